Context: an optimization exercise on an open-source flow, tuned for small area, a short achievable clock period and few clock cycles per item. The choices shown serve that exercise and are no tape-out recipe. At most, simulation tests tie the RTL to the original design; equivalence was not proved. The runs stand in the order in which they began. Some may have run side by side, so a run need not build on the results above it, and the first need not be the original design. The series may have gaps, and a smaller design here may also do less where the tests do not look. No functional check of the RTL was part of runs 4 to 17, 25, 26 and 28 to 30. Power and IR drop assume default switching activity.

$ cat design/flow/design.v
`timescale 1ns/10ps
package lc4_isa_pkg;
   localparam int WORD_W    = 16;  
   localparam int REG_SEL_W = 3;   
   localparam int NZP_W     = 3;
   localparam logic [3:0] OP_ARITH = 4'b0001;
   localparam logic [3:0] OP_LOGIC = 4'b0101;
   localparam logic [3:0] OP_CONST = 4'b1001;
   localparam logic [2:0] ARITH_ADD = 3'b000;
   localparam logic [2:0] ARITH_SUB = 3'b010;
   localparam logic [2:0] LOGIC_AND = 3'b000;
   localparam logic [2:0] LOGIC_NOT = 3'b001;
   localparam logic [2:0] LOGIC_OR  = 3'b010;
   localparam logic [2:0] LOGIC_XOR = 3'b011;
   localparam logic [NZP_W-1:0] NZP_NEG  = 3'b100;
   localparam logic [NZP_W-1:0] NZP_ZERO = 3'b010;
   localparam logic [NZP_W-1:0] NZP_POS  = 3'b001;
   typedef struct packed {
      logic [3:0]           opcode;
      logic [REG_SEL_W-1:0] rd;
      logic [REG_SEL_W-1:0] rs;
      logic [2:0]           sub;   
      logic [REG_SEL_W-1:0] rt;
   } insn_reg_t;
   typedef struct packed {
      logic [3:0]           opcode;
      logic [REG_SEL_W-1:0] rd;
      logic [REG_SEL_W-1:0] rs;
      logic                 imm_flag;  
      logic [4:0]           imm5;
   } insn_imm_t;
   typedef struct packed {
      logic [3:0]           opcode;
      logic [REG_SEL_W-1:0] rd;
      logic [8:0]           imm9;  
   } insn_cst_t;
   typedef union packed {
      insn_reg_t r;
      insn_imm_t i;
      insn_cst_t c;
   } lc4_insn_u;
endpackage
`timescale 1ns/10ps
package lc4_pipe_pkg;
   localparam int WORD_W    = 16;
   localparam int REG_SEL_W = 3;
   localparam int NZP_W     = 3;
   typedef enum logic [1:0] {
      STALL_NONE  = 2'd0,  
      STALL_SPLIT = 2'd1,  
      STALL_RESET = 2'd2   
   } stall_e;
   typedef struct packed {
      logic [REG_SEL_W-1:0] rs_sel;
      logic                              rs_re;
      logic [REG_SEL_W-1:0] rt_sel;
      logic                              rt_re;
      logic [REG_SEL_W-1:0] rd_sel;
      logic                              rf_we;
      logic                              nzp_we;
   } ctrl_t;
   typedef struct packed {
      stall_e                           stall;
      logic [WORD_W-1:0]   pc;
      logic [WORD_W-1:0]                insn;  
      ctrl_t                            ctrl;
   } issue_t;
   typedef struct packed {
      logic                              we;
      logic [REG_SEL_W-1:0] sel;
      logic [WORD_W-1:0]    data;
   } wr_port_t;
   typedef struct packed {
      stall_e                            stall;
      logic [WORD_W-1:0]    pc;
      logic [WORD_W-1:0]    insn;
      logic                              rf_we;
      logic [REG_SEL_W-1:0] wsel;
      logic [WORD_W-1:0]    wdata;
      logic                              nzp_we;
      logic [NZP_W-1:0]     nzp;
   } commit_t;
endpackage
`timescale 1ns/10ps
module lc4_decoder (
   input  lc4_isa_pkg::lc4_insn_u i_insn,
   output lc4_pipe_pkg::ctrl_t    o_ctrl
);
   always_comb begin
      o_ctrl = '0;  
      case (i_insn.r.opcode)
         lc4_isa_pkg::OP_ARITH: begin
            o_ctrl.rs_sel = i_insn.r.rs;
            o_ctrl.rs_re  = 1'b1;
            o_ctrl.rt_sel = i_insn.r.rt;
            o_ctrl.rt_re  = !i_insn.i.imm_flag;  
            o_ctrl.rd_sel = i_insn.r.rd;
            o_ctrl.rf_we  = 1'b1;
            o_ctrl.nzp_we = 1'b1;
         end
         lc4_isa_pkg::OP_LOGIC: begin
            o_ctrl.rs_sel = i_insn.r.rs;
            o_ctrl.rs_re  = 1'b1;
            o_ctrl.rt_sel = i_insn.r.rt;
            o_ctrl.rt_re  = !i_insn.i.imm_flag &&
                            (i_insn.r.sub != lc4_isa_pkg::LOGIC_NOT);
            o_ctrl.rd_sel = i_insn.r.rd;
            o_ctrl.rf_we  = 1'b1;
            o_ctrl.nzp_we = 1'b1;
         end
         lc4_isa_pkg::OP_CONST: begin
            o_ctrl.rd_sel = i_insn.c.rd;  
            o_ctrl.rf_we  = 1'b1;
            o_ctrl.nzp_we = 1'b1;
         end
         default: ;
      endcase
   end
endmodule
`timescale 1ns/10ps
module lc4_alu (
   input  lc4_isa_pkg::lc4_insn_u           i_insn,
   input  logic [lc4_isa_pkg::WORD_W-1:0]   i_rs_val,
   input  logic [lc4_isa_pkg::WORD_W-1:0]   i_rt_val,
   output logic [lc4_isa_pkg::WORD_W-1:0]   o_result
);
   logic [lc4_isa_pkg::WORD_W-1:0] imm5_sx, imm9_sx;
   assign imm5_sx = {{(lc4_isa_pkg::WORD_W-5){i_insn.i.imm5[4]}}, i_insn.i.imm5};
   assign imm9_sx = {{(lc4_isa_pkg::WORD_W-9){i_insn.c.imm9[8]}}, i_insn.c.imm9};
   always_comb begin
      o_result = '0;
      case (i_insn.r.opcode)
         lc4_isa_pkg::OP_ARITH: begin
            if (i_insn.i.imm_flag) o_result = i_rs_val + imm5_sx;
            else begin
               case (i_insn.r.sub)
                  lc4_isa_pkg::ARITH_ADD: o_result = i_rs_val + i_rt_val;
                  lc4_isa_pkg::ARITH_SUB: o_result = i_rs_val - i_rt_val;
                  default:                o_result = '0;  
               endcase
            end
         end
         lc4_isa_pkg::OP_LOGIC: begin
            if (i_insn.i.imm_flag) o_result = i_rs_val & imm5_sx;
            else begin
               case (i_insn.r.sub)
                  lc4_isa_pkg::LOGIC_AND: o_result = i_rs_val & i_rt_val;
                  lc4_isa_pkg::LOGIC_NOT: o_result = ~i_rs_val;
                  lc4_isa_pkg::LOGIC_OR:  o_result = i_rs_val | i_rt_val;
                  lc4_isa_pkg::LOGIC_XOR: o_result = i_rs_val ^ i_rt_val;
                  default:                o_result = '0;
               endcase
            end
         end
         lc4_isa_pkg::OP_CONST: o_result = imm9_sx;
         default: ;
      endcase
   end
endmodule
`timescale 1ns/10ps
module lc4_fetch_split #(
   parameter logic [lc4_isa_pkg::WORD_W-1:0] START_PC = 16'h8200
) (
   input  logic                                gwe,
   input  logic                                i_rst,
   input  lc4_isa_pkg::lc4_insn_u              i_insn_a,   
   input  lc4_isa_pkg::lc4_insn_u              i_insn_b,   
   output logic [lc4_isa_pkg::WORD_W-1:0]      o_pc,
   output logic [lc4_isa_pkg::REG_SEL_W-1:0]   o_rs_sel_a,
   output logic [lc4_isa_pkg::REG_SEL_W-1:0]   o_rt_sel_a,
   output logic [lc4_isa_pkg::REG_SEL_W-1:0]   o_rs_sel_b,
   output logic [lc4_isa_pkg::REG_SEL_W-1:0]   o_rt_sel_b,
   output lc4_pipe_pkg::issue_t                o_issue_a,
   output lc4_pipe_pkg::issue_t                o_issue_b
);
   typedef struct packed {
      lc4_pipe_pkg::stall_e             stall;
      logic [lc4_isa_pkg::WORD_W-1:0]   pc;
      lc4_isa_pkg::lc4_insn_u           insn;
   } d_slot_t;
   logic [lc4_isa_pkg::WORD_W-1:0] pc_q;
   d_slot_t                        d_a_q, d_b_q;  
   lc4_pipe_pkg::ctrl_t            ctrl_a, ctrl_b;
   logic                           split;
   lc4_decoder dec_a (.i_insn(d_a_q.insn), .o_ctrl(ctrl_a));
   lc4_decoder dec_b (.i_insn(d_b_q.insn), .o_ctrl(ctrl_b));
   assign split = ctrl_a.rf_we &&
                  ((ctrl_b.rs_re && ctrl_b.rs_sel == ctrl_a.rd_sel) ||
                   (ctrl_b.rt_re && ctrl_b.rt_sel == ctrl_a.rd_sel));
   assign o_pc       = pc_q;
   assign o_rs_sel_a = ctrl_a.rs_sel;
   assign o_rt_sel_a = ctrl_a.rt_sel;
   assign o_rs_sel_b = ctrl_b.rs_sel;
   assign o_rt_sel_b = ctrl_b.rt_sel;
   always_comb begin
      o_issue_a.stall = d_a_q.stall;
      o_issue_a.pc    = d_a_q.pc;
      o_issue_a.insn  = d_a_q.insn;
      o_issue_a.ctrl  = ctrl_a;
      if (split) begin
         o_issue_b       = '0;  
         o_issue_b.stall = lc4_pipe_pkg::STALL_SPLIT;
      end else begin
         o_issue_b.stall = d_b_q.stall;
         o_issue_b.pc    = d_b_q.pc;
         o_issue_b.insn  = d_b_q.insn;
         o_issue_b.ctrl  = ctrl_b;
      end
   end
   always_ff @(posedge gwe) begin
      if (i_rst) begin
         pc_q        <= START_PC;
         d_a_q       <= '0;
         d_a_q.stall <= lc4_pipe_pkg::STALL_RESET;
         d_b_q       <= '0;
         d_b_q.stall <= lc4_pipe_pkg::STALL_RESET;
      end else if (split) begin
         d_a_q <= d_b_q;
         d_b_q.stall <= lc4_pipe_pkg::STALL_NONE;
         d_b_q.pc    <= pc_q;
         d_b_q.insn  <= i_insn_a;
         pc_q  <= pc_q + 16'd1;
      end else begin
         d_a_q.stall <= lc4_pipe_pkg::STALL_NONE;
         d_a_q.pc    <= pc_q;
         d_a_q.insn  <= i_insn_a;
         d_b_q.stall <= lc4_pipe_pkg::STALL_NONE;
         d_b_q.pc    <= pc_q + 16'd1;
         d_b_q.insn  <= i_insn_b;
         pc_q  <= pc_q + 16'd2;  
      end
   end
endmodule
`timescale 1ns/10ps
module lc4_regfile_dual (
   input  logic                              gwe,
   input  logic                              i_rst,
   input  logic [lc4_isa_pkg::REG_SEL_W-1:0] i_rs_sel_a,
   input  logic [lc4_isa_pkg::REG_SEL_W-1:0] i_rt_sel_a,
   input  logic [lc4_isa_pkg::REG_SEL_W-1:0] i_rs_sel_b,
   input  logic [lc4_isa_pkg::REG_SEL_W-1:0] i_rt_sel_b,
   output logic [lc4_isa_pkg::WORD_W-1:0]    o_rs_val_a,
   output logic [lc4_isa_pkg::WORD_W-1:0]    o_rt_val_a,
   output logic [lc4_isa_pkg::WORD_W-1:0]    o_rs_val_b,
   output logic [lc4_isa_pkg::WORD_W-1:0]    o_rt_val_b,
   input  lc4_pipe_pkg::wr_port_t            i_wr_a,     
   input  lc4_pipe_pkg::wr_port_t            i_wr_b      
);
   logic [lc4_isa_pkg::WORD_W-1:0] regs [8];
   function automatic logic [lc4_isa_pkg::WORD_W-1:0] rd_port(
      input logic [lc4_isa_pkg::REG_SEL_W-1:0] sel);
      logic [lc4_isa_pkg::WORD_W-1:0] val;
      val = regs[sel];
      if (i_wr_a.we && i_wr_a.sel == sel) val = i_wr_a.data;
      if (i_wr_b.we && i_wr_b.sel == sel) val = i_wr_b.data;
      rd_port = val;
   endfunction
   always_comb begin
      o_rs_val_a = rd_port(i_rs_sel_a);
      o_rt_val_a = rd_port(i_rt_sel_a);
      o_rs_val_b = rd_port(i_rs_sel_b);
      o_rt_val_b = rd_port(i_rt_sel_b);
   end
   always_ff @(posedge gwe) begin
      if (i_rst) begin
         for (int r = 0; r < 8; r++) regs[r] <= '0;
      end else begin
         if (i_wr_a.we) regs[i_wr_a.sel] <= i_wr_a.data;
         if (i_wr_b.we) regs[i_wr_b.sel] <= i_wr_b.data;  
      end
   end
endmodule
`timescale 1ns/10ps
module lc4_execute (
   input  logic                            gwe,
   input  logic                            i_rst,
   input  lc4_pipe_pkg::issue_t            i_issue_a,
   input  lc4_pipe_pkg::issue_t            i_issue_b,
   input  logic [lc4_isa_pkg::WORD_W-1:0]  i_rs_val_a,
   input  logic [lc4_isa_pkg::WORD_W-1:0]  i_rt_val_a,
   input  logic [lc4_isa_pkg::WORD_W-1:0]  i_rs_val_b,
   input  logic [lc4_isa_pkg::WORD_W-1:0]  i_rt_val_b,
   output lc4_pipe_pkg::wr_port_t          o_wr_a,
   output lc4_pipe_pkg::wr_port_t          o_wr_b,
   output lc4_pipe_pkg::commit_t           o_commit_a,
   output lc4_pipe_pkg::commit_t           o_commit_b
);
   typedef struct packed {
      lc4_pipe_pkg::issue_t            iss;
      logic [lc4_isa_pkg::WORD_W-1:0]  rs_val;  
      logic [lc4_isa_pkg::WORD_W-1:0]  rt_val;
   } x_slot_t;
   x_slot_t                        x_a_q, x_b_q;
   lc4_pipe_pkg::commit_t          w_a_q, w_b_q;
   logic [lc4_isa_pkg::WORD_W-1:0] op_rs_a, op_rt_a, op_rs_b, op_rt_b;
   logic [lc4_isa_pkg::WORD_W-1:0] res_a, res_b;
   function automatic logic [lc4_isa_pkg::WORD_W-1:0] fwd(
      input logic [lc4_isa_pkg::REG_SEL_W-1:0] sel,
      input logic [lc4_isa_pkg::WORD_W-1:0]    val);
      logic [lc4_isa_pkg::WORD_W-1:0] v;
      v = val;
      if (w_a_q.rf_we && w_a_q.wsel == sel) v = w_a_q.wdata;
      if (w_b_q.rf_we && w_b_q.wsel == sel) v = w_b_q.wdata;
      fwd = v;
   endfunction
   function automatic lc4_pipe_pkg::commit_t mk_commit(
      input x_slot_t                        x,
      input logic [lc4_isa_pkg::WORD_W-1:0] res);
      lc4_pipe_pkg::commit_t c;
      c.stall  = x.iss.stall;
      c.pc     = x.iss.pc;
      c.insn   = x.iss.insn;
      c.rf_we  = x.iss.ctrl.rf_we;
      c.wsel   = x.iss.ctrl.rd_sel;
      c.wdata  = res;
      c.nzp_we = x.iss.ctrl.nzp_we;
      if (res[lc4_isa_pkg::WORD_W-1]) c.nzp = lc4_isa_pkg::NZP_NEG;  
      else if (res != '0)             c.nzp = lc4_isa_pkg::NZP_POS;
      else                            c.nzp = lc4_isa_pkg::NZP_ZERO;
      mk_commit = c;
   endfunction
   always_comb begin
      op_rs_a = fwd(x_a_q.iss.ctrl.rs_sel, x_a_q.rs_val);
      op_rt_a = fwd(x_a_q.iss.ctrl.rt_sel, x_a_q.rt_val);
      op_rs_b = fwd(x_b_q.iss.ctrl.rs_sel, x_b_q.rs_val);
      op_rt_b = fwd(x_b_q.iss.ctrl.rt_sel, x_b_q.rt_val);
   end
   lc4_alu alu_a (.i_insn(x_a_q.iss.insn), .i_rs_val(op_rs_a), .i_rt_val(op_rt_a),
                  .o_result(res_a));
   lc4_alu alu_b (.i_insn(x_b_q.iss.insn), .i_rs_val(op_rs_b), .i_rt_val(op_rt_b),
                  .o_result(res_b));
   always_ff @(posedge gwe) begin
      if (i_rst) begin
         x_a_q           <= '0;
         x_a_q.iss.stall <= lc4_pipe_pkg::STALL_RESET;
         x_b_q           <= '0;
         x_b_q.iss.stall <= lc4_pipe_pkg::STALL_RESET;
         w_a_q           <= '0;  
         w_a_q.stall     <= lc4_pipe_pkg::STALL_RESET;
         w_b_q           <= '0;
         w_b_q.stall     <= lc4_pipe_pkg::STALL_RESET;
      end else begin
         x_a_q.iss    <= i_issue_a;
         x_a_q.rs_val <= i_rs_val_a;
         x_a_q.rt_val <= i_rt_val_a;
         x_b_q.iss    <= i_issue_b;
         x_b_q.rs_val <= i_rs_val_b;
         x_b_q.rt_val <= i_rt_val_b;
         w_a_q <= mk_commit(x_a_q, res_a);
         w_b_q <= mk_commit(x_b_q, res_b);
      end
   end
   assign o_wr_a.we   = w_a_q.rf_we;
   assign o_wr_a.sel  = w_a_q.wsel;
   assign o_wr_a.data = w_a_q.wdata;
   assign o_wr_b.we   = w_b_q.rf_we;
   assign o_wr_b.sel  = w_b_q.wsel;
   assign o_wr_b.data = w_b_q.wdata;
   assign o_commit_a = w_a_q;
   assign o_commit_b = w_b_q;
endmodule
`timescale 1ns/10ps
module lc4_superscalar #(
   parameter logic [lc4_isa_pkg::WORD_W-1:0] START_PC = 16'h8200
) (
   input  logic                            gwe,
   input  logic                            i_rst,
   output logic [lc4_isa_pkg::WORD_W-1:0]  o_pc,
   input  lc4_isa_pkg::lc4_insn_u          i_insn_a,
   input  lc4_isa_pkg::lc4_insn_u          i_insn_b,
   output lc4_pipe_pkg::commit_t           o_commit_a,
   output lc4_pipe_pkg::commit_t           o_commit_b
);
   logic [lc4_isa_pkg::REG_SEL_W-1:0] rs_sel_a, rt_sel_a, rs_sel_b, rt_sel_b;  
   logic [lc4_isa_pkg::WORD_W-1:0]    rs_val_a, rt_val_a, rs_val_b, rt_val_b;
   lc4_pipe_pkg::issue_t              issue_a, issue_b;
   lc4_pipe_pkg::wr_port_t            wr_a, wr_b;  
   lc4_fetch_split #(.START_PC(START_PC)) u_fetch (
      .gwe(gwe), .i_rst(i_rst),
      .i_insn_a(i_insn_a), .i_insn_b(i_insn_b), .o_pc(o_pc),
      .o_rs_sel_a(rs_sel_a), .o_rt_sel_a(rt_sel_a),
      .o_rs_sel_b(rs_sel_b), .o_rt_sel_b(rt_sel_b),
      .o_issue_a(issue_a), .o_issue_b(issue_b)
   );
   lc4_regfile_dual u_regfile (
      .gwe(gwe), .i_rst(i_rst),
      .i_rs_sel_a(rs_sel_a), .i_rt_sel_a(rt_sel_a),
      .i_rs_sel_b(rs_sel_b), .i_rt_sel_b(rt_sel_b),
      .o_rs_val_a(rs_val_a), .o_rt_val_a(rt_val_a),
      .o_rs_val_b(rs_val_b), .o_rt_val_b(rt_val_b),
      .i_wr_a(wr_a), .i_wr_b(wr_b)
   );
   lc4_execute u_execute (
      .gwe(gwe), .i_rst(i_rst),
      .i_issue_a(issue_a), .i_issue_b(issue_b),
      .i_rs_val_a(rs_val_a), .i_rt_val_a(rt_val_a),
      .i_rs_val_b(rs_val_b), .i_rt_val_b(rt_val_b),
      .o_wr_a(wr_a), .o_wr_b(wr_b),
      .o_commit_a(o_commit_a), .o_commit_b(o_commit_b)
   );
endmodule
$ cat design/flow/config.mk
export PLATFORM = sky130hd
export DESIGN_NAME = lc4_superscalar
export DESIGN_NICKNAME = lc4_superscalar
export VERILOG_FILES = /design/flow/design.v
export SDC_FILE = /design/flow/constraint.sdc
export NUM_CORES = 4
export LEC_CHECK = 0
export CAP_MARGIN = 20
export CORE_MARGIN = 2
export CORE_UTILIZATION = 40
export SLEW_MARGIN = 20
$ cat design/flow/run.sh
#!/bin/bash
# synth_recipe.tcl (not shown) runs the flow's synth.tcl, then flattens the netlist and writes it again
# the make line also repeats each setting of config.mk as NAME=value (left out here)
make -C /OpenROAD-flow-scripts/flow DESIGN_CONFIG=/design/flow/config.mk WORK_HOME=/design/flow/orfs CLKGATE_MAP_FILE= SYNTH_SCRIPT=/design/flow/synth_recipe.tcl finish
$ cat design/flow/constraint.sdc
create_clock -name core_clock -period 5.5 [get_ports {gwe}]
set_input_delay 1.1000 -clock core_clock [delete_from_list [all_inputs] [get_ports {gwe}]]
set_output_delay 1.1000 -clock core_clock [all_outputs]
set_load 0.01 [all_outputs]
==> run summary, run 1 <==
* Critical Path Slowest Stage Cell: a221oi_2
* Clk Latency, worst-skew pair at 0.66 ns
* Setup TNS at 0 ns
* Residual DRC at 0
* Most used cell, CP: xnor2_1
* Number of port buffers at 164
* Largest net degree at the start of global routing at between 90 and 100
* Total Wirelength at 129000 µm
* Fin worst setup slack at 0.226 ns
* Period utilization at 0.959
* Register area share after synthesis at 0.350
* Hold Crit Depth at 1
* Top_reg_cell synth: dfxtp_1
* Worst-path maximum fanout at 15
* Drt wl/cell at about 27 µm
* Critical Path RT at about 6.0 ns
* Max-slew violations at 0
* Max Clock Skew at ~0.038 ns
* Top cells by count, synth: 344 x dfxtp_1, 296 x nor2_1, 288 x clkbuf_1, 276 x nand2_1, 257 x a21oi_1
* Final #Nets at 3768
* Ys async rst share at 0
* Synth Instances at about 3600
* Die width at approximately 280 µm
* Unique masters post-synth at 99
* Max-Cap Viols at 0
* Worst setup SP type: register
* Top-count cell post-synth: dfxtp_1
* Maximum VDD drop at 255 µV
* Starting Density at 0.404
* Placed instance count at about 4600
* Worst Max-Slew Pin Slew at 1.15 ns
* Fillers at 7403
* HPWL Detailed at 89300 µm
* Arrival time at the worst endpoint at 5.75 ns
* Layout cell share with drive strength beyond 1 at 0.133
* #FFs+latches synth at ~470
* Hold Violations, Final at 0
* Register area at 10700 µm²
* Initial antenna violation count at 2
* Yosys warning count at 5
* Critical-path cell list: buf_4 -> xnor2_1 -> nand4_4 -> a221oi_2 -> or2_2 -> nor2_1 -> xnor2_1 -> fa_1 -> nand2b_1 -> a21oi_1 -> xnor2_1 -> o21ai_0 -> a2111o_1 -> nor4_1 -> nand4_1 -> nor4_1 -> nand4_1 -> nor3b_1
* Vias per cell at 6.17
* Post-Layout Cell Count at 4680
* H-tree levels at 2
* Routability cong. at 1.00
* All-layer global routing usage at 0.317
* LEAKAGE at approximately 14 nW
* Power Density at 278 nW/µm²
* CTS Buffer Depth at 3
* Top-level I/O count at 166
* N_diodes at 0
* Place WS at 0.176 ns
* Crit-path max cell delay at 0.62 ns
* Final min period at 5.27 ns
* CTS root buf: clkbuf_16
* Number of global-route vias before repair at 26600
* R2r worst-path depth at 18
* Total gr overflow at 0
* Postcts setup bufs at 0
* First-pass GRT wire length at 184000 µm
* HP Class: register to register
* Router iterations before antenna repair at 6
* Final setup fails at 0
* Row count at 101
* Ranking of synthesized cells by area: dfxtp_1 22%, edfxtp_1 13%, mux2_2 5.6%
* CTS tree: built
* Status: timing/DRC/antenna clean
* Yosys top cell by area: dfxtp_1
* Die Span Y at ~280 µm
* Multi-input logic area at 18500 µm²
* Crit Path Class: register to register
* Fmax at 190 MHz
* Core Region at 75900 µm²
* Crit end category: register
* Clock transition at path regs at 0.06 ns
* Mean post-synth cell area at 8.64 µm²
* Share of the synthesized area in the top cell type at 0.224
* Area Growth Syn to Fin at 16.3%
* Rel. slew slack at 0.236
* TritonCTS Buffers at 53
* Routed Antenna Nets at 0
* Iter 0 DRT Violations at 3916
* RSZ-0062 raised after global routing: no
* Die ar. at 79000 µm²
* EDFF count, synth at 128
* Post-Syn Area at 30700 µm²
* Vias at 28900
* Clk sinks at 472
[sequential cells by signal, summed over array words and instances (netlist names)]
signal           flops
u_regfile.regs     128
u_fetch.pc_q        16
u_execute.x_a_q     75
u_execute.w_a_q     55
u_execute.x_b_q     76
u_fetch.d_b_q       33
u_fetch.d_a_q       33
u_execute.w_b_q     56
[report_power, final]
group | switching, mW | internal (mW)
Combinational | 1.34 | 0.805
Sequential | 0.147 | 3.71
Clock | 1.63 | 2.30
Total | 3.11 | 6.82
[layout make-up]
cell class / count / share of cell area
multi-input combinational: 2660 / 0.518
sequential: 472 / 0.301
timing repair buffer: 329 / 0.0814
clock buffer: 66 / 0.0412
tap: 1030 / 0.0361
clock inverter: 32 / 0.0130
inverter: 91 / 0.00957
[cell usage in the layout (no fill, tap or decap), drive strengths merged, types with 61 or more instances in the layout]
master / count
mux2i: 95
xnor2: 78
a21oi: 258
nand3: 62
buf: 165
a221oi: 62
nor3: 80
nor2: 297
inv: 93
xor2: 61
nor2b: 187
a22o: 177
a211oi: 73
clkdlybuf4s50: 163
clkbuf: 67
edfxtp: 128
nand2: 276
dfxtp: 344
mux2: 155
o21ai: 145
ha: 123
a31oi: 62
[worst max-delay path: cells and delay by family (launching register included)]
kind / cells / cell delay, ns
adder cells (fa/ha/maj): 1 / 0.44
buffers and inverters: 1 / 0.19
AO/OA/AOI/OAI: 4 / 1.34
flip-flops: 1 / 0.37
XOR/XNOR: 3 / 0.57
AND/OR/NAND/NOR: 9 / 2.19
[final timing paths]
kind | from | endpoint | slack, ns
worst min-delay path | u_execute.x_a_q[78] | u_execute.w_a_q[57] | 0.41
worst max-delay path | u_execute.w_a_q[22] | u_execute.w_b_q[0] | 0.23
worst min register to register | u_execute.x_a_q[78] | u_execute.w_a_q[57] | 0.41
worst max register to register | u_execute.w_a_q[22] | u_execute.w_b_q[0] | 0.23
[what timing repair did]
item / 4_1_cts / 5_1_grt
setup endpoints to repair: 0 / 4
gates resized for setup: 0 / 7
hold buffers: 0 / 0
[layer usage]
layer / routed length (µm) / GRT usage
met5: 0 / 0
met4: 7840 / 0.169
met3: 12800 / 0.0761
met2: 53900 / 0.467
met1: 54000 / 0.426
[metrics by stage]
step           power (mW)   util  cell area (µm²)  hold slack (ns)
3_3_place_gp         5.99  0.444            33700            0.393
3_5_place_dp         5.98  0.444            33700            0.393
5_1_grt              10.3  0.470            35700            0.418
2_1_floorplan        5.24      -            30700            0.389
6_report             9.93  0.470            35700            0.406
4_1_cts              9.89  0.469            35700            0.407
[logic make-up after synthesis]
family / share of synthesized area
fa+ha+maj: 0.0528
simple gates: 0.178
flops: 0.350
buf+inv: 0.0534
other cells: 0.000122
mux: 0.0885
compound gates: 0.238
xor+xnor: 0.0397
Testbench counts, summed over its fixed seeds: cycles 7,800, items 12,000.
==> run 2, diff against run 1 <==
==> design/flow/design.v (replaced) <==
`timescale 1ns/10ps
package lc4_isa_pkg;
   localparam int WORD_W    = 16;  
   localparam int REG_SEL_W = 3;   
   localparam int NZP_W     = 3;
   localparam logic [3:0] OP_ARITH = 4'b0001;
   localparam logic [3:0] OP_LOGIC = 4'b0101;
   localparam logic [3:0] OP_CONST = 4'b1001;
   localparam logic [2:0] ARITH_ADD = 3'b000;
   localparam logic [2:0] ARITH_SUB = 3'b010;
   localparam logic [2:0] LOGIC_AND = 3'b000;
   localparam logic [2:0] LOGIC_NOT = 3'b001;
   localparam logic [2:0] LOGIC_OR  = 3'b010;
   localparam logic [2:0] LOGIC_XOR = 3'b011;
   localparam logic [NZP_W-1:0] NZP_NEG  = 3'b100;
   localparam logic [NZP_W-1:0] NZP_ZERO = 3'b010;
   localparam logic [NZP_W-1:0] NZP_POS  = 3'b001;
   typedef struct packed {
      logic [3:0]           opcode;
      logic [REG_SEL_W-1:0] rd;
      logic [REG_SEL_W-1:0] rs;
      logic [2:0]           sub;   
      logic [REG_SEL_W-1:0] rt;
   } insn_reg_t;
   typedef struct packed {
      logic [3:0]           opcode;
      logic [REG_SEL_W-1:0] rd;
      logic [REG_SEL_W-1:0] rs;
      logic                 imm_flag;  
      logic [4:0]           imm5;
   } insn_imm_t;
   typedef struct packed {
      logic [3:0]           opcode;
      logic [REG_SEL_W-1:0] rd;
      logic [8:0]           imm9;  
   } insn_cst_t;
   typedef union packed {
      insn_reg_t r;
      insn_imm_t i;
      insn_cst_t c;
   } lc4_insn_u;
endpackage
`timescale 1ns/10ps
package lc4_pipe_pkg;
   localparam int WORD_W    = 16;
   localparam int REG_SEL_W = 3;
   localparam int NZP_W     = 3;
   typedef enum logic [1:0] {
      STALL_NONE  = 2'd0,  
      STALL_SPLIT = 2'd1,  
      STALL_RESET = 2'd2   
   } stall_e;
   typedef struct packed {
      logic [REG_SEL_W-1:0] rs_sel;
      logic                              rs_re;
      logic [REG_SEL_W-1:0] rt_sel;
      logic                              rt_re;
      logic [REG_SEL_W-1:0] rd_sel;
      logic                              rf_we;
      logic                              nzp_we;
   } ctrl_t;
   typedef struct packed {
      stall_e                           stall;
      logic [WORD_W-1:0]   pc;
      logic [WORD_W-1:0]                insn;  
      ctrl_t                            ctrl;
   } issue_t;
   typedef struct packed {
      logic                              we;
      logic [REG_SEL_W-1:0] sel;
      logic [WORD_W-1:0]    data;
   } wr_port_t;
   typedef struct packed {
      stall_e                            stall;
      logic [WORD_W-1:0]    pc;
      logic [WORD_W-1:0]    insn;
      logic                              rf_we;
      logic [REG_SEL_W-1:0] wsel;
      logic [WORD_W-1:0]    wdata;
      logic                              nzp_we;
      logic [NZP_W-1:0]     nzp;
   } commit_t;
endpackage
`timescale 1ns/10ps
`timescale 1ns/10ps
`timescale 1ns/10ps
`timescale 1ns/10ps
`timescale 1ns/10ps
`timescale 1ns/10ps
module lc4_superscalar #(
   parameter logic [lc4_isa_pkg::WORD_W-1:0] START_PC = 16'h8200
) (
   input  logic                            gwe,
   input  logic                            i_rst,
   output logic [lc4_isa_pkg::WORD_W-1:0]  o_pc,
   input  lc4_isa_pkg::lc4_insn_u          i_insn_a,
   input  lc4_isa_pkg::lc4_insn_u          i_insn_b,
   output lc4_pipe_pkg::commit_t           o_commit_a,
   output lc4_pipe_pkg::commit_t           o_commit_b
);
   logic [15:0] pc_q;
   always_ff @(posedge gwe) begin
      if (i_rst) pc_q <= START_PC;
      else       pc_q <= pc_q + 16'd1;
   end
   assign o_pc = pc_q;
   logic        d_v;
   logic [15:0] d_insn;
   always_ff @(posedge gwe) begin
      d_v    <= !i_rst;
      d_insn <= i_insn_a;
   end
   logic [15:0] regs [8];
   logic        d_wr, d_imm;
   logic [2:0]  d_rs, d_rt;
   logic [15:0] d_a, d_b;
   assign d_wr  = (d_insn[15:12] == 4'b0001) || (d_insn[15:12] == 4'b0101) ||
                  (d_insn[15:12] == 4'b1001);
   assign d_imm = d_insn[5];
   assign d_rs  = d_insn[8:6];
   assign d_rt  = d_insn[2:0];
   assign d_a   = regs[d_rs];
   assign d_b   = d_imm ? {{11{d_insn[4]}}, d_insn[4:0]} : regs[d_rt];
   logic        x_v, x_we, x_fa, x_fb;
   logic [15:0] x_insn, x_a, x_b;
   logic        w_v, w_we;
   logic [15:0] w_insn, w_data, w_pc;
   always_ff @(posedge gwe) begin
      if (i_rst) begin
         x_v  <= 1'b0;
         x_we <= 1'b0;
      end else begin
         x_v  <= d_v;
         x_we <= d_v && d_wr;
      end
      x_insn <= d_insn;
      x_a    <= d_a;
      x_b    <= d_b;
      x_fa   <= x_we && (x_insn[11:9] == d_rs);
      x_fb   <= x_we && !d_imm && (x_insn[11:9] == d_rt);
   end
   logic [15:0] op_a, op_b, op_b2, sum, lres, res;
   logic        is_arith, is_logic, is_const, is_sub, is_zero;
   assign op_a     = x_fa ? w_data : x_a;
   assign op_b     = x_fb ? w_data : x_b;
   assign is_arith = x_insn[15:12] == 4'b0001;
   assign is_logic = x_insn[15:12] == 4'b0101;
   assign is_const = x_insn[15:12] == 4'b1001;
   assign is_sub   = !x_insn[5] && x_insn[4:3] == 2'b10;
   assign is_zero  = !x_insn[5] && x_insn[3];
   assign op_b2    = is_sub ? ~op_b : op_b;
   assign sum      = op_a + op_b2 + {15'd0, is_sub};
   always_comb begin
      if (x_insn[5]) lres = op_a & op_b;
      else case (x_insn[4:3])
         2'b00:   lres = op_a & op_b;
         2'b01:   lres = ~op_a;
         2'b10:   lres = op_a | op_b;
         default: lres = op_a ^ op_b;
      endcase
      if (is_const)      res = {{7{x_insn[8]}}, x_insn[8:0]};
      else if (is_logic) res = lres;
      else if (is_zero)  res = 16'd0;
      else               res = sum;
   end
   always_ff @(posedge gwe) begin
      if (i_rst) begin
         for (int r = 0; r < 8; r++) regs[r] <= '0;
      end else if (x_we) begin
         regs[x_insn[11:9]] <= res;
      end
   end
   always_ff @(posedge gwe) begin
      if (i_rst) begin
         w_v  <= 1'b0;
         w_we <= 1'b0;
         w_pc <= START_PC - 16'd3;
      end else begin
         w_v  <= x_v;
         w_we <= x_we;
         w_pc <= w_pc + 16'd1;
      end
      w_insn <= x_insn;
      w_data <= res;
   end
   always_comb begin
      o_commit_a.stall  = w_v ? lc4_pipe_pkg::STALL_NONE : lc4_pipe_pkg::STALL_SPLIT;
      o_commit_a.pc     = w_pc;
      o_commit_a.insn   = w_insn;
      o_commit_a.rf_we  = w_we;
      o_commit_a.wsel   = w_insn[11:9];
      o_commit_a.wdata  = w_data;
      o_commit_a.nzp_we = w_we;
      if (w_data[15])          o_commit_a.nzp = lc4_isa_pkg::NZP_NEG;
      else if (w_data != '0)   o_commit_a.nzp = lc4_isa_pkg::NZP_POS;
      else                     o_commit_a.nzp = lc4_isa_pkg::NZP_ZERO;
   end
   assign o_commit_b = {lc4_pipe_pkg::STALL_SPLIT, 56'd0};
endmodule
==> run summary, run 2 <==
* Crit Path Class: register to register
* Iter 0 DRT Violations at 683 (-83%)
* Initial antenna violation count at 0 (-2)
* Largest net degree at the start of global routing at 35 (-62%)
* Residual DRC at 0 (unchanged)
* HP Class: register to register
* Period utilization at 0.740 (-0.218)
* Ys async rst share at 0 (unchanged)
* EDFF count, synth at 128 (unchanged)
* RSZ-0062 raised after global routing: no
* Area after DPL at 14300 µm² (-58%)
* Fillers at 2962 (-60%)
* Crit end category: register
* Total Wirelength at 32600 µm (-75%)
* Yosys top cell by area: edfxtp_1
* Power Density at 343 nW/µm² (+23%)
* Routability cong. at 0.854 (-15%)
* CTS tree: built
* Ranking of synthesized cells by area: edfxtp_1 29%, dfxtp_1 21%, mux4_2 11%
* First-pass GRT wire length at 49700 µm (-73%)
* Area Growth Syn to Fin at 16.0%
* Postcts setup bufs at 0 (unchanged)
* Die ar. at 34300 µm² (-57%)
* Arrival time at the worst endpoint at 4.33 ns (-1.42 ns)
* Final setup fails at 0 (unchanged)
* Critical-path cell list: buf_4 -> mux2i_1 -> inv_2 -> mux2_4 -> fa_1 -> a211oi_1 -> nor2_1 -> a221o_1 -> a41oi_1 -> xnor2_1 -> a21oi_1 -> nor2_1
* Routed Antenna Nets at 0 (unchanged)
* Final #Nets at 1309 (-65%)
* Final min period at 4.07 ns (-1.20 ns)
* Hold buffers post-CTS at 0 (unchanged)
* Top cells by count, synth: 174 x nor2_1, 135 x dfxtp_1, 128 x edfxtp_1, 65 x buf_4, 64 x mux4_2
* Die Span Y at 185 µm (-34%)
* Router iterations before antenna repair at 6 (unchanged)
* H-tree levels at 1 (-1)
* Synth Instances at 1147 (-68%)
* Most common cell after layout, fill and taps aside: nor2_1
* All-layer global routing usage at 0.191 (-0.126)
* Top-level I/O count at 166 (unchanged)
* Fmax at 246 MHz (+30%)
* Max-slew violations at 0 (unchanged)
* Max FFs per register at 128 (unchanged)
* Worst setup SP type: register
* Vias at 8879 (-69%)
* Total gr overflow at 0 (unchanged)
* LEAKAGE at 5.94 nW (-58%)
* CTS Buffer Depth at 3 (unchanged)
* Cts repair resizes at 0 (unchanged)
* R2r worst-path depth at 12 (-6)
* Drt wl/cell at 19.3 µm (-30%)
* Critical Path RT at 5.75 ns (-0.23 ns)
* Core Region at 32500 µm² (-57%)
* Clk Latency, worst-skew pair at 0.55 ns (-0.11 ns)
* Place WS at 1.50 ns (+1.33 ns)
* Fin worst setup slack at 1.43 ns (+1.20 ns)
* Die width at 185 µm (-34%)
* Crit-path max cell delay at 0.62 ns (about the same)
* Share of the synthesized area in the top cell type at 0.292 (+0.0680)
* Post-Layout Cell Count at 1688 (-64%)
* CTS root buf: clkbuf_16
* Worst-path maximum fanout at 17 (+2)
* Number of port buffers at 90 (-45%)
* Layout cell share with drive strength beyond 1 at 0.133 (+0.000624)
* Register area share after synthesis at 0.498 (+0.148)
* Hold Crit Depth at 0 (-1)
* Mean post-synth cell area at 11.5 µm² (+33%)
* Max-Cap Viols at 0 (unchanged)
* Yosys warning count at 1 (-4)
* TritonCTS Buffers at 28 (-47%)
* Unique masters post-synth at 63 (-36%)
* Rel. slew slack at 0.305 (+0.0690)
* Row count at 66 (-35%)
* Top-count cell post-synth: nor2_1
* Placed instance count at 1635 (-64%)
* Setup TNS at 0 ns (unchanged)
* Critical Path Slowest Stage Cell: a21oi_1
* Most frequent cells in the layout: 174 x nor2_1, 133 x dfxtp_1, 128 x edfxtp_1, 90 x clkdlybuf4s50_1, 64 x mux4_2
* Hold Violations, Final at 0 (unchanged)
* Vias per cell at 5.26 (-15%)
* Clk sinks at 263 (-44%)
* Fin area at 15200 µm² (-57%)
* Max Clock Skew at 0.0268 ns (-0.0108 ns)
* Number of global-route vias before repair at 8717 (-67%)
* Maximum VDD drop at 252 µV (-0.98%)
* HPWL Detailed at 21200 µm (-76%)
* N_diodes at 0 (unchanged)
* Worst Max-Slew Pin Slew at 1.04 ns (-0.103 ns)
* #FFs+latches synth at 263 (-44%)
* Top_reg_cell synth: dfxtp_1
* Clock transition at path regs at 0.06 ns (about the same)
* Post-Syn Area at 13100 µm² (-57%)
* Largest register by flop count: regs
* Most used cell, CP: nor2_1
* Starting Density at 0.405 (+0.000931)
* Status: timing/DRC/antenna clean
==> run 2: cell types whose count changed in the layout (fill, tap and decap cells not counted), sizes merged, moves of 73 or more <==
cell,change
clkdlybuf4s50,-73
dfxtp,-209
buf,-136
o21ai,-115
nor2b,-167
a21oi,-227
mux2,-137
nor2,-123
nand2,-220
a22o,-177
ha,-73
==> run 2: area by class of cell <==
class	instances	area [µm²]	share of cell area
repair buffers	119	1120	0.0734
flip-flops and latches	263	6550	0.429
clock buffers	38	788	0.0517
clock inverters	14	163	0.0107
well taps	442	553	0.0363
inverters	56	210	0.0138
multi-input cells	756	5870	0.385
==> run 2: metal layers <==
| metal | up-vias | GRT usage | routed length [µm] |
|---|---|---|---|
| met3 | 48 | 0.0295 | 2030 |
| met2 | 302 | 0.338 | 16500 |
| met1 | 4389 | 0.239 | 13400 |
| met5 | - | 0 | 0 |
| met4 | 0 | 0.0559 | 737 |
| li1 | 4140 | - | - |
==> run 2: logic make-up (layout without fill, tap and decap cells) <==
| family | count (synthesis) | in the layout | synth area share |
|---|---|---|---|
| flip-flops | 263 | 263 | 0.498 |
| AO/OA/AOI/OAI | 138 | 138 | 0.0746 |
| XOR/XNOR | 58 | 58 | 0.0386 |
| adder cells (fa/ha/maj) | 51 | 51 | 0.0491 |
| AND/OR/NAND/NOR | 333 | 333 | 0.114 |
| multiplexers | 117 | 117 | 0.152 |
| other | 2 | 59 | 0.000571 |
| buffers and inverters | 185 | 227 | 0.0727 |
==> run 2: final timing paths <==
check | from | end | slack [ns]
max reg2reg | x_fa | regs[1][12] | 1.43
max | x_fa | regs[1][12] | 1.43
min | d_insn[9] | x_insn[9] | 0.33
min reg2reg | d_insn[9] | x_insn[9] | 0.33
==> run 2: stage by stage <==
step / utilization / hold slack (ns) / power, mW
2_1_floorplan: - / 0.310 / 2.98
3_3_place_gp: 0.440 / 0.311 / 3.33
3_5_place_dp: 0.440 / 0.318 / 3.35
4_1_cts: 0.470 / 0.333 / 5.27
5_1_grt: 0.470 / 0.344 / 5.46
6_report: 0.470 / 0.331 / 5.23
==> run 2: power breakdown <==
group / total [mW] / switching [mW] / leakage (nW) / internal, mW
logic: 1.01 / 0.584 / 3.03 / 0.430
registers: 2.30 / 0.117 / 2.45 / 2.19
clock network: 1.91 / 0.769 / 0.465 / 1.15
total: 5.23 / 1.47 / 5.94 / 3.76
==> run 2: worst max-delay path: cells and delay by family, from the launching register on <==
| kind | cells | cell delay (ns) |
|---|---|---|
| AO/OA/AOI/OAI | 4 | 1.55 |
| multiplexers | 2 | 0.70 |
| adder cells (fa/ha/maj) | 1 | 0.48 |
| buffers and inverters | 2 | 0.39 |
| flip-flops | 1 | 0.31 |
| AND/OR/NAND/NOR | 2 | 0.24 |
| XOR/XNOR | 1 | 0.11 |
Testbench counts for the RTL of run 2, summed over its fixed seeds: cycles 12,024, items 12,000.
==> run 3, diff against run 2 <==
--- a/design/flow/config.mk
+++ b/design/flow/config.mk
@@ -5,7 +5,9 @@
 export SDC_FILE = /design/flow/constraint.sdc
 export NUM_CORES = 4
 export LEC_CHECK = 0
+export ABC_CLOCK_PERIOD_IN_PS = 2500
 export CAP_MARGIN = 20
 export CORE_MARGIN = 2
 export CORE_UTILIZATION = 40
+export SETUP_SLACK_MARGIN = 2.8
 export SLEW_MARGIN = 20
==> run summary, run 3 <==
* CTS tree: built
* Crit Path Class: register to register
* Worst setup SP type: register
* Routed Antenna Nets at 0 (unchanged)
* Power Density at 339 nW/µm² (-1.1%)
* First-pass GRT wire length at 53400 µm (+7.5%)
* Post-Syn Area at 13100 µm² (unchanged)
* Max-slew violations at 0 (unchanged)
* Period utilization at 0.600 (-0.140)
* Drt wl/cell at 20.7 µm (+7.4%)
* Routability cong. at 0.859 (+0.55%)
* Die width at 185 µm (unchanged)
* Max FFs per register at 128 (unchanged)
* N_diodes at 0 (unchanged)
* Area Growth Syn to Fin at 32.1%
* RSZ-0062 raised after global routing: yes
* Ys async rst share at 0 (unchanged)
* Residual DRC at 0 (unchanged)
* CTS Buffer Depth at 3 (unchanged)
* #FFs+latches synth at 263 (unchanged)
* Clk Latency, worst-skew pair at 0.56 ns (about the same)
* Final min period at 3.30 ns (-0.770 ns)
* CTS root buf: clkbuf_16
* Number of port buffers at 90 (unchanged)
* Hold Crit Depth at 0 (unchanged)
* Max-Cap Viols at 0 (unchanged)
* Fmax at 303 MHz (+23%)
* Clk sinks at 263 (unchanged)
* Die Span Y at 185 µm (unchanged)
* Yosys top cell by area: edfxtp_1
* Largest net degree at the start of global routing at 35 (unchanged)
* Top_reg_cell synth: dfxtp_1
* Worst R2R Setup Slack at 2.20 ns (+0.77 ns)
* Setup TNS at 0 ns (unchanged)
* Most frequent cells in the layout: 160 x nor2_1, 128 x edfxtp_1, 106 x dfxtp_1, 84 x clkdlybuf4s50_1, 82 x buf_4
* Top cells by count, synth: 174 x nor2_1, 135 x dfxtp_1, 128 x edfxtp_1, 65 x buf_4, 64 x mux4_2
* Top-level I/O count at 166 (unchanged)
* Final setup fails at 0 (unchanged)
* Starting Density at 0.405 (unchanged)
* Design Power at 5.89 mW (+13%)
* TritonCTS Buffers at 29 (+3.6%)
* Final #Nets at 1407 (+7.5%)
* Largest register by flop count: regs
* Unique masters post-synth at 63 (unchanged)
* Status: timing/DRC/antenna clean
* Arrival time at the worst endpoint at 3.61 ns (-0.72 ns)
* Synth Instances at 1147 (unchanged)
* Max Clock Skew at 0.0138 ns (-0.0129 ns)
* Register area share after synthesis at 0.498 (unchanged)
* Origin of the worst setup path: x_fb
* Total gr overflow at 0 (unchanged)
* R2r worst-path depth at 12 (unchanged)
* HPWL Detailed at 21400 µm (+1.4%)
* Worst-path maximum fanout at 5 (-12)
* Initial antenna violation count at 0 (unchanged)
* R2R Path End: regs[6][12]
* Clock transition at path regs at 0.07 ns (about the same)
* Hold Violations, Final at 0 (unchanged)
* Router iterations before antenna repair at 6 (unchanged)
* Most common cell after layout, fill and taps aside: nor2_1
* Rel. slew slack at 0.362 (+0.0571)
* Yosys warning count at 1 (unchanged)
* Fin worst setup slack at 2.20 ns (+0.770 ns)
* Iter 0 DRT Violations at 1004 (+47%)
* Vias at 9570 (+7.8%)
* Core Region at 32500 µm² (unchanged)
* Crit end category: register
* Critical Path RT at 5.80 ns (+0.05 ns)
* Ranking of synthesized cells by area: edfxtp_1 29%, dfxtp_1 21%, mux4_2 11%
* Share of the synthesized area in the top cell type at 0.292 (unchanged)
* Top-count cell post-synth: nor2_1
* All-layer global routing usage at 0.207 (+0.0161)
* Maximum VDD drop at 279 µV (+11%)
* Layout cell share with drive strength beyond 1 at 0.311 (+0.178)
* Reg-to-reg critical path startpoint: x_fb
* Mean post-synth cell area at 11.5 µm² (unchanged)
* Vias per cell at 5.36 (+1.9%)
* LEAKAGE at 6.69 nW (+13%)
* Worst Setup EP: regs[6][12]
* Total Wirelength at 37000 µm (+14%)
* Row count at 66 (unchanged)
* Place WS at 1.51 ns (+0.0102 ns)
* H-tree levels at 1 (unchanged)
* HP Class: register to register
* Die ar. at 34300 µm² (unchanged)
* EDFF count, synth at 128 (unchanged)
* Worst Max-Slew Pin Slew at 0.954 ns (-0.0876 ns)
* Number of global-route vias before repair at 9316 (+6.9%)
run 3: cell types whose count changed in the layout (fill, tap and decap cells not counted), sizes merged, moves of 2 or more:
cell,change
clkinvlp,+3
clkinv,-3
clkbuf,+6
bufinv,-2
dlymetal6s2s,+3
buf,+93
clkdlybuf4s50,-6
run 3: worst min path at each step:
stage / start / end / slack [ns]
2_1_floorplan: d_insn[10] / x_insn[10] / 0.31
3_3_place_gp: d_insn[11] / x_insn[11] / 0.31
3_5_place_dp: d_insn[10] / x_insn[10] / 0.31
4_1_cts: d_insn[10] / x_insn[10] / 0.33
5_1_grt: d_insn[11] / x_insn[11] / 0.33
6_report: d_insn[10] / x_insn[10] / 0.33
run 3: power by group:
group          switching [mW]  internal (mW)  total (mW)
combinational           0.814          0.816        1.63
clock                   0.790           1.10        1.89
sequential              0.172           2.20        2.37
run 3: per-stage QoR:
stage	util	std cells	hold slack, ns	area [µm²]
CTS	0.515	1754	0.327	16700
detailed placement	0.444	1635	0.313	14400
global placement	0.444	1635	0.312	14400
finish	0.535	1785	0.326	17400
global route	0.535	1785	0.335	17400
floorplan	-	1204	0.310	13500
run 3: layer usage:
layer  vias up  share of wire  global-route usage
met5         -              0                   0
met4         0          0.030              0.0619
met3        94          0.073              0.0330
met2       366           0.50               0.361
met1      4769           0.40               0.264
li1       4341              -                   -
run 3: critical path, cell delays in order (launching register included):
cell      delay, ns
dfxtp_4        0.39
mux2_4         0.32
mux2_4         0.31
fa_2           0.38
a211oi_2       0.23
nor2_2         0.09
a221o_1        0.42
a41oi_2        0.28
xnor2_2        0.14
a21oi_4        0.19
buf_6          0.12
buf_12         0.12
nor2_2         0.04
run 3: cells by family (layout without fill, tap and decap cells):
group	count (synthesis)	after routing	synth area share
and+or+nand+nor	333	333	0.114
DFF	263	263	0.498
buffers and inverters	185	320	0.0727
AOI/OAI and AO/OA	138	141	0.0746
muxes	117	118	0.152
xor gates and xnor gates	58	58	0.0386
adders and majority gates	51	51	0.0491
other	2	59	0.000571
run 3: final cells by class:
class                           instances  area [µm²]
Tap cell                              442         553
Multi-Input combinational cell        760        6910
Timing Repair inverter                  1        5.00
Inverter                               56         218
Clock inverter                         10        95.1
Sequential cell                       263        6600
Timing Repair Buffer                  211        2140
Fill cell                            2711       15100
Clock buffer                           42         835
run 3: repair_timing:
item,CTS,global route
endpoints found under the setup margin,272,197
pin swaps,40,44
gates cloned,4,5
resized for setup,142,101
hold buffers,0,0
setup buffers,63,26
==> run 4, diff against run 3 <==
--- a/design/flow/design.v
+++ b/design/flow/design.v
@@ -104,45 +104,21 @@
       else       pc_q <= pc_q + 16'd1;
    end
    assign o_pc = pc_q;
-   logic        d_v;
-   logic [15:0] d_insn;
-   always_ff @(posedge gwe) begin
-      d_v    <= !i_rst;
-      d_insn <= i_insn_a;
-   end
-   logic [15:0] regs [8];
-   logic        d_wr, d_imm;
-   logic [2:0]  d_rs, d_rt;
-   logic [15:0] d_a, d_b;
-   assign d_wr  = (d_insn[15:12] == 4'b0001) || (d_insn[15:12] == 4'b0101) ||
-                  (d_insn[15:12] == 4'b1001);
-   assign d_imm = d_insn[5];
-   assign d_rs  = d_insn[8:6];
-   assign d_rt  = d_insn[2:0];
-   assign d_a   = regs[d_rs];
-   assign d_b   = d_imm ? {{11{d_insn[4]}}, d_insn[4:0]} : regs[d_rt];
-   logic        x_v, x_we, x_fa, x_fb;
-   logic [15:0] x_insn, x_a, x_b;
+   logic        x_v, x_we;
+   logic [15:0] x_insn;
    logic        w_v, w_we;
    logic [15:0] w_insn, w_data, w_pc;
+   logic [15:0] regs [8];
    always_ff @(posedge gwe) begin
-      if (i_rst) begin
-         x_v  <= 1'b0;
-         x_we <= 1'b0;
-      end else begin
-         x_v  <= d_v;
-         x_we <= d_v && d_wr;
-      end
-      x_insn <= d_insn;
-      x_a    <= d_a;
-      x_b    <= d_b;
-      x_fa   <= x_we && (x_insn[11:9] == d_rs);
-      x_fb   <= x_we && !d_imm && (x_insn[11:9] == d_rt);
+      x_v    <= !i_rst;
+      x_insn <= i_insn_a;
    end
+   assign x_we = x_v && ((x_insn[15:12] == 4'b0001) || (x_insn[15:12] == 4'b0101) ||
+                         (x_insn[15:12] == 4'b1001));
    logic [15:0] op_a, op_b, op_b2, sum, lres, res;
    logic        is_arith, is_logic, is_const, is_sub, is_zero;
-   assign op_a     = x_fa ? w_data : x_a;
-   assign op_b     = x_fb ? w_data : x_b;
+   assign op_a     = regs[x_insn[8:6]];
+   assign op_b     = x_insn[5] ? {{11{x_insn[4]}}, x_insn[4:0]} : regs[x_insn[2:0]];
    assign is_arith = x_insn[15:12] == 4'b0001;
    assign is_logic = x_insn[15:12] == 4'b0101;
    assign is_const = x_insn[15:12] == 4'b1001;
@@ -174,7 +150,7 @@
       if (i_rst) begin
          w_v  <= 1'b0;
          w_we <= 1'b0;
-         w_pc <= START_PC - 16'd3;
+         w_pc <= START_PC - 16'd2;
       end else begin
          w_v  <= x_v;
          w_we <= x_we;
--- a/design/flow/config.mk
+++ b/design/flow/config.mk
@@ -5,7 +5,6 @@
 export SDC_FILE = /design/flow/constraint.sdc
 export NUM_CORES = 4
 export LEC_CHECK = 0
-export ABC_CLOCK_PERIOD_IN_PS = 2500
 export CAP_MARGIN = 20
 export CORE_MARGIN = 2
 export CORE_UTILIZATION = 40
==> run summary, run 4 <==
* Iter 0 DRT Violations at 721 (-28%)
* Design Power at 5.04 mW (-14%)
* All-layer global routing usage at 0.211 (+0.00410)
* Unique masters post-synth at 77 (+22%)
* Max FFs per register at 128 (unchanged)
* H-tree levels at 1 (unchanged)
* Clk Latency, worst-skew pair at 0.52 ns (-0.04 ns)
* Fillers at 2526 (-6.8%)
* Internal Power at 3.48 mW (-15%)
* Router iterations before antenna repair at 5 (-1)
* Yosys warning count at 1 (unchanged)
* Synth Instances at 1108 (-3.4%)
* Die ar. at 31600 µm² (-7.9%)
* Total Wirelength at 35200 µm (-5.1%)
* Vias per cell at 5.45 (+1.7%)
* Share of the synthesized area in the top cell type at 0.318 (+0.0257)
* Final setup fails at 0 (unchanged)
* Power share of the clock group at 0.315 (-0.006)
* Number of global-route vias before repair at 8884 (-4.6%)
* Top cells by count, synth: 167 x nor2_1, 128 x edfxtp_1, 85 x nand2_1, 83 x dfxtp_1, 70 x buf_4
* RSZ-0062 raised after global routing: yes
* Die Span Y at 178 µm (-4.0%)
* Ranking of synthesized cells by area: edfxtp_1 32%, dfxtp_1 14%, mux4_2 11%
* Rel. slew slack at 0.205 (-0.157)
* Arrival time at the worst endpoint at 4.20 ns (+0.59 ns)
* Clock transition at path regs at 0.06 ns (about the same)
* Top-count cell post-synth: nor2_1
* Maximum VDD drop at 275 µV (-1.6%)
* Register area at 5530 µm² (-16%)
* Register area share after synthesis at 0.456 (-0.0424)
* Setup TNS at 0 ns (unchanged)
* Largest register by flop count: regs
* Residual DRC at 0 (unchanged)
* Most frequent cells in the layout: 145 x nor2_1, 128 x edfxtp_1, 87 x clkdlybuf4s50_1, 75 x dfxtp_1, 74 x nand2_1
* Power Density at 314 nW/µm² (-7.3%)
* Crit end category: register
* Crit Path Class: register to register
* Largest net degree at the start of global routing at 60 (+71%)
* Yosys top cell by area: edfxtp_1
* Die width at 178 µm (-4.0%)
* Number of port buffers at 90 (unchanged)
* Area Growth Syn to Fin at 32.7%
* First-pass GRT wire length at 50900 µm (-4.8%)
* Routed Antenna Nets at 0 (unchanged)
* NetSw at 1.56 mW (-12%)
* Hold Violations, Final at 0 (unchanged)
* Status: timing/DRC/antenna clean
* Final #Nets at 1369 (-2.7%)
* Initial antenna violation count at 0 (unchanged)
* Drt wl/cell at 20.8 µm (+0.19%)
* CTS Buffer Depth at 3 (unchanged)
* CTS tree: built
* Final min period at 3.95 ns (+0.650 ns)
* Most common cell after layout, fill and taps aside: nor2_1
* Top_reg_cell synth: edfxtp_1
* EDFF count, synth at 128 (unchanged)
* Max-Cap Viols at 0 (unchanged)
* Switch share at 0.310 (+0.00843)
* TritonCTS Buffers at 24 (-17%)
* CTS root buf: clkbuf_16
* Ys async rst share at 0 (unchanged)
* Total gr overflow at 0 (unchanged)
* Mean post-synth cell area at 10.9 µm² (-4.8%)
* Fmax at 253 MHz (-16%)
* Top-level I/O count at 166 (unchanged)
* Max-slew violations at 0 (unchanged)
* Starting Density at 0.407 (+0.00155)
* #FFs+latches synth at 211 (-20%)
* Flop pwr share at 0.369 (-0.033)
* HP Class: register to register
* Post-Syn Area at 12100 µm² (-8.1%)
* HPWL Detailed at 22000 µm (+2.4%)
* LEAKAGE at 6.28 nW (-6.1%)
* Multi-input logic area at 6850 µm² (-0.96%)
* Vias at 9217 (-3.7%)
* Combinational power share at 0.316 (+0.039)
* Worst R2R Setup Slack at 1.55 ns (-0.65 ns)
* Clk sinks at 211 (-20%)
* Row count at 63 (-4.5%)
* Critical Path RT at 5.75 ns (-0.05 ns)
* Core Region at 29700 µm² (-8.4%)
* Worst-path maximum fanout at 9 (+4)
* N_diodes at 0 (unchanged)
* Layout cell share with drive strength beyond 1 at 0.299 (-0.0122)
* Period utilization at 0.719 (+0.118)
* Routability cong. at 0.836 (-2.7%)
* Worst Max-Slew Pin Slew at 1.19 ns (+0.234 ns)
* Max Clock Skew at 0.0197 ns (+0.00585 ns)
* Worst setup SP type: register
run 4: cell count changes in the layout (fill, tap and decap cells not counted), sizes merged, moves of 7 or more:
cell	change
mux2i	-12
nor2b	-10
a21oi	+15
xnor2	-7
clkbuf	-11
o21ai	+18
nand2	+33
nor2	-7
a211oi	-10
dfxtp	-52
run 4: kinds of logic (layout without fill, tap and decap cells):
group,after synthesis,after routing,share of synthesized area
buf+inv,176,304,0.0793
mux,104,105,0.151
xor+xnor,48,48,0.0348
fa+ha+maj,52,52,0.0545
other cells,2,59,0.000622
flops,211,211,0.456
compound gates,163,166,0.0943
simple gates,352,356,0.130
run 4: power by group through the flow:
stage	sequential (mW)	combinational, mW	clock (mW)
floorplan	1.89	0.737	0
global placement	1.89	1.07	0
detailed placement	1.89	1.07	0
CTS	1.86	1.35	1.61
global route	1.87	1.69	1.67
finish	1.86	1.59	1.59
run 4: worst paths after layout:
check	startpoint	to	cells past startpoint
worst max-delay path	x_insn[0]	regs[5][13]	16
worst min-delay path	x_insn[12]	w_insn[12]	0
worst max register to register	x_insn[0]	regs[5][13]	16
worst min register to register	x_insn[12]	w_insn[12]	0
run 4: final cells by class:
type | count | area share
sequential | 211 | 0.345
timing repair buffer | 205 | 0.136
inverter | 55 | 0.0132
multi-input combinational | 786 | 0.427
clock buffer | 32 | 0.0406
tap | 390 | 0.0304
clock inverter | 12 | 0.00812
run 4: critical path: stages, from the launching register on:
cell	delay, ns
dfxtp_4	0.46
buf_12	0.16
buf_12	0.10
buf_6	0.08
mux4_2	0.51
mux2_4	0.29
o21ai_4	0.21
xnor2_2	0.16
ha_4	0.26
a21oi_4	0.18
o21ai_1	0.10
a21oi_1	0.17
o22ai_1	0.15
a211o_1	0.32
a221oi_4	0.27
buf_12	0.16
a21oi_1	0.07
run 4: what timing repair did:
action / in CTS / in global routing
setup buffers: 56 / 28
hold endpoints to repair: 0 / 0
pin swaps: 31 / 39
gates resized for setup: 101 / 87
hold buffers: 0 / 0
setup endpoints to repair: 275 / 210
cloned: 7 / 6
run 4: through the flow:
step,util,setup WS [ns],std cells,instance area [µm²],hold slack (ns)
floorplan,-,1.90,1165,12700,0.326
CTS,0.516,1.60,1657,15300,0.386
global route,0.540,1.43,1691,16000,0.395
global placement,0.453,1.01,1550,13500,0.375
finish,0.540,1.55,1691,16000,0.387
detailed placement,0.453,0.997,1550,13500,0.380
run 4: layer usage:
layer	track usage	share of wire	up-vias
met1	0.285	0.43	4546
met4	0.0731	0.028	0
met2	0.352	0.47	363
met3	0.0234	0.072	55
li1	-	-	4253
met5	0	0	-
==> run 5, diff against run 4 <==
--- a/design/flow/config.mk
+++ b/design/flow/config.mk
@@ -5,6 +5,7 @@
 export SDC_FILE = /design/flow/constraint.sdc
 export NUM_CORES = 4
 export LEC_CHECK = 0
+export ABC_AREA = 1
 export CAP_MARGIN = 20
 export CORE_MARGIN = 2
 export CORE_UTILIZATION = 40
==> run summary, run 5 <==
* Place WS at 1.56 ns (+0.558 ns)
* Die ar. at 32400 µm² (+2.5%)
* HP Class: register to register
* Total Wirelength at 38900 µm (+11%)
* Drt wl/cell at 18.7 µm (-10%)
* Reg-to-reg critical path startpoint: x_insn[0]
* Clk Latency, worst-skew pair at 0.52 ns (about the same)
* Top-count cell post-synth: nand2_1
* Worst-path maximum fanout at 6 (-3)
* Synth Instances at 1528 (+38%)
* N_diodes at 0 (unchanged)
* Initial antenna violation count at 0 (unchanged)
* Share of the synthesized area in the top cell type at 0.310 (-0.00793)
* Worst R2R Setup Slack at 2.05 ns (+0.50 ns)
* Hold Path End: w_insn[13]
* Yosys warning count at 1 (unchanged)
* Rel. slew slack at 0.449 (+0.244)
* Hold buffers post-CTS at 0 (unchanged)
* Fillers at 2756 (+9.1%)
* H-tree levels at 1 (unchanged)
* Area after DPL at 13400 µm² (-0.78%)
* Die width at 180 µm (+1.2%)
* Total gr overflow at 0 (unchanged)
* Hold Violations, Final at 0 (unchanged)
* Period utilization at 0.627 (-0.0918)
* EDFF count, synth at 128 (unchanged)
* Fmax at 290 MHz (+15%)
* Min-delay src: x_insn[13]
* Crit-path max cell delay at 0.42 ns (-0.09 ns)
* Clk sinks at 211 (unchanged)
* Critical-path cell list: buf_12 -> buf_16 -> o211ai_1 -> nand3_2 -> nand2_4 -> xor2_2 -> inv_1 -> fa_2 -> inv_2 -> nand3_2 -> nand2_2 -> a21oi_4 -> o21ai_2 -> a21boi_2 -> xor2_1 -> o22ai_2 -> nand2_2 -> a21oi_2
* Yosys top cell by area: edfxtp_1
* Top cells by count, synth: 218 x nand2_1, 176 x nor2_1, 158 x a21oi_1, 141 x o21ai_0, 128 x edfxtp_1
* Largest net degree at the start of global routing at 73 (+22%)
* Layout cell share with drive strength beyond 1 at 0.209 (-0.0901)
* RSZ-0062 raised after global routing: yes
* #FFs+latches synth at 211 (unchanged)
* Top_reg_cell synth: edfxtp_1
* Routability cong. at 0.904 (+8.1%)
* Arrival time at the worst endpoint at 3.82 ns (-0.38 ns)
* Fin area at 15900 µm² (-1.1%)
* Row count at 64 (+1.6%)
* Worst setup SP type: register
* Worst Max-Slew Pin Slew at 0.827 ns (-0.361 ns)
* Final #Nets at 1753 (+28%)
* Clock transition at path regs at 0.06 ns (about the same)
* LEAKAGE at 6.60 nW (+5.1%)
* Critical Path RT at 5.87 ns (+0.12 ns)
* Largest register by flop count: regs
* Number of global-route vias before repair at 10400 (+17%)
* Max Clock Skew at 0.0173 ns (-0.00233 ns)
* R2r worst-path depth at 18 (+2)
* Iter 0 DRT Violations at 1194 (+66%)
* Die Span Y at 180 µm (+1.2%)
* First-pass GRT wire length at 58600 µm (+15%)
* Hold Crit Depth at 0 (unchanged)
* Vias per cell at 5.43 (-0.35%)
* Critical Path Slowest Stage Cell: dfxtp_4
* Ranking of synthesized cells by area: edfxtp_1 31%, dfxtp_1 13%, nand2_1 6.6%
* Mean post-synth cell area at 8.11 µm² (-26%)
* CTS Buffer Depth at 3 (unchanged)
* CTS root buf: clkbuf_16
* Vias at 11300 (+23%)
* Core Region at 30500 µm² (+2.7%)
* Unique masters post-synth at 49 (-36%)
* Max-slew violations at 0 (unchanged)
* Fin worst setup slack at 2.05 ns (+0.505 ns)
* Number of port buffers at 90 (unchanged)
* Router iterations before antenna repair at 6 (+1)
* Most common cell after layout, fill and taps aside: nand2_1
* Residual DRC at 0 (unchanged)
* Ys async rst share at 0 (unchanged)
* Hold Slack at 0.352 ns (-0.0352 ns)
* Starting Density at 0.406 (-0.000425)
* Crit end category: register
* Power Density at 303 nW/µm² (-3.6%)
* Final core utilization at 0.520 (-0.0197)
* Max-Cap Viols at 0 (unchanged)
* Area Growth Syn to Fin at 28.0%
* Top-level I/O count at 166 (unchanged)
* Crit Path Class: register to register
* HPWL Detailed at 23300 µm (+6.0%)
* Post-Syn Area at 12400 µm² (+2.6%)
* Register area share after synthesis at 0.444 (-0.0114)
* Setup TNS at 0 ns (unchanged)
* Max FFs per register at 128 (unchanged)
* Routed Antenna Nets at 0 (unchanged)
* Most frequent cells in the layout: 198 x nand2_1, 172 x nor2_1, 134 x a21oi_1, 128 x edfxtp_1, 118 x o21ai_0
* Maximum VDD drop at 240 µV (-13%)
* R2R Path End: regs[5][10]
* TritonCTS Buffers at 24 (unchanged)
* Status: timing/DRC/antenna clean
* CTS tree: built
* Final min period at 3.45 ns (-0.505 ns)
* Final setup fails at 0 (unchanged)
* All-layer global routing usage at 0.226 (+0.0152)
## run 5: repair_timing
action | 4_1_cts | 5_1_grt
setup endpoints to repair | 268 | 270
setup buffers | 65 | 12
resized for setup | 144 | 64
endpoints found under the hold margin | 0 | 0
cloned | 9 | 4
pin swaps | 53 | 28
## run 5: worst max path at each step
stage | slack, ns | endpoint | start
after floorplan | 2.60 | regs[1][10] | x_insn[0]
after global placement | 1.58 | regs[7][6] | i_rst
after detailed placement | 1.56 | regs[7][14] | x_insn[5]
after CTS | 2.18 | regs[1][10] | x_insn[0]
after global routing | 1.94 | regs[6][10] | x_insn[0]
final | 2.05 | regs[5][10] | x_insn[0]
## run 5: critical path: cells and delay by family (launching register included)
| family | cells | cell delay, ns |
|---|---|---|
| buffers and inverters | 4 | 0.45 |
| XOR/XNOR | 2 | 0.34 |
| flip-flops | 1 | 0.42 |
| AO/OA/AOI/OAI | 6 | 1.09 |
| adder cells (fa/ha/maj) | 1 | 0.33 |
| AND/OR/NAND/NOR | 5 | 0.66 |
## run 5: cells by family (layout without fill, tap and decap cells)
group                      Yosys count  count (layout)  synth area share
and+or+nand+nor                    555             556             0.198
adders and majority gates           52              52            0.0531
AOI/OAI and AO/OA                  391             392             0.171
buffers and inverters              298             396             0.119
DFF                                211             211             0.444
other                                2              59          0.000606
xor gates and xnor gates            19              19            0.0134
## run 5: metal layers
layer	part of all wire	global-route usage	vias to the layer above
li1	-	-	5316
met1	0.42	0.307	5346
met2	0.47	0.372	550
met3	0.085	0.0333	91
met4	0.031	0.0719	0
met5	0	0	-
## run 5: power breakdown
group,internal [mW],switching [mW]
clock network,0.997,0.653
logic,0.529,0.776
registers,1.77,0.0813
## run 5: layout make-up
type	count	area, µm²	share of cell area
clock buffers	36	757	0.0477
repair buffers	200	2110	0.133
multi-input cells	1078	6260	0.395
clock inverters	8	75.1	0.00473
inverters	152	633	0.0399
well taps	396	495	0.0312
flip-flops and latches	211	5530	0.349
## run 5: stage by stage
| stage | cells | total power [mW] |
|---|---|---|
| global placement | 1947 | 2.83 |
| CTS | 2065 | 4.72 |
| finish | 2081 | 4.81 |
| floorplan | 1585 | 2.54 |
| detailed placement | 1947 | 2.84 |
| global route | 2081 | 5.00 |
==> run 6, diff against run 5 <==
--- a/design/flow/design.v
+++ b/design/flow/design.v
@@ -104,53 +104,88 @@
       else       pc_q <= pc_q + 16'd1;
    end
    assign o_pc = pc_q;
-   logic        x_v, x_we;
-   logic [15:0] x_insn;
+   logic        d_v;
+   logic [15:0] d_insn;
+   always_ff @(posedge gwe) begin
+      d_v    <= !i_rst;
+      d_insn <= i_insn_a;
+   end
+   logic        x_v, x_we, x_fa, x_fb, x_sub;
+   logic [15:0] x_insn, x_a, x_b;
    logic        w_v, w_we;
    logic [15:0] w_insn, w_data, w_pc;
    logic [15:0] regs [8];
-   always_ff @(posedge gwe) begin
-      x_v    <= !i_rst;
-      x_insn <= i_insn_a;
-   end
-   assign x_we = x_v && ((x_insn[15:12] == 4'b0001) || (x_insn[15:12] == 4'b0101) ||
-                         (x_insn[15:12] == 4'b1001));
-   logic [15:0] op_a, op_b, op_b2, sum, lres, res;
-   logic        is_arith, is_logic, is_const, is_sub, is_zero;
-   assign op_a     = regs[x_insn[8:6]];
-   assign op_b     = x_insn[5] ? {{11{x_insn[4]}}, x_insn[4:0]} : regs[x_insn[2:0]];
+   logic        d_wr, d_imm, d_sub;
+   logic [2:0]  d_rs, d_rt;
+   logic [15:0] d_a, d_b;
+   assign d_wr  = (d_insn[15:12] == 4'b0001) || (d_insn[15:12] == 4'b0101) ||
+                  (d_insn[15:12] == 4'b1001);
+   assign d_imm = d_insn[5];
+   assign d_sub = d_insn[15:12] == 4'b0001 && d_insn[5:3] == 3'b010;
+   assign d_rs  = d_insn[8:6];
+   assign d_rt  = d_insn[2:0];
+   assign d_a   = (w_we && w_insn[11:9] == d_rs) ? w_data : regs[d_rs];
+   assign d_b   = d_imm ? {{11{d_insn[4]}}, d_insn[4:0]} :
+                  (w_we && w_insn[11:9] == d_rt) ? w_data : regs[d_rt];
+   always_ff @(posedge gwe) begin
+      if (i_rst) begin
+         x_v  <= 1'b0;
+         x_we <= 1'b0;
+      end else begin
+         x_v  <= d_v;
+         x_we <= d_v && d_wr;
+      end
+      x_insn <= d_insn;
+      x_sub  <= d_sub;
+      x_a    <= d_a;
+      x_b    <= d_b ^ {16{d_sub}};    
+      x_fa   <= x_we && (x_insn[11:9] == d_rs);
+      x_fb   <= x_we && !d_imm && (x_insn[11:9] == d_rt);
+   end
+   logic [15:0] op_a, bb, g, p, gg, pp, sum, res;
+   logic        is_arith, is_logic, is_const, is_imm;
+   logic        s_sum, s_and, s_not, s_or, s_xor;
    assign is_arith = x_insn[15:12] == 4'b0001;
    assign is_logic = x_insn[15:12] == 4'b0101;
    assign is_const = x_insn[15:12] == 4'b1001;
-   assign is_sub   = !x_insn[5] && x_insn[4:3] == 2'b10;
-   assign is_zero  = !x_insn[5] && x_insn[3];
-   assign op_b2    = is_sub ? ~op_b : op_b;
-   assign sum      = op_a + op_b2 + {15'd0, is_sub};
+   assign is_imm   = x_insn[5];
+   assign s_sum    = is_arith && (is_imm || !x_insn[3]);    
+   assign s_and    = is_logic && (is_imm || x_insn[4:3] == 2'b00);
+   assign s_not    = is_logic && !is_imm && x_insn[4:3] == 2'b01;
+   assign s_or     = is_logic && !is_imm && x_insn[4:3] == 2'b10;
+   assign s_xor    = is_logic && !is_imm && x_insn[4:3] == 2'b11;
+   assign op_a = x_fa ? w_data : x_a;
+   assign bb   = x_fb ? (w_data ^ {16{x_sub}}) : x_b;
+   assign g    = op_a & bb;
+   assign p    = op_a ^ bb;
    always_comb begin
-      if (x_insn[5]) lres = op_a & op_b;
-      else case (x_insn[4:3])
-         2'b00:   lres = op_a & op_b;
-         2'b01:   lres = ~op_a;
-         2'b10:   lres = op_a | op_b;
-         default: lres = op_a ^ op_b;
-      endcase
-      if (is_const)      res = {{7{x_insn[8]}}, x_insn[8:0]};
-      else if (is_logic) res = lres;
-      else if (is_zero)  res = 16'd0;
-      else               res = sum;
-   end
-   always_ff @(posedge gwe) begin
-      if (i_rst) begin
-         for (int r = 0; r < 8; r++) regs[r] <= '0;
-      end else if (x_we) begin
-         regs[x_insn[11:9]] <= res;
-      end
-   end
+      logic [15:0] gn, pn;
+      gg    = g;
+      pp    = p;
+      gg[0] = g[0] | (p[0] & x_sub);
+      for (int d = 1; d < 16; d = d * 2) begin
+         gn = gg;
+         pn = pp;
+         for (int i = d; i < 16; i++) begin
+            gn[i] = gg[i] | (pp[i] & gg[i-d]);
+            pn[i] = pp[i] & pp[i-d];
+         end
+         gg = gn;
+         pp = pn;
+      end
+   end
+   assign sum = p ^ {gg[14:0], x_sub};
+   assign res = ({16{s_sum}} & sum) |
+                ({16{s_and}} & g) |
+                ({16{s_not}} & ~op_a) |
+                ({16{s_or}}  & (g | p)) |
+                ({16{s_xor}} & p) |
+                ({16{is_const}} & {{7{x_insn[8]}}, x_insn[8:0]});
    always_ff @(posedge gwe) begin
       if (i_rst) begin
          w_v  <= 1'b0;
          w_we <= 1'b0;
-         w_pc <= START_PC - 16'd2;
+         w_pc <= START_PC - 16'd3;
       end else begin
          w_v  <= x_v;
          w_we <= x_we;
@@ -158,6 +193,13 @@
       end
       w_insn <= x_insn;
       w_data <= res;
+   end
+   always_ff @(posedge gwe) begin
+      if (i_rst) begin
+         for (int r = 0; r < 8; r++) regs[r] <= '0;
+      end else if (w_we) begin
+         regs[w_insn[11:9]] <= w_data;
+      end
    end
    always_comb begin
       o_commit_a.stall  = w_v ? lc4_pipe_pkg::STALL_NONE : lc4_pipe_pkg::STALL_SPLIT;
==> run summary, run 6 <==
* Status: timing/DRC/antenna clean
* Ys async rst share at 0 (unchanged)
* Layout cell share with drive strength beyond 1 at 0.0854 (-0.123)
* Number of port buffers at 90 (unchanged)
* Vias per cell at 5.17 (-4.9%)
* Initial antenna violation count at 0 (unchanged)
* LEAKAGE at 7.04 nW (+6.6%)
* Setup TNS at 0 ns (unchanged)
* Hold Crit Depth at 0 (unchanged)
* Post-Syn Area at 14300 µm² (+15%)
* Min-delay src: d_insn[11]
* Top_reg_cell synth: dfxtp_1
* Routed Antenna Nets at 0 (unchanged)
* Reg-to-reg critical path startpoint: w_data[0]
* Ranking of synthesized cells by area: edfxtp_1 27%, dfxtp_1 19%, nand2_1 12%
* Clock transition at path regs at 0.06 ns (about the same)
* Hold Path End: x_insn[11]
* Routability cong. at 0.911 (+0.77%)
* Worst R2R Setup Slack at 2.97 ns (+0.92 ns)
* Register area at 6640 µm² (+20%)
* Hold buffers post-CTS at 0 (unchanged)
* Critical Path Slowest Stage Cell: nor4_4
* Power Density at 296 nW/µm² (-2.3%)
* Hold Violations, Final at 0 (unchanged)
* Crit end category: output port
* Critical-path cell list: clkinvlp_4 -> nand4_1 -> nor4_4 -> nor2_1 -> buf_2
* Worst-path maximum fanout at 4 (-2)
* Top-level I/O count at 166 (unchanged)
* Max-Cap Viols at 0 (unchanged)
* All-layer global routing usage at 0.216 (-0.00998)
* Placed instance count at 2351 (+21%)
* CTS tree: built
* Worst setup SP type: register
* Row count at 69 (+7.8%)
* CP bufs+invs at 2 (-2)
* Core Region at 35400 µm² (+16%)
* Worst Max-Slew Pin Slew at 0.838 ns (+0.0109 ns)
* Crit Path Class: register to output port
* Yosys warning count at 1 (unchanged)
* Largest net degree at the start of global routing at 68 (-6.8%)
* H-tree levels at 1 (unchanged)
* Fillers at 3481 (+26%)
* TritonCTS Buffers at 29 (+21%)
* Vias at 12500 (+11%)
* Max-slew violations at 0 (unchanged)
* Max FFs per register at 128 (unchanged)
* Multi-input logic area at 6520 µm² (+4.2%)
* HP Class: register to register
* Final setup fails at 0 (unchanged)
* CTS Buffer Depth at 3 (unchanged)
* Clk Latency, worst-skew pair at 0.56 ns (+0.04 ns)
* Most frequent cells in the layout: 443 x nand2_1, 288 x nor2_1, 198 x nand3_1, 149 x inv_1, 128 x edfxtp_1
* Final #Nets at 2015 (+15%)
* HPWL Detailed at 27100 µm (+16%)
* Mean post-synth cell area at 7.58 µm² (-6.5%)
* Synth Instances at 1884 (+23%)
* Number of global-route vias before repair at 11600 (+12%)
* Fmax at 348 MHz (+20%)
* Top-count cell post-synth: nand2_1
* Top delay family on crit path: simple AND/OR/NAND/NOR gates
* Crit-path max cell delay at 0.38 ns (-0.04 ns)
* Rel. slew slack at 0.441 (-0.00728)
* Post-Layout Cell Count at 2428 (+17%)
* R2R Path End: w_data[8]
* Top cells by count, synth: 453 x nand2_1, 288 x nor2_1, 199 x nand3_1, 153 x inv_1, 136 x dfxtp_1
* Die Span Y at 193 µm (+7.2%)
* Largest register by flop count: regs
* RSZ-0062 raised after global routing: yes
* Period utilization at 0.523 (-0.104)
* Max Clock Skew at 0.0134 ns (-0.00389 ns)
* Starting Density at 0.404 (-0.00249)
* Drt wl/cell at 16.9 µm (-9.5%)
* Residual DRC at 0 (unchanged)
* Die width at 193 µm (+7.2%)
* Maximum VDD drop at 268 µV (+12%)
* Iter 0 DRT Violations at 1219 (+2.1%)
* Die ar. at 37200 µm² (+15%)
* First-pass GRT wire length at 63000 µm (+7.5%)
* Router iterations before antenna repair at 6 (unchanged)
* Clk sinks at 264 (+25%)
* CTS root buf: clkbuf_16
* Most common cell after layout, fill and taps aside: nand2_1
* Yosys top cell by area: edfxtp_1
* Share of the synthesized area in the top cell type at 0.269 (-0.0412)
* Critical Path RT at 4.40 ns (-1.47 ns)
* #FFs+latches synth at 264 (+25%)
* Arrival time at the worst endpoint at 1.77 ns (-2.05 ns)
* Total Wirelength at 41100 µm (+5.6%)
* R2r worst-path depth at 14 (-4)
* Register area share after synthesis at 0.460 (+0.0153)
* Total gr overflow at 0 (unchanged)
* Unique masters post-synth at 36 (-27%)
* N_diodes at 0 (unchanged)
* Area Growth Syn to Fin at 16.2%
* EDFF count, synth at 128 (unchanged)
* Final min period at 2.87 ns (-0.573 ns)
## run 6: cell count changes after synthesis, moves of 14 or more
cell and delta:
nor2_2 -15, inv_2 -18, inv_1 +33, ha_1 -17
nand3_1 +127, nor2_1 +112, xnor2_1 +17, nand2_1 +235
o21a_1 +29, buf_2 +14, dfxtp_1 +53, o21ai_0 -30
o21ai_1 -27, a21oi_1 -126
## run 6: how the worst max path moves through the flow
stage,start,end,slack [ns],cells past startpoint
2_1_floorplan,i_rst,regs[0][0],2.77,7
3_3_place_gp,i_rst,regs[7][10],1.86,7
3_5_place_dp,i_rst,regs[5][10],1.84,7
4_1_cts,w_data[6],o_commit_a[0],2.61,5
5_1_grt,w_data[6],o_commit_a[0],2.56,5
6_report,w_data[1],o_commit_a[0],2.63,5
## run 6: kinds of logic (layout without fill, tap and decap cells)
logic type | after synthesis | count (layout) | share of synthesized area
AO/OA/AOI/OAI | 225 | 225 | 0.0913
buffers and inverters | 328 | 354 | 0.108
XOR/XNOR | 25 | 25 | 0.0153
other | 2 | 59 | 0.000526
adder cells (fa/ha/maj) | 36 | 36 | 0.0326
flip-flops | 264 | 264 | 0.460
AND/OR/NAND/NOR | 1004 | 1004 | 0.293
## run 6: where the power goes
group / leakage (nW) / internal (mW) / total [mW] / switching [mW]
sequential: 2.46 / 2.15 / 2.23 / 0.0782
clock: 0.455 / 1.08 / 1.91 / 0.830
combinational: 4.12 / 0.274 / 0.777 / 0.502
total: 7.04 / 3.50 / 4.91 / 1.41
## run 6: metal layers
layer	wire length (µm)	GRT usage	share of wire	vias up
li1	-	-	-	6129
met1	17600	0.285	0.43	5826
met2	19900	0.368	0.48	503
met3	2750	0.0262	0.067	83
met4	955	0.0734	0.023	0
met5	0	0	0	-
## run 6: cell type report
type,instances,area share
sequential,264,0.400
timing repair inverter,1,0.000302
multi-input combinational,1349,0.393
inverter,176,0.0467
clock inverter,17,0.00776
tap,461,0.0348
clock buffer,36,0.0479
timing repair buffer,124,0.0696
## run 6: what timing repair did
item                       in CTS  in global routing
setup endpoints to repair     184                135
setup buffers                  20                  3
resized for setup             103                 21
gates cloned                    0                  1
pin swaps                       4                  2
## run 6: stage by stage
step                utilization  power (mW)  setup slack (ns)  area (µm²)  hold WS [ns]
floorplan                     -        2.79              2.77       14500         0.310
global placement          0.429        3.00              1.86       15200         0.314
detailed placement        0.429        3.01              1.84       15200         0.316
CTS                       0.466        4.93              2.61       16500         0.331
global route              0.469        5.13              2.56       16600         0.342
finish                    0.469        4.91              2.63       16600         0.329
==> run 7, diff against run 6 <==
--- a/design/flow/config.mk
+++ b/design/flow/config.mk
@@ -5,7 +5,6 @@
 export SDC_FILE = /design/flow/constraint.sdc
 export NUM_CORES = 4
 export LEC_CHECK = 0
-export ABC_AREA = 1
 export CAP_MARGIN = 20
 export CORE_MARGIN = 2
 export CORE_UTILIZATION = 40
==> run summary, run 7 <==
* Mean post-synth cell area at 11.4 µm² (+50%)
* Reg-to-reg critical path startpoint: x_sub
* Maximum VDD drop at 269 µV (+0.23%)
* Arrival time at the worst endpoint at 3.52 ns (+1.75 ns)
* Router iterations before antenna repair at 5 (-1)
* Clk Latency, worst-skew pair at 0.56 ns (about the same)
* Fmax at 326 MHz (-6.4%)
* Post-Syn Area at 13900 µm² (-3.1%)
* Yosys top cell by area: edfxtp_1
* Final #Nets at 1396 (-31%)
* Post-synthesis compound-gate area fraction at 0.0817 (-0.00967)
* Total gr overflow at 0 (unchanged)
* Layout cell share with drive strength beyond 1 at 0.224 (+0.138)
* #FFs+latches synth at 264 (unchanged)
* Total Wirelength at 35100 µm (-15%)
* Initial antenna violation count at 0 (unchanged)
* Largest register by flop count: regs
* Hold buffers post-CTS at 0 (unchanged)
* Simple-Gate Fraction of Synth Area at 0.140 (-0.153)
* Clk sinks at 264 (unchanged)
* Routability cong. at 0.847 (-7.0%)
* Period utilization at 0.558 (+0.0356)
* Synth Instances at 1214 (-36%)
* Share of the synthesized area in the top cell type at 0.278 (+0.00851)
* Max-slew violations at 0 (unchanged)
* N_diodes at 0 (unchanged)
* Row count at 68 (-1.4%)
* Final setup fails at 0 (unchanged)
* Die Span Y at 190 µm (-1.5%)
* Crit Path Class: register to register
* LEAKAGE at 6.62 nW (-5.9%)
* CTS Buffer Depth at 3 (unchanged)
* Clock transition at path regs at 0.06 ns (about the same)
* Max Clock Skew at 0.0161 ns (+0.00265 ns)
* Top_reg_cell synth: dfxtp_1
* Place WS at 1.71 ns (-0.130 ns)
* Drt wl/cell at 19.4 µm (+15%)
* Ranking of synthesized cells by area: edfxtp_1 28%, dfxtp_1 20%, mux4_2 9.6%
* Max-Cap Viols at 0 (unchanged)
* Residual DRC at 0 (unchanged)
* Register area share after synthesis at 0.474 (+0.0145)
* Top cells by count, synth: 136 x dfxtp_1, 133 x and2_1, 128 x edfxtp_1, 72 x nor2_1, 67 x buf_4
* Hold Violations, Final at 0 (unchanged)
* Routed Antenna Nets at 0 (unchanged)
* Starting Density at 0.404 (about the same)
* RSZ-0062 raised after global routing: yes
* Worst setup SP type: register
* Post-synthesis mux area share at 0.144 (+0.144)
* TritonCTS Buffers at 30 (+3.4%)
* Largest family of logic cells by synthesized area: multiplexers
* Number of port buffers at 90 (unchanged)
* Fin worst setup slack at 2.43 ns (-0.196 ns)
* Top-count cell post-synth: dfxtp_1
* Rel. slew slack at 0.321 (-0.120)
* Vias per cell at 5.15 (-0.26%)
* Most frequent cells in the layout: 133 x and2_1, 128 x edfxtp_1, 105 x dfxtp_1, 75 x clkdlybuf4s50_1, 71 x nor2_1
* Origin of the worst setup path: x_sub
* Ys async rst share at 0 (unchanged)
* Setup TNS at 0 ns (unchanged)
* Crit end category: register
* Die width at 190 µm (-1.5%)
* CTS root buf: clkbuf_16
* H-tree levels at 1 (unchanged)
* All-layer global routing usage at 0.191 (-0.0247)
* Adder-cell area share of the yosys netlist at 0.0336 (+0.00103)
* Critical Path RT at 5.95 ns (+1.55 ns)
* CTS tree: built
* Top-level I/O count at 166 (unchanged)
* HPWL Detailed at 21800 µm (-19%)
* Worst Max-Slew Pin Slew at 1.02 ns (+0.181 ns)
* Number of global-route vias before repair at 9112 (-22%)
* Most common cell after layout, fill and taps aside: and2_1
* Largest net degree at the start of global routing at 37 (-46%)
* Worst-path maximum fanout at 3 (-1)
* XOR/XNOR share of the synthesized area at 0.0430 (+0.0277)
* Unique masters post-synth at 72 (+100%)
* Area Growth Syn to Fin at 20.5%
* Yosys warning count at 1 (unchanged)
* Final min period at 3.07 ns (+0.196 ns)
* HP Class: register to register
* Iter 0 DRT Violations at 671 (-45%)
* EDFF count, synth at 128 (unchanged)
* Power Density at 301 nW/µm² (+1.8%)
* First-pass GRT wire length at 52900 µm (-16%)
* Min-delay src: d_insn[11]
* Core Region at 34300 µm² (-3.1%)
* Die ar. at 36100 µm² (-3.0%)
* Status: timing/DRC/antenna clean
* Max FFs per register at 128 (unchanged)
* Vias at 9299 (-26%)
-- run 7: cell count changes after synthesis, sizes merged, moves of 30 or more --
cell    before  now
o21ai      116   51
mux4         0   64
o211ai      36    6
nand2      465   57
inv        159   42
a21oi       32   65
nor2       292   72
and2         1  133
mux2i        0   46
nand3      199   21
-- run 7: power by group --
part / internal (mW) / total (mW) / switching, mW
Clock: 1.21 / 2.05 / 0.836
Sequential: 2.15 / 2.23 / 0.0792
Combinational: 0.353 / 0.746 / 0.393
Total: 3.72 / 5.03 / 1.31
-- run 7: worst max-delay path, cell delays in order, from the launching register on --
cell      delay (ns)
dfxtp_2         0.33
buf_12          0.13
xnor2_4         0.13
a21oi_2         0.16
inv_2           0.07
buf_4           0.14
buf_6           0.10
buf_4           0.13
buf_4           0.13
buf_4           0.12
buf_4           0.12
buf_4           0.12
buf_4           0.12
buf_6           0.11
buf_4           0.12
buf_4           0.12
buf_4           0.12
buf_4           0.13
buf_4           0.12
buf_6           0.11
ha_4            0.15
o211ai_1        0.20
-- run 7: cells by family (layout without fill, tap and decap cells) --
kind of cell | Yosys count | in the layout
AND/OR/NAND/NOR | 359 | 360
XOR/XNOR | 68 | 68
AO/OA/AOI/OAI | 177 | 177
flip-flops | 264 | 264
adder cells (fa/ha/maj) | 36 | 36
buffers and inverters | 191 | 269
multiplexers | 117 | 117
other | 2 | 59
-- run 7: metal layers --
| layer | part of all wire | up-vias | track usage |
|---|---|---|---|
| met5 | 0 | - | 0 |
| met4 | 0.022 | 0 | 0.0498 |
| met3 | 0.048 | 47 | 0.0227 |
| met2 | 0.51 | 267 | 0.343 |
| met1 | 0.42 | 4570 | 0.245 |
| li1 | - | 4415 | - |
-- run 7: timing repair --
action	CTS	global route
hold endpoints to repair	0	0
setup buffers	43	10
setup endpoints to repair	119	107
pin swaps	8	14
gates cloned	1	0
gates resized for setup	106	42
-- run 7: cell type report --
| type | count | area, µm² |
|---|---|---|
| Fill cell | 3035 | 17600 |
| Multi-Input combinational cell | 817 | 6660 |
| Sequential cell | 264 | 6650 |
| Timing Repair Buffer | 171 | 1610 |
| Clock buffer | 34 | 818 |
| Tap cell | 455 | 569 |
| Clock inverter | 22 | 213 |
| Inverter | 42 | 163 |
-- run 7: stage by stage --
| step | power [mW] | instances | util | cell area (µm²) | hold WS (ns) |
|---|---|---|---|---|---|
| CTS | 5.03 | 1795 | 0.480 | 16400 | 0.314 |
| floorplan | 2.74 | 1271 | - | 14100 | 0.310 |
| detailed placement | 2.92 | 1695 | 0.431 | 14800 | 0.313 |
| finish | 5.03 | 1805 | 0.487 | 16700 | 0.317 |
| global route | 5.22 | 1805 | 0.487 | 16700 | 0.332 |
| global placement | 2.91 | 1695 | 0.431 | 14800 | 0.314 |
-- run 7: path summary, 6_finish.rpt --
kind	endpoint	depth (start not counted)	slack (ns)
hold reg to reg	x_insn[11]	0	0.32
hold / removal	x_insn[11]	0	0.32
setup reg to reg	w_data[0]	21	2.43
setup / recovery	w_data[0]	21	2.43
==> run 8, diff against run 7 <==
--- a/design/flow/design.v
+++ b/design/flow/design.v
@@ -104,12 +104,8 @@
       else       pc_q <= pc_q + 16'd1;
    end
    assign o_pc = pc_q;
-   logic        d_v;
    logic [15:0] d_insn;
-   always_ff @(posedge gwe) begin
-      d_v    <= !i_rst;
-      d_insn <= i_insn_a;
-   end
+   assign d_insn = i_insn_a;
    logic        x_v, x_we, x_fa, x_fb, x_sub;
    logic [15:0] x_insn, x_a, x_b;
    logic        w_v, w_we;
@@ -132,8 +128,8 @@
          x_v  <= 1'b0;
          x_we <= 1'b0;
       end else begin
-         x_v  <= d_v;
-         x_we <= d_v && d_wr;
+         x_v  <= 1'b1;
+         x_we <= d_wr;
       end
       x_insn <= d_insn;
       x_sub  <= d_sub;
@@ -185,7 +181,7 @@
       if (i_rst) begin
          w_v  <= 1'b0;
          w_we <= 1'b0;
-         w_pc <= START_PC - 16'd3;
+         w_pc <= START_PC - 16'd2;
       end else begin
          w_v  <= x_v;
          w_we <= x_we;
@@ -194,12 +190,11 @@
       w_insn <= x_insn;
       w_data <= res;
    end
-   always_ff @(posedge gwe) begin
-      if (i_rst) begin
-         for (int r = 0; r < 8; r++) regs[r] <= '0;
-      end else if (w_we) begin
-         regs[w_insn[11:9]] <= w_data;
-      end
+   logic [15:0] rf_wd;
+   assign rf_wd = w_data & ~{16{i_rst}};
+   always_ff @(posedge gwe) begin
+      for (int r = 0; r < 8; r++)
+         if (i_rst || (w_we && w_insn[11:9] == 3'(r))) regs[r] <= rf_wd;
    end
    always_comb begin
       o_commit_a.stall  = w_v ? lc4_pipe_pkg::STALL_NONE : lc4_pipe_pkg::STALL_SPLIT;
--- a/design/flow/config.mk
+++ b/design/flow/config.mk
@@ -5,6 +5,7 @@
 export SDC_FILE = /design/flow/constraint.sdc
 export NUM_CORES = 4
 export LEC_CHECK = 0
+export ABC_AREA = 1
 export CAP_MARGIN = 20
 export CORE_MARGIN = 2
 export CORE_UTILIZATION = 40
==> run summary, run 8 <==
* First-pass GRT wire length at 63500 µm (+20%)
* Die width at 189 µm (-0.58%)
* Layout cell share with drive strength beyond 1 at 0.0946 (-0.129)
* Core Region at 33600 µm² (-2.0%)
* Rel. slew slack at 0.286 (-0.0348)
* Worst-path maximum fanout at 2 (-1)
* Vias at 12000 (+29%)
* EDFF count, synth at 128 (unchanged)
* Register area at 6290 µm² (-5.4%)
* Reg-to-reg critical path startpoint: w_data[0]
* Number of port buffers at 90 (unchanged)
* Ranking of synthesized cells by area: edfxtp_1 28%, dfxtp_1 17%, nand2_1 12%
* Worst R2R Setup Slack at 3.00 ns (+0.57 ns)
* Share of the synthesized area in the top cell type at 0.281 (+0.00330)
* HPWL Detailed at 27300 µm (+25%)
* RSZ-0062 raised after global routing: yes
* All-layer global routing usage at 0.227 (+0.0355)
* Register area share after synthesis at 0.455 (-0.0192)
* Top-level I/O count at 166 (unchanged)
* Yosys warning count at 2 (+1)
* Ys async rst share at 0 (unchanged)
* Crit end category: output port
* N_diodes at 0 (unchanged)
* Design Power at 4.81 mW (-4.4%)
* R2R Path End: w_data[10]
* Row count at 67 (-1.5%)
* Status: timing/DRC/antenna clean
* Top_reg_cell synth: edfxtp_1
* Worst Max-Slew Pin Slew at 1.07 ns (+0.0488 ns)
* Period utilization at 0.514 (-0.0445)
* Largest net degree at the start of global routing at 67 (+81%)
* Arrival time at the worst endpoint at 1.72 ns (-1.80 ns)
* Top cells by count, synth: 446 x nand2_1, 189 x inv_1, 179 x nor2_1, 155 x nand3_1, 128 x edfxtp_1
* Crit Path Class: register to output port
* Setup TNS at 0 ns (unchanged)
* H-tree levels at 1 (unchanged)
* Post-Syn Area at 13700 µm² (-1.2%)
* Origin of the worst setup path: w_data[4]
* Mean post-synth cell area at 7.73 µm² (-32%)
* Area after DPL at 14700 µm² (-0.78%)
* Yosys top cell by area: edfxtp_1
* Hold Violations, Final at 0 (unchanged)
* Max-Cap Viols at 0 (unchanged)
* Iter 0 DRT Violations at 1003 (+49%)
* Die Span Y at 189 µm (-0.58%)
* Die ar. at 35700 µm² (-1.2%)
* Final #Nets at 1920 (+38%)
* Total Wirelength at 41300 µm (+18%)
* Synth Instances at 1770 (+46%)
* Fin area at 16000 µm² (-4.3%)
* HP Class: register to register
* Initial antenna violation count at 0 (unchanged)
* Number of global-route vias before repair at 11200 (+23%)
* R2r worst-path depth at 16 (-24%)
* TritonCTS Buffers at 28 (-6.7%)
* Hold Crit Depth at 0 (unchanged)
* Power Density at 301 nW/µm² (about the same)
* CTS tree: built
* Drt wl/cell at 17.8 µm (-8.5%)
* Starting Density at 0.407 (+0.00324)
* CTS Buffer Depth at 3 (unchanged)
* Max FFs per register at 128 (unchanged)
* Vias per cell at 5.17 (+0.30%)
* Fillers at 3301 (+8.8%)
* Top-count cell post-synth: nand2_1
* Routed Antenna Nets at 0 (unchanged)
* Final setup fails at 0 (unchanged)
* Area Growth Syn to Fin at 16.6%
* Residual DRC at 0 (unchanged)
* Unique masters post-synth at 41 (-43%)
* Worst setup SP type: register
* Fmax at 354 MHz (+8.7%)
* Hold Path End: w_insn[1]
* Clock transition at path regs at 0.06 ns (about the same)
* Post-Layout Cell Count at 2320 (+29%)
* Router iterations before antenna repair at 5 (unchanged)
* Final min period at 2.82 ns (-0.245 ns)
* Most frequent cells in the layout: 444 x nand2_1, 178 x inv_1, 175 x nor2_1, 152 x nand3_1, 128 x edfxtp_1
* Multi-input logic area at 6150 µm² (-7.6%)
* Largest register by flop count: regs
* Hold Slack at 0.366 ns (+0.0484 ns)
* LEAKAGE at 7.15 nW (+7.9%)
* Final core utilization at 0.475 (-0.0117)
* Placed instance count at 2244 (+32%)
* Clk Latency, worst-skew pair at 0.55 ns (about the same)
* Total gr overflow at 0 (unchanged)
* Clk sinks at 247 (-6.4%)
* #FFs+latches synth at 247 (-6.4%)
* Max Clock Skew at 0.0234 ns (+0.00732 ns)
* Place WS at 1.59 ns (-0.121 ns)
* Max-slew violations at 0 (unchanged)
* Maximum VDD drop at 261 µV (-2.9%)
* Most common cell after layout, fill and taps aside: nand2_1
* Fin worst setup slack at 2.68 ns (+0.245 ns)
* Min-delay src: x_insn[1]
* Routability cong. at 0.892 (+5.3%)
* Critical Path RT at 4.40 ns (-1.55 ns)
* CTS root buf: clkbuf_16
run 8: repair_timing:
| item | 4_1_cts | 5_1_grt |
|---|---|---|
| pin swaps | 6 | 2 |
| resized for setup | 86 | 11 |
| setup buffers | 18 | 3 |
| setup endpoints to repair | 153 | 37 |
| hold buffers | 0 | 0 |
| endpoints found under the hold margin | 0 | 0 |
| cloned | 3 | 0 |
run 8: kinds of logic after synthesis:
kind of cell / share of synthesized area
flops: 0.455
simple gates: 0.301
fa+ha+maj: 0.0340
buf+inv: 0.118
other cells: 0.000549
xor+xnor: 0.0160
compound gates: 0.0754
run 8: worst max-delay path, stage by stage, from the launching register on:
cell and delay [ns]:
dfxtp_4 0.36, inv_2 0.07, nand4_1 0.16, nor4_4 0.39, nor2_1 0.07, buf_2 0.14
run 8: worst max path at each step:
stage	cells after the start	end	slack, ns
finish	5	o_commit_a[0]	2.68
detailed placement	5	regs[3][8]	1.59
global placement	12	x_b[11]	1.57
global route	5	o_commit_a[0]	2.58
floorplan	15	w_data[10]	2.97
CTS	5	o_commit_a[0]	2.63
run 8: routing by layer:
metal | global-route usage | up-vias | share of wire
met1 | 0.299 | 5557 | 0.43
li1 | - | 5903 | -
met4 | 0.0733 | 0 | 0.027
met5 | 0 | - | 0
met3 | 0.0332 | 76 | 0.069
met2 | 0.382 | 452 | 0.47
run 8: cell type report:
cell class | instances | share of cell area
flip-flops and latches | 247 | 0.394
multi-input cells | 1238 | 0.385
inverters | 198 | 0.0476
well taps | 448 | 0.0351
repair inverters | 2 | 0.000627
clock buffers | 41 | 0.0531
repair buffers | 135 | 0.0777
clock inverters | 11 | 0.00635
run 8: report_power, final:
part           switching [mW]  internal (mW)  total, mW
clock network           0.763           1.12       1.88
registers              0.0729           2.06       2.13
logic                   0.529          0.267      0.796
total                    1.36           3.44       4.81
==> run 9, diff against run 8 <==
--- a/design/flow/config.mk
+++ b/design/flow/config.mk
@@ -8,6 +8,6 @@
 export ABC_AREA = 1
 export CAP_MARGIN = 20
 export CORE_MARGIN = 2
-export CORE_UTILIZATION = 40
-export SETUP_SLACK_MARGIN = 2.8
+export CORE_UTILIZATION = 60
+export SETUP_SLACK_MARGIN = 3.2
 export SLEW_MARGIN = 20
==> run summary, run 9 <==
* Status: timing/DRC/antenna clean
* Worst R2R Setup Slack at 3.10 ns (+0.10 ns)
* Routed Antenna Nets at 0 (unchanged)
* H-tree levels at 1 (unchanged)
* Row count at 55 (-18%)
* Final core utilization at 0.722 (+0.247)
* Place WS at 1.80 ns (+0.203 ns)
* Critical-path cell list: inv_2 -> nand4_1 -> nor4_4 -> nor2_1 -> buf_2
* Arrival time at the worst endpoint at 1.78 ns (+0.06 ns)
* Share of the synthesized area in the top cell type at 0.281 (unchanged)
* Initial antenna violation count at 0 (unchanged)
* Rel. slew slack at 0.257 (-0.0291)
* Yosys warning count at 2 (unchanged)
* Total gr overflow at 0 (unchanged)
* First-pass GRT wire length at 59600 µm (-6.2%)
* CTS Buffer Depth at 3 (unchanged)
* Unique masters post-synth at 41 (unchanged)
* Crit Path Class: register to output port
* Post-Layout Cell Count at 2178 (-6.1%)
* Final #Nets at 1944 (+1.3%)
* RSZ-0062 raised after global routing: yes
* Starting Density at 0.608 (+0.201)
* Ys async rst share at 0 (unchanged)
* Crit-path max cell delay at 0.41 ns (+0.02 ns)
* Top Layer Used: met4
* Hold Crit Depth at 0 (unchanged)
* Top-count cell post-synth: nand2_1
* Power Density at 300 nW/µm² (-0.28%)
* Largest net degree at the start of global routing at 67 (unchanged)
* M1 wire length at 16500 µm (-7.9%)
* Layout cell share with drive strength beyond 1 at 0.145 (+0.0502)
* Fin worst setup slack at 2.62 ns (-0.0551 ns)
* Setup TNS at 0 ns (unchanged)
* Largest register by flop count: regs
* Top-level I/O count at 166 (unchanged)
* Max Clock Skew at 0.0254 ns (+0.00198 ns)
* Placed instance count at 2083 (-7.2%)
* R2r worst-path depth at 15 (-1)
* Clk Latency, worst-skew pair at 0.56 ns (about the same)
* Number of port buffers at 90 (unchanged)
* EDFF count, synth at 128 (unchanged)
* Max FFs per register at 128 (unchanged)
* R2R Path End: w_data[12]
* Clock transition at path regs at 0.06 ns (about the same)
* CTS root buf: clkbuf_16
* N_diodes at 0 (unchanged)
* Period utilization at 0.524 (+0.0100)
* Top_reg_cell synth: edfxtp_1
* Area Growth Syn to Fin at 18.7%
* Vias at 12300 (+2.3%)
* Worst setup SP type: register
* Worst Max-Slew Pin Slew at 1.11 ns (+0.0410 ns)
* Yosys top cell by area: edfxtp_1
* Die ar. at 24000 µm² (-33%)
* #FFs+latches synth at 247 (unchanged)
* Register area share after synthesis at 0.455 (unchanged)
* Detailed-routed wire length on met2 at 18300 µm (-6.0%)
* Area after DPL at 14500 µm² (-1.2%)
* Fin area at 16200 µm² (+1.8%)
* LEAKAGE at 7.36 nW (+2.9%)
* Most common cell after layout, fill and taps aside: nand2_1
* Hold Violations, Final at 0 (unchanged)
* All-layer global routing usage at 0.315 (+0.0878)
* Fillers at 1822 (-45%)
* HPWL Detailed at 24600 µm (-10%)
* Fmax at 347 MHz (-1.9%)
* Routability cong. at 0.908 (+1.8%)
* Top cells by count, synth: 446 x nand2_1, 189 x inv_1, 179 x nor2_1, 155 x nand3_1, 128 x edfxtp_1
* Die width at 155 µm (-18%)
* Max-slew violations at 0 (unchanged)
* Final setup fails at 0 (unchanged)
* Router iterations before antenna repair at 7 (+2)
* HP Class: register to register
* Most frequent cells in the layout: 439 x nand2_1, 175 x inv_1, 175 x nor2_1, 147 x nand3_1, 128 x edfxtp_1
* Synth Instances at 1770 (unchanged)
* Total Wirelength at 39000 µm (-5.6%)
* Core Region at 22500 µm² (-33%)
* Crit end category: output port
* Maximum VDD drop at 308 µV (+18%)
* Max-Cap Viols at 0 (unchanged)
* Critical Path RT at 4.40 ns (about the same)
* CTS tree: built
* Number of global-route vias before repair at 11100 (-1.4%)
* Critical Path Slowest Stage Cell: nor4_4
* Residual DRC at 0 (unchanged)
* TritonCTS Buffers at 27 (-3.6%)
* Drt wl/cell at 17.9 µm (+0.58%)
* Post-Syn Area at 13700 µm² (unchanged)
* Die Span Y at 155 µm (-18%)
* Clk sinks at 247 (unchanged)
* Met3 wire len at 3250 µm (+14%)
* Final min period at 2.88 ns (+0.0551 ns)
* Hold Path End: w_insn[8]
* Vias per cell at 5.63 (+9.0%)
* Reg-to-reg critical path startpoint: w_data[0]
* Iter 0 DRT Violations at 1203 (+20%)
* Ranking of synthesized cells by area: edfxtp_1 28%, dfxtp_1 17%, nand2_1 12%
* Min-delay src: x_insn[8]
* Worst-path maximum fanout at 2 (unchanged)
* Mean post-synth cell area at 7.73 µm² (unchanged)
[run 9: cell counts after synthesis]
No cell type changed its count.
[run 9: cells by family (layout without fill, tap and decap cells)]
group | count (synthesis) | count (layout) | synth area share
DFF | 247 | 247 | 0.455
buffers and inverters | 343 | 408 | 0.118
xor gates and xnor gates | 25 | 25 | 0.0160
other | 2 | 59 | 0.000549
adders and majority gates | 36 | 36 | 0.0340
AOI/OAI and AO/OA | 180 | 180 | 0.0754
and+or+nand+nor | 937 | 938 | 0.301
[run 9: worst max-delay path, delay by kind of cell (launching register included)]
kind          cells  cell delay (ns)
simple gates      3             0.68
flops             1             0.36
buf+inv           2             0.19
[run 9: cell type report]
cell class,instances,area [µm²],area share
multi-input combinational,1238,6310,0.388
timing repair buffer,160,1530,0.0940
sequential,247,6330,0.390
timing repair inverter,2,15.0,0.000924
clock buffer,36,749,0.0461
tap,285,357,0.0219
inverter,198,769,0.0474
clock inverter,12,188,0.0116
[run 9: repair_timing]
action | in CTS | in global routing
pin swaps | 7 | 10
endpoints found under the setup margin | 254 | 225
setup buffers | 23 | 20
resized for setup | 264 | 103
hold buffers | 0 | 0
cloned | 4 | 0
[run 9: worst max path at each step]
stage                startpoint            end  slack, ns  cells after the start
floorplan                 i_rst     regs[0][0]       3.06                      3
global placement    i_insn_a[8]         x_a[6]       1.80                     10
detailed placement  i_insn_a[7]         x_a[3]       1.80                      8
CTS                   w_data[9]  o_commit_a[0]       2.63                      5
global route         w_data[10]  o_commit_a[0]       2.61                      5
finish                w_data[9]  o_commit_a[0]       2.62                      5
[run 9: through the flow]
step / power (mW) / hold WS, ns
floorplan: 2.69 / 0.331
global route: 5.05 / 0.369
CTS: 4.82 / 0.358
detailed placement: 2.91 / 0.348
finish: 4.88 / 0.355
global placement: 2.90 / 0.344
[run 9: metal layers]
metal | up-vias | global-route usage
li1 | 5960 | -
met1 | 5672 | 0.440
met2 | 556 | 0.513
met3 | 75 | 0.0357
met4 | 0 | 0.105
met5 | - | 0
[run 9: report_power, final]
part / leakage [nW] / internal, mW / switching [mW]
combinational: 4.58 / 0.298 / 0.546
sequential: 2.33 / 2.05 / 0.0713
clock: 0.450 / 1.15 / 0.758
total: 7.36 / 3.50 / 1.38
==> run 10, diff against run 9 <==
--- a/design/flow/design.v
+++ b/design/flow/design.v
@@ -108,7 +108,7 @@
    assign d_insn = i_insn_a;
    logic        x_v, x_we, x_fa, x_fb, x_sub;
    logic [15:0] x_insn, x_a, x_b;
-   logic        w_v, w_we;
+   logic        w_v, w_we, w_z;
    logic [15:0] w_insn, w_data, w_pc;
    logic [15:0] regs [8];
    logic        d_wr, d_imm, d_sub;
@@ -171,12 +171,17 @@
       end
    end
    assign sum = p ^ {gg[14:0], x_sub};
-   assign res = ({16{s_sum}} & sum) |
-                ({16{s_and}} & g) |
-                ({16{s_not}} & ~op_a) |
-                ({16{s_or}}  & (g | p)) |
-                ({16{s_xor}} & p) |
-                ({16{is_const}} & {{7{x_insn[8]}}, x_insn[8:0]});
+   logic [15:0] res_ns, t;
+   logic        z_sum, res_z;
+   assign res_ns = ({16{s_and}} & g) |
+                   ({16{s_not}} & ~op_a) |
+                   ({16{s_or}}  & (g | p)) |
+                   ({16{s_xor}} & p) |
+                   ({16{is_const}} & {{7{x_insn[8]}}, x_insn[8:0]});
+   assign res    = ({16{s_sum}} & sum) | res_ns;
+   assign t      = op_a | bb;
+   assign z_sum  = &(p ~^ {t[14:0], x_sub});
+   assign res_z  = s_sum ? z_sum : (res_ns == 16'd0);
    always_ff @(posedge gwe) begin
       if (i_rst) begin
          w_v  <= 1'b0;
@@ -189,6 +194,7 @@
       end
       w_insn <= x_insn;
       w_data <= res;
+      w_z    <= res_z;
    end
    logic [15:0] rf_wd;
    assign rf_wd = w_data & ~{16{i_rst}};
@@ -205,8 +211,8 @@
       o_commit_a.wdata  = w_data;
       o_commit_a.nzp_we = w_we;
       if (w_data[15])          o_commit_a.nzp = lc4_isa_pkg::NZP_NEG;
-      else if (w_data != '0)   o_commit_a.nzp = lc4_isa_pkg::NZP_POS;
-      else                     o_commit_a.nzp = lc4_isa_pkg::NZP_ZERO;
+      else if (w_z)            o_commit_a.nzp = lc4_isa_pkg::NZP_ZERO;
+      else                     o_commit_a.nzp = lc4_isa_pkg::NZP_POS;
    end
    assign o_commit_b = {lc4_pipe_pkg::STALL_SPLIT, 56'd0};
 endmodule
--- a/design/flow/config.mk
+++ b/design/flow/config.mk
@@ -8,6 +8,7 @@
 export ABC_AREA = 1
 export CAP_MARGIN = 20
 export CORE_MARGIN = 2
-export CORE_UTILIZATION = 60
-export SETUP_SLACK_MARGIN = 3.2
+export CORE_UTILIZATION = 40
+export CTS_BUF_LIST = sky130_fd_sc_hd__clkbuf_4
+export SETUP_SLACK_MARGIN = 2.8
 export SLEW_MARGIN = 20
==> run summary, run 10 <==
* Status: timing/DRC/antenna clean
* Crit Path Class: input port to register
* Residual DRC at 0 (unchanged)
* Initial antenna violation count at 1 (+1)
* CP bufs+invs at 2 (unchanged)
* Ranking of synthesized cells by area: edfxtp_1 29%, dfxtp_1 18%, nand2_1 9.0%
* Hold Slack at 0.352 ns (-0.00325 ns)
* Core Region at 32600 µm² (+45%)
* Clk sinks at 248 (+0.40%)
* Most common cell after layout, fill and taps aside: nand2_1
* NetSw at 1.33 mW (-3.4%)
* CTS tree: built
* Power Density at 292 nW/µm² (-2.7%)
* Starting Density at 0.408 (-0.200)
* Combinational power share at 0.179 (+0.006)
* Top-count cell post-synth: nand2_1
* Yosys top cell by area: edfxtp_1
* Min-delay src: x_insn[15]
* Routed Antenna Nets at 0 (unchanged)
* Maximum VDD drop at 118 µV (-62%)
* HPWL Detailed at 26300 µm (+7.3%)
* Hold Violations, Final at 0 (unchanged)
* Vias at 11200 (-8.7%)
* Critical Path Slowest Stage Cell: clkdlybuf4s50_1
* Crit-path max cell delay at 0.74 ns (+0.33 ns)
* Hold Crit Depth at 0 (unchanged)
* Clk Latency, worst-skew pair at 0.71 ns (+0.15 ns)
* H-tree levels at 3 (+2)
* Layout cell share with drive strength beyond 1 at 0.109 (-0.0354)
* Hold buffers post-CTS at 0 (unchanged)
* Total Wirelength at 37600 µm (-3.6%)
* Worst setup SP type: input port
* Die ar. at 34700 µm² (+44%)
* Flop pwr share at 0.475 (+0.039)
* GR Layer Usage met1 at 0.272 (-0.168)
* Routability cong. at 0.892 (-1.7%)
* EDFF count, synth at 128 (unchanged)
* #FFs+latches synth at 248 (+0.40%)
* Period utilization at 0.488 (-0.0353)
* Setup TNS at 0 ns (unchanged)
* Unique masters post-synth at 46 (+12%)
* Worst Max-Slew Pin Slew at 1.12 ns (+0.0117 ns)
* Mean post-synth cell area at 8.15 µm² (+5.3%)
* Post-Syn Area at 13300 µm² (-2.8%)
* Busiest layer in global routing: met2
* Vias per cell at 5.01 (-11%)
* Rel. slew slack at 0.251 (-0.00654)
* Final #Nets at 1833 (-5.7%)
* Internal Power at 3.15 mW (-10%)
* RSZ-0062 raised after global routing: yes
* R2r worst-path depth at 10 (-5)
* Yosys warning count at 2 (unchanged)
* Drt wl/cell at 16.8 µm (-6.1%)
* Largest register by flop count: regs
* Iter 0 DRT Violations at 913 (-24%)
* Placed instance count at 2119 (+1.7%)
* LEAKAGE at 6.87 nW (-6.6%)
* Number of port buffers at 90 (unchanged)
* Switch share at 0.297 (+0.0146)
* All-layer global routing usage at 0.211 (-0.103)
* Reg-to-reg critical path startpoint: x_fa
* Design Power at 4.48 mW (-8.1%)
* HP Class: register to register
* Arrival time at the worst endpoint at 3.23 ns (+1.45 ns)
* CTS root buf: clkbuf_4
* Max Clock Skew at 0.0534 ns (+0.0280 ns)
* Area Growth Syn to Fin at 15.3%
* Origin of the worst setup path: i_insn_a[8]
* Final min period at 2.69 ns (-0.194 ns)
* Max-slew violations at 0 (unchanged)
* Fmax at 372 MHz (+7.2%)
* Top_reg_cell synth: edfxtp_1
* Grt met3 use at 0.0433 (+0.00760)
* Top-level I/O count at 166 (unchanged)
* Synth Instances at 1633 (-7.7%)
* Crit end category: register
* Clock transition at path regs at 0.06 ns (about the same)
* Critical Path RT at 6.04 ns (+1.64 ns)
* CTS Buffer Depth at 3 (unchanged)
* TritonCTS Buffers at 67 (+150%)
* Power share of the clock group at 0.346 (-0.045)
* Most frequent cells in the layout: 316 x nand2_1, 229 x inv_1, 135 x nor2_1, 128 x edfxtp_1, 110 x nand3_1
* Global routing usage on met2 at 0.349 (-0.164)
* Number of global-route vias before repair at 10400 (-5.7%)
* Top delay family on crit path: buffers and inverters
* Share of the synthesized area in the top cell type at 0.289 (+0.00816)
* Ys async rst share at 0 (unchanged)
* WP depth at 8 (+3)
* Register area share after synthesis at 0.470 (+0.0147)
* First-pass GRT wire length at 57900 µm (-2.9%)
* Fillers at 3230 (+77%)
* Final setup fails at 0 (unchanged)
* Max FFs per register at 128 (unchanged)
* Max-Cap Viols at 0 (unchanged)
* Post-Layout Cell Count at 2236 (+2.7%)
* Critical-path cell list: clkdlybuf4s50_1 -> nor2_1 -> nand2_1 -> clkinvlp_4 -> a21oi_1 -> o2111ai_1 -> o211ai_1 -> o21ai_0
* Die width at 186 µm (+20%)
* Router iterations before antenna repair at 5 (-2)
* Row count at 66 (+20%)
* Top cells by count, synth: 320 x nand2_1, 236 x inv_1, 135 x nor2_1, 128 x edfxtp_1, 124 x o21ai_0
* Total gr overflow at 0 (unchanged)
* Worst-path maximum fanout at 14 (+12)
* Largest net degree at the start of global routing at 43 (-36%)
* Die Span Y at 186 µm (+20%)
[run 10: power groups by stage]
stage               combinational, mW  clock, mW  sequential (mW)
CTS                             0.783       1.60             2.13
detailed placement              0.788          0             2.17
finish                          0.802       1.55             2.13
floorplan                       0.554          0             2.16
global placement                0.779          0             2.16
global route                    0.898       1.70             2.14
[run 10: layout make-up]
class | count | area (µm²) | share of cell area
multi-input combinational | 1078 | 5680 | 0.370
clock buffer | 92 | 691 | 0.0450
antenna | 2 | 5.00 | 0.000326
clock inverter | 12 | 87.6 | 0.00571
timing repair buffer | 115 | 1080 | 0.0704
sequential | 248 | 6280 | 0.409
inverter | 247 | 963 | 0.0628
tap | 442 | 553 | 0.0360
[run 10: timing repair]
action	4_1_cts	5_1_grt
cloned	0	1
pin swaps	1	2
setup buffers	4	6
endpoints found under the setup margin	229	47
resized for setup	94	34
[run 10: worst paths after layout]
kind | end | slack, ns
worst min-delay path | w_insn[15] | 0.35
worst max-delay path | x_a[13] | 2.81
worst min register to register | w_insn[15] | 0.35
worst max register to register | w_data[13] | 3.01
[run 10: through the flow]
stage	setup WS, ns	instance area (µm²)	utilization
detailed placement	1.61	14300	0.440
CTS	2.80	15200	0.465
finish	2.81	15300	0.470
global placement	1.62	14300	0.440
global route	2.75	15300	0.470
floorplan	2.85	13500	-
[run 10: kinds of logic (layout without fill, tap and decap cells)]
group | after synthesis | after routing | synth area share
XOR/XNOR | 36 | 36 | 0.0237
AND/OR/NAND/NOR | 643 | 644 | 0.209
AO/OA/AOI/OAI | 297 | 297 | 0.131
other | 2 | 61 | 0.000565
adder cells (fa/ha/maj) | 42 | 42 | 0.0401
buffers and inverters | 365 | 466 | 0.126
flip-flops | 248 | 248 | 0.470
[run 10: per-layer routing]
| layer | vias to the layer above | share of wire | routed length (µm) |
|---|---|---|---|
| met3 | 103 | 0.076 | 2860 |
| li1 | 5560 | - | - |
| met5 | - | 0 | 0 |
| met4 | 0 | 0.036 | 1340 |
| met2 | 448 | 0.47 | 17500 |
| met1 | 5090 | 0.42 | 15900 |
==> run 11, diff against run 10 <==
--- a/design/flow/config.mk
+++ b/design/flow/config.mk
@@ -9,6 +9,5 @@
 export CAP_MARGIN = 20
 export CORE_MARGIN = 2
 export CORE_UTILIZATION = 40
-export CTS_BUF_LIST = sky130_fd_sc_hd__clkbuf_4
 export SETUP_SLACK_MARGIN = 2.8
 export SLEW_MARGIN = 20
==> run summary, run 11 <==
* CTS Buffer Depth at 3 (unchanged)
* Final #Nets at 1798 (-1.9%)
* Period utilization at 0.483 (-0.00578)
* CTS root buf: clkbuf_16
* Largest net degree at the start of global routing at 43 (unchanged)
* #FFs+latches synth at 248 (unchanged)
* Max-Cap Viols at 0 (unchanged)
* Routed Antenna Nets at 0 (unchanged)
* Yosys top cell by area: edfxtp_1
* Total gr overflow at 0 (unchanged)
* Rel. slew slack at 0.254 (+0.00368)
* Critical-path cell list: clkdlybuf4s50_1
* Arrival time at the worst endpoint at 1.55 ns (-1.68 ns)
* All-layer global routing usage at 0.209 (-0.00263)
* Top cells by count, synth: 320 x nand2_1, 236 x inv_1, 135 x nor2_1, 128 x edfxtp_1, 124 x o21ai_0
* Routability cong. at 0.892 (unchanged)
* Fmax at 377 MHz (+1.2%)
* Max Clock Skew at 0.0121 ns (-0.0412 ns)
* Top-level I/O count at 166 (unchanged)
* RSZ-0062 raised after global routing: yes
* LEAKAGE at 6.74 nW (-1.9%)
* Total Wirelength at 37600 µm (about the same)
* Number of global-route vias before repair at 10100 (-3.1%)
* Setup TNS at 0 ns (unchanged)
* Most frequent cells in the layout: 316 x nand2_1, 227 x inv_1, 135 x nor2_1, 128 x edfxtp_1, 109 x nand3_1
* Core Region at 32600 µm² (unchanged)
* Crit end category: output port
* Most common cell after layout, fill and taps aside: nand2_1
* Area Growth Syn to Fin at 17.9%
* Top delay family on crit path: buffers and inverters
* Ys async rst share at 0 (unchanged)
* Vias at 11000 (-1.6%)
* Max-slew violations at 0 (unchanged)
* Critical Path Slowest Stage Cell: clkdlybuf4s50_1
* Status: timing/DRC/antenna clean
* Yosys warning count at 2 (unchanged)
* Power Density at 316 nW/µm² (+8.1%)
* Die width at 186 µm (unchanged)
* Die ar. at 34700 µm² (unchanged)
* Area after DPL at 14300 µm² (unchanged)
* HP Class: register to register
* Row count at 66 (unchanged)
* Synth Instances at 1633 (unchanged)
* Clk sinks at 248 (unchanged)
* Crit Path Class: register to output port
* Worst setup SP type: register
* Max FFs per register at 128 (unchanged)
* Router iterations before antenna repair at 5 (unchanged)
* Final setup fails at 0 (unchanged)
* CTS tree: built
* Unique masters post-synth at 46 (unchanged)
* Final min period at 2.65 ns (-0.0318 ns)
* HPWL Detailed at 26300 µm (unchanged)
* Hold Violations, Final at 0 (unchanged)
* Top-count cell post-synth: nand2_1
* Maximum VDD drop at 216 µV (+83%)
* Worst Max-Slew Pin Slew at 1.11 ns (-0.00550 ns)
* Starting Density at 0.408 (unchanged)
* Post-Syn Area at 13300 µm² (unchanged)
* First-pass GRT wire length at 57500 µm (-0.65%)
* Clock transition at path regs at 0.06 ns (about the same)
* Residual DRC at 0 (unchanged)
* Die Span Y at 186 µm (unchanged)
* Drt wl/cell at 17.2 µm (+2.3%)
* Worst-path maximum fanout at 5 (-9)
* CP bufs+invs at 1 (-1)
* H-tree levels at 1 (-2)
* Fin area at 15700 µm² (+2.3%)
* Number of port buffers at 90 (unchanged)
* Vias per cell at 5.04 (+0.66%)
* Clk Latency, worst-skew pair at 0.54 ns (-0.17 ns)
* Iter 0 DRT Violations at 961 (+5.3%)
* Ranking of synthesized cells by area: edfxtp_1 29%, dfxtp_1 18%, nand2_1 9.0%
* Worst R2R Setup Slack at 3.01 ns (about the same)
* Critical Path RT at 4.40 ns (-1.64 ns)
* Top_reg_cell synth: edfxtp_1
* Share of the synthesized area in the top cell type at 0.289 (unchanged)
* Initial antenna violation count at 0 (-1)
* N_diodes at 0 (-2)
* Mean post-synth cell area at 8.15 µm² (unchanged)
* TritonCTS Buffers at 28 (-58%)
* EDFF count, synth at 128 (unchanged)
* Fillers at 3115 (-3.6%)
* Register area share after synthesis at 0.470 (unchanged)
* Layout cell share with drive strength beyond 1 at 0.0815 (-0.0279)
* Crit-path max cell delay at 0.59 ns (-0.15 ns)
* Largest register by flop count: regs
-- run 11: kinds of logic (layout without fill, tap and decap cells) --
logic type	after synthesis	in the layout	synth area share
DFF	248	248	0.470
buffers and inverters	365	417	0.126
AOI/OAI and AO/OA	297	297	0.131
other	2	59	0.000565
xor gates and xnor gates	36	36	0.0237
and+or+nand+nor	643	644	0.209
adders and majority gates	42	42	0.0401
-- run 11: layout make-up --
class	count	area, µm²	area share
multi-input combinational	1078	5720	0.364
clock inverter	11	161	0.0103
inverter	247	975	0.0621
tap	442	553	0.0353
clock buffer	40	850	0.0542
timing repair buffer	119	1160	0.0742
sequential	248	6270	0.400
-- run 11: worst paths after layout --
| check | from | end | cells past startpoint |
|---|---|---|---|
| max reg2reg | x_fa | w_data[13] | 10 |
| min | x_insn[15] | w_insn[15] | 0 |
| min reg2reg | x_insn[15] | w_insn[15] | 0 |
| max | w_pc[12] | o_commit_a[52] | 1 |
-- run 11: worst register-to-register path, stage by stage (launching register included) --
cell	delay, ns
dfxtp_4	0.40
o21ai_0	0.48
inv_1	0.09
ha_1	0.38
a21oi_1	0.30
o21bai_1	0.17
a31oi_1	0.21
nand2_1	0.08
nand2_1	0.06
nand3_1	0.11
nand2_1	0.15
-- run 11: through the flow --
step / hold WS, ns / std cells / total power, mW / utilization / setup slack [ns]
floorplan: 0.331 / 1690 / 2.71 / - / 2.85
global placement: 0.342 / 2119 / 2.94 / 0.440 / 1.62
detailed placement: 0.347 / 2119 / 2.95 / 0.440 / 1.61
CTS: 0.357 / 2180 / 4.97 / 0.477 / 2.73
global route: 0.366 / 2185 / 5.18 / 0.481 / 2.77
finish: 0.357 / 2185 / 4.95 / 0.481 / 2.85
-- run 11: power by group --
group          internal, mW  switching, mW
combinational         0.292          0.532
sequential             2.07         0.0618
clock                  1.26          0.743
total                  3.62           1.34
-- run 11: routing by layer --
metal  vias up  global-route usage  part of all wire
met3        75              0.0286             0.069
met5         -                   0                 0
li1       5464                   -                 -
met1      5084               0.278              0.43
met4         0              0.0677             0.033
met2       395               0.351              0.47
-- run 11: what timing repair did --
| item | 4_1_cts | 5_1_grt |
|---|---|---|
| resized for setup | 41 | 39 |
| pin swaps | 1 | 1 |
| cloned | 0 | 1 |
| hold buffers | 0 | 0 |
| setup buffers | 10 | 4 |
| hold endpoints to repair | 0 | 0 |
| endpoints found under the setup margin | 183 | 46 |
==> run 12, diff against run 11 <==
==> design/flow/flow/run.sh (new file) <==
#!/bin/bash
# The standard layout, with plain buffers (not delay cells) on the ports.
set -euo pipefail
export BUFFER_PORTS_ARGS="-buffer_cell sky130_fd_sc_hd__buf_2"
bash standard.sh > standard.log 2>&1
==> design/flow/standard.sh (new file) <==
#!/bin/bash
# synth_recipe.tcl (not shown) runs the flow's synth.tcl, then flattens the netlist and writes it again
# the make line also repeats each setting of config.mk as NAME=value (left out here)
make -C /OpenROAD-flow-scripts/flow DESIGN_CONFIG=/design/flow/config.mk WORK_HOME=/design/flow/orfs CLKGATE_MAP_FILE= SYNTH_SCRIPT=/design/flow/synth_recipe.tcl "${@:-finish}"
removed: design/flow/run.sh
==> run summary, run 12 <==
* Maximum VDD drop at 210 µV (-2.8%)
* NetSw at 1.32 mW (-0.92%)
* Combinational power share at 0.160 (-0.006)
* Crit Path Class: input port to register
* Top_reg_cell synth: edfxtp_1
* Hold Violations, Final at 0 (unchanged)
* Initial antenna violation count at 2 (+2)
* H-tree levels at 1 (unchanged)
* Unique masters post-synth at 46 (unchanged)
* Fin worst setup slack at 2.95 ns (+0.106 ns)
* Number of global-route vias before repair at 10000 (-0.76%)
* Residual DRC at 0 (unchanged)
* Critical Path Slowest Stage Cell: inv_1
* Rel. slew slack at 0.366 (+0.112)
* Fin area at 14900 µm² (-5.2%)
* Router iterations before antenna repair at 5 (unchanged)
* Area Growth Syn to Fin at 11.8%
* Crit-path max cell delay at 0.58 ns (about the same)
* Register area share after synthesis at 0.470 (unchanged)
* Most frequent cells in the layout: 319 x nand2_1, 236 x inv_1, 134 x nor2_1, 128 x edfxtp_1, 117 x dfxtp_1
* Top cells by count, synth: 320 x nand2_1, 236 x inv_1, 135 x nor2_1, 128 x edfxtp_1, 124 x o21ai_0
* Synth Instances at 1633 (unchanged)
* TritonCTS Buffers at 27 (-3.6%)
* Final core utilization at 0.456 (-0.0251)
* Top-level I/O count at 166 (unchanged)
* Routability cong. at 0.888 (-0.49%)
* Yosys warning count at 2 (unchanged)
* HPWL Detailed at 26400 µm (+0.14%)
* Yosys top cell by area: edfxtp_1
* Clk sinks at 248 (unchanged)
* Max Clock Skew at 0.0148 ns (+0.00264 ns)
* Status: timing/DRC/antenna clean
* Period utilization at 0.463 (-0.0193)
* Vias at 11000 (-0.62%)
* Ys async rst share at 0 (unchanged)
* CTS tree: built
* EDFF count, synth at 128 (unchanged)
* Number of port buffers at 90 (unchanged)
* Critical-path cell list: buf_2 -> inv_2 -> nand3_1 -> inv_1 -> a22oi_1 -> nand2_1 -> nor2_1 -> o21bai_1 -> nand2_1 -> nand2_1 -> nand2_1
* Critical Path RT at 5.94 ns (+1.54 ns)
* Reg-to-reg critical path startpoint: x_fb
* Final min period at 2.55 ns (-0.106 ns)
* Area after DPL at 13900 µm² (-3.2%)
* Iter 0 DRT Violations at 884 (-8.0%)
* Most used cell, CP: nand2_1
* Mean post-synth cell area at 8.15 µm² (unchanged)
* Crit end category: register
* Ranking of synthesized cells by area: edfxtp_1 29%, dfxtp_1 18%, nand2_1 9.0%
* Post-Layout Cell Count at 2171 (-0.64%)
* Post-Syn Area at 13300 µm² (unchanged)
* Placed instance count at 2118 (-0.047%)
* Max FFs per register at 128 (unchanged)
* Die Span Y at 186 µm (unchanged)
* Worst-path maximum fanout at 14 (+9)
* Hold Slack at 0.354 ns (-0.00370 ns)
* Fmax at 392 MHz (+4.2%)
* Vias per cell at 5.04 (about the same)
* Die ar. at 34700 µm² (unchanged)
* Power share of the clock group at 0.392 (-0.012)
* Largest net degree at the start of global routing at 43 (unchanged)
* Internal Power at 3.43 mW (-5.3%)
* Min-delay src: x_insn[15]
* HP Class: register to register
* Routed Antenna Nets at 0 (unchanged)
* Total Wirelength at 37000 µm (-1.5%)
* CTS root buf: clkbuf_16
* Share of the synthesized area in the top cell type at 0.289 (unchanged)
* First-pass GRT wire length at 56700 µm (-1.4%)
* Max-slew violations at 0 (unchanged)
* RSZ-0062 raised after global routing: yes
* Arrival time at the worst endpoint at 2.99 ns (+1.44 ns)
* Layout cell share with drive strength beyond 1 at 0.111 (+0.0291)
* Power Density at 319 nW/µm² (+1.2%)
* All-layer global routing usage at 0.205 (-0.00379)
* #FFs+latches synth at 248 (unchanged)
* Final #Nets at 1783 (-0.83%)
* Drt wl/cell at 17.0 µm (-0.88%)
* CTS Buffer Depth at 3 (unchanged)
* Total gr overflow at 0 (unchanged)
* Worst Max-Slew Pin Slew at 0.950 ns (-0.164 ns)
* Design Power at 4.75 mW (-4.1%)
* Starting Density at 0.408 (unchanged)
* Clock transition at path regs at 0.06 ns (about the same)
* Final setup fails at 0 (unchanged)
* Die width at 186 µm (unchanged)
* Core Region at 32600 µm² (unchanged)
* LEAKAGE at 6.67 nW (-0.94%)
* Place WS at 2.02 ns (+0.409 ns)
* Worst setup SP type: input port
* Setup TNS at 0 ns (unchanged)
* Max-Cap Viols at 0 (unchanged)
* Switch share at 0.279 (+0.00899)
* Flop pwr share at 0.448 (+0.019)
* Hold buffers post-CTS at 0 (unchanged)
* Top-count cell post-synth: nand2_1
* Most common cell after layout, fill and taps aside: nand2_1
* Row count at 66 (unchanged)
* Clk Latency, worst-skew pair at 0.55 ns (about the same)
* Origin of the worst setup path: i_insn_a[2]
* Largest register by flop count: regs
* Fillers at 3165 (+1.6%)
## run 12: worst max-delay path: cells and delay by family
kind,cells,cell delay [ns]
AO/OA/AOI/OAI,2,0.45
AND/OR/NAND/NOR,6,0.54
buffers and inverters,3,0.88
## run 12: power by group through the flow
stage	clock, mW	sequential (mW)	combinational, mW
2_1_floorplan	0	2.16	0.554
3_3_place_gp	0	2.16	0.741
3_5_place_dp	0	2.17	0.749
4_1_cts	1.88	2.13	0.753
5_1_grt	1.96	2.14	0.849
6_report	1.86	2.13	0.762
## run 12: cell type report
type	count	area, µm²	area share
inverters	247	927	0.0624
repair buffers	105	567	0.0381
multi-input cells	1078	5640	0.380
flip-flops and latches	248	6260	0.421
clock inverters	7	100	0.00673
diodes	2	5.00	0.000337
clock buffers	42	813	0.0547
well taps	442	553	0.0372
## run 12: final timing paths
path | endpoint | cells past startpoint | slack [ns]
min reg2reg | w_insn[15] | 0 | 0.35
min | w_insn[15] | 0 | 0.35
max reg2reg | w_data[15] | 12 | 2.97
max | x_b[3] | 11 | 2.95
## run 12: cells by family (layout without fill, tap and decap cells)
logic type	count (synthesis)	after routing	synth area share
adder cells (fa/ha/maj)	42	42	0.0401
AO/OA/AOI/OAI	297	297	0.131
flip-flops	248	248	0.470
XOR/XNOR	36	36	0.0237
buffers and inverters	365	401	0.126
AND/OR/NAND/NOR	643	644	0.209
other	2	61	0.000565
## run 12: routing by layer
metal	global-route usage	share of wire
met1	0.276	0.43
met2	0.346	0.47
met3	0.0226	0.065
met4	0.0643	0.030
met5	0	0
## run 12: what timing repair did
item	CTS	global route
gates resized for setup	5	21
endpoints found under the setup margin	22	28
pin swaps	0	1
setup buffers	0	1
cloned	0	1
==> run 13, diff against run 12 <==
--- a/design/flow/config.mk
+++ b/design/flow/config.mk
@@ -9,5 +9,6 @@
 export CAP_MARGIN = 20
 export CORE_MARGIN = 2
 export CORE_UTILIZATION = 40
+export CTS_BUF_LIST = sky130_fd_sc_hd__clkbuf_4
 export SETUP_SLACK_MARGIN = 2.8
 export SLEW_MARGIN = 20
==> run summary, run 13 <==
* Status: timing/DRC/antenna clean
* Final setup fails at 0 (unchanged)
* EDFF count, synth at 128 (unchanged)
* Ys async rst share at 0 (unchanged)
* Power Density at 310 nW/µm² (-2.8%)
* Routability cong. at 0.888 (unchanged)
* Rel. slew slack at 0.338 (-0.0285)
* Starting Density at 0.408 (unchanged)
* Routed Antenna Nets at 0 (unchanged)
* CTS root buf: clkbuf_4
* All-layer global routing usage at 0.209 (+0.00435)
* Max-Cap Viols at 0 (unchanged)
* CTS Buffer Depth at 3 (unchanged)
* LEAKAGE at 6.73 nW (+0.84%)
* Die width at 186 µm (unchanged)
* Share of the synthesized area in the top cell type at 0.289 (unchanged)
* Ranking of synthesized cells by area: edfxtp_1 29%, dfxtp_1 18%, nand2_1 9.0%
* First-pass GRT wire length at 57400 µm (+1.2%)
* Top cells by count, synth: 320 x nand2_1, 236 x inv_1, 135 x nor2_1, 128 x edfxtp_1, 124 x o21ai_0
* Top-count cell post-synth: nand2_1
* Clk sinks at 248 (unchanged)
* Area after DPL at 13900 µm² (unchanged)
* Setup TNS at 0 ns (unchanged)
* Yosys top cell by area: edfxtp_1
* RSZ-0062 raised after global routing: yes
* Critical Path Slowest Stage Cell: nand3_1
* Top_reg_cell synth: edfxtp_1
* Largest net degree at the start of global routing at 43 (unchanged)
* Die ar. at 34700 µm² (unchanged)
* Final #Nets at 1824 (+2.3%)
* Final min period at 2.59 ns (+0.0379 ns)
* Crit Path Class: input port to register
* Design Power at 4.60 mW (-3.1%)
* Core Region at 32600 µm² (unchanged)
* Top delay family on crit path: compound AO/OA/AOI/OAI gates
* #FFs+latches synth at 248 (unchanged)
* Flop pwr share at 0.462 (+0.014)
* HPWL Detailed at 26400 µm (unchanged)
* Row count at 66 (unchanged)
* Vias at 11300 (+2.8%)
* Number of global-route vias before repair at 10500 (+4.3%)
* Arrival time at the worst endpoint at 3.20 ns (+0.21 ns)
* Drt wl/cell at 16.8 µm (-1.7%)
* Worst-path maximum fanout at 16 (+2)
* Residual DRC at 0 (unchanged)
* Clk Latency, worst-skew pair at 0.69 ns (+0.14 ns)
* Fmax at 387 MHz (-1.5%)
* Max-slew violations at 0 (unchanged)
* Internal Power at 3.23 mW (-5.6%)
* H-tree levels at 3 (+2)
* Total Wirelength at 37600 µm (+1.6%)
* Router iterations before antenna repair at 5 (unchanged)
* NetSw at 1.37 mW (+3.2%)
* Die Span Y at 186 µm (unchanged)
* Hold Violations, Final at 0 (unchanged)
* Yosys warning count at 2 (unchanged)
* Total gr overflow at 0 (unchanged)
* Area Growth Syn to Fin at 11.5%
* Power share of the clock group at 0.372 (-0.020)
* Mean post-synth cell area at 8.15 µm² (unchanged)
* Fin area at 14800 µm² (-0.28%)
* Combinational power share at 0.166 (+0.006)
* Iter 0 DRT Violations at 883 (-0.11%)
* Most frequent cells in the layout: 320 x nand2_1, 236 x inv_1, 134 x nor2_1, 128 x edfxtp_1, 117 x dfxtp_1
* Crit end category: register
* TritonCTS Buffers at 68 (+150%)
* Number of port buffers at 90 (unchanged)
* Unique masters post-synth at 46 (unchanged)
* Crit-path max cell delay at 0.74 ns (+0.16 ns)
* Largest register by flop count: regs
* Post-Syn Area at 13300 µm² (unchanged)
* Critical-path cell list: buf_2 -> inv_1 -> nand3_1 -> o2111ai_1 -> o211ai_1 -> o21ai_0
* CTS tree: built
* Critical Path RT at 6.12 ns (+0.18 ns)
* Period utilization at 0.470 (+0.00689)
* Most common cell after layout, fill and taps aside: nand2_1
* Worst Max-Slew Pin Slew at 0.991 ns (+0.0410 ns)
* HP Class: register to register
* Synth Instances at 1633 (unchanged)
* Hold Slack at 0.346 ns (-0.00810 ns)
* CP bufs+invs at 2 (-1)
* Initial antenna violation count at 3 (+1)
* Max FFs per register at 128 (unchanged)
* Clock transition at path regs at 0.06 ns (about the same)
* Max Clock Skew at 0.0505 ns (+0.0358 ns)
* Register area share after synthesis at 0.470 (unchanged)
* Top-level I/O count at 166 (unchanged)
* Layout cell share with drive strength beyond 1 at 0.139 (+0.0284)
* Maximum VDD drop at 121 µV (-42%)
* Worst setup SP type: input port
* Vias per cell at 5.02 (-0.49%)
* Switch share at 0.297 (+0.0182)
-- run 13: cell type report --
class | count | area [µm²]
well taps | 442 | 553
fillers | 3225 | 17800
repair buffers | 105 | 567
multi-input cells | 1078 | 5620
diodes | 2 | 5.00
inverters | 247 | 927
flip-flops and latches | 248 | 6260
clock inverters | 22 | 150
clock buffers | 99 | 743
-- run 13: cells by family (layout without fill, tap and decap cells) --
kind of cell	Yosys count	count (layout)	share of synthesized area
flops	248	248	0.470
fa+ha+maj	42	42	0.0401
xor+xnor	36	36	0.0237
buf+inv	365	473	0.126
other cells	2	61	0.000565
compound gates	297	297	0.131
simple gates	643	644	0.209
-- run 13: final timing paths --
path,start,end,slack (ns),depth (start not counted)
worst max-delay path,i_insn_a[6],x_a[13],2.91,6
worst min-delay path,x_insn[15],w_insn[15],0.35,0
worst max register to register,x_fa,w_data[14],2.98,12
worst min register to register,x_insn[15],w_insn[15],0.35,0
-- run 13: per-layer routing --
metal,wire (µm),global-route usage
met1,16300,0.269
met2,17800,0.347
met3,2370,0.0387
met4,1110,0.0865
met5,8,0
-- run 13: stage by stage --
| step | setup slack, ns | instances | util |
|---|---|---|---|
| 6_report | 2.91 | 2243 | 0.455 |
| 5_1_grt | 2.76 | 2243 | 0.455 |
| 4_1_cts | 2.75 | 2239 | 0.453 |
| 3_5_place_dp | 2.02 | 2118 | 0.425 |
| 3_3_place_gp | 1.99 | 2118 | 0.425 |
| 2_1_floorplan | 2.85 | 1690 | - |
-- run 13: power groups by stage --
stage          logic (mW)  registers, mW  clock network (mW)
2_1_floorplan       0.554           2.16                   0
3_3_place_gp        0.741           2.16                   0
3_5_place_dp        0.749           2.17                   0
4_1_cts             0.753           2.13                1.76
5_1_grt             0.849           2.14                1.86
6_report            0.763           2.13                1.71
-- run 13: what timing repair did --
action,CTS,global route
hold buffers,0,0
setup buffers,0,1
pin swaps,0,1
gates resized for setup,6,16
cloned,0,1
setup endpoints to repair,14,12
==> run 14, diff against run 13 <==
==> design/flow/flow/run.sh (replaced) <==
#!/bin/bash
# The standard layout with two changes: synthesis leaves adders to abc (no
# full/half-adder cells), and the ports get plain buffers, not delay cells.
set -euo pipefail
bash standard.sh ADDER_MAP_FILE= "BUFFER_PORTS_ARGS=-buffer_cell sky130_fd_sc_hd__buf_2" finish > standard.log 2>&1
--- a/design/flow/config.mk
+++ b/design/flow/config.mk
@@ -9,6 +9,5 @@
 export CAP_MARGIN = 20
 export CORE_MARGIN = 2
 export CORE_UTILIZATION = 40
-export CTS_BUF_LIST = sky130_fd_sc_hd__clkbuf_4
 export SETUP_SLACK_MARGIN = 2.8
 export SLEW_MARGIN = 20
==> run summary, run 14 <==
* Status: timing/DRC/antenna clean
* Crit Path Class: input port to register
* Max-Cap Viols at 0 (unchanged)
* Crit-path max cell delay at 0.62 ns (-0.12 ns)
* CTS root buf: clkbuf_16
* Power Density at 318 nW/µm² (+2.5%)
* Fillers at 3130 (-2.9%)
* Residual DRC at 0 (unchanged)
* Max-slew violations at 0 (unchanged)
* Share of the synthesized area in the top cell type at 0.295 (+0.00653)
* Layout cell share with drive strength beyond 1 at 0.172 (+0.0331)
* Largest net degree at the start of global routing at 34 (-21%)
* Top cells by count, synth: 390 x nand2_1, 203 x inv_1, 131 x nor2_1, 128 x edfxtp_1, 120 x dfxtp_1
* #FFs+latches synth at 248 (unchanged)
* HPWL Detailed at 27500 µm (+4.1%)
* Hold Violations, Final at 0 (unchanged)
* Total gr overflow at 0 (unchanged)
* Period utilization at 0.478 (+0.00814)
* Final min period at 2.63 ns (+0.0448 ns)
* Total Wirelength at 38200 µm (+1.5%)
* Starting Density at 0.403 (-0.00493)
* Clk Latency, worst-skew pair at 0.55 ns (-0.14 ns)
* Max FFs per register at 128 (unchanged)
* CTS tree: built
* Arrival time at the worst endpoint at 3.02 ns (-0.18 ns)
* Worst-path maximum fanout at 8 (-8)
* Clk sinks at 248 (unchanged)
* Die Span Y at 184 µm (-1.1%)
* EDFF count, synth at 128 (unchanged)
* Ys async rst share at 0 (unchanged)
* Post-Layout Cell Count at 2174 (-3.1%)
* Yosys top cell by area: edfxtp_1
* Synth Instances at 1611 (-1.3%)
* HP Class: register to register
* Top-count cell post-synth: nand2_1
* LEAKAGE at 6.54 nW (-2.8%)
* Clock transition at path regs at 0.06 ns (about the same)
* CTS Buffer Depth at 3 (unchanged)
* First-pass GRT wire length at 57500 µm (+0.12%)
* Drt wl/cell at 17.5 µm (+4.7%)
* Register area share after synthesis at 0.480 (+0.0106)
* Final #Nets at 1744 (-4.4%)
* Worst setup SP type: input port
* Most used cell, CP: o21ai_0
* Worst Max-Slew Pin Slew at 0.790 ns (-0.201 ns)
* Core Region at 32300 µm² (-1.0%)
* Origin of the worst setup path: i_insn_a[6]
* Place WS at 1.92 ns (-0.105 ns)
* Placed instance count at 2103 (-0.71%)
* Iter 0 DRT Violations at 1140 (+29%)
* N_diodes at 0 (-2)
* Die width at 184 µm (-1.1%)
* Initial antenna violation count at 0 (-3)
* Router iterations before antenna repair at 5 (unchanged)
* Number of port buffers at 90 (unchanged)
* TritonCTS Buffers at 28 (-59%)
* Routability cong. at 0.944 (+6.4%)
* Post-Syn Area at 13000 µm² (-2.2%)
* Row count at 66 (unchanged)
* Top_reg_cell synth: edfxtp_1
* Most frequent cells in the layout: 388 x nand2_1, 194 x inv_1, 131 x nor2_1, 128 x edfxtp_1, 118 x dfxtp_1
* Die ar. at 34000 µm² (-2.2%)
* Ranking of synthesized cells by area: edfxtp_1 30%, dfxtp_1 18%, nand2_1 11%
* Hold buffers post-CTS at 0 (unchanged)
* Top-level I/O count at 166 (unchanged)
* Critical Path Slowest Stage Cell: o41ai_1
* Rel. slew slack at 0.471 (+0.134)
* Min-delay src: x_insn[13]
* Design Power at 4.72 mW (+2.5%)
* RSZ-0062 raised after global routing: yes
* Critical Path RT at 5.89 ns (-0.23 ns)
* Fin worst setup slack at 2.87 ns (-0.0448 ns)
* Setup TNS at 0 ns (unchanged)
* Vias per cell at 5.02 (about the same)
* Critical-path cell list: buf_2 -> inv_1 -> nand3_2 -> clkinvlp_4 -> buf_4 -> nand2_1 -> o21ai_0 -> o41ai_1 -> o21ai_0
* Hold Slack at 0.353 ns (+0.00783 ns)
* Reg-to-reg critical path startpoint: x_insn[3]
* Fmax at 380 MHz (-1.7%)
* Mean post-synth cell area at 8.07 µm² (-0.88%)
* Max Clock Skew at 0.0140 ns (-0.0365 ns)
* Vias at 10900 (-3.0%)
* Maximum VDD drop at 249 µV (+100%)
* Unique masters post-synth at 54 (+17%)
* H-tree levels at 1 (-2)
* Final setup fails at 0 (unchanged)
* Yosys warning count at 2 (unchanged)
* All-layer global routing usage at 0.220 (+0.0104)
* Routed Antenna Nets at 0 (unchanged)
* Number of global-route vias before repair at 10100 (-3.9%)
* Largest register by flop count: regs
* Area Growth Syn to Fin at 14.0%
* Most common cell after layout, fill and taps aside: nand2_1
* Crit end category: register
-- run 14: cell count changes after synthesis, sizes merged, moves of 11 or more --
cell and delta:
a22oi -13, inv -24, nand2 +94, ha -41, a221oi +13, o21ai -15
nand3 -11, xnor2 -14, o21a -16
-- run 14: repair_timing --
action / 4_1_cts / 5_1_grt
pin swaps: 0 / 1
gates resized for setup: 14 / 22
cloned: 0 / 0
endpoints found under the hold margin: 0 / 0
endpoints found under the setup margin: 20 / 38
setup buffers: 12 / 7
-- run 14: layout make-up --
type | count | area [µm²] | share of cell area
clock inverters | 5 | 56.3 | 0.00380
well taps | 442 | 553 | 0.0373
clock buffers | 47 | 843 | 0.0569
repair buffers | 126 | 757 | 0.0510
multi-input cells | 1082 | 5490 | 0.370
inverters | 224 | 878 | 0.0592
flip-flops and latches | 248 | 6250 | 0.421
-- run 14: worst max-delay path: cells and delay by family --
kind | cells | cell delay (ns)
AOI/OAI and AO/OA | 3 | 0.87
buffers and inverters | 4 | 0.73
and+or+nand+nor | 2 | 0.32
-- run 14: routing by layer --
metal	track usage	vias to the layer above	share of wire
li1	-	5412	-
met1	0.279	5047	0.42
met2	0.378	380	0.48
met3	0.0322	81	0.062
met4	0.0826	0	0.034
met5	0	-	0
-- run 14: worst paths after layout --
path / end / slack [ns] / depth (start not counted)
max: x_a[15] / 2.87 / 9
min: w_insn[13] / 0.35 / 0
max reg2reg: w_z / 3.06 / 13
min reg2reg: w_insn[13] / 0.35 / 0
-- run 14: kinds of logic (layout without fill, tap and decap cells) --
family,count (synthesis),count (layout),share of synthesized area
AOI/OAI and AO/OA,269,269,0.130
xor gates and xnor gates,26,26,0.0175
buffers and inverters,338,402,0.121
DFF,248,248,0.480
other,2,59,0.000577
and+or+nand+nor,728,728,0.251
-- run 14: through the flow --
stage | instance area, µm² | utilization
floorplan | 13200 | -
global placement | 13600 | 0.422
detailed placement | 13600 | 0.422
CTS | 14700 | 0.455
global route | 14800 | 0.459
finish | 14800 | 0.459
-- run 14: report_power, final --
group	total [mW]	leakage [nW]	switching, mW	internal [mW]
clock network	1.82	0.442	0.734	1.09
registers	2.13	2.32	0.0645	2.06
logic	0.768	3.78	0.533	0.235
total	4.72	6.54	1.33	3.39
==> run 15, diff against run 14 <==
--- a/design/flow/config.mk
+++ b/design/flow/config.mk
@@ -9,5 +9,5 @@
 export CAP_MARGIN = 20
 export CORE_MARGIN = 2
 export CORE_UTILIZATION = 40
-export SETUP_SLACK_MARGIN = 2.8
+export SETUP_SLACK_MARGIN = 3.2
 export SLEW_MARGIN = 20
==> run summary, run 15 <==
* Arrival time at the worst endpoint at 2.74 ns (-0.28 ns)
* Post-synthesis mux area share at 0 (unchanged)
* Power Density at 312 nW/µm² (-2.0%)
* Worst setup SP type: input port
* Iter 0 DRT Violations at 969 (-15%)
* Rel. slew slack at 0.499 (+0.0275)
* Largest register by flop count: regs
* Final setup fails at 0 (unchanged)
* Top delay family on crit path: buffers and inverters
* Residual DRC at 0 (unchanged)
* Worst-path maximum fanout at 8 (unchanged)
* Critical Path Slowest Stage Cell: a221oi_1
* Drt wl/cell at 18.4 µm (+4.7%)
* Initial antenna violation count at 0 (unchanged)
* Placed instance count at 2100 (-0.14%)
* Critical-path cell list: buf_4 -> clkinvlp_4 -> buf_4 -> nand3_4 -> inv_1 -> a221oi_1 -> nand3_1 -> o21ai_0 -> o21ai_0
* Reg-to-reg critical path startpoint: x_sub
* H-tree levels at 1 (unchanged)
* Final #Nets at 1788 (+2.5%)
* Router iterations before antenna repair at 6 (+1)
* Crit Path Class: input port to register
* CTS root buf: clkbuf_16
* Routed Antenna Nets at 0 (unchanged)
* RSZ-0062 raised after global routing: yes
* Synth Instances at 1611 (unchanged)
* WP depth at 9 (unchanged)
* Unique masters post-synth at 54 (unchanged)
* TritonCTS Buffers at 28 (unchanged)
* Area Growth Syn to Fin at 22.2%
* Setup TNS at 0 ns (unchanged)
* Top-count cell post-synth: nand2_1
* Post-Layout Cell Count at 2217 (+2.0%)
* Most frequent cells in the layout: 357 x nand2_1, 186 x inv_1, 128 x edfxtp_1, 121 x nor2_1, 106 x dfxtp_1
* Die width at 184 µm (unchanged)
* Post-synthesis compound-gate area fraction at 0.130 (unchanged)
* Hold buffers post-CTS at 0 (unchanged)
* Largest family of logic cells by synthesized area: simple AND/OR/NAND/NOR gates
* Maximum VDD drop at 274 µV (+10%)
* Die Span Y at 184 µm (unchanged)
* Adder-cell area share of the yosys netlist at 0 (unchanged)
* Total Wirelength at 40700 µm (+6.8%)
* Max FFs per register at 128 (unchanged)
* CP bufs+invs at 4 (unchanged)
* Ys async rst share at 0 (unchanged)
* Top-level I/O count at 166 (unchanged)
* Status: timing/DRC/antenna clean
* Ranking of synthesized cells by area: edfxtp_1 30%, dfxtp_1 18%, nand2_1 11%
* First-pass GRT wire length at 59200 µm (+3.0%)
* Worst Max-Slew Pin Slew at 0.749 ns (-0.0412 ns)
* Simple-Gate Fraction of Synth Area at 0.251 (unchanged)
* #FFs+latches synth at 248 (unchanged)
* Clock transition at path regs at 0.06 ns (about the same)
* Clk sinks at 248 (unchanged)
* Routability cong. at 0.926 (-2.0%)
* Register area share after synthesis at 0.480 (unchanged)
* Post-Syn Area at 13000 µm² (unchanged)
* Number of global-route vias before repair at 10400 (+2.9%)
* R2r worst-path depth at 14 (+1)
* Layout cell share with drive strength beyond 1 at 0.241 (+0.0691)
* Top_reg_cell synth: edfxtp_1
* XOR/XNOR share of the synthesized area at 0.0175 (unchanged)
* Yosys top cell by area: edfxtp_1
* Crit-path max cell delay at 0.35 ns (-0.27 ns)
* Mean post-synth cell area at 8.07 µm² (unchanged)
* Starting Density at 0.403 (unchanged)
* CTS Buffer Depth at 3 (unchanged)
* EDFF count, synth at 128 (unchanged)
* Critical Path RT at 5.92 ns (+0.03 ns)
* Max-Cap Viols at 0 (unchanged)
* Vias at 11400 (+4.1%)
* LEAKAGE at 6.96 nW (+6.4%)
* Max-slew violations at 0 (unchanged)
* Final min period at 2.33 ns (-0.304 ns)
* Crit end category: register
* Worst Setup EP: x_a[6]
* Clk Latency, worst-skew pair at 0.55 ns (about the same)
* HPWL Detailed at 27700 µm (+0.88%)
* Number of port buffers at 90 (unchanged)
* Most common cell after layout, fill and taps aside: nand2_1
* Largest net degree at the start of global routing at 34 (unchanged)
* Top cells by count, synth: 390 x nand2_1, 203 x inv_1, 131 x nor2_1, 128 x edfxtp_1, 120 x dfxtp_1
* Yosys warning count at 2 (unchanged)
* Total gr overflow at 0 (unchanged)
* Share of the synthesized area in the top cell type at 0.295 (unchanged)
* Hold Violations, Final at 0 (unchanged)
* Row count at 66 (unchanged)
* Vias per cell at 5.13 (+2.1%)
* Die ar. at 34000 µm² (unchanged)
* Core Region at 32300 µm² (unchanged)
* Origin of the worst setup path: i_insn_a[7]
* Period utilization at 0.423 (-0.0553)
* Max Clock Skew at 0.0135 ns (-0.000516 ns)
* R2R Path End: w_data[7]
* HP Class: register to register
* Fmax at 430 MHz (+13%)
* CTS tree: built
* All-layer global routing usage at 0.228 (+0.00799)
* N_diodes at 0 (unchanged)
* Worst R2R Setup Slack at 3.33 ns (+0.27 ns)
## run 15: cell counts after synthesis
No cell type changed its count.
## run 15: cell families (layout without fill, tap and decap cells)
logic type | after synthesis | in the layout
simple gates | 728 | 728
buf+inv | 338 | 445
compound gates | 269 | 269
flops | 248 | 248
xor+xnor | 26 | 26
other cells | 2 | 59
## run 15: worst min-delay path by stage
stage | from | endpoint | slack (ns) | cells past startpoint
6_report | x_insn[13] | w_insn[13] | 0.35 | 0
5_1_grt | x_insn[7] | w_insn[7] | 0.37 | 0
4_1_cts | x_insn[13] | w_insn[13] | 0.35 | 0
3_5_place_dp | x_insn[13] | w_insn[13] | 0.34 | 0
3_3_place_gp | x_insn[13] | w_insn[13] | 0.34 | 0
2_1_floorplan | x_insn[13] | w_insn[13] | 0.33 | 0
## run 15: through the flow
stage | total power, mW | util | hold slack [ns] | instance area (µm²) | worst slack (ns)
floorplan | 2.72 | - | 0.331 | 13400 | 2.91
global placement | 2.91 | 0.425 | 0.335 | 13700 | 1.92
detailed placement | 2.92 | 0.425 | 0.341 | 13700 | 1.89
CTS | 4.89 | 0.468 | 0.353 | 15100 | 3.20
global route | 5.16 | 0.492 | 0.368 | 15900 | 3.13
finish | 4.96 | 0.492 | 0.350 | 15900 | 3.17
## run 15: cell type report
cell class / count / area [µm²]
Clock buffer: 32 / 737
Tap cell: 442 / 553
Sequential cell: 248 / 6270
Clock inverter: 19 / 230
Multi-Input combinational cell: 1082 / 5920
Timing Repair Buffer: 170 / 1280
Inverter: 224 / 902
Fill cell: 3024 / 16400
## run 15: worst reg2reg max path: cells and delay by family (launching register included)
family	cells	cell delay [ns]
AOI/OAI and AO/OA	1	0.09
xor gates and xnor gates	1	0.14
buffers and inverters	3	0.45
DFF	1	0.40
and+or+nand+nor	9	0.97
## run 15: where the power goes
part	total (mW)	switching [mW]	internal [mW]
sequential	2.13	0.0660	2.06
clock	1.95	0.758	1.19
combinational	0.873	0.583	0.290
total	4.96	1.41	3.55
## run 15: layer usage
| layer | up-vias | GRT usage | routed length, µm |
|---|---|---|---|
| met2 | 508 | 0.389 | 19700 |
| met4 | 0 | 0.0912 | 1490 |
| met3 | 98 | 0.0316 | 2910 |
| li1 | 5510 | - | - |
| met5 | - | 0 | 0 |
| met1 | 5251 | 0.290 | 16600 |
## run 15: repair_timing
action / CTS / global route
pin swaps: 7 / 34
gates cloned: 0 / 5
endpoints found under the setup margin: 60 / 62
setup buffers: 23 / 38
gates resized for setup: 61 / 101
==> run 16, diff against run 15 <==
--- a/design/flow/design.v
+++ b/design/flow/design.v
@@ -104,39 +104,18 @@
       else       pc_q <= pc_q + 16'd1;
    end
    assign o_pc = pc_q;
-   logic [15:0] d_insn;
-   assign d_insn = i_insn_a;
-   logic        x_v, x_we, x_fa, x_fb, x_sub;
-   logic [15:0] x_insn, x_a, x_b;
+   logic        x_v, x_sub;
+   logic [15:0] x_insn;
+   logic [7:0]  x_rs1h, x_rt1h;    
    logic        w_v, w_we, w_z;
    logic [15:0] w_insn, w_data, w_pc;
    logic [15:0] regs [8];
-   logic        d_wr, d_imm, d_sub;
-   logic [2:0]  d_rs, d_rt;
-   logic [15:0] d_a, d_b;
-   assign d_wr  = (d_insn[15:12] == 4'b0001) || (d_insn[15:12] == 4'b0101) ||
-                  (d_insn[15:12] == 4'b1001);
-   assign d_imm = d_insn[5];
-   assign d_sub = d_insn[15:12] == 4'b0001 && d_insn[5:3] == 3'b010;
-   assign d_rs  = d_insn[8:6];
-   assign d_rt  = d_insn[2:0];
-   assign d_a   = (w_we && w_insn[11:9] == d_rs) ? w_data : regs[d_rs];
-   assign d_b   = d_imm ? {{11{d_insn[4]}}, d_insn[4:0]} :
-                  (w_we && w_insn[11:9] == d_rt) ? w_data : regs[d_rt];
-   always_ff @(posedge gwe) begin
-      if (i_rst) begin
-         x_v  <= 1'b0;
-         x_we <= 1'b0;
-      end else begin
-         x_v  <= 1'b1;
-         x_we <= d_wr;
-      end
-      x_insn <= d_insn;
-      x_sub  <= d_sub;
-      x_a    <= d_a;
-      x_b    <= d_b ^ {16{d_sub}};    
-      x_fa   <= x_we && (x_insn[11:9] == d_rs);
-      x_fb   <= x_we && !d_imm && (x_insn[11:9] == d_rt);
+   always_ff @(posedge gwe) begin
+      x_v    <= !i_rst;
+      x_insn <= i_insn_a;
+      x_sub  <= i_insn_a[15:12] == 4'b0001 && i_insn_a[5:3] == 3'b010;
+      x_rs1h <= 8'd1 << i_insn_a[8:6];
+      x_rt1h <= 8'd1 << i_insn_a[2:0];
    end
    logic [15:0] op_a, bb, g, p, gg, pp, sum, res;
    logic        is_arith, is_logic, is_const, is_imm;
@@ -150,8 +129,19 @@
    assign s_not    = is_logic && !is_imm && x_insn[4:3] == 2'b01;
    assign s_or     = is_logic && !is_imm && x_insn[4:3] == 2'b10;
    assign s_xor    = is_logic && !is_imm && x_insn[4:3] == 2'b11;
-   assign op_a = x_fa ? w_data : x_a;
-   assign bb   = x_fb ? (w_data ^ {16{x_sub}}) : x_b;
+   logic        x_we;
+   assign x_we = x_v && (is_arith || is_logic || is_const);
+   logic [15:0] rd_s, rd_t;
+   always_comb begin
+      rd_s = '0;
+      rd_t = '0;
+      for (int r = 0; r < 8; r++) begin
+         rd_s = rd_s | (regs[r] & {16{x_rs1h[r]}});
+         rd_t = rd_t | (regs[r] & {16{x_rt1h[r]}});
+      end
+   end
+   assign op_a = rd_s;
+   assign bb   = (is_imm ? {{11{x_insn[4]}}, x_insn[4:0]} : rd_t) ^ {16{x_sub}};
    assign g    = op_a & bb;
    assign p    = op_a ^ bb;
    always_comb begin
@@ -197,10 +187,10 @@
       w_z    <= res_z;
    end
    logic [15:0] rf_wd;
-   assign rf_wd = w_data & ~{16{i_rst}};
+   assign rf_wd = res & ~{16{i_rst}};
    always_ff @(posedge gwe) begin
       for (int r = 0; r < 8; r++)
-         if (i_rst || (w_we && w_insn[11:9] == 3'(r))) regs[r] <= rf_wd;
+         if (i_rst || (x_we && x_insn[11:9] == 3'(r))) regs[r] <= rf_wd;
    end
    always_comb begin
       o_commit_a.stall  = w_v ? lc4_pipe_pkg::STALL_NONE : lc4_pipe_pkg::STALL_SPLIT;
--- a/design/flow/config.mk
+++ b/design/flow/config.mk
@@ -9,5 +9,5 @@
 export CAP_MARGIN = 20
 export CORE_MARGIN = 2
 export CORE_UTILIZATION = 40
-export SETUP_SLACK_MARGIN = 3.2
+export SETUP_SLACK_MARGIN = 3.3
 export SLEW_MARGIN = 20
==> run summary, run 16 <==
* Status: timing/DRC/antenna clean
* Vias at 10700 (-5.6%)
* Crit end category: register
* Router iterations before antenna repair at 6 (unchanged)
* Max-Cap Viols at 0 (unchanged)
* Hold buffers post-CTS at 0 (unchanged)
* Clock transition at path regs at 0.06 ns (about the same)
* Iter 0 DRT Violations at 846 (-13%)
* CTS root buf: clkbuf_16
* Number of global-route vias before repair at 9811 (-5.2%)
* Die Span Y at 178 µm (-3.4%)
* Fmax at 390 MHz (-9.2%)
* Crit-path max cell delay at 0.41 ns (+0.06 ns)
* Most frequent cells in the layout: 443 x nand2_1, 133 x inv_1, 128 x edfxtp_1, 89 x buf_2
* Yosys warning count at 2 (unchanged)
* H-tree levels at 1 (unchanged)
* Total gr overflow at 0 (unchanged)
* Routability cong. at 0.933 (+0.75%)
* Clk sinks at 229 (-7.7%)
* Post-Syn Area at 12100 µm² (-6.9%)
* Vias per cell at 5.16 (+0.65%)
* Area Growth Syn to Fin at 28.4%
* Crit Path Class: register to register
* Share of the synthesized area in the top cell type at 0.317 (+0.0220)
* Layout cell share with drive strength beyond 1 at 0.335 (+0.0940)
* All-layer global routing usage at 0.230 (+0.00206)
* First-pass GRT wire length at 55100 µm (-6.9%)
* Routed Antenna Nets at 0 (unchanged)
* HP Class: register to register
* Hold Violations, Final at 0 (unchanged)
* RSZ-0062 raised after global routing: yes
* Critical-path cell list: buf_8 -> nand2_1 -> nand2_1 -> nor2_1 -> nand3_2 -> nand2_2 -> nand2_1 -> nand3_4 -> nand2_4 -> nor2_4 -> and2_1 -> nand2_1 -> nand4_1 -> nand3_2 -> a21oi_4
* Mean post-synth cell area at 8.07 µm² (about the same)
* R2r worst-path depth at 15 (+1)
* Yosys top cell by area: edfxtp_1
* Max FFs per register at 128 (unchanged)
* Largest register by flop count: regs
* Most common cell after layout, fill and taps aside: nand2_1
* Core Region at 29700 µm² (-8.0%)
* Rel. slew slack at 0.598 (+0.0987)
* Critical Path RT at 5.80 ns (-0.12 ns)
* Top cells by count, synth: 507 x nand2_1, 153 x inv_1, 128 x edfxtp_1, 112 x nor2_1, 101 x dfxtp_1
* Arrival time at the worst endpoint at 2.86 ns (+0.12 ns)
* Fin worst setup slack at 2.94 ns (-0.235 ns)
* Initial antenna violation count at 0 (unchanged)
* Worst-path maximum fanout at 8 (unchanged)
* #FFs+latches synth at 229 (-7.7%)
* Top-level I/O count at 166 (unchanged)
* Final core utilization at 0.523 (+0.0309)
* Die width at 178 µm (-3.4%)
* Row count at 63 (-4.5%)
* Number of port buffers at 90 (unchanged)
* Place WS at 1.72 ns (-0.173 ns)
* Final #Nets at 1705 (-4.6%)
* CTS Buffer Depth at 3 (unchanged)
* Worst setup SP type: register
* Total Wirelength at 37500 µm (-7.9%)
* EDFF count, synth at 128 (unchanged)
* Register area share after synthesis at 0.484 (+0.00426)
* Hold Path End: w_insn[0]
* Placed instance count at 1935 (-7.9%)
* Synth Instances at 1500 (-6.9%)
* Post-Layout Cell Count at 2080 (-6.2%)
* Starting Density at 0.407 (+0.00458)
* Origin of the worst setup path: x_rt1h[6]
* Maximum VDD drop at 206 µV (-25%)
* LEAKAGE at 7.15 nW (+2.7%)
* Ranking of synthesized cells by area: edfxtp_1 32%, dfxtp_1 17%, nand2_1 16%
* Reg-to-reg critical path startpoint: x_rt1h[6]
* Die ar. at 31700 µm² (-6.8%)
* Drt wl/cell at 18.0 µm (-1.9%)
* Hold Crit Depth at 0 (unchanged)
* Final min period at 2.56 ns (+0.235 ns)
* Register area at 5950 µm² (-5.2%)
* Top-count cell post-synth: nand2_1
* Multi-input logic area at 6090 µm² (+2.9%)
* TritonCTS Buffers at 25 (-11%)
* Residual DRC at 0 (unchanged)
* Worst Max-Slew Pin Slew at 0.597 ns (-0.151 ns)
* Top_reg_cell synth: edfxtp_1
* Max Clock Skew at 0.0135 ns (+0.0000126 ns)
* Min-delay src: x_insn[0]
* Fillers at 2702 (-11%)
* Max-slew violations at 0 (unchanged)
* Unique masters post-synth at 48 (-11%)
* Final setup fails at 0 (unchanged)
* Power Density at 292 nW/µm² (-6.4%)
* Largest net degree at the start of global routing at 34 (unchanged)
* Ys async rst share at 0 (unchanged)
* R2R Path End: regs[0][12]
* Clk Latency, worst-skew pair at 0.53 ns (-0.02 ns)
* Critical Path Slowest Stage Cell: dfxtp_4
* Most used cell, CP: nand2_1
* HPWL Detailed at 22900 µm (-17%)
* Worst R2R Setup Slack at 2.94 ns (-0.39 ns)
* Period utilization at 0.466 (+0.0428)
* Setup TNS at 0 ns (unchanged)
* CTS tree: built
==> run 16: cell type report <==
type / instances / share of cell area
antenna: 1 / 0.000161
clock buffer: 34 / 0.0478
clock inverter: 11 / 0.00604
inverter: 157 / 0.0386
multi-input combinational: 1055 / 0.392
sequential: 229 / 0.382
tap: 390 / 0.0314
timing repair buffer: 203 / 0.102
==> run 16: critical path, delay by kind of cell, from the launching register on <==
kind / cells / cell delay (ns)
AO/OA/AOI/OAI: 1 / 0.32
buffers and inverters: 1 / 0.17
flip-flops: 1 / 0.41
AND/OR/NAND/NOR: 13 / 1.40
==> run 16: logic make-up (layout without fill, tap and decap cells) <==
kind of cell | Yosys count | in the layout | share of synthesized area
xor+xnor | 8 | 8 | 0.00579
simple gates | 840 | 840 | 0.308
compound gates | 148 | 148 | 0.0727
flops | 229 | 229 | 0.484
other cells | 2 | 60 | 0.000620
buf+inv | 273 | 405 | 0.128
==> run 16: per-layer routing <==
layer / vias up / GRT usage / part of all wire
met2: 511 / 0.395 / 0.49
met3: 110 / 0.0320 / 0.077
met4: 0 / 0.0813 / 0.041
met1: 5025 / 0.296 / 0.40
met5: - / 0 / 0
li1: 5088 / - / -
==> run 16: per-stage QoR <==
stage	area (µm²)	power (mW)	hold slack [ns]
after global routing	15500	4.73	0.356
after global placement	12600	2.62	0.336
after detailed placement	12600	2.63	0.341
final	15500	4.54	0.351
after CTS	14900	4.45	0.356
after floorplan	12400	2.47	0.331
==> run 16: how the worst max path moves through the flow <==
stage and end:
6_report regs[0][12], 5_1_grt regs[1][15], 4_1_cts regs[7][11], 3_5_place_dp regs[1][10], 3_3_place_gp regs[0][10], 2_1_floorplan regs[1][0]
==> run 16: power breakdown <==
| part | switching (mW) | internal (mW) | total (mW) |
|---|---|---|---|
| Combinational | 0.575 | 0.317 | 0.892 |
| Clock | 0.678 | 0.997 | 1.67 |
| Sequential | 0.0737 | 1.90 | 1.97 |
==> run 16: timing repair <==
item,4_1_cts,5_1_grt
setup buffers,77,22
hold endpoints to repair,0,0
gates resized for setup,219,127
pin swaps,66,72
endpoints found under the setup margin,287,280
==> run 17, diff against run 16 <==
--- a/design/flow/config.mk
+++ b/design/flow/config.mk
@@ -9,5 +9,5 @@
 export CAP_MARGIN = 20
 export CORE_MARGIN = 2
 export CORE_UTILIZATION = 40
-export SETUP_SLACK_MARGIN = 3.3
+export SETUP_SLACK_MARGIN = 2.8
 export SLEW_MARGIN = 20
==> run summary, run 17 <==
* CTS Buffer Depth at 3 (unchanged)
* LEAKAGE at 6.81 nW (-4.8%)
* Core Region at 29700 µm² (unchanged)
* CTS root buf: clkbuf_16
* Final min period at 2.64 ns (+0.0734 ns)
* Clk sinks at 229 (unchanged)
* Placed instance count at 1935 (unchanged)
* Final setup fails at 0 (unchanged)
* Most frequent cells in the layout: 488 x nand2_1, 145 x inv_1, 128 x edfxtp_1, 101 x nor2_1, 89 x buf_2
* Clk Latency, worst-skew pair at 0.53 ns (about the same)
* Status: timing/DRC/antenna clean
* Worst Max-Slew Pin Slew at 0.721 ns (+0.123 ns)
* Vias at 10400 (-2.9%)
* N_diodes at 0 (-1)
* Area after DPL at 12500 µm² (-0.73%)
* Routed Antenna Nets at 0 (unchanged)
* Min-delay src: x_insn[6]
* All-layer global routing usage at 0.214 (-0.0157)
* Clock transition at path regs at 0.06 ns (about the same)
* Critical Path RT at 5.81 ns (about the same)
* Total gr overflow at 0 (unchanged)
* EDFF count, synth at 128 (unchanged)
* Drt wl/cell at 17.8 µm (-1.5%)
* Yosys warning count at 2 (unchanged)
* Total Wirelength at 36400 µm (-3.0%)
* First-pass GRT wire length at 51000 µm (-7.4%)
* Worst R2R Setup Slack at 2.86 ns (-0.07 ns)
* Iter 0 DRT Violations at 945 (+12%)
* Largest net degree at the start of global routing at 34 (unchanged)
* R2R Path End: regs[2][14]
* Place WS at 1.74 ns (+0.0255 ns)
* Crit-path max cell delay at 0.39 ns (-0.02 ns)
* Crit end category: register
* Synth Instances at 1500 (unchanged)
* Max FFs per register at 128 (unchanged)
* Yosys top cell by area: edfxtp_1
* Maximum VDD drop at 207 µV (+0.66%)
* Rel. slew slack at 0.519 (-0.0781)
* Final #Nets at 1674 (-1.8%)
* Ys async rst share at 0 (unchanged)
* Die ar. at 31700 µm² (unchanged)
* Critical Path Slowest Stage Cell: dfxtp_4
* Final core utilization at 0.493 (-0.0301)
* Arrival time at the worst endpoint at 2.95 ns (+0.09 ns)
* Initial antenna violation count at 0 (unchanged)
* Routability cong. at 0.925 (-0.84%)
* Reg-to-reg critical path startpoint: x_rt1h[6]
* Most common cell after layout, fill and taps aside: nand2_1
* Residual DRC at 0 (unchanged)
* HPWL Detailed at 22800 µm (-0.18%)
* Max-slew violations at 0 (unchanged)
* H-tree levels at 1 (unchanged)
* Vias per cell at 5.09 (-1.4%)
* Post-Layout Cell Count at 2048 (-1.5%)
* R2r worst-path depth at 15 (unchanged)
* Hold Crit Depth at 0 (unchanged)
* Period utilization at 0.479 (+0.0134)
* Starting Density at 0.407 (unchanged)
* Top cells by count, synth: 507 x nand2_1, 153 x inv_1, 128 x edfxtp_1, 112 x nor2_1, 101 x dfxtp_1
* Hold Path End: w_insn[6]
* Register area share after synthesis at 0.484 (unchanged)
* Area Growth Syn to Fin at 21.0%
* Die width at 178 µm (unchanged)
* Mean post-synth cell area at 8.07 µm² (unchanged)
* Share of the synthesized area in the top cell type at 0.317 (unchanged)
* Setup TNS at 0 ns (unchanged)
* HP Class: register to register
* Worst setup SP type: register
* Top-level I/O count at 166 (unchanged)
* Max Clock Skew at 0.0140 ns (+0.000474 ns)
* Most used cell, CP: nand2_1
* Ranking of synthesized cells by area: edfxtp_1 32%, dfxtp_1 17%, nand2_1 16%
* Fmax at 379 MHz (-2.8%)
* Hold buffers post-CTS at 0 (unchanged)
* Critical-path cell list: buf_4 -> buf_4 -> a21oi_1 -> nand3_2 -> nand3_1 -> nand3_1 -> nand2_4 -> nor2_4 -> nand2_1 -> nand2_1 -> a21oi_2 -> nand2_1 -> nand2_1 -> nand3_2 -> a21oi_4
* Number of port buffers at 90 (unchanged)
* Die Span Y at 178 µm (unchanged)
* Hold Violations, Final at 0 (unchanged)
* Fin area at 14700 µm² (-5.8%)
* Layout cell share with drive strength beyond 1 at 0.256 (-0.0794)
* TritonCTS Buffers at 25 (unchanged)
* Unique masters post-synth at 48 (unchanged)
* RSZ-0062 raised after global routing: yes
* Largest register by flop count: regs
* #FFs+latches synth at 229 (unchanged)
* Row count at 63 (unchanged)
* Fin worst setup slack at 2.86 ns (-0.0734 ns)
* Worst-path maximum fanout at 8 (unchanged)
* CTS tree: built
* Max-Cap Viols at 0 (unchanged)
* Router iterations before antenna repair at 5 (-1)
* Power Density at 298 nW/µm² (+2.1%)
* Top-count cell post-synth: nand2_1
* Top_reg_cell synth: edfxtp_1
* Number of global-route vias before repair at 9057 (-7.7%)
* Crit Path Class: register to register
* Post-Syn Area at 12100 µm² (unchanged)
run 17: where the power goes:
| part | switching, mW | internal [mW] |
|---|---|---|
| sequential | 0.0716 | 1.90 |
| clock | 0.719 | 0.931 |
| combinational | 0.505 | 0.245 |
| total | 1.30 | 3.07 |
run 17: logic make-up (layout without fill, tap and decap cells):
group | after synthesis | in the layout | synth area share
flip-flops | 229 | 229 | 0.484
AND/OR/NAND/NOR | 840 | 840 | 0.308
XOR/XNOR | 8 | 8 | 0.00579
other | 2 | 59 | 0.000620
AO/OA/AOI/OAI | 148 | 148 | 0.0727
buffers and inverters | 273 | 374 | 0.128
run 17: layout make-up:
class,count,area (µm²)
Multi-Input combinational cell,1055,5560
Timing Repair inverter,1,7.51
Clock inverter,16,113
Sequential cell,229,5930
Inverter,157,597
Tap cell,390,488
Fill cell,2780,15100
Timing Repair Buffer,171,1250
Clock buffer,29,704
run 17: worst max path at each step:
stage	startpoint	to	slack, ns	cells after the start
floorplan	x_insn[12]	regs[0][0]	2.58	4
CTS	x_insn[12]	regs[6][9]	2.65	10
global placement	x_insn[5]	regs[7][12]	1.79	15
global route	x_rt1h[6]	regs[2][15]	2.74	17
finish	x_rt1h[6]	regs[2][14]	2.86	15
detailed placement	x_insn[5]	regs[0][12]	1.74	15
run 17: metrics by stage:
| step | hold WS (ns) | power (mW) |
|---|---|---|
| after CTS | 0.356 | 4.28 |
| after global routing | 0.364 | 4.54 |
| after floorplan | 0.331 | 2.46 |
| after detailed placement | 0.343 | 2.62 |
| after global placement | 0.337 | 2.61 |
| final | 0.353 | 4.37 |
run 17: critical path, delay by kind of cell, from the launching register on:
family | cells | cell delay, ns
AOI/OAI and AO/OA | 3 | 0.61
and+or+nand+nor | 10 | 1.06
buffers and inverters | 2 | 0.33
DFF | 1 | 0.39
run 17: repair_timing:
item	CTS	global route
resized for setup	67	129
endpoints found under the setup margin	141	202
gates cloned	1	1
pin swaps	3	38
setup buffers	22	44
run 17: metal layers:
metal	up-vias	wire length (µm)	part of all wire	GRT usage
met5	-	0	0	0
met4	0	1510	0.042	0.0922
met3	111	2760	0.076	0.0224
met2	476	17200	0.47	0.360
met1	4812	14900	0.41	0.280
li1	5019	-	-	-
==> run 18, diff against run 17 <==
--- a/design/flow/design.v
+++ b/design/flow/design.v
@@ -104,18 +104,43 @@
       else       pc_q <= pc_q + 16'd1;
    end
    assign o_pc = pc_q;
-   logic        x_v, x_sub;
-   logic [15:0] x_insn;
-   logic [7:0]  x_rs1h, x_rt1h;    
+   logic        d_v;
+   logic [15:0] d_insn;
+   always_ff @(posedge gwe) begin
+      d_v    <= !i_rst;
+      d_insn <= i_insn_a;
+   end
+   logic        x_v, x_we, x_fa, x_fb, x_sub;
+   logic [15:0] x_insn, x_a, x_b;
    logic        w_v, w_we, w_z;
    logic [15:0] w_insn, w_data, w_pc;
    logic [15:0] regs [8];
-   always_ff @(posedge gwe) begin
-      x_v    <= !i_rst;
-      x_insn <= i_insn_a;
-      x_sub  <= i_insn_a[15:12] == 4'b0001 && i_insn_a[5:3] == 3'b010;
-      x_rs1h <= 8'd1 << i_insn_a[8:6];
-      x_rt1h <= 8'd1 << i_insn_a[2:0];
+   logic        d_wr, d_imm, d_sub;
+   logic [2:0]  d_rs, d_rt;
+   logic [15:0] d_a, d_b;
+   assign d_wr  = (d_insn[15:12] == 4'b0001) || (d_insn[15:12] == 4'b0101) ||
+                  (d_insn[15:12] == 4'b1001);
+   assign d_imm = d_insn[5];
+   assign d_sub = d_insn[15:12] == 4'b0001 && d_insn[5:3] == 3'b010;
+   assign d_rs  = d_insn[8:6];
+   assign d_rt  = d_insn[2:0];
+   assign d_a   = (w_we && w_insn[11:9] == d_rs) ? w_data : regs[d_rs];
+   assign d_b   = d_imm ? {{11{d_insn[4]}}, d_insn[4:0]} :
+                  (w_we && w_insn[11:9] == d_rt) ? w_data : regs[d_rt];
+   always_ff @(posedge gwe) begin
+      if (i_rst) begin
+         x_v  <= 1'b0;
+         x_we <= 1'b0;
+      end else begin
+         x_v  <= d_v;
+         x_we <= d_v && d_wr;
+      end
+      x_insn <= d_insn;
+      x_sub  <= d_sub;
+      x_a    <= d_a;
+      x_b    <= d_b ^ {16{d_sub}};    
+      x_fa   <= x_we && (x_insn[11:9] == d_rs);
+      x_fb   <= x_we && !d_imm && (x_insn[11:9] == d_rt);
    end
    logic [15:0] op_a, bb, g, p, gg, pp, sum, res;
    logic        is_arith, is_logic, is_const, is_imm;
@@ -129,19 +154,8 @@
    assign s_not    = is_logic && !is_imm && x_insn[4:3] == 2'b01;
    assign s_or     = is_logic && !is_imm && x_insn[4:3] == 2'b10;
    assign s_xor    = is_logic && !is_imm && x_insn[4:3] == 2'b11;
-   logic        x_we;
-   assign x_we = x_v && (is_arith || is_logic || is_const);
-   logic [15:0] rd_s, rd_t;
-   always_comb begin
-      rd_s = '0;
-      rd_t = '0;
-      for (int r = 0; r < 8; r++) begin
-         rd_s = rd_s | (regs[r] & {16{x_rs1h[r]}});
-         rd_t = rd_t | (regs[r] & {16{x_rt1h[r]}});
-      end
-   end
-   assign op_a = rd_s;
-   assign bb   = (is_imm ? {{11{x_insn[4]}}, x_insn[4:0]} : rd_t) ^ {16{x_sub}};
+   assign op_a = x_fa ? w_data : x_a;
+   assign bb   = x_fb ? (w_data ^ {16{x_sub}}) : x_b;
    assign g    = op_a & bb;
    assign p    = op_a ^ bb;
    always_comb begin
@@ -176,7 +190,7 @@
       if (i_rst) begin
          w_v  <= 1'b0;
          w_we <= 1'b0;
-         w_pc <= START_PC - 16'd2;
+         w_pc <= START_PC - 16'd3;
       end else begin
          w_v  <= x_v;
          w_we <= x_we;
@@ -187,10 +201,10 @@
       w_z    <= res_z;
    end
    logic [15:0] rf_wd;
-   assign rf_wd = res & ~{16{i_rst}};
+   assign rf_wd = w_data & ~{16{i_rst}};
    always_ff @(posedge gwe) begin
       for (int r = 0; r < 8; r++)
-         if (i_rst || (x_we && x_insn[11:9] == 3'(r))) regs[r] <= rf_wd;
+         if (i_rst || (w_we && w_insn[11:9] == 3'(r))) regs[r] <= rf_wd;
    end
    always_comb begin
       o_commit_a.stall  = w_v ? lc4_pipe_pkg::STALL_NONE : lc4_pipe_pkg::STALL_SPLIT;
--- a/design/flow/config.mk
+++ b/design/flow/config.mk
@@ -9,5 +9,7 @@
 export CAP_MARGIN = 20
 export CORE_MARGIN = 2
 export CORE_UTILIZATION = 40
-export SETUP_SLACK_MARGIN = 2.8
+export CTS_CLUSTER_DIAMETER = 120
+export CTS_CLUSTER_SIZE = 30
+export SETUP_SLACK_MARGIN = 3.2
 export SLEW_MARGIN = 20
==> run summary, run 18 <==
* Clk Latency, worst-skew pair at 0.50 ns (-0.03 ns)
* Top cells by count, synth: 400 x nand2_1, 163 x inv_1, 137 x dfxtp_1, 128 x edfxtp_1, 127 x nor2_1
* Yosys top cell by area: edfxtp_1
* Number of global-route vias before repair at 10400 (+15%)
* Total gr overflow at 0 (unchanged)
* RSZ-0062 raised after global routing: yes
* Synth Instances at 1609 (+7.3%)
* Total Wirelength at 39300 µm (+8.0%)
* H-tree levels at 1 (unchanged)
* Die ar. at 34800 µm² (+9.9%)
* Starting Density at 0.408 (+0.000469)
* Worst setup SP type: register
* Die Span Y at 187 µm (+4.9%)
* Share of the synthesized area in the top cell type at 0.288 (-0.0293)
* Clock transition at path regs at 0.12 ns (+0.06 ns)
* #FFs+latches synth at 265 (+16%)
* Routability cong. at 0.909 (-1.7%)
* Top_reg_cell synth: dfxtp_1
* Fmax at 444 MHz (+17%)
* LEAKAGE at 6.45 nW (-5.2%)
* M1 wire length at 16400 µm (+10%)
* Initial antenna violation count at 0 (unchanged)
* Place WS at 2.29 ns (+0.542 ns)
* Iter 0 DRT Violations at 1067 (+13%)
* Arrival time at the worst endpoint at 1.15 ns (-1.80 ns)
* Die width at 187 µm (+4.9%)
* First-pass GRT wire length at 59500 µm (+17%)
* Crit Path Class: register to output port
* Most common cell after layout, fill and taps aside: nand2_1
* Top delay family on crit path: flip-flops
* Critical-path cell list: buf_2
* Crit-path max cell delay at 0.49 ns (+0.10 ns)
* Crit end category: output port
* Yosys warning count at 2 (unchanged)
* Status: timing/DRC/antenna clean
* Maximum VDD drop at 170 µV (-18%)
* Router iterations before antenna repair at 6 (+1)
* Fin worst setup slack at 3.25 ns (+0.381 ns)
* Largest register by flop count: regs
* Period utilization at 0.410 (-0.0693)
* Routed Antenna Nets at 0 (unchanged)
* Register area share after synthesis at 0.494 (+0.00931)
* CTS root buf: clkbuf_16
* Setup TNS at 0 ns (unchanged)
* Post-Syn Area at 13300 µm² (+10%)
* Unique masters post-synth at 48 (unchanged)
* TritonCTS Buffers at 13 (-48%)
* Clk sinks at 265 (+16%)
* Area Growth Syn to Fin at 11.5%
* Most frequent cells in the layout: 392 x nand2_1, 156 x inv_1, 128 x edfxtp_1, 125 x dfxtp_1, 123 x nor2_1
* Residual DRC at 0 (unchanged)
* Mean post-synth cell area at 8.29 µm² (+2.7%)
* Final min period at 2.25 ns (-0.381 ns)
* Final setup fails at 0 (unchanged)
* CTS tree: built
* Ranking of synthesized cells by area: edfxtp_1 29%, dfxtp_1 21%, nand2_1 11%
* Top-count cell post-synth: nand2_1
* HP Class: register to register
* N_diodes at 0 (unchanged)
* CP bufs+invs at 1 (-1)
* Power Density at 277 nW/µm² (-6.9%)
* Top-level I/O count at 166 (unchanged)
* Met3 wire len at 2520 µm (-8.8%)
* Max-slew violations at 0 (unchanged)
* Max Clock Skew at 0.0250 ns (+0.0110 ns)
* Max-Cap Viols at 0 (unchanged)
* Core Region at 32700 µm² (+10%)
* Detailed-routed wire length on met2 at 19300 µm (+12%)
* Vias per cell at 5.14 (+0.99%)
* Area after DPL at 14000 µm² (+12%)
* Ys async rst share at 0 (unchanged)
* Critical Path Slowest Stage Cell: dfxtp_1
* All-layer global routing usage at 0.217 (+0.00267)
* Hold Violations, Final at 0 (unchanged)
* Fin area at 14900 µm² (+1.5%)
* Critical Path RT at 4.40 ns (-1.41 ns)
* EDFF count, synth at 128 (unchanged)
* Top Layer Used: met4
* Max FFs per register at 128 (unchanged)
* CTS Buffer Depth at 3 (unchanged)
* Row count at 66 (+4.8%)
* Rel. slew slack at 0.572 (+0.0524)
* Layout cell share with drive strength beyond 1 at 0.194 (-0.0620)
* Vias at 11100 (+6.3%)
* HPWL Detailed at 28300 µm (+24%)
* Number of port buffers at 90 (unchanged)
* Final #Nets at 1742 (+4.1%)
* Worst Max-Slew Pin Slew at 0.640 ns (-0.0809 ns)
* Worst-path maximum fanout at 4 (-4)
* Largest net degree at the start of global routing at 34 (unchanged)
* Drt wl/cell at 18.2 µm (+2.6%)
==> run 18: cell types whose count changed after synthesis, sizes merged, moves of 15 or more <==
cell	change
a221oi	+18
buf	-19
nand2	-94
nor3	-15
dfxtp	+36
a22oi	+17
or2	+16
nand3	-19
o21ai	+78
inv	+30
==> run 18: area by class of cell <==
class                      count  area, µm²
tap                          442        553
clock buffer                  18        344
timing repair buffer         134        850
sequential                   265       6610
multi-input combinational   1102       5700
fill                        3238      17800
timing repair inverter         2       10.0
clock inverter                 3       51.3
inverter                     190        754
==> run 18: kinds of logic after synthesis <==
| group | after synthesis | share of synthesized area |
|---|---|---|
| buf+inv | 299 | 0.108 |
| compound gates | 278 | 0.130 |
| xor+xnor | 24 | 0.0158 |
| flops | 265 | 0.494 |
| other cells | 2 | 0.000563 |
| simple gates | 741 | 0.252 |
==> run 18: layer usage <==
metal | GRT usage | vias to the layer above
li1 | - | 5408
met1 | 0.284 | 5180
met2 | 0.370 | 419
met3 | 0.0280 | 69
met4 | 0.0708 | 0
met5 | 0 | -
==> run 18: path summary, 6_finish.rpt <==
check                           startpoint              to  slack [ns]  depth (start not counted)
worst max-delay path             w_data[6]  o_commit_a[10]        3.25                          1
worst min-delay path            d_insn[10]      x_insn[10]        0.33                          0
worst max register to register   d_insn[1]          x_b[4]        3.29                          8
worst min register to register  d_insn[10]      x_insn[10]        0.33                          0
==> run 18: timing repair <==
action / CTS / global route
gates resized for setup: 39 / 36
hold buffers: 0 / 0
pin swaps: 1 / 1
setup buffers: 13 / 14
gates cloned: 2 / 1
endpoints found under the setup margin: 184 / 56
==> run 18: per-stage QoR <==
step                      utilization  std cells  power, mW  hold slack, ns
after floorplan                     -       1666       2.83           0.310
after CTS                       0.447       2141       4.14           0.340
after detailed placement        0.428       2105       3.03           0.312
final                           0.455       2156       4.13           0.331
after global routing            0.455       2156       4.33           0.336
after global placement          0.428       2105       3.02           0.311
==> run 18: power by group <==
| group | leakage [nW] | switching (mW) | internal [mW] |
|---|---|---|---|
| combinational | 3.80 | 0.521 | 0.231 |
| sequential | 2.46 | 0.0773 | 2.19 |
| clock | 0.188 | 0.647 | 0.463 |
| total | 6.45 | 1.25 | 2.88 |
Testbench counts for the RTL of run 18, summed over its fixed seeds: cycles 12,024, items 12,000.
==> run 19, diff against run 18 <==
--- a/design/flow/config.mk
+++ b/design/flow/config.mk
@@ -9,7 +9,5 @@
 export CAP_MARGIN = 20
 export CORE_MARGIN = 2
 export CORE_UTILIZATION = 40
-export CTS_CLUSTER_DIAMETER = 120
-export CTS_CLUSTER_SIZE = 30
-export SETUP_SLACK_MARGIN = 3.2
+export SETUP_SLACK_MARGIN = 3.0
 export SLEW_MARGIN = 20
==> run summary, run 19 <==
* Status: timing/DRC/antenna clean
* Residual DRC at 0 (unchanged)
* Clock transition at path regs at 0.06 ns (-0.06 ns)
* Max Clock Skew at 0.0103 ns (-0.0147 ns)
* Yosys top cell by area: edfxtp_1
* Routability cong. at 0.952 (+4.7%)
* Max FFs per register at 128 (unchanged)
* First-pass GRT wire length at 60000 µm (+0.80%)
* Largest net degree at the start of global routing at 34 (unchanged)
* Max-slew violations at 0 (unchanged)
* Final #Nets at 1739 (-0.17%)
* Top-level I/O count at 166 (unchanged)
* Total gr overflow at 0 (unchanged)
* Register area share after synthesis at 0.494 (unchanged)
* Worst-path maximum fanout at 7 (+3)
* Die Span Y at 187 µm (unchanged)
* Final core utilization at 0.460 (+0.00520)
* Rel. slew slack at 0.478 (-0.0934)
* Most frequent cells in the layout: 396 x nand2_1, 158 x inv_1, 129 x dfxtp_1, 128 x edfxtp_1, 126 x nor2_1
* Total Wirelength at 39000 µm (-0.69%)
* Max-Cap Viols at 0 (unchanged)
* Number of port buffers at 90 (unchanged)
* Post-Syn Area at 13300 µm² (unchanged)
* Worst setup SP type: register
* Synth Instances at 1609 (unchanged)
* Worst Max-Slew Pin Slew at 0.780 ns (+0.141 ns)
* Number of global-route vias before repair at 10500 (+0.41%)
* RSZ-0062 raised after global routing: no
* CTS tree: built
* CTS Buffer Depth at 3 (unchanged)
* CTS root buf: clkbuf_16
* Vias per cell at 5.09 (-0.89%)
* Layout cell share with drive strength beyond 1 at 0.185 (-0.00877)
* Hold buffers post-CTS at 0 (unchanged)
* Hold Violations, Final at 0 (unchanged)
* All-layer global routing usage at 0.218 (+0.00131)
* Yosys warning count at 2 (unchanged)
* Crit Path Class: register to output port
* Arrival time at the worst endpoint at 1.31 ns (+0.16 ns)
* Detailed-routed wire length on met2 at 18700 µm (-3.1%)
* Met3 wire len at 2610 µm (+3.3%)
* Crit end category: output port
* Power Density at 320 nW/µm² (+15%)
* M1 wire length at 16600 µm (+1.3%)
* Final setup fails at 0 (unchanged)
* Place WS at 2.23 ns (-0.0553 ns)
* Share of the synthesized area in the top cell type at 0.288 (unchanged)
* Drt wl/cell at 18.0 µm (-1.2%)
* Hold Slack at 0.326 ns (-0.00532 ns)
* EDFF count, synth at 128 (unchanged)
* Top_reg_cell synth: dfxtp_1
* Top cells by count, synth: 400 x nand2_1, 163 x inv_1, 137 x dfxtp_1, 128 x edfxtp_1, 127 x nor2_1
* Row count at 66 (unchanged)
* Top Layer Used: met4
* Setup TNS at 0 ns (unchanged)
* Iter 0 DRT Violations at 1173 (+9.9%)
* Clk Latency, worst-skew pair at 0.55 ns (+0.05 ns)
* Starting Density at 0.408 (unchanged)
* TritonCTS Buffers at 28 (+15)
* Router iterations before antenna repair at 6 (unchanged)
* Period utilization at 0.439 (+0.0291)
* Ranking of synthesized cells by area: edfxtp_1 29%, dfxtp_1 21%, nand2_1 11%
* Largest register by flop count: regs
* LEAKAGE at 6.54 nW (+1.3%)
* Unique masters post-synth at 48 (unchanged)
* Critical Path RT at 4.40 ns (about the same)
* Top-count cell post-synth: nand2_1
* Core Region at 32700 µm² (unchanged)
* Final min period at 2.41 ns (+0.160 ns)
* H-tree levels at 1 (unchanged)
* HP Class: register to register
* HPWL Detailed at 28400 µm (+0.56%)
* Area Growth Syn to Fin at 12.8%
* Fmax at 414 MHz (-6.6%)
* Die ar. at 34800 µm² (unchanged)
* Initial antenna violation count at 0 (unchanged)
* Routed Antenna Nets at 0 (unchanged)
* #FFs+latches synth at 265 (unchanged)
* Die width at 187 µm (unchanged)
* Ys async rst share at 0 (unchanged)
* Design Power at 4.81 mW (+17%)
* N_diodes at 0 (unchanged)
* Vias at 11000 (-0.39%)
* Clk sinks at 265 (unchanged)
* Most common cell after layout, fill and taps aside: nand2_1
* Fin worst setup slack at 3.09 ns (-0.160 ns)
* Mean post-synth cell area at 8.29 µm² (unchanged)
* Maximum VDD drop at 264 µV (+56%)
[run 19: cell count changes in the layout (fill, tap and decap cells not counted), moves of 3 or more]
cell / change
dfxtp_2: -3
clkinv_1: +6
o21ai_0: +4
nor2_2: -3
buf_12: -3
nor2_1: +3
clkinv_2: +4
nand2_4: -5
dfxtp_1: +4
clkbuf_16: +14
buf_4: -13
nand2_1: +4
[run 19: final timing paths]
kind	cells after the start	to	start	slack, ns
hold reg to reg	0	x_insn[9]	d_insn[9]	0.33
setup reg to reg	11	x_b[0]	d_insn[1]	3.15
hold / removal	0	x_insn[9]	d_insn[9]	0.33
setup / recovery	2	o_commit_a[1]	w_data[15]	3.09
[run 19: repair_timing]
item | CTS | global route
resized for setup | 16 | 20
endpoints found under the setup margin | 170 | 32
setup buffers | 4 | 6
gates cloned | 2 | 0
pin swaps | 0 | 1
[run 19: stage by stage]
stage          instance area, µm²  cells
2_1_floorplan               13600   1666
3_3_place_gp                14000   2105
3_5_place_dp                14000   2105
4_1_cts                     14900   2161
5_1_grt                     15000   2167
6_report                    15000   2167
[run 19: kinds of logic (layout without fill, tap and decap cells)]
family	Yosys count	count (layout)	share of synthesized area
and+or+nand+nor	741	741	0.252
buffers and inverters	299	358	0.108
AOI/OAI and AO/OA	278	278	0.130
DFF	265	265	0.494
xor gates and xnor gates	24	24	0.0158
other	2	59	0.000563
[run 19: final cells by class]
type / instances / area (µm²)
inverter: 190 / 737
fill: 3247 / 17700
clock inverter: 16 / 149
multi-input combinational: 1102 / 5610
timing repair buffer: 116 / 652
timing repair inverter: 2 / 10.0
tap: 442 / 553
clock buffer: 34 / 723
sequential: 265 / 6610
[run 19: layer usage]
layer / GRT usage / up-vias
met5: 0 / -
met4: 0.0711 / 0
met3: 0.0295 / 75
met2: 0.371 / 396
met1: 0.286 / 5138
li1: - / 5424
[run 19: where the power goes]
part           internal (mW)  leakage, nW  switching, mW
clock                   1.03        0.424          0.776
sequential              2.19         2.46         0.0783
combinational          0.222         3.65          0.511
total                   3.44         6.54           1.37
[run 19: critical path, cell delays in order, from the launching register on]
cell and delay [ns]:
dfxtp_1 0.53, nor2_1 0.08, buf_2 0.15
==> run 20, diff against run 19 <==
--- a/design/flow/config.mk
+++ b/design/flow/config.mk
@@ -9,5 +9,7 @@
 export CAP_MARGIN = 20
 export CORE_MARGIN = 2
 export CORE_UTILIZATION = 40
-export SETUP_SLACK_MARGIN = 3.0
+export CTS_CLUSTER_DIAMETER = 100
+export CTS_CLUSTER_SIZE = 20
+export SETUP_SLACK_MARGIN = 3.2
 export SLEW_MARGIN = 20
==> run summary, run 20 <==
* Post-Layout Cell Count at 2155 (-0.55%)
* Area Growth Syn to Fin at 11.7%
* Die width at 187 µm (unchanged)
* Simple-Gate Fraction of Synth Area at 0.252 (unchanged)
* Final min period at 2.26 ns (-0.159 ns)
* Total gr overflow at 0 (unchanged)
* Design Power at 4.31 mW (-10%)
* TritonCTS Buffers at 17 (-39%)
* Crit end category: output port
* Final setup fails at 0 (unchanged)
* H-tree levels at 1 (unchanged)
* Core Region at 32700 µm² (unchanged)
* Routability cong. at 0.909 (-4.5%)
* Power Density at 289 nW/µm² (-9.6%)
* #FFs+latches synth at 265 (unchanged)
* Critical Path RT at 4.40 ns (about the same)
* Worst Max-Slew Pin Slew at 0.635 ns (-0.146 ns)
* Hold Slack at 0.330 ns (+0.00366 ns)
* Top cells by count, synth: 400 x nand2_1, 163 x inv_1, 137 x dfxtp_1, 128 x edfxtp_1, 127 x nor2_1
* Hold Violations, Final at 0 (unchanged)
* Die Span Y at 187 µm (unchanged)
* Vias per cell at 5.15 (+1.2%)
* Initial antenna violation count at 0 (unchanged)
* Fin area at 14900 µm² (-0.96%)
* Synth Instances at 1609 (unchanged)
* Largest net degree at the start of global routing at 34 (unchanged)
* Hold buffers post-CTS at 0 (unchanged)
* Yosys warning count at 2 (unchanged)
* All-layer global routing usage at 0.218 (about the same)
* First-pass GRT wire length at 59800 µm (-0.34%)
* Number of port buffers at 90 (unchanged)
* Max Clock Skew at 0.0298 ns (+0.0195 ns)
* Maximum VDD drop at 164 µV (-38%)
* LEAKAGE at 6.44 nW (-1.4%)
* Residual DRC at 0 (unchanged)
* Post-Syn Area at 13300 µm² (unchanged)
* Placed instance count at 2105 (unchanged)
* Layout cell share with drive strength beyond 1 at 0.191 (+0.00597)
* Unique masters post-synth at 48 (unchanged)
* Area after DPL at 14000 µm² (about the same)
* Status: timing/DRC/antenna clean
* Final #Nets at 1739 (unchanged)
* CTS Buffer Depth at 3 (unchanged)
* Total Wirelength at 39300 µm (+0.77%)
* Most common cell after layout, fill and taps aside: nand2_1
* EDFF count, synth at 128 (unchanged)
* Fin worst setup slack at 3.24 ns (+0.159 ns)
* Routed Antenna Nets at 0 (unchanged)
* Top-count cell post-synth: nand2_1
* Crit Path Class: register to output port
* RSZ-0062 raised after global routing: yes
* Max-Cap Viols at 0 (unchanged)
* Setup TNS at 0 ns (unchanged)
* Vias at 11100 (+0.64%)
* Final core utilization at 0.456 (-0.00444)
* Post-synthesis mux area share at 0 (unchanged)
* Post-synthesis compound-gate area fraction at 0.130 (unchanged)
* Register area share after synthesis at 0.494 (unchanged)
* Max-slew violations at 0 (unchanged)
* Max FFs per register at 128 (unchanged)
* XOR/XNOR share of the synthesized area at 0.0158 (unchanged)
* Fmax at 443 MHz (+7.0%)
* Critical-path cell list: buf_2
* Clock transition at path regs at 0.10 ns (+0.04 ns)
* Die ar. at 34800 µm² (unchanged)
* Place WS at 2.29 ns (+0.0553 ns)
* Ranking of synthesized cells by area: edfxtp_1 29%, dfxtp_1 21%, nand2_1 11%
* N_diodes at 0 (unchanged)
* Worst-path maximum fanout at 4 (-3)
* Starting Density at 0.408 (unchanged)
* Clk sinks at 265 (unchanged)
* Critical Path Slowest Stage Cell: dfxtp_1
* Ys async rst share at 0 (unchanged)
* Largest register by flop count: regs
* Drt wl/cell at 18.2 µm (+1.3%)
* CP bufs+invs at 1 (unchanged)
* Fillers at 3227 (-0.62%)
* Top-level I/O count at 166 (unchanged)
* Yosys top cell by area: edfxtp_1
* Crit-path max cell delay at 0.46 ns (-0.07 ns)
* CTS tree: built
* Adder-cell area share of the yosys netlist at 0 (unchanged)
* Clk Latency, worst-skew pair at 0.51 ns (-0.04 ns)
* Iter 0 DRT Violations at 1160 (-1.1%)
* Row count at 66 (unchanged)
* Largest family of logic cells by synthesized area: simple AND/OR/NAND/NOR gates
* CTS root buf: clkbuf_16
* Period utilization at 0.410 (-0.0289)
* Number of global-route vias before repair at 10500 (-0.17%)
* Rel. slew slack at 0.576 (+0.0978)
* HPWL Detailed at 28300 µm (-0.55%)
* Top_reg_cell synth: dfxtp_1
* Router iterations before antenna repair at 6 (unchanged)
* Arrival time at the worst endpoint at 1.16 ns (-0.15 ns)
* Worst setup SP type: register
* Top delay family on crit path: flip-flops
* Share of the synthesized area in the top cell type at 0.288 (unchanged)
* Mean post-synth cell area at 8.29 µm² (unchanged)
* Most frequent cells in the layout: 392 x nand2_1, 156 x inv_1, 128 x edfxtp_1, 125 x dfxtp_1, 124 x nor2_1
* HP Class: register to register
[run 20: cell types whose count changed in the layout (fill, tap and decap cells not counted), moves of 3 or more]
cell,before,now
buf_12,0,3
o21ai_1,16,20
clkinv_2,5,0
clkbuf_16,28,17
clkinv_1,7,1
nand2_1,396,392
nand2_4,7,11
buf_4,26,33
o21ai_0,83,79
dfxtp_1,129,125
clkinvlp_4,7,11
[run 20: final timing paths]
kind | startpoint | endpoint | slack, ns | cells past startpoint
setup / recovery | w_data[0] | o_commit_a[4] | 3.24 | 1
hold / removal | d_insn[10] | x_insn[10] | 0.33 | 0
setup reg to reg | d_insn[7] | x_a[13] | 3.31 | 7
hold reg to reg | d_insn[10] | x_insn[10] | 0.33 | 0
[run 20: routing by layer]
metal,global-route usage,routed length [µm],vias up
li1,-,-,5410
met1,0.285,16400,5153
met2,0.373,18900,459
met3,0.0293,2810,82
met4,0.0720,1170,0
met5,0,0,-
[run 20: what timing repair did]
| item | 4_1_cts | 5_1_grt |
|---|---|---|
| setup endpoints to repair | 183 | 61 |
| pin swaps | 1 | 1 |
| gates cloned | 2 | 0 |
| setup buffers | 13 | 8 |
| resized for setup | 38 | 35 |
[run 20: cell type report]
| cell class | count | area [µm²] | share of cell area |
|---|---|---|---|
| Multi-Input combinational cell | 1102 | 5690 | 0.382 |
| Tap cell | 442 | 553 | 0.0371 |
| Inverter | 190 | 752 | 0.0505 |
| Timing Repair Buffer | 127 | 779 | 0.0523 |
| Timing Repair inverter | 2 | 12.5 | 0.000840 |
| Clock inverter | 3 | 46.3 | 0.00311 |
| Sequential cell | 265 | 6620 | 0.444 |
| Clock buffer | 24 | 452 | 0.0303 |
[run 20: kinds of logic (layout without fill, tap and decap cells)]
family | Yosys count | after routing
XOR/XNOR | 24 | 24
AND/OR/NAND/NOR | 741 | 741
flip-flops | 265 | 265
buffers and inverters | 299 | 346
AO/OA/AOI/OAI | 278 | 278
other | 2 | 59
[run 20: power by group]
group	leakage [nW]	internal [mW]	switching, mW
combinational	3.75	0.228	0.519
sequential	2.46	2.19	0.0787
clock	0.236	0.626	0.666
==> run 21, diff against run 20 <==
--- a/design/flow/config.mk
+++ b/design/flow/config.mk
@@ -11,5 +11,5 @@
 export CORE_UTILIZATION = 40
 export CTS_CLUSTER_DIAMETER = 100
 export CTS_CLUSTER_SIZE = 20
-export SETUP_SLACK_MARGIN = 3.2
+export SETUP_SLACK_MARGIN = 3.4
 export SLEW_MARGIN = 20
==> run summary, run 21 <==
* All-layer global routing usage at 0.224 (+0.00561)
* Hold Violations, Final at 0 (unchanged)
* Hold Slack at 0.334 ns (+0.00469 ns)
* Max Clock Skew at 0.0109 ns (-0.0189 ns)
* Share of the synthesized area in the top cell type at 0.288 (unchanged)
* RSZ-0062 raised after global routing: yes
* Router iterations before antenna repair at 6 (unchanged)
* Most common cell after layout, fill and taps aside: nand2_1
* Post-Syn Area at 13300 µm² (unchanged)
* Final #Nets at 1832 (+5.3%)
* Arrival time at the worst endpoint at 1.11 ns (-0.05 ns)
* Fmax at 453 MHz (+2.1%)
* Residual DRC at 0 (unchanged)
* Simple-Gate Fraction of Synth Area at 0.252 (unchanged)
* Crit end category: output port
* Total gr overflow at 0 (unchanged)
* Hold Crit Depth at 0 (unchanged)
* Critical Path RT at 4.40 ns (about the same)
* Largest register by flop count: regs
* Iter 0 DRT Violations at 1166 (+0.52%)
* TritonCTS Buffers at 17 (unchanged)
* HP Class: register to register
* Critical Path Slowest Stage Cell: dfxtp_4
* CTS tree: built
* Unique masters post-synth at 48 (unchanged)
* Vias per cell at 5.13 (-0.40%)
* First-pass GRT wire length at 61100 µm (+2.2%)
* Ys async rst share at 0 (unchanged)
* Area Growth Syn to Fin at 23.7%
* CTS Buffer Depth at 3 (unchanged)
* Top cells by count, synth: 400 x nand2_1, 163 x inv_1, 137 x dfxtp_1, 128 x edfxtp_1, 127 x nor2_1
* Post-synthesis compound-gate area fraction at 0.130 (unchanged)
* Vias at 11500 (+3.9%)
* Die width at 187 µm (unchanged)
* Critical-path cell list: buf_12 -> buf_6
* Maximum VDD drop at 175 µV (+6.9%)
* Top-count cell post-synth: nand2_1
* Rel. slew slack at 0.539 (-0.0368)
* R2R Path End: x_b[7]
* Status: timing/DRC/antenna clean
* CP bufs+invs at 2 (+1)
* Max FFs per register at 128 (unchanged)
* Top delay family on crit path: flip-flops
* Die ar. at 34800 µm² (unchanged)
* Largest net degree at the start of global routing at 34 (unchanged)
* Number of port buffers at 90 (unchanged)
* Crit Path Class: register to output port
* HPWL Detailed at 28400 µm (+0.40%)
* Synth Instances at 1609 (unchanged)
* Die Span Y at 187 µm (unchanged)
* Setup TNS at 0 ns (unchanged)
* Fillers at 3091 (-4.2%)
* Mean post-synth cell area at 8.29 µm² (unchanged)
* Yosys warning count at 2 (unchanged)
* Final min period at 2.21 ns (-0.0466 ns)
* #FFs+latches synth at 265 (unchanged)
* Worst R2R Setup Slack at 3.43 ns (+0.12 ns)
* LEAKAGE at 7.09 nW (+10%)
* EDFF count, synth at 128 (unchanged)
* Multi-input logic area at 6050 µm² (+6.4%)
* Clock transition at path regs at 0.08 ns (-0.02 ns)
* R2r worst-path depth at 10 (+3)
* Adder-cell area share of the yosys netlist at 0 (unchanged)
* Place WS at 2.29 ns (+0.00162 ns)
* Design Power at 4.43 mW (+3.0%)
* XOR/XNOR share of the synthesized area at 0.0158 (unchanged)
* Power Density at 269 nW/µm² (-7.0%)
* Crit-path max cell delay at 0.38 ns (-0.08 ns)
* Ranking of synthesized cells by area: edfxtp_1 29%, dfxtp_1 21%, nand2_1 11%
* Clk Latency, worst-skew pair at 0.50 ns (about the same)
* Core Region at 32700 µm² (unchanged)
* Register area at 6750 µm² (+2.0%)
* Final setup fails at 0 (unchanged)
* Layout cell share with drive strength beyond 1 at 0.297 (+0.106)
* Routed Antenna Nets at 0 (unchanged)
* Reg-to-reg critical path startpoint: d_insn[2]
* N_diodes at 0 (unchanged)
* Clk sinks at 265 (unchanged)
* Initial antenna violation count at 1 (+1)
* Worst-path maximum fanout at 4 (unchanged)
* Worst Max-Slew Pin Slew at 0.688 ns (+0.0533 ns)
* Hold Path End: x_insn[9]
* Top-level I/O count at 166 (unchanged)
* Routability cong. at 0.893 (-1.8%)
* Most frequent cells in the layout: 380 x nand2_1, 144 x inv_1, 128 x edfxtp_1, 117 x nor2_1, 110 x buf_4
* Drt wl/cell at 18.5 µm (+1.5%)
* Worst setup SP type: register
* CTS root buf: clkbuf_16
* Starting Density at 0.408 (unchanged)
* Post-synthesis mux area share at 0 (unchanged)
* Fin worst setup slack at 3.29 ns (+0.0466 ns)
* H-tree levels at 1 (unchanged)
* Largest family of logic cells by synthesized area: simple AND/OR/NAND/NOR gates
* Register area share after synthesis at 0.494 (unchanged)
* Top_reg_cell synth: dfxtp_1
* Row count at 66 (unchanged)
* Period utilization at 0.402 (-0.00847)
* Min-delay src: d_insn[9]
* Max-Cap Viols at 0 (unchanged)
* Max-slew violations at 0 (unchanged)
* Number of global-route vias before repair at 10600 (+1.2%)
* Total Wirelength at 41700 µm (+5.9%)
* Yosys top cell by area: edfxtp_1
[run 21: cell counts after synthesis]
No cell type changed its count.
[run 21: timing repair]
item	4_1_cts	5_1_grt
endpoints found under the setup margin	246	217
setup buffers	59	54
cloned	3	1
hold buffers	0	0
pin swaps	6	32
gates resized for setup	160	148
[run 21: worst register-to-register path, stage by stage, from the launching register on]
cell	delay, ns
dfxtp_4	0.40
clkinvlp_4	0.16
nand3_4	0.15
clkinvlp_4	0.25
buf_4	0.22
a22oi_1	0.20
nand4_1	0.20
nand2_1	0.12
o211ai_1	0.11
nand3_1	0.11
nand2_1	0.07
[run 21: worst max-delay path by stage]
stage | startpoint | endpoint | slack [ns] | cells past startpoint
floorplan | i_rst | regs[2][0] | 3.24 | 3
global placement | i_rst | regs[1][7] | 2.32 | 4
detailed placement | i_rst | regs[3][7] | 2.29 | 4
CTS | w_data[15] | o_commit_a[0] | 3.29 | 2
global route | w_data[15] | o_commit_a[1] | 3.27 | 2
finish | w_data[15] | o_commit_a[2] | 3.29 | 2
[run 21: metrics by stage]
stage | utilization | instances | area (µm²)
floorplan | - | 1666 | 13600
global placement | 0.427 | 2104 | 14000
detailed placement | 0.427 | 2104 | 14000
CTS | 0.472 | 2194 | 15400
global route | 0.504 | 2249 | 16500
finish | 0.504 | 2249 | 16500
[run 21: logic make-up after synthesis]
group	after synthesis
other cells	2
simple gates	741
xor+xnor	24
buf+inv	299
flops	265
compound gates	278
[run 21: per-layer routing]
layer  part of all wire  global-route usage
met4              0.036              0.0757
met1               0.43               0.295
met3              0.059              0.0267
met5                  0                   0
met2               0.48               0.381
[run 21: report_power, final]
part	internal [mW]	switching [mW]	total, mW
clock	0.632	0.668	1.30
combinational	0.307	0.570	0.878
sequential	2.18	0.0727	2.26
[run 21: area by class of cell]
cell class	instances	share of cell area
flip-flops and latches	265	0.409
repair inverters	3	0.00121
well taps	442	0.0335
repair buffers	219	0.111
clock buffers	26	0.0278
inverters	190	0.0482
clock inverters	2	0.00250
multi-input cells	1102	0.367
==> run 22, diff against run 21 <==
--- a/design/flow/config.mk
+++ b/design/flow/config.mk
@@ -11,5 +11,6 @@
 export CORE_UTILIZATION = 40
 export CTS_CLUSTER_DIAMETER = 100
 export CTS_CLUSTER_SIZE = 20
-export SETUP_SLACK_MARGIN = 3.4
+export PLACE_DENSITY = 0.75
+export SETUP_SLACK_MARGIN = 3.2
 export SLEW_MARGIN = 20
==> run summary, run 22 <==
* Status: timing/DRC/antenna clean
* Iter 0 DRT Violations at 1207 (+3.5%)
* Final core utilization at 0.457 (-0.0474)
* Vias per cell at 5.21 (+1.5%)
* Period utilization at 0.423 (+0.0213)
* Starting Density at 0.408 (unchanged)
* Crit end category: register
* Worst-path maximum fanout at 15 (+11)
* Largest register by flop count: regs
* Top cells by count, synth: 400 x nand2_1, 163 x inv_1, 137 x dfxtp_1, 128 x edfxtp_1, 127 x nor2_1
* Fmax at 430 MHz (-5.0%)
* Crit-path max cell delay at 0.36 ns (-0.02 ns)
* Routed Antenna Nets at 0 (unchanged)
* Max-Cap Viols at 0 (unchanged)
* CTS tree: built
* Most common cell after layout, fill and taps aside: nand2_1
* Initial antenna violation count at 0 (-1)
* Core Region at 32700 µm² (unchanged)
* Area Growth Syn to Fin at 12.0%
* Yosys top cell by area: edfxtp_1
* Die ar. at 34800 µm² (unchanged)
* Mean post-synth cell area at 8.29 µm² (unchanged)
* Top-count cell post-synth: nand2_1
* Max Clock Skew at 0.0193 ns (+0.00845 ns)
* Worst Max-Slew Pin Slew at 0.703 ns (+0.0150 ns)
* Multi-input logic area at 5690 µm² (-6.0%)
* Clock transition at path regs at 0.08 ns (about the same)
* Rel. slew slack at 0.529 (-0.0100)
* Worst R2R Setup Slack at 3.17 ns (-0.26 ns)
* Largest net degree at the start of global routing at 34 (unchanged)
* Most frequent cells in the layout: 392 x nand2_1, 153 x inv_1, 128 x edfxtp_1, 126 x dfxtp_1, 123 x nor2_1
* Min-delay src: d_insn[11]
* Register area at 6610 µm² (-2.0%)
* Max-slew violations at 0 (unchanged)
* All-layer global routing usage at 0.207 (-0.0164)
* R2R Path End: x_a[0]
* Vias at 11300 (-2.5%)
* Post-Syn Area at 13300 µm² (unchanged)
* Max FFs per register at 128 (unchanged)
* Arrival time at the worst endpoint at 2.69 ns (+1.58 ns)
* Die Span Y at 187 µm (unchanged)
* TritonCTS Buffers at 17 (unchanged)
* Final setup fails at 0 (unchanged)
* Hold Path End: x_insn[11]
* Maximum VDD drop at 179 µV (+2.5%)
* Routability cong. at 0.963 (+7.9%)
* CTS root buf: clkbuf_16
* Die width at 187 µm (unchanged)
* Power Density at 285 nW/µm² (+6.2%)
* Yosys warning count at 2 (unchanged)
* Setup TNS at 0 ns (unchanged)
* Share of the synthesized area in the top cell type at 0.288 (unchanged)
* Hold Violations, Final at 0 (unchanged)
* Row count at 66 (unchanged)
* Top_reg_cell synth: dfxtp_1
* Residual DRC at 0 (unchanged)
* Total Wirelength at 37700 µm (-9.6%)
* Worst setup SP type: register
* Clk sinks at 265 (unchanged)
* Number of global-route vias before repair at 10700 (+1.2%)
* Number of port buffers at 90 (unchanged)
* Fillers at 3065 (-0.84%)
* CTS Buffer Depth at 3 (unchanged)
* HPWL Detailed at 27100 µm (-4.6%)
* RSZ-0062 raised after global routing: yes
* Ys async rst share at 0 (unchanged)
* Clk Latency, worst-skew pair at 0.50 ns (about the same)
* Critical-path cell list: buf_4 -> clkinvlp_4 -> nand3_4 -> clkinvlp_4 -> a221oi_1 -> nand4_1 -> o21ai_0 -> o21ai_0
* Final min period at 2.33 ns (+0.117 ns)
* Ranking of synthesized cells by area: edfxtp_1 29%, dfxtp_1 21%, nand2_1 11%
* EDFF count, synth at 128 (unchanged)
* Layout cell share with drive strength beyond 1 at 0.195 (-0.102)
* Final #Nets at 1745 (-4.7%)
* Synth Instances at 1609 (unchanged)
* Drt wl/cell at 17.4 µm (-5.9%)
* #FFs+latches synth at 265 (unchanged)
* Unique masters post-synth at 48 (unchanged)
* First-pass GRT wire length at 58200 µm (-4.7%)
* R2r worst-path depth at 8 (-2)
* Crit Path Class: register to register
* Register area share after synthesis at 0.494 (unchanged)
* Critical Path RT at 5.87 ns (+1.47 ns)
* Hold buffers post-CTS at 0 (unchanged)
* Router iterations before antenna repair at 7 (+1)
* LEAKAGE at 6.47 nW (-8.8%)
* Total gr overflow at 0 (unchanged)
* Reg-to-reg critical path startpoint: d_insn[6]
* Hold Crit Depth at 0 (unchanged)
* HP Class: register to register
* H-tree levels at 1 (unchanged)
* Top-level I/O count at 166 (unchanged)
* Critical Path Slowest Stage Cell: a221oi_1
-- run 22: cell counts after synthesis --
No cell type changed its count.
-- run 22: cells by family after synthesis --
group                     after synthesis  synth area share
AOI/OAI and AO/OA                     278             0.130
buffers and inverters                 299             0.108
xor gates and xnor gates               24            0.0158
DFF                                   265             0.494
other                                   2          0.000563
and+or+nand+nor                       741             0.252
-- run 22: layer usage --
metal / track usage / up-vias / routed length, µm
li1: - / 5424 / -
met1: 0.262 / 5162 / 15100
met2: 0.360 / 552 / 18400
met3: 0.0250 / 120 / 2710
met4: 0.0846 / 0 / 1490
met5: 0 / - / 0
-- run 22: repair_timing --
| item | CTS | global route |
|---|---|---|
| endpoints found under the setup margin | 178 | 44 |
| gates cloned | 2 | 0 |
| setup buffers | 16 | 11 |
| gates resized for setup | 34 | 39 |
| pin swaps | 2 | 3 |
-- run 22: how the worst max path moves through the flow --
stage | cells past startpoint | endpoint | from
final | 8 | x_a[0] | d_insn[6]
after global routing | 8 | x_a[0] | d_insn[6]
after CTS | 10 | x_b[0] | d_insn[2]
after detailed placement | 4 | regs[1][13] | i_rst
after global placement | 4 | regs[1][13] | i_rst
after floorplan | 3 | regs[0][0] | i_rst
-- run 22: final cells by class --
type,count,share of cell area
clock buffer,26,0.0321
timing repair inverter,2,0.000837
timing repair buffer,133,0.0553
inverter,190,0.0506
tap,442,0.0370
antenna,1,0.000167
clock inverter,1,0.000753
multi-input combinational,1102,0.381
sequential,265,0.442
-- run 22: worst max-delay path: cells and delay by family (launching register included) --
kind                   cells  cell delay [ns]
AND/OR/NAND/NOR            2             0.43
flip-flops                 1             0.31
AO/OA/AOI/OAI              3             0.70
buffers and inverters      3             0.75
-- run 22: report_power, final --
group | switching (mW) | internal (mW)
Combinational | 0.519 | 0.232
Clock | 0.638 | 0.610
Sequential | 0.0794 | 2.19
-- run 22: per-stage QoR --
| stage | setup slack [ns] | cells | power, mW | instance area, µm² | hold slack, ns |
|---|---|---|---|---|---|
| finish | 3.17 | 2162 | 4.27 | 14900 | 0.332 |
| global route | 3.13 | 2161 | 4.45 | 14900 | 0.339 |
| CTS | 3.07 | 2150 | 4.25 | 14700 | 0.328 |
| detailed placement | 2.35 | 2105 | 3.02 | 14000 | 0.312 |
| global placement | 2.36 | 2105 | 3.01 | 14000 | 0.311 |
| floorplan | 3.05 | 1666 | 2.83 | 13600 | 0.310 |
==> run 23, diff against run 22 <==
--- a/design/flow/design.v
+++ b/design/flow/design.v
@@ -106,9 +106,12 @@
    assign o_pc = pc_q;
    logic        d_v;
    logic [15:0] d_insn;
+   logic [7:0]  d_rs1h, d_rt1h;    
    always_ff @(posedge gwe) begin
       d_v    <= !i_rst;
       d_insn <= i_insn_a;
+      d_rs1h <= 8'd1 << i_insn_a[8:6];
+      d_rt1h <= 8'd1 << i_insn_a[2:0];
    end
    logic        x_v, x_we, x_fa, x_fb, x_sub;
    logic [15:0] x_insn, x_a, x_b;
@@ -124,9 +127,18 @@
    assign d_sub = d_insn[15:12] == 4'b0001 && d_insn[5:3] == 3'b010;
    assign d_rs  = d_insn[8:6];
    assign d_rt  = d_insn[2:0];
-   assign d_a   = (w_we && w_insn[11:9] == d_rs) ? w_data : regs[d_rs];
+   logic [15:0] rd_s, rd_t;
+   always_comb begin
+      rd_s = '0;
+      rd_t = '0;
+      for (int r = 0; r < 8; r++) begin
+         rd_s = rd_s | (regs[r] & {16{d_rs1h[r]}});
+         rd_t = rd_t | (regs[r] & {16{d_rt1h[r]}});
+      end
+   end
+   assign d_a   = (w_we && w_insn[11:9] == d_rs) ? w_data : rd_s;
    assign d_b   = d_imm ? {{11{d_insn[4]}}, d_insn[4:0]} :
-                  (w_we && w_insn[11:9] == d_rt) ? w_data : regs[d_rt];
+                  (w_we && w_insn[11:9] == d_rt) ? w_data : rd_t;
    always_ff @(posedge gwe) begin
       if (i_rst) begin
          x_v  <= 1'b0;
@@ -138,7 +150,7 @@
       x_insn <= d_insn;
       x_sub  <= d_sub;
       x_a    <= d_a;
-      x_b    <= d_b ^ {16{d_sub}};    
+      x_b    <= d_b;
       x_fa   <= x_we && (x_insn[11:9] == d_rs);
       x_fb   <= x_we && !d_imm && (x_insn[11:9] == d_rt);
    end
@@ -155,7 +167,7 @@
    assign s_or     = is_logic && !is_imm && x_insn[4:3] == 2'b10;
    assign s_xor    = is_logic && !is_imm && x_insn[4:3] == 2'b11;
    assign op_a = x_fa ? w_data : x_a;
-   assign bb   = x_fb ? (w_data ^ {16{x_sub}}) : x_b;
+   assign bb   = x_fb ? (w_data ^ {16{x_sub}}) : (x_b ^ {16{x_sub}});   
    assign g    = op_a & bb;
    assign p    = op_a ^ bb;
    always_comb begin
--- a/design/flow/config.mk
+++ b/design/flow/config.mk
@@ -11,6 +11,5 @@
 export CORE_UTILIZATION = 40
 export CTS_CLUSTER_DIAMETER = 100
 export CTS_CLUSTER_SIZE = 20
-export PLACE_DENSITY = 0.75
-export SETUP_SLACK_MARGIN = 3.2
+export SETUP_SLACK_MARGIN = 3.35
 export SLEW_MARGIN = 20
==> run summary, run 23 <==
* Vias at 11000 (-1.9%)
* Arrival time at the worst endpoint at 1.10 ns (-1.59 ns)
* Post-Layout Cell Count at 2151 (-0.51%)
* Rel. slew slack at 0.346 (-0.183)
* Crit end category: output port
* EDFF count, synth at 128 (unchanged)
* Most common cell after layout, fill and taps aside: nand2_1
* Final #Nets at 1727 (-1.0%)
* Worst-path maximum fanout at 5 (-10)
* Area Growth Syn to Fin at 15.3%
* #FFs+latches synth at 281 (+6.0%)
* Synth Instances at 1597 (-0.75%)
* Status: timing/DRC/antenna clean
* Max-Cap Viols at 0 (unchanged)
* Top-count cell post-synth: nand2_1
* Area after DPL at 14000 µm² (+0.52%)
* Router iterations before antenna repair at 8 (+1)
* Hold Violations, Final at 0 (unchanged)
* Setup TNS at 0 ns (unchanged)
* Maximum VDD drop at 172 µV (-3.9%)
* Fin area at 15500 µm² (+3.4%)
* First-pass GRT wire length at 59100 µm (+1.4%)
* Iter 0 DRT Violations at 1011 (-16%)
* Yosys warning count at 2 (unchanged)
* Placed instance count at 2082 (-1.1%)
* Routability cong. at 0.921 (-4.4%)
* Share of the synthesized area in the top cell type at 0.287 (-0.00161)
* Unique masters post-synth at 54 (+13%)
* All-layer global routing usage at 0.215 (+0.00777)
* Initial antenna violation count at 0 (unchanged)
* CTS Buffer Depth at 3 (unchanged)
* Clk Latency, worst-skew pair at 0.51 ns (about the same)
* Largest net degree at the start of global routing at 33 (-2.9%)
* Die Span Y at 187 µm (+0.27%)
* Worst setup SP type: register
* Final min period at 2.20 ns (-0.127 ns)
* Final setup fails at 0 (unchanged)
* Power share of the clock group at 0.304 (+0.011)
* Core Region at 33300 µm² (+1.8%)
* CTS tree: built
* Place WS at 2.62 ns (+0.271 ns)
* Final core utilization at 0.465 (+0.00753)
* Drt wl/cell at 18.1 µm (+4.2%)
* Post-Syn Area at 13400 µm² (+0.56%)
* Power Density at 288 nW/µm² (+0.87%)
* Starting Density at 0.403 (-0.00484)
* Flop pwr share at 0.540 (+0.009)
* Fillers at 3232 (+5.4%)
* Clk sinks at 281 (+6.0%)
* Yosys top cell by area: edfxtp_1
* Period utilization at 0.400 (-0.0231)
* Internal Power at 3.18 mW (+5.0%)
* Design Power at 4.45 mW (+4.4%)
* Ys async rst share at 0 (unchanged)
* Top_reg_cell synth: dfxtp_1
* Max Clock Skew at 0.0141 ns (-0.00522 ns)
* NetSw at 1.27 mW (+2.7%)
* H-tree levels at 1 (unchanged)
* Largest register by flop count: regs
* Mean post-synth cell area at 8.40 µm² (+1.3%)
* Die width at 187 µm (+0.27%)
* Ranking of synthesized cells by area: edfxtp_1 29%, dfxtp_1 23%, nand2_1 13%
* Register area share after synthesis at 0.515 (+0.0211)
* N_diodes at 0 (-1)
* Layout cell share with drive strength beyond 1 at 0.200 (+0.00477)
* Total Wirelength at 39000 µm (+3.6%)
* CTS root buf: clkbuf_16
* Number of global-route vias before repair at 10300 (-3.5%)
* Fmax at 455 MHz (+5.8%)
* Number of port buffers at 90 (unchanged)
* Vias per cell at 5.13 (-1.4%)
* Most frequent cells in the layout: 437 x nand2_1, 147 x inv_1, 128 x edfxtp_1, 104 x nor2_1, 101 x dfxtp_1
* Combinational power share at 0.156 (-0.020)
* LEAKAGE at 6.66 nW (+2.9%)
* Total gr overflow at 0 (unchanged)
* TritonCTS Buffers at 18 (+1)
* Crit Path Class: register to output port
* Critical Path RT at 4.40 ns (-1.47 ns)
* Hold Slack at 0.323 ns (-0.00935 ns)
* HPWL Detailed at 26900 µm (-0.56%)
* Top cells by count, synth: 454 x nand2_1, 153 x dfxtp_1, 147 x inv_1, 128 x edfxtp_1, 112 x nor2_1
* Row count at 67 (+1.5%)
* Routed Antenna Nets at 0 (unchanged)
* HP Class: register to register
* RSZ-0062 raised after global routing: yes
* Switch share at 0.285 (-0.00466)
* Top-level I/O count at 166 (unchanged)
* Worst Max-Slew Pin Slew at 0.979 ns (+0.276 ns)
* Die ar. at 35000 µm² (+0.55%)
* Clock transition at path regs at 0.09 ns (about the same)
* Residual DRC at 0 (unchanged)
* Fin worst setup slack at 3.30 ns (+0.127 ns)
* Max FFs per register at 128 (unchanged)
* Max-slew violations at 0 (unchanged)
## run 23: changes by cell type in the layout (fill, tap and decap cells not counted), moves of 18 or more
cell,change
dfxtp_2,+18
nand2_1,+45
nor2_1,-19
o21ai_0,-23
dfxtp_4,+23
dfxtp_1,-25
a221oi_1,+18
inv_2,-19
nand3_1,+25
## run 23: layout make-up
cell class / count / area (µm²) / area share
Clock buffer: 27 / 505 / 0.0327
Clock inverter: 3 / 26.3 / 0.00170
Inverter: 155 / 619 / 0.0401
Multi-Input combinational cell: 1100 / 5730 / 0.371
Sequential cell: 281 / 7040 / 0.455
Tap cell: 448 / 561 / 0.0363
Timing Repair Buffer: 137 / 976 / 0.0631
## run 23: cell families (layout without fill, tap and decap cells)
group / after synthesis / count (layout) / share of synthesized area
flip-flops: 281 / 281 / 0.515
XOR/XNOR: 21 / 21 / 0.0137
buffers and inverters: 273 / 322 / 0.101
AND/OR/NAND/NOR: 780 / 780 / 0.256
AO/OA/AOI/OAI: 240 / 240 / 0.114
other: 2 / 59 / 0.000560
## run 23: worst paths after layout
check | to | depth (start not counted) | start | slack, ns
setup / recovery | o_commit_a[1] | 2 | w_data[15] | 3.30
hold / removal | x_insn[9] | 0 | d_insn[9] | 0.32
setup reg to reg | w_z | 13 | x_fb | 3.45
hold reg to reg | x_insn[9] | 0 | d_insn[9] | 0.32
## run 23: power by group through the flow
stage | clock (mW) | combinational, mW | sequential [mW]
global placement | 0 | 0.611 | 2.46
CTS | 1.37 | 0.635 | 2.41
detailed placement | 0 | 0.615 | 2.46
global route | 1.46 | 0.772 | 2.42
finish | 1.35 | 0.696 | 2.40
floorplan | 0 | 0.481 | 2.42
## run 23: worst max-delay path: stages, from the launching register on
cell and delay [ns]:
dfxtp_4 0.37, nor2_2 0.10, buf_2 0.13
## run 23: layer usage
layer / GRT usage / part of all wire / wire (µm)
met3: 0.0274 / 0.064 / 2490
met1: 0.285 / 0.43 / 16800
met2: 0.368 / 0.48 / 18800
met4: 0.0629 / 0.024 / 930
met5: 0 / 0 / 0
## run 23: timing repair
| action | 4_1_cts | 5_1_grt |
|---|---|---|
| pin swaps | 2 | 8 |
| setup buffers | 13 | 24 |
| cloned | 0 | 2 |
| setup endpoints to repair | 197 | 75 |
| hold buffers | 0 | 0 |
| resized for setup | 84 | 85 |
Testbench counts for the RTL of run 23, summed over its fixed seeds: cycles 12,024, items 12,000.
==> run 24, diff against run 23 <==
==> design/flow/flow/run.sh (replaced) <==
#!/bin/bash
# The standard layout with two changes: synthesis leaves adders to abc (no
# full/half-adder cells), and the ports get plain buffers, not delay cells.
set -euo pipefail
bash standard.sh ADDER_MAP_FILE= "BUFFER_PORTS_ARGS=-buffer_cell sky130_fd_sc_hd__buf_4" finish > standard.log 2>&1
==> run summary, run 24 <==
* Ranking of synthesized cells by area: edfxtp_1 29%, dfxtp_1 23%, nand2_1 13%
* Rel. slew slack at 0.357 (+0.0107)
* Multi-input logic area at 5730 µm² (about the same)
* Largest net degree at the start of global routing at 33 (unchanged)
* Row count at 67 (unchanged)
* Power Density at 287 nW/µm² (-0.27%)
* Drt wl/cell at 18.4 µm (+1.4%)
* Residual DRC at 0 (unchanged)
* Arrival time at the worst endpoint at 1.07 ns (-0.03 ns)
* Worst Max-Slew Pin Slew at 0.963 ns (-0.0160 ns)
* Crit Path Class: register to output port
* Critical Path RT at 4.40 ns (about the same)
* Number of port buffers at 90 (unchanged)
* Die Span Y at 187 µm (unchanged)
* EDFF count, synth at 128 (unchanged)
* HPWL Detailed at 27200 µm (+0.76%)
* First-pass GRT wire length at 59600 µm (+0.85%)
* All-layer global routing usage at 0.216 (+0.00116)
* Yosys warning count at 2 (unchanged)
* Max Clock Skew at 0.0164 ns (+0.00232 ns)
* H-tree levels at 1 (unchanged)
* Mean post-synth cell area at 8.40 µm² (unchanged)
* Vias at 11100 (+0.95%)
* LEAKAGE at 6.66 nW (about the same)
* CTS root buf: clkbuf_16
* Final #Nets at 1718 (-0.52%)
* CTS Buffer Depth at 3 (unchanged)
* R2R Path End: w_z
* Top cells by count, synth: 454 x nand2_1, 153 x dfxtp_1, 147 x inv_1, 128 x edfxtp_1, 112 x nor2_1
* Total gr overflow at 0 (unchanged)
* Status: timing/DRC/antenna clean
* Hold Crit Depth at 0 (unchanged)
* TritonCTS Buffers at 18 (unchanged)
* Synth Instances at 1597 (unchanged)
* Post-Syn Area at 13400 µm² (unchanged)
* Reg-to-reg critical path startpoint: x_insn[15]
* Hold Path End: x_insn[10]
* Max FFs per register at 128 (unchanged)
* HP Class: register to register
* N_diodes at 0 (unchanged)
* Maximum VDD drop at 166 µV (-3.6%)
* Worst-path maximum fanout at 5 (unchanged)
* Crit end category: output port
* Origin of the worst setup path: w_data[15]
* Vias per cell at 5.21 (+1.4%)
* Ys async rst share at 0 (unchanged)
* Total Wirelength at 39400 µm (+0.90%)
* CTS tree: built
* Setup TNS at 0 ns (unchanged)
* Period utilization at 0.395 (-0.00492)
* Clock transition at path regs at 0.08 ns (about the same)
* Worst setup SP type: register
* Area Growth Syn to Fin at 16.1%
* Most frequent cells in the layout: 444 x nand2_1, 144 x inv_1, 128 x edfxtp_1, 115 x buf_4, 108 x dfxtp_1
* Die width at 187 µm (unchanged)
* Largest register by flop count: regs
* Clk Latency, worst-skew pair at 0.51 ns (about the same)
* Top-level I/O count at 166 (unchanged)
* Final min period at 2.17 ns (-0.0271 ns)
* Number of global-route vias before repair at 10500 (+1.4%)
* Clk sinks at 281 (unchanged)
* Fillers at 3230 (-0.062%)
* Hold buffers post-CTS at 0 (unchanged)
* Iter 0 DRT Violations at 1152 (+14%)
* Hold Violations, Final at 0 (unchanged)
* RSZ-0062 raised after global routing: yes
* Top-count cell post-synth: nand2_1
* Worst R2R Setup Slack at 3.47 ns (+0.02 ns)
* R2r worst-path depth at 14 (+1)
* Yosys top cell by area: edfxtp_1
* Most common cell after layout, fill and taps aside: nand2_1
* Router iterations before antenna repair at 6 (-2)
* Register area at 7020 µm² (-0.27%)
* Unique masters post-synth at 54 (unchanged)
* #FFs+latches synth at 281 (unchanged)
* Layout cell share with drive strength beyond 1 at 0.191 (-0.00886)
* Final setup fails at 0 (unchanged)
* Max-Cap Viols at 0 (unchanged)
* Starting Density at 0.403 (unchanged)
* Share of the synthesized area in the top cell type at 0.287 (unchanged)
* Register area share after synthesis at 0.515 (unchanged)
* Place WS at 2.76 ns (+0.133 ns)
* Max-slew violations at 0 (unchanged)
* Fin worst setup slack at 3.33 ns (+0.0271 ns)
* Fmax at 460 MHz (+1.2%)
* Routability cong. at 0.907 (-1.4%)
* Routed Antenna Nets at 0 (unchanged)
* Min-delay src: d_insn[10]
* Die ar. at 35000 µm² (unchanged)
* Core Region at 33300 µm² (unchanged)
* Top_reg_cell synth: dfxtp_1
* Initial antenna violation count at 0 (unchanged)
==> run 24: stage by stage <==
| stage | cell area [µm²] | hold WS, ns | total power [mW] | instances | util |
|---|---|---|---|---|---|
| floorplan | 13700 | 0.310 | 2.90 | 1654 | - |
| global placement | 14300 | 0.313 | 3.09 | 2082 | 0.429 |
| detailed placement | 14300 | 0.314 | 3.10 | 2082 | 0.429 |
| CTS | 15100 | 0.333 | 4.44 | 2121 | 0.452 |
| global route | 15600 | 0.345 | 4.67 | 2141 | 0.468 |
| finish | 15600 | 0.330 | 4.47 | 2141 | 0.468 |
==> run 24: where the power goes <==
part / switching, mW / total (mW) / internal, mW
sequential: 0.106 / 2.41 / 2.30
combinational: 0.462 / 0.709 / 0.247
clock: 0.695 / 1.35 / 0.658
total: 1.26 / 4.47 / 3.21
==> run 24: how the worst max path moves through the flow <==
stage / endpoint / slack [ns] / depth (start not counted)
after floorplan: regs[3][0] / 3.40 / 4
after CTS: w_z / 3.28 / 11
final: o_commit_a[0] / 3.33 / 2
after detailed placement: regs[4][8] / 2.76 / 3
after global routing: o_commit_a[1] / 3.26 / 3
after global placement: regs[4][8] / 2.77 / 3
==> run 24: area by class of cell <==
| cell class | instances | area share |
|---|---|---|
| Inverter | 155 | 0.0399 |
| Clock buffer | 27 | 0.0331 |
| Clock inverter | 2 | 0.00129 |
| Multi-Input combinational cell | 1100 | 0.368 |
| Timing Repair Buffer | 128 | 0.0706 |
| Sequential cell | 281 | 0.451 |
| Tap cell | 448 | 0.0360 |
==> run 24: timing repair <==
| action | 4_1_cts | 5_1_grt |
|---|---|---|
| cloned | 0 | 3 |
| setup endpoints to repair | 160 | 39 |
| setup buffers | 10 | 17 |
| resized for setup | 71 | 83 |
| endpoints found under the hold margin | 0 | 0 |
| pin swaps | 0 | 15 |
==> run 24: kinds of logic (layout without fill, tap and decap cells) <==
family                    count (synthesis)  in the layout  share of synthesized area
AOI/OAI and AO/OA                       240            240                      0.114
xor gates and xnor gates                 21             21                     0.0137
DFF                                     281            281                      0.515
other                                     2             59                   0.000560
buffers and inverters                   273            312                      0.101
and+or+nand+nor                         780            780                      0.256
==> run 24: layer usage <==
metal | vias to the layer above | GRT usage | part of all wire
met5 | - | 0 | 0
met4 | 0 | 0.0650 | 0.022
met3 | 62 | 0.0345 | 0.066
met2 | 474 | 0.374 | 0.50
met1 | 5214 | 0.278 | 0.42
li1 | 5397 | - | -
==> run 24: worst max-delay path: stages (launching register included) <==
cell,delay (ns)
dfxtp_4,0.36
nor2_1,0.09
buf_4,0.12
==> run 25, diff against run 24 <==
--- a/design/flow/design.v
+++ b/design/flow/design.v
@@ -226,9 +226,7 @@
       o_commit_a.wsel   = w_insn[11:9];
       o_commit_a.wdata  = w_data;
       o_commit_a.nzp_we = w_we;
-      if (w_data[15])          o_commit_a.nzp = lc4_isa_pkg::NZP_NEG;
-      else if (w_z)            o_commit_a.nzp = lc4_isa_pkg::NZP_ZERO;
-      else                     o_commit_a.nzp = lc4_isa_pkg::NZP_POS;
+      o_commit_a.nzp    = {w_data[15], w_z, !w_data[15] && !w_z};
    end
    assign o_commit_b = {lc4_pipe_pkg::STALL_SPLIT, 56'd0};
 endmodule
==> design/flow/flow/run.sh (replaced) <==
#!/bin/bash
# The standard layout with two changes: synthesis leaves adders to abc (no
# full/half-adder cells), and the ports get plain buffers, not delay cells.
set -euo pipefail
bash standard.sh ADDER_MAP_FILE= "BUFFER_PORTS_ARGS=-buffer_cell sky130_fd_sc_hd__buf_2" finish > standard.log 2>&1
--- a/design/flow/config.mk
+++ b/design/flow/config.mk
@@ -9,7 +9,7 @@
 export CAP_MARGIN = 20
 export CORE_MARGIN = 2
 export CORE_UTILIZATION = 40
-export CTS_CLUSTER_DIAMETER = 100
-export CTS_CLUSTER_SIZE = 20
-export SETUP_SLACK_MARGIN = 3.35
+export CTS_CLUSTER_DIAMETER = 150
+export CTS_CLUSTER_SIZE = 26
+export SETUP_SLACK_MARGIN = 3.2
 export SLEW_MARGIN = 20
==> run summary, run 25 <==
* Status: timing/DRC/antenna clean
* Mean post-synth cell area at 8.42 µm² (+0.24%)
* Hold Crit Depth at 0 (unchanged)
* Clock transition at path regs at 0.11 ns (+0.03 ns)
* Top-count cell post-synth: nand2_1
* Final #Nets at 1691 (-1.6%)
* Worst setup SP type: register
* Most frequent cells in the layout: 440 x nand2_1, 138 x dfxtp_1, 136 x inv_1, 128 x edfxtp_1, 125 x nor2_1
* Final setup fails at 0 (unchanged)
* Crit end category: output port
* CTS root buf: clkbuf_16
* NetSw at 1.20 mW (-5.1%)
* Vias per cell at 5.26 (+1.0%)
* Critical Path Slowest Stage Cell: dfxtp_2
* Power Density at 289 nW/µm² (+0.70%)
* Max-slew violations at 0 (unchanged)
* Die width at 188 µm (+0.24%)
* Fmax at 441 MHz (-4.3%)
* Die Span Y at 188 µm (+0.24%)
* TritonCTS Buffers at 14 (-4)
* Top delay family on crit path: flip-flops
* Residual DRC at 0 (unchanged)
* Flop pwr share at 0.574 (+0.035)
* Critical-path cell list: buf_2
* Max-Cap Viols at 0 (unchanged)
* Switch share at 0.284 (+0.00175)
* Total gr overflow at 0 (unchanged)
* CTS tree: built
* Final min period at 2.27 ns (+0.0969 ns)
* RSZ-0062 raised after global routing: no
* Arrival time at the worst endpoint at 1.17 ns (+0.10 ns)
* Vias at 11100 (-0.32%)
* Register area share after synthesis at 0.512 (-0.00253)
* Crit Path Class: register to output port
* #FFs+latches synth at 281 (unchanged)
* Routability cong. at 0.923 (+1.7%)
* Worst Max-Slew Pin Slew at 1.08 ns (+0.112 ns)
* H-tree levels at 1 (unchanged)
* Top-level I/O count at 166 (unchanged)
* Die ar. at 35200 µm² (+0.49%)
* Starting Density at 0.404 (+0.000975)
* Initial antenna violation count at 0 (unchanged)
* Max FFs per register at 128 (unchanged)
* Setup TNS at 0 ns (unchanged)
* Number of port buffers at 90 (unchanged)
* Hold Slack at 0.336 ns (+0.00609 ns)
* Power share of the clock group at 0.276 (-0.027)
* Area Growth Syn to Fin at 8.22%
* Fillers at 3288 (+1.8%)
* HPWL Detailed at 26800 µm (-1.3%)
* LEAKAGE at 6.38 nW (-4.3%)
* HP Class: register to register
* Largest register by flop count: regs
* Total Wirelength at 39500 µm (+0.22%)
* Yosys warning count at 2 (unchanged)
* Critical Path RT at 4.40 ns (about the same)
* Router iterations before antenna repair at 5 (-1)
* Top cells by count, synth: 445 x nand2_1, 153 x dfxtp_1, 138 x inv_1, 128 x edfxtp_1, 126 x nor2_1
* Reg-to-reg critical path startpoint: x_insn[4]
* Layout cell share with drive strength beyond 1 at 0.143 (-0.0478)
* Unique masters post-synth at 53 (-1.9%)
* Top_reg_cell synth: dfxtp_1
* Routed Antenna Nets at 0 (unchanged)
* Internal Power at 3.02 mW (-5.9%)
* Ranking of synthesized cells by area: edfxtp_1 29%, dfxtp_1 23%, nand2_1 12%
* Largest net degree at the start of global routing at 33 (unchanged)
* Max Clock Skew at 0.0272 ns (+0.0108 ns)
* Crit-path max cell delay at 0.49 ns (+0.13 ns)
* Origin of the worst setup path: w_data[0]
* Clk sinks at 281 (unchanged)
* Row count at 67 (unchanged)
* WP depth at 1 (-1)
* Synth Instances at 1601 (+0.25%)
* Min-delay src: d_insn[11]
* All-layer global routing usage at 0.216 (about the same)
* Ys async rst share at 0 (unchanged)
* Iter 0 DRT Violations at 919 (-20%)
* R2r worst-path depth at 13 (-1)
* Core Region at 33400 µm² (+0.25%)
* First-pass GRT wire length at 59500 µm (-0.10%)
* Rel. slew slack at 0.282 (-0.0748)
* CTS Buffer Depth at 3 (unchanged)
* Drt wl/cell at 18.7 µm (+1.6%)
* Maximum VDD drop at 158 µV (-4.8%)
* Yosys top cell by area: edfxtp_1
* Number of global-route vias before repair at 10300 (-2.1%)
* EDFF count, synth at 128 (unchanged)
* Period utilization at 0.413 (+0.0176)
* Worst-path maximum fanout at 5 (unchanged)
* Clk Latency, worst-skew pair at 0.50 ns (about the same)
* Design Power at 4.22 mW (-5.6%)
* N_diodes at 0 (unchanged)
* Hold Violations, Final at 0 (unchanged)
* CP bufs+invs at 1 (unchanged)
* Share of the synthesized area in the top cell type at 0.285 (-0.00141)
* Combinational power share at 0.149 (-0.010)
* Post-Syn Area at 13500 µm² (+0.49%)
* Hold buffers post-CTS at 0 (unchanged)
* Most common cell after layout, fill and taps aside: nand2_1
## run 25: cell count changes in the layout (fill, tap and decap cells not counted), sizes merged, moves of 4 or more
cell and change:
buf -17, a21oi -14, nor2 +14, a221oi +13, o211ai +10, clkbuf -8, nand2 -8, inv -7
nand3 +7, o2111ai -7, o21ai -7, o22ai -4, xor2 -4
## run 25: through the flow
| stage | std cells | util | area, µm² | worst slack (ns) |
|---|---|---|---|---|
| 6_report | 2112 | 0.437 | 14600 | 3.23 |
| 5_1_grt | 2112 | 0.437 | 14600 | 3.20 |
| 4_1_cts | 2107 | 0.434 | 14500 | 3.20 |
| 3_5_place_dp | 2082 | 0.420 | 14000 | 2.21 |
| 3_3_place_gp | 2082 | 0.420 | 14000 | 2.24 |
| 2_1_floorplan | 1658 | - | 13700 | 3.05 |
## run 25: path summary, 6_finish.rpt
| path | endpoint | slack (ns) |
|---|---|---|
| worst max-delay path | o_commit_a[4] | 3.23 |
| worst min-delay path | x_insn[11] | 0.34 |
| worst max register to register | w_z | 3.36 |
| worst min register to register | x_insn[11] | 0.34 |
## run 25: cell type report
cell class	count	area, µm²	share of cell area
inverter	149	593	0.0407
tap	448	561	0.0384
sequential	281	6930	0.475
timing repair inverter	2	12.5	0.000858
clock inverter	1	6.26	0.000429
clock buffer	22	402	0.0275
timing repair buffer	108	608	0.0417
multi-input combinational	1101	5480	0.375
## run 25: layer usage
| metal | vias up | GRT usage | share of wire |
|---|---|---|---|
| met5 | - | 0 | 0 |
| met1 | 5185 | 0.289 | 0.43 |
| li1 | 5369 | - | - |
| met4 | 0 | 0.0766 | 0.034 |
| met3 | 94 | 0.0241 | 0.066 |
| met2 | 463 | 0.365 | 0.47 |
## run 25: power groups by stage
stage               clock [mW]  sequential (mW)  combinational [mW]
global placement             0             2.46               0.609
detailed placement           0             2.46               0.615
finish                    1.17             2.42               0.630
floorplan                    0             2.42               0.480
global route              1.26             2.43               0.704
CTS                       1.19             2.42               0.621
## run 25: logic make-up after synthesis
logic type	Yosys count	synth area share
DFF	281	0.512
and+or+nand+nor	786	0.256
other	2	0.000557
AOI/OAI and AO/OA	242	0.120
xor gates and xnor gates	14	0.00910
buffers and inverters	276	0.102
## run 25: worst reg2reg max path: stages, from the launching register on
cell        delay [ns]
dfxtp_1           0.44
inv_1             0.06
nor2_1            0.13
inv_1             0.13
nor2_1            0.35
nand2_2           0.20
clkinvlp_4        0.22
nand3_1           0.09
nand3_1           0.14
nor2_1            0.09
nand2_1           0.06
nor2_1            0.05
nand2_1           0.06
nand2_1           0.06
## run 25: repair_timing
| item | in CTS | in global routing |
|---|---|---|
| endpoints found under the setup margin | 154 | 19 |
| cloned | 1 | 1 |
| resized for setup | 21 | 24 |
| pin swaps | 0 | 1 |
| setup buffers | 1 | 4 |
==> run 26, diff against run 25 <==
--- a/design/flow/config.mk
+++ b/design/flow/config.mk
@@ -9,7 +9,7 @@
 export CAP_MARGIN = 20
 export CORE_MARGIN = 2
 export CORE_UTILIZATION = 40
-export CTS_CLUSTER_DIAMETER = 150
-export CTS_CLUSTER_SIZE = 26
+export CTS_CLUSTER_DIAMETER = 100
+export CTS_CLUSTER_SIZE = 20
 export SETUP_SLACK_MARGIN = 3.2
 export SLEW_MARGIN = 20
==> run summary, run 26 <==
* Unique masters post-synth at 53 (unchanged)
* Routability cong. at 0.923 (unchanged)
* Worst Max-Slew Pin Slew at 1.09 ns (+0.0148 ns)
* Top-count cell post-synth: nand2_1
* Reg-to-reg critical path startpoint: x_insn[3]
* Vias at 11200 (+0.45%)
* CTS Buffer Depth at 3 (unchanged)
* Clk sinks at 281 (unchanged)
* Worst R2R Setup Slack at 3.27 ns (-0.09 ns)
* Starting Density at 0.404 (unchanged)
* Crit end category: output port
* Residual DRC at 0 (unchanged)
* #FFs+latches synth at 281 (unchanged)
* Row count at 67 (unchanged)
* Ranking of synthesized cells by area: edfxtp_1 29%, dfxtp_1 23%, nand2_1 12%
* H-tree levels at 1 (unchanged)
* Yosys warning count at 2 (unchanged)
* Arrival time at the worst endpoint at 1.18 ns (about the same)
* Final setup fails at 0 (unchanged)
* RSZ-0062 raised after global routing: yes
* Vias per cell at 5.27 (+0.17%)
* Max-Cap Viols at 0 (unchanged)
* All-layer global routing usage at 0.216 (about the same)
* Crit Path Class: register to output port
* Ys async rst share at 0 (unchanged)
* Rel. slew slack at 0.272 (-0.00989)
* Period utilization at 0.414 (+0.00118)
* Hold Violations, Final at 0 (unchanged)
* Yosys top cell by area: edfxtp_1
* Worst-path maximum fanout at 5 (unchanged)
* Final core utilization at 0.441 (+0.00341)
* Core Region at 33400 µm² (unchanged)
* Die width at 188 µm (unchanged)
* Final min period at 2.28 ns (+0.00651 ns)
* Clock transition at path regs at 0.08 ns (-0.03 ns)
* Largest net degree at the start of global routing at 33 (unchanged)
* LEAKAGE at 6.44 nW (+0.92%)
* Most common cell after layout, fill and taps aside: nand2_1
* R2r worst-path depth at 13 (unchanged)
* CP bufs+invs at 1 (unchanged)
* Hold Slack at 0.332 ns (-0.00402 ns)
* Clk Latency, worst-skew pair at 0.51 ns (about the same)
* Crit-path max cell delay at 0.48 ns (about the same)
* First-pass GRT wire length at 59600 µm (+0.10%)
* Design Power at 4.39 mW (+4.1%)
* HP Class: register to register
* Largest register by flop count: regs
* Max-slew violations at 0 (unchanged)
* Area Growth Syn to Fin at 9.07%
* Max Clock Skew at 0.0185 ns (-0.00870 ns)
* Routed Antenna Nets at 0 (unchanged)
* Initial antenna violation count at 0 (unchanged)
* Router iterations before antenna repair at 6 (+1)
* Post-Syn Area at 13500 µm² (unchanged)
* Critical-path cell list: buf_2
* Hold Path End: x_insn[11]
* Max FFs per register at 128 (unchanged)
* Register area share after synthesis at 0.512 (unchanged)
* Min-delay src: d_insn[11]
* EDFF count, synth at 128 (unchanged)
* Top cells by count, synth: 445 x nand2_1, 153 x dfxtp_1, 138 x inv_1, 128 x edfxtp_1, 126 x nor2_1
* Total Wirelength at 39400 µm (-0.18%)
* Mean post-synth cell area at 8.42 µm² (unchanged)
* Top delay family on crit path: flip-flops
* Top-level I/O count at 166 (unchanged)
* Power Density at 298 nW/µm² (+3.2%)
* Place WS at 2.21 ns (unchanged)
* Worst setup SP type: register
* Number of global-route vias before repair at 10300 (+0.30%)
* Hold Crit Depth at 0 (unchanged)
* Die ar. at 35200 µm² (unchanged)
* CTS root buf: clkbuf_16
* Iter 0 DRT Violations at 964 (+4.9%)
* Total gr overflow at 0 (unchanged)
* Maximum VDD drop at 188 µV (+19%)
* Number of port buffers at 90 (unchanged)
* Critical Path RT at 4.40 ns (about the same)
* Layout cell share with drive strength beyond 1 at 0.143 (-0.000514)
* Die Span Y at 188 µm (unchanged)
* Fmax at 439 MHz (-0.29%)
* Most frequent cells in the layout: 441 x nand2_1, 141 x dfxtp_1, 136 x inv_1, 128 x edfxtp_1, 126 x nor2_1
* Final #Nets at 1694 (+0.18%)
* Fin worst setup slack at 3.22 ns (-0.00651 ns)
* Drt wl/cell at 18.6 µm (-0.46%)
* R2R Path End: w_z
* HPWL Detailed at 26800 µm (unchanged)
* Top_reg_cell synth: dfxtp_1
* Share of the synthesized area in the top cell type at 0.285 (unchanged)
* TritonCTS Buffers at 18 (+4)
* Status: timing/DRC/antenna clean
* Critical Path Slowest Stage Cell: dfxtp_2
* N_diodes at 0 (unchanged)
* Setup TNS at 0 ns (unchanged)
* CTS tree: built
* Synth Instances at 1601 (unchanged)
## run 26: changes by cell type in the layout (fill, tap and decap cells not counted), sizes merged
cell      before  now
clkinvlp       4    3
clkbuf        22   27
inv          147  148
clkinv         1    2
## run 26: cell families after synthesis
kind of cell	synth area share
AOI/OAI and AO/OA	0.120
xor gates and xnor gates	0.00910
buffers and inverters	0.102
DFF	0.512
other	0.000557
and+or+nand+nor	0.256
## run 26: how the worst max path moves through the flow
stage,start,endpoint,slack (ns),depth (start not counted)
after floorplan,i_rst,regs[0][0],3.05,3
after global placement,i_rst,regs[6][14],2.24,4
after detailed placement,i_rst,regs[5][15],2.21,4
after CTS,w_data[1],o_commit_a[5],3.20,1
after global routing,x_insn[3],w_z,3.08,13
final,w_data[0],o_commit_a[4],3.22,1
## run 26: power breakdown
group          total (mW)  leakage (nW)  switching, mW  internal, mW
combinational       0.630          3.58          0.431         0.200
clock                1.34         0.257          0.691         0.646
sequential           2.42          2.60          0.116          2.30
total                4.39          6.44           1.24          3.15
## run 26: timing repair
action	4_1_cts	5_1_grt
endpoints found under the setup margin	154	144
gates resized for setup	20	18
cloned	1	0
hold buffers	0	0
pin swaps	0	1
setup buffers	0	5
endpoints found under the hold margin	0	0
## run 26: layer usage
layer / part of all wire / track usage / vias to the layer above
met4: 0.031 / 0.0769 / 0
met3: 0.070 / 0.0258 / 100
met5: 0 / 0 / -
li1: - / - / 5378
met2: 0.48 / 0.367 / 494
met1: 0.42 / 0.286 / 5189
## run 26: layout make-up
cell class,instances,area [µm²]
Clock inverter,3,23.8
Multi-Input combinational cell,1101,5470
Inverter,149,593
Sequential cell,281,6930
Timing Repair inverter,1,5.00
Fill cell,3259,18700
Tap cell,448,561
Clock buffer,27,505
Timing Repair Buffer,108,617
## run 26: metrics by stage
stage	area (µm²)	cells
5_1_grt	14700	2118
3_3_place_gp	14000	2082
4_1_cts	14600	2113
2_1_floorplan	13700	1658
6_report	14700	2118
3_5_place_dp	14000	2082
==> run 27, diff against run 26 <==
--- a/design/flow/design.v
+++ b/design/flow/design.v
@@ -226,7 +226,9 @@
       o_commit_a.wsel   = w_insn[11:9];
       o_commit_a.wdata  = w_data;
       o_commit_a.nzp_we = w_we;
-      o_commit_a.nzp    = {w_data[15], w_z, !w_data[15] && !w_z};
+      if (w_data[15])          o_commit_a.nzp = lc4_isa_pkg::NZP_NEG;
+      else if (w_z)            o_commit_a.nzp = lc4_isa_pkg::NZP_ZERO;
+      else                     o_commit_a.nzp = lc4_isa_pkg::NZP_POS;
    end
    assign o_commit_b = {lc4_pipe_pkg::STALL_SPLIT, 56'd0};
 endmodule
==> run summary, run 27 <==
* Status: timing/DRC/antenna clean
* Fin worst setup slack at 3.25 ns (+0.0223 ns)
* Setup TNS at 0 ns (unchanged)
* Top-level I/O count at 166 (unchanged)
* Die Span Y at 187 µm (-0.24%)
* Combinational power share at 0.144 (about the same)
* Max Clock Skew at 0.0166 ns (-0.00190 ns)
* WP depth at 1 (unchanged)
* NetSw at 1.26 mW (+1.5%)
* Post-Syn Area at 13400 µm² (-0.49%)
* Clk Latency, worst-skew pair at 0.52 ns (about the same)
* Critical-path cell list: buf_2
* Max FFs per register at 128 (unchanged)
* Total Wirelength at 37900 µm (-3.8%)
* Worst R2R Setup Slack at 3.38 ns (+0.11 ns)
* Top delay family on crit path: flip-flops
* Flop pwr share at 0.545 (-0.007)
* Top_reg_cell synth: dfxtp_1
* Largest net degree at the start of global routing at 33 (unchanged)
* Unique masters post-synth at 54 (+1.9%)
* Yosys warning count at 2 (unchanged)
* Routed Antenna Nets at 0 (unchanged)
* Power Density at 300 nW/µm² (+0.43%)
* Arrival time at the worst endpoint at 1.15 ns (-0.03 ns)
* Crit end category: output port
* Place WS at 2.04 ns (-0.171 ns)
* Rel. slew slack at 0.271 (-0.000700)
* Worst Max-Slew Pin Slew at 1.09 ns (+0.00240 ns)
* Row count at 67 (unchanged)
* CTS root buf: clkbuf_16
* EDFF count, synth at 128 (unchanged)
* Iter 0 DRT Violations at 1016 (+5.4%)
* Ys async rst share at 0 (unchanged)
* HPWL Detailed at 26900 µm (+0.56%)
* R2R Path End: w_z
* Starting Density at 0.403 (-0.000975)
* Register area share after synthesis at 0.515 (+0.00253)
* CTS tree: built
* Area Growth Syn to Fin at 10.3%
* Power share of the clock group at 0.311 (+0.006)
* Max-Cap Viols at 0 (unchanged)
* LEAKAGE at 6.39 nW (-0.78%)
* All-layer global routing usage at 0.212 (-0.00443)
* Number of global-route vias before repair at 10100 (-1.5%)
* Drt wl/cell at 17.9 µm (-3.8%)
* N_diodes at 0 (unchanged)
* Worst Setup EP: o_commit_a[13]
* Vias per cell at 5.13 (-2.6%)
* Most common cell after layout, fill and taps aside: nand2_1
* Hold Violations, Final at 0 (unchanged)
* Layout cell share with drive strength beyond 1 at 0.151 (+0.00838)
* CP bufs+invs at 1 (unchanged)
* Internal Power at 3.18 mW (+0.85%)
* Critical Path Slowest Stage Cell: dfxtp_1
* Yosys top cell by area: edfxtp_1
* Mean post-synth cell area at 8.40 µm² (-0.24%)
* Origin of the worst setup path: w_data[9]
* Crit Path Class: register to output port
* Final setup fails at 0 (unchanged)
* Period utilization at 0.410 (-0.00406)
* Top cells by count, synth: 454 x nand2_1, 153 x dfxtp_1, 147 x inv_1, 128 x edfxtp_1, 112 x nor2_1
* R2r worst-path depth at 13 (unchanged)
* Synth Instances at 1597 (-0.25%)
* Worst-path maximum fanout at 5 (unchanged)
* Initial antenna violation count at 0 (unchanged)
* Top-count cell post-synth: nand2_1
* Vias at 10900 (-2.6%)
* Largest register by flop count: regs
* Maximum VDD drop at 189 µV (+0.53%)
* Routability cong. at 0.934 (+1.2%)
* Clock transition at path regs at 0.09 ns (about the same)
* Final #Nets at 1695 (+0.059%)
* Critical Path RT at 4.40 ns (about the same)
* Number of port buffers at 90 (unchanged)
* Die width at 187 µm (-0.24%)
* Reg-to-reg critical path startpoint: x_insn[14]
* Fin area at 14800 µm² (+0.60%)
* TritonCTS Buffers at 18 (unchanged)
* Residual DRC at 0 (unchanged)
* Switch share at 0.283 (+0.00126)
* Router iterations before antenna repair at 5 (-1)
* Most frequent cells in the layout: 448 x nand2_1, 146 x inv_1, 134 x dfxtp_1, 128 x edfxtp_1, 109 x nor2_1
* First-pass GRT wire length at 57900 µm (-2.7%)
* CTS Buffer Depth at 3 (unchanged)
* Max-slew violations at 0 (unchanged)
* Fmax at 444 MHz (+0.99%)
* Ranking of synthesized cells by area: edfxtp_1 29%, dfxtp_1 23%, nand2_1 13%
* Crit-path max cell delay at 0.46 ns (-0.02 ns)
* Final min period at 2.25 ns (-0.0223 ns)
* Area after DPL at 14000 µm² (about the same)
* Die ar. at 35000 µm² (-0.48%)
* Final core utilization at 0.444 (+0.00374)
* HP Class: register to register
* Share of the synthesized area in the top cell type at 0.287 (+0.00141)
* Core Region at 33300 µm² (-0.25%)
* Clk sinks at 281 (unchanged)
* H-tree levels at 1 (unchanged)
* #FFs+latches synth at 281 (unchanged)
* RSZ-0062 raised after global routing: yes
* Worst setup SP type: register
* Total gr overflow at 0 (unchanged)
## run 27: cell count changes in the layout (fill, tap and decap cells not counted), sizes merged, moves of 4 or more
cell | previous run | this run
o211ai | 16 | 6
a21oi | 32 | 46
o2111ai | 3 | 10
a221oi | 48 | 35
xor2 | 11 | 15
nand2 | 470 | 478
nor2 | 143 | 129
nand3 | 122 | 115
buf | 108 | 103
o22ai | 13 | 17
inv | 148 | 154
o21ai | 82 | 89
## run 27: timing repair
item,in CTS,in global routing
setup buffers,4,1
pin swaps,0,1
hold buffers,0,0
endpoints found under the setup margin,150,27
gates cloned,1,1
gates resized for setup,16,45
## run 27: per-stage QoR
| stage | power, mW | instances | hold slack (ns) |
|---|---|---|---|
| CTS | 4.44 | 2116 | 0.331 |
| detailed placement | 3.08 | 2082 | 0.315 |
| global placement | 3.07 | 2082 | 0.313 |
| floorplan | 2.89 | 1654 | 0.310 |
| finish | 4.43 | 2118 | 0.331 |
| global route | 4.63 | 2118 | 0.345 |
## run 27: worst min path at each step
stage                          start          to  slack (ns)  depth (start not counted)
after global routing       d_insn[9]   x_insn[9]        0.34                          0
after floorplan           d_insn[10]  x_insn[10]        0.31                          0
after CTS                  d_insn[9]   x_insn[9]        0.33                          0
after global placement    d_insn[11]  x_insn[11]        0.31                          0
after detailed placement   d_insn[9]   x_insn[9]        0.32                          0
final                      d_insn[9]   x_insn[9]        0.33                          0
## run 27: final cells by class
cell class                 count  area [µm²]
clock inverter                 3        62.6
tap                          448         561
timing repair inverter         2        12.5
sequential                   281        6940
multi-input combinational   1100        5550
inverter                     155         607
fill                        3283       18500
clock buffer                  26         480
timing repair buffer         103         578
## run 27: cell families (layout without fill, tap and decap cells)
kind of cell / count (synthesis) / count (layout) / synth area share
AND/OR/NAND/NOR: 780 / 780 / 0.256
flip-flops: 281 / 281 / 0.515
buffers and inverters: 273 / 289 / 0.101
AO/OA/AOI/OAI: 240 / 240 / 0.114
XOR/XNOR: 21 / 21 / 0.0137
other: 2 / 59 / 0.000560
## run 27: power by group through the flow
stage / sequential (mW) / combinational, mW / clock, mW
final: 2.42 / 0.637 / 1.38
after global routing: 2.43 / 0.712 / 1.49
after CTS: 2.41 / 0.623 / 1.41
after detailed placement: 2.46 / 0.616 / 0
after global placement: 2.46 / 0.611 / 0
after floorplan: 2.42 / 0.477 / 0
## run 27: metal layers
layer | GRT usage | vias to the layer above | wire length (µm) | part of all wire
met5 | 0 | - | 0 | 0
met4 | 0.0662 | 0 | 1110 | 0.029
met3 | 0.0364 | 65 | 2460 | 0.065
met2 | 0.362 | 390 | 18200 | 0.48
met1 | 0.274 | 5054 | 16100 | 0.42
li1 | - | 5358 | - | -
Testbench counts for the RTL of run 27, summed over its fixed seeds: cycles 12,024, items 12,000.
==> run 28, diff against run 27 <==
--- a/design/flow/design.v
+++ b/design/flow/design.v
@@ -196,8 +196,8 @@
                    ({16{is_const}} & {{7{x_insn[8]}}, x_insn[8:0]});
    assign res    = ({16{s_sum}} & sum) | res_ns;
    assign t      = op_a | bb;
-   assign z_sum  = &(p ~^ {t[14:0], x_sub});
-   assign res_z  = s_sum ? z_sum : (res_ns == 16'd0);
+   assign z_sum  = &(p[15:8] ~^ t[14:7]);
+   assign res_z  = (res[7:0] == 8'd0) && (s_sum ? z_sum : (res_ns[15:8] == 8'd0));
    always_ff @(posedge gwe) begin
       if (i_rst) begin
          w_v  <= 1'b0;
@@ -226,9 +226,7 @@
       o_commit_a.wsel   = w_insn[11:9];
       o_commit_a.wdata  = w_data;
       o_commit_a.nzp_we = w_we;
-      if (w_data[15])          o_commit_a.nzp = lc4_isa_pkg::NZP_NEG;
-      else if (w_z)            o_commit_a.nzp = lc4_isa_pkg::NZP_ZERO;
-      else                     o_commit_a.nzp = lc4_isa_pkg::NZP_POS;
+      o_commit_a.nzp    = {w_data[15], w_z, !w_data[15] && !w_z};
    end
    assign o_commit_b = {lc4_pipe_pkg::STALL_SPLIT, 56'd0};
 endmodule
==> run summary, run 28 <==
* LEAKAGE at 6.32 nW (-1.1%)
* Top delay family on crit path: flip-flops
* Area Growth Syn to Fin at 10.4%
* CTS root buf: clkbuf_16
* Final setup fails at 0 (unchanged)
* Final core utilization at 0.447 (+0.00236)
* Die width at 185 µm (-1.2%)
* Initial antenna violation count at 0 (unchanged)
* Clk Latency, worst-skew pair at 0.53 ns (about the same)
* Vias per cell at 5.14 (+0.17%)
* Clock transition at path regs at 0.09 ns (about the same)
* Layout cell share with drive strength beyond 1 at 0.157 (+0.00568)
* Multi-input logic area at 5170 µm² (-6.9%)
* Most common cell after layout, fill and taps aside: nand2_1
* Power Density at 298 nW/µm² (-0.58%)
* Die Span Y at 185 µm (-1.2%)
* Setup TNS at 0 ns (unchanged)
* Top-level I/O count at 166 (unchanged)
* CP bufs+invs at 1 (unchanged)
* Routed Antenna Nets at 0 (unchanged)
* Router iterations before antenna repair at 6 (+1)
* Register area share after synthesis at 0.527 (+0.0124)
* Place WS at 2.25 ns (+0.214 ns)
* Hold Violations, Final at 0 (unchanged)
* Final #Nets at 1658 (-2.2%)
* Fmax at 441 MHz (-0.62%)
* Clk sinks at 281 (unchanged)
* Row count at 66 (-1.5%)
* Design Power at 4.31 mW (-2.8%)
* Max-slew violations at 0 (unchanged)
* Largest register by flop count: regs
* Synth Instances at 1549 (-3.0%)
* Share of the synthesized area in the top cell type at 0.293 (+0.00693)
* Max-Cap Viols at 0 (unchanged)
* Routability cong. at 0.907 (-2.9%)
* HP Class: register to register
* Critical Path Slowest Stage Cell: dfxtp_1
* Iter 0 DRT Violations at 1001 (-1.5%)
* Crit Path Class: register to output port
* Top_reg_cell synth: dfxtp_1
* Post-Layout Cell Count at 2077 (-1.9%)
* EDFF count, synth at 128 (unchanged)
* RSZ-0062 raised after global routing: yes
* TritonCTS Buffers at 18 (unchanged)
* Number of port buffers at 90 (unchanged)
* Arrival time at the worst endpoint at 1.17 ns (+0.02 ns)
* Yosys top cell by area: edfxtp_1
* H-tree levels at 1 (unchanged)
* Crit end category: output port
* Core Region at 32400 µm² (-2.7%)
* Ys async rst share at 0 (unchanged)
* Post-Syn Area at 13100 µm² (-2.4%)
* Total gr overflow at 0 (unchanged)
* Top cells by count, synth: 461 x nand2_1, 153 x dfxtp_1, 136 x inv_1, 128 x edfxtp_1, 116 x nor2_1
* Starting Density at 0.405 (+0.00155)
* Period utilization at 0.412 (+0.00255)
* Die ar. at 34200 µm² (-2.3%)
* Status: timing/DRC/antenna clean
* Number of global-route vias before repair at 9704 (-4.2%)
* Critical-path cell list: buf_2
* Placed instance count at 2028 (-2.6%)
* Vias at 10700 (-1.8%)
* Worst Max-Slew Pin Slew at 0.934 ns (-0.159 ns)
* Worst setup SP type: register
* Critical Path RT at 4.40 ns (about the same)
* Largest net degree at the start of global routing at 37 (+12%)
* Mean post-synth cell area at 8.46 µm² (+0.67%)
* Total Wirelength at 36400 µm (-4.0%)
* Unique masters post-synth at 47 (-13%)
* HPWL Detailed at 24800 µm (-7.9%)
* Max Clock Skew at 0.0395 ns (+0.0229 ns)
* Rel. slew slack at 0.377 (+0.105)
* Residual DRC at 0 (unchanged)
* First-pass GRT wire length at 54700 µm (-5.5%)
* Final min period at 2.27 ns (+0.0140 ns)
* CTS Buffer Depth at 3 (unchanged)
* Ranking of synthesized cells by area: edfxtp_1 29%, dfxtp_1 23%, nand2_1 13%
* Fin worst setup slack at 3.23 ns (-0.0140 ns)
* Top-count cell post-synth: nand2_1
* Fillers at 3190 (-2.8%)
* Yosys warning count at 2 (unchanged)
* N_diodes at 0 (unchanged)
* Worst-path maximum fanout at 5 (unchanged)
* All-layer global routing usage at 0.208 (-0.00420)
* CTS tree: built
* Register area at 6940 µm² (+0.11%)
* Max FFs per register at 128 (unchanged)
* Crit-path max cell delay at 0.47 ns (about the same)
* Maximum VDD drop at 170 µV (-10%)
* #FFs+latches synth at 281 (unchanged)
* Drt wl/cell at 17.5 µm (-2.1%)
* Most frequent cells in the layout: 457 x nand2_1, 134 x inv_1, 132 x dfxtp_1, 128 x edfxtp_1, 114 x nor2_1
-- run 28: repair_timing --
item | in CTS | in global routing
endpoints found under the setup margin | 157 | 34
gates cloned | 3 | 1
hold buffers | 0 | 0
resized for setup | 25 | 28
setup buffers | 0 | 14
-- run 28: worst paths after layout --
kind	from	to	slack [ns]	cells after the start
worst max-delay path	w_data[11]	o_commit_a[15]	3.23	1
worst min-delay path	d_insn[10]	x_insn[10]	0.33	0
worst max register to register	x_insn[14]	w_z	3.35	13
worst min register to register	d_insn[10]	x_insn[10]	0.33	0
-- run 28: kinds of logic (layout without fill, tap and decap cells) --
| group | Yosys count | in the layout | synth area share |
|---|---|---|---|
| simple gates | 767 | 767 | 0.253 |
| flops | 281 | 281 | 0.527 |
| buf+inv | 267 | 296 | 0.101 |
| compound gates | 222 | 222 | 0.111 |
| xor+xnor | 10 | 10 | 0.00669 |
| other cells | 2 | 59 | 0.000573 |
-- run 28: where the power goes --
part | internal, mW | switching, mW | total (mW)
registers | 2.31 | 0.111 | 2.42
logic | 0.182 | 0.379 | 0.562
clock network | 0.629 | 0.704 | 1.33
-- run 28: area by class of cell --
| class | instances | share of cell area |
|---|---|---|
| flip-flops and latches | 281 | 0.480 |
| multi-input cells | 1058 | 0.357 |
| repair buffers | 118 | 0.0478 |
| inverters | 144 | 0.0388 |
| well taps | 442 | 0.0382 |
| clock buffers | 28 | 0.0337 |
| clock inverters | 3 | 0.00268 |
| repair inverters | 3 | 0.00138 |
-- run 28: per-layer routing --
layer / up-vias / GRT usage / routed length (µm)
li1: 5206 / - / -
met1: 4981 / 0.273 / 15400
met2: 416 / 0.359 / 17700
met3: 72 / 0.0279 / 2340
met4: 0 / 0.0562 / 897
met5: - / 0 / 0
-- run 28: metrics by stage --
stage	area (µm²)	hold slack (ns)
final	14500	0.333
after global routing	14500	0.337
after CTS	14200	0.332
after detailed placement	13700	0.312
after global placement	13600	0.310
after floorplan	13300	0.310
==> run 29, diff against run 28 <==
--- a/design/flow/config.mk
+++ b/design/flow/config.mk
@@ -9,7 +9,7 @@
 export CAP_MARGIN = 20
 export CORE_MARGIN = 2
 export CORE_UTILIZATION = 40
-export CTS_CLUSTER_DIAMETER = 100
-export CTS_CLUSTER_SIZE = 20
+export CTS_CLUSTER_DIAMETER = 150
+export CTS_CLUSTER_SIZE = 26
 export SETUP_SLACK_MARGIN = 3.2
 export SLEW_MARGIN = 20
==> run summary, run 29 <==
* Status: timing/DRC/antenna clean
* Drt wl/cell at 17.5 µm (about the same)
* Ranking of synthesized cells by area: edfxtp_1 29%, dfxtp_1 23%, nand2_1 13%
* Worst R2R Setup Slack at 3.38 ns (+0.03 ns)
* Crit Path Class: register to output port
* Hold Violations, Final at 0 (unchanged)
* Power share of the clock group at 0.279 (-0.030)
* CTS root buf: clkbuf_16
* Busiest layer in global routing: met2
* Number of port buffers at 90 (unchanged)
* Flop pwr share at 0.584 (+0.023)
* GR Layer Usage met1 at 0.272 (-0.00103)
* Top-count cell post-synth: nand2_1
* Final #Nets at 1652 (-0.36%)
* Starting Density at 0.405 (unchanged)
* Post-Syn Area at 13100 µm² (unchanged)
* Internal Power at 3.00 mW (-3.6%)
* Switch share at 0.274 (-0.00298)
* R2r worst-path depth at 13 (unchanged)
* Min-delay src: d_insn[10]
* Die ar. at 34200 µm² (unchanged)
* Register area share after synthesis at 0.527 (unchanged)
* Max FFs per register at 128 (unchanged)
* Setup TNS at 0 ns (unchanged)
* Hold Crit Depth at 0 (unchanged)
* Largest register by flop count: regs
* Max Clock Skew at 0.0232 ns (-0.0163 ns)
* Most frequent cells in the layout: 458 x nand2_1, 133 x inv_1, 133 x dfxtp_1, 128 x edfxtp_1, 113 x nor2_1
* Final min period at 2.26 ns (-0.00671 ns)
* Rel. slew slack at 0.377 (+0.000621)
* N_diodes at 0 (unchanged)
* Largest net degree at the start of global routing at 37 (unchanged)
* Crit end category: output port
* Clock transition at path regs at 0.11 ns (+0.02 ns)
* First-pass GRT wire length at 54300 µm (-0.88%)
* Yosys warning count at 2 (unchanged)
* LEAKAGE at 6.25 nW (-1.0%)
* R2R Path End: w_data[11]
* Design Power at 4.14 mW (-4.0%)
* Clk sinks at 281 (unchanged)
* Vias at 10600 (-0.96%)
* Arrival time at the worst endpoint at 1.16 ns (about the same)
* Power Density at 288 nW/µm² (-3.4%)
* Hold Path End: x_insn[10]
* CTS tree: built
* NetSw at 1.13 mW (-5.0%)
* Grt met3 use at 0.0240 (-0.00393)
* Top cells by count, synth: 461 x nand2_1, 153 x dfxtp_1, 136 x inv_1, 128 x edfxtp_1, 116 x nor2_1
* All-layer global routing usage at 0.206 (-0.00227)
* H-tree levels at 1 (unchanged)
* Crit-path max cell delay at 0.48 ns (about the same)
* Number of global-route vias before repair at 9620 (-0.87%)
* HP Class: register to register
* Fmax at 442 MHz (+0.30%)
* Maximum VDD drop at 160 µV (-6.0%)
* Unique masters post-synth at 47 (unchanged)
* Worst Max-Slew Pin Slew at 0.933 ns (-0.000931 ns)
* Worst setup SP type: register
* Die Span Y at 185 µm (unchanged)
* Initial antenna violation count at 0 (unchanged)
* Top-level I/O count at 166 (unchanged)
* CP bufs+invs at 1 (unchanged)
* Core Region at 32400 µm² (unchanged)
* Critical Path RT at 4.40 ns (about the same)
* EDFF count, synth at 128 (unchanged)
* Mean post-synth cell area at 8.46 µm² (unchanged)
* Iter 0 DRT Violations at 1056 (+5.5%)
* Global routing usage on met2 at 0.358 (-0.000749)
* CTS Buffer Depth at 3 (unchanged)
* RSZ-0062 raised after global routing: yes
* Max-slew violations at 0 (unchanged)
* Period utilization at 0.411 (-0.00122)
* Max-Cap Viols at 0 (unchanged)
* Fin area at 14400 µm² (-0.62%)
* Yosys top cell by area: edfxtp_1
* Vias per cell at 5.11 (-0.52%)
* Area Growth Syn to Fin at 9.73%
* Routability cong. at 0.907 (unchanged)
* Top delay family on crit path: flip-flops
* Top_reg_cell synth: dfxtp_1
* Synth Instances at 1549 (unchanged)
* Critical Path Slowest Stage Cell: dfxtp_1
* Final setup fails at 0 (unchanged)
* Total Wirelength at 36200 µm (-0.49%)
* TritonCTS Buffers at 14 (-4)
* Ys async rst share at 0 (unchanged)
* Die width at 185 µm (unchanged)
* HPWL Detailed at 24800 µm (unchanged)
* Combinational power share at 0.137 (+0.007)
* Critical-path cell list: buf_2
* Routed Antenna Nets at 0 (unchanged)
* Layout cell share with drive strength beyond 1 at 0.154 (-0.00221)
* Total gr overflow at 0 (unchanged)
* Worst-path maximum fanout at 5 (unchanged)
* Area after DPL at 13700 µm² (unchanged)
* Residual DRC at 0 (unchanged)
* Row count at 66 (unchanged)
* Router iterations before antenna repair at 7 (+1)
* #FFs+latches synth at 281 (unchanged)
* Reg-to-reg critical path startpoint: x_fa
* Clk Latency, worst-skew pair at 0.50 ns (-0.03 ns)
* Share of the synthesized area in the top cell type at 0.293 (unchanged)
* Most common cell after layout, fill and taps aside: nand2_1
[run 29: cell counts after synthesis]
Identical to the previous run, type by type.
[run 29: how the worst max path moves through the flow]
stage	from	end	slack [ns]	cells after the start
after global placement	i_rst	regs[6][14]	2.26	4
after floorplan	i_rst	regs[0][0]	2.93	4
after detailed placement	i_rst	regs[7][13]	2.25	4
final	w_data[11]	o_commit_a[15]	3.24	1
after CTS	x_sub	w_data[11]	3.18	12
after global routing	x_fb	w_data[12]	3.18	16
[run 29: area by class of cell]
cell class              instances  area (µm²)
fillers                      3196       18000
flip-flops and latches        281        6940
multi-input cells            1058        5200
repair buffers                116         692
inverters                     144         556
well taps                     442         553
clock buffers                  23         405
repair inverters                3        20.0
clock inverters                 1        6.26
[run 29: per-layer routing]
metal  vias to the layer above  wire length (µm)
li1                       5187                 -
met1                      4939             15300
met2                       391             17900
met3                        56              2300
met4                         0               693
met5                         -                 0
[run 29: repair_timing]
item                       CTS  global route
cloned                       2             2
resized for setup           22            37
hold buffers                 0             0
setup buffers                0            12
pin swaps                    0             3
setup endpoints to repair  155            28
[run 29: metrics by stage]
| step | worst slack [ns] | utilization | cells | hold slack, ns |
|---|---|---|---|---|
| after floorplan | 2.93 | - | 1606 | 0.310 |
| after global placement | 2.26 | 0.422 | 2028 | 0.310 |
| after detailed placement | 2.25 | 0.422 | 2028 | 0.312 |
| after CTS | 3.18 | 0.436 | 2054 | 0.338 |
| after global routing | 3.18 | 0.444 | 2068 | 0.342 |
| final | 3.24 | 0.444 | 2068 | 0.336 |
[run 29: logic make-up after synthesis]
logic type / after synthesis / share of synthesized area
other cells: 2 / 0.000573
buf+inv: 267 / 0.101
simple gates: 767 / 0.253
xor+xnor: 10 / 0.00669
flops: 281 / 0.527
compound gates: 222 / 0.111
[run 29: power by group through the flow]
stage               sequential (mW)  combinational (mW)  clock [mW]
finish                         2.42               0.566        1.16
global route                   2.43               0.643        1.26
CTS                            2.41               0.552        1.19
detailed placement             2.46               0.548           0
global placement               2.46               0.541           0
floorplan                      2.42               0.441           0
==> run 30, diff against run 29 <==
--- a/design/flow/design.v
+++ b/design/flow/design.v
@@ -110,7 +110,7 @@
    always_ff @(posedge gwe) begin
       d_v    <= !i_rst;
       d_insn <= i_insn_a;
-      d_rs1h <= 8'd1 << i_insn_a[8:6];
+      d_rs1h <= (i_insn_a[15:12] == 4'b1001) ? 8'd0 : 8'd1 << i_insn_a[8:6];
       d_rt1h <= 8'd1 << i_insn_a[2:0];
    end
    logic        x_v, x_we, x_fa, x_fb, x_sub;
@@ -118,12 +118,14 @@
    logic        w_v, w_we, w_z;
    logic [15:0] w_insn, w_data, w_pc;
    logic [15:0] regs [8];
-   logic        d_wr, d_imm, d_sub;
+   logic        d_wr, d_imm, d_sub, d_const, d_not;
    logic [2:0]  d_rs, d_rt;
    logic [15:0] d_a, d_b;
    assign d_wr  = (d_insn[15:12] == 4'b0001) || (d_insn[15:12] == 4'b0101) ||
                   (d_insn[15:12] == 4'b1001);
-   assign d_imm = d_insn[5];
+   assign d_imm   = d_insn[5];
+   assign d_const = d_insn[15:12] == 4'b1001;
+   assign d_not   = d_insn[15:12] == 4'b0101 && d_insn[5:3] == 3'b001;
    assign d_sub = d_insn[15:12] == 4'b0001 && d_insn[5:3] == 3'b010;
    assign d_rs  = d_insn[8:6];
    assign d_rt  = d_insn[2:0];
@@ -136,8 +138,10 @@
          rd_t = rd_t | (regs[r] & {16{d_rt1h[r]}});
       end
    end
-   assign d_a   = (w_we && w_insn[11:9] == d_rs) ? w_data : rd_s;
-   assign d_b   = d_imm ? {{11{d_insn[4]}}, d_insn[4:0]} :
+   assign d_a   = (w_we && !d_const && w_insn[11:9] == d_rs) ? w_data : rd_s;
+   assign d_b   = d_const ? {{7{d_insn[8]}}, d_insn[8:0]} :
+                  d_not   ? 16'hffff :
+                  d_imm   ? {{11{d_insn[4]}}, d_insn[4:0]} :
                   (w_we && w_insn[11:9] == d_rt) ? w_data : rd_t;
    always_ff @(posedge gwe) begin
       if (i_rst) begin
@@ -151,21 +155,20 @@
       x_sub  <= d_sub;
       x_a    <= d_a;
       x_b    <= d_b;
-      x_fa   <= x_we && (x_insn[11:9] == d_rs);
-      x_fb   <= x_we && !d_imm && (x_insn[11:9] == d_rt);
+      x_fa   <= x_we && !d_const && (x_insn[11:9] == d_rs);
+      x_fb   <= x_we && !d_imm && !d_const && !d_not && (x_insn[11:9] == d_rt);
    end
    logic [15:0] op_a, bb, g, p, gg, pp, sum, res;
    logic        is_arith, is_logic, is_const, is_imm;
-   logic        s_sum, s_and, s_not, s_or, s_xor;
+   logic        s_sum, s_and, s_or, s_xor;
    assign is_arith = x_insn[15:12] == 4'b0001;
    assign is_logic = x_insn[15:12] == 4'b0101;
    assign is_const = x_insn[15:12] == 4'b1001;
    assign is_imm   = x_insn[5];
-   assign s_sum    = is_arith && (is_imm || !x_insn[3]);    
+   assign s_sum    = (is_arith && (is_imm || !x_insn[3])) || is_const;   
    assign s_and    = is_logic && (is_imm || x_insn[4:3] == 2'b00);
-   assign s_not    = is_logic && !is_imm && x_insn[4:3] == 2'b01;
    assign s_or     = is_logic && !is_imm && x_insn[4:3] == 2'b10;
-   assign s_xor    = is_logic && !is_imm && x_insn[4:3] == 2'b11;
+   assign s_xor    = is_logic && !is_imm && x_insn[3];           
    assign op_a = x_fa ? w_data : x_a;
    assign bb   = x_fb ? (w_data ^ {16{x_sub}}) : (x_b ^ {16{x_sub}});   
    assign g    = op_a & bb;
@@ -190,10 +193,8 @@
    logic [15:0] res_ns, t;
    logic        z_sum, res_z;
    assign res_ns = ({16{s_and}} & g) |
-                   ({16{s_not}} & ~op_a) |
                    ({16{s_or}}  & (g | p)) |
-                   ({16{s_xor}} & p) |
-                   ({16{is_const}} & {{7{x_insn[8]}}, x_insn[8:0]});
+                   ({16{s_xor}} & p);
    assign res    = ({16{s_sum}} & sum) | res_ns;
    assign t      = op_a | bb;
    assign z_sum  = &(p[15:8] ~^ t[14:7]);
--- a/design/flow/config.mk
+++ b/design/flow/config.mk
@@ -9,7 +9,7 @@
 export CAP_MARGIN = 20
 export CORE_MARGIN = 2
 export CORE_UTILIZATION = 40
-export CTS_CLUSTER_DIAMETER = 150
-export CTS_CLUSTER_SIZE = 26
+export CTS_CLUSTER_DIAMETER = 100
+export CTS_CLUSTER_SIZE = 20
 export SETUP_SLACK_MARGIN = 3.2
 export SLEW_MARGIN = 20
==> run summary, run 30 <==
* Hold buffers post-CTS at 0 (unchanged)
* Residual DRC at 0 (unchanged)
* Origin of the worst setup path: w_data[14]
* Iter 0 DRT Violations at 1044 (-1.1%)
* TritonCTS Buffers at 18 (+4)
* Post-synthesis compound-gate area fraction at 0.110 (-0.000983)
* Hold Violations, Final at 0 (unchanged)
* Rel. slew slack at 0.315 (-0.0622)
* H-tree levels at 1 (unchanged)
* Final min period at 2.24 ns (-0.0250 ns)
* Most common cell after layout, fill and taps aside: nand2_1
* Max-slew violations at 0 (unchanged)
* Max FFs per register at 128 (unchanged)
* Worst setup SP type: register
* Mean post-synth cell area at 8.54 µm² (+1.0%)
* Number of global-route vias before repair at 9640 (+0.21%)
* First-pass GRT wire length at 53400 µm (-1.6%)
* Yosys warning count at 2 (unchanged)
* Final #Nets at 1624 (-1.7%)
* Largest net degree at the start of global routing at 37 (unchanged)
* Layout cell share with drive strength beyond 1 at 0.144 (-0.0107)
* Top-count cell post-synth: nand2_1
* Share of the synthesized area in the top cell type at 0.296 (+0.00223)
* Most frequent cells in the layout: 412 x nand2_1, 144 x inv_1, 141 x dfxtp_1, 128 x edfxtp_1, 107 x nor2_1
* Post-Syn Area at 13000 µm² (-0.75%)
* Top cells by count, synth: 423 x nand2_1, 153 x dfxtp_1, 144 x inv_1, 128 x edfxtp_1, 111 x nor2_1
* Reg-to-reg critical path startpoint: d_insn[0]
* Critical-path cell list: buf_2
* Simple-Gate Fraction of Synth Area at 0.244 (-0.00895)
* Max-Cap Viols at 0 (unchanged)
* Clk Latency, worst-skew pair at 0.52 ns (+0.02 ns)
* Vias at 10300 (-2.4%)
* Critical Path RT at 4.40 ns (about the same)
* Core Region at 32300 µm² (-0.25%)
* Unique masters post-synth at 49 (+4.3%)
* Worst-path maximum fanout at 5 (unchanged)
* Routability cong. at 0.898 (-1.0%)
* Adder-cell area share of the yosys netlist at 0 (unchanged)
* Row count at 66 (unchanged)
* Fmax at 447 MHz (+1.1%)
* CTS root buf: clkbuf_16
* Placed instance count at 2009 (-0.94%)
* Total gr overflow at 0 (unchanged)
* Yosys top cell by area: edfxtp_1
* XOR/XNOR share of the synthesized area at 0.00943 (+0.00275)
* Ranking of synthesized cells by area: edfxtp_1 30%, dfxtp_1 24%, nand2_1 12%
* Crit-path max cell delay at 0.45 ns (-0.03 ns)
* Worst R2R Setup Slack at 3.35 ns (-0.03 ns)
* Status: timing/DRC/antenna clean
* EDFF count, synth at 128 (unchanged)
* Synth Instances at 1522 (-1.7%)
* CTS tree: built
* Die width at 184 µm (-0.37%)
* Post-synthesis mux area share at 0 (unchanged)
* Ys async rst share at 0 (unchanged)
* Period utilization at 0.406 (-0.00454)
* Critical Path Slowest Stage Cell: dfxtp_1
* Arrival time at the worst endpoint at 1.14 ns (-0.02 ns)
* Setup TNS at 0 ns (unchanged)
* LEAKAGE at 6.15 nW (-1.6%)
* Final setup fails at 0 (unchanged)
* Die ar. at 34000 µm² (-0.73%)
* HP Class: register to register
* Post-Layout Cell Count at 2044 (-1.2%)
* Clk sinks at 281 (unchanged)
* Max Clock Skew at 0.0247 ns (+0.00142 ns)
* Worst Max-Slew Pin Slew at 1.03 ns (+0.0932 ns)
* Largest register by flop count: regs
* Initial antenna violation count at 0 (unchanged)
* Crit end category: output port
* Die Span Y at 184 µm (-0.37%)
* Top-level I/O count at 166 (unchanged)
* RSZ-0062 raised after global routing: yes
* Router iterations before antenna repair at 5 (-2)
* Min-delay src: x_insn[2]
* Largest family of logic cells by synthesized area: simple AND/OR/NAND/NOR gates
* All-layer global routing usage at 0.203 (-0.00231)
* CTS Buffer Depth at 3 (unchanged)
* Register area share after synthesis at 0.531 (+0.00401)
* Vias per cell at 5.05 (-1.2%)
* CP bufs+invs at 1 (unchanged)
* Area after DPL at 13600 µm² (-0.58%)
* Routed Antenna Nets at 0 (unchanged)
* Number of port buffers at 90 (unchanged)
* Starting Density at 0.403 (-0.00203)
* Crit Path Class: register to output port
* Power Density at 308 nW/µm² (+6.9%)
* Maximum VDD drop at 211 µV (+32%)
* HPWL Detailed at 23300 µm (-6.0%)
* Top_reg_cell synth: dfxtp_1
* Area Growth Syn to Fin at 9.97%
* Fin area at 14300 µm² (-0.54%)
* Clock transition at path regs at 0.08 ns (-0.03 ns)
* Drt wl/cell at 17.0 µm (-2.9%)
* Total Wirelength at 34700 µm (-4.1%)
* #FFs+latches synth at 281 (unchanged)
* Top delay family on crit path: flip-flops
## run 30: cell count changes in the layout (fill, tap and decap cells not counted), moves of 7 or more
cell and delta:
nand3_1 +23, a221oi_1 -14, o21ai_0 -13, o211ai_1 +7, nand2_1 -46, inv_1 +11, dfxtp_1 +8, o21ai_2 -9
a21oi_1 +11, a31oi_1 -10
## run 30: layout make-up
| cell class | count | area, µm² |
|---|---|---|
| antenna | 1 | 2.50 |
| clock buffer | 27 | 484 |
| clock inverter | 4 | 67.6 |
| fill | 3168 | 18000 |
| inverter | 158 | 609 |
| multi-input combinational | 1022 | 5030 |
| sequential | 281 | 6930 |
| tap | 442 | 553 |
| timing repair buffer | 109 | 619 |
## run 30: through the flow
| stage | hold WS, ns | setup WS [ns] | power, mW | utilization |
|---|---|---|---|---|
| 2_1_floorplan | 0.310 | 3.00 | 2.89 | - |
| 3_3_place_gp | 0.311 | 2.64 | 3.04 | 0.420 |
| 3_5_place_dp | 0.312 | 2.61 | 3.05 | 0.420 |
| 4_1_cts | 0.332 | 3.20 | 4.42 | 0.438 |
| 5_1_grt | 0.339 | 3.17 | 4.61 | 0.443 |
| 6_report | 0.330 | 3.26 | 4.40 | 0.443 |
## run 30: repair_timing
item,in CTS,in global routing
setup buffers,0,3
cloned,0,0
gates resized for setup,15,38
pin swaps,0,3
setup endpoints to repair,137,34
## run 30: final timing paths
kind                    end  cells after the start
min reg2reg       w_insn[2]                      0
min               w_insn[2]                      0
max reg2reg          x_b[3]                      9
max          o_commit_a[18]                      1
## run 30: per-layer routing
layer / track usage / vias to the layer above / share of wire
met5: 0 / - / 0
met4: 0.0614 / 0 / 0.024
met3: 0.0306 / 64 / 0.072
met2: 0.362 / 400 / 0.49
met1: 0.254 / 4759 / 0.42
li1: - / 5098 / -
## run 30: logic make-up after synthesis
logic type,count (synthesis)
xor+xnor,14
buf+inv,276
compound gates,220
flops,281
other cells,2
simple gates,729
## run 30: power breakdown
group / switching, mW / internal, mW / leakage [nW]
registers: 0.111 / 2.31 / 2.59
logic: 0.403 / 0.199 / 3.29
clock network: 0.703 / 0.671 / 0.264
total: 1.22 / 3.18 / 6.15
==> run 31, diff against run 30 <==
--- a/design/flow/design.v
+++ b/design/flow/design.v
@@ -121,14 +121,14 @@
    logic        d_wr, d_imm, d_sub, d_const, d_not;
    logic [2:0]  d_rs, d_rt;
    logic [15:0] d_a, d_b;
-   assign d_wr  = (d_insn[15:12] == 4'b0001) || (d_insn[15:12] == 4'b0101) ||
-                  (d_insn[15:12] == 4'b1001);
+   assign d_wr    = (d_insn[15:12] == 4'b0001) || (d_insn[15:12] == 4'b0101) ||
+                    (d_insn[15:12] == 4'b1001);
    assign d_imm   = d_insn[5];
    assign d_const = d_insn[15:12] == 4'b1001;
    assign d_not   = d_insn[15:12] == 4'b0101 && d_insn[5:3] == 3'b001;
-   assign d_sub = d_insn[15:12] == 4'b0001 && d_insn[5:3] == 3'b010;
-   assign d_rs  = d_insn[8:6];
-   assign d_rt  = d_insn[2:0];
+   assign d_sub   = d_insn[15:12] == 4'b0001 && d_insn[5:3] == 3'b010;
+   assign d_rs    = d_insn[8:6];
+   assign d_rt    = d_insn[2:0];
    logic [15:0] rd_s, rd_t;
    always_comb begin
       rd_s = '0;
==> design/flow/flow/run.sh (replaced) <==
#!/bin/bash
# The standard layout with two changes: synthesis leaves adders to abc (no
# full/half-adder cells), and the ports get plain buffers, not delay cells.
# The full output of the flow's tools goes to standard.log and to the ORFS
# logs under orfs/logs/.
set -euo pipefail
bash standard.sh ADDER_MAP_FILE= "BUFFER_PORTS_ARGS=-buffer_cell sky130_fd_sc_hd__buf_2" finish > standard.log 2>&1
==> run summary, run 31 <==
* Routed Antenna Nets at 0 (unchanged)
* Critical Path RT at 4.40 ns (about the same)
* Design Power at 4.40 mW (unchanged)
* Clk Latency, worst-skew pair at 0.52 ns (about the same)
* Post-Syn Area at 13000 µm² (unchanged)
* Residual DRC at 0 (unchanged)
* Crit Path Class: register to output port
* CTS tree: built
* LEAKAGE at 6.15 nW (unchanged)
* Die width at 184 µm (unchanged)
* Max Clock Skew at 0.0247 ns (unchanged)
* Critical-path cell list: buf_2
* Top_reg_cell synth: dfxtp_1
* Ys async rst share at 0 (unchanged)
* Hold Slack at 0.330 ns (unchanged)
* Critical Path Slowest Stage Cell: dfxtp_1
* Top-count cell post-synth: nand2_1
* Top-level I/O count at 166 (unchanged)
* Largest net degree at the start of global routing at 37 (unchanged)
* Area after DPL at 13600 µm² (unchanged)
* TritonCTS Buffers at 18 (unchanged)
* Mean post-synth cell area at 8.54 µm² (unchanged)
* Register area share after synthesis at 0.531 (unchanged)
* Starting Density at 0.403 (unchanged)
* Router iterations before antenna repair at 5 (unchanged)
* All-layer global routing usage at 0.203 (unchanged)
* Rel. slew slack at 0.315 (unchanged)
* Yosys top cell by area: edfxtp_1
* Fillers at 3168 (unchanged)
* Drt wl/cell at 17.0 µm (unchanged)
* Number of port buffers at 90 (unchanged)
* CP bufs+invs at 1 (unchanged)
* Detailed-routed wire length on met2 at 16900 µm (unchanged)
* Most frequent cells in the layout: 412 x nand2_1, 144 x inv_1, 141 x dfxtp_1, 128 x edfxtp_1, 107 x nor2_1
* Total Wirelength at 34700 µm (unchanged)
* Die Span Y at 184 µm (unchanged)
* Synth Instances at 1522 (unchanged)
* Most common cell after layout, fill and taps aside: nand2_1
* M1 wire length at 14500 µm (unchanged)
* First-pass GRT wire length at 53400 µm (unchanged)
* Crit end category: output port
* Status: timing/DRC/antenna clean
* H-tree levels at 1 (unchanged)
* Ranking of synthesized cells by area: edfxtp_1 30%, dfxtp_1 24%, nand2_1 12%
* Number of global-route vias before repair at 9640 (unchanged)
* RSZ-0062 raised after global routing: yes
* Largest register by flop count: regs
* Area Growth Syn to Fin at 9.97% (unchanged)
* Setup TNS at 0 ns (unchanged)
* Power Density at 308 nW/µm² (unchanged)
* Worst setup SP type: register
* Initial antenna violation count at 0 (unchanged)
* Hold buffers post-CTS at 0 (unchanged)
* Row count at 66 (unchanged)
* Hold Violations, Final at 0 (unchanged)
* Arrival time at the worst endpoint at 1.14 ns (about the same)
* Clock transition at path regs at 0.08 ns (about the same)
* Maximum VDD drop at 211 µV (unchanged)
* Die ar. at 34000 µm² (unchanged)
* Met3 wire len at 2500 µm (unchanged)
* Crit-path max cell delay at 0.45 ns (about the same)
* EDFF count, synth at 128 (unchanged)
* HPWL Detailed at 23300 µm (unchanged)
* Yosys warning count at 2 (unchanged)
* Top delay family on crit path: flip-flops
* Final min period at 2.24 ns (unchanged)
* Worst R2R Setup Slack at 3.35 ns (about the same)
* Unique masters post-synth at 49 (unchanged)
* Core Region at 32300 µm² (unchanged)
* Vias per cell at 5.05 (unchanged)
* Fin area at 14300 µm² (unchanged)
* Max FFs per register at 128 (unchanged)
* Fin worst setup slack at 3.26 ns (unchanged)
* CTS Buffer Depth at 3 (unchanged)
* Top cells by count, synth: 423 x nand2_1, 153 x dfxtp_1, 144 x inv_1, 128 x edfxtp_1, 111 x nor2_1
* Iter 0 DRT Violations at 1044 (unchanged)
* Layout cell share with drive strength beyond 1 at 0.144 (unchanged)
* Final #Nets at 1624 (unchanged)
* Vias at 10300 (unchanged)
* Top Layer Used: met4
* Place WS at 2.61 ns (unchanged)
* Routability cong. at 0.898 (unchanged)
* Fmax at 447 MHz (unchanged)
* Period utilization at 0.406 (unchanged)
* Total gr overflow at 0 (unchanged)
* Clk sinks at 281 (unchanged)
* Max-slew violations at 0 (unchanged)
* Max-Cap Viols at 0 (unchanged)
* HP Class: register to register
* Share of the synthesized area in the top cell type at 0.296 (unchanged)
* Worst Max-Slew Pin Slew at 1.03 ns (unchanged)
* CTS root buf: clkbuf_16
* Final setup fails at 0 (unchanged)
* #FFs+latches synth at 281 (unchanged)
* Worst-path maximum fanout at 5 (unchanged)
[run 31: cell families after synthesis]
family | Yosys count | synth area share
and+or+nand+nor | 729 | 0.244
DFF | 281 | 0.531
buffers and inverters | 276 | 0.105
AOI/OAI and AO/OA | 220 | 0.110
xor gates and xnor gates | 14 | 0.00943
other | 2 | 0.000578
[run 31: worst paths after layout]
path / end / cells after the start / startpoint
min: w_insn[2] / 0 / x_insn[2]
max reg2reg: x_b[3] / 9 / d_insn[0]
min reg2reg: w_insn[2] / 0 / x_insn[2]
max: o_commit_a[18] / 1 / w_data[14]
[run 31: through the flow]
| step | cells | util |
|---|---|---|
| floorplan | 1579 | - |
| global route | 2043 | 0.443 |
| detailed placement | 2009 | 0.420 |
| finish | 2044 | 0.443 |
| global placement | 2009 | 0.420 |
| CTS | 2040 | 0.438 |
[run 31: timing repair]
action                     CTS  global route
setup buffers                0             3
setup endpoints to repair  137            34
pin swaps                    0             3
resized for setup           15            38
[run 31: cell type report]
type	instances	area (µm²)	share of cell area
sequential	281	6930	0.485
multi-input combinational	1022	5030	0.352
timing repair buffer	109	619	0.0433
inverter	158	609	0.0426
tap	442	553	0.0387
clock buffer	27	484	0.0339
clock inverter	4	67.6	0.00473
antenna	1	2.50	0.000175
[run 31: routing by layer]
metal | global-route usage | up-vias
li1 | - | 5098
met1 | 0.254 | 4759
met2 | 0.362 | 400
met3 | 0.0306 | 64
met4 | 0.0614 | 0
met5 | 0 | -
[run 31: power by group]
part | switching [mW] | internal (mW) | total, mW
registers | 0.111 | 2.31 | 2.43
clock network | 0.703 | 0.671 | 1.37
logic | 0.403 | 0.199 | 0.603
Testbench counts for the RTL of run 31, summed over its fixed seeds: cycles 12,024, items 12,000.
==> run 32, diff against run 31 <==
--- a/design/flow/design.v
+++ b/design/flow/design.v
@@ -113,7 +113,7 @@
       d_rs1h <= (i_insn_a[15:12] == 4'b1001) ? 8'd0 : 8'd1 << i_insn_a[8:6];
       d_rt1h <= 8'd1 << i_insn_a[2:0];
    end
-   logic        x_v, x_we, x_fa, x_fb, x_sub;
+   logic        x_v, x_we, x_sub;
    logic [15:0] x_insn, x_a, x_b;
    logic        w_v, w_we, w_z;
    logic [15:0] w_insn, w_data, w_pc;
@@ -143,6 +143,10 @@
                   d_not   ? 16'hffff :
                   d_imm   ? {{11{d_insn[4]}}, d_insn[4:0]} :
                   (w_we && w_insn[11:9] == d_rt) ? w_data : rd_t;
+   logic        d_fa, d_fb;
+   logic [15:0] res;
+   assign d_fa = x_we && !d_const && (x_insn[11:9] == d_rs);
+   assign d_fb = x_we && !d_imm && !d_const && !d_not && (x_insn[11:9] == d_rt);
    always_ff @(posedge gwe) begin
       if (i_rst) begin
          x_v  <= 1'b0;
@@ -153,12 +157,10 @@
       end
       x_insn <= d_insn;
       x_sub  <= d_sub;
-      x_a    <= d_a;
-      x_b    <= d_b;
-      x_fa   <= x_we && !d_const && (x_insn[11:9] == d_rs);
-      x_fb   <= x_we && !d_imm && !d_const && !d_not && (x_insn[11:9] == d_rt);
-   end
-   logic [15:0] op_a, bb, g, p, gg, pp, sum, res;
+      x_a    <= d_fa ? res : d_a;
+      x_b    <= d_fb ? (res ^ {16{d_sub}}) : (d_b ^ {16{d_sub}});   
+   end
+   logic [15:0] op_a, bb, g, p, gg, pp, sum;
    logic        is_arith, is_logic, is_const, is_imm;
    logic        s_sum, s_and, s_or, s_xor;
    assign is_arith = x_insn[15:12] == 4'b0001;
@@ -169,8 +171,8 @@
    assign s_and    = is_logic && (is_imm || x_insn[4:3] == 2'b00);
    assign s_or     = is_logic && !is_imm && x_insn[4:3] == 2'b10;
    assign s_xor    = is_logic && !is_imm && x_insn[3];           
-   assign op_a = x_fa ? w_data : x_a;
-   assign bb   = x_fb ? (w_data ^ {16{x_sub}}) : (x_b ^ {16{x_sub}});   
+   assign op_a = x_a;
+   assign bb   = x_b;
    assign g    = op_a & bb;
    assign p    = op_a ^ bb;
    always_comb begin
==> run summary, run 32 <==
* Maximum VDD drop at 214 µV (+1.3%)
* Number of port buffers at 90 (unchanged)
* Placed instance count at 1980 (-1.4%)
* Starting Density at 0.405 (+0.00279)
* Ys async rst share at 0 (unchanged)
* All-layer global routing usage at 0.202 (-0.00154)
* Row count at 65 (-1.5%)
* Worst-path maximum fanout at 7 (+2)
* EDFF count, synth at 128 (unchanged)
* NetSw at 1.15 mW (-5.7%)
* Vias at 10300 (-0.47%)
* R2R Path End: x_b[13]
* Top-level I/O count at 166 (unchanged)
* Unique masters post-synth at 47 (-4.1%)
* Fin area at 13900 µm² (-2.4%)
* RSZ-0062 raised after global routing: no
* Hold Crit Depth at 0 (unchanged)
* Min-delay src: x_insn[8]
* Clock transition at path regs at 0.08 ns (about the same)
* Critical Path RT at 4.40 ns (about the same)
* Most frequent cells in the layout: 474 x nand2_1, 149 x inv_1, 147 x dfxtp_1, 128 x edfxtp_1, 101 x nor2_1
* R2r worst-path depth at 13 (+4)
* Top delay family on crit path: flip-flops
* Yosys warning count at 2 (unchanged)
* Post-Layout Cell Count at 2015 (-1.4%)
* Total Wirelength at 34400 µm (-0.81%)
* Switch share at 0.272 (-0.00427)
* Power share of the clock group at 0.294 (-0.018)
* Yosys top cell by area: edfxtp_1
* Iter 0 DRT Violations at 773 (-26%)
* Max Clock Skew at 0.0132 ns (-0.0115 ns)
* Critical-path cell list: buf_2
* Residual DRC at 0 (unchanged)
* Synth Instances at 1527 (+0.33%)
* Top-count cell post-synth: nand2_1
* HPWL Detailed at 23800 µm (+1.9%)
* Power Density at 302 nW/µm² (-1.9%)
* Crit Path Class: register to output port
* CTS Buffer Depth at 3 (unchanged)
* Routed Antenna Nets at 0 (unchanged)
* Critical Path Slowest Stage Cell: dfxtp_1
* Most common cell after layout, fill and taps aside: nand2_1
* CTS root buf: clkbuf_16
* Worst Max-Slew Pin Slew at 0.971 ns (-0.0547 ns)
* Max FFs per register at 128 (unchanged)
* TritonCTS Buffers at 17 (-1)
* Layout cell share with drive strength beyond 1 at 0.107 (-0.0364)
* Hold Violations, Final at 0 (unchanged)
* Largest register by flop count: regs
* Ranking of synthesized cells by area: edfxtp_1 30%, dfxtp_1 24%, nand2_1 14%
* Die width at 183 µm (-0.91%)
* H-tree levels at 1 (unchanged)
* Share of the synthesized area in the top cell type at 0.301 (+0.00557)
* N_diodes at 0 (-1)
* Area Growth Syn to Fin at 9.34%
* Routability cong. at 0.921 (+2.5%)
* Max-Cap Viols at 0 (unchanged)
* LEAKAGE at 6.18 nW (+0.46%)
* Rel. slew slack at 0.336 (+0.0206)
* Area after DPL at 13400 µm² (-1.5%)
* First-pass GRT wire length at 52500 µm (-1.7%)
* Router iterations before antenna repair at 5 (unchanged)
* Final min period at 2.27 ns (+0.0314 ns)
* Drt wl/cell at 17.1 µm (+0.62%)
* Number of global-route vias before repair at 9314 (-3.4%)
* Crit end category: output port
* Clk sinks at 279 (-0.71%)
* CTS tree: built
* Status: timing/DRC/antenna clean
* Register area share after synthesis at 0.538 (+0.00687)
* Reg-to-reg critical path startpoint: d_insn[2]
* Flop pwr share at 0.569 (+0.018)
* Mean post-synth cell area at 8.36 µm² (-2.2%)
* Hold buffers post-CTS at 0 (unchanged)
* Worst setup SP type: register
* Post-Syn Area at 12800 µm² (-1.8%)
* Max-slew violations at 0 (unchanged)
* Internal Power at 3.07 mW (-3.7%)
* Largest net degree at the start of global routing at 33 (-11%)
* Vias per cell at 5.10 (+0.97%)
* Period utilization at 0.412 (+0.00570)
* Setup TNS at 0 ns (unchanged)
* Fmax at 441 MHz (-1.4%)
* Core Region at 31500 µm² (-2.5%)
* Hold Path End: w_insn[8]
* Arrival time at the worst endpoint at 1.17 ns (+0.03 ns)
* Combinational power share at 0.137 (about the same)
* HP Class: register to register
* Top_reg_cell synth: dfxtp_1
* Die Span Y at 183 µm (-0.91%)
* Die ar. at 33300 µm² (-1.8%)
* Top cells by count, synth: 477 x nand2_1, 151 x dfxtp_1, 151 x inv_1, 128 x edfxtp_1, 101 x nor2_1
* Final #Nets at 1637 (+0.80%)
* Clk Latency, worst-skew pair at 0.49 ns (-0.03 ns)
* Total gr overflow at 0 (unchanged)
* Crit-path max cell delay at 0.49 ns (+0.04 ns)
* Worst R2R Setup Slack at 3.40 ns (+0.05 ns)
* Final setup fails at 0 (unchanged)
* #FFs+latches synth at 279 (-0.71%)
* Initial antenna violation count at 0 (unchanged)
* CP bufs+invs at 1 (unchanged)
[run 32: logic make-up (layout without fill, tap and decap cells)]
kind of cell	count (synthesis)	after routing	share of synthesized area
AND/OR/NAND/NOR	760	760	0.252
XOR/XNOR	15	15	0.0103
AO/OA/AOI/OAI	198	198	0.0978
other	2	59	0.000589
flip-flops	279	279	0.538
buffers and inverters	273	302	0.101
[run 32: layer usage]
metal  part of all wire  routed length (µm)  vias to the layer above  track usage
li1                   -                   -                     5070            -
met1               0.42               14500                     4749        0.261
met2               0.48               16500                      393        0.347
met3              0.065                2220                       61       0.0239
met4              0.036                1240                        0       0.0758
met5                  0                   0                        -            0
[run 32: per-stage QoR]
stage | util | hold WS [ns] | total power [mW] | setup slack, ns
after floorplan | - | 0.310 | 2.84 | 3.02
after global placement | 0.425 | 0.311 | 3.00 | 2.69
after detailed placement | 0.425 | 0.314 | 3.01 | 2.66
after CTS | 0.441 | 0.332 | 4.24 | 3.21
after global routing | 0.443 | 0.335 | 4.42 | 3.14
final | 0.443 | 0.329 | 4.21 | 3.23
[run 32: final cells by class]
cell class,instances,area [µm²]
Fill cell,3102,17500
Sequential cell,279,6870
Multi-Input combinational cell,1032,4850
Timing Repair Buffer,116,652
Inverter,157,606
Tap cell,402,503
Clock buffer,29,470
[run 32: worst max path at each step]
stage	from	to	slack [ns]	cells past startpoint
after floorplan	i_rst	regs[0][0]	3.02	3
after detailed placement	i_rst	regs[2][3]	2.66	5
final	w_insn[11]	o_commit_a[22]	3.23	1
after global routing	w_insn[9]	x_b[14]	3.14	9
after global placement	i_rst	regs[2][9]	2.69	5
after CTS	w_insn[11]	o_commit_a[22]	3.21	1
[run 32: repair_timing]
action / 4_1_cts / 5_1_grt
pin swaps: 1 / 2
endpoints found under the setup margin: 50 / 23
setup buffers: 1 / 5
resized for setup: 8 / 10
[run 32: power groups by stage]
stage	clock [mW]	combinational (mW)	sequential (mW)
6_report	1.24	0.577	2.40
3_3_place_gp	0	0.561	2.44
3_5_place_dp	0	0.568	2.44
2_1_floorplan	0	0.426	2.42
4_1_cts	1.28	0.572	2.40
5_1_grt	1.35	0.651	2.41
Testbench counts for the RTL of run 32, summed over its fixed seeds: cycles 12,024, items 12,000.
==> run 33, diff against run 32 <==
--- a/design/flow/config.mk
+++ b/design/flow/config.mk
@@ -11,5 +11,5 @@
 export CORE_UTILIZATION = 40
 export CTS_CLUSTER_DIAMETER = 100
 export CTS_CLUSTER_SIZE = 20
-export SETUP_SLACK_MARGIN = 3.2
+export SETUP_SLACK_MARGIN = 3.1
 export SLEW_MARGIN = 20
==> run summary, run 33 <==
* Status: timing/DRC/antenna clean
* N_diodes at 0 (unchanged)
* Max Clock Skew at 0.0142 ns (+0.00105 ns)
* HP Class: register to register
* Mean post-synth cell area at 8.36 µm² (unchanged)
* Router iterations before antenna repair at 5 (unchanged)
* Routability cong. at 0.921 (unchanged)
* Total Wirelength at 34400 µm (-0.14%)
* Max-Cap Viols at 0 (unchanged)
* #FFs+latches synth at 279 (unchanged)
* Largest net degree at the start of global routing at 33 (unchanged)
* Most common cell after layout, fill and taps aside: nand2_1
* Hold Violations, Final at 0 (unchanged)
* Largest register by flop count: regs
* Arrival time at the worst endpoint at 2.49 ns (+1.32 ns)
* TritonCTS Buffers at 17 (unchanged)
* Routed Antenna Nets at 0 (unchanged)
* CTS tree: built
* Number of global-route vias before repair at 9309 (-0.054%)
* Die Span Y at 183 µm (unchanged)
* Die ar. at 33300 µm² (unchanged)
* Final #Nets at 1632 (-0.31%)
* CTS root buf: clkbuf_16
* Worst setup SP type: input port
* Hold Slack at 0.329 ns (-0.0000800 ns)
* RSZ-0062 raised after global routing: yes
* Yosys warning count at 2 (unchanged)
* Residual DRC at 0 (unchanged)
* HPWL Detailed at 23800 µm (unchanged)
* Top_reg_cell synth: dfxtp_1
* Die width at 183 µm (unchanged)
* Ys async rst share at 0 (unchanged)
* Total gr overflow at 0 (unchanged)
* Layout cell share with drive strength beyond 1 at 0.101 (-0.00651)
* Max-slew violations at 0 (unchanged)
* Maximum VDD drop at 214 µV (about the same)
* EDFF count, synth at 128 (unchanged)
* Iter 0 DRT Violations at 796 (+3.0%)
* Most frequent cells in the layout: 475 x nand2_1, 151 x dfxtp_1, 150 x inv_1, 128 x edfxtp_1, 101 x nor2_1
* Worst Max-Slew Pin Slew at 0.992 ns (+0.0208 ns)
* Starting Density at 0.405 (unchanged)
* Fmax at 430 MHz (-2.6%)
* Top-count cell post-synth: nand2_1
* Synth Instances at 1527 (unchanged)
* Period utilization at 0.423 (+0.0112)
* Clock transition at path regs at 0.08 ns (about the same)
* Vias at 10200 (-0.76%)
* Clk sinks at 279 (unchanged)
* Share of the synthesized area in the top cell type at 0.301 (unchanged)
* Clk Latency, worst-skew pair at 0.49 ns (about the same)
* Critical Path RT at 5.66 ns (+1.26 ns)
* Crit Path Class: input port to register
* H-tree levels at 1 (unchanged)
* Crit end category: register
* Top-level I/O count at 166 (unchanged)
* Final min period at 2.33 ns (+0.0613 ns)
* All-layer global routing usage at 0.202 (about the same)
* First-pass GRT wire length at 52500 µm (about the same)
* Yosys top cell by area: edfxtp_1
* Unique masters post-synth at 47 (unchanged)
* Post-Syn Area at 12800 µm² (unchanged)
* Power Density at 303 nW/µm² (+0.30%)
* Initial antenna violation count at 0 (unchanged)
* Setup TNS at 0 ns (unchanged)
* Max FFs per register at 128 (unchanged)
* Final setup fails at 0 (unchanged)
* Register area share after synthesis at 0.538 (unchanged)
* Ranking of synthesized cells by area: edfxtp_1 30%, dfxtp_1 24%, nand2_1 14%
* Area Growth Syn to Fin at 8.83%
* Number of port buffers at 90 (unchanged)
* Vias per cell at 5.07 (-0.51%)
* Rel. slew slack at 0.321 (-0.0142)
* Core Region at 31500 µm² (unchanged)
* Top cells by count, synth: 477 x nand2_1, 151 x dfxtp_1, 151 x inv_1, 128 x edfxtp_1, 101 x nor2_1
* Drt wl/cell at 17.1 µm (+0.11%)
* LEAKAGE at 6.15 nW (-0.49%)
* Row count at 65 (unchanged)
* CTS Buffer Depth at 3 (unchanged)
* Worst-path maximum fanout at 32 (+25)
run 33: cell counts after synthesis:
No cell type changed its count.
run 33: worst paths after layout:
path | from | end | slack, ns | cells past startpoint
max | i_rst | regs[2][5] | 3.17 | 5
max reg2reg | d_insn[0] | x_b[10] | 3.23 | 11
min | x_insn[8] | w_insn[8] | 0.33 | 0
min reg2reg | x_insn[8] | w_insn[8] | 0.33 | 0
run 33: what timing repair did:
action,CTS,global route
pin swaps,1,0
endpoints found under the setup margin,18,15
hold buffers,0,0
resized for setup,4,4
setup buffers,1,0
run 33: kinds of logic (layout without fill, tap and decap cells):
group	after synthesis	after routing	synth area share
compound gates	198	198	0.0978
other cells	2	59	0.000589
xor+xnor	15	15	0.0103
simple gates	760	760	0.252
flops	279	279	0.538
buf+inv	273	297	0.101
run 33: layer usage:
layer | share of wire | routed length, µm | up-vias | global-route usage
li1 | - | - | 5061 | -
met1 | 0.42 | 14500 | 4685 | 0.261
met2 | 0.48 | 16400 | 391 | 0.347
met3 | 0.065 | 2230 | 58 | 0.0239
met4 | 0.035 | 1220 | 0 | 0.0758
met5 | 0 | 0 | - | 0
run 33: cell type report:
| type | count | area (µm²) |
|---|---|---|
| clock buffers | 29 | 470 |
| fillers | 3110 | 17600 |
| inverters | 157 | 599 |
| multi-input cells | 1032 | 4840 |
| flip-flops and latches | 279 | 6870 |
| well taps | 402 | 503 |
| repair buffers | 111 | 608 |
run 33: report_power, final:
group          internal [mW]  switching [mW]
registers               2.30          0.0966
clock network          0.586           0.649
logic                  0.179           0.396
total                   3.07            1.14
run 33: worst max-delay path, stage by stage:
cell	delay [ns]
buf_2	0.58
inv_1	0.08
buf_4	0.26
o21ai_1	0.12
buf_4	0.32
run 33: through the flow:
stage	util	power (mW)	std cells	area, µm²	setup slack [ns]
final	0.441	4.21	2010	13900	3.17
after global routing	0.441	4.41	2010	13900	3.07
after CTS	0.441	4.24	2010	13900	3.14
after detailed placement	0.425	3.01	1980	13400	2.66
after global placement	0.425	3.00	1980	13400	2.69
after floorplan	-	2.84	1584	13000	3.02
==> run 34, diff against run 33 <==
--- a/design/flow/config.mk
+++ b/design/flow/config.mk
@@ -11,5 +11,5 @@
 export CORE_UTILIZATION = 40
 export CTS_CLUSTER_DIAMETER = 100
 export CTS_CLUSTER_SIZE = 20
-export SETUP_SLACK_MARGIN = 3.1
+export SETUP_SLACK_MARGIN = 3.28
 export SLEW_MARGIN = 20
==> run summary, run 34 <==
* Share of the synthesized area in the top cell type at 0.301 (unchanged)
* Routability cong. at 0.891 (-3.3%)
* Vias per cell at 5.15 (+1.5%)
* CTS root buf: clkbuf_16
* Worst-path maximum fanout at 5 (-84%)
* Register area share after synthesis at 0.538 (unchanged)
* Crit end category: output port
* Status: timing/DRC/antenna clean
* Fillers at 3032 (-2.5%)
* Period utilization at 0.406 (-0.0175)
* Top_reg_cell synth: dfxtp_1
* Max-slew violations at 0 (unchanged)
* Residual DRC at 0 (unchanged)
* CP bufs+invs at 1 (-3)
* #FFs+latches synth at 279 (unchanged)
* Layout cell share with drive strength beyond 1 at 0.124 (+0.0229)
* Worst Max-Slew Pin Slew at 0.903 ns (-0.0890 ns)
* Number of port buffers at 90 (unchanged)
* Clock transition at path regs at 0.08 ns (about the same)
* Iter 0 DRT Violations at 953 (+20%)
* CTS tree: built
* Number of global-route vias before repair at 9553 (+2.6%)
* Area after DPL at 13300 µm² (-0.42%)
* Synth Instances at 1527 (unchanged)
* Yosys warning count at 2 (unchanged)
* Critical Path RT at 4.40 ns (-1.26 ns)
* Drt wl/cell at 17.4 µm (+1.7%)
* Max FFs per register at 128 (unchanged)
* LEAKAGE at 6.16 nW (+0.13%)
* Most common cell after layout, fill and taps aside: nand2_1
* Worst setup SP type: register
* HPWL Detailed at 24000 µm (+0.84%)
* R2R Path End: x_a[8]
* Origin of the worst setup path: w_data[15]
* CTS Buffer Depth at 3 (unchanged)
* Clk Latency, worst-skew pair at 0.51 ns (+0.02 ns)
* Max Clock Skew at 0.0164 ns (+0.00221 ns)
* Die Span Y at 183 µm (unchanged)
* Largest net degree at the start of global routing at 32 (-3.0%)
* Starting Density at 0.405 (unchanged)
* Crit-path max cell delay at 0.43 ns (-0.15 ns)
* Final setup fails at 0 (unchanged)
* Area Growth Syn to Fin at 9.58%
* Worst R2R Setup Slack at 3.36 ns (+0.13 ns)
* Hold Violations, Final at 0 (unchanged)
* RSZ-0062 raised after global routing: yes
* Top delay family on crit path: flip-flops
* Router iterations before antenna repair at 5 (unchanged)
* First-pass GRT wire length at 53800 µm (+2.5%)
* Row count at 65 (unchanged)
* Initial antenna violation count at 0 (unchanged)
* Critical-path cell list: nor2_1 -> buf_2
* Multi-input logic area at 4870 µm² (+0.65%)
* Top-level I/O count at 166 (unchanged)
* R2r worst-path depth at 6 (-5)
* WP depth at 2 (-3)
* Most frequent cells in the layout: 474 x nand2_1, 147 x inv_1, 129 x dfxtp_1, 128 x edfxtp_1, 98 x nor2_1
* Vias at 10400 (+1.6%)
* Maximum VDD drop at 155 µV (-27%)
* Max-Cap Viols at 0 (unchanged)
* Fmax at 448 MHz (+4.3%)
* Yosys top cell by area: edfxtp_1
* Top cells by count, synth: 477 x nand2_1, 151 x dfxtp_1, 151 x inv_1, 128 x edfxtp_1, 101 x nor2_1
* HP Class: register to register
* Hold buffers post-CTS at 0 (unchanged)
* Fin area at 14000 µm² (+0.69%)
* Worst Setup EP: o_commit_a[0]
* Critical Path Slowest Stage Cell: dfxtp_2
* Unique masters post-synth at 47 (unchanged)
* Design Power at 4.22 mW (+0.40%)
* Ranking of synthesized cells by area: edfxtp_1 30%, dfxtp_1 24%, nand2_1 14%
* Rel. slew slack at 0.397 (+0.0756)
* Total Wirelength at 35000 µm (+1.8%)
* Post-Syn Area at 12800 µm² (unchanged)
* Final core utilization at 0.444 (+0.00306)
* All-layer global routing usage at 0.206 (+0.00451)
* Reg-to-reg critical path startpoint: d_rs1h[4]
* Register area at 6900 µm² (+0.44%)
* Setup TNS at 0 ns (unchanged)
* Die ar. at 33300 µm² (unchanged)
* Die width at 183 µm (unchanged)
* Total gr overflow at 0 (unchanged)
* H-tree levels at 1 (unchanged)
* Mean post-synth cell area at 8.36 µm² (unchanged)
* EDFF count, synth at 128 (unchanged)
* Largest register by flop count: regs
* Ys async rst share at 0 (unchanged)
* Arrival time at the worst endpoint at 1.13 ns (-1.36 ns)
* Crit Path Class: register to output port
* Power Density at 302 nW/µm² (-0.29%)
* Final #Nets at 1637 (+0.31%)
* Top-count cell post-synth: nand2_1
* Clk sinks at 279 (unchanged)
* Routed Antenna Nets at 0 (unchanged)
* TritonCTS Buffers at 17 (unchanged)
* Final min period at 2.23 ns (-0.0962 ns)
* Core Region at 31500 µm² (unchanged)
* N_diodes at 0 (unchanged)
run 34: cell counts after synthesis:
Identical to the previous run, type by type.
run 34: timing repair:
action	in CTS	in global routing
resized for setup	23	21
setup buffers	3	9
hold endpoints to repair	0	0
pin swaps	1	5
setup endpoints to repair	174	123
gates cloned	1	1
run 34: worst min-delay path by stage:
stage | end | cells past startpoint | start | slack [ns]
6_report | w_insn[2] | 0 | x_insn[2] | 0.33
5_1_grt | x_insn[11] | 0 | d_insn[11] | 0.34
4_1_cts | w_insn[2] | 0 | x_insn[2] | 0.33
3_5_place_dp | w_insn[2] | 0 | x_insn[2] | 0.31
3_3_place_gp | x_insn[9] | 0 | d_insn[9] | 0.31
2_1_floorplan | w_insn[0] | 0 | x_insn[0] | 0.31
run 34: cell families (layout without fill, tap and decap cells):
kind of cell,count (synthesis),in the layout,share of synthesized area
other,2,59,0.000589
AO/OA/AOI/OAI,198,198,0.0978
XOR/XNOR,15,15,0.0103
flip-flops,279,279,0.538
buffers and inverters,273,298,0.101
AND/OR/NAND/NOR,760,761,0.252
run 34: metrics by stage:
step	instances	hold slack [ns]	worst slack, ns
after floorplan	1584	0.310	3.23
after global placement	1972	0.312	2.31
after detailed placement	1972	0.312	2.30
after CTS	2002	0.331	3.19
after global routing	2012	0.338	3.23
final	2012	0.331	3.27
run 34: routing by layer:
metal,vias to the layer above,track usage,part of all wire
met1,4806,0.273,0.42
li1,5086,-,-
met4,0,0.0513,0.024
met2,410,0.358,0.49
met3,60,0.0255,0.066
met5,-,0,0
run 34: cell type report:
class | instances | share of cell area
repair inverters | 1 | 0.000358
clock inverters | 1 | 0.000626
well taps | 402 | 0.0360
repair buffers | 114 | 0.0454
clock buffers | 25 | 0.0326
inverters | 157 | 0.0436
flip-flops and latches | 279 | 0.493
multi-input cells | 1033 | 0.348
run 34: power breakdown:
part	switching, mW	internal, mW	total, mW
combinational	0.387	0.182	0.569
sequential	0.111	2.30	2.41
clock	0.663	0.579	1.24
==> run 35, diff against run 34 <==
--- a/design/flow/config.mk
+++ b/design/flow/config.mk
@@ -9,7 +9,7 @@
 export CAP_MARGIN = 20
 export CORE_MARGIN = 2
 export CORE_UTILIZATION = 40
-export CTS_CLUSTER_DIAMETER = 100
-export CTS_CLUSTER_SIZE = 20
-export SETUP_SLACK_MARGIN = 3.28
+export CTS_CLUSTER_DIAMETER = 120
+export CTS_CLUSTER_SIZE = 24
+export SETUP_SLACK_MARGIN = 3.2
 export SLEW_MARGIN = 20
==> run summary, run 35 <==
* R2r worst-path depth at 10 (+4)
* Hold Slack at 0.333 ns (+0.00203 ns)
* Residual DRC at 0 (unchanged)
* Row count at 65 (unchanged)
* EDFF count, synth at 128 (unchanged)
* Most common cell after layout, fill and taps aside: nand2_1
* Power share of the clock group at 0.286 (-0.008)
* Status: timing/DRC/antenna clean
* Total gr overflow at 0 (unchanged)
* Post-synthesis mux area share at 0 (unchanged)
* Setup TNS at 0 ns (unchanged)
* CTS tree: built
* Largest family of logic cells by synthesized area: simple AND/OR/NAND/NOR gates
* Vias per cell at 5.10 (-0.97%)
* Initial antenna violation count at 0 (unchanged)
* Most frequent cells in the layout: 474 x nand2_1, 149 x inv_1, 144 x dfxtp_1, 128 x edfxtp_1, 101 x nor2_1
* Max Clock Skew at 0.0218 ns (+0.00539 ns)
* CTS Buffer Depth at 3 (unchanged)
* Core Region at 31500 µm² (unchanged)
* Number of port buffers at 90 (unchanged)
* Final core utilization at 0.442 (-0.00231)
* Worst-path maximum fanout at 6 (+1)
* Rel. slew slack at 0.358 (-0.0391)
* #FFs+latches synth at 279 (unchanged)
* Top Layer Used: met4
* H-tree levels at 1 (unchanged)
* Met3 wire len at 2180 µm (-6.0%)
* Layout cell share with drive strength beyond 1 at 0.109 (-0.0142)
* TritonCTS Buffers at 15 (-2)
* Final min period at 2.25 ns (+0.0197 ns)
* Ys async rst share at 0 (unchanged)
* Worst Max-Slew Pin Slew at 0.939 ns (+0.0356 ns)
* Top_reg_cell synth: dfxtp_1
* Unique masters post-synth at 47 (unchanged)
* Largest register by flop count: regs
* Crit end category: output port
* Hold Crit Depth at 0 (unchanged)
* Adder-cell area share of the yosys netlist at 0 (unchanged)
* Combinational power share at 0.138 (+0.003)
* Detailed-routed wire length on met2 at 16500 µm (-2.9%)
* M1 wire length at 14500 µm (-2.6%)
* Flop pwr share at 0.576 (+0.005)
* Vias at 10300 (-1.0%)
* Largest net degree at the start of global routing at 33 (+3.1%)
* Yosys warning count at 2 (unchanged)
* All-layer global routing usage at 0.201 (-0.00498)
* HP Class: register to register
* Critical-path cell list: buf_2
* Router iterations before antenna repair at 6 (+1)
* Maximum VDD drop at 221 µV (+43%)
* Number of global-route vias before repair at 9324 (-2.4%)
* Final setup fails at 0 (unchanged)
* Hold Violations, Final at 0 (unchanged)
* Arrival time at the worst endpoint at 1.15 ns (+0.02 ns)
* HPWL Detailed at 23800 µm (-0.84%)
* Clk Latency, worst-skew pair at 0.51 ns (about the same)
* Internal Power at 3.01 mW (-1.9%)
* Total Wirelength at 34400 µm (-1.7%)
* CP bufs+invs at 1 (unchanged)
* Post-Layout Cell Count at 2011 (-0.050%)
* Share of the synthesized area in the top cell type at 0.301 (unchanged)
* Simple-Gate Fraction of Synth Area at 0.252 (unchanged)
* Yosys top cell by area: edfxtp_1
* Switch share at 0.279 (+0.00364)
* Power Density at 300 nW/µm² (-0.87%)
* R2R Path End: x_b[10]
* Top-count cell post-synth: nand2_1
* Crit Path Class: register to output port
* Max-Cap Viols at 0 (unchanged)
* Origin of the worst setup path: w_we
* Area Growth Syn to Fin at 9.01%
* Reg-to-reg critical path startpoint: d_insn[2]
* Top-level I/O count at 166 (unchanged)
* Mean post-synth cell area at 8.36 µm² (unchanged)
* First-pass GRT wire length at 52400 µm (-2.6%)
* Routed Antenna Nets at 0 (unchanged)
* Critical Path Slowest Stage Cell: dfxtp_1
* Ranking of synthesized cells by area: edfxtp_1 30%, dfxtp_1 24%, nand2_1 14%
* Final #Nets at 1635 (-0.12%)
* Max-slew violations at 0 (unchanged)
* Clock transition at path regs at 0.10 ns (+0.02 ns)
* Fmax at 444 MHz (-0.87%)
* N_diodes at 0 (unchanged)
* RSZ-0062 raised after global routing: no
* LEAKAGE at 6.16 nW (about the same)
* Min-delay src: x_insn[8]
* Iter 0 DRT Violations at 804 (-16%)
* Post-Syn Area at 12800 µm² (unchanged)
* Starting Density at 0.405 (unchanged)
* Worst setup SP type: register
* Register area share after synthesis at 0.538 (unchanged)
* Top cells by count, synth: 477 x nand2_1, 151 x dfxtp_1, 151 x inv_1, 128 x edfxtp_1, 101 x nor2_1
* Drt wl/cell at 17.1 µm (-1.6%)
* NetSw at 1.16 mW (about the same)
* Top delay family on crit path: flip-flops
* Routability cong. at 0.921 (+3.4%)
* Period utilization at 0.409 (+0.00357)
* Die width at 183 µm (unchanged)
* Hold Path End: w_insn[8]
* Crit-path max cell delay at 0.46 ns (+0.03 ns)
* Die ar. at 33300 µm² (unchanged)
* Max FFs per register at 128 (unchanged)
* Placed instance count at 1980 (+0.41%)
* Worst R2R Setup Slack at 3.40 ns (+0.04 ns)
* Critical Path RT at 4.40 ns (about the same)
* XOR/XNOR share of the synthesized area at 0.0103 (unchanged)
* CTS root buf: clkbuf_16
* Post-synthesis compound-gate area fraction at 0.0978 (unchanged)
* Clk sinks at 279 (unchanged)
* Die Span Y at 183 µm (unchanged)
* Synth Instances at 1527 (unchanged)
==> run 35: cell count changes in the layout (fill, tap and decap cells not counted), sizes merged <==
cell / delta
clkinvlp: -2
inv: +3
nand2: -1
clkbuf: -2
buf: +2
clkinv: -1
==> run 35: cell type report <==
cell class | instances | area, µm²
clock buffers | 23 | 405
clock inverters | 2 | 20.0
fillers | 3106 | 17600
inverters | 157 | 606
multi-input cells | 1032 | 4850
flip-flops and latches | 279 | 6880
well taps | 402 | 503
repair buffers | 116 | 652
==> run 35: worst max path at each step <==
stage               cells after the start  slack, ns             end
CTS                                     1       3.20   o_commit_a[9]
global route                           10       3.17          x_b[0]
floorplan                               3       3.02      regs[0][0]
global placement                        5       2.69      regs[2][9]
finish                                  1       3.25  o_commit_a[23]
detailed placement                      5       2.66      regs[2][3]
==> run 35: power groups by stage <==
stage               Combinational [mW]  Clock [mW]  Sequential (mW)
detailed placement               0.568           0             2.44
CTS                              0.572        1.22             2.40
finish                           0.576        1.19             2.40
floorplan                        0.426           0             2.42
global placement                 0.561           0             2.44
global route                     0.651        1.29             2.41
==> run 35: cell families (layout without fill, tap and decap cells) <==
family	count (synthesis)	count (layout)
AOI/OAI and AO/OA	198	198
and+or+nand+nor	760	760
xor gates and xnor gates	15	15
buffers and inverters	273	298
other	2	59
DFF	279	279
==> run 35: worst register-to-register path, delay by kind of cell (launching register included) <==
family | cells | cell delay (ns)
AOI/OAI and AO/OA | 4 | 0.71
buffers and inverters | 2 | 0.48
DFF | 1 | 0.37
and+or+nand+nor | 4 | 0.45
==> run 35: per-stage QoR <==
step                      cell area, µm²  worst slack, ns  total power, mW
after floorplan                    13000             3.02             2.84
after global placement             13400             2.69             3.00
after detailed placement           13400             2.66             3.01
after CTS                          13800             3.20             4.18
after global routing               13900             3.17             4.35
final                              13900             3.25             4.17
==> run 35: layer usage <==
layer,global-route usage,up-vias
met5,0,-
met4,0.0745,0
met3,0.0245,65
met2,0.348,392
met1,0.259,4727
li1,-,5072
==> run 35: what timing repair did <==
action,in CTS,in global routing
setup buffers,1,5
hold buffers,0,0
pin swaps,1,2
setup endpoints to repair,38,28
gates resized for setup,9,12
==> run 36, diff against run 35 <==
--- a/design/flow/config.mk
+++ b/design/flow/config.mk
@@ -9,7 +9,7 @@
 export CAP_MARGIN = 20
 export CORE_MARGIN = 2
 export CORE_UTILIZATION = 40
-export CTS_CLUSTER_DIAMETER = 120
-export CTS_CLUSTER_SIZE = 24
-export SETUP_SLACK_MARGIN = 3.2
+export CTS_CLUSTER_DIAMETER = 100
+export CTS_CLUSTER_SIZE = 20
+export SETUP_SLACK_MARGIN = 3.35
 export SLEW_MARGIN = 20
==> run summary, run 36 <==
* Status: timing/DRC/antenna clean
* Router iterations before antenna repair at 8 (+2)
* R2r worst-path depth at 6 (-4)
* Layout cell share with drive strength beyond 1 at 0.150 (+0.0404)
* Top-level I/O count at 166 (unchanged)
* Register area share after synthesis at 0.538 (unchanged)
* Fin worst setup slack at 3.30 ns (+0.0563 ns)
* Period utilization at 0.399 (-0.0102)
* Clock transition at path regs at 0.08 ns (-0.02 ns)
* Most frequent cells in the layout: 471 x nand2_1, 147 x inv_1, 128 x edfxtp_1, 104 x dfxtp_1, 96 x nor2_1
* Number of global-route vias before repair at 9649 (+3.5%)
* Clk Latency, worst-skew pair at 0.51 ns (about the same)
* Ys async rst share at 0 (unchanged)
* Worst Max-Slew Pin Slew at 0.880 ns (-0.0588 ns)
* Yosys warning count at 2 (unchanged)
* H-tree levels at 1 (unchanged)
* EDFF count, synth at 128 (unchanged)
* Largest register by flop count: regs
* Max-Cap Viols at 0 (unchanged)
* Maximum VDD drop at 156 µV (-30%)
* Top_reg_cell synth: dfxtp_1
* Unique masters post-synth at 47 (unchanged)
* Residual DRC at 0 (unchanged)
* Crit Path Class: register to output port
* Max Clock Skew at 0.0162 ns (-0.00564 ns)
* Final #Nets at 1649 (+0.86%)
* XOR/XNOR share of the synthesized area at 0.0103 (unchanged)
* Largest family of logic cells by synthesized area: simple AND/OR/NAND/NOR gates
* Total Wirelength at 35100 µm (+2.0%)
* HPWL Detailed at 24000 µm (+0.84%)
* Hold Path End: w_insn[2]
* Number of port buffers at 90 (unchanged)
* All-layer global routing usage at 0.208 (+0.00686)
* Register area at 6980 µm² (+1.6%)
* HP Class: register to register
* Clk sinks at 279 (unchanged)
* Post-Syn Area at 12800 µm² (unchanged)
* Largest net degree at the start of global routing at 32 (-3.0%)
* Most common cell after layout, fill and taps aside: nand2_1
* Worst setup SP type: register
* Post-synthesis compound-gate area fraction at 0.0978 (unchanged)
* Worst R2R Setup Slack at 3.46 ns (+0.06 ns)
* Routability cong. at 0.891 (-3.3%)
* Reg-to-reg critical path startpoint: d_rs1h[0]
* Placed instance count at 1972 (-0.40%)
* Drt wl/cell at 17.3 µm (+1.4%)
* Simple-Gate Fraction of Synth Area at 0.252 (unchanged)
* Iter 0 DRT Violations at 1031 (+28%)
* Fillers at 3028 (-2.5%)
* First-pass GRT wire length at 54400 µm (+3.8%)
* Max-slew violations at 0 (unchanged)
* Die width at 183 µm (unchanged)
* Top cells by count, synth: 477 x nand2_1, 151 x dfxtp_1, 151 x inv_1, 128 x edfxtp_1, 101 x nor2_1
* RSZ-0062 raised after global routing: yes
* LEAKAGE at 6.26 nW (+1.7%)
* CTS tree: built
* Die ar. at 33300 µm² (unchanged)
* Adder-cell area share of the yosys netlist at 0 (unchanged)
* TritonCTS Buffers at 17 (+2)
* Synth Instances at 1527 (unchanged)
* Post-synthesis mux area share at 0 (unchanged)
* Arrival time at the worst endpoint at 1.10 ns (-0.05 ns)
* Hold buffers post-CTS at 0 (unchanged)
* Rel. slew slack at 0.413 (+0.0546)
* Ranking of synthesized cells by area: edfxtp_1 30%, dfxtp_1 24%, nand2_1 14%
* Vias at 10400 (+1.5%)
* Max FFs per register at 128 (unchanged)
* Worst-path maximum fanout at 4 (-2)
* Setup TNS at 0 ns (unchanged)
* Mean post-synth cell area at 8.36 µm² (unchanged)
* Hold Violations, Final at 0 (unchanged)
* Final min period at 2.20 ns (-0.0563 ns)
* Row count at 65 (unchanged)
* Post-Layout Cell Count at 2024 (+0.65%)
* Hold Crit Depth at 0 (unchanged)
* Area Growth Syn to Fin at 11.7%
* Final core utilization at 0.453 (+0.0107)
* Total gr overflow at 0 (unchanged)
* Multi-input logic area at 4910 µm² (+1.4%)
* Share of the synthesized area in the top cell type at 0.301 (unchanged)
* Yosys top cell by area: edfxtp_1
* Place WS at 2.30 ns (-0.353 ns)
* Core Region at 31500 µm² (unchanged)
* Final setup fails at 0 (unchanged)
* Crit end category: output port
* Fmax at 456 MHz (+2.6%)
* CTS Buffer Depth at 3 (unchanged)
* CTS root buf: clkbuf_16
* Starting Density at 0.405 (unchanged)
* Top-count cell post-synth: nand2_1
* Vias per cell at 5.15 (+0.89%)
* R2R Path End: x_a[1]
* Min-delay src: x_insn[2]
* Die Span Y at 183 µm (unchanged)
* N_diodes at 0 (unchanged)
* Initial antenna violation count at 0 (unchanged)
* Routed Antenna Nets at 0 (unchanged)
* Critical Path RT at 4.40 ns (about the same)
* Power Density at 298 nW/µm² (-0.60%)
* #FFs+latches synth at 279 (unchanged)
[run 36: per-stage QoR]
stage | total power [mW] | hold WS [ns] | cell area, µm²
CTS | 4.24 | 0.331 | 14000
global route | 4.42 | 0.338 | 14200
finish | 4.24 | 0.331 | 14200
global placement | 3.00 | 0.312 | 13300
floorplan | 2.84 | 0.310 | 13000
detailed placement | 3.01 | 0.312 | 13300
[run 36: power by group]
| group | internal [mW] | switching, mW | total [mW] |
|---|---|---|---|
| Clock | 0.579 | 0.667 | 1.25 |
| Combinational | 0.192 | 0.395 | 0.587 |
| Sequential | 2.30 | 0.109 | 2.41 |
| Total | 3.07 | 1.17 | 4.24 |
[run 36: how the worst max path moves through the flow]
stage	start	end	slack, ns	cells after the start
finish	w_data[15]	o_commit_a[0]	3.30	2
global route	w_data[15]	o_commit_a[0]	3.27	2
CTS	w_data[15]	o_commit_a[0]	3.28	2
detailed placement	i_rst	regs[3][11]	2.30	4
global placement	i_rst	regs[3][15]	2.31	4
floorplan	i_rst	regs[0][0]	3.23	3
[run 36: layer usage]
| layer | vias up | routed length [µm] | GRT usage |
|---|---|---|---|
| met3 | 55 | 2400 | 0.0253 |
| li1 | 5103 | - | - |
| met1 | 4857 | 14800 | 0.275 |
| met2 | 399 | 17200 | 0.364 |
| met5 | - | 0 | 0 |
| met4 | 0 | 720 | 0.0484 |
[run 36: what timing repair did]
item	in CTS	in global routing
cloned	1	1
resized for setup	57	54
setup buffers	10	14
pin swaps	4	5
endpoints found under the setup margin	193	58
[run 36: cell families (layout without fill, tap and decap cells)]
| logic type | count (synthesis) | in the layout |
|---|---|---|
| DFF | 279 | 279 |
| buffers and inverters | 273 | 310 |
| AOI/OAI and AO/OA | 198 | 198 |
| and+or+nand+nor | 760 | 761 |
| other | 2 | 59 |
| xor gates and xnor gates | 15 | 15 |
[run 36: worst max-delay path: stages, from the launching register on]
cell and delay (ns):
dfxtp_4 0.38, nor2_1 0.08, buf_2 0.13
[run 36: cell type report]
cell class                 count  share of cell area
clock buffer                  25              0.0320
clock inverter                 1            0.000615
inverter                     157              0.0430
multi-input combinational   1033               0.345
sequential                   279               0.490
tap                          402              0.0353
timing repair buffer         126              0.0536
timing repair inverter         1            0.000351
==> run 37, diff against run 36 <==
--- a/design/flow/config.mk
+++ b/design/flow/config.mk
@@ -9,7 +9,7 @@
 export CAP_MARGIN = 20
 export CORE_MARGIN = 2
 export CORE_UTILIZATION = 40
-export CTS_CLUSTER_DIAMETER = 100
-export CTS_CLUSTER_SIZE = 20
-export SETUP_SLACK_MARGIN = 3.35
+export CTS_CLUSTER_DIAMETER = 120
+export CTS_CLUSTER_SIZE = 24
+export SETUP_SLACK_MARGIN = 3.28
 export SLEW_MARGIN = 20
==> run summary, run 37 <==
* Die ar. at 33300 µm² (unchanged)
* Final min period at 2.20 ns (+0.00121 ns)
* Final core utilization at 0.445 (-0.00787)
* Vias per cell at 5.14 (-0.15%)
* Flop pwr share at 0.579 (+0.011)
* Power share of the clock group at 0.285 (-0.009)
* Starting Density at 0.405 (unchanged)
* Arrival time at the worst endpoint at 1.10 ns (about the same)
* Mean post-synth cell area at 8.36 µm² (unchanged)
* Area Growth Syn to Fin at 9.71%
* LEAKAGE at 6.18 nW (-1.4%)
* Top-level I/O count at 166 (unchanged)
* Hold buffers post-CTS at 0 (unchanged)
* Top cells by count, synth: 477 x nand2_1, 151 x dfxtp_1, 151 x inv_1, 128 x edfxtp_1, 101 x nor2_1
* Largest register by flop count: regs
* Router iterations before antenna repair at 6 (-2)
* Area after DPL at 13300 µm² (unchanged)
* Crit Path Class: register to output port
* NetSw at 1.16 mW (-0.77%)
* Drt wl/cell at 17.3 µm (about the same)
* Crit end category: output port
* Critical-path cell list: nor2_1 -> buf_2
* Max-slew violations at 0 (unchanged)
* Fin area at 14000 µm² (-1.7%)
* Switch share at 0.279 (+0.00247)
* Ranking of synthesized cells by area: edfxtp_1 30%, dfxtp_1 24%, nand2_1 14%
* Unique masters post-synth at 47 (unchanged)
* Final setup fails at 0 (unchanged)
* Register area share after synthesis at 0.538 (unchanged)
* Fillers at 3032 (+0.13%)
* Max-Cap Viols at 0 (unchanged)
* Yosys warning count at 2 (unchanged)
* H-tree levels at 1 (unchanged)
* Internal Power at 3.01 mW (-2.0%)
* RSZ-0062 raised after global routing: yes
* Residual DRC at 0 (unchanged)
* Die width at 183 µm (unchanged)
* Largest net degree at the start of global routing at 32 (unchanged)
* TritonCTS Buffers at 15 (-2)
* Worst-path maximum fanout at 4 (unchanged)
* Die Span Y at 183 µm (unchanged)
* EDFF count, synth at 128 (unchanged)
* Routed Antenna Nets at 0 (unchanged)
* Rel. slew slack at 0.394 (-0.0186)
* Post-Layout Cell Count at 2015 (-0.44%)
* Share of the synthesized area in the top cell type at 0.301 (unchanged)
* Critical Path Slowest Stage Cell: dfxtp_4
* Top-count cell post-synth: nand2_1
* Fmax at 455 MHz (about the same)
* Clock transition at path regs at 0.10 ns (+0.02 ns)
* Yosys top cell by area: edfxtp_1
* Total gr overflow at 0 (unchanged)
* Core Region at 31500 µm² (unchanged)
* Setup TNS at 0 ns (unchanged)
* HPWL Detailed at 24000 µm (unchanged)
* Routability cong. at 0.891 (unchanged)
* Total Wirelength at 34900 µm (-0.54%)
* Post-Syn Area at 12800 µm² (unchanged)
* Initial antenna violation count at 0 (unchanged)
* All-layer global routing usage at 0.207 (-0.00129)
* Max FFs per register at 128 (unchanged)
* Most frequent cells in the layout: 474 x nand2_1, 147 x inv_1, 129 x dfxtp_1, 128 x edfxtp_1, 97 x nor2_1
* Crit-path max cell delay at 0.39 ns (about the same)
* Max Clock Skew at 0.0283 ns (+0.0121 ns)
* Top_reg_cell synth: dfxtp_1
* Critical Path RT at 4.40 ns (about the same)
* CTS tree: built
* CTS Buffer Depth at 3 (unchanged)
* Worst setup SP type: register
* Hold Violations, Final at 0 (unchanged)
* Period utilization at 0.399 (about the same)
* Most common cell after layout, fill and taps aside: nand2_1
* Worst Max-Slew Pin Slew at 0.908 ns (+0.0279 ns)
* Synth Instances at 1527 (unchanged)
* Maximum VDD drop at 169 µV (+8.2%)
* #FFs+latches synth at 279 (unchanged)
* Clk sinks at 279 (unchanged)
* Placed instance count at 1972 (unchanged)
* Final #Nets at 1639 (-0.61%)
* First-pass GRT wire length at 54000 µm (-0.68%)
* Layout cell share with drive strength beyond 1 at 0.126 (-0.0240)
* Number of global-route vias before repair at 9554 (-0.98%)
* Ys async rst share at 0 (unchanged)
* Status: timing/DRC/antenna clean
* N_diodes at 0 (unchanged)
* Clk Latency, worst-skew pair at 0.51 ns (about the same)
* CTS root buf: clkbuf_16
* Iter 0 DRT Violations at 1094 (+6.1%)
* Power Density at 298 nW/µm² (about the same)
* Combinational power share at 0.136 (-0.002)
* Row count at 65 (unchanged)
* Number of port buffers at 90 (unchanged)
* Vias at 10400 (-0.60%)
* HP Class: register to register
-- run 37: repair_timing --
| action | 4_1_cts | 5_1_grt |
|---|---|---|
| gates cloned | 1 | 1 |
| endpoints found under the setup margin | 174 | 119 |
| setup buffers | 4 | 12 |
| pin swaps | 2 | 5 |
| resized for setup | 24 | 24 |
-- run 37: metal layers --
| metal | wire (µm) | GRT usage |
|---|---|---|
| met3 | 2220 | 0.0241 |
| met2 | 16800 | 0.357 |
| met5 | 0 | 0 |
| met4 | 973 | 0.0548 |
| met1 | 15000 | 0.275 |
-- run 37: area by class of cell --
cell class / count / area, µm² / area share
clock buffers: 23 / 405 / 0.0290
clock inverters: 2 / 20.0 / 0.00143
inverters: 157 / 609 / 0.0435
multi-input cells: 1033 / 4880 / 0.348
flip-flops and latches: 279 / 6900 / 0.493
well taps: 402 / 503 / 0.0359
repair buffers: 118 / 677 / 0.0484
repair inverters: 1 / 5.00 / 0.000358
-- run 37: metrics by stage --
step	hold WS, ns	power (mW)	setup slack (ns)
after floorplan	0.310	2.84	3.23
after global placement	0.312	3.00	2.31
after detailed placement	0.312	3.01	2.30
after CTS	0.333	4.18	3.21
after global routing	0.341	4.36	3.23
final	0.333	4.17	3.30
-- run 37: critical path, delay by kind of cell, from the launching register on --
kind | cells | cell delay, ns
DFF | 1 | 0.39
and+or+nand+nor | 1 | 0.08
buffers and inverters | 1 | 0.13
-- run 37: path summary, 6_finish.rpt --
check / start / endpoint / slack, ns / cells after the start
worst min register to register: x_insn[2] / w_insn[2] / 0.33 / 0
worst max-delay path: w_data[15] / o_commit_a[0] / 3.30 / 2
worst min-delay path: x_insn[2] / w_insn[2] / 0.33 / 0
worst max register to register: d_rs1h[4] / x_a[8] / 3.37 / 6
-- run 37: cell families (layout without fill, tap and decap cells) --
family	after synthesis	in the layout	synth area share
AOI/OAI and AO/OA	198	198	0.0978
DFF	279	279	0.538
and+or+nand+nor	760	761	0.252
other	2	59	0.000589
xor gates and xnor gates	15	15	0.0103
buffers and inverters	273	301	0.101
-- run 37: power by group through the flow --
stage | registers [mW] | logic, mW | clock network [mW]
floorplan | 2.42 | 0.426 | 0
global placement | 2.45 | 0.544 | 0
detailed placement | 2.46 | 0.550 | 0
CTS | 2.41 | 0.557 | 1.21
global route | 2.43 | 0.645 | 1.28
finish | 2.41 | 0.569 | 1.19

## separate check: timing with driven ports
The results above use ideal ports. As a check the final layouts listed here were re-extracted and re-timed, cells and wires unchanged. Step 1 (the two cells are an assumption about what drives the block):
set clk [get_ports {gwe}]
set_driving_cell -lib_cell sky130_fd_sc_hd__clkbuf_16 $clk
set_driving_cell -lib_cell sky130_fd_sc_hd__buf_2 [delete_from_list [all_inputs] $clk]
Step 2 also shifts input and output timing later by t, the mid clock arrival at the registers, as if the neighbouring blocks saw the same clock. a / b / c = ideal / step 1 / step 2; a / b = the first two.
| run | shift t [ns] | setup slack, ns | hold slack, ns |
|---|---|---|---|
| run 1 | 0.705 | 0.226 / 0.226 / 0.226 | 0.406 / 0.406 / 0.406 |
| run 2 | 0.589 | 1.428 / 1.428 / 1.428 | 0.331 / 0.331 / 0.331 |
| run 3 | 0.607 | 2.198 / 2.198 / 2.198 | 0.326 / 0.326 / 0.326 |
| run 4 | 0.566 | 1.548 / 1.548 / 1.548 | 0.387 / 0.387 / 0.387 |
| run 5 | 0.564 | 2.053 / 2.053 / 2.053 | 0.352 / 0.352 / 0.352 |
| run 6 | 0.611 | 2.626 / 2.570 / 2.330 | 0.329 / 0.329 / 0.329 |
| run 7 | 0.605 | 2.430 / 2.430 / 2.314 | 0.317 / 0.317 / 0.317 |
| run 8 | 0.599 | 2.675 / 2.619 / 2.367 | 0.366 / 0.366 / 0.366 |
| run 9 | 0.597 | 2.620 / 2.574 / 2.654 | 0.355 / 0.355 / 0.355 |
| run 10 | 0.728 | 2.814 / 2.809 / 2.097 | 0.352 / 0.352 / 0.352 |
| run 11 | 0.591 | 2.846 / 2.792 / 2.280 | 0.357 / 0.357 / 0.357 |
| run 12 | 0.597 | 2.952 / 2.966 / 2.369 | 0.354 / 0.354 / 0.354 |
| run 13 | 0.717 | 2.914 / 2.926 / 2.209 | 0.346 / 0.346 / 0.346 |
| run 14 | 0.596 | 2.869 / 2.878 / 2.282 | 0.353 / 0.353 / 0.353 |
| run 15 | 0.597 | 3.173 / 3.161 / 2.564 | 0.350 / 0.350 / 0.350 |
| run 16 | 0.566 | 2.938 / 2.938 / 2.714 | 0.351 / 0.351 / 0.351 |
| run 17 | 0.573 | 2.864 / 2.864 / 2.558 | 0.353 / 0.353 / 0.353 |
| run 18 | 0.541 | 3.245 / 3.193 / 2.891 | 0.331 / 0.331 / 0.331 |
| run 19 | 0.602 | 3.086 / 3.033 / 2.700 | 0.326 / 0.326 / 0.326 |
| run 20 | 0.551 | 3.244 / 3.192 / 2.887 | 0.330 / 0.330 / 0.330 |
| run 21 | 0.550 | 3.291 / 3.238 / 3.013 | 0.334 / 0.334 / 0.334 |
| run 22 | 0.532 | 3.174 / 3.174 / 2.780 | 0.332 / 0.332 / 0.332 |
| run 23 | 0.558 | 3.301 / 3.248 / 2.857 | 0.323 / 0.323 / 0.323 |
| run 24 | 0.555 | 3.328 / 3.275 / 2.950 | 0.330 / 0.330 / 0.330 |
| run 25 | 0.540 | 3.231 / 3.180 / 2.869 | 0.336 / 0.336 / 0.336 |
| run 26 | 0.552 | 3.224 / 3.175 / 2.870 | 0.332 / 0.332 / 0.332 |
| run 27 | 0.571 | 3.247 / 3.190 / 2.763 | 0.331 / 0.331 / 0.331 |
| run 28 | 0.559 | 3.233 / 3.181 / 2.927 | 0.333 / 0.333 / 0.333 |
| run 29 | 0.540 | 3.239 / 3.186 / 2.927 | 0.336 / 0.336 / 0.336 |
| run 30 | 0.560 | 3.264 / 3.213 / 2.837 | 0.330 / 0.330 / 0.330 |
| run 31 | 0.560 | 3.264 / 3.213 / 2.837 | 0.330 / 0.330 / 0.330 |
| run 32 | 0.532 | 3.233 / 3.187 / 2.903 | 0.329 / 0.329 / 0.329 |
| run 33 | 0.529 | 3.172 / 3.144 / 2.667 | 0.329 / 0.329 / 0.329 |
| run 34 | 0.555 | 3.268 / 3.216 / 2.920 | 0.331 / 0.331 / 0.331 |
| run 35 | 0.550 | 3.248 / 3.202 / 2.897 | 0.333 / 0.333 / 0.333 |
| run 36 | 0.554 | 3.305 / 3.253 / 2.909 | 0.331 / 0.331 / 0.331 |
| run 37 | 0.551 | 3.303 / 3.252 / 2.908 | 0.333 / 0.333 / 0.333 |
After both steps every run listed still meets setup and hold. For run 10, which loses most, drivers alone change the setup slack by -0.005 ns; drivers and shift together by -0.717 ns.
